Context: an optimization exercise on an open-source flow, tuned for small area. The choices shown serve that exercise and are no tape-out recipe. Where RTL was checked, it was by simulation tests only, not by an equivalence proof against the original. Runs are listed by start time; runs that overlapped did not see each other's results, and the first one shown may already differ from the original design. Some runs may be left out. An edit can pass the tests and still lose a function that they never use. The RTL of run 15 was laid out without a check of its function.

===== design/flow/constraint.sdc =====
create_clock -name core_clock -period 9.0 [get_ports {clk}]
set_input_delay 1.8000 -clock core_clock [delete_from_list [all_inputs] [get_ports {clk}]]
set_output_delay 1.8000 -clock core_clock [all_outputs]
set_load 0.01 [all_outputs]

===== design/flow/run.sh =====
#!/bin/bash
# synth_recipe.tcl (not shown) runs the flow's synth.tcl, then flattens the netlist and writes it again
# the make line also repeats each setting of config.mk as NAME=value (left out here)
make -C /OpenROAD-flow-scripts/flow DESIGN_CONFIG=/design/flow/config.mk WORK_HOME=/design/flow/orfs CLKGATE_MAP_FILE= SYNTH_SCRIPT=/design/flow/synth_recipe.tcl finish

===== design/flow/config.mk =====
export PLATFORM = sky130hd
export DESIGN_NAME = ssc_tx_chan
export DESIGN_NICKNAME = ssc_tx_chan
export VERILOG_FILES = /design/flow/design.v
export SDC_FILE = /design/flow/constraint.sdc
export NUM_CORES = 4
export LEC_CHECK = 0
export CAP_MARGIN = 20
export CORE_MARGIN = 2
export CORE_UTILIZATION = 40
export SLEW_MARGIN = 20

===== design/flow/design.v =====
package ssc_pkg;
    localparam logic [15:0] OFF_CTRL = 16'h00;
    localparam logic [15:0] OFF_CADD = 16'h04;
    localparam logic [15:0] OFF_CPH  = 16'h08;
    localparam logic [15:0] OFF_CHF  = 16'h0C;
    localparam logic [15:0] OFF_CHPH = 16'h10;
    localparam logic [15:0] OFF_PRN  = 16'h14;
    localparam logic [15:0] OFF_AMP  = 16'h18;
    localparam logic [15:0] OFF_SCNT = 16'h1C;
    localparam logic [15:0] OFF_ECNT = 16'h20;
    localparam logic [15:0] OFF_STAT = 16'h24;
    localparam int HOB_MSB   = 31;
    localparam int POLY_MSB  = 27;
    localparam int STATE_MSB = 13;
    localparam int HOB_W     = 4;
    localparam int POLY_W    = 14;
    localparam int STATE_W   = 14;
    localparam logic signed [15:0] SAT_HI = 16'sh7FFF;
    localparam logic signed [15:0] SAT_LO = 16'sh8001;
    typedef enum logic [3:0] {
        SEL_CTRL, SEL_CADD, SEL_CPH, SEL_CHF, SEL_CHPH,
        SEL_PRN, SEL_AMP, SEL_SCNT, SEL_ECNT, SEL_STAT, SEL_NONE
    } reg_sel_e;
endpackage
import ssc_pkg::*;
module ssc_prn_step
(
    input  logic [HOB_W-1:0]   hob_i,
    input  logic [POLY_W-1:0]  poly_i,
    input  logic [STATE_W-1:0] state_i,
    output logic [STATE_W-1:0] state_o,
    output logic               bit_o
);
    logic [STATE_W-1:0] mask;
    always_comb begin
        mask    = STATE_W'(1) << hob_i;
        bit_o   = |(state_i & mask);
        state_o = ((state_i & ~mask) << 1) ^ (bit_o ? poly_i : '0);
    end
endmodule
module ssc_sin_rom #(
    parameter int AW = 13
) (
    input  logic          clk,
    input  logic          rst,
    input  logic [AW-1:0] addr_i,
    output logic [15:0]   data_o
);
    localparam int SH = 2 * AW - 15;
    logic [AW+1:0]   ax, cx;
    logic [2*AW+3:0] prod;
    always_comb begin
        ax   = {2'b00, addr_i};
        cx   = {1'b1, {(AW + 1){1'b0}}} - ax;
        prod = (2*AW+4)'(ax) * (2*AW+4)'(cx);
    end
    always_ff @(posedge clk or posedge rst) begin
        if (rst) data_o <= '0;
        else     data_o <= 16'(prod >> SH);
    end
endmodule
import ssc_pkg::*;
module ssc_tx_chan
#(
    parameter logic [15:0] BASE   = 16'h0800,
    parameter int          SIN_AW = 13
) (
    input  logic        clk,
    input  logic        rst,
    input  logic [31:0] addr,
    input  logic [31:0] Wdata,
    input  logic        write,
    input  logic        read,
    output logic [31:0] Rdata,
    input  logic        tick,
    output logic [15:0] DAC,
    output logic        pushDAC,
    output logic        epoch
);
    localparam int STAGES = 3;
    ssc_pkg::reg_sel_e sel;
    logic [15:0] off;
    logic        unused_addr;
    logic        run_q;
    logic [31:0] cadd_q, cph_q, chf_q, chph_q, prn_q, scnt_q, ecnt_q;
    logic [15:0] amp_q;
    logic        stat_q, rd_stat_q, epoch_q;
    logic               adv, prn_edge, epoch_set, ctrl_b1;
    logic [31:0]        cph_sum, chph_sum;
    logic [STATE_W-1:0] prn_nxt;
    logic               prn_bit;
    logic [STAGES-1:0]        vld_pipe;
    logic [SIN_AW-1:0]        rom_addr;
    logic [15:0]              sv;
    logic                     neg1_q;
    logic signed [15:0]       s2_q;
    logic signed [32:0]       prod;
    logic signed [18:0]       dith, s3_sum;
    logic [15:0]              dac_q;
    function automatic logic [15:0] sat16(input logic signed [18:0] v);
        if (v > 19'sd32767)       sat16 = SAT_HI;
        else if (v < -19'sd32767) sat16 = SAT_LO;
        else                      sat16 = v[15:0];
    endfunction
    assign unused_addr = ^addr[31:16];
    always_comb begin
        off = addr[15:0] - BASE;
        case (off)
            OFF_CTRL: sel = SEL_CTRL;
            OFF_CADD: sel = SEL_CADD;
            OFF_CPH:  sel = SEL_CPH;
            OFF_CHF:  sel = SEL_CHF;
            OFF_CHPH: sel = SEL_CHPH;
            OFF_PRN:  sel = SEL_PRN;
            OFF_AMP:  sel = SEL_AMP;
            OFF_SCNT: sel = SEL_SCNT;
            OFF_ECNT: sel = SEL_ECNT;
            OFF_STAT: sel = SEL_STAT;
            default:  sel = SEL_NONE;
        endcase
    end
    assign adv      = tick && run_q;
    assign cph_sum  = cph_q + cadd_q;
    assign chph_sum = chph_q + chf_q;
    assign prn_edge = adv && chph_sum[31] && !chph_q[31];
    assign epoch_set = prn_edge && !(write && sel == SEL_PRN) && (prn_nxt == 14'h0001);
    ssc_prn_step u_prn (
        .hob_i   (prn_q[HOB_MSB -: HOB_W]),
        .poly_i  (prn_q[POLY_MSB -: POLY_W]),
        .state_i (prn_q[STATE_MSB:0]),
        .state_o (prn_nxt),
        .bit_o   (prn_bit)
    );
    always_ff @(posedge clk or posedge rst) begin
        if (rst) begin
            run_q     <= 1'b0;
            cadd_q    <= '0;
            cph_q     <= '0;
            chf_q     <= '0;
            chph_q    <= '0;
            prn_q     <= '0;
            amp_q     <= '0;
            scnt_q    <= '0;
            ecnt_q    <= '0;
            stat_q    <= 1'b0;
            rd_stat_q <= 1'b0;
            epoch_q   <= 1'b0;
        end else begin
            if (write && sel == SEL_CTRL) run_q  <= Wdata[0];
            if (write && sel == SEL_CADD) cadd_q <= Wdata;
            if (write && sel == SEL_CHF)  chf_q  <= Wdata;
            if (write && sel == SEL_AMP)  amp_q  <= Wdata[15:0];
            if (write && sel == SEL_CPH)       cph_q <= Wdata;
            else if (adv)                      cph_q <= cph_sum;
            if (write && sel == SEL_CHPH)      chph_q <= Wdata;
            else if (adv)                      chph_q <= chph_sum;
            if (write && sel == SEL_PRN)       prn_q <= Wdata;
            else if (prn_edge)                 prn_q[STATE_MSB:0] <= prn_nxt;
            if (write && sel == SEL_SCNT)      scnt_q <= Wdata;
            else if (adv)                      scnt_q <= scnt_q + 32'd1;
            if (write && sel == SEL_ECNT)      ecnt_q <= Wdata;
            else if (epoch_set)                ecnt_q <= ecnt_q + 32'd1;
            epoch_q   <= epoch_set;
            rd_stat_q <= read && sel == SEL_STAT;
            if (epoch_set)                                   stat_q <= 1'b1;
            else if (read && sel == SEL_STAT && !rd_stat_q)  stat_q <= 1'b0;
        end
    end
    assign rom_addr = cph_q[30] ? ~cph_q[29 -: SIN_AW] : cph_q[29 -: SIN_AW];
    ssc_sin_rom #(.AW(SIN_AW)) u_rom (
        .clk    (clk),
        .rst    (rst),
        .addr_i (rom_addr),
        .data_o (sv)
    );
    assign ctrl_b1 = 1'b0;
    assign dith    = '0;
    assign prod   = 33'(s2_q) * 33'($signed({1'b0, amp_q}));
    assign s3_sum = 19'(prod >>> 15) + dith;
    always_ff @(posedge clk or posedge rst) begin
        if (rst) begin
            vld_pipe <= '0;
            neg1_q   <= 1'b0;
            s2_q     <= '0;
            dac_q    <= '0;
        end else begin
            vld_pipe <= {vld_pipe[STAGES-2:0], adv};
            if (adv)         neg1_q <= cph_q[31] ^ prn_bit;
            if (vld_pipe[0]) s2_q   <= neg1_q ? -$signed(sv) : $signed(sv);
            if (vld_pipe[1]) dac_q  <= sat16(s3_sum);
        end
    end
    assign DAC     = dac_q;
    assign pushDAC = vld_pipe[STAGES-1];
    assign epoch   = epoch_q;
    always_comb begin
        Rdata = '0;
        if (read) begin
            case (sel)
                SEL_CTRL: Rdata = {30'b0, ctrl_b1, run_q};
                SEL_CADD: Rdata = cadd_q;
                SEL_CPH:  Rdata = cph_q;
                SEL_CHF:  Rdata = chf_q;
                SEL_CHPH: Rdata = chph_q;
                SEL_PRN:  Rdata = prn_q;
                SEL_AMP:  Rdata = {16'b0, amp_q};
                SEL_SCNT: Rdata = scnt_q;
                SEL_ECNT: Rdata = ecnt_q;
                SEL_STAT: Rdata = {31'b0, stat_q};
                default:  Rdata = '0;
            endcase
        end
    end
endmodule

==> results by group, run 1 <==
STA
  – Setup Skew: roughly 24 ps
  – Worst-Margin Slew: 1060 ps
  – # setup viols final: 0
  – Slew HR: a little under 30%
  – Final Slew Violations: 0
  – Final min period: roughly 8100 ps
  – Fmax: roughly 0.12 GHz
  – Setup tns final: 0 ps
  – RSZ-0062 raised after global routing: false
  – Final Hold Fails: 0
  – Period utilisation layout: between 80% and 90%

Die
  – CORE AREA: 81700 um^2
  – Std cell rows: 105
  – Total die area: between 80000 and 90000 um^2
  – Die X: 291 um
  – Initial Utilization: approximately two fifths
  – Chip height: ~290 um
  – I/O pin count: between 100 and 150

Critical path
  – Critical Path End Type: flop
  – WP data required: between 9000 and 10000 ps
  – Crit path top cell by count: fa_1
  – Max incr delay on CP: ~950 ps
  – Critical Path Fanout Max: 19
  – Critical path, cell by cell: xnor2_1 > inv_1 > ha_1 > nand2b_1 > fa_1 > inv_1 > fa_1 > fa_1 > inv_1 > fa_1 > fa_1 > inv_1 > ha_1 > a2111oi_0 > o21bai_1 > a31o_2 > a221o_1 > and4_1 > nor4_1 > o31ai_1 > a21oi_1 > xnor2_1
  – Number of buffers and inverters on the critical path: 4
  – FF-to-FF End: u_rom.data_o[15]
  – Worst r2r src: cph_q[30]
  – Startpoint type of the worst setup path: flop
  – Crit path max-delay family: adder cells
  – Arr. time, crit path: between 8000 and 9000 ps
  – CP max-delay cell: xnor2_1
  – Reg2reg path depth: 22
  – FF-to-FF setup slack: 950 ps
  – Critical path class: reg -> reg

Clock tree
  – Clk pin slew, worst setup/hold paths: around 60 ps
  – CTS tree: done
  – Worst-Skew Late Latency: approximately 560 ps
  – Htree depth: 2
  – Total CTS buffers: 37
  – Buffers inserted by post-CTS timing repair: 0
  – Clk buf depth: 3
  – Hold Buf Count CTS: 0
  – Root Driver: clkbuf_16
  – Sink Count: 296
  – Cts repair resizes: 0

Route
  – Post-route antenna net violation count: 0
  – Wire per inst: ~19 um
  – Vias/cell: 5.42
  – Via Count: 25.8k
  – Initial DRC count: 1861
  – # DRC: 0
  – Final wirelength: about 91000 um
  – Drt first pass iters: 8

Run
  – Max-cap viol count: 0

Synthesis
  – Synth top cells by count: inv_1 (461), nand2_1 (397), fa_1 (336)
  – Mapped Cells: 3641
  – Most area-hungry cell type in the Yosys netlist: dfrtp_1
  – Main synth FF type: dfrtp_1
  – Area share of the largest cell type after synthesis: between 20% and 30%
  – Asr flop ratio synth: 100%
  – EDFF count, synth: 0
  – Ranking of synthesized cells by area: dfrtp_1 (23%), fa_1 (20%), ha_1 (10%)
  – Mapped Area: 32900 um^2
  – Unique cell type count in the Yosys netlist: 82
  – Most instantiated library cell after synthesis: inv_1
  – Synthesis Warnings: 3
  – Post-Synthesis Mean Instance Area: 9.03 um^2
  – #FFs+latches synth: between 200 and 300
  – Seq/Total Area, Yosys: about 23%

Hold path
  – Hold depth: 2
  – Min-delay src: rd_stat_q
  – Hold Crit Class: reg -> reg
  – Hold Path Sink: stat_q

Final layout
  – Layout area overhead: 9.85%
  – ANT cells: 0
  – Nets: between 4k and 5k
  – Share of cells above drive strength 1: roughly 7.3%

GRT
  – Pin count of the biggest net entering global routing: 77
  – Global route overflow: 0
  – First-pass GRT wire length: approximately 150000 um
  – Vias in the first global route: about 26k
  – Initial antenna violation count: 0
  – GRT Util Overall: 21.8%

Placed design
  – RD Place Congestion: 0.934
  – # port buffers: between 100 and 150
  – Detailed Place HPWL: ~70000 um

Status
  – Status: finished clean
[how the worst max path moves through the flow]
stage | start | endpoint | slack [ps] | cells after the start
after floorplan | cph_q[30] | u_rom.data_o[15] | 1240 | 29
after global placement | cph_q[30] | u_rom.data_o[15] | 1010 | 22
after detailed placement | cph_q[30] | u_rom.data_o[15] | 1010 | 22
after CTS | cph_q[30] | u_rom.data_o[15] | 960 | 22
after global routing | cph_q[30] | u_rom.data_o[15] | 400 | 22
final | cph_q[30] | u_rom.data_o[15] | 950 | 22
[stage by stage]
stage / hold WS [ps] / utilization, % / area (um^2) / worst slack, ps / std cells
final: 497 / 44.2 / 36100 / 948 / 4760
after global routing: 517 / 44.2 / 36100 / 399 / 4760
after CTS: 489 / 44.1 / 36100 / 956 / 4759
after detailed placement: 483 / 42.8 / 34900 / 1010 / 4694
after global placement: 470 / 42.8 / 34900 / 1010 / 4694
after floorplan: 415 / - / 32900 / 1240 / 3649
[registers in the layout, indices dropped and copies added, names as in the netlist]
name,flops
stat_q,1
amp_q,16
chf_q,32
u_rom.data_o,16
cph_q,32
run_q,1
scnt_q,32
vld_pipe,3
ecnt_q,32
rd_stat_q,1
neg1_q,1
prn_q,32
dac_q,16
chph_q,32
epoch_q,1
cadd_q,32
s2_q,16
[layout make-up]
type                    instances  area, um^2
clock inverters                10        65.1
fillers                      8036       45600
multi-input cells            2721       23100
inverters                     463        1740
clock buffers                  55        1070
repair buffers                145        1360
flip-flops and latches        296        7410
well taps                    1070        1340
[worst min-delay path: cells and delay by family, from the launching register on]
kind / cells / cell delay (ps)
flip-flops: 1 / 320
AND/OR/NAND/NOR: 1 / 70
AO/OA/AOI/OAI: 1 / 80
[layer usage]
layer  wire length, um  GRT usage, %  up-vias  part of all wire [%]
met2             42000          35.4      611                    46
met4              2130          5.52        0                   2.3
met1             43000          30.9    12900                    47
met5                 0             0        -                     0
li1                  -             -    12200                     -
met3              4370          2.78      128                   4.8
[logic make-up (layout without fill, tap and decap cells)]
group	after synthesis	after routing	synth area share, %
AOI/OAI and AO/OA	678	678	13.3
xor gates and xnor gates	189	189	5.04
adders and majority gates	601	601	30.6
buffers and inverters	632	673	7.33
DFF	296	296	22.5
muxes	138	138	4.68
other	2	10	0.0229
and+or+nand+nor	1105	1105	16.5
[layout by cell type, fill, tap and decap left out, types with 13 or more instances in the layout]
| cell type | n |
|---|---|
| clkdlybuf4s50_1 | 102 |
| a21oi_1 | 165 |
| inv_1 | 459 |
| o21bai_1 | 14 |
| clkbuf_1 | 13 |
| dfrtp_1 | 296 |
| nor3_1 | 32 |
| o211ai_1 | 14 |
| xor2_1 | 105 |
| clkbuf_16 | 39 |
| o21a_1 | 31 |
| or3_1 | 14 |
| ha_1 | 265 |
| a22oi_1 | 55 |
| buf_4 | 42 |
| mux2_2 | 123 |
| and2_1 | 132 |
| nor2_1 | 213 |
| mux2i_1 | 14 |
| nand3_1 | 43 |
| and3_1 | 24 |
| a222oi_1 | 37 |
| nand2_1 | 395 |
| and4_1 | 17 |
| nor2b_1 | 20 |
| o21ai_1 | 22 |
| nand2b_1 | 114 |
| a31oi_1 | 52 |
| xnor2_1 | 83 |
| o21ai_0 | 153 |
| a21o_1 | 43 |
| fa_1 | 336 |
| nand4_1 | 32 |
Power of run 1 is not shown: the default activity estimate is doubtful for this run.
==> inputs of run 2 (changes only) <==
==> design/flow/design.v (replaced) <==
package ssc_pkg;
    localparam logic [15:0] OFF_CTRL = 16'h00;
    localparam logic [15:0] OFF_CADD = 16'h04;
    localparam logic [15:0] OFF_CPH  = 16'h08;
    localparam logic [15:0] OFF_CHF  = 16'h0C;
    localparam logic [15:0] OFF_CHPH = 16'h10;
    localparam logic [15:0] OFF_PRN  = 16'h14;
    localparam logic [15:0] OFF_AMP  = 16'h18;
    localparam logic [15:0] OFF_SCNT = 16'h1C;
    localparam logic [15:0] OFF_ECNT = 16'h20;
    localparam logic [15:0] OFF_STAT = 16'h24;
    localparam int HOB_MSB   = 31;
    localparam int POLY_MSB  = 27;
    localparam int STATE_MSB = 13;
    localparam int HOB_W     = 4;
    localparam int POLY_W    = 14;
    localparam int STATE_W   = 14;
    localparam logic signed [15:0] SAT_HI = 16'sh7FFF;
    localparam logic signed [15:0] SAT_LO = 16'sh8001;
    typedef enum logic [3:0] {
        SEL_CTRL, SEL_CADD, SEL_CPH, SEL_CHF, SEL_CHPH,
        SEL_PRN, SEL_AMP, SEL_SCNT, SEL_ECNT, SEL_STAT, SEL_NONE
    } reg_sel_e;
endpackage
import ssc_pkg::*;
module ssc_prn_step
(
    input  logic [HOB_W-1:0]   hob_i,
    input  logic [POLY_W-1:0]  poly_i,
    input  logic [STATE_W-1:0] state_i,
    output logic [STATE_W-1:0] state_o,
    output logic               bit_o
);
    logic [STATE_W-1:0] mask;
    always_comb begin
        mask    = STATE_W'(1) << hob_i;
        bit_o   = |(state_i & mask);
        state_o = ((state_i & ~mask) << 1) ^ (bit_o ? poly_i : '0);
    end
endmodule
module ssc_fa (input logic a, b, c, output logic s, co);
    assign s  = a ^ b ^ c;
    assign co = (a & b) | (a & c) | (b & c);
endmodule
module ssc_ha (input logic a, b, output logic s, co);
    assign s  = a ^ b;
    assign co = a & b;
endmodule
module ssc_sin_rom (
    input  logic [12:0] a,
    output logic [14:0] t
);
    wire q0 = ~a[0];
    wire q1 = ~(a[0] & a[1]);
    wire q2 = ~(a[0] & a[2]);
    wire q3 = ~(a[0] & a[3]);
    wire q4 = ~(a[0] & a[4]);
    wire q5 = ~(a[0] & a[5]);
    wire q6 = ~(a[0] & a[6]);
    wire q7 = ~(a[0] & a[7]);
    wire q8 = ~(a[0] & a[8]);
    wire q9 = ~(a[0] & a[9]);
    wire q10 = ~(a[0] & a[10]);
    wire q11 = ~(a[0] & a[11]);
    wire q12 = ~(a[0] & a[12]);
    wire q13 = ~a[1];
    wire q14 = ~(a[1] & a[2]);
    wire q15 = ~(a[1] & a[3]);
    wire q16 = ~(a[1] & a[4]);
    wire q17 = ~(a[1] & a[5]);
    wire q18 = ~(a[1] & a[6]);
    wire q19 = ~(a[1] & a[7]);
    wire q20 = ~(a[1] & a[8]);
    wire q21 = ~(a[1] & a[9]);
    wire q22 = ~(a[1] & a[10]);
    wire q23 = ~(a[1] & a[11]);
    wire q24 = ~(a[1] & a[12]);
    wire q25 = ~a[2];
    wire q26 = ~(a[2] & a[3]);
    wire q27 = ~(a[2] & a[4]);
    wire q28 = ~(a[2] & a[5]);
    wire q29 = ~(a[2] & a[6]);
    wire q30 = ~(a[2] & a[7]);
    wire q31 = ~(a[2] & a[8]);
    wire q32 = ~(a[2] & a[9]);
    wire q33 = ~(a[2] & a[10]);
    wire q34 = ~(a[2] & a[11]);
    wire q35 = ~(a[2] & a[12]);
    wire q36 = ~a[3];
    wire q37 = ~(a[3] & a[4]);
    wire q38 = ~(a[3] & a[5]);
    wire q39 = ~(a[3] & a[6]);
    wire q40 = ~(a[3] & a[7]);
    wire q41 = ~(a[3] & a[8]);
    wire q42 = ~(a[3] & a[9]);
    wire q43 = ~(a[3] & a[10]);
    wire q44 = ~(a[3] & a[11]);
    wire q45 = ~(a[3] & a[12]);
    wire q46 = ~a[4];
    wire q47 = ~(a[4] & a[5]);
    wire q48 = ~(a[4] & a[6]);
    wire q49 = ~(a[4] & a[7]);
    wire q50 = ~(a[4] & a[8]);
    wire q51 = ~(a[4] & a[9]);
    wire q52 = ~(a[4] & a[10]);
    wire q53 = ~(a[4] & a[11]);
    wire q54 = ~(a[4] & a[12]);
    wire q55 = ~a[5];
    wire q56 = ~(a[5] & a[6]);
    wire q57 = ~(a[5] & a[7]);
    wire q58 = ~(a[5] & a[8]);
    wire q59 = ~(a[5] & a[9]);
    wire q60 = ~(a[5] & a[10]);
    wire q61 = ~(a[5] & a[11]);
    wire q62 = ~(a[5] & a[12]);
    wire q63 = ~a[6];
    wire q64 = ~(a[6] & a[7]);
    wire q65 = ~(a[6] & a[8]);
    wire q66 = ~(a[6] & a[9]);
    wire q67 = ~(a[6] & a[10]);
    wire q68 = ~(a[6] & a[11]);
    wire q69 = ~(a[6] & a[12]);
    wire q70 = ~a[7];
    wire q71 = ~(a[7] & a[8]);
    wire q72 = ~(a[7] & a[9]);
    wire q73 = ~(a[7] & a[10]);
    wire q74 = ~(a[7] & a[11]);
    wire q75 = ~(a[7] & a[12]);
    wire q76 = ~a[8];
    wire q77 = ~(a[8] & a[9]);
    wire q78 = ~(a[8] & a[10]);
    wire q79 = ~(a[8] & a[11]);
    wire q80 = ~(a[8] & a[12]);
    wire q81 = ~a[9];
    wire q82 = ~(a[9] & a[10]);
    wire q83 = ~(a[9] & a[11]);
    wire q84 = ~(a[9] & a[12]);
    wire q85 = ~a[10];
    wire q86 = ~(a[10] & a[11]);
    wire q87 = ~(a[10] & a[12]);
    wire q88 = ~a[11];
    wire q89 = ~(a[11] & a[12]);
    wire q90 = ~a[12];
    wire q91 = ~q9;
    wire q92 = ~q10;
    wire q93 = ~(q11 ^ q22);
    wire q94 = q11 | q22;
    wire q95, q96;
    ssc_ha u_q95 (.a(q32), .b(q41), .s(q95), .co(q96));
    wire q97 = ~(q12 ^ q23);
    wire q98 = q12 | q23;
    wire q99, q100;
    ssc_ha u_q99 (.a(q33), .b(q42), .s(q99), .co(q100));
    wire q101, q102;
    ssc_fa u_q101 (.a(a[0]), .b(q24), .c(q34), .s(q101), .co(q102));
    wire q103, q104;
    ssc_fa u_q103 (.a(q43), .b(q51), .c(q58), .s(q103), .co(q104));
    wire q105, q106;
    ssc_fa u_q105 (.a(a[1]), .b(q35), .c(q44), .s(q105), .co(q106));
    wire q107, q108;
    ssc_fa u_q107 (.a(a[2]), .b(q45), .c(q53), .s(q107), .co(q108));
    wire q109 = ~q5;
    wire q110 = ~q6;
    wire q111 = ~(q7 ^ q18);
    wire q112 = q7 | q18;
    wire q113, q114;
    ssc_ha u_q113 (.a(q28), .b(q37), .s(q113), .co(q114));
    wire q115 = ~(q8 ^ q19);
    wire q116 = q8 | q19;
    wire q117, q118;
    ssc_ha u_q117 (.a(q29), .b(q38), .s(q117), .co(q118));
    wire q119, q120;
    ssc_fa u_q119 (.a(q20), .b(q30), .c(q39), .s(q119), .co(q120));
    wire q121, q122;
    ssc_fa u_q121 (.a(q47), .b(q55), .c(q91), .s(q121), .co(q122));
    wire q123, q124;
    ssc_fa u_q123 (.a(q21), .b(q31), .c(q40), .s(q123), .co(q124));
    wire q125, q126;
    ssc_fa u_q125 (.a(q48), .b(q9), .c(q92), .s(q125), .co(q126));
    wire q127, q128;
    ssc_fa u_q127 (.a(q49), .b(q56), .c(q63), .s(q127), .co(q128));
    wire q129, q130;
    ssc_fa u_q129 (.a(q10), .b(q93), .c(q95), .s(q129), .co(q130));
    wire q131, q132;
    ssc_fa u_q131 (.a(q50), .b(q57), .c(q97), .s(q131), .co(q132));
    wire q133, q134;
    ssc_fa u_q133 (.a(q99), .b(q94), .c(q96), .s(q133), .co(q134));
    wire q135, q136;
    ssc_fa u_q135 (.a(q64), .b(q70), .c(q98), .s(q135), .co(q136));
    wire q137, q138;
    ssc_fa u_q137 (.a(q100), .b(q101), .c(q103), .s(q137), .co(q138));
    wire q139, q140;
    ssc_fa u_q139 (.a(q52), .b(q59), .c(q65), .s(q139), .co(q140));
    wire q141, q142;
    ssc_fa u_q141 (.a(q105), .b(q102), .c(q104), .s(q141), .co(q142));
    wire q143, q144;
    ssc_fa u_q143 (.a(q60), .b(q66), .c(q71), .s(q143), .co(q144));
    wire q145, q146;
    ssc_fa u_q145 (.a(q76), .b(q107), .c(q106), .s(q145), .co(q146));
    wire q147, q148;
    ssc_fa u_q147 (.a(a[3]), .b(q54), .c(q61), .s(q147), .co(q148));
    wire q149, q150;
    ssc_fa u_q149 (.a(q67), .b(q72), .c(q108), .s(q149), .co(q150));
    wire q151, q152;
    ssc_fa u_q151 (.a(a[4]), .b(q62), .c(q68), .s(q151), .co(q152));
    wire q153, q154;
    ssc_fa u_q153 (.a(q73), .b(q77), .c(q81), .s(q153), .co(q154));
    wire q155, q156;
    ssc_fa u_q155 (.a(a[5]), .b(q69), .c(q74), .s(q155), .co(q156));
    wire q157, q158;
    ssc_fa u_q157 (.a(a[6]), .b(q75), .c(q79), .s(q157), .co(q158));
    wire q159 = ~q3;
    wire q160 = ~q4;
    wire q161, q162;
    ssc_fa u_q161 (.a(q16), .b(q26), .c(q36), .s(q161), .co(q162));
    wire q163, q164;
    ssc_fa u_q163 (.a(q17), .b(q27), .c(q5), .s(q163), .co(q164));
    wire q165, q166;
    ssc_fa u_q165 (.a(q46), .b(q6), .c(q111), .s(q165), .co(q166));
    wire q167, q168;
    ssc_fa u_q167 (.a(q115), .b(q117), .c(q112), .s(q167), .co(q168));
    wire q169, q170;
    ssc_fa u_q169 (.a(q116), .b(q118), .c(q119), .s(q169), .co(q170));
    wire q171, q172;
    ssc_fa u_q171 (.a(q123), .b(q120), .c(q125), .s(q171), .co(q172));
    wire q173, q174;
    ssc_fa u_q173 (.a(q127), .b(q124), .c(q126), .s(q173), .co(q174));
    wire q175, q176;
    ssc_fa u_q175 (.a(q128), .b(q131), .c(q133), .s(q175), .co(q176));
    wire q177, q178;
    ssc_fa u_q177 (.a(q135), .b(q132), .c(q134), .s(q177), .co(q178));
    wire q179, q180;
    ssc_fa u_q179 (.a(q139), .b(q136), .c(q141), .s(q179), .co(q180));
    wire q181, q182;
    ssc_fa u_q181 (.a(q143), .b(q140), .c(q145), .s(q181), .co(q182));
    wire q183, q184;
    ssc_fa u_q183 (.a(q147), .b(q144), .c(q149), .s(q183), .co(q184));
    wire q185, q186;
    ssc_fa u_q185 (.a(q151), .b(q153), .c(q148), .s(q185), .co(q186));
    wire q187, q188;
    ssc_fa u_q187 (.a(q78), .b(q155), .c(q152), .s(q187), .co(q188));
    wire q189, q190;
    ssc_fa u_q189 (.a(q82), .b(q85), .c(q157), .s(q189), .co(q190));
    wire q191, q192;
    ssc_fa u_q191 (.a(a[7]), .b(q80), .c(q83), .s(q191), .co(q192));
    wire q193, q194;
    ssc_fa u_q193 (.a(a[8]), .b(q84), .c(q86), .s(q193), .co(q194));
    wire q195 = ~q1;
    wire q196 = ~q2;
    wire q197, q198;
    ssc_fa u_q197 (.a(q14), .b(q25), .c(q159), .s(q197), .co(q198));
    wire q199, q200;
    ssc_fa u_q199 (.a(q15), .b(q3), .c(q160), .s(q199), .co(q200));
    wire q201, q202;
    ssc_fa u_q201 (.a(q4), .b(q109), .c(q161), .s(q201), .co(q202));
    wire q203, q204;
    ssc_fa u_q203 (.a(q110), .b(q163), .c(q162), .s(q203), .co(q204));
    wire q205, q206;
    ssc_fa u_q205 (.a(q113), .b(q164), .c(q165), .s(q205), .co(q206));
    wire q207, q208;
    ssc_fa u_q207 (.a(q114), .b(q167), .c(q166), .s(q207), .co(q208));
    wire q209, q210;
    ssc_fa u_q209 (.a(q121), .b(q168), .c(q169), .s(q209), .co(q210));
    wire q211, q212;
    ssc_fa u_q211 (.a(q122), .b(q170), .c(q171), .s(q211), .co(q212));
    wire q213, q214;
    ssc_fa u_q213 (.a(q129), .b(q173), .c(q172), .s(q213), .co(q214));
    wire q215, q216;
    ssc_fa u_q215 (.a(q130), .b(q174), .c(q175), .s(q215), .co(q216));
    wire q217, q218;
    ssc_fa u_q217 (.a(q137), .b(q177), .c(q176), .s(q217), .co(q218));
    wire q219, q220;
    ssc_fa u_q219 (.a(q138), .b(q178), .c(q179), .s(q219), .co(q220));
    wire q221, q222;
    ssc_fa u_q221 (.a(q142), .b(q181), .c(q180), .s(q221), .co(q222));
    wire q223, q224;
    ssc_fa u_q223 (.a(q146), .b(q183), .c(q182), .s(q223), .co(q224));
    wire q225, q226;
    ssc_fa u_q225 (.a(q150), .b(q185), .c(q184), .s(q225), .co(q226));
    wire q227, q228;
    ssc_fa u_q227 (.a(q154), .b(q187), .c(q186), .s(q227), .co(q228));
    wire q229, q230;
    ssc_fa u_q229 (.a(q156), .b(q189), .c(q188), .s(q229), .co(q230));
    wire q231, q232;
    ssc_fa u_q231 (.a(q158), .b(q191), .c(q190), .s(q231), .co(q232));
    wire q233, q234;
    ssc_fa u_q233 (.a(q88), .b(q193), .c(q192), .s(q233), .co(q234));
    wire q235, q236;
    ssc_fa u_q235 (.a(a[9]), .b(q87), .c(q194), .s(q235), .co(q236));
    wire q237, q238;
    ssc_fa u_q237 (.a(a[10]), .b(q89), .c(q90), .s(q237), .co(q238));
    wire q239 = (q13 & q195) | ((q13 | q195) & q0);
    wire q240 = (q196 & q1) | ((q196 | q1) & q239);
    wire q241 = (q197 & q2) | ((q197 | q2) & q240);
    wire q242 = (q199 & q198) | ((q199 | q198) & q241);
    wire q243 = (q201 & q200) | ((q201 | q200) & q242);
    wire q244 = (q203 & q202) | ((q203 | q202) & q243);
    wire q245 = (q205 & q204) | ((q205 | q204) & q244);
    wire q246 = (q207 & q206) | ((q207 | q206) & q245);
    wire q247 = (q209 & q208) | ((q209 | q208) & q246);
    wire q249;
    ssc_fa u_q248 (.a(q211), .b(q210), .c(q247), .s(t[0]), .co(q249));
    wire q251;
    ssc_fa u_q250 (.a(q213), .b(q212), .c(q249), .s(t[1]), .co(q251));
    wire q253;
    ssc_fa u_q252 (.a(q215), .b(q214), .c(q251), .s(t[2]), .co(q253));
    wire q255;
    ssc_fa u_q254 (.a(q217), .b(q216), .c(q253), .s(t[3]), .co(q255));
    wire q257;
    ssc_fa u_q256 (.a(q219), .b(q218), .c(q255), .s(t[4]), .co(q257));
    wire q259;
    ssc_fa u_q258 (.a(q221), .b(q220), .c(q257), .s(t[5]), .co(q259));
    wire q261;
    ssc_fa u_q260 (.a(q223), .b(q222), .c(q259), .s(t[6]), .co(q261));
    wire q262, q263;
    ssc_ha u_q262 (.a(q225), .b(q224), .s(q262), .co(q263));
    wire q264, q265;
    ssc_fa u_q264 (.a(q227), .b(q226), .c(q263), .s(q264), .co(q265));
    wire q266, q267;
    ssc_fa u_q266 (.a(q229), .b(q228), .c(q265), .s(q266), .co(q267));
    wire q268, q269;
    ssc_fa u_q268 (.a(q231), .b(q230), .c(q267), .s(q268), .co(q269));
    wire q270, q271;
    ssc_fa u_q270 (.a(q233), .b(q232), .c(q269), .s(q270), .co(q271));
    wire q272, q273;
    ssc_fa u_q272 (.a(q235), .b(q234), .c(q271), .s(q272), .co(q273));
    wire q274, q275;
    ssc_fa u_q274 (.a(q237), .b(q236), .c(q273), .s(q274), .co(q275));
    wire q276, q277;
    ssc_fa u_q276 (.a(a[11]), .b(q238), .c(q275), .s(q276), .co(q277));
    assign t[7] = q262 ^ q261;
    assign t[8] = q264 ^ (q261 & q262);
    wire q280 = q262 & q264;
    assign t[9] = q266 ^ (q261 & q280);
    wire q282 = q280 & q266;
    assign t[10] = q268 ^ (q261 & q282);
    wire q284 = q282 & q268;
    assign t[11] = q270 ^ (q261 & q284);
    wire q286 = q284 & q270;
    assign t[12] = q272 ^ (q261 & q286);
    wire q288 = q286 & q272;
    assign t[13] = q274 ^ (q261 & q288);
    wire q290 = q288 & q274;
    assign t[14] = q276 ^ (q261 & q290);
    wire q292 = q290 & q276;
    wire q293 = q277 | (q261 & q292);
endmodule
module ssc_gain_mul (
    input  logic [14:0] t,
    input  logic        neg,
    input  logic [15:0] g,
    output logic [15:0] y
);
    wire m0 = t[0] ^ 1'b0;
    wire m1 = (t[1] & ~t[0] & ~1'b0) | (~t[1] & t[0] & 1'b0);
    wire m2 = t[1] ^ neg;
    wire m3 = ((m0 & g[0])) ^ m2;
    wire m4 = ((m0 & g[1]) | (m1 & g[0])) ^ m2;
    wire m5 = ((m0 & g[2]) | (m1 & g[1])) ^ m2;
    wire m6 = ((m0 & g[3]) | (m1 & g[2])) ^ m2;
    wire m7 = ((m0 & g[4]) | (m1 & g[3])) ^ m2;
    wire m8 = ((m0 & g[5]) | (m1 & g[4])) ^ m2;
    wire m9 = ((m0 & g[6]) | (m1 & g[5])) ^ m2;
    wire m10 = ((m0 & g[7]) | (m1 & g[6])) ^ m2;
    wire m11 = ((m0 & g[8]) | (m1 & g[7])) ^ m2;
    wire m12 = ((m0 & g[9]) | (m1 & g[8])) ^ m2;
    wire m13 = ((m0 & g[10]) | (m1 & g[9])) ^ m2;
    wire m14 = ((m0 & g[11]) | (m1 & g[10])) ^ m2;
    wire m15 = ((m0 & g[12]) | (m1 & g[11])) ^ m2;
    wire m16 = ((m0 & g[13]) | (m1 & g[12])) ^ m2;
    wire m17 = ((m0 & g[14]) | (m1 & g[13])) ^ m2;
    wire m18 = ((m0 & g[15]) | (m1 & g[14])) ^ m2;
    wire m19 = ((m1 & g[15])) ^ m2;
    wire m20 = ~m2;
    wire m21 = t[2] ^ t[1];
    wire m22 = (t[3] & ~t[2] & ~t[1]) | (~t[3] & t[2] & t[1]);
    wire m23 = t[3] ^ neg;
    wire m24 = ((m21 & g[0])) ^ m23;
    wire m25 = ((m21 & g[1]) | (m22 & g[0])) ^ m23;
    wire m26 = ((m21 & g[2]) | (m22 & g[1])) ^ m23;
    wire m27 = ((m21 & g[3]) | (m22 & g[2])) ^ m23;
    wire m28 = ((m21 & g[4]) | (m22 & g[3])) ^ m23;
    wire m29 = ((m21 & g[5]) | (m22 & g[4])) ^ m23;
    wire m30 = ((m21 & g[6]) | (m22 & g[5])) ^ m23;
    wire m31 = ((m21 & g[7]) | (m22 & g[6])) ^ m23;
    wire m32 = ((m21 & g[8]) | (m22 & g[7])) ^ m23;
    wire m33 = ((m21 & g[9]) | (m22 & g[8])) ^ m23;
    wire m34 = ((m21 & g[10]) | (m22 & g[9])) ^ m23;
    wire m35 = ((m21 & g[11]) | (m22 & g[10])) ^ m23;
    wire m36 = ((m21 & g[12]) | (m22 & g[11])) ^ m23;
    wire m37 = ((m21 & g[13]) | (m22 & g[12])) ^ m23;
    wire m38 = ((m21 & g[14]) | (m22 & g[13])) ^ m23;
    wire m39 = ((m21 & g[15]) | (m22 & g[14])) ^ m23;
    wire m40 = ((m22 & g[15])) ^ m23;
    wire m41 = ~m23;
    wire m42 = t[4] ^ t[3];
    wire m43 = (t[5] & ~t[4] & ~t[3]) | (~t[5] & t[4] & t[3]);
    wire m44 = t[5] ^ neg;
    wire m45 = ((m42 & g[0])) ^ m44;
    wire m46 = ((m42 & g[1]) | (m43 & g[0])) ^ m44;
    wire m47 = ((m42 & g[2]) | (m43 & g[1])) ^ m44;
    wire m48 = ((m42 & g[3]) | (m43 & g[2])) ^ m44;
    wire m49 = ((m42 & g[4]) | (m43 & g[3])) ^ m44;
    wire m50 = ((m42 & g[5]) | (m43 & g[4])) ^ m44;
    wire m51 = ((m42 & g[6]) | (m43 & g[5])) ^ m44;
    wire m52 = ((m42 & g[7]) | (m43 & g[6])) ^ m44;
    wire m53 = ((m42 & g[8]) | (m43 & g[7])) ^ m44;
    wire m54 = ((m42 & g[9]) | (m43 & g[8])) ^ m44;
    wire m55 = ((m42 & g[10]) | (m43 & g[9])) ^ m44;
    wire m56 = ((m42 & g[11]) | (m43 & g[10])) ^ m44;
    wire m57 = ((m42 & g[12]) | (m43 & g[11])) ^ m44;
    wire m58 = ((m42 & g[13]) | (m43 & g[12])) ^ m44;
    wire m59 = ((m42 & g[14]) | (m43 & g[13])) ^ m44;
    wire m60 = ((m42 & g[15]) | (m43 & g[14])) ^ m44;
    wire m61 = ((m43 & g[15])) ^ m44;
    wire m62 = ~m44;
    wire m63 = t[6] ^ t[5];
    wire m64 = (t[7] & ~t[6] & ~t[5]) | (~t[7] & t[6] & t[5]);
    wire m65 = t[7] ^ neg;
    wire m66 = ((m63 & g[0])) ^ m65;
    wire m67 = ((m63 & g[1]) | (m64 & g[0])) ^ m65;
    wire m68 = ((m63 & g[2]) | (m64 & g[1])) ^ m65;
    wire m69 = ((m63 & g[3]) | (m64 & g[2])) ^ m65;
    wire m70 = ((m63 & g[4]) | (m64 & g[3])) ^ m65;
    wire m71 = ((m63 & g[5]) | (m64 & g[4])) ^ m65;
    wire m72 = ((m63 & g[6]) | (m64 & g[5])) ^ m65;
    wire m73 = ((m63 & g[7]) | (m64 & g[6])) ^ m65;
    wire m74 = ((m63 & g[8]) | (m64 & g[7])) ^ m65;
    wire m75 = ((m63 & g[9]) | (m64 & g[8])) ^ m65;
    wire m76 = ((m63 & g[10]) | (m64 & g[9])) ^ m65;
    wire m77 = ((m63 & g[11]) | (m64 & g[10])) ^ m65;
    wire m78 = ((m63 & g[12]) | (m64 & g[11])) ^ m65;
    wire m79 = ((m63 & g[13]) | (m64 & g[12])) ^ m65;
    wire m80 = ((m63 & g[14]) | (m64 & g[13])) ^ m65;
    wire m81 = ((m63 & g[15]) | (m64 & g[14])) ^ m65;
    wire m82 = ((m64 & g[15])) ^ m65;
    wire m83 = ~m65;
    wire m84 = t[8] ^ t[7];
    wire m85 = (t[9] & ~t[8] & ~t[7]) | (~t[9] & t[8] & t[7]);
    wire m86 = t[9] ^ neg;
    wire m87 = ((m84 & g[0])) ^ m86;
    wire m88 = ((m84 & g[1]) | (m85 & g[0])) ^ m86;
    wire m89 = ((m84 & g[2]) | (m85 & g[1])) ^ m86;
    wire m90 = ((m84 & g[3]) | (m85 & g[2])) ^ m86;
    wire m91 = ((m84 & g[4]) | (m85 & g[3])) ^ m86;
    wire m92 = ((m84 & g[5]) | (m85 & g[4])) ^ m86;
    wire m93 = ((m84 & g[6]) | (m85 & g[5])) ^ m86;
    wire m94 = ((m84 & g[7]) | (m85 & g[6])) ^ m86;
    wire m95 = ((m84 & g[8]) | (m85 & g[7])) ^ m86;
    wire m96 = ((m84 & g[9]) | (m85 & g[8])) ^ m86;
    wire m97 = ((m84 & g[10]) | (m85 & g[9])) ^ m86;
    wire m98 = ((m84 & g[11]) | (m85 & g[10])) ^ m86;
    wire m99 = ((m84 & g[12]) | (m85 & g[11])) ^ m86;
    wire m100 = ((m84 & g[13]) | (m85 & g[12])) ^ m86;
    wire m101 = ((m84 & g[14]) | (m85 & g[13])) ^ m86;
    wire m102 = ((m84 & g[15]) | (m85 & g[14])) ^ m86;
    wire m103 = ((m85 & g[15])) ^ m86;
    wire m104 = ~m86;
    wire m105 = t[10] ^ t[9];
    wire m106 = (t[11] & ~t[10] & ~t[9]) | (~t[11] & t[10] & t[9]);
    wire m107 = t[11] ^ neg;
    wire m108 = ((m105 & g[0])) ^ m107;
    wire m109 = ((m105 & g[1]) | (m106 & g[0])) ^ m107;
    wire m110 = ((m105 & g[2]) | (m106 & g[1])) ^ m107;
    wire m111 = ((m105 & g[3]) | (m106 & g[2])) ^ m107;
    wire m112 = ((m105 & g[4]) | (m106 & g[3])) ^ m107;
    wire m113 = ((m105 & g[5]) | (m106 & g[4])) ^ m107;
    wire m114 = ((m105 & g[6]) | (m106 & g[5])) ^ m107;
    wire m115 = ((m105 & g[7]) | (m106 & g[6])) ^ m107;
    wire m116 = ((m105 & g[8]) | (m106 & g[7])) ^ m107;
    wire m117 = ((m105 & g[9]) | (m106 & g[8])) ^ m107;
    wire m118 = ((m105 & g[10]) | (m106 & g[9])) ^ m107;
    wire m119 = ((m105 & g[11]) | (m106 & g[10])) ^ m107;
    wire m120 = ((m105 & g[12]) | (m106 & g[11])) ^ m107;
    wire m121 = ((m105 & g[13]) | (m106 & g[12])) ^ m107;
    wire m122 = ((m105 & g[14]) | (m106 & g[13])) ^ m107;
    wire m123 = ((m105 & g[15]) | (m106 & g[14])) ^ m107;
    wire m124 = ((m106 & g[15])) ^ m107;
    wire m125 = ~m107;
    wire m126 = t[12] ^ t[11];
    wire m127 = (t[13] & ~t[12] & ~t[11]) | (~t[13] & t[12] & t[11]);
    wire m128 = t[13] ^ neg;
    wire m129 = ((m126 & g[0])) ^ m128;
    wire m130 = ((m126 & g[1]) | (m127 & g[0])) ^ m128;
    wire m131 = ((m126 & g[2]) | (m127 & g[1])) ^ m128;
    wire m132 = ((m126 & g[3]) | (m127 & g[2])) ^ m128;
    wire m133 = ((m126 & g[4]) | (m127 & g[3])) ^ m128;
    wire m134 = ((m126 & g[5]) | (m127 & g[4])) ^ m128;
    wire m135 = ((m126 & g[6]) | (m127 & g[5])) ^ m128;
    wire m136 = ((m126 & g[7]) | (m127 & g[6])) ^ m128;
    wire m137 = ((m126 & g[8]) | (m127 & g[7])) ^ m128;
    wire m138 = ((m126 & g[9]) | (m127 & g[8])) ^ m128;
    wire m139 = ((m126 & g[10]) | (m127 & g[9])) ^ m128;
    wire m140 = ((m126 & g[11]) | (m127 & g[10])) ^ m128;
    wire m141 = ((m126 & g[12]) | (m127 & g[11])) ^ m128;
    wire m142 = ((m126 & g[13]) | (m127 & g[12])) ^ m128;
    wire m143 = ((m126 & g[14]) | (m127 & g[13])) ^ m128;
    wire m144 = ((m126 & g[15]) | (m127 & g[14])) ^ m128;
    wire m145 = ((m127 & g[15])) ^ m128;
    wire m146 = ~m128;
    wire m147 = t[14] ^ t[13];
    wire m148 = (1'b0 & ~t[14] & ~t[13]) | (~1'b0 & t[14] & t[13]);
    wire m149 = 1'b0 ^ neg;
    wire m150 = ((m147 & g[0])) ^ m149;
    wire m151 = ((m147 & g[1]) | (m148 & g[0])) ^ m149;
    wire m152 = ((m147 & g[2]) | (m148 & g[1])) ^ m149;
    wire m153 = ((m147 & g[3]) | (m148 & g[2])) ^ m149;
    wire m154 = ((m147 & g[4]) | (m148 & g[3])) ^ m149;
    wire m155 = ((m147 & g[5]) | (m148 & g[4])) ^ m149;
    wire m156 = ((m147 & g[6]) | (m148 & g[5])) ^ m149;
    wire m157 = ((m147 & g[7]) | (m148 & g[6])) ^ m149;
    wire m158 = ((m147 & g[8]) | (m148 & g[7])) ^ m149;
    wire m159 = ((m147 & g[9]) | (m148 & g[8])) ^ m149;
    wire m160 = ((m147 & g[10]) | (m148 & g[9])) ^ m149;
    wire m161 = ((m147 & g[11]) | (m148 & g[10])) ^ m149;
    wire m162 = ((m147 & g[12]) | (m148 & g[11])) ^ m149;
    wire m163 = ((m147 & g[13]) | (m148 & g[12])) ^ m149;
    wire m164 = ((m147 & g[14]) | (m148 & g[13])) ^ m149;
    wire m165 = ((m147 & g[15]) | (m148 & g[14])) ^ m149;
    wire m166 = ((m148 & g[15])) ^ m149;
    wire m167 = ~m149;
    wire m168, m169;
    ssc_ha u_m168 (.a(m13), .b(m32), .s(m168), .co(m169));
    wire m170, m171;
    ssc_ha u_m170 (.a(m14), .b(m33), .s(m170), .co(m171));
    wire m172, m173;
    ssc_fa u_m172 (.a(m15), .b(m34), .c(m53), .s(m172), .co(m173));
    wire m174, m175;
    ssc_ha u_m174 (.a(m72), .b(m91), .s(m174), .co(m175));
    wire m176, m177;
    ssc_fa u_m176 (.a(m16), .b(m35), .c(m54), .s(m176), .co(m177));
    wire m178, m179;
    ssc_ha u_m178 (.a(m73), .b(m92), .s(m178), .co(m179));
    wire m180, m181;
    ssc_fa u_m180 (.a(m17), .b(m36), .c(m55), .s(m180), .co(m181));
    wire m182, m183;
    ssc_fa u_m182 (.a(m74), .b(m93), .c(m112), .s(m182), .co(m183));
    wire m184, m185;
    ssc_ha u_m184 (.a(m131), .b(m150), .s(m184), .co(m185));
    wire m186, m187;
    ssc_fa u_m186 (.a(m18), .b(m37), .c(m56), .s(m186), .co(m187));
    wire m188, m189;
    ssc_fa u_m188 (.a(m75), .b(m94), .c(m113), .s(m188), .co(m189));
    wire m190, m191;
    ssc_ha u_m190 (.a(m132), .b(m151), .s(m190), .co(m191));
    wire m192, m193;
    ssc_fa u_m192 (.a(m19), .b(m38), .c(m57), .s(m192), .co(m193));
    wire m194, m195;
    ssc_fa u_m194 (.a(m76), .b(m95), .c(m114), .s(m194), .co(m195));
    wire m196, m197;
    ssc_ha u_m196 (.a(m133), .b(m152), .s(m196), .co(m197));
    wire m198 = ~(m20 ^ m39);
    wire m199 = m20 | m39;
    wire m200, m201;
    ssc_fa u_m200 (.a(m58), .b(m77), .c(m96), .s(m200), .co(m201));
    wire m202, m203;
    ssc_fa u_m202 (.a(m115), .b(m134), .c(m153), .s(m202), .co(m203));
    wire m204 = ~(m40 ^ m59);
    wire m205 = m40 | m59;
    wire m206, m207;
    ssc_fa u_m206 (.a(m78), .b(m97), .c(m116), .s(m206), .co(m207));
    wire m208, m209;
    ssc_ha u_m208 (.a(m135), .b(m154), .s(m208), .co(m209));
    wire m210, m211;
    ssc_fa u_m210 (.a(m41), .b(m60), .c(m79), .s(m210), .co(m211));
    wire m212, m213;
    ssc_fa u_m212 (.a(m98), .b(m117), .c(m136), .s(m212), .co(m213));
    wire m214 = ~(m61 ^ m80);
    wire m215 = m61 | m80;
    wire m216, m217;
    ssc_ha u_m216 (.a(m99), .b(m118), .s(m216), .co(m217));
    wire m218, m219;
    ssc_fa u_m218 (.a(m62), .b(m81), .c(m100), .s(m218), .co(m219));
    wire m220 = ~m82;
    wire m221, m222;
    ssc_ha u_m221 (.a(m9), .b(m28), .s(m221), .co(m222));
    wire m223, m224;
    ssc_ha u_m223 (.a(m10), .b(m29), .s(m223), .co(m224));
    wire m225, m226;
    ssc_fa u_m225 (.a(m11), .b(m30), .c(m49), .s(m225), .co(m226));
    wire m227, m228;
    ssc_ha u_m227 (.a(m68), .b(m87), .s(m227), .co(m228));
    wire m229, m230;
    ssc_fa u_m229 (.a(m12), .b(m31), .c(m50), .s(m229), .co(m230));
    wire m231, m232;
    ssc_ha u_m231 (.a(m69), .b(m88), .s(m231), .co(m232));
    wire m233, m234;
    ssc_fa u_m233 (.a(m51), .b(m70), .c(m89), .s(m233), .co(m234));
    wire m235, m236;
    ssc_fa u_m235 (.a(m108), .b(m107), .c(m168), .s(m235), .co(m236));
    wire m237, m238;
    ssc_fa u_m237 (.a(m52), .b(m71), .c(m90), .s(m237), .co(m238));
    wire m239, m240;
    ssc_fa u_m239 (.a(m109), .b(m170), .c(m169), .s(m239), .co(m240));
    wire m241, m242;
    ssc_fa u_m241 (.a(m110), .b(m129), .c(m128), .s(m241), .co(m242));
    wire m243, m244;
    ssc_fa u_m243 (.a(m174), .b(m171), .c(m172), .s(m243), .co(m244));
    wire m245, m246;
    ssc_fa u_m245 (.a(m111), .b(m130), .c(m178), .s(m245), .co(m246));
    wire m247, m248;
    ssc_fa u_m247 (.a(m175), .b(m176), .c(m173), .s(m247), .co(m248));
    wire m249, m250;
    ssc_fa u_m249 (.a(m149), .b(m184), .c(m179), .s(m249), .co(m250));
    wire m251, m252;
    ssc_fa u_m251 (.a(m180), .b(m182), .c(m177), .s(m251), .co(m252));
    wire m253, m254;
    ssc_fa u_m253 (.a(m190), .b(m185), .c(m186), .s(m253), .co(m254));
    wire m255, m256;
    ssc_fa u_m255 (.a(m188), .b(m181), .c(m183), .s(m255), .co(m256));
    wire m257, m258;
    ssc_fa u_m257 (.a(m196), .b(m191), .c(m192), .s(m257), .co(m258));
    wire m259, m260;
    ssc_fa u_m259 (.a(m194), .b(m187), .c(m189), .s(m259), .co(m260));
    wire m261, m262;
    ssc_fa u_m261 (.a(m198), .b(m197), .c(m200), .s(m261), .co(m262));
    wire m263, m264;
    ssc_fa u_m263 (.a(m202), .b(m193), .c(m195), .s(m263), .co(m264));
    wire m265, m266;
    ssc_fa u_m265 (.a(m204), .b(m208), .c(m199), .s(m265), .co(m266));
    wire m267, m268;
    ssc_fa u_m267 (.a(m206), .b(m201), .c(m203), .s(m267), .co(m268));
    wire m269, m270;
    ssc_fa u_m269 (.a(m155), .b(m205), .c(m209), .s(m269), .co(m270));
    wire m271, m272;
    ssc_fa u_m271 (.a(m210), .b(m212), .c(m207), .s(m271), .co(m272));
    wire m273, m274;
    ssc_fa u_m273 (.a(m137), .b(m156), .c(m214), .s(m273), .co(m274));
    wire m275, m276;
    ssc_fa u_m275 (.a(m216), .b(m211), .c(m213), .s(m275), .co(m276));
    wire m277, m278;
    ssc_fa u_m277 (.a(m119), .b(m138), .c(m157), .s(m277), .co(m278));
    wire m279, m280;
    ssc_fa u_m279 (.a(m215), .b(m217), .c(m218), .s(m279), .co(m280));
    wire m281, m282;
    ssc_fa u_m281 (.a(m101), .b(m120), .c(m139), .s(m281), .co(m282));
    wire m283, m284;
    ssc_fa u_m283 (.a(m158), .b(m220), .c(m219), .s(m283), .co(m284));
    wire m285, m286;
    ssc_fa u_m285 (.a(m83), .b(m102), .c(m121), .s(m285), .co(m286));
    wire m287, m288;
    ssc_fa u_m287 (.a(m140), .b(m159), .c(m82), .s(m287), .co(m288));
    wire m289 = ~(m103 ^ m122);
    wire m290 = m103 | m122;
    wire m291, m292;
    ssc_ha u_m291 (.a(m141), .b(m160), .s(m291), .co(m292));
    wire m293, m294;
    ssc_fa u_m293 (.a(m104), .b(m123), .c(m142), .s(m293), .co(m294));
    wire m295 = ~m124;
    wire m296, m297;
    ssc_ha u_m296 (.a(m7), .b(m26), .s(m296), .co(m297));
    wire m298, m299;
    ssc_ha u_m298 (.a(m8), .b(m27), .s(m298), .co(m299));
    wire m300, m301;
    ssc_fa u_m300 (.a(m47), .b(m66), .c(m65), .s(m300), .co(m301));
    wire m302, m303;
    ssc_fa u_m302 (.a(m48), .b(m67), .c(m223), .s(m302), .co(m303));
    wire m304, m305;
    ssc_fa u_m304 (.a(m86), .b(m227), .c(m224), .s(m304), .co(m305));
    wire m306, m307;
    ssc_fa u_m306 (.a(m231), .b(m228), .c(m229), .s(m306), .co(m307));
    wire m308, m309;
    ssc_fa u_m308 (.a(m232), .b(m233), .c(m230), .s(m308), .co(m309));
    wire m310, m311;
    ssc_fa u_m310 (.a(m237), .b(m234), .c(m239), .s(m310), .co(m311));
    wire m312, m313;
    ssc_fa u_m312 (.a(m241), .b(m238), .c(m240), .s(m312), .co(m313));
    wire m314, m315;
    ssc_fa u_m314 (.a(m242), .b(m245), .c(m247), .s(m314), .co(m315));
    wire m316, m317;
    ssc_fa u_m316 (.a(m249), .b(m246), .c(m251), .s(m316), .co(m317));
    wire m318, m319;
    ssc_fa u_m318 (.a(m250), .b(m253), .c(m255), .s(m318), .co(m319));
    wire m320, m321;
    ssc_fa u_m320 (.a(m257), .b(m259), .c(m254), .s(m320), .co(m321));
    wire m322, m323;
    ssc_fa u_m322 (.a(m261), .b(m263), .c(m258), .s(m322), .co(m323));
    wire m324, m325;
    ssc_fa u_m324 (.a(m265), .b(m267), .c(m262), .s(m324), .co(m325));
    wire m326, m327;
    ssc_fa u_m326 (.a(m269), .b(m266), .c(m271), .s(m326), .co(m327));
    wire m328, m329;
    ssc_fa u_m328 (.a(m273), .b(m270), .c(m275), .s(m328), .co(m329));
    wire m330, m331;
    ssc_fa u_m330 (.a(m277), .b(m274), .c(m279), .s(m330), .co(m331));
    wire m332, m333;
    ssc_fa u_m332 (.a(m281), .b(m278), .c(m283), .s(m332), .co(m333));
    wire m334, m335;
    ssc_fa u_m334 (.a(m285), .b(m287), .c(m282), .s(m334), .co(m335));
    wire m336, m337;
    ssc_fa u_m336 (.a(m289), .b(m291), .c(m286), .s(m336), .co(m337));
    wire m338, m339;
    ssc_fa u_m338 (.a(m161), .b(m290), .c(m292), .s(m338), .co(m339));
    wire m340, m341;
    ssc_fa u_m340 (.a(m143), .b(m162), .c(m295), .s(m340), .co(m341));
    wire m342, m343;
    ssc_fa u_m342 (.a(m125), .b(m144), .c(m163), .s(m342), .co(m343));
    wire m344 = ~m145;
    wire m345, m346;
    ssc_ha u_m345 (.a(m5), .b(m24), .s(m345), .co(m346));
    wire m347, m348;
    ssc_ha u_m347 (.a(m6), .b(m25), .s(m347), .co(m348));
    wire m349, m350;
    ssc_fa u_m349 (.a(m45), .b(m44), .c(m296), .s(m349), .co(m350));
    wire m351, m352;
    ssc_fa u_m351 (.a(m46), .b(m298), .c(m297), .s(m351), .co(m352));
    wire m353, m354;
    ssc_fa u_m353 (.a(m221), .b(m299), .c(m300), .s(m353), .co(m354));
    wire m355, m356;
    ssc_fa u_m355 (.a(m222), .b(m301), .c(m302), .s(m355), .co(m356));
    wire m357, m358;
    ssc_fa u_m357 (.a(m225), .b(m304), .c(m303), .s(m357), .co(m358));
    wire m359, m360;
    ssc_fa u_m359 (.a(m226), .b(m305), .c(m306), .s(m359), .co(m360));
    wire m361, m362;
    ssc_fa u_m361 (.a(m235), .b(m308), .c(m307), .s(m361), .co(m362));
    wire m363, m364;
    ssc_fa u_m363 (.a(m236), .b(m309), .c(m310), .s(m363), .co(m364));
    wire m365, m366;
    ssc_fa u_m365 (.a(m243), .b(m312), .c(m311), .s(m365), .co(m366));
    wire m367, m368;
    ssc_fa u_m367 (.a(m244), .b(m313), .c(m314), .s(m367), .co(m368));
    wire m369, m370;
    ssc_fa u_m369 (.a(m248), .b(m316), .c(m315), .s(m369), .co(m370));
    wire m371, m372;
    ssc_fa u_m371 (.a(m252), .b(m318), .c(m317), .s(m371), .co(m372));
    wire m373, m374;
    ssc_fa u_m373 (.a(m256), .b(m320), .c(m319), .s(m373), .co(m374));
    wire m375, m376;
    ssc_fa u_m375 (.a(m260), .b(m322), .c(m321), .s(m375), .co(m376));
    wire m377, m378;
    ssc_fa u_m377 (.a(m264), .b(m324), .c(m323), .s(m377), .co(m378));
    wire m379, m380;
    ssc_fa u_m379 (.a(m268), .b(m326), .c(m325), .s(m379), .co(m380));
    wire m381, m382;
    ssc_fa u_m381 (.a(m272), .b(m328), .c(m327), .s(m381), .co(m382));
    wire m383, m384;
    ssc_fa u_m383 (.a(m276), .b(m330), .c(m329), .s(m383), .co(m384));
    wire m385, m386;
    ssc_fa u_m385 (.a(m280), .b(m332), .c(m331), .s(m385), .co(m386));
    wire m387, m388;
    ssc_fa u_m387 (.a(m284), .b(m334), .c(m333), .s(m387), .co(m388));
    wire m389, m390;
    ssc_fa u_m389 (.a(m288), .b(m336), .c(m335), .s(m389), .co(m390));
    wire m391, m392;
    ssc_fa u_m391 (.a(m293), .b(m338), .c(m337), .s(m391), .co(m392));
    wire m393, m394;
    ssc_fa u_m393 (.a(m294), .b(m340), .c(m339), .s(m393), .co(m394));
    wire m395, m396;
    ssc_fa u_m395 (.a(m124), .b(m342), .c(m341), .s(m395), .co(m396));
    wire m397, m398;
    ssc_fa u_m397 (.a(m164), .b(m344), .c(m343), .s(m397), .co(m398));
    wire m399, m400;
    ssc_fa u_m399 (.a(m146), .b(m165), .c(m145), .s(m399), .co(m400));
    wire m401 = ~m166;
    wire m402 = m3 & m2;
    wire m403 = m4 & m402;
    wire m404 = (m23 & m345) | ((m23 | m345) & m403);
    wire m405 = (m347 & m346) | ((m347 | m346) & m404);
    wire m406 = (m349 & m348) | ((m349 | m348) & m405);
    wire m407 = (m351 & m350) | ((m351 | m350) & m406);
    wire m408 = (m353 & m352) | ((m353 | m352) & m407);
    wire m409 = (m355 & m354) | ((m355 | m354) & m408);
    wire m410 = (m357 & m356) | ((m357 | m356) & m409);
    wire m411 = (m359 & m358) | ((m359 | m358) & m410);
    wire m412 = (m361 & m360) | ((m361 | m360) & m411);
    wire m413 = (m363 & m362) | ((m363 | m362) & m412);
    wire m414 = (m365 & m364) | ((m365 | m364) & m413);
    wire m415 = (m367 & m366) | ((m367 | m366) & m414);
    wire m416 = (m369 & m368) | ((m369 | m368) & m415);
    wire m417, m418;
    ssc_fa u_m417 (.a(m371), .b(m370), .c(m416), .s(m417), .co(m418));
    wire m419, m420;
    ssc_fa u_m419 (.a(m373), .b(m372), .c(m418), .s(m419), .co(m420));
    wire m421, m422;
    ssc_fa u_m421 (.a(m375), .b(m374), .c(m420), .s(m421), .co(m422));
    wire m423, m424;
    ssc_fa u_m423 (.a(m377), .b(m376), .c(m422), .s(m423), .co(m424));
    wire m425, m426;
    ssc_fa u_m425 (.a(m379), .b(m378), .c(m424), .s(m425), .co(m426));
    wire m427, m428;
    ssc_fa u_m427 (.a(m381), .b(m380), .c(m426), .s(m427), .co(m428));
    wire m429, m430;
    ssc_fa u_m429 (.a(m383), .b(m382), .c(m428), .s(m429), .co(m430));
    wire m431, m432;
    ssc_fa u_m431 (.a(m385), .b(m384), .c(m430), .s(m431), .co(m432));
    wire m433, m434;
    ssc_ha u_m433 (.a(m387), .b(m386), .s(m433), .co(m434));
    wire m435, m436;
    ssc_fa u_m435 (.a(m389), .b(m388), .c(m434), .s(m435), .co(m436));
    wire m437, m438;
    ssc_fa u_m437 (.a(m391), .b(m390), .c(m436), .s(m437), .co(m438));
    wire m439, m440;
    ssc_fa u_m439 (.a(m393), .b(m392), .c(m438), .s(m439), .co(m440));
    wire m441, m442;
    ssc_fa u_m441 (.a(m395), .b(m394), .c(m440), .s(m441), .co(m442));
    wire m443, m444;
    ssc_fa u_m443 (.a(m397), .b(m396), .c(m442), .s(m443), .co(m444));
    wire m445, m446;
    ssc_fa u_m445 (.a(m399), .b(m398), .c(m444), .s(m445), .co(m446));
    wire m447, m448;
    ssc_fa u_m447 (.a(m401), .b(m400), .c(m446), .s(m447), .co(m448));
    wire m449, m450;
    ssc_fa u_m449 (.a(m167), .b(m166), .c(m448), .s(m449), .co(m450));
    wire m451 = m433 ^ m432;
    wire m452 = m435 ^ (m432 & m433);
    wire m453 = m433 & m435;
    wire m454 = m437 ^ (m432 & m453);
    wire m455 = m453 & m437;
    wire m456 = m439 ^ (m432 & m455);
    wire m457 = m455 & m439;
    wire m458 = m441 ^ (m432 & m457);
    wire m459 = m457 & m441;
    wire m460 = m443 ^ (m432 & m459);
    wire m461 = m459 & m443;
    wire m462 = m445 ^ (m432 & m461);
    wire m463 = m461 & m445;
    wire m464 = m447 ^ (m432 & m463);
    wire m465 = m463 & m447;
    wire m466 = m449 ^ (m432 & m465);
    wire m467 = m465 & m449;
    wire m468 = m450 | (m432 & m467);
    wire [16:0] q = {m466, m464, m462, m460, m458, m456, m454, m452, m451, m431, m429, m427, m425, m423, m421, m419, m417};
    wire pos_ov = ~q[16] & q[15];
    wire neg_ov = q[16] & ~q[15];
    wire neg_min = q[16] & q[15] & ~|q[14:1] & ~q[0];
    assign y[15:1] = pos_ov ? 15'h3fff : neg_ov ? 15'h4000 : q[15:1];
    assign y[0] = q[0] | pos_ov | neg_ov | neg_min;
endmodule
module ssc_add32_c (
    input  logic [31:0] x,
    input  logic [31:0] y,
    output logic [31:0] s
);
    wire d1;
    ssc_ha u_d0 (.a(x[0]), .b(y[0]), .s(s[0]), .co(d1));
    wire d3;
    ssc_fa u_d2 (.a(x[1]), .b(y[1]), .c(d1), .s(s[1]), .co(d3));
    wire d5;
    ssc_fa u_d4 (.a(x[2]), .b(y[2]), .c(d3), .s(s[2]), .co(d5));
    wire d7;
    ssc_fa u_d6 (.a(x[3]), .b(y[3]), .c(d5), .s(s[3]), .co(d7));
    wire d9;
    ssc_fa u_d8 (.a(x[4]), .b(y[4]), .c(d7), .s(s[4]), .co(d9));
    wire d11;
    ssc_fa u_d10 (.a(x[5]), .b(y[5]), .c(d9), .s(s[5]), .co(d11));
    wire d13;
    ssc_fa u_d12 (.a(x[6]), .b(y[6]), .c(d11), .s(s[6]), .co(d13));
    wire d15;
    ssc_fa u_d14 (.a(x[7]), .b(y[7]), .c(d13), .s(s[7]), .co(d15));
    wire d17;
    ssc_fa u_d16 (.a(x[8]), .b(y[8]), .c(d15), .s(s[8]), .co(d17));
    wire d19;
    ssc_fa u_d18 (.a(x[9]), .b(y[9]), .c(d17), .s(s[9]), .co(d19));
    wire d21;
    ssc_fa u_d20 (.a(x[10]), .b(y[10]), .c(d19), .s(s[10]), .co(d21));
    wire d23;
    ssc_fa u_d22 (.a(x[11]), .b(y[11]), .c(d21), .s(s[11]), .co(d23));
    wire d24, d25;
    ssc_ha u_d24 (.a(x[12]), .b(y[12]), .s(d24), .co(d25));
    wire d26, d27;
    ssc_fa u_d26 (.a(x[13]), .b(y[13]), .c(d25), .s(d26), .co(d27));
    wire d28, d29;
    ssc_fa u_d28 (.a(x[14]), .b(y[14]), .c(d27), .s(d28), .co(d29));
    wire d30, d31;
    ssc_fa u_d30 (.a(x[15]), .b(y[15]), .c(d29), .s(d30), .co(d31));
    wire d32, d33;
    ssc_fa u_d32 (.a(x[16]), .b(y[16]), .c(d31), .s(d32), .co(d33));
    wire d34, d35;
    ssc_fa u_d34 (.a(x[17]), .b(y[17]), .c(d33), .s(d34), .co(d35));
    wire d36, d37;
    ssc_fa u_d36 (.a(x[18]), .b(y[18]), .c(d35), .s(d36), .co(d37));
    wire d38, d39;
    ssc_fa u_d38 (.a(x[19]), .b(y[19]), .c(d37), .s(d38), .co(d39));
    wire d40, d41;
    ssc_fa u_d40 (.a(x[20]), .b(y[20]), .c(d39), .s(d40), .co(d41));
    wire d42, d43;
    ssc_fa u_d42 (.a(x[21]), .b(y[21]), .c(d41), .s(d42), .co(d43));
    assign s[12] = d24 ^ d23;
    assign s[13] = d26 ^ (d23 & d24);
    wire d46 = d24 & d26;
    assign s[14] = d28 ^ (d23 & d46);
    wire d48 = d46 & d28;
    assign s[15] = d30 ^ (d23 & d48);
    wire d50 = d48 & d30;
    assign s[16] = d32 ^ (d23 & d50);
    wire d52 = d50 & d32;
    assign s[17] = d34 ^ (d23 & d52);
    wire d54 = d52 & d34;
    assign s[18] = d36 ^ (d23 & d54);
    wire d56 = d54 & d36;
    assign s[19] = d38 ^ (d23 & d56);
    wire d58 = d56 & d38;
    assign s[20] = d40 ^ (d23 & d58);
    wire d60 = d58 & d40;
    assign s[21] = d42 ^ (d23 & d60);
    wire d62 = d60 & d42;
    wire d63 = d43 | (d23 & d62);
    wire d64, d65;
    ssc_ha u_d64 (.a(x[22]), .b(y[22]), .s(d64), .co(d65));
    wire d66, d67;
    ssc_fa u_d66 (.a(x[23]), .b(y[23]), .c(d65), .s(d66), .co(d67));
    wire d68, d69;
    ssc_fa u_d68 (.a(x[24]), .b(y[24]), .c(d67), .s(d68), .co(d69));
    wire d70, d71;
    ssc_fa u_d70 (.a(x[25]), .b(y[25]), .c(d69), .s(d70), .co(d71));
    wire d72, d73;
    ssc_fa u_d72 (.a(x[26]), .b(y[26]), .c(d71), .s(d72), .co(d73));
    wire d74, d75;
    ssc_fa u_d74 (.a(x[27]), .b(y[27]), .c(d73), .s(d74), .co(d75));
    wire d76, d77;
    ssc_fa u_d76 (.a(x[28]), .b(y[28]), .c(d75), .s(d76), .co(d77));
    wire d78, d79;
    ssc_fa u_d78 (.a(x[29]), .b(y[29]), .c(d77), .s(d78), .co(d79));
    wire d80, d81;
    ssc_fa u_d80 (.a(x[30]), .b(y[30]), .c(d79), .s(d80), .co(d81));
    wire d82, d83;
    ssc_fa u_d82 (.a(x[31]), .b(y[31]), .c(d81), .s(d82), .co(d83));
    assign s[22] = d64 ^ d63;
    assign s[23] = d66 ^ (d63 & d64);
    wire d86 = d64 & d66;
    assign s[24] = d68 ^ (d63 & d86);
    wire d88 = d86 & d68;
    assign s[25] = d70 ^ (d63 & d88);
    wire d90 = d88 & d70;
    assign s[26] = d72 ^ (d63 & d90);
    wire d92 = d90 & d72;
    assign s[27] = d74 ^ (d63 & d92);
    wire d94 = d92 & d74;
    assign s[28] = d76 ^ (d63 & d94);
    wire d96 = d94 & d76;
    assign s[29] = d78 ^ (d63 & d96);
    wire d98 = d96 & d78;
    assign s[30] = d80 ^ (d63 & d98);
    wire d100 = d98 & d80;
    assign s[31] = d82 ^ (d63 & d100);
    wire d102 = d100 & d82;
    wire d103 = d83 | (d63 & d102);
endmodule
module ssc_add32_p (
    input  logic [31:0] x,
    input  logic [31:0] y,
    output logic [31:0] s
);
    wire d1;
    ssc_ha u_d0 (.a(x[0]), .b(y[0]), .s(s[0]), .co(d1));
    wire d3;
    ssc_fa u_d2 (.a(x[1]), .b(y[1]), .c(d1), .s(s[1]), .co(d3));
    wire d5;
    ssc_fa u_d4 (.a(x[2]), .b(y[2]), .c(d3), .s(s[2]), .co(d5));
    wire d7;
    ssc_fa u_d6 (.a(x[3]), .b(y[3]), .c(d5), .s(s[3]), .co(d7));
    wire d9;
    ssc_fa u_d8 (.a(x[4]), .b(y[4]), .c(d7), .s(s[4]), .co(d9));
    wire d11;
    ssc_fa u_d10 (.a(x[5]), .b(y[5]), .c(d9), .s(s[5]), .co(d11));
    wire d13;
    ssc_fa u_d12 (.a(x[6]), .b(y[6]), .c(d11), .s(s[6]), .co(d13));
    wire d15;
    ssc_fa u_d14 (.a(x[7]), .b(y[7]), .c(d13), .s(s[7]), .co(d15));
    wire d17;
    ssc_fa u_d16 (.a(x[8]), .b(y[8]), .c(d15), .s(s[8]), .co(d17));
    wire d19;
    ssc_fa u_d18 (.a(x[9]), .b(y[9]), .c(d17), .s(s[9]), .co(d19));
    wire d21;
    ssc_fa u_d20 (.a(x[10]), .b(y[10]), .c(d19), .s(s[10]), .co(d21));
    wire d23;
    ssc_fa u_d22 (.a(x[11]), .b(y[11]), .c(d21), .s(s[11]), .co(d23));
    wire d24, d25;
    ssc_ha u_d24 (.a(x[12]), .b(y[12]), .s(d24), .co(d25));
    wire d26, d27;
    ssc_fa u_d26 (.a(x[13]), .b(y[13]), .c(d25), .s(d26), .co(d27));
    wire d28, d29;
    ssc_fa u_d28 (.a(x[14]), .b(y[14]), .c(d27), .s(d28), .co(d29));
    wire d30, d31;
    ssc_fa u_d30 (.a(x[15]), .b(y[15]), .c(d29), .s(d30), .co(d31));
    wire d32, d33;
    ssc_fa u_d32 (.a(x[16]), .b(y[16]), .c(d31), .s(d32), .co(d33));
    wire d34, d35;
    ssc_fa u_d34 (.a(x[17]), .b(y[17]), .c(d33), .s(d34), .co(d35));
    wire d36, d37;
    ssc_fa u_d36 (.a(x[18]), .b(y[18]), .c(d35), .s(d36), .co(d37));
    wire d38, d39;
    ssc_fa u_d38 (.a(x[19]), .b(y[19]), .c(d37), .s(d38), .co(d39));
    wire d40, d41;
    ssc_fa u_d40 (.a(x[20]), .b(y[20]), .c(d39), .s(d40), .co(d41));
    wire d42, d43;
    ssc_fa u_d42 (.a(x[21]), .b(y[21]), .c(d41), .s(d42), .co(d43));
    assign s[12] = d24 ^ d23;
    assign s[13] = d26 ^ (d23 & d24);
    wire d46 = d24 & d26;
    assign s[14] = d28 ^ (d23 & d46);
    wire d48 = d46 & d28;
    assign s[15] = d30 ^ (d23 & d48);
    wire d50 = d48 & d30;
    assign s[16] = d32 ^ (d23 & d50);
    wire d52 = d50 & d32;
    assign s[17] = d34 ^ (d23 & d52);
    wire d54 = d52 & d34;
    assign s[18] = d36 ^ (d23 & d54);
    wire d56 = d54 & d36;
    assign s[19] = d38 ^ (d23 & d56);
    wire d58 = d56 & d38;
    assign s[20] = d40 ^ (d23 & d58);
    wire d60 = d58 & d40;
    assign s[21] = d42 ^ (d23 & d60);
    wire d62 = d60 & d42;
    wire d63 = d43 | (d23 & d62);
    wire d64, d65;
    ssc_ha u_d64 (.a(x[22]), .b(y[22]), .s(d64), .co(d65));
    wire d66, d67;
    ssc_fa u_d66 (.a(x[23]), .b(y[23]), .c(d65), .s(d66), .co(d67));
    wire d68, d69;
    ssc_fa u_d68 (.a(x[24]), .b(y[24]), .c(d67), .s(d68), .co(d69));
    wire d70, d71;
    ssc_fa u_d70 (.a(x[25]), .b(y[25]), .c(d69), .s(d70), .co(d71));
    wire d72, d73;
    ssc_fa u_d72 (.a(x[26]), .b(y[26]), .c(d71), .s(d72), .co(d73));
    wire d74, d75;
    ssc_fa u_d74 (.a(x[27]), .b(y[27]), .c(d73), .s(d74), .co(d75));
    wire d76, d77;
    ssc_fa u_d76 (.a(x[28]), .b(y[28]), .c(d75), .s(d76), .co(d77));
    wire d78, d79;
    ssc_fa u_d78 (.a(x[29]), .b(y[29]), .c(d77), .s(d78), .co(d79));
    wire d80, d81;
    ssc_fa u_d80 (.a(x[30]), .b(y[30]), .c(d79), .s(d80), .co(d81));
    wire d82, d83;
    ssc_fa u_d82 (.a(x[31]), .b(y[31]), .c(d81), .s(d82), .co(d83));
    assign s[22] = d64 ^ d63;
    assign s[23] = d66 ^ (d63 & d64);
    wire d86 = d64 & d66;
    assign s[24] = d68 ^ (d63 & d86);
    wire d88 = d86 & d68;
    assign s[25] = d70 ^ (d63 & d88);
    wire d90 = d88 & d70;
    assign s[26] = d72 ^ (d63 & d90);
    wire d92 = d90 & d72;
    assign s[27] = d74 ^ (d63 & d92);
    wire d94 = d92 & d74;
    assign s[28] = d76 ^ (d63 & d94);
    wire d96 = d94 & d76;
    assign s[29] = d78 ^ (d63 & d96);
    wire d98 = d96 & d78;
    assign s[30] = d80 ^ (d63 & d98);
    wire d100 = d98 & d80;
    assign s[31] = d82 ^ (d63 & d100);
    wire d102 = d100 & d82;
    wire d103 = d83 | (d63 & d102);
endmodule
import ssc_pkg::*;
module ssc_tx_chan
#(
    parameter logic [15:0] BASE   = 16'h0800,
    parameter int          SIN_AW = 13
) (
    input  logic        clk,
    input  logic        rst,
    input  logic [31:0] addr,
    input  logic [31:0] Wdata,
    input  logic        write,
    input  logic        read,
    output logic [31:0] Rdata,
    input  logic        tick,
    output logic [15:0] DAC,
    output logic        pushDAC,
    output logic        epoch
);
    logic        hit;
    logic [9:0]  rsel;
    logic [9:0]  wsel;
    assign hit = (addr[15:6] == BASE[15:6]) && (addr[1:0] == 2'b00);
    always_comb begin
        for (int k = 0; k < 10; k++) begin
            rsel[k] = read  && hit && (addr[5:2] == 4'(k));
            wsel[k] = write && hit && (addr[5:2] == 4'(k));
        end
    end
    logic        run_q;
    logic [31:0] cadd_q, cph_q, chf_q, chph_q, prn_q, scnt_q, ecnt_q;
    logic [15:0] amp_q;
    logic        stat_q, rd_stat_q, epoch_q;
    logic               adv, prn_edge, epoch_set;
    logic [31:0]        cph_sum, chph_sum;
    logic [STATE_W-1:0] prn_nxt;
    logic               prn_bit;
    logic [31:0]        scnt_inc, ecnt_inc;
    assign adv = tick && run_q;
    ssc_add32_c u_cph_add  (.x(cph_q),  .y(cadd_q), .s(cph_sum));
    ssc_add32_p u_chph_add (.x(chph_q), .y(chf_q),  .s(chph_sum));
    assign prn_edge  = adv && chph_sum[31] && !chph_q[31];
    assign epoch_set = prn_edge && !wsel[5] && (prn_nxt == 14'h0001);
    ssc_prn_step u_prn (
        .hob_i   (prn_q[HOB_MSB -: HOB_W]),
        .poly_i  (prn_q[POLY_MSB -: POLY_W]),
        .state_i (prn_q[STATE_MSB:0]),
        .state_o (prn_nxt),
        .bit_o   (prn_bit)
    );
    always_comb begin
        logic sa, ea;
        sa = 1'b1;
        ea = 1'b1;
        for (int k = 0; k < 32; k++) begin
            scnt_inc[k] = scnt_q[k] ^ (adv && sa);
            ecnt_inc[k] = ecnt_q[k] ^ (epoch_set && ea);
            sa = sa & scnt_q[k];
            ea = ea & ecnt_q[k];
        end
    end
    always_ff @(posedge clk or posedge rst) begin
        if (rst) begin
            run_q     <= 1'b0;
            cadd_q    <= '0;
            cph_q     <= '0;
            chf_q     <= '0;
            chph_q    <= '0;
            prn_q     <= '0;
            amp_q     <= '0;
            scnt_q    <= '0;
            ecnt_q    <= '0;
            stat_q    <= 1'b0;
            rd_stat_q <= 1'b0;
            epoch_q   <= 1'b0;
        end else begin
            if (wsel[0]) run_q  <= Wdata[0];
            if (wsel[1]) cadd_q <= Wdata;
            if (wsel[3]) chf_q  <= Wdata;
            if (wsel[6]) amp_q  <= Wdata[15:0];
            if (wsel[2])       cph_q <= Wdata;
            else if (adv)      cph_q <= cph_sum;
            if (wsel[4])       chph_q <= Wdata;
            else if (adv)      chph_q <= chph_sum;
            if (wsel[5])       prn_q <= Wdata;
            else if (prn_edge) prn_q[STATE_MSB:0] <= prn_nxt;
            if (wsel[7])       scnt_q <= Wdata;
            else               scnt_q <= scnt_inc;
            if (wsel[8])       ecnt_q <= Wdata;
            else               ecnt_q <= ecnt_inc;
            epoch_q   <= epoch_set;
            rd_stat_q <= rsel[9];
            if (epoch_set)                 stat_q <= 1'b1;
            else if (rsel[9] && !rd_stat_q) stat_q <= 1'b0;
        end
    end
    logic [2:0]        vld_pipe;
    logic [SIN_AW-1:0] a1_q;
    logic              n1_q, n2_q;
    logic [14:0]       t1, t2_q;
    logic [15:0]       y2;
    logic [15:0]       dac_q;
    always_ff @(posedge clk) begin
        a1_q <= cph_q[30] ? ~cph_q[29 -: SIN_AW] : cph_q[29 -: SIN_AW];
        n1_q <= cph_q[31] ^ prn_bit;
        t2_q <= t1;
        n2_q <= n1_q;
    end
    ssc_sin_rom u_rom (.a(a1_q), .t(t1));
    ssc_gain_mul u_mul (.t(t2_q), .neg(n2_q), .g(amp_q), .y(y2));
    always_ff @(posedge clk or posedge rst) begin
        if (rst) begin
            vld_pipe <= '0;
            dac_q    <= '0;
        end else begin
            vld_pipe <= {vld_pipe[1:0], adv};
            if (vld_pipe[1]) dac_q <= y2;
        end
    end
    assign DAC     = dac_q;
    assign pushDAC = vld_pipe[2];
    assign epoch   = epoch_q;
    always_comb begin
        Rdata = '0;
        if (rsel[0]) Rdata = Rdata | {31'b0, run_q};
        if (rsel[1]) Rdata = Rdata | cadd_q;
        if (rsel[2]) Rdata = Rdata | cph_q;
        if (rsel[3]) Rdata = Rdata | chf_q;
        if (rsel[4]) Rdata = Rdata | chph_q;
        if (rsel[5]) Rdata = Rdata | prn_q;
        if (rsel[6]) Rdata = Rdata | {16'b0, amp_q};
        if (rsel[7]) Rdata = Rdata | scnt_q;
        if (rsel[8]) Rdata = Rdata | ecnt_q;
        if (rsel[9]) Rdata = Rdata | {31'b0, stat_q};
    end
endmodule
--- a/design/flow/config.mk
+++ b/design/flow/config.mk
@@ -7,2 +7,3 @@
 export LEC_CHECK = 0
+export ABC_AREA = 1
 export CAP_MARGIN = 20
@@ -11 +12,2 @@
 export SLEW_MARGIN = 20
+export SYNTH_HIERARCHICAL = 1
==> run 2 against run 1 <==
Compared with the run above: design area down 24%; global-route usage up 2.5 points; utilization up 1.2 points; largest cell class unchanged; critical endpoint is now dac_q[4]; sequential share of layout area up 5.8 points; worst setup slack worse by 440 ps; register-to-register slack worse by 440 ps; via count down 20%.
==> results by group, run 2 <==
GRT
  – Global route overflow: 0 (unchanged)
  – Initial antenna violation count: 0 (unchanged)
  – First-pass GRT wire length: 120000 um (-19%)
  – Pin count of the biggest net entering global routing: 158 (+110%)
  – GRT Util Overall: 24.4% (+2.5 points)
  – Vias in the first global route: 21.2k (-19%)

Route
  – Drt first pass iters: 6 (-2)
  – Post-route antenna net violation count: 0 (unchanged)
  – Vias/cell: 5.66 (+4.3%)
  – Via Count: 20.6k (-20%)
  – Wire per inst: 20.7 um (+7.7%)
  – Initial DRC count: 1532 (-18%)
  – Final wirelength: 75500 um (-18%)
  – # DRC: 0 (unchanged)

Synthesis
  – Most instantiated library cell after synthesis: nand2_1
  – Area share of the largest cell type after synthesis: 27.1% (+4.5 points)
  – Asr flop ratio synth: 89.8% (-10 points)
  – Mapped Cells: 2787 (-23%)
  – Adder-cell share of the synthesized area: 22.4% (-8.1 points)
  – EDFF count, synth: 0 (unchanged)
  – Synth top cells by count: nand2_1 (512), inv_1 (361), dfrtp_1 (263)
  – Seq/Total Area, Yosys: 29.5% (+7.0 points)
  – Post-Synthesis Mean Instance Area: 8.73 um^2 (-3.3%)
  – Multiplexer area fraction after synthesis: 0.741% (-3.9 points)
  – Main synth FF type: dfrtp_1
  – XOR/XNOR share of the synthesized area: 6.94% (+1.9 points)
  – Simple-Gate Fraction of Synth Area: 17.4% (+0.90 points)
  – Main combinational cell family by area after synthesis: adder cells
  – Unique cell type count in the Yosys netlist: 55 (-33%)
  – Ranking of synthesized cells by area: dfrtp_1 (27%), fa_1 (20%), nand2_1 (7.9%)
  – #FFs+latches synth: 293 (-1.0%)
  – Mapped Area: 24300 um^2 (-26%)
  – Post-synthesis compound-gate area fraction: 14.5% (+1.2 points)
  – Synthesis Warnings: 8 (+5)
  – Most area-hungry cell type in the Yosys netlist: dfrtp_1

Die
  – Initial Utilization: 40.4% (+0.17 points)
  – Die X: 251 um (-14%)
  – Total die area: 62800 um^2 (-26%)
  – Std cell rows: 90 (-14%)
  – Chip height: 251 um (-14%)
  – I/O pin count: 119 (unchanged)
  – CORE AREA: 60200 um^2 (-26%)

Critical path
  – CP Launch Point: n2_q
  – Critical Path End Type: flop
  – Arr. time, crit path: 8920 ps (+400 ps)
  – WP data required: 9430 ps (-40 ps)
  – Startpoint type of the worst setup path: flop
  – Critical Path Fanout Max: 12 (-7)
  – Critical path class: reg -> reg
  – Crit path top cell by count: fa_1
  – Max incr delay on CP: 630 ps (-320 ps)
  – Worst r2r src: n2_q
  – CP max-delay cell: xnor2_1

STA
  – Final Slew Violations: 0 (unchanged)
  – Setup Skew: 23.8 ps (-0.361 ps)
  – RSZ-0062 raised after global routing: false
  – Setup tns final: 0 ps (unchanged)
  – Slew HR: 29.6% (+0.22 points)
  – Hold Slack: 331 ps (-166 ps)
  – Worst-Margin Slew: 1050 ps (-5.84 ps)
  – Fmax: 0.118 GHz (-5.2%)
  – Final min period: 8490 ps (+438 ps)
  – Final Hold Fails: 0 (unchanged)
  – # setup viols final: 0 (unchanged)
  – Period utilisation layout: 94.3% (+4.9 points)

Placed design
  – RD Place Congestion: 0.923 (-1.2%)
  – Detailed Place HPWL: 55400 um (-21%)
  – Placed cell count: 3582 (-24%)
  – # port buffers: 102 (unchanged)

Clock tree
  – Total CTS buffers: 36 (-2.7%)
  – Htree depth: 2 (unchanged)
  – Buffers inserted by post-CTS timing repair: 0 (unchanged)
  – Root Driver: clkbuf_16
  – Clk pin slew, worst setup/hold paths: 60 ps (about the same)
  – Worst-Skew Late Latency: 560 ps (about the same)
  – Clk buf depth: 3 (unchanged)
  – CTS tree: done
  – Sink Count: 293 (-1.0%)

Final layout
  – Post-layout util: 45.4% (+1.2 points)
  – Share of cells above drive strength 1: 7.79% (+0.44 points)
  – Layout area overhead: 12.4%
  – Nets: 3197 (-26%)
  – Non-Filler Instances: 3646 (-23%)
  – Commonest non-fill, non-tap cell in the layout: nand2_1
  – ANT cells: 0 (unchanged)
  – Most frequent cells in the layout: nand2_1 (507), inv_1 (358), dfrtp_1 (263)

Hold path
  – Hold Crit Class: reg -> reg
  – Min-delay src: n1_q

Run
  – Max-cap viol count: 0 (unchanged)

Status
  – Status: finished clean
-- run 2: cell types whose count changed after synthesis, moves of 107 or more --
cell	before	now
ha_1	265	47
o22ai_1	8	155
and2_1	133	1
nand3_1	43	169
a21oi_1	165	43
nand2_1	397	512
nand2b_1	114	0
mux2_2	123	16
-- run 2: cell families (layout without fill, tap and decap cells) --
logic type | count (synthesis) | count (layout)
buffers and inverters | 521 | 598
DFF | 293 | 293
AOI/OAI and AO/OA | 553 | 553
muxes | 16 | 16
adders and majority gates | 290 | 290
and+or+nand+nor | 923 | 923
xor gates and xnor gates | 191 | 191
-- run 2: what timing repair did --
action | CTS | global route
resized for setup | 0 | 6
hold endpoints to repair | 0 | 0
hold buffers | 0 | 0
setup endpoints to repair | 0 | 15
-- run 2: metal layers --
layer	part of all wire, %	global-route usage, %	wire (um)	vias up
met5	0	0	0	-
met4	4.0	9.43	2990	0
met3	5.2	3.53	3910	158
met2	49	41.5	36900	699
met1	42	31.3	31600	10400
li1	-	-	-	9401
-- run 2: area by class of cell --
cell class              instances  area, um^2
repair buffers                160        1480
inverters                     374        1420
fillers                      5812       32900
multi-input cells            1973       15100
clock inverters                12         101
flip-flops and latches        293        7180
well taps                     782         978
clock buffers                  52        1050
-- run 2: per-module statistics from Yosys (local to each module, per instance), a selection --
module,cells inside,times used
ssc_tx_chan,1500,1
ssc_sin_rom,170,1
ssc_prn_step,136,1
ssc_add32_c,83,1
ssc_fa,1,243
ssc_ha,1,30
-- run 2: stage by stage --
step | cell area [um^2] | setup WS (ps)
after CTS | 27300 | 323
after floorplan | 24300 | 914
final | 27300 | 510
after global placement | 26100 | 473
after global routing | 27300 | 1.45
after detailed placement | 26200 | 296
-- run 2: critical path: cells and delay by family (launching register included) --
| kind | cells | cell delay, ps |
|---|---|---|
| multiplexers | 1 | 260 |
| XOR/XNOR | 3 | 1180 |
| adder cells (fa/ha/maj) | 12 | 5130 |
| flip-flops | 1 | 380 |
| AND/OR/NAND/NOR | 3 | 420 |
| AO/OA/AOI/OAI | 3 | 290 |
| buffers and inverters | 5 | 690 |
-- run 2: path summary, 6_finish.rpt --
check,end,cells after the start,slack [ps]
setup / recovery,dac_q[4],27,510
hold / removal,n2_q,0,330
setup reg to reg,dac_q[4],27,510
hold reg to reg,n2_q,0,330
max in group asynchronous,chph_q[0],3,5750
min in group asynchronous,chf_q[26],2,1770
Power of run 2 is not shown: the default activity estimate is doubtful for this run.
==> inputs of run 3 (changes only) <==
--- a/design/flow/design.v
+++ b/design/flow/design.v
@@ -314,10 +314,10 @@
     ssc_fa u_q260 (.a(q223), .b(q222), .c(q259), .s(t[6]), .co(q261));
-    wire q262, q263;
-    ssc_ha u_q262 (.a(q225), .b(q224), .s(q262), .co(q263));
-    wire q264, q265;
-    ssc_fa u_q264 (.a(q227), .b(q226), .c(q263), .s(q264), .co(q265));
-    wire q266, q267;
-    ssc_fa u_q266 (.a(q229), .b(q228), .c(q265), .s(q266), .co(q267));
+    wire q263;
+    ssc_fa u_q262 (.a(q225), .b(q224), .c(q261), .s(t[7]), .co(q263));
+    wire q265;
+    ssc_fa u_q264 (.a(q227), .b(q226), .c(q263), .s(t[8]), .co(q265));
+    wire q267;
+    ssc_fa u_q266 (.a(q229), .b(q228), .c(q265), .s(t[9]), .co(q267));
     wire q268, q269;
-    ssc_fa u_q268 (.a(q231), .b(q230), .c(q267), .s(q268), .co(q269));
+    ssc_ha u_q268 (.a(q231), .b(q230), .s(q268), .co(q269));
     wire q270, q271;
@@ -330,18 +330,12 @@
     ssc_fa u_q276 (.a(a[11]), .b(q238), .c(q275), .s(q276), .co(q277));
-    assign t[7] = q262 ^ q261;
-    assign t[8] = q264 ^ (q261 & q262);
-    wire q280 = q262 & q264;
-    assign t[9] = q266 ^ (q261 & q280);
-    wire q282 = q280 & q266;
-    assign t[10] = q268 ^ (q261 & q282);
-    wire q284 = q282 & q268;
-    assign t[11] = q270 ^ (q261 & q284);
-    wire q286 = q284 & q270;
-    assign t[12] = q272 ^ (q261 & q286);
-    wire q288 = q286 & q272;
-    assign t[13] = q274 ^ (q261 & q288);
-    wire q290 = q288 & q274;
-    assign t[14] = q276 ^ (q261 & q290);
-    wire q292 = q290 & q276;
-    wire q293 = q277 | (q261 & q292);
+    assign t[10] = q268 ^ q267;
+    assign t[11] = q270 ^ (q267 & q268);
+    wire q280 = q268 & q270;
+    assign t[12] = q272 ^ (q267 & q280);
+    wire q282 = q280 & q272;
+    assign t[13] = q274 ^ (q267 & q282);
+    wire q284 = q282 & q274;
+    assign t[14] = q276 ^ (q267 & q284);
+    wire q286 = q284 & q276;
+    wire q287 = q277 | (q267 & q286);
 endmodule
@@ -858,12 +852,12 @@
     ssc_fa u_d22 (.a(x[11]), .b(y[11]), .c(d21), .s(s[11]), .co(d23));
-    wire d24, d25;
-    ssc_ha u_d24 (.a(x[12]), .b(y[12]), .s(d24), .co(d25));
-    wire d26, d27;
-    ssc_fa u_d26 (.a(x[13]), .b(y[13]), .c(d25), .s(d26), .co(d27));
-    wire d28, d29;
-    ssc_fa u_d28 (.a(x[14]), .b(y[14]), .c(d27), .s(d28), .co(d29));
-    wire d30, d31;
-    ssc_fa u_d30 (.a(x[15]), .b(y[15]), .c(d29), .s(d30), .co(d31));
+    wire d25;
+    ssc_fa u_d24 (.a(x[12]), .b(y[12]), .c(d23), .s(s[12]), .co(d25));
+    wire d27;
+    ssc_fa u_d26 (.a(x[13]), .b(y[13]), .c(d25), .s(s[13]), .co(d27));
+    wire d29;
+    ssc_fa u_d28 (.a(x[14]), .b(y[14]), .c(d27), .s(s[14]), .co(d29));
+    wire d31;
+    ssc_fa u_d30 (.a(x[15]), .b(y[15]), .c(d29), .s(s[15]), .co(d31));
     wire d32, d33;
-    ssc_fa u_d32 (.a(x[16]), .b(y[16]), .c(d31), .s(d32), .co(d33));
+    ssc_ha u_d32 (.a(x[16]), .b(y[16]), .s(d32), .co(d33));
     wire d34, d35;
@@ -878,62 +872,54 @@
     ssc_fa u_d42 (.a(x[21]), .b(y[21]), .c(d41), .s(d42), .co(d43));
-    assign s[12] = d24 ^ d23;
-    assign s[13] = d26 ^ (d23 & d24);
-    wire d46 = d24 & d26;
-    assign s[14] = d28 ^ (d23 & d46);
-    wire d48 = d46 & d28;
-    assign s[15] = d30 ^ (d23 & d48);
-    wire d50 = d48 & d30;
-    assign s[16] = d32 ^ (d23 & d50);
-    wire d52 = d50 & d32;
-    assign s[17] = d34 ^ (d23 & d52);
-    wire d54 = d52 & d34;
-    assign s[18] = d36 ^ (d23 & d54);
-    wire d56 = d54 & d36;
-    assign s[19] = d38 ^ (d23 & d56);
-    wire d58 = d56 & d38;
-    assign s[20] = d40 ^ (d23 & d58);
-    wire d60 = d58 & d40;
-    assign s[21] = d42 ^ (d23 & d60);
-    wire d62 = d60 & d42;
-    wire d63 = d43 | (d23 & d62);
-    wire d64, d65;
-    ssc_ha u_d64 (.a(x[22]), .b(y[22]), .s(d64), .co(d65));
-    wire d66, d67;
-    ssc_fa u_d66 (.a(x[23]), .b(y[23]), .c(d65), .s(d66), .co(d67));
-    wire d68, d69;
-    ssc_fa u_d68 (.a(x[24]), .b(y[24]), .c(d67), .s(d68), .co(d69));
-    wire d70, d71;
-    ssc_fa u_d70 (.a(x[25]), .b(y[25]), .c(d69), .s(d70), .co(d71));
-    wire d72, d73;
-    ssc_fa u_d72 (.a(x[26]), .b(y[26]), .c(d71), .s(d72), .co(d73));
-    wire d74, d75;
-    ssc_fa u_d74 (.a(x[27]), .b(y[27]), .c(d73), .s(d74), .co(d75));
-    wire d76, d77;
-    ssc_fa u_d76 (.a(x[28]), .b(y[28]), .c(d75), .s(d76), .co(d77));
-    wire d78, d79;
-    ssc_fa u_d78 (.a(x[29]), .b(y[29]), .c(d77), .s(d78), .co(d79));
-    wire d80, d81;
-    ssc_fa u_d80 (.a(x[30]), .b(y[30]), .c(d79), .s(d80), .co(d81));
-    wire d82, d83;
-    ssc_fa u_d82 (.a(x[31]), .b(y[31]), .c(d81), .s(d82), .co(d83));
-    assign s[22] = d64 ^ d63;
-    assign s[23] = d66 ^ (d63 & d64);
-    wire d86 = d64 & d66;
-    assign s[24] = d68 ^ (d63 & d86);
-    wire d88 = d86 & d68;
-    assign s[25] = d70 ^ (d63 & d88);
-    wire d90 = d88 & d70;
-    assign s[26] = d72 ^ (d63 & d90);
-    wire d92 = d90 & d72;
-    assign s[27] = d74 ^ (d63 & d92);
-    wire d94 = d92 & d74;
-    assign s[28] = d76 ^ (d63 & d94);
-    wire d96 = d94 & d76;
-    assign s[29] = d78 ^ (d63 & d96);
-    wire d98 = d96 & d78;
-    assign s[30] = d80 ^ (d63 & d98);
-    wire d100 = d98 & d80;
-    assign s[31] = d82 ^ (d63 & d100);
-    wire d102 = d100 & d82;
-    wire d103 = d83 | (d63 & d102);
+    wire d44, d45;
+    ssc_fa u_d44 (.a(x[22]), .b(y[22]), .c(d43), .s(d44), .co(d45));
+    wire d46, d47;
+    ssc_fa u_d46 (.a(x[23]), .b(y[23]), .c(d45), .s(d46), .co(d47));
+    wire d48, d49;
+    ssc_fa u_d48 (.a(x[24]), .b(y[24]), .c(d47), .s(d48), .co(d49));
+    wire d50, d51;
+    ssc_fa u_d50 (.a(x[25]), .b(y[25]), .c(d49), .s(d50), .co(d51));
+    wire d52, d53;
+    ssc_fa u_d52 (.a(x[26]), .b(y[26]), .c(d51), .s(d52), .co(d53));
+    wire d54, d55;
+    ssc_fa u_d54 (.a(x[27]), .b(y[27]), .c(d53), .s(d54), .co(d55));
+    wire d56, d57;
+    ssc_fa u_d56 (.a(x[28]), .b(y[28]), .c(d55), .s(d56), .co(d57));
+    wire d58, d59;
+    ssc_fa u_d58 (.a(x[29]), .b(y[29]), .c(d57), .s(d58), .co(d59));
+    wire d60, d61;
+    ssc_fa u_d60 (.a(x[30]), .b(y[30]), .c(d59), .s(d60), .co(d61));
+    wire d62, d63;
+    ssc_fa u_d62 (.a(x[31]), .b(y[31]), .c(d61), .s(d62), .co(d63));
+    assign s[16] = d32 ^ d31;
+    assign s[17] = d34 ^ (d31 & d32);
+    wire d66 = d32 & d34;
+    assign s[18] = d36 ^ (d31 & d66);
+    wire d68 = d66 & d36;
+    assign s[19] = d38 ^ (d31 & d68);
+    wire d70 = d68 & d38;
+    assign s[20] = d40 ^ (d31 & d70);
+    wire d72 = d70 & d40;
+    assign s[21] = d42 ^ (d31 & d72);
+    wire d74 = d72 & d42;
+    assign s[22] = d44 ^ (d31 & d74);
+    wire d76 = d74 & d44;
+    assign s[23] = d46 ^ (d31 & d76);
+    wire d78 = d76 & d46;
+    assign s[24] = d48 ^ (d31 & d78);
+    wire d80 = d78 & d48;
+    assign s[25] = d50 ^ (d31 & d80);
+    wire d82 = d80 & d50;
+    assign s[26] = d52 ^ (d31 & d82);
+    wire d84 = d82 & d52;
+    assign s[27] = d54 ^ (d31 & d84);
+    wire d86 = d84 & d54;
+    assign s[28] = d56 ^ (d31 & d86);
+    wire d88 = d86 & d56;
+    assign s[29] = d58 ^ (d31 & d88);
+    wire d90 = d88 & d58;
+    assign s[30] = d60 ^ (d31 & d90);
+    wire d92 = d90 & d60;
+    assign s[31] = d62 ^ (d31 & d92);
+    wire d94 = d92 & d62;
+    wire d95 = d63 | (d31 & d94);
 endmodule
==> design/flow/flow/run.sh (new file) <==
#!/bin/bash
# The standard layout (standard.sh), changed only in two ways: the port buffers use the
# smallest buffer cell, and clock tree synthesis inserts no dummy loads.
# Each tool's full output stays in the ORFS logs under orfs/logs; make's output goes to
# standard.log in this folder.
set -euo pipefail
export BUFFER_PORTS_ARGS="-buffer_cell sky130_fd_sc_hd__buf_1"
export CTS_ARGS="-sink_clustering_enable -repair_clock_nets -dont_use_dummy_load"
bash standard.sh > standard.log 2>&1
==> design/flow/standard.sh (new file) <==
#!/bin/bash
# synth_recipe.tcl (not shown) runs the flow's synth.tcl, then flattens the netlist and writes it again
# the make line also repeats each setting of config.mk as NAME=value (left out here)
make -C /OpenROAD-flow-scripts/flow DESIGN_CONFIG=/design/flow/config.mk WORK_HOME=/design/flow/orfs CLKGATE_MAP_FILE= SYNTH_SCRIPT=/design/flow/synth_recipe.tcl "${@:-finish}"
removed: design/flow/run.sh
==> run 3 against run 2 <==
Compared with the run above: synthesized area decreased by 0.66%; register-to-register slack about the same; global-route usage about the same; clock skew increased by 29 ps; via count decreased by 1.6%; design area decreased by 3.6%; non-clock buffer count increased by 7; still clean on timing, DRC and antenna.
==> results by group, run 3 <==
Critical path
  – Max incr delay on CP: 760 ps (+130 ps)
  – Reg2reg path depth: 27 (unchanged)
  – CP max-delay cell: xnor2_1
  – Arr. time, crit path: 8910 ps (about the same)
  – WP data required: 9410 ps (-20 ps)
  – FF-to-FF setup slack: 500 ps (about the same)
  – FF-to-FF End: dac_q[2]
  – Critical Path Fanout Max: 9 (-3)
  – Worst r2r src: t2_q[7]
  – Crit path top cell by count: fa_1
  – Critical path class: reg -> reg
  – Startpoint type of the worst setup path: flop
  – Critical Path End Type: flop

STA
  – Fmax: 0.118 GHz (-0.12%)
  – Setup tns final: 0 ps (unchanged)
  – Final Slew Violations: 0 (unchanged)
  – Final Hold Fails: 0 (unchanged)
  – Worst-Margin Slew: 1010 ps (-43.4 ps)
  – Slew HR: 32.6% (+3.1 points)
  – Period utilisation layout: 94.4% (+0.11 points)
  – # setup viols final: 0 (unchanged)
  – Final min period: 8500 ps (+10.3 ps)
  – RSZ-0062 raised after global routing: false
  – Setup Skew: 53.1 ps (+29.4 ps)

Synthesis
  – Mapped Cells: 2760 (-0.97%)
  – Unique cell type count in the Yosys netlist: 54 (-1.8%)
  – #FFs+latches synth: 293 (unchanged)
  – Most instantiated library cell after synthesis: nand2_1
  – Area share of the largest cell type after synthesis: 27.2% (+0.18 points)
  – EDFF count, synth: 0 (unchanged)
  – Ranking of synthesized cells by area: dfrtp_1 (27%), fa_1 (20%), nand2_1 (7.8%)
  – Mapped Area: 24200 um^2 (-0.66%)
  – Seq/Total Area, Yosys: 29.7% (+0.20 points)
  – Post-Synthesis Mean Instance Area: 8.76 um^2 (+0.31%)
  – Synth top cells by count: nand2_1 (499), inv_1 (356), dfrtp_1 (263)
  – Most area-hungry cell type in the Yosys netlist: dfrtp_1
  – Asr flop ratio synth: 89.8% (unchanged)
  – Synthesis Warnings: 8 (unchanged)
  – Main synth FF type: dfrtp_1

Clock tree
  – Worst-Skew Late Latency: 580 ps (+20 ps)
  – Root Driver: clkbuf_16
  – Htree depth: 2 (unchanged)
  – Sink Count: 293 (unchanged)
  – Hold Buf Count CTS: 0 (unchanged)
  – Total CTS buffers: 36 (unchanged)
  – Cts repair resizes: 0 (unchanged)
  – Clk pin slew, worst setup/hold paths: 50 ps (about the same)
  – Clk buf depth: 3 (unchanged)
  – Buffers inserted by post-CTS timing repair: 0 (unchanged)
  – CTS tree: done

Final layout
  – Nets: 3177 (-0.63%)
  – ANT cells: 0 (unchanged)
  – Filler instances: 5854 (+0.72%)
  – Share of cells above drive strength 1: 7.35% (-0.44 points)
  – Most frequent cells in the layout: nand2_1 (494), inv_1 (353), dfrtp_1 (263)
  – Commonest non-fill, non-tap cell in the layout: nand2_1
  – Layout area overhead: 9.08%

Route
  – Vias/cell: 5.64 (-0.35%)
  – Initial DRC count: 1647 (+7.5%)
  – Final wirelength: 75100 um (-0.53%)
  – Via Count: 20.3k (-1.6%)
  – Metal3 WL: 3850 um (-1.6%)
  – Wl on met1: 31600 um (-0.14%)
  – # DRC: 0 (unchanged)
  – Wire length on met2: 37200 um (+0.73%)
  – Wire per inst: 20.9 um (+0.77%)
  – Post-route antenna net violation count: 0 (unchanged)
  – Top Metal Used: met4
  – Drt first pass iters: 6 (unchanged)

Die
  – Total die area: 62400 um^2 (-0.65%)
  – Chip height: 250 um (-0.33%)
  – Std cell rows: 90 (unchanged)
  – CORE AREA: 60000 um^2 (-0.37%)
  – I/O pin count: 119 (unchanged)
  – Initial Utilization: 40.3% (-0.12 points)
  – Die X: 250 um (-0.33%)

Placed design
  – # port buffers: 102 (unchanged)
  – RD Place Congestion: 0.936 (+1.4%)
  – Detailed Place HPWL: 55000 um (-0.70%)

GRT
  – Pin count of the biggest net entering global routing: 156 (-1.3%)
  – Initial antenna violation count: 1 (+1)
  – Global route overflow: 0 (unchanged)
  – Vias in the first global route: 20.9k (-1.3%)
  – GRT Util Overall: 24.3% (-0.031 points)
  – First-pass GRT wire length: 119000 um (-0.54%)

Hold path
  – Hold depth: 0 (unchanged)
  – Hold Crit Class: reg -> reg
  – Min-delay src: n1_q
  – Hold Path Sink: n2_q

Status
  – Status: finished clean

Run
  – Max-cap viol count: 0 (unchanged)
[run 3: changes by cell type after synthesis, sizes merged, moves of 4 or more]
cell    delta
nor2       +7
nor3       -6
xnor2      -4
clkbuf     -4
nand2     -16
nand3      -5
[run 3: cell type report]
type | count | area (um^2) | area share [%]
Inverter | 370 | 1400 | 5.30
Clock buffer | 36 | 901 | 3.42
Tap cell | 782 | 978 | 3.71
Timing Repair Buffer | 167 | 911 | 3.46
Sequential cell | 293 | 7180 | 27.2
Multi-Input combinational cell | 1951 | 15000 | 56.9
[run 3: per-module statistics from Yosys (local to each module, per instance)]
| module | flops+latches | cell area [um^2] |
|---|---|---|
| ssc_tx_chan | 293 | 13500 |
| ssc_gain_mul | 0 | 3290 |
| ssc_sin_rom | 0 | 696 |
| ssc_prn_step | 0 | 623 |
| ssc_add32_p | 0 | 457 |
| ssc_add32_c | 0 | 353 |
| ssc_fa | 0 | 20.0 |
| ssc_ha | 0 | 12.5 |
[run 3: routing by layer]
metal / vias up / global-route usage [%]
met1: 10200 / 32.1
met2: 654 / 41.6
li1: 9299 / -
met3: 145 / 2.77
met4: 0 / 8.16
met5: - / 0
[run 3: cells by family after synthesis]
| kind of cell | Yosys count | synth area share (%) |
|---|---|---|
| flops | 293 | 29.7 |
| compound gates | 552 | 14.5 |
| mux | 16 | 0.746 |
| xor+xnor | 189 | 6.91 |
| buf+inv | 516 | 8.40 |
| fa+ha+maj | 289 | 22.5 |
| simple gates | 905 | 17.1 |
[run 3: per-stage QoR]
stage               hold WS [ps]  utilization, %  worst slack [ps]  cells  cell area [um^2]
floorplan                    310               -               914   2760             24200
global placement             313            42.3               507   3560             25400
detailed placement           314            42.3               484   3560             25400
CTS                          337            43.8               408   3596             26300
global route                 345            43.9              84.1   3599             26400
finish                       337            43.9               500   3599             26400
[run 3: how the worst max path moves through the flow]
stage,from,cells past startpoint,to,slack (ps)
2_1_floorplan,n2_q,31,dac_q[1],910
3_3_place_gp,chph_q[0],37,ecnt_q[21],510
3_5_place_dp,chph_q[0],37,ecnt_q[20],480
4_1_cts,chph_q[0],37,ecnt_q[20],410
5_1_grt,t2_q[7],27,dac_q[3],80
6_report,t2_q[7],27,dac_q[2],500
[run 3: worst max-delay path, delay by kind of cell (launching register included)]
family	cells	cell delay, ps
and+or+nand+nor	3	420
adders and majority gates	12	5120
buffers and inverters	5	640
AOI/OAI and AO/OA	3	280
xor gates and xnor gates	3	1280
DFF	1	350
muxes	1	260
Power of run 3 is not shown: the default activity estimate is doubtful for this run.
==> inputs of run 4 (changes only) <==
--- a/design/flow/flow/run.sh
+++ b/design/flow/flow/run.sh
@@ -7,3 +7,3 @@
 export BUFFER_PORTS_ARGS="-buffer_cell sky130_fd_sc_hd__buf_1"
-export CTS_ARGS="-sink_clustering_enable -repair_clock_nets -dont_use_dummy_load"
+export CTS_ARGS="-sink_clustering_enable -repair_clock_nets -dont_use_dummy_load -buf_list {sky130_fd_sc_hd__clkbuf_8} -sink_clustering_size 10 -sink_clustering_max_diameter 50"
 bash standard.sh > standard.log 2>&1
==> run 4 against run 3 <==
Compared with the run above: count of clock-buffer cells in the layout is 4 higher; still clean; global-route usage is 0.12 points lower; largest cell class unchanged; sequential share of layout area is 0.37 points higher; sequential cell count stayed put; worst setup slack hardly changed; synthesized area stayed put; non-clock buffer count stayed put; synthesized cell count stayed put.
==> results by group, run 4 <==
GRT
  – GRT Util Overall: 24.2% (-0.12 points)
  – Vias in the first global route: 20.9k (-0.28%)
  – Initial antenna violation count: 2 (+1)
  – Global route overflow: 0 (unchanged)
  – Pin count of the biggest net entering global routing: 156 (unchanged)
  – First-pass GRT wire length: 119000 um (-0.42%)

Route
  – Post-route antenna net violation count: 0 (unchanged)
  – Via Count: 20.3k (+0.20%)
  – Vias/cell: 5.64 (about the same)
  – Final wirelength: 75000 um (-0.12%)
  – Initial DRC count: 1619 (-1.7%)
  – # DRC: 0 (unchanged)
  – Drt first pass iters: 6 (unchanged)
  – Wire per inst: 20.8 um (-0.23%)

STA
  – RSZ-0062 raised after global routing: false
  – Final Slew Violations: 0 (unchanged)
  – Final worst slack: 501 ps (+0.386 ps)
  – Worst-Margin Slew: 1080 ps (+73.4 ps)
  – Final min period: 8500 ps (-0.386 ps)
  – Period utilisation layout: 94.4% (about the same)
  – Hold Slack: 324 ps (-12.2 ps)
  – Slew HR: 27.7% (-4.9 points)
  – Setup Skew: 66.4 ps (+13.3 ps)
  – # setup viols final: 0 (unchanged)
  – Final Hold Fails: 0 (unchanged)
  – Fmax: 0.118 GHz (about the same)
  – Setup tns final: 0 ps (unchanged)

Synthesis
  – EDFF count, synth: 0 (unchanged)
  – Ranking of synthesized cells by area: dfrtp_1 (27%), fa_1 (20%), nand2_1 (7.8%)
  – Asr flop ratio synth: 89.8% (unchanged)
  – Area share of the largest cell type after synthesis: 27.2% (unchanged)
  – Mapped Cells: 2760 (unchanged)
  – Seq/Total Area, Yosys: 29.7% (unchanged)
  – Mapped Area: 24200 um^2 (unchanged)
  – Post-Synthesis Mean Instance Area: 8.76 um^2 (unchanged)
  – Most instantiated library cell after synthesis: nand2_1
  – Main synth FF type: dfrtp_1
  – Unique cell type count in the Yosys netlist: 54 (unchanged)
  – Most area-hungry cell type in the Yosys netlist: dfrtp_1
  – Synthesis Warnings: 8 (unchanged)
  – Synth top cells by count: nand2_1 (499), inv_1 (356), dfrtp_1 (263)
  – #FFs+latches synth: 293 (unchanged)

Die
  – Chip height: 250 um (unchanged)
  – Std cell rows: 90 (unchanged)
  – Die X: 250 um (unchanged)
  – Initial Utilization: 40.3% (unchanged)
  – CORE AREA: 60000 um^2 (unchanged)
  – I/O pin count: 119 (unchanged)
  – Total die area: 62400 um^2 (unchanged)

Critical path
  – Critical path class: reg -> reg
  – Max incr delay on CP: 750 ps (about the same)
  – Number of buffers and inverters on the critical path: 2 (-3)
  – Crit path top cell by count: fa_1
  – FF-to-FF End: dac_q[0]
  – Startpoint type of the worst setup path: flop
  – WP data required: 9530 ps (+120 ps)
  – Critical Path End Type: flop
  – Worst r2r src: n2_q
  – Critical Path Fanout Max: 8 (-1)
  – Crit path max-delay family: adder cells
  – Crit path capture: dac_q[0]
  – Arr. time, crit path: 9030 ps (+120 ps)
  – Reg2reg path depth: 26 (-3.7%)
  – FF-to-FF setup slack: 500 ps (about the same)
  – CP Launch Point: n2_q
  – CP max-delay cell: xnor2_1
  – Levels on crit path: 26 (-3.7%)

Final layout
  – Filler instances: 5903 (+0.84%)
  – Reg area: 7180 um^2 (unchanged)
  – Commonest non-fill, non-tap cell in the layout: nand2_1
  – Post-layout util: 43.3% (-0.59 points)
  – Nets: 3181 (+0.13%)
  – Layout area overhead: 7.62%
  – Most frequent cells in the layout: nand2_1 (495), inv_1 (353), dfrtp_1 (263)
  – Share of cells above drive strength 1: 7.44% (+0.096 points)
  – ANT cells: 0 (unchanged)
  – Multi-input logic area: 15000 um^2 (about the same)

Clock tree
  – Worst-Skew Late Latency: 630 ps (+50 ps)
  – Total CTS buffers: 40 (+11%)
  – CTS tree: done
  – Clk buf depth: 3 (unchanged)
  – Sink Count: 293 (unchanged)
  – Clk pin slew, worst setup/hold paths: 70 ps (+20 ps)
  – Htree depth: 2 (unchanged)
  – Buffers inserted by post-CTS timing repair: 0 (unchanged)
  – Root Driver: clkbuf_8

Hold path
  – Hold Crit Class: reg -> reg
  – Hold depth: 0 (unchanged)

Placed design
  – Detailed Place HPWL: 55000 um (unchanged)
  – RD Place Congestion: 0.936 (unchanged)
  – # port buffers: 102 (unchanged)
  – DP Worst Slack: 484 ps (unchanged)

Run
  – Max-cap viol count: 0 (unchanged)

Status
  – Status: finished clean
==> run 4: cell counts after synthesis <==
Identical to the previous run, type by type.
==> run 4: worst min path at each step <==
stage	from	endpoint	slack, ps
CTS	n1_q	n2_q	330
global placement	n1_q	n2_q	310
detailed placement	n1_q	n2_q	310
floorplan	n1_q	n2_q	310
global route	n1_q	n2_q	340
finish	n1_q	n2_q	320
==> run 4: area by class of cell <==
| type | count | area share [%] |
|---|---|---|
| Clock buffer | 40 | 2.12 |
| Inverter | 370 | 5.37 |
| Multi-Input combinational cell | 1951 | 57.6 |
| Sequential cell | 293 | 27.6 |
| Tap cell | 782 | 3.76 |
| Timing Repair Buffer | 167 | 3.50 |
==> run 4: routing by layer <==
metal / GRT usage [%] / wire (um) / up-vias
met2: 41.5 / 37200 / 666
met1: 32.0 / 31800 / 10200
met5: 0 / 0 / -
met3: 2.94 / 3850 / 147
met4: 7.37 / 2150 / 0
li1: - / - / 9288
==> run 4: cells by family after synthesis <==
| kind of cell | synth area share [%] |
|---|---|
| adders and majority gates | 22.5 |
| muxes | 0.746 |
| buffers and inverters | 8.40 |
| and+or+nand+nor | 17.1 |
| DFF | 29.7 |
| xor gates and xnor gates | 6.91 |
| AOI/OAI and AO/OA | 14.5 |
==> run 4: worst register-to-register path: cells and delay by family, from the launching register on <==
family	cells	cell delay [ps]
DFF	1	340
AOI/OAI and AO/OA	3	410
adders and majority gates	13	5460
buffers and inverters	2	340
and+or+nand+nor	5	700
xor gates and xnor gates	2	1000
muxes	1	200
==> run 4: repair_timing <==
item / 4_1_cts / 5_1_grt
hold buffers: 0 / 0
resized for setup: 0 / 1
endpoints found under the setup margin: 0 / 4
==> run 4: metrics by stage <==
stage / instances / instance area (um^2)
finish: 3603 / 26000
detailed placement: 3560 / 25400
CTS: 3600 / 26000
global route: 3603 / 26000
floorplan: 2760 / 24200
global placement: 3560 / 25400
==> run 4: per-module statistics from Yosys (local to each module, per instance), a selection <==
module        copies in the design  flip-flops and latches
ssc_sin_rom                      1                       0
ssc_prn_step                     1                       0
ssc_fa                         244                       0
ssc_add32_p                      1                       0
ssc_add32_c                      1                       0
ssc_tx_chan                      1                     293
ssc_gain_mul                     1                       0
Power of run 4 is not shown: the default activity estimate is doubtful for this run.
==> inputs of run 5 (changes only) <==
--- a/design/flow/flow/run.sh
+++ b/design/flow/flow/run.sh
@@ -2,3 +2,4 @@
 # The standard layout (standard.sh), changed only in two ways: the port buffers use the
-# smallest buffer cell, and clock tree synthesis inserts no dummy loads.
+# smallest buffer cell, and clock tree synthesis inserts no dummy loads and uses clkbuf_8
+# buffers on clusters of at most 10 sinks.
 # Each tool's full output stays in the ORFS logs under orfs/logs; make's output goes to
==> run 5 against run 4 <==
Compared with the run above: via count did not move; still clean; critical path depth did not move; fmax did not move; count of clock-buffer cells in the layout did not move; sequential cell count did not move; global-route usage did not move; sequential share of layout area did not move; worst setup slack did not move; non-clock buffer count did not move; design area did not move; final cell count did not move; synthesized area did not move.
==> results by group, run 5 <==
Clock tree
  – Clk buf depth: 3 (unchanged)
  – CTS tree: done
  – Total CTS buffers: 40 (unchanged)
  – Hold Buf Count CTS: 0 (unchanged)
  – Buffers inserted by post-CTS timing repair: 0 (unchanged)
  – Htree depth: 2 (unchanged)
  – Clk pin slew, worst setup/hold paths: 70 ps (about the same)
  – Sink Count: 293 (unchanged)
  – Root Driver: clkbuf_8
  – Worst-Skew Late Latency: 630 ps (about the same)

Synthesis
  – Most area-hungry cell type in the Yosys netlist: dfrtp_1
  – Synth top cells by count: nand2_1 (499), inv_1 (356), dfrtp_1 (263)
  – Mapped Area: 24200 um^2 (unchanged)
  – Synthesis Warnings: 8 (unchanged)
  – Area share of the largest cell type after synthesis: 27.2% (unchanged)
  – #FFs+latches synth: 293 (unchanged)
  – Main synth FF type: dfrtp_1
  – Mapped Cells: 2760 (unchanged)
  – Post-Synthesis Mean Instance Area: 8.76 um^2 (unchanged)
  – Ranking of synthesized cells by area: dfrtp_1 (27%), fa_1 (20%), nand2_1 (7.8%)
  – EDFF count, synth: 0 (unchanged)
  – Most instantiated library cell after synthesis: nand2_1
  – Asr flop ratio synth: 89.8% (unchanged)
  – Unique cell type count in the Yosys netlist: 54 (unchanged)
  – Seq/Total Area, Yosys: 29.7% (unchanged)

Route
  – Vias/cell: 5.64 (unchanged)
  – Wire per inst: 20.8 um (unchanged)
  – # DRC: 0 (unchanged)
  – Via Count: 20.3k (unchanged)
  – Final wirelength: 75000 um (unchanged)
  – Initial DRC count: 1619 (unchanged)
  – Post-route antenna net violation count: 0 (unchanged)
  – Drt first pass iters: 6 (unchanged)

Critical path
  – Critical Path End Type: flop
  – FF-to-FF End: dac_q[0]
  – Critical path class: reg -> reg
  – Crit path capture: dac_q[0]
  – Arr. time, crit path: 9030 ps (about the same)
  – Reg2reg path depth: 26 (unchanged)
  – FF-to-FF setup slack: 500 ps (about the same)
  – Startpoint type of the worst setup path: flop
  – CP Launch Point: n2_q
  – Worst r2r src: n2_q
  – WP data required: 9530 ps (about the same)
  – Critical Path Fanout Max: 8 (unchanged)

Die
  – Die X: 250 um (unchanged)
  – Std cell rows: 90 (unchanged)
  – CORE AREA: 60000 um^2 (unchanged)
  – Initial Utilization: 40.3% (unchanged)
  – I/O pin count: 119 (unchanged)
  – Chip height: 250 um (unchanged)
  – Total die area: 62400 um^2 (unchanged)

STA
  – Setup tns final: 0 ps (unchanged)
  – Final min period: 8500 ps (unchanged)
  – Final Hold Fails: 0 (unchanged)
  – Fmax: 0.118 GHz (unchanged)
  – Slew HR: 27.7% (unchanged)
  – Period utilisation layout: 94.4% (unchanged)
  – # setup viols final: 0 (unchanged)
  – Setup Skew: 66.4 ps (unchanged)
  – Final Slew Violations: 0 (unchanged)
  – RSZ-0062 raised after global routing: false
  – Worst-Margin Slew: 1080 ps (unchanged)
  – Hold Slack: 324 ps (unchanged)

GRT
  – Vias in the first global route: 20.9k (unchanged)
  – First-pass GRT wire length: 119000 um (unchanged)
  – Pin count of the biggest net entering global routing: 156 (unchanged)
  – Initial antenna violation count: 2 (unchanged)
  – Global route overflow: 0 (unchanged)
  – GRT Util Overall: 24.2% (unchanged)

Final layout
  – Most frequent cells in the layout: nand2_1 (495), inv_1 (353), dfrtp_1 (263)
  – Non-Filler Instances: 3603 (unchanged)
  – Commonest non-fill, non-tap cell in the layout: nand2_1
  – Layout area overhead: 7.62% (unchanged)
  – ANT cells: 0 (unchanged)
  – Filler instances: 5903 (unchanged)
  – Share of cells above drive strength 1: 7.44% (unchanged)
  – Nets: 3181 (unchanged)
  – Post-layout util: 43.3% (unchanged)

Placed design
  – Detailed Place HPWL: 55000 um (unchanged)
  – RD Place Congestion: 0.936 (unchanged)
  – Placed cell count: 3560 (unchanged)
  – # port buffers: 102 (unchanged)

Run
  – Max-cap viol count: 0 (unchanged)

Hold path
  – Hold Crit Class: reg -> reg

Status
  – Status: finished clean
==> run 5: repair_timing <==
item | CTS | global route
endpoints found under the hold margin | 0 | 0
setup endpoints to repair | 0 | 4
resized for setup | 0 | 1
==> run 5: logic make-up (layout without fill, tap and decap cells) <==
family / Yosys count / after routing / share of synthesized area [%]
AO/OA/AOI/OAI: 552 / 552 / 14.5
XOR/XNOR: 189 / 189 / 6.91
adder cells (fa/ha/maj): 289 / 289 / 22.5
buffers and inverters: 516 / 577 / 8.40
flip-flops: 293 / 293 / 29.7
multiplexers: 16 / 16 / 0.746
AND/OR/NAND/NOR: 905 / 905 / 17.1
==> run 5: metrics by stage <==
stage | cell area, um^2 | setup WS (ps)
after floorplan | 24200 | 914
after global placement | 25400 | 507
after detailed placement | 25400 | 484
after CTS | 26000 | 440
after global routing | 26000 | 72.7
final | 26000 | 501
==> run 5: critical path, stage by stage (launching register included) <==
cell	delay, ps
dfxtp_1	340
xnor2_1	750
inv_2	280
xor2_1	250
fa_1	520
fa_1	560
fa_1	450
fa_1	490
nand2_1	80
o21ai_0	70
inv_1	50
a21oi_1	80
fa_1	390
fa_1	390
fa_1	390
fa_1	390
fa_1	390
fa_1	380
fa_1	390
fa_1	390
ha_1	330
nor4_1	290
nand4_1	140
nor2_1	130
nand2_1	60
o31ai_1	260
mux2_2	200
==> run 5: layout make-up <==
type	instances	area [um^2]	share of cell area [%]
Tap cell	782	978	3.76
Multi-Input combinational cell	1951	15000	57.6
Sequential cell	293	7180	27.6
Timing Repair Buffer	167	911	3.50
Clock buffer	40	551	2.12
Inverter	370	1400	5.37
==> run 5: Yosys stat by module, one instance, submodules excluded <==
module        area [um^2]  flops+latches
ssc_prn_step          623              0
ssc_fa               20.0              0
ssc_ha               12.5              0
ssc_gain_mul         3290              0
ssc_tx_chan         13500            293
ssc_add32_p           457              0
ssc_add32_c           353              0
ssc_sin_rom           696              0
==> run 5: worst min path at each step <==
stage	startpoint	cells past startpoint	endpoint
after detailed placement	n1_q	0	n2_q
after CTS	n1_q	0	n2_q
after global placement	n1_q	0	n2_q
final	n1_q	0	n2_q
after global routing	n1_q	0	n2_q
after floorplan	n1_q	0	n2_q
==> run 5: routing by layer <==
metal	wire, um	track usage (%)
met1	31800	32.0
met4	2150	7.37
met3	3850	2.94
met2	37200	41.5
met5	0	0
Power of run 5 is not shown: the default activity estimate is doubtful for this run.
==> inputs of run 6 (changes only) <==
--- a/design/flow/flow/run.sh
+++ b/design/flow/flow/run.sh
@@ -8,3 +8,3 @@
 export BUFFER_PORTS_ARGS="-buffer_cell sky130_fd_sc_hd__buf_1"
-export CTS_ARGS="-sink_clustering_enable -repair_clock_nets -dont_use_dummy_load -buf_list {sky130_fd_sc_hd__clkbuf_8} -sink_clustering_size 10 -sink_clustering_max_diameter 50"
+export CTS_ARGS="-sink_clustering_enable -repair_clock_nets -dont_use_dummy_load -buf_list {sky130_fd_sc_hd__clkbuf_8} -sink_clustering_size 16 -sink_clustering_max_diameter 60"
 bash standard.sh > standard.log 2>&1
==> run 6 against run 5 <==
Compared with the run above: final cell count shrank 0.25%; synthesized area did not move; still clean on timing, DRC and antenna; wire length fell by 0.87%; utilization fell by 0.22 points; critical path depth is 1 higher; highest routed layer unchanged; largest cell class unchanged; worst setup slack improved by 67 ps; sequential cell count did not move; non-clock buffer count did not move; fmax is 0.80% higher.
==> results by group, run 6 <==
Die
  – Total die area: 62400 um^2 (unchanged)
  – Die X: 250 um (unchanged)
  – Chip height: 250 um (unchanged)
  – Initial Utilization: 40.3% (unchanged)
  – Std cell rows: 90 (unchanged)
  – CORE AREA: 60000 um^2 (unchanged)
  – I/O pin count: 119 (unchanged)

Placed design
  – RD Place Congestion: 0.936 (unchanged)
  – # port buffers: 102 (unchanged)
  – Detailed Place HPWL: 55000 um (unchanged)

Clock tree
  – Root Driver: clkbuf_8
  – Clk buf depth: 3 (unchanged)
  – Worst-Skew Late Latency: 660 ps (+30 ps)
  – CTS tree: done
  – Sink Count: 293 (unchanged)
  – Htree depth: 1 (-1)
  – Hold Buf Count CTS: 0 (unchanged)
  – Clk pin slew, worst setup/hold paths: 70 ps (about the same)
  – Total CTS buffers: 30 (-25%)

Synthesis
  – EDFF count, synth: 0 (unchanged)
  – #FFs+latches synth: 293 (unchanged)
  – Seq/Total Area, Yosys: 29.7% (unchanged)
  – Main synth FF type: dfrtp_1
  – Synthesis Warnings: 8 (unchanged)
  – Unique cell type count in the Yosys netlist: 54 (unchanged)
  – Most instantiated library cell after synthesis: nand2_1
  – Synth top cells by count: nand2_1 (499), inv_1 (356), dfrtp_1 (263)
  – Most area-hungry cell type in the Yosys netlist: dfrtp_1
  – Area share of the largest cell type after synthesis: 27.2% (unchanged)
  – Ranking of synthesized cells by area: dfrtp_1 (27%), fa_1 (20%), nand2_1 (7.8%)
  – Mapped Area: 24200 um^2 (unchanged)
  – Asr flop ratio synth: 89.8% (unchanged)
  – Post-Synthesis Mean Instance Area: 8.76 um^2 (unchanged)
  – Mapped Cells: 2760 (unchanged)

GRT
  – Pin count of the biggest net entering global routing: 156 (unchanged)
  – Global route overflow: 0 (unchanged)
  – Initial antenna violation count: 2 (unchanged)
  – GRT Util Overall: 23.9% (-0.28 points)
  – First-pass GRT wire length: 118000 um (-0.62%)
  – Vias in the first global route: 20.8k (-0.56%)

Final layout
  – Most frequent cells in the layout: nand2_1 (494), inv_1 (353), dfrtp_1 (263)
  – Layout area overhead: 7.07%
  – Commonest non-fill, non-tap cell in the layout: nand2_1
  – Share of cells above drive strength 1: 7.15% (-0.29 points)
  – Nets: 3171 (-0.31%)

Route
  – Wire per inst: 20.7 um (-0.62%)
  – Vias/cell: 5.64 (about the same)
  – Final wirelength: 74300 um (-0.87%)
  – Via Count: 20.3k (-0.26%)
  – # DRC: 0 (unchanged)
  – Post-route antenna net violation count: 0 (unchanged)
  – Initial DRC count: 1564 (-3.4%)
  – Drt first pass iters: 6 (unchanged)

STA
  – Period utilisation layout: 93.7% (-0.75 points)
  – Slew HR: 32.3% (+4.6 points)
  – Fmax: 0.119 GHz (+0.80%)
  – Final Hold Fails: 0 (unchanged)
  – Final min period: 8430 ps (-67.1 ps)
  – RSZ-0062 raised after global routing: false
  – Setup Skew: 76.8 ps (+10.4 ps)
  – Worst-Margin Slew: 1020 ps (-68.4 ps)
  – Setup tns final: 0 ps (unchanged)
  – # setup viols final: 0 (unchanged)
  – Final Slew Violations: 0 (unchanged)

Critical path
  – Arr. time, crit path: 8940 ps (-90 ps)
  – Critical Path End Type: flop
  – WP data required: 9510 ps (-20 ps)
  – Critical path class: reg -> reg
  – Startpoint type of the worst setup path: flop
  – Critical Path Fanout Max: 9 (+1)
  – FF-to-FF setup slack: 570 ps (+70 ps)

Run
  – Max-cap viol count: 0 (unchanged)

Hold path
  – Hold Crit Class: reg -> reg

Status
  – Status: finished clean
-- run 6: repair_timing --
item,in CTS,in global routing
setup buffers,0,0
gates resized for setup,0,1
endpoints found under the setup margin,0,1
-- run 6: path summary, 6_finish.rpt --
path | from | to | cells past startpoint
worst max-delay path | n2_q | dac_q[2] | 27
worst min-delay path | n1_q | n2_q | 0
worst max register to register | n2_q | dac_q[2] | 27
worst min register to register | n1_q | n2_q | 0
max in group asynchronous | rst | chf_q[0] | 4
min in group asynchronous | rst | chf_q[27] | 2
-- run 6: through the flow --
step	hold WS, ps	setup WS, ps	instance area [um^2]	util [%]	cells
6_report	328	568	25900	43.1	3594
5_1_grt	339	83.3	25900	43.1	3593
4_1_cts	331	435	25800	43.0	3590
3_5_place_dp	314	484	25400	42.3	3560
3_3_place_gp	313	507	25400	42.3	3560
2_1_floorplan	310	914	24200	-	2760
-- run 6: worst max-delay path, cell delays in order (launching register included) --
cell	delay (ps)
dfxtp_1	340
xnor2_1	730
inv_2	280
xor2_1	250
fa_1	520
fa_1	560
fa_1	450
fa_1	490
nand2_1	80
o21ai_0	70
inv_1	50
a21oi_1	80
fa_1	390
fa_1	390
fa_1	390
fa_1	390
fa_1	390
fa_1	380
fa_1	380
fa_1	390
inv_1	180
nor4_4	80
xnor2_1	270
and2_4	260
inv_6	60
a21oi_1	140
inv_1	60
mux2_2	260
-- run 6: per-layer routing --
| metal | share of wire (%) | global-route usage (%) | vias to the layer above | wire [um] |
|---|---|---|---|---|
| met5 | 0 | 0 | - | 0 |
| met4 | 2.9 | 7.40 | 0 | 2130 |
| met3 | 4.7 | 2.05 | 134 | 3470 |
| met2 | 50 | 41.2 | 638 | 36900 |
| met1 | 43 | 32.0 | 10200 | 31900 |
| li1 | - | - | 9291 | - |
-- run 6: final cells by class --
type / instances / area (um^2)
diodes: 1 / 2.50
clock buffers: 30 / 413
fillers: 5924 / 34100
inverters: 370 / 1400
multi-input cells: 1951 / 15000
flip-flops and latches: 293 / 7180
well taps: 782 / 978
repair buffers: 167 / 911
-- run 6: modules after synthesis, one instance, submodules excluded --
module	flops+latches	cell area [um^2]
ssc_add32_c	0	353
ssc_add32_p	0	457
ssc_gain_mul	0	3290
ssc_prn_step	0	623
ssc_tx_chan	293	13500
ssc_sin_rom	0	696
ssc_fa	0	20.0
ssc_ha	0	12.5
-- run 6: logic make-up after synthesis --
family                   count (synthesis)  synth area share [%]
flip-flops                             293                  29.7
multiplexers                            16                 0.746
AO/OA/AOI/OAI                          552                  14.5
buffers and inverters                  516                  8.40
XOR/XNOR                               189                  6.91
AND/OR/NAND/NOR                        905                  17.1
adder cells (fa/ha/maj)                289                  22.5
Power of run 6 is not shown: the default activity estimate is doubtful for this run.
==> inputs of run 7 (changes only) <==
--- a/design/flow/flow/run.sh
+++ b/design/flow/flow/run.sh
@@ -8,3 +8,3 @@
 export BUFFER_PORTS_ARGS="-buffer_cell sky130_fd_sc_hd__buf_1"
-export CTS_ARGS="-sink_clustering_enable -repair_clock_nets -dont_use_dummy_load -buf_list {sky130_fd_sc_hd__clkbuf_8} -sink_clustering_size 16 -sink_clustering_max_diameter 60"
+export CTS_ARGS="-sink_clustering_enable -repair_clock_nets -dont_use_dummy_load -buf_list {sky130_fd_sc_hd__clkbuf_8} -sink_clustering_size 10 -sink_clustering_max_diameter 50"
 bash standard.sh > standard.log 2>&1
--- a/design/flow/config.mk
+++ b/design/flow/config.mk
@@ -11,2 +11,3 @@
 export CORE_UTILIZATION = 40
+export GPL_TIMING_DRIVEN = 0
 export SLEW_MARGIN = 20
==> run 7 against run 6 <==
Compared with the run above: global-route usage rose by 3.7 points; first-iteration DRC count rose by 35%; sequential cell count did not move; fmax fell by 2.7%; sequential share of layout area fell by 0.55 points; synthesized cell count did not move; hold slack improved by 16 ps; design area rose by 2.0%; via count rose by 4.0%; synthesized area did not move; critical path type unchanged.
==> results by group, run 7 <==
Hold path
  – Hold Crit Class: reg -> reg
  – Min-delay src: n1_q

Synthesis
  – Main combinational cell family by area after synthesis: adder cells
  – Asr flop ratio synth: 89.8% (unchanged)
  – Synth top cells by count: nand2_1 (499), inv_1 (356), dfrtp_1 (263)
  – Multiplexer area fraction after synthesis: 0.746% (unchanged)
  – Seq/Total Area, Yosys: 29.7% (unchanged)
  – Synthesis Warnings: 8 (unchanged)
  – Post-synthesis compound-gate area fraction: 14.5% (unchanged)
  – Simple-Gate Fraction of Synth Area: 17.1% (unchanged)
  – Adder-cell share of the synthesized area: 22.5% (unchanged)
  – Area share of the largest cell type after synthesis: 27.2% (unchanged)
  – EDFF count, synth: 0 (unchanged)
  – XOR/XNOR share of the synthesized area: 6.91% (unchanged)
  – Most instantiated library cell after synthesis: nand2_1
  – Ranking of synthesized cells by area: dfrtp_1 (27%), fa_1 (20%), nand2_1 (7.8%)
  – Unique cell type count in the Yosys netlist: 54 (unchanged)
  – Mapped Cells: 2760 (unchanged)
  – #FFs+latches synth: 293 (unchanged)
  – Post-Synthesis Mean Instance Area: 8.76 um^2 (unchanged)
  – Mapped Area: 24200 um^2 (unchanged)
  – Main synth FF type: dfrtp_1
  – Most area-hungry cell type in the Yosys netlist: dfrtp_1

Critical path
  – CP max-delay cell: fa_1
  – Number of buffers and inverters on the critical path: 4 (-1)
  – Critical Path End Type: flop
  – Critical Path Fanout Max: 8 (-1)
  – Worst r2r src: chph_q[0]
  – FF-to-FF setup slack: 340 ps (-230 ps)
  – Critical path class: reg -> reg
  – Arr. time, crit path: 9150 ps (+210 ps)
  – Max incr delay on CP: 450 ps (-280 ps)
  – Startpoint type of the worst setup path: flop
  – Crit path max-delay family: adder cells
  – Crit path top cell by count: fa_1
  – CP Launch Point: chph_q[0]
  – WP data required: 9490 ps (-20 ps)

GRT
  – Most Crowded Layer GR: met2
  – First-pass GRT wire length: 131000 um (+11%)
  – Vias in the first global route: 21.9k (+5.4%)
  – Global Route met3 Usage: 4.13% (+2.1 points)
  – GRT Util Overall: 27.7% (+3.7 points)
  – Met1 Use GR: 34.8% (+2.7 points)
  – Met2 usage: 47.0% (+5.8 points)
  – Global route overflow: 0 (unchanged)
  – Initial antenna violation count: 0 (-2)
  – Pin count of the biggest net entering global routing: 32 (-79%)

Clock tree
  – Htree depth: 2 (+1)
  – Worst-Skew Late Latency: 640 ps (-20 ps)
  – CTS tree: done
  – Clk pin slew, worst setup/hold paths: 70 ps (about the same)
  – Root Driver: clkbuf_8
  – Total CTS buffers: 41 (+37%)
  – Clk buf depth: 3 (unchanged)
  – Sink Count: 293 (unchanged)

Route
  – Initial DRC count: 2110 (+35%)
  – Wire per inst: 23.1 um (+12%)
  – Via Count: 21.1k (+4.0%)
  – Final wirelength: 85400 um (+15%)
  – Vias/cell: 5.70 (+1.0%)
  – Drt first pass iters: 9 (+3)
  – # DRC: 0 (unchanged)
  – Post-route antenna net violation count: 0 (unchanged)

STA
  – Period utilisation layout: 96.3% (+2.6 points)
  – Final Hold Fails: 0 (unchanged)
  – Worst-Margin Slew: 1120 ps (+103 ps)
  – RSZ-0062 raised after global routing: false
  – Final min period: 8660 ps (+232 ps)
  – Fmax: 0.115 GHz (-2.7%)
  – Final Slew Violations: 0 (unchanged)
  – Slew HR: 24.8% (-7.5 points)
  – Setup Skew: 69.5 ps (-7.36 ps)
  – # setup viols final: 0 (unchanged)

Die
  – CORE AREA: 60000 um^2 (unchanged)
  – Std cell rows: 90 (unchanged)
  – Initial Utilization: 40.3% (unchanged)
  – Chip height: 250 um (unchanged)
  – Total die area: 62400 um^2 (unchanged)
  – I/O pin count: 119 (unchanged)
  – Die X: 250 um (unchanged)

Final layout
  – Share of cells above drive strength 1: 6.34% (-0.81 points)
  – ANT cells: 0 (-1)
  – Commonest non-fill, non-tap cell in the layout: nand2_1
  – Nets: 3276 (+3.3%)
  – Non-Filler Instances: 3698 (+2.9%)
  – Layout area overhead: 9.25%
  – Most frequent cells in the layout: nand2_1 (496), inv_1 (355), dfrtp_1 (263)

Placed design
  – RD Place Congestion: 0.947 (+1.2%)
  – Detailed Place HPWL: 68700 um (+25%)
  – Placed cell count: 3653 (+2.6%)
  – # port buffers: 102 (unchanged)

Status
  – Status: finished clean

Run
  – Max-cap viol count: 0 (unchanged)
## run 7: final cells by class
| type | instances | area (um^2) |
|---|---|---|
| timing repair buffer | 115 | 593 |
| multi-input combinational | 1951 | 15000 |
| inverter | 370 | 1400 |
| tap | 782 | 978 |
| buffer | 146 | 638 |
| clock buffer | 41 | 564 |
| fill | 5920 | 33600 |
| sequential | 293 | 7180 |
## run 7: what timing repair did
action | 4_1_cts | 5_1_grt
endpoints found under the hold margin | 0 | 0
hold buffers | 0 | 0
setup buffers | 0 | 4
pin swaps | 0 | 5
resized for setup | 1 | 18
endpoints found under the setup margin | 2 | 19
## run 7: final timing paths
kind                              end  cells past startpoint
min reg2reg                      n2_q                      0
max reg2reg                ecnt_q[20]                     37
min in group asynchronous  ecnt_q[26]                      2
min                              n2_q                      0
max in group asynchronous    dac_q[2]                      6
max                        ecnt_q[20]                     37
## run 7: per-module statistics from Yosys, one instance, submodules excluded
module,times used,cells,flops+latches
ssc_add32_p,1,89,0
ssc_fa,244,1,0
ssc_ha,29,1,0
ssc_tx_chan,1,1500,293
ssc_add32_c,1,62,0
ssc_sin_rom,1,163,0
ssc_gain_mul,1,537,0
ssc_prn_step,1,136,0
## run 7: metal layers
metal	wire length [um]	part of all wire, %	vias to the layer above
met1	33900	40	10500
met5	0	0	-
li1	-	-	9501
met2	41600	49	865
met4	4520	5.3	0
met3	5320	6.2	205
## run 7: cells by family (layout without fill, tap and decap cells)
| group | count (synthesis) | in the layout |
|---|---|---|
| muxes | 16 | 16 |
| DFF | 293 | 293 |
| and+or+nand+nor | 905 | 905 |
| AOI/OAI and AO/OA | 552 | 552 |
| buffers and inverters | 516 | 672 |
| adders and majority gates | 289 | 289 |
| xor gates and xnor gates | 189 | 189 |
## run 7: through the flow
step	hold WS [ps]	cell area [um^2]	TNS [ps]	setup slack (ps)	utilization (%)
6_report	344	26400	0	336	44.0
2_1_floorplan	310	24200	0	914	-
4_1_cts	350	26300	0	93.7	43.8
5_1_grt	351	26400	0	6.03	44.0
3_5_place_dp	333	25700	-31.3	-31.3	42.8
3_3_place_gp	317	25500	0	17.1	42.5
Power of run 7 is not shown: the default activity estimate is doubtful for this run.
==> inputs of run 8 (changes only) <==
--- a/design/flow/flow/run.sh
+++ b/design/flow/flow/run.sh
@@ -7,2 +7,3 @@
 set -euo pipefail
+export REMOVE_ABC_BUFFERS=1
 export BUFFER_PORTS_ARGS="-buffer_cell sky130_fd_sc_hd__buf_1"
==> run 8 against run 7 <==
Compared with the run above: sequential cell count is the same; design area fell by 1.8%; critical path depth is the same; wire length down 14%; highest routed layer unchanged.
==> results by group, run 8 <==
Die
  – Chip height: 250 um (unchanged)
  – Std cell rows: 90 (unchanged)
  – I/O pin count: 119 (unchanged)
  – CORE AREA: 60000 um^2 (unchanged)
  – Initial Utilization: 40.3% (unchanged)
  – Die X: 250 um (unchanged)
  – Total die area: 62400 um^2 (unchanged)

Clock tree
  – Clk buf depth: 3 (unchanged)
  – Root Driver: clkbuf_8
  – Hold Buf Count CTS: 0 (unchanged)
  – Sink Count: 293 (unchanged)
  – Htree depth: 2 (unchanged)
  – Clk pin slew, worst setup/hold paths: 70 ps (about the same)
  – Total CTS buffers: 42 (+2.4%)
  – Worst-Skew Late Latency: 640 ps (about the same)
  – CTS tree: done

Hold path
  – Hold Crit Class: reg -> reg
  – Hold depth: 0 (unchanged)

Route
  – Final wirelength: 73200 um (-14%)
  – Vias/cell: 5.69 (-0.22%)
  – Post-route antenna net violation count: 0 (unchanged)
  – Drt first pass iters: 6 (-3)
  – Via Count: 20.3k (-3.8%)
  – Wire per inst: 20.5 um (-11%)
  – # DRC: 0 (unchanged)
  – Initial DRC count: 1552 (-26%)

Critical path
  – Worst r2r src: chph_q[0]
  – Max incr delay on CP: 460 ps (about the same)
  – Startpoint type of the worst setup path: flop
  – Arr. time, crit path: 9060 ps (-90 ps)
  – Crit path top cell by count: fa_1
  – CP Launch Point: chph_q[0]
  – FF-to-FF End: ecnt_q[20]
  – Critical Path End Type: flop
  – WP data required: 9430 ps (-60 ps)
  – FF-to-FF setup slack: 370 ps (+30 ps)
  – Crit path capture: ecnt_q[20]
  – Critical path class: reg -> reg
  – Reg2reg path depth: 37 (unchanged)
  – CP max-delay cell: fa_1
  – Critical Path Fanout Max: 17 (+9)

Status
  – Status: finished clean

GRT
  – Pin count of the biggest net entering global routing: 90 (+180%)
  – First-pass GRT wire length: 116000 um (-11%)
  – Vias in the first global route: 20.6k (-6.0%)
  – Initial antenna violation count: 0 (unchanged)
  – Global route overflow: 0 (unchanged)
  – GRT Util Overall: 23.6% (-4.1 points)

Final layout
  – Commonest non-fill, non-tap cell in the layout: nand2_1
  – Share of cells above drive strength 1: 6.93% (+0.59 points)
  – Most frequent cells in the layout: nand2_1 (490), inv_1 (351), dfrtp_1 (263)
  – Layout area overhead: 7.30%
  – Nets: 3143 (-4.1%)
  – ANT cells: 0 (unchanged)
  – Filler instances: 5902 (-0.30%)
  – Final Cell Area: 25900 um^2 (-1.8%)

Placed design
  – RD Place Congestion: 0.907 (-4.3%)
  – Area post-placement: 25200 um^2 (-1.9%)
  – # port buffers: 102 (unchanged)
  – Detailed Place HPWL: 53700 um (-22%)

STA
  – Final Slew Violations: 0 (unchanged)
  – Final Hold Fails: 0 (unchanged)
  – Final min period: 8630 ps (-34.1 ps)
  – # setup viols final: 0 (unchanged)
  – Slew HR: 24.0% (-0.80 points)
  – Period utilisation layout: 95.9% (-0.38 points)
  – Fmax: 0.116 GHz (+0.40%)
  – Worst-Margin Slew: 1140 ps (+17.8 ps)
  – RSZ-0062 raised after global routing: true
  – Setup Skew: 70.2 ps (+0.714 ps)

Synthesis
  – Area share of the largest cell type after synthesis: 27.2% (unchanged)
  – Main synth FF type: dfrtp_1
  – Most area-hungry cell type in the Yosys netlist: dfrtp_1
  – Unique cell type count in the Yosys netlist: 54 (unchanged)
  – #FFs+latches synth: 293 (unchanged)
  – Post-Synthesis Mean Instance Area: 8.76 um^2 (unchanged)
  – Most instantiated library cell after synthesis: nand2_1
  – Asr flop ratio synth: 89.8% (unchanged)
  – Synth top cells by count: nand2_1 (499), inv_1 (356), dfrtp_1 (263)
  – Seq/Total Area, Yosys: 29.7% (unchanged)
  – EDFF count, synth: 0 (unchanged)
  – Mapped Area: 24200 um^2 (unchanged)
  – Ranking of synthesized cells by area: dfrtp_1 (27%), fa_1 (20%), nand2_1 (7.8%)
  – Synthesis Warnings: 8 (unchanged)
  – Mapped Cells: 2760 (unchanged)

Run
  – Max-cap viol count: 0 (unchanged)
[run 8: Yosys stat by module, one instance, submodules excluded, a selection]
module        area, um^2  copies in the design  flops+latches  cells inside
ssc_add32_p          457                     1              0            89
ssc_tx_chan        13500                     1            293          1500
ssc_prn_step         623                     1              0           136
ssc_sin_rom          696                     1              0           163
ssc_ha              12.5                    29              0             1
ssc_fa              20.0                   244              0             1
[run 8: repair_timing]
item                                    in CTS  in global routing
gates resized for setup                      5                  7
endpoints found under the setup margin       7                 20
setup buffers                                1                  6
gates cloned                                 0                  0
pin swaps                                    0                  1
[run 8: through the flow]
stage / hold slack, ps / setup TNS (ps) / worst slack, ps / util (%) / std cells
2_1_floorplan: 310 / -10570 / -40.2 / - / 2614
3_3_place_gp: 335 / -978710 / -3500 / 41.5 / 3498
3_5_place_dp: 335 / -3080 / -619 / 42.1 / 3516
4_1_cts: 351 / 0 / 74.0 / 43.1 / 3559
5_1_grt: 360 / -19.3 / -19.3 / 43.2 / 3565
6_report: 350 / 0 / 370 / 43.2 / 3565
[run 8: cell type report]
cell class / instances / area (um^2) / area share, %
Multi-Input combinational cell: 1951 / 15100 / 58.2
Tap cell: 782 / 978 / 3.77
Timing Repair Buffer: 127 / 687 / 2.65
Inverter: 370 / 1410 / 5.44
Sequential cell: 293 / 7180 / 27.7
Clock buffer: 42 / 578 / 2.23
[run 8: worst min path at each step]
stage,from,endpoint,slack [ps]
CTS,vld_pipe[0],vld_pipe[1],350
detailed placement,vld_pipe[0],vld_pipe[1],330
global placement,vld_pipe[0],vld_pipe[1],330
global route,vld_pipe[0],vld_pipe[1],360
floorplan,n1_q,n2_q,310
finish,vld_pipe[0],vld_pipe[1],350
[run 8: per-layer routing]
| layer | GRT usage (%) | share of wire (%) | routed length, um |
|---|---|---|---|
| met5 | 0 | 0 | 0 |
| met4 | 8.14 | 3.4 | 2470 |
| met3 | 2.63 | 5.0 | 3690 |
| met2 | 40.5 | 50 | 36400 |
| met1 | 31.0 | 42 | 30600 |
[run 8: critical path, delay by kind of cell (launching register included)]
kind                       cells  cell delay [ps]
adders and majority gates     12             4830
buffers and inverters          4              450
AOI/OAI and AO/OA              1              130
DFF                            1              410
and+or+nand+nor               20             2590
[run 8: cell families after synthesis]
family	share of synthesized area [%]
AO/OA/AOI/OAI	14.5
XOR/XNOR	6.91
adder cells (fa/ha/maj)	22.5
buffers and inverters	8.40
flip-flops	29.7
multiplexers	0.746
AND/OR/NAND/NOR	17.1
Power of run 8 is not shown: the default activity estimate is doubtful for this run.
==> inputs of run 9 (changes only) <==
--- a/design/flow/design.v
+++ b/design/flow/design.v
@@ -53,120 +53,120 @@
     wire q0 = ~a[0];
-    wire q1 = ~(a[0] & a[1]);
-    wire q2 = ~(a[0] & a[2]);
-    wire q3 = ~(a[0] & a[3]);
-    wire q4 = ~(a[0] & a[4]);
-    wire q5 = ~(a[0] & a[5]);
-    wire q6 = ~(a[0] & a[6]);
-    wire q7 = ~(a[0] & a[7]);
-    wire q8 = ~(a[0] & a[8]);
-    wire q9 = ~(a[0] & a[9]);
-    wire q10 = ~(a[0] & a[10]);
-    wire q11 = ~(a[0] & a[11]);
-    wire q12 = ~(a[0] & a[12]);
-    wire q13 = ~a[1];
-    wire q14 = ~(a[1] & a[2]);
-    wire q15 = ~(a[1] & a[3]);
-    wire q16 = ~(a[1] & a[4]);
-    wire q17 = ~(a[1] & a[5]);
-    wire q18 = ~(a[1] & a[6]);
-    wire q19 = ~(a[1] & a[7]);
-    wire q20 = ~(a[1] & a[8]);
-    wire q21 = ~(a[1] & a[9]);
-    wire q22 = ~(a[1] & a[10]);
-    wire q23 = ~(a[1] & a[11]);
-    wire q24 = ~(a[1] & a[12]);
-    wire q25 = ~a[2];
-    wire q26 = ~(a[2] & a[3]);
-    wire q27 = ~(a[2] & a[4]);
-    wire q28 = ~(a[2] & a[5]);
-    wire q29 = ~(a[2] & a[6]);
-    wire q30 = ~(a[2] & a[7]);
-    wire q31 = ~(a[2] & a[8]);
-    wire q32 = ~(a[2] & a[9]);
-    wire q33 = ~(a[2] & a[10]);
-    wire q34 = ~(a[2] & a[11]);
-    wire q35 = ~(a[2] & a[12]);
-    wire q36 = ~a[3];
-    wire q37 = ~(a[3] & a[4]);
-    wire q38 = ~(a[3] & a[5]);
-    wire q39 = ~(a[3] & a[6]);
-    wire q40 = ~(a[3] & a[7]);
-    wire q41 = ~(a[3] & a[8]);
-    wire q42 = ~(a[3] & a[9]);
-    wire q43 = ~(a[3] & a[10]);
-    wire q44 = ~(a[3] & a[11]);
-    wire q45 = ~(a[3] & a[12]);
-    wire q46 = ~a[4];
-    wire q47 = ~(a[4] & a[5]);
-    wire q48 = ~(a[4] & a[6]);
-    wire q49 = ~(a[4] & a[7]);
-    wire q50 = ~(a[4] & a[8]);
-    wire q51 = ~(a[4] & a[9]);
-    wire q52 = ~(a[4] & a[10]);
-    wire q53 = ~(a[4] & a[11]);
-    wire q54 = ~(a[4] & a[12]);
-    wire q55 = ~a[5];
-    wire q56 = ~(a[5] & a[6]);
-    wire q57 = ~(a[5] & a[7]);
-    wire q58 = ~(a[5] & a[8]);
-    wire q59 = ~(a[5] & a[9]);
-    wire q60 = ~(a[5] & a[10]);
-    wire q61 = ~(a[5] & a[11]);
-    wire q62 = ~(a[5] & a[12]);
-    wire q63 = ~a[6];
-    wire q64 = ~(a[6] & a[7]);
-    wire q65 = ~(a[6] & a[8]);
-    wire q66 = ~(a[6] & a[9]);
-    wire q67 = ~(a[6] & a[10]);
-    wire q68 = ~(a[6] & a[11]);
-    wire q69 = ~(a[6] & a[12]);
-    wire q70 = ~a[7];
-    wire q71 = ~(a[7] & a[8]);
-    wire q72 = ~(a[7] & a[9]);
-    wire q73 = ~(a[7] & a[10]);
-    wire q74 = ~(a[7] & a[11]);
-    wire q75 = ~(a[7] & a[12]);
-    wire q76 = ~a[8];
-    wire q77 = ~(a[8] & a[9]);
-    wire q78 = ~(a[8] & a[10]);
-    wire q79 = ~(a[8] & a[11]);
-    wire q80 = ~(a[8] & a[12]);
-    wire q81 = ~a[9];
-    wire q82 = ~(a[9] & a[10]);
-    wire q83 = ~(a[9] & a[11]);
-    wire q84 = ~(a[9] & a[12]);
-    wire q85 = ~a[10];
-    wire q86 = ~(a[10] & a[11]);
-    wire q87 = ~(a[10] & a[12]);
-    wire q88 = ~a[11];
-    wire q89 = ~(a[11] & a[12]);
-    wire q90 = ~a[12];
-    wire q91 = ~q9;
-    wire q92 = ~q10;
-    wire q93 = ~(q11 ^ q22);
-    wire q94 = q11 | q22;
+    wire q1 = ~a[1];
+    wire q2 = ~a[2];
+    wire q3 = ~a[3];
+    wire q4 = ~a[4];
+    wire q5 = ~a[5];
+    wire q6 = ~a[6];
+    wire q7 = ~a[7];
+    wire q8 = ~a[8];
+    wire q9 = ~a[9];
+    wire q10 = ~a[10];
+    wire q11 = ~a[11];
+    wire q12 = ~a[12];
+    wire q13 = ~(a[0] | a[1]);
+    wire q14 = ~(a[0] | a[2]);
+    wire q15 = ~(a[0] | a[3]);
+    wire q16 = ~(a[0] | a[4]);
+    wire q17 = ~(a[0] | a[5]);
+    wire q18 = ~(a[0] | a[6]);
+    wire q19 = ~(a[0] | a[7]);
+    wire q20 = ~(a[0] | a[8]);
+    wire q21 = ~(a[0] | a[9]);
+    wire q22 = ~(a[0] | a[10]);
+    wire q23 = ~(a[0] | a[11]);
+    wire q24 = ~(a[0] | a[12]);
+    wire q25 = ~(a[1] | a[2]);
+    wire q26 = ~(a[1] | a[3]);
+    wire q27 = ~(a[1] | a[4]);
+    wire q28 = ~(a[1] | a[5]);
+    wire q29 = ~(a[1] | a[6]);
+    wire q30 = ~(a[1] | a[7]);
+    wire q31 = ~(a[1] | a[8]);
+    wire q32 = ~(a[1] | a[9]);
+    wire q33 = ~(a[1] | a[10]);
+    wire q34 = ~(a[1] | a[11]);
+    wire q35 = ~(a[1] | a[12]);
+    wire q36 = ~(a[2] | a[3]);
+    wire q37 = ~(a[2] | a[4]);
+    wire q38 = ~(a[2] | a[5]);
+    wire q39 = ~(a[2] | a[6]);
+    wire q40 = ~(a[2] | a[7]);
+    wire q41 = ~(a[2] | a[8]);
+    wire q42 = ~(a[2] | a[9]);
+    wire q43 = ~(a[2] | a[10]);
+    wire q44 = ~(a[2] | a[11]);
+    wire q45 = ~(a[2] | a[12]);
+    wire q46 = ~(a[3] | a[4]);
+    wire q47 = ~(a[3] | a[5]);
+    wire q48 = ~(a[3] | a[6]);
+    wire q49 = ~(a[3] | a[7]);
+    wire q50 = ~(a[3] | a[8]);
+    wire q51 = ~(a[3] | a[9]);
+    wire q52 = ~(a[3] | a[10]);
+    wire q53 = ~(a[3] | a[11]);
+    wire q54 = ~(a[3] | a[12]);
+    wire q55 = ~(a[4] | a[5]);
+    wire q56 = ~(a[4] | a[6]);
+    wire q57 = ~(a[4] | a[7]);
+    wire q58 = ~(a[4] | a[8]);
+    wire q59 = ~(a[4] | a[9]);
+    wire q60 = ~(a[4] | a[10]);
+    wire q61 = ~(a[4] | a[11]);
+    wire q62 = ~(a[4] | a[12]);
+    wire q63 = ~(a[5] | a[6]);
+    wire q64 = ~(a[5] | a[7]);
+    wire q65 = ~(a[5] | a[8]);
+    wire q66 = ~(a[5] | a[9]);
+    wire q67 = ~(a[5] | a[10]);
+    wire q68 = ~(a[5] | a[11]);
+    wire q69 = ~(a[5] | a[12]);
+    wire q70 = ~(a[6] | a[7]);
+    wire q71 = ~(a[6] | a[8]);
+    wire q72 = ~(a[6] | a[9]);
+    wire q73 = ~(a[6] | a[10]);
+    wire q74 = ~(a[6] | a[11]);
+    wire q75 = ~(a[6] | a[12]);
+    wire q76 = ~(a[7] | a[8]);
+    wire q77 = ~(a[7] | a[9]);
+    wire q78 = ~(a[7] | a[10]);
+    wire q79 = ~(a[7] | a[11]);
+    wire q80 = ~(a[7] | a[12]);
+    wire q81 = ~(a[8] | a[9]);
+    wire q82 = ~(a[8] | a[10]);
+    wire q83 = ~(a[8] | a[11]);
+    wire q84 = ~(a[8] | a[12]);
+    wire q85 = ~(a[9] | a[10]);
+    wire q86 = ~(a[9] | a[11]);
+    wire q87 = ~(a[9] | a[12]);
+    wire q88 = ~(a[10] | a[11]);
+    wire q89 = ~(a[10] | a[12]);
+    wire q90 = ~(a[11] | a[12]);
+    wire q91, q92;
+    ssc_ha u_q91 (.a(q21), .b(q31), .s(q91), .co(q92));
+    wire q93, q94;
+    ssc_ha u_q93 (.a(q22), .b(q32), .s(q93), .co(q94));
     wire q95, q96;
-    ssc_ha u_q95 (.a(q32), .b(q41), .s(q95), .co(q96));
-    wire q97 = ~(q12 ^ q23);
-    wire q98 = q12 | q23;
+    ssc_fa u_q95 (.a(q23), .b(q33), .c(q42), .s(q95), .co(q96));
+    wire q97, q98;
+    ssc_ha u_q97 (.a(q50), .b(q57), .s(q97), .co(q98));
     wire q99, q100;
-    ssc_ha u_q99 (.a(q33), .b(q42), .s(q99), .co(q100));
+    ssc_fa u_q99 (.a(q24), .b(q34), .c(q43), .s(q99), .co(q100));
     wire q101, q102;
-    ssc_fa u_q101 (.a(a[0]), .b(q24), .c(q34), .s(q101), .co(q102));
+    ssc_ha u_q101 (.a(q51), .b(q58), .s(q101), .co(q102));
     wire q103, q104;
-    ssc_fa u_q103 (.a(q43), .b(q51), .c(q58), .s(q103), .co(q104));
+    ssc_fa u_q103 (.a(q35), .b(q44), .c(q52), .s(q103), .co(q104));
     wire q105, q106;
-    ssc_fa u_q105 (.a(a[1]), .b(q35), .c(q44), .s(q105), .co(q106));
+    ssc_ha u_q105 (.a(q59), .b(q65), .s(q105), .co(q106));
     wire q107, q108;
-    ssc_fa u_q107 (.a(a[2]), .b(q45), .c(q53), .s(q107), .co(q108));
-    wire q109 = ~q5;
-    wire q110 = ~q6;
-    wire q111 = ~(q7 ^ q18);
-    wire q112 = q7 | q18;
+    ssc_ha u_q107 (.a(q45), .b(q53), .s(q107), .co(q108));
+    wire q109, q110;
+    ssc_ha u_q109 (.a(q54), .b(q61), .s(q109), .co(q110));
+    wire q111, q112;
+    ssc_ha u_q111 (.a(q17), .b(q27), .s(q111), .co(q112));
     wire q113, q114;
-    ssc_ha u_q113 (.a(q28), .b(q37), .s(q113), .co(q114));
-    wire q115 = ~(q8 ^ q19);
-    wire q116 = q8 | q19;
+    ssc_ha u_q113 (.a(q18), .b(q28), .s(q113), .co(q114));
+    wire q115, q116;
+    ssc_fa u_q115 (.a(q19), .b(q29), .c(q38), .s(q115), .co(q116));
     wire q117, q118;
-    ssc_ha u_q117 (.a(q29), .b(q38), .s(q117), .co(q118));
+    ssc_ha u_q117 (.a(q46), .b(q4), .s(q117), .co(q118));
     wire q119, q120;
@@ -174,23 +174,23 @@
     wire q121, q122;
-    ssc_fa u_q121 (.a(q47), .b(q55), .c(q91), .s(q121), .co(q122));
+    ssc_ha u_q121 (.a(q47), .b(q8), .s(q121), .co(q122));
     wire q123, q124;
-    ssc_fa u_q123 (.a(q21), .b(q31), .c(q40), .s(q123), .co(q124));
+    ssc_fa u_q123 (.a(q40), .b(q48), .c(q55), .s(q123), .co(q124));
     wire q125, q126;
-    ssc_fa u_q125 (.a(q48), .b(q9), .c(q92), .s(q125), .co(q126));
+    ssc_fa u_q125 (.a(q5), .b(q9), .c(q91), .s(q125), .co(q126));
     wire q127, q128;
-    ssc_fa u_q127 (.a(q49), .b(q56), .c(q63), .s(q127), .co(q128));
+    ssc_fa u_q127 (.a(q41), .b(q49), .c(q56), .s(q127), .co(q128));
     wire q129, q130;
-    ssc_fa u_q129 (.a(q10), .b(q93), .c(q95), .s(q129), .co(q130));
+    ssc_fa u_q129 (.a(q10), .b(q93), .c(q92), .s(q129), .co(q130));
     wire q131, q132;
-    ssc_fa u_q131 (.a(q50), .b(q57), .c(q97), .s(q131), .co(q132));
+    ssc_fa u_q131 (.a(q63), .b(q6), .c(q11), .s(q131), .co(q132));
     wire q133, q134;
-    ssc_fa u_q133 (.a(q99), .b(q94), .c(q96), .s(q133), .co(q134));
+    ssc_fa u_q133 (.a(q97), .b(q94), .c(q95), .s(q133), .co(q134));
     wire q135, q136;
-    ssc_fa u_q135 (.a(q64), .b(q70), .c(q98), .s(q135), .co(q136));
+    ssc_fa u_q135 (.a(q64), .b(q12), .c(q101), .s(q135), .co(q136));
     wire q137, q138;
-    ssc_fa u_q137 (.a(q100), .b(q101), .c(q103), .s(q137), .co(q138));
+    ssc_fa u_q137 (.a(q98), .b(q99), .c(q96), .s(q137), .co(q138));
     wire q139, q140;
-    ssc_fa u_q139 (.a(q52), .b(q59), .c(q65), .s(q139), .co(q140));
+    ssc_fa u_q139 (.a(q70), .b(q7), .c(q105), .s(q139), .co(q140));
     wire q141, q142;
-    ssc_fa u_q141 (.a(q105), .b(q102), .c(q104), .s(q141), .co(q142));
+    ssc_fa u_q141 (.a(q102), .b(q103), .c(q100), .s(q141), .co(q142));
     wire q143, q144;
@@ -198,144 +198,150 @@
     wire q145, q146;
-    ssc_fa u_q145 (.a(q76), .b(q107), .c(q106), .s(q145), .co(q146));
+    ssc_fa u_q145 (.a(q107), .b(q106), .c(q104), .s(q145), .co(q146));
     wire q147, q148;
-    ssc_fa u_q147 (.a(a[3]), .b(q54), .c(q61), .s(q147), .co(q148));
+    ssc_fa u_q147 (.a(q67), .b(q72), .c(q76), .s(q147), .co(q148));
     wire q149, q150;
-    ssc_fa u_q149 (.a(q67), .b(q72), .c(q108), .s(q149), .co(q150));
+    ssc_fa u_q149 (.a(q8), .b(q109), .c(q108), .s(q149), .co(q150));
     wire q151, q152;
-    ssc_fa u_q151 (.a(a[4]), .b(q62), .c(q68), .s(q151), .co(q152));
+    ssc_fa u_q151 (.a(q62), .b(q68), .c(q73), .s(q151), .co(q152));
     wire q153, q154;
-    ssc_fa u_q153 (.a(q73), .b(q77), .c(q81), .s(q153), .co(q154));
+    ssc_ha u_q153 (.a(q77), .b(q110), .s(q153), .co(q154));
     wire q155, q156;
-    ssc_fa u_q155 (.a(a[5]), .b(q69), .c(q74), .s(q155), .co(q156));
+    ssc_fa u_q155 (.a(q69), .b(q74), .c(q78), .s(q155), .co(q156));
     wire q157, q158;
-    ssc_fa u_q157 (.a(a[6]), .b(q75), .c(q79), .s(q157), .co(q158));
-    wire q159 = ~q3;
-    wire q160 = ~q4;
+    ssc_ha u_q157 (.a(q81), .b(q9), .s(q157), .co(q158));
+    wire q159, q160;
+    ssc_ha u_q159 (.a(q75), .b(q79), .s(q159), .co(q160));
     wire q161, q162;
-    ssc_fa u_q161 (.a(q16), .b(q26), .c(q36), .s(q161), .co(q162));
+    ssc_ha u_q161 (.a(q80), .b(q83), .s(q161), .co(q162));
     wire q163, q164;
-    ssc_fa u_q163 (.a(q17), .b(q27), .c(q5), .s(q163), .co(q164));
+    ssc_ha u_q163 (.a(q15), .b(q25), .s(q163), .co(q164));
     wire q165, q166;
-    ssc_fa u_q165 (.a(q46), .b(q6), .c(q111), .s(q165), .co(q166));
+    ssc_ha u_q165 (.a(q16), .b(q26), .s(q165), .co(q166));
     wire q167, q168;
-    ssc_fa u_q167 (.a(q115), .b(q117), .c(q112), .s(q167), .co(q168));
+    ssc_fa u_q167 (.a(q36), .b(q3), .c(q5), .s(q167), .co(q168));
     wire q169, q170;
-    ssc_fa u_q169 (.a(q116), .b(q118), .c(q119), .s(q169), .co(q170));
+    ssc_fa u_q169 (.a(q37), .b(q6), .c(q113), .s(q169), .co(q170));
     wire q171, q172;
-    ssc_fa u_q171 (.a(q123), .b(q120), .c(q125), .s(q171), .co(q172));
+    ssc_fa u_q171 (.a(q7), .b(q117), .c(q114), .s(q171), .co(q172));
     wire q173, q174;
-    ssc_fa u_q173 (.a(q127), .b(q124), .c(q126), .s(q173), .co(q174));
+    ssc_fa u_q173 (.a(q121), .b(q118), .c(q119), .s(q173), .co(q174));
     wire q175, q176;
-    ssc_fa u_q175 (.a(q128), .b(q131), .c(q133), .s(q175), .co(q176));
+    ssc_fa u_q175 (.a(q122), .b(q123), .c(q120), .s(q175), .co(q176));
     wire q177, q178;
-    ssc_fa u_q177 (.a(q135), .b(q132), .c(q134), .s(q177), .co(q178));
+    ssc_fa u_q177 (.a(q127), .b(q124), .c(q129), .s(q177), .co(q178));
     wire q179, q180;
-    ssc_fa u_q179 (.a(q139), .b(q136), .c(q141), .s(q179), .co(q180));
+    ssc_fa u_q179 (.a(q131), .b(q128), .c(q130), .s(q179), .co(q180));
     wire q181, q182;
-    ssc_fa u_q181 (.a(q143), .b(q140), .c(q145), .s(q181), .co(q182));
+    ssc_fa u_q181 (.a(q132), .b(q135), .c(q137), .s(q181), .co(q182));
     wire q183, q184;
-    ssc_fa u_q183 (.a(q147), .b(q144), .c(q149), .s(q183), .co(q184));
+    ssc_fa u_q183 (.a(q139), .b(q136), .c(q141), .s(q183), .co(q184));
     wire q185, q186;
-    ssc_fa u_q185 (.a(q151), .b(q153), .c(q148), .s(q185), .co(q186));
+    ssc_fa u_q185 (.a(q143), .b(q140), .c(q145), .s(q185), .co(q186));
     wire q187, q188;
-    ssc_fa u_q187 (.a(q78), .b(q155), .c(q152), .s(q187), .co(q188));
+    ssc_fa u_q187 (.a(q147), .b(q144), .c(q149), .s(q187), .co(q188));
     wire q189, q190;
-    ssc_fa u_q189 (.a(q82), .b(q85), .c(q157), .s(q189), .co(q190));
+    ssc_fa u_q189 (.a(q151), .b(q148), .c(q153), .s(q189), .co(q190));
     wire q191, q192;
-    ssc_fa u_q191 (.a(a[7]), .b(q80), .c(q83), .s(q191), .co(q192));
+    ssc_fa u_q191 (.a(q157), .b(q155), .c(q152), .s(q191), .co(q192));
     wire q193, q194;
-    ssc_fa u_q193 (.a(a[8]), .b(q84), .c(q86), .s(q193), .co(q194));
-    wire q195 = ~q1;
-    wire q196 = ~q2;
+    ssc_fa u_q193 (.a(q82), .b(q159), .c(q158), .s(q193), .co(q194));
+    wire q195, q196;
+    ssc_fa u_q195 (.a(q85), .b(q10), .c(q161), .s(q195), .co(q196));
     wire q197, q198;
-    ssc_fa u_q197 (.a(q14), .b(q25), .c(q159), .s(q197), .co(q198));
+    ssc_ha u_q197 (.a(q84), .b(q86), .s(q197), .co(q198));
     wire q199, q200;
-    ssc_fa u_q199 (.a(q15), .b(q3), .c(q160), .s(q199), .co(q200));
+    ssc_ha u_q199 (.a(q87), .b(q88), .s(q199), .co(q200));
     wire q201, q202;
-    ssc_fa u_q201 (.a(q4), .b(q109), .c(q161), .s(q201), .co(q202));
+    ssc_ha u_q201 (.a(q14), .b(q1), .s(q201), .co(q202));
     wire q203, q204;
-    ssc_fa u_q203 (.a(q110), .b(q163), .c(q162), .s(q203), .co(q204));
+    ssc_fa u_q203 (.a(q2), .b(q3), .c(q163), .s(q203), .co(q204));
     wire q205, q206;
-    ssc_fa u_q205 (.a(q113), .b(q164), .c(q165), .s(q205), .co(q206));
+    ssc_fa u_q205 (.a(q4), .b(q165), .c(q164), .s(q205), .co(q206));
     wire q207, q208;
-    ssc_fa u_q207 (.a(q114), .b(q167), .c(q166), .s(q207), .co(q208));
+    ssc_fa u_q207 (.a(q111), .b(q166), .c(q167), .s(q207), .co(q208));
     wire q209, q210;
-    ssc_fa u_q209 (.a(q121), .b(q168), .c(q169), .s(q209), .co(q210));
+    ssc_fa u_q209 (.a(q112), .b(q168), .c(q169), .s(q209), .co(q210));
     wire q211, q212;
-    ssc_fa u_q211 (.a(q122), .b(q170), .c(q171), .s(q211), .co(q212));
+    ssc_fa u_q211 (.a(q115), .b(q171), .c(q170), .s(q211), .co(q212));
     wire q213, q214;
-    ssc_fa u_q213 (.a(q129), .b(q173), .c(q172), .s(q213), .co(q214));
+    ssc_fa u_q213 (.a(q116), .b(q172), .c(q173), .s(q213), .co(q214));
     wire q215, q216;
-    ssc_fa u_q215 (.a(q130), .b(q174), .c(q175), .s(q215), .co(q216));
+    ssc_fa u_q215 (.a(q125), .b(q175), .c(q174), .s(q215), .co(q216));
     wire q217, q218;
-    ssc_fa u_q217 (.a(q137), .b(q177), .c(q176), .s(q217), .co(q218));
+    ssc_fa u_q217 (.a(q126), .b(q176), .c(q177), .s(q217), .co(q218));
     wire q219, q220;
-    ssc_fa u_q219 (.a(q138), .b(q178), .c(q179), .s(q219), .co(q220));
+    ssc_fa u_q219 (.a(q133), .b(q179), .c(q178), .s(q219), .co(q220));
     wire q221, q222;
-    ssc_fa u_q221 (.a(q142), .b(q181), .c(q180), .s(q221), .co(q222));
+    ssc_fa u_q221 (.a(q134), .b(q180), .c(q181), .s(q221), .co(q222));
     wire q223, q224;
-    ssc_fa u_q223 (.a(q146), .b(q183), .c(q182), .s(q223), .co(q224));
+    ssc_fa u_q223 (.a(q138), .b(q183), .c(q182), .s(q223), .co(q224));
     wire q225, q226;
-    ssc_fa u_q225 (.a(q150), .b(q185), .c(q184), .s(q225), .co(q226));
+    ssc_fa u_q225 (.a(q142), .b(q185), .c(q184), .s(q225), .co(q226));
     wire q227, q228;
-    ssc_fa u_q227 (.a(q154), .b(q187), .c(q186), .s(q227), .co(q228));
+    ssc_fa u_q227 (.a(q146), .b(q187), .c(q186), .s(q227), .co(q228));
     wire q229, q230;
-    ssc_fa u_q229 (.a(q156), .b(q189), .c(q188), .s(q229), .co(q230));
+    ssc_fa u_q229 (.a(q150), .b(q189), .c(q188), .s(q229), .co(q230));
     wire q231, q232;
-    ssc_fa u_q231 (.a(q158), .b(q191), .c(q190), .s(q231), .co(q232));
+    ssc_fa u_q231 (.a(q154), .b(q191), .c(q190), .s(q231), .co(q232));
     wire q233, q234;
-    ssc_fa u_q233 (.a(q88), .b(q193), .c(q192), .s(q233), .co(q234));
+    ssc_fa u_q233 (.a(q156), .b(q193), .c(q192), .s(q233), .co(q234));
     wire q235, q236;
-    ssc_fa u_q235 (.a(a[9]), .b(q87), .c(q194), .s(q235), .co(q236));
+    ssc_fa u_q235 (.a(q160), .b(q195), .c(q194), .s(q235), .co(q236));
     wire q237, q238;
-    ssc_fa u_q237 (.a(a[10]), .b(q89), .c(q90), .s(q237), .co(q238));
-    wire q239 = (q13 & q195) | ((q13 | q195) & q0);
-    wire q240 = (q196 & q1) | ((q196 | q1) & q239);
-    wire q241 = (q197 & q2) | ((q197 | q2) & q240);
-    wire q242 = (q199 & q198) | ((q199 | q198) & q241);
-    wire q243 = (q201 & q200) | ((q201 | q200) & q242);
-    wire q244 = (q203 & q202) | ((q203 | q202) & q243);
-    wire q245 = (q205 & q204) | ((q205 | q204) & q244);
-    wire q246 = (q207 & q206) | ((q207 | q206) & q245);
-    wire q247 = (q209 & q208) | ((q209 | q208) & q246);
-    wire q249;
-    ssc_fa u_q248 (.a(q211), .b(q210), .c(q247), .s(t[0]), .co(q249));
-    wire q251;
-    ssc_fa u_q250 (.a(q213), .b(q212), .c(q249), .s(t[1]), .co(q251));
-    wire q253;
-    ssc_fa u_q252 (.a(q215), .b(q214), .c(q251), .s(t[2]), .co(q253));
-    wire q255;
-    ssc_fa u_q254 (.a(q217), .b(q216), .c(q253), .s(t[3]), .co(q255));
-    wire q257;
-    ssc_fa u_q256 (.a(q219), .b(q218), .c(q255), .s(t[4]), .co(q257));
-    wire q259;
-    ssc_fa u_q258 (.a(q221), .b(q220), .c(q257), .s(t[5]), .co(q259));
-    wire q261;
-    ssc_fa u_q260 (.a(q223), .b(q222), .c(q259), .s(t[6]), .co(q261));
-    wire q263;
-    ssc_fa u_q262 (.a(q225), .b(q224), .c(q261), .s(t[7]), .co(q263));
-    wire q265;
-    ssc_fa u_q264 (.a(q227), .b(q226), .c(q263), .s(t[8]), .co(q265));
-    wire q267;
-    ssc_fa u_q266 (.a(q229), .b(q228), .c(q265), .s(t[9]), .co(q267));
-    wire q268, q269;
-    ssc_ha u_q268 (.a(q231), .b(q230), .s(q268), .co(q269));
-    wire q270, q271;
-    ssc_fa u_q270 (.a(q233), .b(q232), .c(q269), .s(q270), .co(q271));
-    wire q272, q273;
-    ssc_fa u_q272 (.a(q235), .b(q234), .c(q271), .s(q272), .co(q273));
-    wire q274, q275;
-    ssc_fa u_q274 (.a(q237), .b(q236), .c(q273), .s(q274), .co(q275));
-    wire q276, q277;
-    ssc_fa u_q276 (.a(a[11]), .b(q238), .c(q275), .s(q276), .co(q277));
-    assign t[10] = q268 ^ q267;
-    assign t[11] = q270 ^ (q267 & q268);
-    wire q280 = q268 & q270;
-    assign t[12] = q272 ^ (q267 & q280);
-    wire q282 = q280 & q272;
-    assign t[13] = q274 ^ (q267 & q282);
-    wire q284 = q282 & q274;
-    assign t[14] = q276 ^ (q267 & q284);
-    wire q286 = q284 & q276;
-    wire q287 = q277 | (q267 & q286);
+    ssc_fa u_q237 (.a(q162), .b(q197), .c(q196), .s(q237), .co(q238));
+    wire q239, q240;
+    ssc_fa u_q239 (.a(q11), .b(q199), .c(q198), .s(q239), .co(q240));
+    wire q241, q242;
+    ssc_ha u_q241 (.a(q89), .b(q200), .s(q241), .co(q242));
+    wire q243, q244;
+    ssc_ha u_q243 (.a(q90), .b(q12), .s(q243), .co(q244));
+    wire q245 = q2 & q201;
+    wire q246 = (q203 & q202) | ((q203 | q202) & q245);
+    wire q247 = (q205 & q204) | ((q205 | q204) & q246);
+    wire q248 = (q207 & q206) | ((q207 | q206) & q247);
+    wire q249 = (q209 & q208) | ((q209 | q208) & q248);
+    wire q250 = (q211 & q210) | ((q211 | q210) & q249);
+    wire q251 = (q213 & q212) | ((q213 | q212) & q250);
+    wire q252 = (q215 & q214) | ((q215 | q214) & q251);
+    wire q253, q254;
+    ssc_fa u_q253 (.a(q217), .b(q216), .c(q252), .s(q253), .co(q254));
+    wire q255, q256;
+    ssc_fa u_q255 (.a(q219), .b(q218), .c(q254), .s(q255), .co(q256));
+    wire q257, q258;
+    ssc_fa u_q257 (.a(q221), .b(q220), .c(q256), .s(q257), .co(q258));
+    wire q259, q260;
+    ssc_fa u_q259 (.a(q223), .b(q222), .c(q258), .s(q259), .co(q260));
+    wire q261, q262;
+    ssc_fa u_q261 (.a(q225), .b(q224), .c(q260), .s(q261), .co(q262));
+    wire q263, q264;
+    ssc_fa u_q263 (.a(q227), .b(q226), .c(q262), .s(q263), .co(q264));
+    wire q265, q266;
+    ssc_fa u_q265 (.a(q229), .b(q228), .c(q264), .s(q265), .co(q266));
+    wire q267, q268;
+    ssc_fa u_q267 (.a(q231), .b(q230), .c(q266), .s(q267), .co(q268));
+    wire q269, q270;
+    ssc_fa u_q269 (.a(q233), .b(q232), .c(q268), .s(q269), .co(q270));
+    wire q271, q272;
+    ssc_fa u_q271 (.a(q235), .b(q234), .c(q270), .s(q271), .co(q272));
+    wire q273, q274;
+    ssc_ha u_q273 (.a(q237), .b(q236), .s(q273), .co(q274));
+    wire q275, q276;
+    ssc_fa u_q275 (.a(q239), .b(q238), .c(q274), .s(q275), .co(q276));
+    wire q277, q278;
+    ssc_fa u_q277 (.a(q241), .b(q240), .c(q276), .s(q277), .co(q278));
+    wire q279, q280;
+    ssc_fa u_q279 (.a(q243), .b(q242), .c(q278), .s(q279), .co(q280));
+    wire q281, q282;
+    ssc_ha u_q281 (.a(q244), .b(q280), .s(q281), .co(q282));
+    wire q283 = q273 ^ q272;
+    wire q284 = q275 ^ (q272 & q273);
+    wire q285 = q273 & q275;
+    wire q286 = q277 ^ (q272 & q285);
+    wire q287 = q285 & q277;
+    wire q288 = q279 ^ (q272 & q287);
+    wire q289 = q287 & q279;
+    wire q290 = q281 ^ (q272 & q289);
+    wire q291 = q289 & q281;
+    wire q292 = q282 | (q272 & q291);
+    assign t = ~{q290, q288, q286, q284, q283, q271, q269, q267, q265, q263, q261, q259, q257, q255, q253};
 endmodule
==> design/flow/flow/run.sh (replaced) <==
#!/bin/bash
set -euo pipefail
export REMOVE_ABC_BUFFERS=1
export BUFFER_PORTS_ARGS="-buffer_cell sky130_fd_sc_hd__buf_1"
export CTS_ARGS="-sink_clustering_enable -repair_clock_nets -dont_use_dummy_load -buf_list {sky130_fd_sc_hd__clkbuf_8} -sink_clustering_size 14 -sink_clustering_max_diameter 60"
bash standard.sh > standard.log 2>&1
==> run 9 against run 8 <==
Compared with the run above: non-clock buffer count increased by 3; synthesized area about the same; critical endpoint is now ecnt_q[21]; final cell count decreased by 0.42%; still clean on timing, DRC and antenna; critical path type unchanged.
==> results by group, run 9 <==
Die
  – I/O pin count: 119 (unchanged)
  – Total die area: 62400 um^2 (about the same)
  – CORE AREA: 60000 um^2 (unchanged)
  – Initial Utilization: 40.2% (about the same)
  – Chip height: 250 um (about the same)
  – Die X: 250 um (about the same)
  – Std cell rows: 90 (unchanged)

STA
  – Final Hold Fails: 0 (unchanged)
  – Final min period: 8610 ps (-17.7 ps)
  – Setup tns final: 0 ps (unchanged)
  – Setup Skew: 81.4 ps (+11.3 ps)
  – Hold Slack: 335 ps (-14.3 ps)
  – Final Slew Violations: 0 (unchanged)
  – RSZ-0062 raised after global routing: true
  – Fmax: 0.116 GHz (+0.20%)
  – Worst-Margin Slew: 1110 ps (-22.8 ps)
  – Slew HR: 25.7% (+1.6 points)
  – # setup viols final: 0 (unchanged)
  – Period utilisation layout: 95.7% (-0.20 points)

Clock tree
  – Hold Buf Count CTS: 0 (unchanged)
  – Worst-Skew Late Latency: 680 ps (+40 ps)
  – Clk pin slew, worst setup/hold paths: 100 ps (+30 ps)
  – Sink Count: 293 (unchanged)
  – Htree depth: 1 (-1)
  – Total CTS buffers: 30 (-29%)
  – CTS tree: done
  – Clk buf depth: 3 (unchanged)
  – Root Driver: clkbuf_8

Synthesis
  – Main synth FF type: dfrtp_1
  – Most instantiated library cell after synthesis: nand2_1
  – Post-Synthesis Mean Instance Area: 8.77 um^2 (+0.15%)
  – Simple-Gate Fraction of Synth Area: 17.3% (+0.14 points)
  – Ranking of synthesized cells by area: dfrtp_1 (27%), fa_1 (20%), nand2_1 (6.6%)
  – Synthesis Warnings: 8 (unchanged)
  – Multiplexer area fraction after synthesis: 0.746% (about the same)
  – Most area-hungry cell type in the Yosys netlist: dfrtp_1
  – Mapped Cells: 2754 (-0.22%)
  – Synth top cells by count: nand2_1 (423), inv_1 (339), dfrtp_1 (263)
  – #FFs+latches synth: 293 (unchanged)
  – Seq/Total Area, Yosys: 29.7% (about the same)
  – Unique cell type count in the Yosys netlist: 55 (+1.9%)
  – EDFF count, synth: 0 (unchanged)
  – Area share of the largest cell type after synthesis: 27.3% (about the same)
  – Mapped Area: 24100 um^2 (about the same)
  – Adder-cell share of the synthesized area: 22.7% (+0.13 points)
  – Post-synthesis compound-gate area fraction: 14.5% (-0.036 points)
  – XOR/XNOR share of the synthesized area: 6.92% (about the same)
  – Asr flop ratio synth: 89.8% (unchanged)
  – Main combinational cell family by area after synthesis: adder cells

Critical path
  – CP max-delay cell: fa_1
  – Max incr delay on CP: 450 ps (about the same)
  – WP data required: 9580 ps (+150 ps)
  – Arr. time, crit path: 9190 ps (+130 ps)
  – Crit path top cell by count: fa_1
  – Worst r2r src: chph_q[0]
  – Startpoint type of the worst setup path: flop
  – Number of buffers and inverters on the critical path: 4 (unchanged)
  – Critical Path End Type: flop
  – FF-to-FF setup slack: 390 ps (+20 ps)
  – FF-to-FF End: ecnt_q[21]
  – Critical Path Fanout Max: 17 (unchanged)
  – Critical path class: reg -> reg
  – Reg2reg path depth: 37 (unchanged)
  – Crit path max-delay family: adder cells

Status
  – Status: finished clean

Final layout
  – Most frequent cells in the layout: nand2_1 (413), inv_1 (334), dfrtp_1 (263)
  – ANT cells: 0 (unchanged)
  – Reg area: 7180 um^2 (unchanged)
  – Multi-input logic area: 15100 um^2 (+0.37%)
  – Filler instances: 5856 (-0.78%)
  – Commonest non-fill, non-tap cell in the layout: nand2_1
  – Share of cells above drive strength 1: 6.86% (-0.071 points)
  – Non-Filler Instances: 3550 (-0.42%)
  – Final Cell Area: 25800 um^2 (-0.47%)
  – Layout area overhead: 6.87%
  – Nets: 3135 (-0.25%)

GRT
  – Global route overflow: 0 (unchanged)
  – First-pass GRT wire length: 116000 um (-0.23%)
  – Pin count of the biggest net entering global routing: 97 (+7.8%)
  – Initial antenna violation count: 0 (unchanged)
  – Vias in the first global route: 20.7k (+0.62%)
  – GRT Util Overall: 23.4% (-0.22 points)

Hold path
  – Hold depth: 0 (unchanged)
  – Hold Path Sink: n2_q
  – Hold Crit Class: reg -> reg
  – Min-delay src: n1_q

Placed design
  – Placed cell count: 3511 (-0.14%)
  – # port buffers: 102 (unchanged)
  – Area post-placement: 25300 um^2 (about the same)
  – Detailed Place HPWL: 53600 um (-0.11%)
  – RD Place Congestion: 0.906 (about the same)

Route
  – Drt first pass iters: 6 (unchanged)
  – # DRC: 0 (unchanged)
  – Vias/cell: 5.70 (+0.18%)
  – Post-route antenna net violation count: 0 (unchanged)
  – Final wirelength: 72700 um (-0.66%)
  – Wire per inst: 20.5 um (-0.24%)
  – Via Count: 20.2k (-0.24%)
  – Initial DRC count: 1677 (+8.1%)

Run
  – Max-cap viol count: 0 (unchanged)
[run 9: cell types whose count changed after synthesis, sizes merged, moves of 2 or more]
cell and delta:
ha +15, buf -4, fa -8, nand2 -76, or2 +2, o21ai -3, inv -16, nor2 +79
clkbuf +4
[run 9: worst max path at each step]
stage | startpoint | end | slack [ps] | cells past startpoint
2_1_floorplan | rst | amp_q[0] | -40 | 1
3_3_place_gp | rst | dac_q[1] | -3520 | 2
3_5_place_dp | chph_q[0] | ecnt_q[21] | -510 | 37
4_1_cts | chph_q[0] | ecnt_q[21] | 10 | 37
5_1_grt | chph_q[0] | ecnt_q[21] | -20 | 37
6_report | chph_q[0] | ecnt_q[21] | 390 | 37
[run 9: layer usage]
metal / part of all wire (%) / wire length [um] / GRT usage (%)
met4: 3.0 / 2180 / 7.42
met1: 42 / 30500 / 30.7
met3: 5.2 / 3770 / 2.46
met2: 50 / 36200 / 40.5
met5: 0 / 0 / 0
[run 9: stage by stage]
stage / utilization (%) / setup WS (ps)
global placement: 41.4 / -3520
global route: 43.0 / -19.4
finish: 43.0 / 387
detailed placement: 42.1 / -506
floorplan: - / -40.2
CTS: 42.8 / 12.4
[run 9: area by class of cell]
cell class / count / area share, %
Clock buffer: 30 / 1.60
Inverter: 354 / 5.24
Multi-Input combinational cell: 1961 / 58.7
Sequential cell: 293 / 27.8
Tap cell: 782 / 3.79
Timing Repair Buffer: 130 / 2.85
[run 9: kinds of logic after synthesis]
| family | after synthesis |
|---|---|
| and+or+nand+nor | 911 |
| AOI/OAI and AO/OA | 549 |
| buffers and inverters | 500 |
| adders and majority gates | 296 |
| DFF | 293 |
| xor gates and xnor gates | 189 |
| muxes | 16 |
[run 9: repair_timing]
action / in CTS / in global routing
setup buffers: 1 / 8
resized for setup: 3 / 11
setup endpoints to repair: 6 / 21
cloned: 0 / 0
pin swaps: 0 / 2
[run 9: worst register-to-register path, delay by kind of cell, from the launching register on]
| kind | cells | cell delay [ps] |
|---|---|---|
| fa+ha+maj | 12 | 4880 |
| simple gates | 19 | 2530 |
| flops | 1 | 430 |
| buf+inv | 4 | 440 |
| compound gates | 2 | 270 |
[run 9: Yosys stat by module, one instance, submodules excluded]
module / flip-flops and latches / cells
ssc_tx_chan: 293 / 1500
ssc_gain_mul: 0 / 537
ssc_prn_step: 0 / 136
ssc_sin_rom: 0 / 146
ssc_add32_p: 0 / 89
ssc_add32_c: 0 / 62
ssc_fa: 0 / 1
ssc_ha: 0 / 1
Power of run 9 is left out: the tool's default activity adds up to more than one toggle a clock period on the data nets, which glitch-free logic cannot reach.
==> inputs of run 10 (changes only) <==
--- a/design/flow/config.mk
+++ b/design/flow/config.mk
@@ -10,4 +10,5 @@
 export CORE_MARGIN = 2
-export CORE_UTILIZATION = 40
+export CORE_UTILIZATION = 55
 export GPL_TIMING_DRIVEN = 0
+export PLACE_DENSITY = 0.7
 export SLEW_MARGIN = 20
==> run 10 against run 9 <==
Compared with the run above: still clean on timing, DRC and antenna; worst setup slack worse by 68 ps; global-route usage is 8.2 points higher; count of clock-buffer cells in the layout stayed put; non-clock buffer count is 3 lower; final cell count is 5.6% lower; synthesized area stayed put; sequential share of layout area is 0.30 points higher; sequential cell count stayed put; critical path depth stayed put; die area is 27% lower; wire length is 3.4% lower; design area is 1.0% lower; critical endpoint unchanged.
==> results by group, run 10 <==
Critical path
  – Reg2reg path depth: 37 (unchanged)
  – Critical Path Fanout Max: 17 (unchanged)
  – Arr. time, crit path: 9230 ps (+40 ps)
  – Critical Path End Type: flop
  – CP max-delay cell: fa_2
  – FF-to-FF setup slack: 320 ps (-70 ps)
  – Crit path top cell by count: fa_1
  – Max incr delay on CP: 490 ps (+40 ps)
  – WP data required: 9550 ps (-30 ps)
  – Critical path class: reg -> reg
  – Startpoint type of the worst setup path: flop

Status
  – Status: finished clean

Synthesis
  – Mapped Cells: 2754 (unchanged)
  – Ranking of synthesized cells by area: dfrtp_1 (27%), fa_1 (20%), nand2_1 (6.6%)
  – #FFs+latches synth: 293 (unchanged)
  – Seq/Total Area, Yosys: 29.7% (unchanged)
  – EDFF count, synth: 0 (unchanged)
  – Synthesis Warnings: 8 (unchanged)
  – Main synth FF type: dfrtp_1
  – Most area-hungry cell type in the Yosys netlist: dfrtp_1
  – Post-Synthesis Mean Instance Area: 8.77 um^2 (unchanged)
  – Area share of the largest cell type after synthesis: 27.3% (unchanged)
  – Asr flop ratio synth: 89.8% (unchanged)
  – Synth top cells by count: nand2_1 (423), inv_1 (339), dfrtp_1 (263)
  – Most instantiated library cell after synthesis: nand2_1
  – Unique cell type count in the Yosys netlist: 55 (unchanged)
  – Mapped Area: 24100 um^2 (unchanged)

STA
  – Final min period: 8680 ps (+68.5 ps)
  – Fmax: 0.115 GHz (-0.79%)
  – Final worst slack: 319 ps (-68.5 ps)
  – Hold Slack: 343 ps (+7.95 ps)
  – Worst-Margin Slew: 1130 ps (+16.8 ps)
  – Final Slew Violations: 0 (unchanged)
  – Final Hold Fails: 0 (unchanged)
  – Setup Skew: 89.7 ps (+8.21 ps)
  – Period utilisation layout: 96.5% (+0.76 points)
  – # setup viols final: 0 (unchanged)
  – Slew HR: 24.4% (-1.2 points)

Clock tree
  – Clk buf depth: 3 (unchanged)
  – Root Driver: clkbuf_8
  – Worst-Skew Late Latency: 650 ps (-30 ps)
  – Htree depth: 1 (unchanged)
  – Hold Buf Count CTS: 0 (unchanged)
  – Total CTS buffers: 30 (unchanged)
  – CTS tree: done
  – Sink Count: 293 (unchanged)
  – Clk pin slew, worst setup/hold paths: 100 ps (about the same)

Die
  – I/O pin count: 119 (unchanged)
  – Std cell rows: 76 (-16%)
  – Die X: 214 um (-14%)
  – Total die area: 45600 um^2 (-27%)
  – Initial Utilization: 55.9% (+16 points)
  – Chip height: 214 um (-14%)
  – CORE AREA: 43200 um^2 (-28%)

GRT
  – Initial antenna violation count: 1 (+1)
  – Vias in the first global route: 20.5k (-1.2%)
  – Global route overflow: 0 (unchanged)
  – First-pass GRT wire length: 112000 um (-3.3%)
  – GRT Util Overall: 31.6% (+8.2 points)
  – Pin count of the biggest net entering global routing: 82 (-15%)

Hold path
  – Hold depth: 0 (unchanged)
  – Hold Crit Class: reg -> reg

Route
  – Final wirelength: 70300 um (-3.4%)
  – # DRC: 0 (unchanged)
  – Wire per inst: 21.0 um (+2.4%)
  – Drt first pass iters: 5 (-1)
  – Initial DRC count: 1823 (+8.7%)
  – Via Count: 20.4k (+0.72%)
  – Vias/cell: 6.08 (+6.7%)
  – Post-route antenna net violation count: 0 (unchanged)

Final layout
  – Layout area overhead: 5.78%
  – Post-layout util: 59.2% (+16 points)
  – Share of cells above drive strength 1: 6.73% (-0.14 points)
  – ANT cells: 0 (unchanged)
  – Nets: 3132 (-0.096%)
  – Non-Filler Instances: 3350 (-5.6%)
  – Most frequent cells in the layout: nand2_1 (414), inv_1 (334), dfrtp_1 (263)
  – Filler instances: 3878 (-34%)
  – Commonest non-fill, non-tap cell in the layout: nand2_1

Placed design
  – DP Worst Slack: -614 ps (-108 ps)
  – Detailed Place HPWL: 51400 um (-4.1%)
  – # port buffers: 102 (unchanged)
  – RD Place Congestion: 0.935 (+3.2%)
  – Placed cell count: 3314 (-5.6%)

Run
  – Max-cap viol count: 0 (unchanged)
[run 10: cell counts after synthesis]
Identical to the previous run, type by type.
[run 10: worst paths after layout]
| check | from | to |
|---|---|---|
| setup / recovery | chph_q[0] | ecnt_q[21] |
| hold / removal | n1_q | n2_q |
| setup reg to reg | chph_q[0] | ecnt_q[21] |
| hold reg to reg | n1_q | n2_q |
| max in group asynchronous | rst | cph_q[6] |
| min in group asynchronous | rst | chph_q[20] |
[run 10: kinds of logic after synthesis]
kind of cell    count (synthesis)  synth area share, %
mux                            16                0.746
xor+xnor                      189                 6.92
compound gates                549                 14.5
simple gates                  911                 17.3
fa+ha+maj                     296                 22.7
flops                         293                 29.7
buf+inv                       500                 8.15
[run 10: repair_timing]
| action | in CTS | in global routing |
|---|---|---|
| resized for setup | 5 | 14 |
| pin swaps | 0 | 5 |
| setup endpoints to repair | 16 | 20 |
| setup buffers | 1 | 5 |
[run 10: critical path, delay by kind of cell (launching register included)]
kind,cells,cell delay (ps)
adder cells (fa/ha/maj),12,5020
AND/OR/NAND/NOR,19,2450
buffers and inverters,4,450
flip-flops,1,420
AO/OA/AOI/OAI,2,260
[run 10: Yosys stat by module (local to each module, per instance)]
module,copies in the design,cells
ssc_add32_p,1,89
ssc_fa,236,1
ssc_sin_rom,1,146
ssc_gain_mul,1,537
ssc_ha,48,1
ssc_add32_c,1,62
ssc_prn_step,1,136
ssc_tx_chan,1,1500
[run 10: cell type report]
cell class | count | area (um^2) | share of cell area, %
Clock buffer | 30 | 413 | 1.62
Inverter | 354 | 1350 | 5.29
Sequential cell | 293 | 7190 | 28.1
Tap cell | 585 | 732 | 2.87
Timing Repair Buffer | 127 | 704 | 2.76
Multi-Input combinational cell | 1961 | 15200 | 59.3
[run 10: per-stage QoR]
stage	setup TNS, ps	instance area, um^2
after floorplan	-10570	23500
after global placement	-912930	24600
after detailed placement	-2970	25000
after CTS	0	25400
after global routing	-21.0	25500
final	0	25500
[run 10: per-layer routing]
layer,track usage (%),routed length [um]
met1,41.8,28400
met4,13.3,2930
met5,0,0
met3,4.77,4780
met2,52.3,34100
Power of run 10 is left out for the same reason.
==> inputs of run 11 (changes only) <==
==> design/flow/design.v (replaced) <==
package ssc_pkg;
    localparam logic [15:0] OFF_CTRL = 16'h00;
    localparam logic [15:0] OFF_CADD = 16'h04;
    localparam logic [15:0] OFF_CPH  = 16'h08;
    localparam logic [15:0] OFF_CHF  = 16'h0C;
    localparam logic [15:0] OFF_CHPH = 16'h10;
    localparam logic [15:0] OFF_PRN  = 16'h14;
    localparam logic [15:0] OFF_AMP  = 16'h18;
    localparam logic [15:0] OFF_SCNT = 16'h1C;
    localparam logic [15:0] OFF_ECNT = 16'h20;
    localparam logic [15:0] OFF_STAT = 16'h24;
    localparam int HOB_MSB   = 31;
    localparam int POLY_MSB  = 27;
    localparam int STATE_MSB = 13;
    localparam int HOB_W     = 4;
    localparam int POLY_W    = 14;
    localparam int STATE_W   = 14;
    localparam logic signed [15:0] SAT_HI = 16'sh7FFF;
    localparam logic signed [15:0] SAT_LO = 16'sh8001;
    typedef enum logic [3:0] {
        SEL_CTRL, SEL_CADD, SEL_CPH, SEL_CHF, SEL_CHPH,
        SEL_PRN, SEL_AMP, SEL_SCNT, SEL_ECNT, SEL_STAT, SEL_NONE
    } reg_sel_e;
endpackage
import ssc_pkg::*;
module ssc_prn_step
(
    input  logic [HOB_W-1:0]   hob_i,
    input  logic [POLY_W-1:0]  poly_i,
    input  logic [STATE_W-1:0] state_i,
    output logic [STATE_W-1:0] state_o,
    output logic               bit_o
);
    logic [STATE_W-1:0] mask;
    always_comb begin
        mask    = STATE_W'(1) << hob_i;
        bit_o   = |(state_i & mask);
        state_o = ((state_i & ~mask) << 1) ^ (bit_o ? poly_i : '0);
    end
endmodule
module ssc_fa (input logic a, b, c, output logic s, co);
    assign s  = a ^ b ^ c;
    assign co = (a & b) | (a & c) | (b & c);
endmodule
module ssc_ha (input logic a, b, output logic s, co);
    assign s  = a ^ b;
    assign co = a & b;
endmodule
import ssc_pkg::*;
module ssc_tx_chan
#(
    parameter logic [15:0] BASE   = 16'h0800,
    parameter int          SIN_AW = 13
) (
    input  logic        clk,
    input  logic        rst,
    input  logic [31:0] addr,
    input  logic [31:0] Wdata,
    input  logic        write,
    input  logic        read,
    output logic [31:0] Rdata,
    input  logic        tick,
    output logic [15:0] DAC,
    output logic        pushDAC,
    output logic        epoch
);
    logic        hit;
    logic [9:0]  rsel;
    logic [9:0]  wsel;
    assign hit = (addr[15:6] == BASE[15:6]) && (addr[1:0] == 2'b00);
    always_comb begin
        for (int k = 0; k < 10; k++) begin
            rsel[k] = read  && hit && (addr[5:2] == 4'(k));
            wsel[k] = write && hit && (addr[5:2] == 4'(k));
        end
    end
    logic        run_q;
    logic [31:0] cadd_q, cph_q, chf_q, chph_q, prn_q, scnt_q, ecnt_q;
    logic [15:0] amp_q;
    logic        stat_q, rd_stat_q, epoch_q;
    logic               adv, prn_edge, epoch_set;
    logic [31:0]        cph_sum, chph_sum;
    logic [STATE_W-1:0] prn_nxt;
    logic               prn_bit;
    logic [31:0]        scnt_inc, ecnt_inc;
    assign adv = tick && run_q;
    wire c_d1;
    ssc_ha u_c_d0 (.a(cph_q[0]), .b(cadd_q[0]), .s(cph_sum[0]), .co(c_d1));
    wire c_d3;
    ssc_fa u_c_d2 (.a(cph_q[1]), .b(cadd_q[1]), .c(c_d1), .s(cph_sum[1]), .co(c_d3));
    wire c_d5;
    ssc_fa u_c_d4 (.a(cph_q[2]), .b(cadd_q[2]), .c(c_d3), .s(cph_sum[2]), .co(c_d5));
    wire c_d7;
    ssc_fa u_c_d6 (.a(cph_q[3]), .b(cadd_q[3]), .c(c_d5), .s(cph_sum[3]), .co(c_d7));
    wire c_d9;
    ssc_fa u_c_d8 (.a(cph_q[4]), .b(cadd_q[4]), .c(c_d7), .s(cph_sum[4]), .co(c_d9));
    wire c_d11;
    ssc_fa u_c_d10 (.a(cph_q[5]), .b(cadd_q[5]), .c(c_d9), .s(cph_sum[5]), .co(c_d11));
    wire c_d13;
    ssc_fa u_c_d12 (.a(cph_q[6]), .b(cadd_q[6]), .c(c_d11), .s(cph_sum[6]), .co(c_d13));
    wire c_d15;
    ssc_fa u_c_d14 (.a(cph_q[7]), .b(cadd_q[7]), .c(c_d13), .s(cph_sum[7]), .co(c_d15));
    wire c_d17;
    ssc_fa u_c_d16 (.a(cph_q[8]), .b(cadd_q[8]), .c(c_d15), .s(cph_sum[8]), .co(c_d17));
    wire c_d19;
    ssc_fa u_c_d18 (.a(cph_q[9]), .b(cadd_q[9]), .c(c_d17), .s(cph_sum[9]), .co(c_d19));
    wire c_d21;
    ssc_fa u_c_d20 (.a(cph_q[10]), .b(cadd_q[10]), .c(c_d19), .s(cph_sum[10]), .co(c_d21));
    wire c_d23;
    ssc_fa u_c_d22 (.a(cph_q[11]), .b(cadd_q[11]), .c(c_d21), .s(cph_sum[11]), .co(c_d23));
    wire c_d25;
    ssc_fa u_c_d24 (.a(cph_q[12]), .b(cadd_q[12]), .c(c_d23), .s(cph_sum[12]), .co(c_d25));
    wire c_d27;
    ssc_fa u_c_d26 (.a(cph_q[13]), .b(cadd_q[13]), .c(c_d25), .s(cph_sum[13]), .co(c_d27));
    wire c_d29;
    ssc_fa u_c_d28 (.a(cph_q[14]), .b(cadd_q[14]), .c(c_d27), .s(cph_sum[14]), .co(c_d29));
    wire c_d31;
    ssc_fa u_c_d30 (.a(cph_q[15]), .b(cadd_q[15]), .c(c_d29), .s(cph_sum[15]), .co(c_d31));
    wire c_d32, c_d33;
    ssc_ha u_c_d32 (.a(cph_q[16]), .b(cadd_q[16]), .s(c_d32), .co(c_d33));
    wire c_d34, c_d35;
    ssc_fa u_c_d34 (.a(cph_q[17]), .b(cadd_q[17]), .c(c_d33), .s(c_d34), .co(c_d35));
    wire c_d36, c_d37;
    ssc_fa u_c_d36 (.a(cph_q[18]), .b(cadd_q[18]), .c(c_d35), .s(c_d36), .co(c_d37));
    wire c_d38, c_d39;
    ssc_fa u_c_d38 (.a(cph_q[19]), .b(cadd_q[19]), .c(c_d37), .s(c_d38), .co(c_d39));
    wire c_d40, c_d41;
    ssc_fa u_c_d40 (.a(cph_q[20]), .b(cadd_q[20]), .c(c_d39), .s(c_d40), .co(c_d41));
    wire c_d42, c_d43;
    ssc_fa u_c_d42 (.a(cph_q[21]), .b(cadd_q[21]), .c(c_d41), .s(c_d42), .co(c_d43));
    wire c_d44, c_d45;
    ssc_fa u_c_d44 (.a(cph_q[22]), .b(cadd_q[22]), .c(c_d43), .s(c_d44), .co(c_d45));
    wire c_d46, c_d47;
    ssc_fa u_c_d46 (.a(cph_q[23]), .b(cadd_q[23]), .c(c_d45), .s(c_d46), .co(c_d47));
    wire c_d48, c_d49;
    ssc_fa u_c_d48 (.a(cph_q[24]), .b(cadd_q[24]), .c(c_d47), .s(c_d48), .co(c_d49));
    wire c_d50, c_d51;
    ssc_fa u_c_d50 (.a(cph_q[25]), .b(cadd_q[25]), .c(c_d49), .s(c_d50), .co(c_d51));
    wire c_d52, c_d53;
    ssc_fa u_c_d52 (.a(cph_q[26]), .b(cadd_q[26]), .c(c_d51), .s(c_d52), .co(c_d53));
    wire c_d54, c_d55;
    ssc_fa u_c_d54 (.a(cph_q[27]), .b(cadd_q[27]), .c(c_d53), .s(c_d54), .co(c_d55));
    wire c_d56, c_d57;
    ssc_fa u_c_d56 (.a(cph_q[28]), .b(cadd_q[28]), .c(c_d55), .s(c_d56), .co(c_d57));
    wire c_d58, c_d59;
    ssc_fa u_c_d58 (.a(cph_q[29]), .b(cadd_q[29]), .c(c_d57), .s(c_d58), .co(c_d59));
    wire c_d60, c_d61;
    ssc_fa u_c_d60 (.a(cph_q[30]), .b(cadd_q[30]), .c(c_d59), .s(c_d60), .co(c_d61));
    wire c_d62, c_d63;
    ssc_fa u_c_d62 (.a(cph_q[31]), .b(cadd_q[31]), .c(c_d61), .s(c_d62), .co(c_d63));
    assign cph_sum[16] = c_d32 ^ c_d31;
    assign cph_sum[17] = c_d34 ^ (c_d31 & c_d32);
    wire c_d66 = c_d32 & c_d34;
    assign cph_sum[18] = c_d36 ^ (c_d31 & c_d66);
    wire c_d68 = c_d66 & c_d36;
    assign cph_sum[19] = c_d38 ^ (c_d31 & c_d68);
    wire c_d70 = c_d68 & c_d38;
    assign cph_sum[20] = c_d40 ^ (c_d31 & c_d70);
    wire c_d72 = c_d70 & c_d40;
    assign cph_sum[21] = c_d42 ^ (c_d31 & c_d72);
    wire c_d74 = c_d72 & c_d42;
    assign cph_sum[22] = c_d44 ^ (c_d31 & c_d74);
    wire c_d76 = c_d74 & c_d44;
    assign cph_sum[23] = c_d46 ^ (c_d31 & c_d76);
    wire c_d78 = c_d76 & c_d46;
    assign cph_sum[24] = c_d48 ^ (c_d31 & c_d78);
    wire c_d80 = c_d78 & c_d48;
    assign cph_sum[25] = c_d50 ^ (c_d31 & c_d80);
    wire c_d82 = c_d80 & c_d50;
    assign cph_sum[26] = c_d52 ^ (c_d31 & c_d82);
    wire c_d84 = c_d82 & c_d52;
    assign cph_sum[27] = c_d54 ^ (c_d31 & c_d84);
    wire c_d86 = c_d84 & c_d54;
    assign cph_sum[28] = c_d56 ^ (c_d31 & c_d86);
    wire c_d88 = c_d86 & c_d56;
    assign cph_sum[29] = c_d58 ^ (c_d31 & c_d88);
    wire c_d90 = c_d88 & c_d58;
    assign cph_sum[30] = c_d60 ^ (c_d31 & c_d90);
    wire c_d92 = c_d90 & c_d60;
    assign cph_sum[31] = c_d62 ^ (c_d31 & c_d92);
    wire c_d94 = c_d92 & c_d62;
    wire c_d95 = c_d63 | (c_d31 & c_d94);
    wire h_d1;
    ssc_ha u_h_d0 (.a(chph_q[0]), .b(chf_q[0]), .s(chph_sum[0]), .co(h_d1));
    wire h_d3;
    ssc_fa u_h_d2 (.a(chph_q[1]), .b(chf_q[1]), .c(h_d1), .s(chph_sum[1]), .co(h_d3));
    wire h_d5;
    ssc_fa u_h_d4 (.a(chph_q[2]), .b(chf_q[2]), .c(h_d3), .s(chph_sum[2]), .co(h_d5));
    wire h_d7;
    ssc_fa u_h_d6 (.a(chph_q[3]), .b(chf_q[3]), .c(h_d5), .s(chph_sum[3]), .co(h_d7));
    wire h_d9;
    ssc_fa u_h_d8 (.a(chph_q[4]), .b(chf_q[4]), .c(h_d7), .s(chph_sum[4]), .co(h_d9));
    wire h_d11;
    ssc_fa u_h_d10 (.a(chph_q[5]), .b(chf_q[5]), .c(h_d9), .s(chph_sum[5]), .co(h_d11));
    wire h_d13;
    ssc_fa u_h_d12 (.a(chph_q[6]), .b(chf_q[6]), .c(h_d11), .s(chph_sum[6]), .co(h_d13));
    wire h_d15;
    ssc_fa u_h_d14 (.a(chph_q[7]), .b(chf_q[7]), .c(h_d13), .s(chph_sum[7]), .co(h_d15));
    wire h_d17;
    ssc_fa u_h_d16 (.a(chph_q[8]), .b(chf_q[8]), .c(h_d15), .s(chph_sum[8]), .co(h_d17));
    wire h_d19;
    ssc_fa u_h_d18 (.a(chph_q[9]), .b(chf_q[9]), .c(h_d17), .s(chph_sum[9]), .co(h_d19));
    wire h_d21;
    ssc_fa u_h_d20 (.a(chph_q[10]), .b(chf_q[10]), .c(h_d19), .s(chph_sum[10]), .co(h_d21));
    wire h_d23;
    ssc_fa u_h_d22 (.a(chph_q[11]), .b(chf_q[11]), .c(h_d21), .s(chph_sum[11]), .co(h_d23));
    wire h_d24, h_d25;
    ssc_ha u_h_d24 (.a(chph_q[12]), .b(chf_q[12]), .s(h_d24), .co(h_d25));
    wire h_d26, h_d27;
    ssc_fa u_h_d26 (.a(chph_q[13]), .b(chf_q[13]), .c(h_d25), .s(h_d26), .co(h_d27));
    wire h_d28, h_d29;
    ssc_fa u_h_d28 (.a(chph_q[14]), .b(chf_q[14]), .c(h_d27), .s(h_d28), .co(h_d29));
    wire h_d30, h_d31;
    ssc_fa u_h_d30 (.a(chph_q[15]), .b(chf_q[15]), .c(h_d29), .s(h_d30), .co(h_d31));
    wire h_d32, h_d33;
    ssc_fa u_h_d32 (.a(chph_q[16]), .b(chf_q[16]), .c(h_d31), .s(h_d32), .co(h_d33));
    wire h_d34, h_d35;
    ssc_fa u_h_d34 (.a(chph_q[17]), .b(chf_q[17]), .c(h_d33), .s(h_d34), .co(h_d35));
    wire h_d36, h_d37;
    ssc_fa u_h_d36 (.a(chph_q[18]), .b(chf_q[18]), .c(h_d35), .s(h_d36), .co(h_d37));
    wire h_d38, h_d39;
    ssc_fa u_h_d38 (.a(chph_q[19]), .b(chf_q[19]), .c(h_d37), .s(h_d38), .co(h_d39));
    wire h_d40, h_d41;
    ssc_fa u_h_d40 (.a(chph_q[20]), .b(chf_q[20]), .c(h_d39), .s(h_d40), .co(h_d41));
    wire h_d42, h_d43;
    ssc_fa u_h_d42 (.a(chph_q[21]), .b(chf_q[21]), .c(h_d41), .s(h_d42), .co(h_d43));
    assign chph_sum[12] = h_d24 ^ h_d23;
    assign chph_sum[13] = h_d26 ^ (h_d23 & h_d24);
    wire h_d46 = h_d24 & h_d26;
    assign chph_sum[14] = h_d28 ^ (h_d23 & h_d46);
    wire h_d48 = h_d46 & h_d28;
    assign chph_sum[15] = h_d30 ^ (h_d23 & h_d48);
    wire h_d50 = h_d48 & h_d30;
    assign chph_sum[16] = h_d32 ^ (h_d23 & h_d50);
    wire h_d52 = h_d50 & h_d32;
    assign chph_sum[17] = h_d34 ^ (h_d23 & h_d52);
    wire h_d54 = h_d52 & h_d34;
    assign chph_sum[18] = h_d36 ^ (h_d23 & h_d54);
    wire h_d56 = h_d54 & h_d36;
    assign chph_sum[19] = h_d38 ^ (h_d23 & h_d56);
    wire h_d58 = h_d56 & h_d38;
    assign chph_sum[20] = h_d40 ^ (h_d23 & h_d58);
    wire h_d60 = h_d58 & h_d40;
    assign chph_sum[21] = h_d42 ^ (h_d23 & h_d60);
    wire h_d62 = h_d60 & h_d42;
    wire h_d63 = h_d43 | (h_d23 & h_d62);
    wire h_d64, h_d65;
    ssc_ha u_h_d64 (.a(chph_q[22]), .b(chf_q[22]), .s(h_d64), .co(h_d65));
    wire h_d66, h_d67;
    ssc_fa u_h_d66 (.a(chph_q[23]), .b(chf_q[23]), .c(h_d65), .s(h_d66), .co(h_d67));
    wire h_d68, h_d69;
    ssc_fa u_h_d68 (.a(chph_q[24]), .b(chf_q[24]), .c(h_d67), .s(h_d68), .co(h_d69));
    wire h_d70, h_d71;
    ssc_fa u_h_d70 (.a(chph_q[25]), .b(chf_q[25]), .c(h_d69), .s(h_d70), .co(h_d71));
    wire h_d72, h_d73;
    ssc_fa u_h_d72 (.a(chph_q[26]), .b(chf_q[26]), .c(h_d71), .s(h_d72), .co(h_d73));
    wire h_d74, h_d75;
    ssc_fa u_h_d74 (.a(chph_q[27]), .b(chf_q[27]), .c(h_d73), .s(h_d74), .co(h_d75));
    wire h_d76, h_d77;
    ssc_fa u_h_d76 (.a(chph_q[28]), .b(chf_q[28]), .c(h_d75), .s(h_d76), .co(h_d77));
    wire h_d78, h_d79;
    ssc_fa u_h_d78 (.a(chph_q[29]), .b(chf_q[29]), .c(h_d77), .s(h_d78), .co(h_d79));
    wire h_d80, h_d81;
    ssc_fa u_h_d80 (.a(chph_q[30]), .b(chf_q[30]), .c(h_d79), .s(h_d80), .co(h_d81));
    wire h_d82, h_d83;
    ssc_fa u_h_d82 (.a(chph_q[31]), .b(chf_q[31]), .c(h_d81), .s(h_d82), .co(h_d83));
    assign chph_sum[22] = h_d64 ^ h_d63;
    assign chph_sum[23] = h_d66 ^ (h_d63 & h_d64);
    wire h_d86 = h_d64 & h_d66;
    assign chph_sum[24] = h_d68 ^ (h_d63 & h_d86);
    wire h_d88 = h_d86 & h_d68;
    assign chph_sum[25] = h_d70 ^ (h_d63 & h_d88);
    wire h_d90 = h_d88 & h_d70;
    assign chph_sum[26] = h_d72 ^ (h_d63 & h_d90);
    wire h_d92 = h_d90 & h_d72;
    assign chph_sum[27] = h_d74 ^ (h_d63 & h_d92);
    wire h_d94 = h_d92 & h_d74;
    assign chph_sum[28] = h_d76 ^ (h_d63 & h_d94);
    wire h_d96 = h_d94 & h_d76;
    assign chph_sum[29] = h_d78 ^ (h_d63 & h_d96);
    wire h_d98 = h_d96 & h_d78;
    assign chph_sum[30] = h_d80 ^ (h_d63 & h_d98);
    wire h_d100 = h_d98 & h_d80;
    assign chph_sum[31] = h_d82 ^ (h_d63 & h_d100);
    wire h_d102 = h_d100 & h_d82;
    wire h_d103 = h_d83 | (h_d63 & h_d102);
    assign prn_edge  = adv && chph_sum[31] && !chph_q[31];
    assign epoch_set = prn_edge && !wsel[5] && (prn_nxt == 14'h0001);
    ssc_prn_step u_prn (
        .hob_i   (prn_q[HOB_MSB -: HOB_W]),
        .poly_i  (prn_q[POLY_MSB -: POLY_W]),
        .state_i (prn_q[STATE_MSB:0]),
        .state_o (prn_nxt),
        .bit_o   (prn_bit)
    );
    always_comb begin
        logic sa, ea;
        sa = 1'b1;
        ea = 1'b1;
        for (int k = 0; k < 32; k++) begin
            scnt_inc[k] = scnt_q[k] ^ (adv && sa);
            ecnt_inc[k] = ecnt_q[k] ^ (epoch_set && ea);
            sa = sa & scnt_q[k];
            ea = ea & ecnt_q[k];
        end
    end
    always_ff @(posedge clk or posedge rst) begin
        if (rst) begin
            run_q     <= 1'b0;
            cadd_q    <= '0;
            cph_q     <= '0;
            chf_q     <= '0;
            chph_q    <= '0;
            prn_q     <= '0;
            amp_q     <= '0;
            scnt_q    <= '0;
            ecnt_q    <= '0;
            stat_q    <= 1'b0;
            rd_stat_q <= 1'b0;
            epoch_q   <= 1'b0;
        end else begin
            if (wsel[0]) run_q  <= Wdata[0];
            if (wsel[1]) cadd_q <= Wdata;
            if (wsel[3]) chf_q  <= Wdata;
            if (wsel[6]) amp_q  <= Wdata[15:0];
            if (wsel[2])       cph_q <= Wdata;
            else if (adv)      cph_q <= cph_sum;
            if (wsel[4])       chph_q <= Wdata;
            else if (adv)      chph_q <= chph_sum;
            if (wsel[5])       prn_q <= Wdata;
            else if (prn_edge) prn_q[STATE_MSB:0] <= prn_nxt;
            if (wsel[7])       scnt_q <= Wdata;
            else               scnt_q <= scnt_inc;
            if (wsel[8])       ecnt_q <= Wdata;
            else               ecnt_q <= ecnt_inc;
            epoch_q   <= epoch_set;
            rd_stat_q <= rsel[9];
            if (epoch_set)                 stat_q <= 1'b1;
            else if (rsel[9] && !rd_stat_q) stat_q <= 1'b0;
        end
    end
    logic [2:0]        vld_pipe;
    logic [SIN_AW-1:0] a1_q;
    logic              n1_q, n2_q;
    logic [14:0]       t1, t2_q;
    logic [15:0]       y2;
    logic [15:0]       dac_q;
    always_ff @(posedge clk) begin
        a1_q <= cph_q[30] ? ~cph_q[29 -: SIN_AW] : cph_q[29 -: SIN_AW];
        n1_q <= cph_q[31] ^ prn_bit;
        t2_q <= t1;
        n2_q <= n1_q;
    end
    wire r_q0 = ~a1_q[0];
    wire r_q1 = ~a1_q[1];
    wire r_q2 = ~a1_q[2];
    wire r_q3 = ~a1_q[3];
    wire r_q4 = ~a1_q[4];
    wire r_q5 = ~a1_q[5];
    wire r_q6 = ~a1_q[6];
    wire r_q7 = ~a1_q[7];
    wire r_q8 = ~a1_q[8];
    wire r_q9 = ~a1_q[9];
    wire r_q10 = ~a1_q[10];
    wire r_q11 = ~a1_q[11];
    wire r_q12 = ~a1_q[12];
    wire r_q13 = ~(a1_q[0] | a1_q[1]);
    wire r_q14 = ~(a1_q[0] | a1_q[2]);
    wire r_q15 = ~(a1_q[0] | a1_q[3]);
    wire r_q16 = ~(a1_q[0] | a1_q[4]);
    wire r_q17 = ~(a1_q[0] | a1_q[5]);
    wire r_q18 = ~(a1_q[0] | a1_q[6]);
    wire r_q19 = ~(a1_q[0] | a1_q[7]);
    wire r_q20 = ~(a1_q[0] | a1_q[8]);
    wire r_q21 = ~(a1_q[0] | a1_q[9]);
    wire r_q22 = ~(a1_q[0] | a1_q[10]);
    wire r_q23 = ~(a1_q[0] | a1_q[11]);
    wire r_q24 = ~(a1_q[0] | a1_q[12]);
    wire r_q25 = ~(a1_q[1] | a1_q[2]);
    wire r_q26 = ~(a1_q[1] | a1_q[3]);
    wire r_q27 = ~(a1_q[1] | a1_q[4]);
    wire r_q28 = ~(a1_q[1] | a1_q[5]);
    wire r_q29 = ~(a1_q[1] | a1_q[6]);
    wire r_q30 = ~(a1_q[1] | a1_q[7]);
    wire r_q31 = ~(a1_q[1] | a1_q[8]);
    wire r_q32 = ~(a1_q[1] | a1_q[9]);
    wire r_q33 = ~(a1_q[1] | a1_q[10]);
    wire r_q34 = ~(a1_q[1] | a1_q[11]);
    wire r_q35 = ~(a1_q[1] | a1_q[12]);
    wire r_q36 = ~(a1_q[2] | a1_q[3]);
    wire r_q37 = ~(a1_q[2] | a1_q[4]);
    wire r_q38 = ~(a1_q[2] | a1_q[5]);
    wire r_q39 = ~(a1_q[2] | a1_q[6]);
    wire r_q40 = ~(a1_q[2] | a1_q[7]);
    wire r_q41 = ~(a1_q[2] | a1_q[8]);
    wire r_q42 = ~(a1_q[2] | a1_q[9]);
    wire r_q43 = ~(a1_q[2] | a1_q[10]);
    wire r_q44 = ~(a1_q[2] | a1_q[11]);
    wire r_q45 = ~(a1_q[2] | a1_q[12]);
    wire r_q46 = ~(a1_q[3] | a1_q[4]);
    wire r_q47 = ~(a1_q[3] | a1_q[5]);
    wire r_q48 = ~(a1_q[3] | a1_q[6]);
    wire r_q49 = ~(a1_q[3] | a1_q[7]);
    wire r_q50 = ~(a1_q[3] | a1_q[8]);
    wire r_q51 = ~(a1_q[3] | a1_q[9]);
    wire r_q52 = ~(a1_q[3] | a1_q[10]);
    wire r_q53 = ~(a1_q[3] | a1_q[11]);
    wire r_q54 = ~(a1_q[3] | a1_q[12]);
    wire r_q55 = ~(a1_q[4] | a1_q[5]);
    wire r_q56 = ~(a1_q[4] | a1_q[6]);
    wire r_q57 = ~(a1_q[4] | a1_q[7]);
    wire r_q58 = ~(a1_q[4] | a1_q[8]);
    wire r_q59 = ~(a1_q[4] | a1_q[9]);
    wire r_q60 = ~(a1_q[4] | a1_q[10]);
    wire r_q61 = ~(a1_q[4] | a1_q[11]);
    wire r_q62 = ~(a1_q[4] | a1_q[12]);
    wire r_q63 = ~(a1_q[5] | a1_q[6]);
    wire r_q64 = ~(a1_q[5] | a1_q[7]);
    wire r_q65 = ~(a1_q[5] | a1_q[8]);
    wire r_q66 = ~(a1_q[5] | a1_q[9]);
    wire r_q67 = ~(a1_q[5] | a1_q[10]);
    wire r_q68 = ~(a1_q[5] | a1_q[11]);
    wire r_q69 = ~(a1_q[5] | a1_q[12]);
    wire r_q70 = ~(a1_q[6] | a1_q[7]);
    wire r_q71 = ~(a1_q[6] | a1_q[8]);
    wire r_q72 = ~(a1_q[6] | a1_q[9]);
    wire r_q73 = ~(a1_q[6] | a1_q[10]);
    wire r_q74 = ~(a1_q[6] | a1_q[11]);
    wire r_q75 = ~(a1_q[6] | a1_q[12]);
    wire r_q76 = ~(a1_q[7] | a1_q[8]);
    wire r_q77 = ~(a1_q[7] | a1_q[9]);
    wire r_q78 = ~(a1_q[7] | a1_q[10]);
    wire r_q79 = ~(a1_q[7] | a1_q[11]);
    wire r_q80 = ~(a1_q[7] | a1_q[12]);
    wire r_q81 = ~(a1_q[8] | a1_q[9]);
    wire r_q82 = ~(a1_q[8] | a1_q[10]);
    wire r_q83 = ~(a1_q[8] | a1_q[11]);
    wire r_q84 = ~(a1_q[8] | a1_q[12]);
    wire r_q85 = ~(a1_q[9] | a1_q[10]);
    wire r_q86 = ~(a1_q[9] | a1_q[11]);
    wire r_q87 = ~(a1_q[9] | a1_q[12]);
    wire r_q88 = ~(a1_q[10] | a1_q[11]);
    wire r_q89 = ~(a1_q[10] | a1_q[12]);
    wire r_q90 = ~(a1_q[11] | a1_q[12]);
    wire r_q91, r_q92;
    ssc_ha u_r_q91 (.a(r_q21), .b(r_q31), .s(r_q91), .co(r_q92));
    wire r_q93, r_q94;
    ssc_ha u_r_q93 (.a(r_q22), .b(r_q32), .s(r_q93), .co(r_q94));
    wire r_q95, r_q96;
    ssc_fa u_r_q95 (.a(r_q23), .b(r_q33), .c(r_q42), .s(r_q95), .co(r_q96));
    wire r_q97, r_q98;
    ssc_ha u_r_q97 (.a(r_q50), .b(r_q57), .s(r_q97), .co(r_q98));
    wire r_q99, r_q100;
    ssc_fa u_r_q99 (.a(r_q24), .b(r_q34), .c(r_q43), .s(r_q99), .co(r_q100));
    wire r_q101, r_q102;
    ssc_ha u_r_q101 (.a(r_q51), .b(r_q58), .s(r_q101), .co(r_q102));
    wire r_q103, r_q104;
    ssc_fa u_r_q103 (.a(r_q35), .b(r_q44), .c(r_q52), .s(r_q103), .co(r_q104));
    wire r_q105, r_q106;
    ssc_ha u_r_q105 (.a(r_q59), .b(r_q65), .s(r_q105), .co(r_q106));
    wire r_q107, r_q108;
    ssc_ha u_r_q107 (.a(r_q45), .b(r_q53), .s(r_q107), .co(r_q108));
    wire r_q109, r_q110;
    ssc_ha u_r_q109 (.a(r_q54), .b(r_q61), .s(r_q109), .co(r_q110));
    wire r_q111, r_q112;
    ssc_ha u_r_q111 (.a(r_q17), .b(r_q27), .s(r_q111), .co(r_q112));
    wire r_q113, r_q114;
    ssc_ha u_r_q113 (.a(r_q18), .b(r_q28), .s(r_q113), .co(r_q114));
    wire r_q115, r_q116;
    ssc_fa u_r_q115 (.a(r_q19), .b(r_q29), .c(r_q38), .s(r_q115), .co(r_q116));
    wire r_q117, r_q118;
    ssc_ha u_r_q117 (.a(r_q46), .b(r_q4), .s(r_q117), .co(r_q118));
    wire r_q119, r_q120;
    ssc_fa u_r_q119 (.a(r_q20), .b(r_q30), .c(r_q39), .s(r_q119), .co(r_q120));
    wire r_q121, r_q122;
    ssc_ha u_r_q121 (.a(r_q47), .b(r_q8), .s(r_q121), .co(r_q122));
    wire r_q123, r_q124;
    ssc_fa u_r_q123 (.a(r_q40), .b(r_q48), .c(r_q55), .s(r_q123), .co(r_q124));
    wire r_q125, r_q126;
    ssc_fa u_r_q125 (.a(r_q5), .b(r_q9), .c(r_q91), .s(r_q125), .co(r_q126));
    wire r_q127, r_q128;
    ssc_fa u_r_q127 (.a(r_q41), .b(r_q49), .c(r_q56), .s(r_q127), .co(r_q128));
    wire r_q129, r_q130;
    ssc_fa u_r_q129 (.a(r_q10), .b(r_q93), .c(r_q92), .s(r_q129), .co(r_q130));
    wire r_q131, r_q132;
    ssc_fa u_r_q131 (.a(r_q63), .b(r_q6), .c(r_q11), .s(r_q131), .co(r_q132));
    wire r_q133, r_q134;
    ssc_fa u_r_q133 (.a(r_q97), .b(r_q94), .c(r_q95), .s(r_q133), .co(r_q134));
    wire r_q135, r_q136;
    ssc_fa u_r_q135 (.a(r_q64), .b(r_q12), .c(r_q101), .s(r_q135), .co(r_q136));
    wire r_q137, r_q138;
    ssc_fa u_r_q137 (.a(r_q98), .b(r_q99), .c(r_q96), .s(r_q137), .co(r_q138));
    wire r_q139, r_q140;
    ssc_fa u_r_q139 (.a(r_q70), .b(r_q7), .c(r_q105), .s(r_q139), .co(r_q140));
    wire r_q141, r_q142;
    ssc_fa u_r_q141 (.a(r_q102), .b(r_q103), .c(r_q100), .s(r_q141), .co(r_q142));
    wire r_q143, r_q144;
    ssc_fa u_r_q143 (.a(r_q60), .b(r_q66), .c(r_q71), .s(r_q143), .co(r_q144));
    wire r_q145, r_q146;
    ssc_fa u_r_q145 (.a(r_q107), .b(r_q106), .c(r_q104), .s(r_q145), .co(r_q146));
    wire r_q147, r_q148;
    ssc_fa u_r_q147 (.a(r_q67), .b(r_q72), .c(r_q76), .s(r_q147), .co(r_q148));
    wire r_q149, r_q150;
    ssc_fa u_r_q149 (.a(r_q8), .b(r_q109), .c(r_q108), .s(r_q149), .co(r_q150));
    wire r_q151, r_q152;
    ssc_fa u_r_q151 (.a(r_q62), .b(r_q68), .c(r_q73), .s(r_q151), .co(r_q152));
    wire r_q153, r_q154;
    ssc_ha u_r_q153 (.a(r_q77), .b(r_q110), .s(r_q153), .co(r_q154));
    wire r_q155, r_q156;
    ssc_fa u_r_q155 (.a(r_q69), .b(r_q74), .c(r_q78), .s(r_q155), .co(r_q156));
    wire r_q157, r_q158;
    ssc_ha u_r_q157 (.a(r_q81), .b(r_q9), .s(r_q157), .co(r_q158));
    wire r_q159, r_q160;
    ssc_ha u_r_q159 (.a(r_q75), .b(r_q79), .s(r_q159), .co(r_q160));
    wire r_q161, r_q162;
    ssc_ha u_r_q161 (.a(r_q80), .b(r_q83), .s(r_q161), .co(r_q162));
    wire r_q163, r_q164;
    ssc_ha u_r_q163 (.a(r_q15), .b(r_q25), .s(r_q163), .co(r_q164));
    wire r_q165, r_q166;
    ssc_ha u_r_q165 (.a(r_q16), .b(r_q26), .s(r_q165), .co(r_q166));
    wire r_q167, r_q168;
    ssc_fa u_r_q167 (.a(r_q36), .b(r_q3), .c(r_q5), .s(r_q167), .co(r_q168));
    wire r_q169, r_q170;
    ssc_fa u_r_q169 (.a(r_q37), .b(r_q6), .c(r_q113), .s(r_q169), .co(r_q170));
    wire r_q171, r_q172;
    ssc_fa u_r_q171 (.a(r_q7), .b(r_q117), .c(r_q114), .s(r_q171), .co(r_q172));
    wire r_q173, r_q174;
    ssc_fa u_r_q173 (.a(r_q121), .b(r_q118), .c(r_q119), .s(r_q173), .co(r_q174));
    wire r_q175, r_q176;
    ssc_fa u_r_q175 (.a(r_q122), .b(r_q123), .c(r_q120), .s(r_q175), .co(r_q176));
    wire r_q177, r_q178;
    ssc_fa u_r_q177 (.a(r_q127), .b(r_q124), .c(r_q129), .s(r_q177), .co(r_q178));
    wire r_q179, r_q180;
    ssc_fa u_r_q179 (.a(r_q131), .b(r_q128), .c(r_q130), .s(r_q179), .co(r_q180));
    wire r_q181, r_q182;
    ssc_fa u_r_q181 (.a(r_q132), .b(r_q135), .c(r_q137), .s(r_q181), .co(r_q182));
    wire r_q183, r_q184;
    ssc_fa u_r_q183 (.a(r_q139), .b(r_q136), .c(r_q141), .s(r_q183), .co(r_q184));
    wire r_q185, r_q186;
    ssc_fa u_r_q185 (.a(r_q143), .b(r_q140), .c(r_q145), .s(r_q185), .co(r_q186));
    wire r_q187, r_q188;
    ssc_fa u_r_q187 (.a(r_q147), .b(r_q144), .c(r_q149), .s(r_q187), .co(r_q188));
    wire r_q189, r_q190;
    ssc_fa u_r_q189 (.a(r_q151), .b(r_q148), .c(r_q153), .s(r_q189), .co(r_q190));
    wire r_q191, r_q192;
    ssc_fa u_r_q191 (.a(r_q157), .b(r_q155), .c(r_q152), .s(r_q191), .co(r_q192));
    wire r_q193, r_q194;
    ssc_fa u_r_q193 (.a(r_q82), .b(r_q159), .c(r_q158), .s(r_q193), .co(r_q194));
    wire r_q195, r_q196;
    ssc_fa u_r_q195 (.a(r_q85), .b(r_q10), .c(r_q161), .s(r_q195), .co(r_q196));
    wire r_q197, r_q198;
    ssc_ha u_r_q197 (.a(r_q84), .b(r_q86), .s(r_q197), .co(r_q198));
    wire r_q199, r_q200;
    ssc_ha u_r_q199 (.a(r_q87), .b(r_q88), .s(r_q199), .co(r_q200));
    wire r_q201, r_q202;
    ssc_ha u_r_q201 (.a(r_q14), .b(r_q1), .s(r_q201), .co(r_q202));
    wire r_q203, r_q204;
    ssc_fa u_r_q203 (.a(r_q2), .b(r_q3), .c(r_q163), .s(r_q203), .co(r_q204));
    wire r_q205, r_q206;
    ssc_fa u_r_q205 (.a(r_q4), .b(r_q165), .c(r_q164), .s(r_q205), .co(r_q206));
    wire r_q207, r_q208;
    ssc_fa u_r_q207 (.a(r_q111), .b(r_q166), .c(r_q167), .s(r_q207), .co(r_q208));
    wire r_q209, r_q210;
    ssc_fa u_r_q209 (.a(r_q112), .b(r_q168), .c(r_q169), .s(r_q209), .co(r_q210));
    wire r_q211, r_q212;
    ssc_fa u_r_q211 (.a(r_q115), .b(r_q171), .c(r_q170), .s(r_q211), .co(r_q212));
    wire r_q213, r_q214;
    ssc_fa u_r_q213 (.a(r_q116), .b(r_q172), .c(r_q173), .s(r_q213), .co(r_q214));
    wire r_q215, r_q216;
    ssc_fa u_r_q215 (.a(r_q125), .b(r_q175), .c(r_q174), .s(r_q215), .co(r_q216));
    wire r_q217, r_q218;
    ssc_fa u_r_q217 (.a(r_q126), .b(r_q176), .c(r_q177), .s(r_q217), .co(r_q218));
    wire r_q219, r_q220;
    ssc_fa u_r_q219 (.a(r_q133), .b(r_q179), .c(r_q178), .s(r_q219), .co(r_q220));
    wire r_q221, r_q222;
    ssc_fa u_r_q221 (.a(r_q134), .b(r_q180), .c(r_q181), .s(r_q221), .co(r_q222));
    wire r_q223, r_q224;
    ssc_fa u_r_q223 (.a(r_q138), .b(r_q183), .c(r_q182), .s(r_q223), .co(r_q224));
    wire r_q225, r_q226;
    ssc_fa u_r_q225 (.a(r_q142), .b(r_q185), .c(r_q184), .s(r_q225), .co(r_q226));
    wire r_q227, r_q228;
    ssc_fa u_r_q227 (.a(r_q146), .b(r_q187), .c(r_q186), .s(r_q227), .co(r_q228));
    wire r_q229, r_q230;
    ssc_fa u_r_q229 (.a(r_q150), .b(r_q189), .c(r_q188), .s(r_q229), .co(r_q230));
    wire r_q231, r_q232;
    ssc_fa u_r_q231 (.a(r_q154), .b(r_q191), .c(r_q190), .s(r_q231), .co(r_q232));
    wire r_q233, r_q234;
    ssc_fa u_r_q233 (.a(r_q156), .b(r_q193), .c(r_q192), .s(r_q233), .co(r_q234));
    wire r_q235, r_q236;
    ssc_fa u_r_q235 (.a(r_q160), .b(r_q195), .c(r_q194), .s(r_q235), .co(r_q236));
    wire r_q237, r_q238;
    ssc_fa u_r_q237 (.a(r_q162), .b(r_q197), .c(r_q196), .s(r_q237), .co(r_q238));
    wire r_q239, r_q240;
    ssc_fa u_r_q239 (.a(r_q11), .b(r_q199), .c(r_q198), .s(r_q239), .co(r_q240));
    wire r_q241, r_q242;
    ssc_ha u_r_q241 (.a(r_q89), .b(r_q200), .s(r_q241), .co(r_q242));
    wire r_q243, r_q244;
    ssc_ha u_r_q243 (.a(r_q90), .b(r_q12), .s(r_q243), .co(r_q244));
    wire r_q245 = r_q2 & r_q201;
    wire r_q246 = (r_q203 & r_q202) | ((r_q203 | r_q202) & r_q245);
    wire r_q247 = (r_q205 & r_q204) | ((r_q205 | r_q204) & r_q246);
    wire r_q248 = (r_q207 & r_q206) | ((r_q207 | r_q206) & r_q247);
    wire r_q249 = (r_q209 & r_q208) | ((r_q209 | r_q208) & r_q248);
    wire r_q250 = (r_q211 & r_q210) | ((r_q211 | r_q210) & r_q249);
    wire r_q251 = (r_q213 & r_q212) | ((r_q213 | r_q212) & r_q250);
    wire r_q252 = (r_q215 & r_q214) | ((r_q215 | r_q214) & r_q251);
    wire r_q253, r_q254;
    ssc_fa u_r_q253 (.a(r_q217), .b(r_q216), .c(r_q252), .s(r_q253), .co(r_q254));
    wire r_q255, r_q256;
    ssc_fa u_r_q255 (.a(r_q219), .b(r_q218), .c(r_q254), .s(r_q255), .co(r_q256));
    wire r_q257, r_q258;
    ssc_fa u_r_q257 (.a(r_q221), .b(r_q220), .c(r_q256), .s(r_q257), .co(r_q258));
    wire r_q259, r_q260;
    ssc_fa u_r_q259 (.a(r_q223), .b(r_q222), .c(r_q258), .s(r_q259), .co(r_q260));
    wire r_q261, r_q262;
    ssc_fa u_r_q261 (.a(r_q225), .b(r_q224), .c(r_q260), .s(r_q261), .co(r_q262));
    wire r_q263, r_q264;
    ssc_fa u_r_q263 (.a(r_q227), .b(r_q226), .c(r_q262), .s(r_q263), .co(r_q264));
    wire r_q265, r_q266;
    ssc_fa u_r_q265 (.a(r_q229), .b(r_q228), .c(r_q264), .s(r_q265), .co(r_q266));
    wire r_q267, r_q268;
    ssc_fa u_r_q267 (.a(r_q231), .b(r_q230), .c(r_q266), .s(r_q267), .co(r_q268));
    wire r_q269, r_q270;
    ssc_fa u_r_q269 (.a(r_q233), .b(r_q232), .c(r_q268), .s(r_q269), .co(r_q270));
    wire r_q271, r_q272;
    ssc_fa u_r_q271 (.a(r_q235), .b(r_q234), .c(r_q270), .s(r_q271), .co(r_q272));
    wire r_q273, r_q274;
    ssc_ha u_r_q273 (.a(r_q237), .b(r_q236), .s(r_q273), .co(r_q274));
    wire r_q275, r_q276;
    ssc_fa u_r_q275 (.a(r_q239), .b(r_q238), .c(r_q274), .s(r_q275), .co(r_q276));
    wire r_q277, r_q278;
    ssc_fa u_r_q277 (.a(r_q241), .b(r_q240), .c(r_q276), .s(r_q277), .co(r_q278));
    wire r_q279, r_q280;
    ssc_fa u_r_q279 (.a(r_q243), .b(r_q242), .c(r_q278), .s(r_q279), .co(r_q280));
    wire r_q281, r_q282;
    ssc_ha u_r_q281 (.a(r_q244), .b(r_q280), .s(r_q281), .co(r_q282));
    wire r_q283 = r_q273 ^ r_q272;
    wire r_q284 = r_q275 ^ (r_q272 & r_q273);
    wire r_q285 = r_q273 & r_q275;
    wire r_q286 = r_q277 ^ (r_q272 & r_q285);
    wire r_q287 = r_q285 & r_q277;
    wire r_q288 = r_q279 ^ (r_q272 & r_q287);
    wire r_q289 = r_q287 & r_q279;
    wire r_q290 = r_q281 ^ (r_q272 & r_q289);
    wire r_q291 = r_q289 & r_q281;
    wire r_q292 = r_q282 | (r_q272 & r_q291);
    assign t1 = ~{r_q290, r_q288, r_q286, r_q284, r_q283, r_q271, r_q269, r_q267, r_q265, r_q263, r_q261, r_q259, r_q257, r_q255, r_q253};
    wire g_m0 = t2_q[0] ^ 1'b0;
    wire g_m1 = (t2_q[1] & ~t2_q[0] & ~1'b0) | (~t2_q[1] & t2_q[0] & 1'b0);
    wire g_m2 = t2_q[1] ^ n2_q;
    wire g_m3 = ((g_m0 & amp_q[0])) ^ g_m2;
    wire g_m4 = ((g_m0 & amp_q[1]) | (g_m1 & amp_q[0])) ^ g_m2;
    wire g_m5 = ((g_m0 & amp_q[2]) | (g_m1 & amp_q[1])) ^ g_m2;
    wire g_m6 = ((g_m0 & amp_q[3]) | (g_m1 & amp_q[2])) ^ g_m2;
    wire g_m7 = ((g_m0 & amp_q[4]) | (g_m1 & amp_q[3])) ^ g_m2;
    wire g_m8 = ((g_m0 & amp_q[5]) | (g_m1 & amp_q[4])) ^ g_m2;
    wire g_m9 = ((g_m0 & amp_q[6]) | (g_m1 & amp_q[5])) ^ g_m2;
    wire g_m10 = ((g_m0 & amp_q[7]) | (g_m1 & amp_q[6])) ^ g_m2;
    wire g_m11 = ((g_m0 & amp_q[8]) | (g_m1 & amp_q[7])) ^ g_m2;
    wire g_m12 = ((g_m0 & amp_q[9]) | (g_m1 & amp_q[8])) ^ g_m2;
    wire g_m13 = ((g_m0 & amp_q[10]) | (g_m1 & amp_q[9])) ^ g_m2;
    wire g_m14 = ((g_m0 & amp_q[11]) | (g_m1 & amp_q[10])) ^ g_m2;
    wire g_m15 = ((g_m0 & amp_q[12]) | (g_m1 & amp_q[11])) ^ g_m2;
    wire g_m16 = ((g_m0 & amp_q[13]) | (g_m1 & amp_q[12])) ^ g_m2;
    wire g_m17 = ((g_m0 & amp_q[14]) | (g_m1 & amp_q[13])) ^ g_m2;
    wire g_m18 = ((g_m0 & amp_q[15]) | (g_m1 & amp_q[14])) ^ g_m2;
    wire g_m19 = ((g_m1 & amp_q[15])) ^ g_m2;
    wire g_m20 = ~g_m2;
    wire g_m21 = t2_q[2] ^ t2_q[1];
    wire g_m22 = (t2_q[3] & ~t2_q[2] & ~t2_q[1]) | (~t2_q[3] & t2_q[2] & t2_q[1]);
    wire g_m23 = t2_q[3] ^ n2_q;
    wire g_m24 = ((g_m21 & amp_q[0])) ^ g_m23;
    wire g_m25 = ((g_m21 & amp_q[1]) | (g_m22 & amp_q[0])) ^ g_m23;
    wire g_m26 = ((g_m21 & amp_q[2]) | (g_m22 & amp_q[1])) ^ g_m23;
    wire g_m27 = ((g_m21 & amp_q[3]) | (g_m22 & amp_q[2])) ^ g_m23;
    wire g_m28 = ((g_m21 & amp_q[4]) | (g_m22 & amp_q[3])) ^ g_m23;
    wire g_m29 = ((g_m21 & amp_q[5]) | (g_m22 & amp_q[4])) ^ g_m23;
    wire g_m30 = ((g_m21 & amp_q[6]) | (g_m22 & amp_q[5])) ^ g_m23;
    wire g_m31 = ((g_m21 & amp_q[7]) | (g_m22 & amp_q[6])) ^ g_m23;
    wire g_m32 = ((g_m21 & amp_q[8]) | (g_m22 & amp_q[7])) ^ g_m23;
    wire g_m33 = ((g_m21 & amp_q[9]) | (g_m22 & amp_q[8])) ^ g_m23;
    wire g_m34 = ((g_m21 & amp_q[10]) | (g_m22 & amp_q[9])) ^ g_m23;
    wire g_m35 = ((g_m21 & amp_q[11]) | (g_m22 & amp_q[10])) ^ g_m23;
    wire g_m36 = ((g_m21 & amp_q[12]) | (g_m22 & amp_q[11])) ^ g_m23;
    wire g_m37 = ((g_m21 & amp_q[13]) | (g_m22 & amp_q[12])) ^ g_m23;
    wire g_m38 = ((g_m21 & amp_q[14]) | (g_m22 & amp_q[13])) ^ g_m23;
    wire g_m39 = ((g_m21 & amp_q[15]) | (g_m22 & amp_q[14])) ^ g_m23;
    wire g_m40 = ((g_m22 & amp_q[15])) ^ g_m23;
    wire g_m41 = ~g_m23;
    wire g_m42 = t2_q[4] ^ t2_q[3];
    wire g_m43 = (t2_q[5] & ~t2_q[4] & ~t2_q[3]) | (~t2_q[5] & t2_q[4] & t2_q[3]);
    wire g_m44 = t2_q[5] ^ n2_q;
    wire g_m45 = ((g_m42 & amp_q[0])) ^ g_m44;
    wire g_m46 = ((g_m42 & amp_q[1]) | (g_m43 & amp_q[0])) ^ g_m44;
    wire g_m47 = ((g_m42 & amp_q[2]) | (g_m43 & amp_q[1])) ^ g_m44;
    wire g_m48 = ((g_m42 & amp_q[3]) | (g_m43 & amp_q[2])) ^ g_m44;
    wire g_m49 = ((g_m42 & amp_q[4]) | (g_m43 & amp_q[3])) ^ g_m44;
    wire g_m50 = ((g_m42 & amp_q[5]) | (g_m43 & amp_q[4])) ^ g_m44;
    wire g_m51 = ((g_m42 & amp_q[6]) | (g_m43 & amp_q[5])) ^ g_m44;
    wire g_m52 = ((g_m42 & amp_q[7]) | (g_m43 & amp_q[6])) ^ g_m44;
    wire g_m53 = ((g_m42 & amp_q[8]) | (g_m43 & amp_q[7])) ^ g_m44;
    wire g_m54 = ((g_m42 & amp_q[9]) | (g_m43 & amp_q[8])) ^ g_m44;
    wire g_m55 = ((g_m42 & amp_q[10]) | (g_m43 & amp_q[9])) ^ g_m44;
    wire g_m56 = ((g_m42 & amp_q[11]) | (g_m43 & amp_q[10])) ^ g_m44;
    wire g_m57 = ((g_m42 & amp_q[12]) | (g_m43 & amp_q[11])) ^ g_m44;
    wire g_m58 = ((g_m42 & amp_q[13]) | (g_m43 & amp_q[12])) ^ g_m44;
    wire g_m59 = ((g_m42 & amp_q[14]) | (g_m43 & amp_q[13])) ^ g_m44;
    wire g_m60 = ((g_m42 & amp_q[15]) | (g_m43 & amp_q[14])) ^ g_m44;
    wire g_m61 = ((g_m43 & amp_q[15])) ^ g_m44;
    wire g_m62 = ~g_m44;
    wire g_m63 = t2_q[6] ^ t2_q[5];
    wire g_m64 = (t2_q[7] & ~t2_q[6] & ~t2_q[5]) | (~t2_q[7] & t2_q[6] & t2_q[5]);
    wire g_m65 = t2_q[7] ^ n2_q;
    wire g_m66 = ((g_m63 & amp_q[0])) ^ g_m65;
    wire g_m67 = ((g_m63 & amp_q[1]) | (g_m64 & amp_q[0])) ^ g_m65;
    wire g_m68 = ((g_m63 & amp_q[2]) | (g_m64 & amp_q[1])) ^ g_m65;
    wire g_m69 = ((g_m63 & amp_q[3]) | (g_m64 & amp_q[2])) ^ g_m65;
    wire g_m70 = ((g_m63 & amp_q[4]) | (g_m64 & amp_q[3])) ^ g_m65;
    wire g_m71 = ((g_m63 & amp_q[5]) | (g_m64 & amp_q[4])) ^ g_m65;
    wire g_m72 = ((g_m63 & amp_q[6]) | (g_m64 & amp_q[5])) ^ g_m65;
    wire g_m73 = ((g_m63 & amp_q[7]) | (g_m64 & amp_q[6])) ^ g_m65;
    wire g_m74 = ((g_m63 & amp_q[8]) | (g_m64 & amp_q[7])) ^ g_m65;
    wire g_m75 = ((g_m63 & amp_q[9]) | (g_m64 & amp_q[8])) ^ g_m65;
    wire g_m76 = ((g_m63 & amp_q[10]) | (g_m64 & amp_q[9])) ^ g_m65;
    wire g_m77 = ((g_m63 & amp_q[11]) | (g_m64 & amp_q[10])) ^ g_m65;
    wire g_m78 = ((g_m63 & amp_q[12]) | (g_m64 & amp_q[11])) ^ g_m65;
    wire g_m79 = ((g_m63 & amp_q[13]) | (g_m64 & amp_q[12])) ^ g_m65;
    wire g_m80 = ((g_m63 & amp_q[14]) | (g_m64 & amp_q[13])) ^ g_m65;
    wire g_m81 = ((g_m63 & amp_q[15]) | (g_m64 & amp_q[14])) ^ g_m65;
    wire g_m82 = ((g_m64 & amp_q[15])) ^ g_m65;
    wire g_m83 = ~g_m65;
    wire g_m84 = t2_q[8] ^ t2_q[7];
    wire g_m85 = (t2_q[9] & ~t2_q[8] & ~t2_q[7]) | (~t2_q[9] & t2_q[8] & t2_q[7]);
    wire g_m86 = t2_q[9] ^ n2_q;
    wire g_m87 = ((g_m84 & amp_q[0])) ^ g_m86;
    wire g_m88 = ((g_m84 & amp_q[1]) | (g_m85 & amp_q[0])) ^ g_m86;
    wire g_m89 = ((g_m84 & amp_q[2]) | (g_m85 & amp_q[1])) ^ g_m86;
    wire g_m90 = ((g_m84 & amp_q[3]) | (g_m85 & amp_q[2])) ^ g_m86;
    wire g_m91 = ((g_m84 & amp_q[4]) | (g_m85 & amp_q[3])) ^ g_m86;
    wire g_m92 = ((g_m84 & amp_q[5]) | (g_m85 & amp_q[4])) ^ g_m86;
    wire g_m93 = ((g_m84 & amp_q[6]) | (g_m85 & amp_q[5])) ^ g_m86;
    wire g_m94 = ((g_m84 & amp_q[7]) | (g_m85 & amp_q[6])) ^ g_m86;
    wire g_m95 = ((g_m84 & amp_q[8]) | (g_m85 & amp_q[7])) ^ g_m86;
    wire g_m96 = ((g_m84 & amp_q[9]) | (g_m85 & amp_q[8])) ^ g_m86;
    wire g_m97 = ((g_m84 & amp_q[10]) | (g_m85 & amp_q[9])) ^ g_m86;
    wire g_m98 = ((g_m84 & amp_q[11]) | (g_m85 & amp_q[10])) ^ g_m86;
    wire g_m99 = ((g_m84 & amp_q[12]) | (g_m85 & amp_q[11])) ^ g_m86;
    wire g_m100 = ((g_m84 & amp_q[13]) | (g_m85 & amp_q[12])) ^ g_m86;
    wire g_m101 = ((g_m84 & amp_q[14]) | (g_m85 & amp_q[13])) ^ g_m86;
    wire g_m102 = ((g_m84 & amp_q[15]) | (g_m85 & amp_q[14])) ^ g_m86;
    wire g_m103 = ((g_m85 & amp_q[15])) ^ g_m86;
    wire g_m104 = ~g_m86;
    wire g_m105 = t2_q[10] ^ t2_q[9];
    wire g_m106 = (t2_q[11] & ~t2_q[10] & ~t2_q[9]) | (~t2_q[11] & t2_q[10] & t2_q[9]);
    wire g_m107 = t2_q[11] ^ n2_q;
    wire g_m108 = ((g_m105 & amp_q[0])) ^ g_m107;
    wire g_m109 = ((g_m105 & amp_q[1]) | (g_m106 & amp_q[0])) ^ g_m107;
    wire g_m110 = ((g_m105 & amp_q[2]) | (g_m106 & amp_q[1])) ^ g_m107;
    wire g_m111 = ((g_m105 & amp_q[3]) | (g_m106 & amp_q[2])) ^ g_m107;
    wire g_m112 = ((g_m105 & amp_q[4]) | (g_m106 & amp_q[3])) ^ g_m107;
    wire g_m113 = ((g_m105 & amp_q[5]) | (g_m106 & amp_q[4])) ^ g_m107;
    wire g_m114 = ((g_m105 & amp_q[6]) | (g_m106 & amp_q[5])) ^ g_m107;
    wire g_m115 = ((g_m105 & amp_q[7]) | (g_m106 & amp_q[6])) ^ g_m107;
    wire g_m116 = ((g_m105 & amp_q[8]) | (g_m106 & amp_q[7])) ^ g_m107;
    wire g_m117 = ((g_m105 & amp_q[9]) | (g_m106 & amp_q[8])) ^ g_m107;
    wire g_m118 = ((g_m105 & amp_q[10]) | (g_m106 & amp_q[9])) ^ g_m107;
    wire g_m119 = ((g_m105 & amp_q[11]) | (g_m106 & amp_q[10])) ^ g_m107;
    wire g_m120 = ((g_m105 & amp_q[12]) | (g_m106 & amp_q[11])) ^ g_m107;
    wire g_m121 = ((g_m105 & amp_q[13]) | (g_m106 & amp_q[12])) ^ g_m107;
    wire g_m122 = ((g_m105 & amp_q[14]) | (g_m106 & amp_q[13])) ^ g_m107;
    wire g_m123 = ((g_m105 & amp_q[15]) | (g_m106 & amp_q[14])) ^ g_m107;
    wire g_m124 = ((g_m106 & amp_q[15])) ^ g_m107;
    wire g_m125 = ~g_m107;
    wire g_m126 = t2_q[12] ^ t2_q[11];
    wire g_m127 = (t2_q[13] & ~t2_q[12] & ~t2_q[11]) | (~t2_q[13] & t2_q[12] & t2_q[11]);
    wire g_m128 = t2_q[13] ^ n2_q;
    wire g_m129 = ((g_m126 & amp_q[0])) ^ g_m128;
    wire g_m130 = ((g_m126 & amp_q[1]) | (g_m127 & amp_q[0])) ^ g_m128;
    wire g_m131 = ((g_m126 & amp_q[2]) | (g_m127 & amp_q[1])) ^ g_m128;
    wire g_m132 = ((g_m126 & amp_q[3]) | (g_m127 & amp_q[2])) ^ g_m128;
    wire g_m133 = ((g_m126 & amp_q[4]) | (g_m127 & amp_q[3])) ^ g_m128;
    wire g_m134 = ((g_m126 & amp_q[5]) | (g_m127 & amp_q[4])) ^ g_m128;
    wire g_m135 = ((g_m126 & amp_q[6]) | (g_m127 & amp_q[5])) ^ g_m128;
    wire g_m136 = ((g_m126 & amp_q[7]) | (g_m127 & amp_q[6])) ^ g_m128;
    wire g_m137 = ((g_m126 & amp_q[8]) | (g_m127 & amp_q[7])) ^ g_m128;
    wire g_m138 = ((g_m126 & amp_q[9]) | (g_m127 & amp_q[8])) ^ g_m128;
    wire g_m139 = ((g_m126 & amp_q[10]) | (g_m127 & amp_q[9])) ^ g_m128;
    wire g_m140 = ((g_m126 & amp_q[11]) | (g_m127 & amp_q[10])) ^ g_m128;
    wire g_m141 = ((g_m126 & amp_q[12]) | (g_m127 & amp_q[11])) ^ g_m128;
    wire g_m142 = ((g_m126 & amp_q[13]) | (g_m127 & amp_q[12])) ^ g_m128;
    wire g_m143 = ((g_m126 & amp_q[14]) | (g_m127 & amp_q[13])) ^ g_m128;
    wire g_m144 = ((g_m126 & amp_q[15]) | (g_m127 & amp_q[14])) ^ g_m128;
    wire g_m145 = ((g_m127 & amp_q[15])) ^ g_m128;
    wire g_m146 = ~g_m128;
    wire g_m147 = t2_q[14] ^ t2_q[13];
    wire g_m148 = (1'b0 & ~t2_q[14] & ~t2_q[13]) | (~1'b0 & t2_q[14] & t2_q[13]);
    wire g_m149 = 1'b0 ^ n2_q;
    wire g_m150 = ((g_m147 & amp_q[0])) ^ g_m149;
    wire g_m151 = ((g_m147 & amp_q[1]) | (g_m148 & amp_q[0])) ^ g_m149;
    wire g_m152 = ((g_m147 & amp_q[2]) | (g_m148 & amp_q[1])) ^ g_m149;
    wire g_m153 = ((g_m147 & amp_q[3]) | (g_m148 & amp_q[2])) ^ g_m149;
    wire g_m154 = ((g_m147 & amp_q[4]) | (g_m148 & amp_q[3])) ^ g_m149;
    wire g_m155 = ((g_m147 & amp_q[5]) | (g_m148 & amp_q[4])) ^ g_m149;
    wire g_m156 = ((g_m147 & amp_q[6]) | (g_m148 & amp_q[5])) ^ g_m149;
    wire g_m157 = ((g_m147 & amp_q[7]) | (g_m148 & amp_q[6])) ^ g_m149;
    wire g_m158 = ((g_m147 & amp_q[8]) | (g_m148 & amp_q[7])) ^ g_m149;
    wire g_m159 = ((g_m147 & amp_q[9]) | (g_m148 & amp_q[8])) ^ g_m149;
    wire g_m160 = ((g_m147 & amp_q[10]) | (g_m148 & amp_q[9])) ^ g_m149;
    wire g_m161 = ((g_m147 & amp_q[11]) | (g_m148 & amp_q[10])) ^ g_m149;
    wire g_m162 = ((g_m147 & amp_q[12]) | (g_m148 & amp_q[11])) ^ g_m149;
    wire g_m163 = ((g_m147 & amp_q[13]) | (g_m148 & amp_q[12])) ^ g_m149;
    wire g_m164 = ((g_m147 & amp_q[14]) | (g_m148 & amp_q[13])) ^ g_m149;
    wire g_m165 = ((g_m147 & amp_q[15]) | (g_m148 & amp_q[14])) ^ g_m149;
    wire g_m166 = ((g_m148 & amp_q[15])) ^ g_m149;
    wire g_m167 = ~g_m149;
    wire g_m168, g_m169;
    ssc_ha u_g_m168 (.a(g_m13), .b(g_m32), .s(g_m168), .co(g_m169));
    wire g_m170, g_m171;
    ssc_ha u_g_m170 (.a(g_m14), .b(g_m33), .s(g_m170), .co(g_m171));
    wire g_m172, g_m173;
    ssc_fa u_g_m172 (.a(g_m15), .b(g_m34), .c(g_m53), .s(g_m172), .co(g_m173));
    wire g_m174, g_m175;
    ssc_ha u_g_m174 (.a(g_m72), .b(g_m91), .s(g_m174), .co(g_m175));
    wire g_m176, g_m177;
    ssc_fa u_g_m176 (.a(g_m16), .b(g_m35), .c(g_m54), .s(g_m176), .co(g_m177));
    wire g_m178, g_m179;
    ssc_ha u_g_m178 (.a(g_m73), .b(g_m92), .s(g_m178), .co(g_m179));
    wire g_m180, g_m181;
    ssc_fa u_g_m180 (.a(g_m17), .b(g_m36), .c(g_m55), .s(g_m180), .co(g_m181));
    wire g_m182, g_m183;
    ssc_fa u_g_m182 (.a(g_m74), .b(g_m93), .c(g_m112), .s(g_m182), .co(g_m183));
    wire g_m184, g_m185;
    ssc_ha u_g_m184 (.a(g_m131), .b(g_m150), .s(g_m184), .co(g_m185));
    wire g_m186, g_m187;
    ssc_fa u_g_m186 (.a(g_m18), .b(g_m37), .c(g_m56), .s(g_m186), .co(g_m187));
    wire g_m188, g_m189;
    ssc_fa u_g_m188 (.a(g_m75), .b(g_m94), .c(g_m113), .s(g_m188), .co(g_m189));
    wire g_m190, g_m191;
    ssc_ha u_g_m190 (.a(g_m132), .b(g_m151), .s(g_m190), .co(g_m191));
    wire g_m192, g_m193;
    ssc_fa u_g_m192 (.a(g_m19), .b(g_m38), .c(g_m57), .s(g_m192), .co(g_m193));
    wire g_m194, g_m195;
    ssc_fa u_g_m194 (.a(g_m76), .b(g_m95), .c(g_m114), .s(g_m194), .co(g_m195));
    wire g_m196, g_m197;
    ssc_ha u_g_m196 (.a(g_m133), .b(g_m152), .s(g_m196), .co(g_m197));
    wire g_m198 = ~(g_m20 ^ g_m39);
    wire g_m199 = g_m20 | g_m39;
    wire g_m200, g_m201;
    ssc_fa u_g_m200 (.a(g_m58), .b(g_m77), .c(g_m96), .s(g_m200), .co(g_m201));
    wire g_m202, g_m203;
    ssc_fa u_g_m202 (.a(g_m115), .b(g_m134), .c(g_m153), .s(g_m202), .co(g_m203));
    wire g_m204 = ~(g_m40 ^ g_m59);
    wire g_m205 = g_m40 | g_m59;
    wire g_m206, g_m207;
    ssc_fa u_g_m206 (.a(g_m78), .b(g_m97), .c(g_m116), .s(g_m206), .co(g_m207));
    wire g_m208, g_m209;
    ssc_ha u_g_m208 (.a(g_m135), .b(g_m154), .s(g_m208), .co(g_m209));
    wire g_m210, g_m211;
    ssc_fa u_g_m210 (.a(g_m41), .b(g_m60), .c(g_m79), .s(g_m210), .co(g_m211));
    wire g_m212, g_m213;
    ssc_fa u_g_m212 (.a(g_m98), .b(g_m117), .c(g_m136), .s(g_m212), .co(g_m213));
    wire g_m214 = ~(g_m61 ^ g_m80);
    wire g_m215 = g_m61 | g_m80;
    wire g_m216, g_m217;
    ssc_ha u_g_m216 (.a(g_m99), .b(g_m118), .s(g_m216), .co(g_m217));
    wire g_m218, g_m219;
    ssc_fa u_g_m218 (.a(g_m62), .b(g_m81), .c(g_m100), .s(g_m218), .co(g_m219));
    wire g_m220 = ~g_m82;
    wire g_m221, g_m222;
    ssc_ha u_g_m221 (.a(g_m9), .b(g_m28), .s(g_m221), .co(g_m222));
    wire g_m223, g_m224;
    ssc_ha u_g_m223 (.a(g_m10), .b(g_m29), .s(g_m223), .co(g_m224));
    wire g_m225, g_m226;
    ssc_fa u_g_m225 (.a(g_m11), .b(g_m30), .c(g_m49), .s(g_m225), .co(g_m226));
    wire g_m227, g_m228;
    ssc_ha u_g_m227 (.a(g_m68), .b(g_m87), .s(g_m227), .co(g_m228));
    wire g_m229, g_m230;
    ssc_fa u_g_m229 (.a(g_m12), .b(g_m31), .c(g_m50), .s(g_m229), .co(g_m230));
    wire g_m231, g_m232;
    ssc_ha u_g_m231 (.a(g_m69), .b(g_m88), .s(g_m231), .co(g_m232));
    wire g_m233, g_m234;
    ssc_fa u_g_m233 (.a(g_m51), .b(g_m70), .c(g_m89), .s(g_m233), .co(g_m234));
    wire g_m235, g_m236;
    ssc_fa u_g_m235 (.a(g_m108), .b(g_m107), .c(g_m168), .s(g_m235), .co(g_m236));
    wire g_m237, g_m238;
    ssc_fa u_g_m237 (.a(g_m52), .b(g_m71), .c(g_m90), .s(g_m237), .co(g_m238));
    wire g_m239, g_m240;
    ssc_fa u_g_m239 (.a(g_m109), .b(g_m170), .c(g_m169), .s(g_m239), .co(g_m240));
    wire g_m241, g_m242;
    ssc_fa u_g_m241 (.a(g_m110), .b(g_m129), .c(g_m128), .s(g_m241), .co(g_m242));
    wire g_m243, g_m244;
    ssc_fa u_g_m243 (.a(g_m174), .b(g_m171), .c(g_m172), .s(g_m243), .co(g_m244));
    wire g_m245, g_m246;
    ssc_fa u_g_m245 (.a(g_m111), .b(g_m130), .c(g_m178), .s(g_m245), .co(g_m246));
    wire g_m247, g_m248;
    ssc_fa u_g_m247 (.a(g_m175), .b(g_m176), .c(g_m173), .s(g_m247), .co(g_m248));
    wire g_m249, g_m250;
    ssc_fa u_g_m249 (.a(g_m149), .b(g_m184), .c(g_m179), .s(g_m249), .co(g_m250));
    wire g_m251, g_m252;
    ssc_fa u_g_m251 (.a(g_m180), .b(g_m182), .c(g_m177), .s(g_m251), .co(g_m252));
    wire g_m253, g_m254;
    ssc_fa u_g_m253 (.a(g_m190), .b(g_m185), .c(g_m186), .s(g_m253), .co(g_m254));
    wire g_m255, g_m256;
    ssc_fa u_g_m255 (.a(g_m188), .b(g_m181), .c(g_m183), .s(g_m255), .co(g_m256));
    wire g_m257, g_m258;
    ssc_fa u_g_m257 (.a(g_m196), .b(g_m191), .c(g_m192), .s(g_m257), .co(g_m258));
    wire g_m259, g_m260;
    ssc_fa u_g_m259 (.a(g_m194), .b(g_m187), .c(g_m189), .s(g_m259), .co(g_m260));
    wire g_m261, g_m262;
    ssc_fa u_g_m261 (.a(g_m198), .b(g_m197), .c(g_m200), .s(g_m261), .co(g_m262));
    wire g_m263, g_m264;
    ssc_fa u_g_m263 (.a(g_m202), .b(g_m193), .c(g_m195), .s(g_m263), .co(g_m264));
    wire g_m265, g_m266;
    ssc_fa u_g_m265 (.a(g_m204), .b(g_m208), .c(g_m199), .s(g_m265), .co(g_m266));
    wire g_m267, g_m268;
    ssc_fa u_g_m267 (.a(g_m206), .b(g_m201), .c(g_m203), .s(g_m267), .co(g_m268));
    wire g_m269, g_m270;
    ssc_fa u_g_m269 (.a(g_m155), .b(g_m205), .c(g_m209), .s(g_m269), .co(g_m270));
    wire g_m271, g_m272;
    ssc_fa u_g_m271 (.a(g_m210), .b(g_m212), .c(g_m207), .s(g_m271), .co(g_m272));
    wire g_m273, g_m274;
    ssc_fa u_g_m273 (.a(g_m137), .b(g_m156), .c(g_m214), .s(g_m273), .co(g_m274));
    wire g_m275, g_m276;
    ssc_fa u_g_m275 (.a(g_m216), .b(g_m211), .c(g_m213), .s(g_m275), .co(g_m276));
    wire g_m277, g_m278;
    ssc_fa u_g_m277 (.a(g_m119), .b(g_m138), .c(g_m157), .s(g_m277), .co(g_m278));
    wire g_m279, g_m280;
    ssc_fa u_g_m279 (.a(g_m215), .b(g_m217), .c(g_m218), .s(g_m279), .co(g_m280));
    wire g_m281, g_m282;
    ssc_fa u_g_m281 (.a(g_m101), .b(g_m120), .c(g_m139), .s(g_m281), .co(g_m282));
    wire g_m283, g_m284;
    ssc_fa u_g_m283 (.a(g_m158), .b(g_m220), .c(g_m219), .s(g_m283), .co(g_m284));
    wire g_m285, g_m286;
    ssc_fa u_g_m285 (.a(g_m83), .b(g_m102), .c(g_m121), .s(g_m285), .co(g_m286));
    wire g_m287, g_m288;
    ssc_fa u_g_m287 (.a(g_m140), .b(g_m159), .c(g_m82), .s(g_m287), .co(g_m288));
    wire g_m289 = ~(g_m103 ^ g_m122);
    wire g_m290 = g_m103 | g_m122;
    wire g_m291, g_m292;
    ssc_ha u_g_m291 (.a(g_m141), .b(g_m160), .s(g_m291), .co(g_m292));
    wire g_m293, g_m294;
    ssc_fa u_g_m293 (.a(g_m104), .b(g_m123), .c(g_m142), .s(g_m293), .co(g_m294));
    wire g_m295 = ~g_m124;
    wire g_m296, g_m297;
    ssc_ha u_g_m296 (.a(g_m7), .b(g_m26), .s(g_m296), .co(g_m297));
    wire g_m298, g_m299;
    ssc_ha u_g_m298 (.a(g_m8), .b(g_m27), .s(g_m298), .co(g_m299));
    wire g_m300, g_m301;
    ssc_fa u_g_m300 (.a(g_m47), .b(g_m66), .c(g_m65), .s(g_m300), .co(g_m301));
    wire g_m302, g_m303;
    ssc_fa u_g_m302 (.a(g_m48), .b(g_m67), .c(g_m223), .s(g_m302), .co(g_m303));
    wire g_m304, g_m305;
    ssc_fa u_g_m304 (.a(g_m86), .b(g_m227), .c(g_m224), .s(g_m304), .co(g_m305));
    wire g_m306, g_m307;
    ssc_fa u_g_m306 (.a(g_m231), .b(g_m228), .c(g_m229), .s(g_m306), .co(g_m307));
    wire g_m308, g_m309;
    ssc_fa u_g_m308 (.a(g_m232), .b(g_m233), .c(g_m230), .s(g_m308), .co(g_m309));
    wire g_m310, g_m311;
    ssc_fa u_g_m310 (.a(g_m237), .b(g_m234), .c(g_m239), .s(g_m310), .co(g_m311));
    wire g_m312, g_m313;
    ssc_fa u_g_m312 (.a(g_m241), .b(g_m238), .c(g_m240), .s(g_m312), .co(g_m313));
    wire g_m314, g_m315;
    ssc_fa u_g_m314 (.a(g_m242), .b(g_m245), .c(g_m247), .s(g_m314), .co(g_m315));
    wire g_m316, g_m317;
    ssc_fa u_g_m316 (.a(g_m249), .b(g_m246), .c(g_m251), .s(g_m316), .co(g_m317));
    wire g_m318, g_m319;
    ssc_fa u_g_m318 (.a(g_m250), .b(g_m253), .c(g_m255), .s(g_m318), .co(g_m319));
    wire g_m320, g_m321;
    ssc_fa u_g_m320 (.a(g_m257), .b(g_m259), .c(g_m254), .s(g_m320), .co(g_m321));
    wire g_m322, g_m323;
    ssc_fa u_g_m322 (.a(g_m261), .b(g_m263), .c(g_m258), .s(g_m322), .co(g_m323));
    wire g_m324, g_m325;
    ssc_fa u_g_m324 (.a(g_m265), .b(g_m267), .c(g_m262), .s(g_m324), .co(g_m325));
    wire g_m326, g_m327;
    ssc_fa u_g_m326 (.a(g_m269), .b(g_m266), .c(g_m271), .s(g_m326), .co(g_m327));
    wire g_m328, g_m329;
    ssc_fa u_g_m328 (.a(g_m273), .b(g_m270), .c(g_m275), .s(g_m328), .co(g_m329));
    wire g_m330, g_m331;
    ssc_fa u_g_m330 (.a(g_m277), .b(g_m274), .c(g_m279), .s(g_m330), .co(g_m331));
    wire g_m332, g_m333;
    ssc_fa u_g_m332 (.a(g_m281), .b(g_m278), .c(g_m283), .s(g_m332), .co(g_m333));
    wire g_m334, g_m335;
    ssc_fa u_g_m334 (.a(g_m285), .b(g_m287), .c(g_m282), .s(g_m334), .co(g_m335));
    wire g_m336, g_m337;
    ssc_fa u_g_m336 (.a(g_m289), .b(g_m291), .c(g_m286), .s(g_m336), .co(g_m337));
    wire g_m338, g_m339;
    ssc_fa u_g_m338 (.a(g_m161), .b(g_m290), .c(g_m292), .s(g_m338), .co(g_m339));
    wire g_m340, g_m341;
    ssc_fa u_g_m340 (.a(g_m143), .b(g_m162), .c(g_m295), .s(g_m340), .co(g_m341));
    wire g_m342, g_m343;
    ssc_fa u_g_m342 (.a(g_m125), .b(g_m144), .c(g_m163), .s(g_m342), .co(g_m343));
    wire g_m344 = ~g_m145;
    wire g_m345, g_m346;
    ssc_ha u_g_m345 (.a(g_m5), .b(g_m24), .s(g_m345), .co(g_m346));
    wire g_m347, g_m348;
    ssc_ha u_g_m347 (.a(g_m6), .b(g_m25), .s(g_m347), .co(g_m348));
    wire g_m349, g_m350;
    ssc_fa u_g_m349 (.a(g_m45), .b(g_m44), .c(g_m296), .s(g_m349), .co(g_m350));
    wire g_m351, g_m352;
    ssc_fa u_g_m351 (.a(g_m46), .b(g_m298), .c(g_m297), .s(g_m351), .co(g_m352));
    wire g_m353, g_m354;
    ssc_fa u_g_m353 (.a(g_m221), .b(g_m299), .c(g_m300), .s(g_m353), .co(g_m354));
    wire g_m355, g_m356;
    ssc_fa u_g_m355 (.a(g_m222), .b(g_m301), .c(g_m302), .s(g_m355), .co(g_m356));
    wire g_m357, g_m358;
    ssc_fa u_g_m357 (.a(g_m225), .b(g_m304), .c(g_m303), .s(g_m357), .co(g_m358));
    wire g_m359, g_m360;
    ssc_fa u_g_m359 (.a(g_m226), .b(g_m305), .c(g_m306), .s(g_m359), .co(g_m360));
    wire g_m361, g_m362;
    ssc_fa u_g_m361 (.a(g_m235), .b(g_m308), .c(g_m307), .s(g_m361), .co(g_m362));
    wire g_m363, g_m364;
    ssc_fa u_g_m363 (.a(g_m236), .b(g_m309), .c(g_m310), .s(g_m363), .co(g_m364));
    wire g_m365, g_m366;
    ssc_fa u_g_m365 (.a(g_m243), .b(g_m312), .c(g_m311), .s(g_m365), .co(g_m366));
    wire g_m367, g_m368;
    ssc_fa u_g_m367 (.a(g_m244), .b(g_m313), .c(g_m314), .s(g_m367), .co(g_m368));
    wire g_m369, g_m370;
    ssc_fa u_g_m369 (.a(g_m248), .b(g_m316), .c(g_m315), .s(g_m369), .co(g_m370));
    wire g_m371, g_m372;
    ssc_fa u_g_m371 (.a(g_m252), .b(g_m318), .c(g_m317), .s(g_m371), .co(g_m372));
    wire g_m373, g_m374;
    ssc_fa u_g_m373 (.a(g_m256), .b(g_m320), .c(g_m319), .s(g_m373), .co(g_m374));
    wire g_m375, g_m376;
    ssc_fa u_g_m375 (.a(g_m260), .b(g_m322), .c(g_m321), .s(g_m375), .co(g_m376));
    wire g_m377, g_m378;
    ssc_fa u_g_m377 (.a(g_m264), .b(g_m324), .c(g_m323), .s(g_m377), .co(g_m378));
    wire g_m379, g_m380;
    ssc_fa u_g_m379 (.a(g_m268), .b(g_m326), .c(g_m325), .s(g_m379), .co(g_m380));
    wire g_m381, g_m382;
    ssc_fa u_g_m381 (.a(g_m272), .b(g_m328), .c(g_m327), .s(g_m381), .co(g_m382));
    wire g_m383, g_m384;
    ssc_fa u_g_m383 (.a(g_m276), .b(g_m330), .c(g_m329), .s(g_m383), .co(g_m384));
    wire g_m385, g_m386;
    ssc_fa u_g_m385 (.a(g_m280), .b(g_m332), .c(g_m331), .s(g_m385), .co(g_m386));
    wire g_m387, g_m388;
    ssc_fa u_g_m387 (.a(g_m284), .b(g_m334), .c(g_m333), .s(g_m387), .co(g_m388));
    wire g_m389, g_m390;
    ssc_fa u_g_m389 (.a(g_m288), .b(g_m336), .c(g_m335), .s(g_m389), .co(g_m390));
    wire g_m391, g_m392;
    ssc_fa u_g_m391 (.a(g_m293), .b(g_m338), .c(g_m337), .s(g_m391), .co(g_m392));
    wire g_m393, g_m394;
    ssc_fa u_g_m393 (.a(g_m294), .b(g_m340), .c(g_m339), .s(g_m393), .co(g_m394));
    wire g_m395, g_m396;
    ssc_fa u_g_m395 (.a(g_m124), .b(g_m342), .c(g_m341), .s(g_m395), .co(g_m396));
    wire g_m397, g_m398;
    ssc_fa u_g_m397 (.a(g_m164), .b(g_m344), .c(g_m343), .s(g_m397), .co(g_m398));
    wire g_m399, g_m400;
    ssc_fa u_g_m399 (.a(g_m146), .b(g_m165), .c(g_m145), .s(g_m399), .co(g_m400));
    wire g_m401 = ~g_m166;
    wire g_m402 = g_m3 & g_m2;
    wire g_m403 = g_m4 & g_m402;
    wire g_m404 = (g_m23 & g_m345) | ((g_m23 | g_m345) & g_m403);
    wire g_m405 = (g_m347 & g_m346) | ((g_m347 | g_m346) & g_m404);
    wire g_m406 = (g_m349 & g_m348) | ((g_m349 | g_m348) & g_m405);
    wire g_m407 = (g_m351 & g_m350) | ((g_m351 | g_m350) & g_m406);
    wire g_m408 = (g_m353 & g_m352) | ((g_m353 | g_m352) & g_m407);
    wire g_m409 = (g_m355 & g_m354) | ((g_m355 | g_m354) & g_m408);
    wire g_m410 = (g_m357 & g_m356) | ((g_m357 | g_m356) & g_m409);
    wire g_m411 = (g_m359 & g_m358) | ((g_m359 | g_m358) & g_m410);
    wire g_m412 = (g_m361 & g_m360) | ((g_m361 | g_m360) & g_m411);
    wire g_m413 = (g_m363 & g_m362) | ((g_m363 | g_m362) & g_m412);
    wire g_m414 = (g_m365 & g_m364) | ((g_m365 | g_m364) & g_m413);
    wire g_m415 = (g_m367 & g_m366) | ((g_m367 | g_m366) & g_m414);
    wire g_m416 = (g_m369 & g_m368) | ((g_m369 | g_m368) & g_m415);
    wire g_m417, g_m418;
    ssc_fa u_g_m417 (.a(g_m371), .b(g_m370), .c(g_m416), .s(g_m417), .co(g_m418));
    wire g_m419, g_m420;
    ssc_fa u_g_m419 (.a(g_m373), .b(g_m372), .c(g_m418), .s(g_m419), .co(g_m420));
    wire g_m421, g_m422;
    ssc_fa u_g_m421 (.a(g_m375), .b(g_m374), .c(g_m420), .s(g_m421), .co(g_m422));
    wire g_m423, g_m424;
    ssc_fa u_g_m423 (.a(g_m377), .b(g_m376), .c(g_m422), .s(g_m423), .co(g_m424));
    wire g_m425, g_m426;
    ssc_fa u_g_m425 (.a(g_m379), .b(g_m378), .c(g_m424), .s(g_m425), .co(g_m426));
    wire g_m427, g_m428;
    ssc_fa u_g_m427 (.a(g_m381), .b(g_m380), .c(g_m426), .s(g_m427), .co(g_m428));
    wire g_m429, g_m430;
    ssc_fa u_g_m429 (.a(g_m383), .b(g_m382), .c(g_m428), .s(g_m429), .co(g_m430));
    wire g_m431, g_m432;
    ssc_fa u_g_m431 (.a(g_m385), .b(g_m384), .c(g_m430), .s(g_m431), .co(g_m432));
    wire g_m433, g_m434;
    ssc_ha u_g_m433 (.a(g_m387), .b(g_m386), .s(g_m433), .co(g_m434));
    wire g_m435, g_m436;
    ssc_fa u_g_m435 (.a(g_m389), .b(g_m388), .c(g_m434), .s(g_m435), .co(g_m436));
    wire g_m437, g_m438;
    ssc_fa u_g_m437 (.a(g_m391), .b(g_m390), .c(g_m436), .s(g_m437), .co(g_m438));
    wire g_m439, g_m440;
    ssc_fa u_g_m439 (.a(g_m393), .b(g_m392), .c(g_m438), .s(g_m439), .co(g_m440));
    wire g_m441, g_m442;
    ssc_fa u_g_m441 (.a(g_m395), .b(g_m394), .c(g_m440), .s(g_m441), .co(g_m442));
    wire g_m443, g_m444;
    ssc_fa u_g_m443 (.a(g_m397), .b(g_m396), .c(g_m442), .s(g_m443), .co(g_m444));
    wire g_m445, g_m446;
    ssc_fa u_g_m445 (.a(g_m399), .b(g_m398), .c(g_m444), .s(g_m445), .co(g_m446));
    wire g_m447, g_m448;
    ssc_fa u_g_m447 (.a(g_m401), .b(g_m400), .c(g_m446), .s(g_m447), .co(g_m448));
    wire g_m449, g_m450;
    ssc_fa u_g_m449 (.a(g_m167), .b(g_m166), .c(g_m448), .s(g_m449), .co(g_m450));
    wire g_m451 = g_m433 ^ g_m432;
    wire g_m452 = g_m435 ^ (g_m432 & g_m433);
    wire g_m453 = g_m433 & g_m435;
    wire g_m454 = g_m437 ^ (g_m432 & g_m453);
    wire g_m455 = g_m453 & g_m437;
    wire g_m456 = g_m439 ^ (g_m432 & g_m455);
    wire g_m457 = g_m455 & g_m439;
    wire g_m458 = g_m441 ^ (g_m432 & g_m457);
    wire g_m459 = g_m457 & g_m441;
    wire g_m460 = g_m443 ^ (g_m432 & g_m459);
    wire g_m461 = g_m459 & g_m443;
    wire g_m462 = g_m445 ^ (g_m432 & g_m461);
    wire g_m463 = g_m461 & g_m445;
    wire g_m464 = g_m447 ^ (g_m432 & g_m463);
    wire g_m465 = g_m463 & g_m447;
    wire g_m466 = g_m449 ^ (g_m432 & g_m465);
    wire g_m467 = g_m465 & g_m449;
    wire g_m468 = g_m450 | (g_m432 & g_m467);
    wire [16:0] g_q = {g_m466, g_m464, g_m462, g_m460, g_m458, g_m456, g_m454, g_m452, g_m451, g_m431, g_m429, g_m427, g_m425, g_m423, g_m421, g_m419, g_m417};
    wire g_pos_ov = ~g_q[16] & g_q[15];
    wire g_neg_ov = g_q[16] & ~g_q[15];
    wire g_neg_min = g_q[16] & g_q[15] & ~|g_q[14:1] & ~g_q[0];
    assign y2[15:1] = g_pos_ov ? 15'h3fff : g_neg_ov ? 15'h4000 : g_q[15:1];
    assign y2[0] = g_q[0] | g_pos_ov | g_neg_ov | g_neg_min;
    always_ff @(posedge clk or posedge rst) begin
        if (rst) begin
            vld_pipe <= '0;
            dac_q    <= '0;
        end else begin
            vld_pipe <= {vld_pipe[1:0], adv};
            if (vld_pipe[1]) dac_q <= y2;
        end
    end
    assign DAC     = dac_q;
    assign pushDAC = vld_pipe[2];
    assign epoch   = epoch_q;
    always_comb begin
        Rdata = '0;
        if (rsel[0]) Rdata = Rdata | {31'b0, run_q};
        if (rsel[1]) Rdata = Rdata | cadd_q;
        if (rsel[2]) Rdata = Rdata | cph_q;
        if (rsel[3]) Rdata = Rdata | chf_q;
        if (rsel[4]) Rdata = Rdata | chph_q;
        if (rsel[5]) Rdata = Rdata | prn_q;
        if (rsel[6]) Rdata = Rdata | {16'b0, amp_q};
        if (rsel[7]) Rdata = Rdata | scnt_q;
        if (rsel[8]) Rdata = Rdata | ecnt_q;
        if (rsel[9]) Rdata = Rdata | {31'b0, stat_q};
    end
endmodule
--- a/design/flow/config.mk
+++ b/design/flow/config.mk
@@ -10,5 +10,4 @@
 export CORE_MARGIN = 2
-export CORE_UTILIZATION = 55
+export CORE_UTILIZATION = 40
 export GPL_TIMING_DRIVEN = 0
-export PLACE_DENSITY = 0.7
 export SLEW_MARGIN = 20
==> run 11 against run 10 <==
Compared with the run above: still clean on timing, DRC and antenna; count of clock-buffer cells in the layout up 1; worst setup slack worse by 0.72 ps; wire length up 10%; non-clock buffer count up 24; synthesized area down 3.1%; hold slack worse by 19 ps; first-iteration DRC count up 4.3%; sequential share of layout area down 0.071 points; critical path type unchanged; highest routed layer unchanged.
==> results by group, run 11 <==
Critical path
  – Arr. time, crit path: 9190 ps (-40 ps)
  – Max incr delay on CP: 450 ps (-40 ps)
  – CP max-delay cell: fa_1
  – Crit path top cell by count: fa_1
  – Startpoint type of the worst setup path: flop
  – Critical Path Fanout Max: 4 (-13)
  – Number of buffers and inverters on the critical path: 5 (+1)
  – Critical path class: reg -> reg
  – Crit path max-delay family: adder cells
  – WP data required: 9510 ps (-40 ps)
  – Critical Path End Type: flop

Synthesis
  – Synth top cells by count: nand2_1 (446), inv_1 (292), dfrtp_1 (263)
  – Most instantiated library cell after synthesis: nand2_1
  – Area share of the largest cell type after synthesis: 28.1% (+0.87 points)
  – Ranking of synthesized cells by area: dfrtp_1 (28%), fa_1 (20%), nand2_1 (7.2%)
  – Multiplexer area fraction after synthesis: 0% (-0.75 points)
  – Post-Synthesis Mean Instance Area: 8.86 um^2 (+1.0%)
  – Synthesis Warnings: 8 (unchanged)
  – Adder-cell share of the synthesized area: 23.4% (+0.73 points)
  – Post-synthesis compound-gate area fraction: 15.5% (+1.0 points)
  – Mapped Area: 23400 um^2 (-3.1%)
  – Main combinational cell family by area after synthesis: adder cells
  – Mapped Cells: 2641 (-4.1%)
  – #FFs+latches synth: 293 (unchanged)
  – Simple-Gate Fraction of Synth Area: 16.6% (-0.64 points)
  – Most area-hungry cell type in the Yosys netlist: dfrtp_1
  – EDFF count, synth: 0 (unchanged)
  – Main synth FF type: dfrtp_1
  – XOR/XNOR share of the synthesized area: 6.51% (-0.40 points)
  – Unique cell type count in the Yosys netlist: 51 (-7.3%)
  – Asr flop ratio synth: 89.8% (unchanged)
  – Seq/Total Area, Yosys: 30.7% (+0.95 points)

Final layout
  – ANT cells: 0 (unchanged)
  – Layout area overhead: 9.60%
  – Filler instances: 5663 (+46%)
  – Post-layout util: 44.4% (-15 points)
  – Most frequent cells in the layout: nand2_1 (437), inv_1 (278), dfrtp_1 (263)
  – Nets: 3065 (-2.1%)
  – Reg area: 7200 um^2 (+0.14%)
  – Share of cells above drive strength 1: 8.01% (+1.3 points)
  – Multi-input logic area: 14800 um^2 (-2.4%)
  – Commonest non-fill, non-tap cell in the layout: nand2_1

GRT
  – Global route overflow: 0 (unchanged)
  – GRT Util Overall: 25.8% (-5.8 points)
  – First-pass GRT wire length: 120000 um (+7.3%)
  – Pin count of the biggest net entering global routing: 97 (+18%)
  – Initial antenna violation count: 1 (unchanged)
  – Vias in the first global route: 20.4k (-0.48%)

STA
  – Hold Slack: 324 ps (-19.0 ps)
  – Final Hold Fails: 0 (unchanged)
  – Final Slew Violations: 0 (unchanged)
  – Final min period: 8680 ps (+0.721 ps)
  – # setup viols final: 0 (unchanged)
  – Worst-Margin Slew: 1210 ps (+76.5 ps)
  – Setup Skew: 120 ps (+30.3 ps)
  – Final worst slack: 318 ps (-0.721 ps)
  – Slew HR: 19.0% (-5.4 points)
  – Fmax: 0.115 GHz (about the same)
  – Period utilisation layout: 96.5% (about the same)

Die
  – Initial Utilization: 40.5% (-15 points)
  – Total die area: 60400 um^2 (+33%)
  – Die X: 246 um (+15%)
  – I/O pin count: 119 (unchanged)
  – Chip height: 246 um (+15%)
  – Std cell rows: 88 (+16%)
  – CORE AREA: 57800 um^2 (+34%)

Clock tree
  – Clk buf depth: 3 (unchanged)
  – Clk pin slew, worst setup/hold paths: 90 ps (about the same)
  – CTS tree: done
  – Sink Count: 293 (unchanged)
  – Htree depth: 1 (unchanged)
  – Hold Buf Count CTS: 0 (unchanged)
  – Total CTS buffers: 31 (+3.3%)
  – Root Driver: clkbuf_8
  – Worst-Skew Late Latency: 690 ps (+40 ps)

Placed design
  – # port buffers: 102 (unchanged)
  – DP Worst Slack: -281 ps (+333 ps)
  – Detailed Place HPWL: 55400 um (+7.8%)
  – RD Place Congestion: 0.930 (-0.50%)

Route
  – Wire per inst: 22.4 um (+6.9%)
  – Post-route antenna net violation count: 0 (unchanged)
  – # DRC: 0 (unchanged)
  – Top Metal Used: met4
  – Via Count: 20.0k (-1.8%)
  – Drt first pass iters: 6 (+1)
  – Metal3 WL: 5000 um (+4.5%)
  – Vias/cell: 5.77 (-5.0%)
  – Wl on met1: 32400 um (+14%)
  – Wire length on met2: 36900 um (+8.0%)
  – Final wirelength: 77600 um (+10%)
  – Initial DRC count: 1901 (+4.3%)

Status
  – Status: finished clean

Hold path
  – Hold Crit Class: reg -> reg

Run
  – Max-cap viol count: 0 (unchanged)
run 11: changes by cell type after synthesis, sizes merged, moves of 13 or more:
cell / previous run / this run
nand2: 435 / 451
mux2: 16 / 0
inv: 352 / 299
o21ai: 183 / 196
clkinv: 2 / 17
xor2: 174 / 156
nand3: 170 / 112
run 11: repair_timing:
action | in CTS | in global routing
endpoints found under the setup margin | 15 | 15
gates cloned | 0 | 2
setup buffers | 0 | 34
resized for setup | 7 | 55
hold endpoints to repair | 0 | 0
pin swaps | 0 | 2
run 11: final cells by class:
type	count	share of cell area, %
Timing Repair Buffer	151	3.85
Inverter	316	4.94
Timing Repair inverter	2	0.0390
Tap cell	765	3.73
Clock buffer	31	1.66
Multi-Input combinational cell	1905	57.7
Sequential cell	293	28.1
run 11: cell families after synthesis:
family / Yosys count
simple gates: 861
xor+xnor: 174
buf+inv: 443
flops: 293
fa+ha+maj: 296
compound gates: 574
run 11: Yosys stat by module, one instance, submodules excluded:
module	flip-flops and latches	copies in the design
ssc_tx_chan	293	1
ssc_prn_step	0	1
ssc_fa	0	236
ssc_ha	0	48
run 11: final timing paths:
path | cells after the start | startpoint | slack [ps] | end
max | 36 | cph_q[0] | 320 | cph_q[31]
min | 0 | n1_q | 320 | n2_q
max reg2reg | 36 | cph_q[0] | 320 | cph_q[31]
min reg2reg | 0 | n1_q | 320 | n2_q
max in group asynchronous | 3 | rst | 6710 | dac_q[6]
min in group asynchronous | 2 | rst | 1230 | cadd_q[21]
run 11: layer usage:
| layer | up-vias | track usage, % |
|---|---|---|
| met5 | - | 0 |
| met4 | 0 | 10.6 |
| met3 | 190 | 3.62 |
| met2 | 878 | 42.3 |
| met1 | 9975 | 34.3 |
| li1 | 8952 | - |
run 11: through the flow:
step / cells / setup TNS, ps / instance area (um^2)
after floorplan: 2514 / -11710 / 22900
after global routing: 3463 / -89.2 / 25600
after CTS: 3427 / 0 / 25100
after global placement: 3381 / -926210 / 24200
final: 3463 / 0 / 25600
after detailed placement: 3396 / -2910 / 24700
Power of run 11 is not shown: the default activity estimate is doubtful for this run.
==> inputs of run 12 (changes only) <==
--- a/design/flow/design.v
+++ b/design/flow/design.v
@@ -288,9 +288,8 @@
     assign epoch_set = prn_edge && !wsel[5] && (prn_nxt == 14'h0001);
-    ssc_prn_step u_prn (
-        .hob_i   (prn_q[HOB_MSB -: HOB_W]),
-        .poly_i  (prn_q[POLY_MSB -: POLY_W]),
-        .state_i (prn_q[STATE_MSB:0]),
-        .state_o (prn_nxt),
-        .bit_o   (prn_bit)
-    );
+    logic [STATE_W-1:0] prn_mask;
+    always_comb begin
+        prn_mask = STATE_W'(1) << prn_q[HOB_MSB -: HOB_W];
+        prn_bit  = |(prn_q[STATE_MSB:0] & prn_mask);
+        prn_nxt  = ((prn_q[STATE_MSB:0] & ~prn_mask) << 1) ^ (prn_bit ? prn_q[POLY_MSB -: POLY_W] : '0);
+    end
     always_comb begin
@@ -1073,3 +1072,3 @@
     wire g_m425, g_m426;
-    ssc_fa u_g_m425 (.a(g_m379), .b(g_m378), .c(g_m424), .s(g_m425), .co(g_m426));
+    ssc_ha u_g_m425 (.a(g_m379), .b(g_m378), .s(g_m425), .co(g_m426));
     wire g_m427, g_m428;
@@ -1080,39 +1079,47 @@
     ssc_fa u_g_m431 (.a(g_m385), .b(g_m384), .c(g_m430), .s(g_m431), .co(g_m432));
-    wire g_m433, g_m434;
-    ssc_ha u_g_m433 (.a(g_m387), .b(g_m386), .s(g_m433), .co(g_m434));
-    wire g_m435, g_m436;
-    ssc_fa u_g_m435 (.a(g_m389), .b(g_m388), .c(g_m434), .s(g_m435), .co(g_m436));
-    wire g_m437, g_m438;
-    ssc_fa u_g_m437 (.a(g_m391), .b(g_m390), .c(g_m436), .s(g_m437), .co(g_m438));
-    wire g_m439, g_m440;
-    ssc_fa u_g_m439 (.a(g_m393), .b(g_m392), .c(g_m438), .s(g_m439), .co(g_m440));
+    wire g_m433 = g_m425 ^ g_m424;
+    wire g_m434 = g_m427 ^ (g_m424 & g_m425);
+    wire g_m435 = g_m425 & g_m427;
+    wire g_m436 = g_m429 ^ (g_m424 & g_m435);
+    wire g_m437 = g_m435 & g_m429;
+    wire g_m438 = g_m431 ^ (g_m424 & g_m437);
+    wire g_m439 = g_m437 & g_m431;
+    wire g_m440 = g_m432 | (g_m424 & g_m439);
     wire g_m441, g_m442;
-    ssc_fa u_g_m441 (.a(g_m395), .b(g_m394), .c(g_m440), .s(g_m441), .co(g_m442));
+    ssc_ha u_g_m441 (.a(g_m387), .b(g_m386), .s(g_m441), .co(g_m442));
     wire g_m443, g_m444;
-    ssc_fa u_g_m443 (.a(g_m397), .b(g_m396), .c(g_m442), .s(g_m443), .co(g_m444));
+    ssc_fa u_g_m443 (.a(g_m389), .b(g_m388), .c(g_m442), .s(g_m443), .co(g_m444));
     wire g_m445, g_m446;
-    ssc_fa u_g_m445 (.a(g_m399), .b(g_m398), .c(g_m444), .s(g_m445), .co(g_m446));
+    ssc_fa u_g_m445 (.a(g_m391), .b(g_m390), .c(g_m444), .s(g_m445), .co(g_m446));
     wire g_m447, g_m448;
-    ssc_fa u_g_m447 (.a(g_m401), .b(g_m400), .c(g_m446), .s(g_m447), .co(g_m448));
-    wire g_m449, g_m450;
-    ssc_fa u_g_m449 (.a(g_m167), .b(g_m166), .c(g_m448), .s(g_m449), .co(g_m450));
-    wire g_m451 = g_m433 ^ g_m432;
-    wire g_m452 = g_m435 ^ (g_m432 & g_m433);
-    wire g_m453 = g_m433 & g_m435;
-    wire g_m454 = g_m437 ^ (g_m432 & g_m453);
-    wire g_m455 = g_m453 & g_m437;
-    wire g_m456 = g_m439 ^ (g_m432 & g_m455);
-    wire g_m457 = g_m455 & g_m439;
-    wire g_m458 = g_m441 ^ (g_m432 & g_m457);
-    wire g_m459 = g_m457 & g_m441;
-    wire g_m460 = g_m443 ^ (g_m432 & g_m459);
-    wire g_m461 = g_m459 & g_m443;
-    wire g_m462 = g_m445 ^ (g_m432 & g_m461);
-    wire g_m463 = g_m461 & g_m445;
-    wire g_m464 = g_m447 ^ (g_m432 & g_m463);
-    wire g_m465 = g_m463 & g_m447;
-    wire g_m466 = g_m449 ^ (g_m432 & g_m465);
-    wire g_m467 = g_m465 & g_m449;
-    wire g_m468 = g_m450 | (g_m432 & g_m467);
-    wire [16:0] g_q = {g_m466, g_m464, g_m462, g_m460, g_m458, g_m456, g_m454, g_m452, g_m451, g_m431, g_m429, g_m427, g_m425, g_m423, g_m421, g_m419, g_m417};
+    ssc_fa u_g_m447 (.a(g_m393), .b(g_m392), .c(g_m446), .s(g_m447), .co(g_m448));
+    wire g_m449 = g_m441 ^ g_m440;
+    wire g_m450 = g_m443 ^ (g_m440 & g_m441);
+    wire g_m451 = g_m441 & g_m443;
+    wire g_m452 = g_m445 ^ (g_m440 & g_m451);
+    wire g_m453 = g_m451 & g_m445;
+    wire g_m454 = g_m447 ^ (g_m440 & g_m453);
+    wire g_m455 = g_m453 & g_m447;
+    wire g_m456 = g_m448 | (g_m440 & g_m455);
+    wire g_m457, g_m458;
+    ssc_ha u_g_m457 (.a(g_m395), .b(g_m394), .s(g_m457), .co(g_m458));
+    wire g_m459, g_m460;
+    ssc_fa u_g_m459 (.a(g_m397), .b(g_m396), .c(g_m458), .s(g_m459), .co(g_m460));
+    wire g_m461, g_m462;
+    ssc_fa u_g_m461 (.a(g_m399), .b(g_m398), .c(g_m460), .s(g_m461), .co(g_m462));
+    wire g_m463, g_m464;
+    ssc_fa u_g_m463 (.a(g_m401), .b(g_m400), .c(g_m462), .s(g_m463), .co(g_m464));
+    wire g_m465, g_m466;
+    ssc_fa u_g_m465 (.a(g_m167), .b(g_m166), .c(g_m464), .s(g_m465), .co(g_m466));
+    wire g_m467 = g_m457 ^ g_m456;
+    wire g_m468 = g_m459 ^ (g_m456 & g_m457);
+    wire g_m469 = g_m457 & g_m459;
+    wire g_m470 = g_m461 ^ (g_m456 & g_m469);
+    wire g_m471 = g_m469 & g_m461;
+    wire g_m472 = g_m463 ^ (g_m456 & g_m471);
+    wire g_m473 = g_m471 & g_m463;
+    wire g_m474 = g_m465 ^ (g_m456 & g_m473);
+    wire g_m475 = g_m473 & g_m465;
+    wire g_m476 = g_m466 | (g_m456 & g_m475);
+    wire [16:0] g_q = {g_m474, g_m472, g_m470, g_m468, g_m467, g_m454, g_m452, g_m450, g_m449, g_m438, g_m436, g_m434, g_m433, g_m423, g_m421, g_m419, g_m417};
     wire g_pos_ov = ~g_q[16] & g_q[15];
==> run 12 against run 11 <==
Compared with the run above: sequential share of layout area rose by 0.75 points; global-route usage is 0.68 points lower; final cell count fell by 2.0%; sequential cell count did not move; register-to-register slack is essentially flat; via count fell by 0.60%; wire length decreased by 3.1%; highest routed layer unchanged.
==> results by group, run 12 <==
Status
  – Status: finished clean

Die
  – Initial Utilization: 40.4% (-0.086 points)
  – Die X: 245 um (-0.29%)
  – CORE AREA: 57600 um^2 (-0.38%)
  – I/O pin count: 119 (unchanged)
  – Chip height: 245 um (-0.29%)
  – Std cell rows: 88 (unchanged)
  – Total die area: 60100 um^2 (-0.58%)

Synthesis
  – Simple-Gate Fraction of Synth Area: 15.9% (-0.68 points)
  – Most area-hungry cell type in the Yosys netlist: dfrtp_1
  – Adder-cell share of the synthesized area: 23.6% (+0.18 points)
  – EDFF count, synth: 0 (unchanged)
  – Most instantiated library cell after synthesis: nand2_1
  – Unique cell type count in the Yosys netlist: 52 (+2.0%)
  – Ranking of synthesized cells by area: dfrtp_1 (28%), fa_1 (20%), nand2_1 (7.3%)
  – Asr flop ratio synth: 89.8% (unchanged)
  – Area share of the largest cell type after synthesis: 28.3% (+0.17 points)
  – Post-Synthesis Mean Instance Area: 8.91 um^2 (+0.55%)
  – Synthesis Warnings: 7 (-1)
  – XOR/XNOR share of the synthesized area: 6.89% (+0.37 points)
  – Mapped Area: 23300 um^2 (-0.59%)
  – Main synth FF type: dfrtp_1
  – #FFs+latches synth: 293 (unchanged)
  – Multiplexer area fraction after synthesis: 0.0484% (+0.048 points)
  – Synth top cells by count: nand2_1 (454), inv_1 (269), dfrtp_1 (263)
  – Post-synthesis compound-gate area fraction: 15.6% (+0.077 points)
  – Mapped Cells: 2611 (-1.1%)
  – Main combinational cell family by area after synthesis: adder cells
  – Seq/Total Area, Yosys: 30.9% (+0.18 points)

Clock tree
  – Clk pin slew, worst setup/hold paths: 90 ps (about the same)
  – Clk buf depth: 3 (unchanged)
  – Hold Buf Count CTS: 0 (unchanged)
  – CTS tree: done
  – Worst-Skew Late Latency: 660 ps (-30 ps)
  – Root Driver: clkbuf_8
  – Htree depth: 1 (unchanged)
  – Cts repair resizes: 0 (-7)
  – Total CTS buffers: 30 (-3.2%)
  – Buffers inserted by post-CTS timing repair: 0 (unchanged)
  – Sink Count: 293 (unchanged)

STA
  – Setup Skew: 95.7 ps (-24.3 ps)
  – Worst-Margin Slew: 1170 ps (-37.0 ps)
  – Final min period: 8680 ps (-3.74 ps)
  – Final Slew Violations: 0 (unchanged)
  – Slew HR: 21.9% (+2.9 points)
  – RSZ-0062 raised after global routing: false
  – Final Hold Fails: 0 (unchanged)
  – Hold Slack: 334 ps (+10.0 ps)
  – Final worst slack: 322 ps (+3.74 ps)
  – Period utilisation layout: 96.4% (about the same)
  – # setup viols final: 0 (unchanged)
  – Fmax: 0.115 GHz (about the same)

GRT
  – Global route overflow: 0 (unchanged)
  – GRT Util Overall: 25.1% (-0.68 points)
  – Vias in the first global route: 20.3k (-0.069%)
  – Initial antenna violation count: 0 (-1)
  – Pin count of the biggest net entering global routing: 99 (+2.1%)
  – First-pass GRT wire length: 118000 um (-2.2%)

Final layout
  – Commonest non-fill, non-tap cell in the layout: nand2_1
  – Nets: 2998 (-2.2%)
  – Non-Filler Instances: 3394 (-2.0%)
  – Share of cells above drive strength 1: 5.17% (-2.8 points)
  – Most frequent cells in the layout: nand2_1 (445), inv_1 (267), dfrtp_1 (263)
  – ANT cells: 0 (unchanged)
  – Layout area overhead: 7.19%

Critical path
  – Critical Path End Type: flop
  – Crit path top cell by count: fa_1
  – Max incr delay on CP: 430 ps (-20 ps)
  – CP max-delay cell: fa_1
  – Critical Path Fanout Max: 4 (unchanged)
  – WP data required: 9520 ps (about the same)
  – Arr. time, crit path: 9200 ps (about the same)
  – Startpoint type of the worst setup path: flop
  – Critical path class: reg -> reg

Route
  – Vias/cell: 5.86 (+1.4%)
  – Final wirelength: 75200 um (-3.1%)
  – Drt first pass iters: 6 (unchanged)
  – # DRC: 0 (unchanged)
  – Post-route antenna net violation count: 0 (unchanged)
  – Initial DRC count: 1966 (+3.4%)
  – Via Count: 19.9k (-0.60%)
  – Wire per inst: 22.2 um (-1.1%)

Hold path
  – Hold Crit Class: reg -> reg

Placed design
  – Placed cell count: 3364 (-0.94%)
  – RD Place Congestion: 0.927 (-0.34%)
  – Detailed Place HPWL: 54900 um (-0.99%)
  – DP Worst Slack: 66.7 ps (+347 ps)
  – # port buffers: 102 (unchanged)

Run
  – Max-cap viol count: 0 (unchanged)
run 12: cell types whose count changed in the layout (fill, tap and decap cells not counted), moves of 13 or more:
cell and change:
clkinvlp_4 -17, o22ai_1 -20, nor2_1 +13, buf_4 -33, a21oi_1 -24, o211ai_1 -17, o2111ai_1 +22, nand3_1 -18
run 12: path summary, 6_finish.rpt:
kind	from	to	slack, ps	cells after the start
min in group asynchronous	rst	chf_q[25]	1290	2
min	n1_q	n2_q	330	0
min reg2reg	n1_q	n2_q	330	0
max reg2reg	cph_q[0]	cph_q[31]	320	38
max	cph_q[0]	cph_q[31]	320	38
max in group asynchronous	rst	dac_q[3]	6620	3
run 12: layer usage:
metal	global-route usage, %	part of all wire [%]	vias up
met4	9.00	3.8	0
li1	-	-	8820
met1	33.7	42	10000
met3	3.61	7.2	183
met2	41.4	47	867
met5	0	0	-
run 12: logic make-up after synthesis:
family	after synthesis
muxes	1
DFF	293
AOI/OAI and AO/OA	556
and+or+nand+nor	851
buffers and inverters	430
xor gates and xnor gates	182
adders and majority gates	298
run 12: worst max-delay path, delay by kind of cell (launching register included):
kind / cells / cell delay (ps)
adders and majority gates: 16 / 6300
and+or+nand+nor: 14 / 1230
buffers and inverters: 6 / 430
DFF: 1 / 420
AOI/OAI and AO/OA: 1 / 120
xor gates and xnor gates: 1 / 70
run 12: stage by stage:
stage / instance area (um^2) / setup TNS, ps / util, %
detailed placement: 24500 / 0 / 42.5
finish: 24900 / 0 / 43.3
global route: 24900 / 0 / 43.3
global placement: 24100 / -993560 / 41.8
CTS: 24900 / 0 / 43.3
floorplan: 22800 / -10570 / -
run 12: cell type report:
type / instances / area [um^2]
fill: 5657 / 32700
clock buffer: 30 / 413
timing repair buffer: 116 / 681
tap: 765 / 957
sequential: 293 / 7180
multi-input combinational: 1888 / 14600
inverter: 302 / 1140
run 12: modules after synthesis (local to each module, per instance):
module / cells / times used / area [um^2]
ssc_tx_chan: 2327 / 1 / 17900
ssc_fa: 1 / 234 / 20.0
ssc_ha: 1 / 50 / 12.5
Power of run 12 is not shown: the default activity estimate is doubtful for this run.
==> inputs of run 13 (changes only) <==
--- a/design/flow/flow/run.sh
+++ b/design/flow/flow/run.sh
@@ -3,2 +3,3 @@
 export REMOVE_ABC_BUFFERS=1
+export RECOVER_POWER=100
 export BUFFER_PORTS_ARGS="-buffer_cell sky130_fd_sc_hd__buf_1"
==> run 13 against run 12 <==
Compared with the run above: the layout now fails its checks (capacitance limit, slew limit); sequential cell count stayed put; global-route usage stayed put; fmax about the same; worst setup slack better by 5.5 ps; non-clock buffer count unchanged; count of clock-buffer cells in the layout unchanged; via count hardly changed; design area is 0.52% lower; first-iteration DRC count is 2.3% higher; critical path type unchanged; critical endpoint unchanged.
==> results by group, run 13 <==
Route
  – Initial DRC count: 2012 (+2.3%)
  – Via Count: 19.9k (+0.060%)
  – Drt first pass iters: 6 (unchanged)
  – # DRC: 0 (unchanged)
  – Vias/cell: 5.86 (about the same)
  – Final wirelength: 75300 um (+0.16%)
  – Post-route antenna net violation count: 0 (unchanged)
  – Wire per inst: 22.2 um (+0.16%)

STA
  – Final min period: 8670 ps (-5.51 ps)
  – RSZ-0062 raised after global routing: false
  – Setup Skew: 103 ps (+7.19 ps)
  – Worst-Margin Slew: 4180 ps (+3010 ps)
  – # setup viols final: 0 (unchanged)
  – Fmax: 0.115 GHz (about the same)
  – Final worst slack: 327 ps (+5.51 ps)
  – Final Slew Violations: 451 (+451)
  – Slew HR: -180% (-200 points)
  – Period utilisation layout: 96.4% (about the same)
  – Setup tns final: 0 ps (unchanged)
  – Final Hold Fails: 0 (unchanged)

Synthesis
  – Multiplexer area fraction after synthesis: 0.0484% (unchanged)
  – Most area-hungry cell type in the Yosys netlist: dfrtp_1
  – Most instantiated library cell after synthesis: nand2_1
  – Main synth FF type: dfrtp_1
  – EDFF count, synth: 0 (unchanged)
  – Area share of the largest cell type after synthesis: 28.3% (unchanged)
  – Main combinational cell family by area after synthesis: adder cells
  – XOR/XNOR share of the synthesized area: 6.89% (unchanged)
  – Adder-cell share of the synthesized area: 23.6% (unchanged)
  – #FFs+latches synth: 293 (unchanged)
  – Ranking of synthesized cells by area: dfrtp_1 (28%), fa_1 (20%), nand2_1 (7.3%)
  – Unique cell type count in the Yosys netlist: 52 (unchanged)
  – Simple-Gate Fraction of Synth Area: 15.9% (unchanged)
  – Seq/Total Area, Yosys: 30.9% (unchanged)
  – Asr flop ratio synth: 89.8% (unchanged)
  – Mapped Cells: 2611 (unchanged)
  – Mapped Area: 23300 um^2 (unchanged)
  – Post-synthesis compound-gate area fraction: 15.6% (unchanged)
  – Synthesis Warnings: 7 (unchanged)
  – Synth top cells by count: nand2_1 (454), inv_1 (269), dfrtp_1 (263)
  – Post-Synthesis Mean Instance Area: 8.91 um^2 (unchanged)

GRT
  – Initial antenna violation count: 0 (unchanged)
  – Global route overflow: 0 (unchanged)
  – Pin count of the biggest net entering global routing: 99 (unchanged)
  – Vias in the first global route: 20.3k (unchanged)
  – First-pass GRT wire length: 118000 um (unchanged)
  – GRT Util Overall: 25.1% (unchanged)

Placed design
  – Detailed Place HPWL: 54900 um (unchanged)
  – DP Worst Slack: 66.7 ps (unchanged)
  – RD Place Congestion: 0.927 (unchanged)
  – # port buffers: 102 (unchanged)
  – Placed cell count: 3364 (unchanged)

Final layout
  – Nets: 2998 (unchanged)
  – Post-layout util: 43.1% (-0.23 points)
  – Layout area overhead: 6.63%
  – Multi-input logic area: 14500 um^2 (-0.40%)
  – ANT cells: 0 (unchanged)
  – Filler instances: 5675 (+0.32%)
  – Most frequent cells in the layout: nand2_1 (452), inv_1 (268), dfrtp_1 (263)
  – Non-Filler Instances: 3394 (unchanged)
  – Reg area: 7180 um^2 (unchanged)
  – Share of cells above drive strength 1: 4.37% (-0.80 points)
  – Commonest non-fill, non-tap cell in the layout: nand2_1

Critical path
  – Reg2reg path depth: 38 (unchanged)
  – Critical path class: reg -> reg
  – Arr. time, crit path: 9200 ps (about the same)
  – Worst r2r src: cph_q[0]
  – Critical Path End Type: flop
  – CP max-delay cell: fa_1
  – Number of buffers and inverters on the critical path: 6 (unchanged)
  – Startpoint type of the worst setup path: flop
  – FF-to-FF setup slack: 330 ps (about the same)
  – Max incr delay on CP: 430 ps (about the same)
  – WP data required: 9530 ps (about the same)
  – FF-to-FF End: cph_q[31]
  – Critical Path Fanout Max: 4 (unchanged)
  – Crit path top cell by count: fa_1
  – Crit path max-delay family: adder cells

Hold path
  – Hold Crit Class: reg -> reg
  – Min-delay src: n1_q
  – Hold depth: 0 (unchanged)
  – Hold Path Sink: n2_q

Die
  – CORE AREA: 57600 um^2 (unchanged)
  – Initial Utilization: 40.4% (unchanged)
  – Chip height: 245 um (unchanged)
  – Std cell rows: 88 (unchanged)
  – I/O pin count: 119 (unchanged)
  – Total die area: 60100 um^2 (unchanged)
  – Die X: 245 um (unchanged)

Clock tree
  – Hold Buf Count CTS: 0 (unchanged)
  – CTS tree: done
  – Clk buf depth: 3 (unchanged)
  – Root Driver: clkbuf_8
  – Worst-Skew Late Latency: 670 ps (about the same)
  – Clk pin slew, worst setup/hold paths: 90 ps (about the same)
  – Total CTS buffers: 30 (unchanged)
  – Sink Count: 293 (unchanged)
  – Htree depth: 1 (unchanged)

Run
  – Max-cap viol count: 7 (+7)

Status
  – Layout Check Fails: capacitance limit, slew limit
  – Status: complete, but fails checks
run 13: what timing repair did:
action / 4_1_cts / 5_1_grt
setup endpoints to repair: 0 / 10
resized for setup: 0 / 4
setup buffers: 0 / 0
hold endpoints to repair: 0 / 0
run 13: final cells by class:
cell class / count / share of cell area (%)
sequential: 293 / 29.0
inverter: 302 / 4.58
timing repair buffer: 116 / 2.48
tap: 765 / 3.86
clock buffer: 30 / 1.66
multi-input combinational: 1888 / 58.5
run 13: per-layer routing:
layer / vias up / routed length (um) / track usage [%]
met4: 0 / 2760 / 9.00
li1: 8828 / - / -
met3: 171 / 5460 / 3.61
met5: - / 0 / 0
met1: 10000 / 31500 / 33.7
met2: 846 / 35600 / 41.4
run 13: worst max path at each step:
stage,startpoint,endpoint,cells after the start
after floorplan,rst,amp_q[0],1
after global placement,rst,dac_q[3],2
after detailed placement,chf_q[0],ecnt_q[29],30
after CTS,chf_q[0],ecnt_q[31],31
after global routing,cph_q[0],cph_q[31],38
final,cph_q[0],cph_q[31],38
run 13: metrics by stage:
| step | instance area (um^2) | hold slack [ps] |
|---|---|---|
| 2_1_floorplan | 22800 | 310 |
| 3_3_place_gp | 24100 | 311 |
| 3_5_place_dp | 24500 | 322 |
| 4_1_cts | 24900 | 337 |
| 5_1_grt | 24800 | 349 |
| 6_report | 24800 | 335 |
run 13: cells by family (layout without fill, tap and decap cells):
family                   Yosys count  after routing
AND/OR/NAND/NOR                  851            851
buffers and inverters            430            448
AO/OA/AOI/OAI                    556            556
adder cells (fa/ha/maj)          298            298
flip-flops                       293            293
multiplexers                       1              1
XOR/XNOR                         182            182
run 13: per-module statistics from Yosys (local to each module, per instance):
module,times used,flops+latches,cells
ssc_fa,234,0,1
ssc_tx_chan,1,293,2327
ssc_ha,50,0,1
Power of run 13 is not shown: the default activity estimate is doubtful for this run.
==> inputs of run 14 (changes only) <==
==> design/flow/flow/run.sh (replaced) <==
#!/bin/bash
set -euo pipefail
export REMOVE_ABC_BUFFERS=1
export RECOVER_POWER=100
export BUFFER_PORTS_ARGS="-buffer_cell sky130_fd_sc_hd__buf_1"
export CTS_ARGS="-sink_clustering_enable -repair_clock_nets -dont_use_dummy_load -buf_list {sky130_fd_sc_hd__clkbuf_8} -sink_clustering_size 16 -sink_clustering_max_diameter 60"
bash standard.sh > standard.log 2>&1
==> run 14 against run 13 <==
Compared with the run above: the layout still fails its checks (capacitance limit, slew limit); hold slack is essentially flat; sequential cell count unchanged; final cell count stayed put; count of clock-buffer cells in the layout is the same; synthesized area is the same; global-route usage hardly changed; critical endpoint unchanged.
==> results by group, run 14 <==
Placed design
  – Area post-placement: 24500 um^2 (unchanged)
  – RD Place Congestion: 0.927 (unchanged)
  – Detailed Place HPWL: 54900 um (unchanged)
  – Placed cell count: 3364 (unchanged)
  – # port buffers: 102 (unchanged)

STA
  – Slew HR: -181% (-1.1 points)
  – Final Slew Violations: 451 (unchanged)
  – Period utilisation layout: 96.4% (about the same)
  – Final min period: 8680 ps (+2.74 ps)
  – Setup tns final: 0 ps (unchanged)
  – # setup viols final: 0 (unchanged)
  – Hold Slack: 334 ps (-0.203 ps)
  – Fmax: 0.115 GHz (about the same)
  – RSZ-0062 raised after global routing: false
  – Setup Skew: 105 ps (+2.30 ps)
  – Worst-Margin Slew: 4200 ps (+16.4 ps)
  – Final Hold Fails: 0 (unchanged)

Synthesis
  – Most area-hungry cell type in the Yosys netlist: dfrtp_1
  – Ranking of synthesized cells by area: dfrtp_1 (28%), fa_1 (20%), nand2_1 (7.3%)
  – Mapped Cells: 2611 (unchanged)
  – Asr flop ratio synth: 89.8% (unchanged)
  – EDFF count, synth: 0 (unchanged)
  – #FFs+latches synth: 293 (unchanged)
  – Most instantiated library cell after synthesis: nand2_1
  – Unique cell type count in the Yosys netlist: 52 (unchanged)
  – Synth top cells by count: nand2_1 (454), inv_1 (269), dfrtp_1 (263)
  – Main synth FF type: dfrtp_1
  – Post-Synthesis Mean Instance Area: 8.91 um^2 (unchanged)
  – Synthesis Warnings: 7 (unchanged)
  – Mapped Area: 23300 um^2 (unchanged)
  – Seq/Total Area, Yosys: 30.9% (unchanged)
  – Area share of the largest cell type after synthesis: 28.3% (unchanged)

Hold path
  – Hold Crit Class: reg -> reg
  – Hold depth: 0 (unchanged)
  – Min-delay src: n1_q
  – Hold Path Sink: n2_q

Clock tree
  – CTS tree: done
  – Sink Count: 293 (unchanged)
  – Buffers inserted by post-CTS timing repair: 0 (unchanged)
  – Clk pin slew, worst setup/hold paths: 90 ps (about the same)
  – Root Driver: clkbuf_8
  – Total CTS buffers: 30 (unchanged)
  – Htree depth: 1 (unchanged)
  – Worst-Skew Late Latency: 670 ps (about the same)
  – Clk buf depth: 3 (unchanged)

Route
  – Initial DRC count: 2004 (-0.40%)
  – # DRC: 0 (unchanged)
  – Final wirelength: 75000 um (-0.41%)
  – Drt first pass iters: 6 (unchanged)
  – Wire per inst: 22.1 um (-0.41%)
  – Post-route antenna net violation count: 0 (unchanged)
  – Vias/cell: 5.83 (-0.50%)
  – Via Count: 19.8k (-0.50%)

Critical path
  – Critical Path End Type: flop
  – Reg2reg path depth: 38 (unchanged)
  – FF-to-FF End: cph_q[31]
  – WP data required: 9520 ps (about the same)
  – Arr. time, crit path: 9200 ps (about the same)
  – Startpoint type of the worst setup path: flop
  – Critical Path Fanout Max: 4 (unchanged)
  – CP max-delay cell: fa_1
  – FF-to-FF setup slack: 320 ps (about the same)
  – Max incr delay on CP: 430 ps (about the same)
  – Crit path top cell by count: fa_1
  – Critical path class: reg -> reg
  – Worst r2r src: cph_q[0]

Die
  – Chip height: 245 um (unchanged)
  – CORE AREA: 57600 um^2 (unchanged)
  – Std cell rows: 88 (unchanged)
  – Total die area: 60100 um^2 (unchanged)
  – I/O pin count: 119 (unchanged)
  – Die X: 245 um (unchanged)
  – Initial Utilization: 40.4% (unchanged)

Final layout
  – Nets: 2998 (unchanged)
  – Commonest non-fill, non-tap cell in the layout: nand2_1
  – Layout area overhead: 6.63% (unchanged)
  – ANT cells: 0 (unchanged)
  – Reg area: 7180 um^2 (unchanged)
  – Non-Filler Instances: 3394 (unchanged)
  – Most frequent cells in the layout: nand2_1 (452), inv_1 (268), dfrtp_1 (263)
  – Multi-input logic area: 14500 um^2 (unchanged)
  – Share of cells above drive strength 1: 4.37% (unchanged)
  – Final Cell Area: 24800 um^2 (unchanged)
  – Filler instances: 5677 (+0.035%)

Status
  – Layout Check Fails: capacitance limit, slew limit
  – Status: complete, but fails checks

GRT
  – GRT Util Overall: 25.1% (about the same)
  – Initial antenna violation count: 0 (unchanged)
  – Pin count of the biggest net entering global routing: 99 (unchanged)
  – First-pass GRT wire length: 118000 um (about the same)
  – Global route overflow: 0 (unchanged)
  – Vias in the first global route: 20.3k (-0.18%)

Run
  – Max-cap viol count: 7 (unchanged)
[run 14: cell counts after synthesis]
No cell type changed its count.
[run 14: what timing repair did]
action / CTS / global route
setup endpoints to repair: 0 / 10
hold buffers: 0 / 0
endpoints found under the hold margin: 0 / 0
resized for setup: 0 / 4
[run 14: kinds of logic (layout without fill, tap and decap cells)]
| group | Yosys count | after routing | share of synthesized area (%) |
|---|---|---|---|
| multiplexers | 1 | 1 | 0.0484 |
| XOR/XNOR | 182 | 182 | 6.89 |
| AO/OA/AOI/OAI | 556 | 556 | 15.6 |
| flip-flops | 293 | 293 | 30.9 |
| AND/OR/NAND/NOR | 851 | 851 | 15.9 |
| adder cells (fa/ha/maj) | 298 | 298 | 23.6 |
| buffers and inverters | 430 | 448 | 7.06 |
[run 14: per-stage QoR]
stage / utilization, % / worst slack (ps)
after global routing: 43.1 / 7.53
after detailed placement: 42.5 / 66.7
final: 43.1 / 325
after floorplan: - / -40.2
after CTS: 43.3 / 105
after global placement: 41.8 / -3810
[run 14: Yosys stat by module, one instance, submodules excluded]
module / cells inside / cell area [um^2]
ssc_tx_chan: 2327 / 17900
ssc_ha: 1 / 12.5
ssc_fa: 1 / 20.0
[run 14: how the worst max path moves through the flow]
stage | startpoint | to | slack [ps] | depth (start not counted)
after floorplan | rst | amp_q[0] | -40 | 1
final | cph_q[0] | cph_q[31] | 320 | 38
after global placement | rst | dac_q[3] | -3810 | 2
after detailed placement | chf_q[0] | ecnt_q[29] | 70 | 30
after CTS | chf_q[0] | ecnt_q[31] | 100 | 31
after global routing | chf_q[0] | ecnt_q[31] | 8 | 31
[run 14: critical path, delay by kind of cell (launching register included)]
kind                     cells  cell delay (ps)
adder cells (fa/ha/maj)     16             6300
AND/OR/NAND/NOR             14             1220
buffers and inverters        6              450
AO/OA/AOI/OAI                1              130
flip-flops                   1              420
XOR/XNOR                     1               60
[run 14: area by class of cell]
type                       instances  share of cell area (%)
multi-input combinational       1888                    58.5
sequential                       293                    29.0
inverter                         302                    4.58
tap                              765                    3.86
timing repair buffer             116                    2.48
clock buffer                      30                    1.66
[run 14: metal layers]
| layer | share of wire (%) | GRT usage [%] |
|---|---|---|
| met4 | 3.6 | 8.97 |
| met5 | 0 | 0 |
| met3 | 7.2 | 3.61 |
| met1 | 42 | 33.7 |
| met2 | 47 | 41.3 |
Power of run 14 is not shown: the default activity estimate is doubtful for this run.
==> inputs of run 15 (changes only) <==
--- a/design/flow/design.v
+++ b/design/flow/design.v
@@ -294,10 +294,18 @@
     end
+    logic [32:0] sc;
+    logic        sc_unused;
+    assign sc[0] = adv;
+    assign sc[8] = adv && (&scnt_q[7:0]);
+    for (genvar k = 0; k < 32; k++) begin : g_scnt
+        if (k == 7) begin : g_brk
+            ssc_ha u_ha (.a(scnt_q[k]), .b(sc[k]), .s(scnt_inc[k]), .co(sc_unused));
+        end else begin : g_bit
+            ssc_ha u_ha (.a(scnt_q[k]), .b(sc[k]), .s(scnt_inc[k]), .co(sc[k+1]));
+        end
+    end
     always_comb begin
-        logic sa, ea;
-        sa = 1'b1;
+        logic ea;
         ea = 1'b1;
         for (int k = 0; k < 32; k++) begin
-            scnt_inc[k] = scnt_q[k] ^ (adv && sa);
             ecnt_inc[k] = ecnt_q[k] ^ (epoch_set && ea);
-            sa = sa & scnt_q[k];
             ea = ea & ecnt_q[k];
==> design/flow/flow/run.sh (replaced) <==
#!/bin/bash
set -euo pipefail
export REMOVE_ABC_BUFFERS=1
export BUFFER_PORTS_ARGS="-buffer_cell sky130_fd_sc_hd__buf_1"
export CTS_ARGS="-sink_clustering_enable -repair_clock_nets -dont_use_dummy_load -buf_list {sky130_fd_sc_hd__clkbuf_8} -sink_clustering_size 14 -sink_clustering_max_diameter 60"
bash standard.sh > standard.log 2>&1
==> run 15 against run 14 <==
Compared with the run above: critical endpoint is now cph_q[30]; final cell count decreased by 1.6%; fmax increased by 1.3%; highest routed layer is now met5; now clean on timing, DRC and antenna; global-route usage decreased by 0.53 points.
==> results by group, run 15 <==
Status
  – Status: finished clean

Synthesis
  – Mapped Cells: 2551 (-2.3%)
  – Seq/Total Area, Yosys: 30.9% (about the same)
  – Post-Synthesis Mean Instance Area: 9.11 um^2 (+2.3%)
  – Unique cell type count in the Yosys netlist: 58 (+12%)
  – #FFs+latches synth: 293 (unchanged)
  – Most instantiated library cell after synthesis: nand2_1
  – Mapped Area: 23200 um^2 (about the same)
  – Synthesis Warnings: 7 (unchanged)
  – Ranking of synthesized cells by area: dfrtp_1 (28%), fa_1 (20%), nand2_1 (6.7%)
  – Synth top cells by count: nand2_1 (412), dfrtp_1 (263), inv_1 (251)
  – EDFF count, synth: 0 (unchanged)
  – Most area-hungry cell type in the Yosys netlist: dfrtp_1
  – Asr flop ratio synth: 89.8% (unchanged)
  – Main synth FF type: dfrtp_1
  – Area share of the largest cell type after synthesis: 28.3% (about the same)

Die
  – Chip height: 245 um (about the same)
  – Std cell rows: 88 (unchanged)
  – Total die area: 60100 um^2 (about the same)
  – Die X: 245 um (about the same)
  – CORE AREA: 57600 um^2 (unchanged)
  – Initial Utilization: 40.4% (about the same)
  – I/O pin count: 119 (unchanged)

Clock tree
  – Root Driver: clkbuf_8
  – Sink Count: 293 (unchanged)
  – Clk pin slew, worst setup/hold paths: 90 ps (about the same)
  – Hold Buf Count CTS: 0 (unchanged)
  – CTS tree: done
  – Worst-Skew Late Latency: 650 ps (-20 ps)
  – Htree depth: 2 (+1)
  – Clk buf depth: 3 (unchanged)
  – Total CTS buffers: 34 (+13%)

STA
  – Fmax: 0.117 GHz (+1.3%)
  – # setup viols final: 0 (unchanged)
  – RSZ-0062 raised after global routing: false
  – Final Slew Violations: 0 (-100%)
  – Final min period: 8560 ps (-112 ps)
  – Slew HR: 27.1% (+210 points)
  – Setup tns final: 0 ps (unchanged)
  – Final Hold Fails: 0 (unchanged)
  – Worst-Margin Slew: 1090 ps (-3100 ps)
  – Final worst slack: 437 ps (+112 ps)
  – Period utilisation layout: 95.1% (-1.2 points)
  – Setup Skew: 118 ps (+13.2 ps)

GRT
  – Vias in the first global route: 19.8k (-2.4%)
  – GRT Util Overall: 24.6% (-0.53 points)
  – Initial antenna violation count: 2 (+2)
  – First-pass GRT wire length: 114000 um (-3.2%)
  – Global route overflow: 0 (unchanged)
  – Pin count of the biggest net entering global routing: 101 (+2.0%)

Final layout
  – Most frequent cells in the layout: nand2_1 (403), dfrtp_1 (263), inv_1 (246)
  – Share of cells above drive strength 1: 5.48% (+1.1 points)
  – Final Cell Area: 25000 um^2 (+0.60%)
  – Filler instances: 5606 (-1.3%)
  – Commonest non-fill, non-tap cell in the layout: nand2_1
  – Multi-input logic area: 14600 um^2 (+0.80%)
  – Nets: 2973 (-0.83%)
  – Reg area: 7180 um^2 (unchanged)
  – ANT cells: 0 (unchanged)
  – Layout area overhead: 7.33%

Critical path
  – Critical path class: reg -> reg
  – Number of buffers and inverters on the critical path: 4 (-2)
  – WP data required: 9470 ps (-50 ps)
  – Critical Path Fanout Max: 4 (unchanged)
  – Startpoint type of the worst setup path: flop
  – Arr. time, crit path: 9030 ps (-170 ps)
  – Max incr delay on CP: 490 ps (+60 ps)
  – Crit path max-delay family: adder cells
  – Critical Path End Type: flop
  – Crit path top cell by count: fa_1
  – CP max-delay cell: fa_1

Route
  – Wire per inst: 21.9 um (-0.86%)
  – Initial DRC count: 1746 (-13%)
  – Post-route antenna net violation count: 0 (unchanged)
  – Drt first pass iters: 6 (unchanged)
  – # DRC: 0 (unchanged)
  – Final wirelength: 73200 um (-2.5%)
  – Via Count: 19.2k (-3.0%)
  – Vias/cell: 5.75 (-1.4%)

Placed design
  – Detailed Place HPWL: 52400 um (-4.6%)
  – # port buffers: 102 (unchanged)
  – DP Worst Slack: 366 ps (+300 ps)
  – Area post-placement: 24400 um^2 (-0.24%)
  – RD Place Congestion: 0.886 (-4.4%)

Hold path
  – Hold Crit Class: reg -> reg

Run
  – Max-cap viol count: 0 (-7)
==> run 15: cell count changes after synthesis, sizes merged, moves of 9 or more <==
cell / delta
nand3: -24
nand2: -36
a21oi: +12
o2111ai: -18
inv: -23
ha: +31
nand4: -12
o211ai: +10
xor2: +9
==> run 15: what timing repair did <==
action	4_1_cts	5_1_grt
setup buffers	0	0
resized for setup	0	2
endpoints found under the hold margin	0	0
setup endpoints to repair	0	13
==> run 15: cell families after synthesis <==
kind of cell	synth area share, %
simple gates	14.6
compound gates	15.2
buf+inv	6.66
fa+ha+maj	25.3
flops	30.9
xor+xnor	7.38
==> run 15: path summary, 6_finish.rpt <==
path,startpoint,end,slack (ps),cells past startpoint
min,n1_q,n2_q,330,0
max,cph_q[0],cph_q[30],440,32
min reg2reg,n1_q,n2_q,330,0
min in group asynchronous,rst,chph_q[17],1340,3
max in group asynchronous,rst,prn_q[6],6300,5
max reg2reg,cph_q[0],cph_q[30],440,32
==> run 15: cell type report <==
type	count	area share (%)
Timing Repair Buffer	117	2.74
Clock buffer	34	1.88
Tap cell	765	3.84
Sequential cell	293	28.8
Inverter	275	4.19
Multi-Input combinational cell	1854	58.6
==> run 15: through the flow <==
stage | std cells | hold WS, ps | utilization [%]
final | 3338 | 335 | 43.3
after floorplan | 2422 | 310 | -
after global routing | 3338 | 339 | 43.3
after global placement | 3289 | 312 | 41.8
after detailed placement | 3302 | 320 | 42.4
after CTS | 3336 | 335 | 43.3
==> run 15: per-layer routing <==
layer	up-vias	routed length (um)	global-route usage (%)
li1	8612	-	-
met1	9565	29900	32.0
met2	829	34700	40.0
met3	181	5570	4.75
met4	4	2940	10.3
met5	-	19	0
==> run 15: per-module statistics from Yosys (local to each module, per instance) <==
module	cells	times used
ssc_fa	1	234
ssc_ha	1	82
ssc_tx_chan	2235	1
Power of run 15 is not shown: the default activity estimate is doubtful for this run.
==> inputs of run 16 (changes only) <==
--- a/design/flow/design.v
+++ b/design/flow/design.v
@@ -294,18 +294,10 @@
     end
-    logic [32:0] sc;
-    logic        sc_unused;
-    assign sc[0] = adv;
-    assign sc[8] = adv && (&scnt_q[7:0]);
-    for (genvar k = 0; k < 32; k++) begin : g_scnt
-        if (k == 7) begin : g_brk
-            ssc_ha u_ha (.a(scnt_q[k]), .b(sc[k]), .s(scnt_inc[k]), .co(sc_unused));
-        end else begin : g_bit
-            ssc_ha u_ha (.a(scnt_q[k]), .b(sc[k]), .s(scnt_inc[k]), .co(sc[k+1]));
-        end
-    end
     always_comb begin
-        logic ea;
+        logic sa, ea;
+        sa = 1'b1;
         ea = 1'b1;
         for (int k = 0; k < 32; k++) begin
+            scnt_inc[k] = scnt_q[k] ^ (adv && sa);
             ecnt_inc[k] = ecnt_q[k] ^ (epoch_set && ea);
+            sa = sa & scnt_q[k];
             ea = ea & ecnt_q[k];
--- a/design/flow/config.mk
+++ b/design/flow/config.mk
@@ -8,3 +8,3 @@
 export ABC_AREA = 1
-export CAP_MARGIN = 20
+export CAP_MARGIN = 10
 export CORE_MARGIN = 2
@@ -12,3 +12,3 @@
 export GPL_TIMING_DRIVEN = 0
-export SLEW_MARGIN = 20
+export SLEW_MARGIN = 10
 export SYNTH_HIERARCHICAL = 1
==> run 16 against run 15 <==
Compared with the run above: synthesized area about the same; via count rose by 3.0%; wire length rose by 2.6%; critical path type unchanged.
==> results by group, run 16 <==
Status
  – Status: finished clean

Clock tree
  – Total CTS buffers: 31 (-8.8%)
  – Hold Buf Count CTS: 0 (unchanged)
  – Htree depth: 1 (-1)
  – Root Driver: clkbuf_8
  – Clk buf depth: 3 (unchanged)
  – Sink Count: 293 (unchanged)
  – Clk pin slew, worst setup/hold paths: 90 ps (about the same)
  – Worst-Skew Late Latency: 700 ps (+50 ps)
  – CTS tree: done

STA
  – Slew HR: 14.0% (-13 points)
  – Period utilisation layout: 96.4% (+1.3 points)
  – Final Slew Violations: 0 (unchanged)
  – Final min period: 8680 ps (+115 ps)
  – Setup tns final: 0 ps (unchanged)
  – Final Hold Fails: 0 (unchanged)
  – Fmax: 0.115 GHz (-1.3%)
  – RSZ-0062 raised after global routing: false
  – Setup Skew: 145 ps (+26.8 ps)
  – # setup viols final: 0 (unchanged)
  – Worst-Margin Slew: 1290 ps (+192 ps)

Die
  – I/O pin count: 119 (unchanged)
  – Die X: 245 um (about the same)
  – Std cell rows: 88 (unchanged)
  – Chip height: 245 um (about the same)
  – CORE AREA: 57600 um^2 (unchanged)
  – Initial Utilization: 40.4% (about the same)
  – Total die area: 60100 um^2 (about the same)

Critical path
  – WP data required: 9530 ps (+60 ps)
  – Startpoint type of the worst setup path: flop
  – Critical Path Fanout Max: 4 (unchanged)
  – Max incr delay on CP: 450 ps (-40 ps)
  – CP max-delay cell: fa_1
  – Critical Path End Type: flop
  – Crit path top cell by count: fa_1
  – Critical path class: reg -> reg
  – Arr. time, crit path: 9210 ps (+180 ps)

Placed design
  – Placed cell count: 3366 (+1.9%)
  – Detailed Place HPWL: 55100 um (+5.3%)
  – RD Place Congestion: 0.927 (+4.6%)
  – # port buffers: 102 (unchanged)

Final layout
  – Most frequent cells in the layout: nand2_1 (447), inv_1 (268), dfrtp_1 (263)
  – Layout area overhead: 7.30% (about the same)
  – Commonest non-fill, non-tap cell in the layout: nand2_1
  – Reg area: 7180 um^2 (unchanged)
  – Post-layout util: 43.3% (about the same)
  – Nets: 3001 (+0.94%)
  – Share of cells above drive strength 1: 5.05% (-0.43 points)
  – Multi-input logic area: 14500 um^2 (-0.56%)
  – Non-Filler Instances: 3398 (+1.8%)
  – Filler instances: 5636 (+0.54%)

Synthesis
  – Mapped Area: 23300 um^2 (about the same)
  – Synth top cells by count: nand2_1 (454), inv_1 (269), dfrtp_1 (263)
  – Main synth FF type: dfrtp_1
  – Mapped Cells: 2611 (+2.4%)
  – Post-Synthesis Mean Instance Area: 8.91 um^2 (-2.3%)
  – Synthesis Warnings: 7 (unchanged)
  – Asr flop ratio synth: 89.8% (unchanged)
  – Seq/Total Area, Yosys: 30.9% (about the same)
  – Area share of the largest cell type after synthesis: 28.3% (about the same)
  – Most instantiated library cell after synthesis: nand2_1
  – #FFs+latches synth: 293 (unchanged)
  – Unique cell type count in the Yosys netlist: 52 (-10%)
  – Ranking of synthesized cells by area: dfrtp_1 (28%), fa_1 (20%), nand2_1 (7.3%)
  – Most area-hungry cell type in the Yosys netlist: dfrtp_1
  – EDFF count, synth: 0 (unchanged)

GRT
  – Vias in the first global route: 20.3k (+2.5%)
  – Global route overflow: 0 (unchanged)
  – Pin count of the biggest net entering global routing: 114 (+13%)
  – First-pass GRT wire length: 117000 um (+2.9%)
  – GRT Util Overall: 25.0% (+0.47 points)
  – Initial antenna violation count: 2 (unchanged)

Route
  – Drt first pass iters: 6 (unchanged)
  – Wire per inst: 22.1 um (+0.74%)
  – Post-route antenna net violation count: 0 (unchanged)
  – Via Count: 19.8k (+3.0%)
  – Vias/cell: 5.82 (+1.2%)
  – Final wirelength: 75000 um (+2.6%)
  – # DRC: 0 (unchanged)
  – Initial DRC count: 1962 (+12%)

Hold path
  – Hold Crit Class: reg -> reg

Run
  – Max-cap viol count: 0 (unchanged)
==> run 16: what timing repair did <==
action,in CTS,in global routing
setup buffers,0,0
resized for setup,0,3
endpoints found under the setup margin,0,9
==> run 16: worst paths after layout <==
kind	start	to	slack (ps)	cells past startpoint
max reg2reg	cph_q[0]	cph_q[31]	320	38
min	n1_q	n2_q	330	0
max in group asynchronous	rst	dac_q[3]	6780	3
min in group asynchronous	rst	cadd_q[18]	1150	2
min reg2reg	n1_q	n2_q	330	0
max	cph_q[0]	cph_q[31]	320	38
==> run 16: stage by stage <==
stage               worst slack, ps  cell area [um^2]  hold slack, ps
global placement              -3810             24100             311
finish                          321             25000             335
floorplan                     -40.2             22800             310
detailed placement             64.3             24500             322
CTS                             137             24900             337
global route                   35.9             25000             349
==> run 16: area by class of cell <==
cell class | instances | area share, %
flip-flops and latches | 293 | 28.8
multi-input cells | 1888 | 58.2
repair buffers | 118 | 2.86
diodes | 1 | 0.0100
clock buffers | 31 | 1.71
inverters | 302 | 4.58
well taps | 765 | 3.84
==> run 16: cell families after synthesis <==
family / synth area share, %
multiplexers: 0.0484
flip-flops: 30.9
AO/OA/AOI/OAI: 15.6
adder cells (fa/ha/maj): 23.6
XOR/XNOR: 6.89
buffers and inverters: 7.06
AND/OR/NAND/NOR: 15.9
==> run 16: critical path: cells and delay by family, from the launching register on <==
family | cells | cell delay, ps
compound gates | 1 | 100
buf+inv | 6 | 440
simple gates | 14 | 1240
xor+xnor | 1 | 70
fa+ha+maj | 16 | 6370
flops | 1 | 410
==> run 16: layer usage <==
| layer | part of all wire, % | track usage, % | up-vias |
|---|---|---|---|
| met2 | 48 | 41.7 | 842 |
| met1 | 41 | 32.8 | 9937 |
| met3 | 7.5 | 4.45 | 162 |
| li1 | - | - | 8835 |
| met4 | 3.4 | 8.68 | 0 |
| met5 | 0 | 0 | - |
==> run 16: modules after synthesis, one instance, submodules excluded <==
module	copies in the design	cell area, um^2	flip-flops and latches
ssc_fa	234	20.0	0
ssc_ha	50	12.5	0
ssc_tx_chan	1	17900	293
Power of run 16 is not shown: the default activity estimate is doubtful for this run.

what the ideal ports hide:
In the flow no input, the clock included, has a driving cell. The finished layouts below were timed again as built, in two steps. Step 1 assumes that a clkbuf_16 drives the clock port and a buf_2 every other input. Step 2 also shifts input and output timing later by t, the mid clock arrival at the registers, as if the neighbouring blocks saw the same clock. Three values: no drivers, after step 1, after step 2; two values: the first two.
run	t, ns	setup slack, ns	hold WS [ns]	clock arrival spread, ns	pins driven straight from the clock port
run 1	0.605	0.948 / 0.948 / 0.948	0.497 / 0.497 / 0.497	0.025 / 0.025	1
run 2	0.605	0.510 / 0.510 / 0.510	0.331 / 0.331 / 0.331	0.029 / 0.029	1
run 3	0.603	0.500 / 0.500 / 0.500	0.337 / 0.337 / 0.337	0.060 / 0.059	1
run 4	0.639	0.501 / 0.501 / 0.501	0.324 / 0.324 / 0.324	0.079 / 0.079	1
run 5	0.639	0.501 / 0.501 / 0.501	0.324 / 0.324 / 0.324	0.079 / 0.079	1
run 6	0.671	0.568 / 0.568 / 0.568	0.328 / 0.328 / 0.328	0.078 / 0.078	1
run 7	0.655	0.336 / 0.336 / 0.336	0.344 / 0.344 / 0.344	0.095 / 0.095	1
run 8	0.651	0.370 / 0.370 / 0.370	0.350 / 0.350 / 0.350	0.083 / 0.083	1
run 9	0.690	0.387 / 0.387 / 0.387	0.335 / 0.335 / 0.335	0.082 / 0.082	1
run 10	0.663	0.319 / 0.319 / 0.319	0.343 / 0.343 / 0.343	0.094 / 0.093	1
run 11	0.682	0.318 / 0.318 / 0.318	0.324 / 0.324 / 0.324	0.121 / 0.120	1
run 12	0.672	0.322 / 0.322 / 0.322	0.334 / 0.334 / 0.334	0.099 / 0.099	1
run 13	0.677	0.327 / 0.327 / 0.327	0.335 / 0.335 / 0.335	0.109 / 0.109	1
run 14	0.674	0.325 / 0.325 / 0.325	0.334 / 0.334 / 0.334	0.112 / 0.112	1
run 15	0.639	0.437 / 0.437 / 0.437	0.335 / 0.335 / 0.335	0.120 / 0.120	1
run 16	0.681	0.321 / 0.321 / 0.321	0.335 / 0.335 / 0.335	0.147 / 0.147	1
